What follows belongs to an exercise in optimizing a design on an open flow for small area, a short achievable clock period and few clock cycles; a production flow would make more cautious choices. At most, simulation tests tie the RTL to the original design; equivalence was not proved. The runs stand in the order in which they began. Some may have run side by side, so a run need not build on the results above it, and the first need not be the original design. Not every run is shown, and edits may drop behaviour that the tests do not exercise. The RTL of runs 2 to 5 was laid out without a check of its function.

<file path="flow/config.mk">
export PLATFORM = sky130hd
export DESIGN_NAME = hexahedron_to_tetrahedra_split
export DESIGN_NICKNAME = hexahedron_to_tetrahedra_split
export VERILOG_FILES = /design/flow/design.v
export SDC_FILE = /design/flow/constraint.sdc
export NUM_CORES = 4
export LEC_CHECK = 0
export CAP_MARGIN = 20
export CORE_MARGIN = 2
export CORE_UTILIZATION = 40
export SLEW_MARGIN = 20
</file>
<file path="flow/constraint.sdc">
create_clock -name core_clock -period 6.5 [get_ports {i_clk}]
set_input_delay 1.3000 -clock core_clock [delete_from_list [all_inputs] [get_ports {i_clk}]]
set_output_delay 1.3000 -clock core_clock [all_outputs]
set_load 0.01 [all_outputs]
</file>
<file path="flow/design.v">
`default_nettype none
package hts_pkg;
    localparam int unsigned NUM_CORNERS = 8;
    localparam int unsigned NUM_MINS    = 6;
    localparam int unsigned MAX_TETS    = 6;
    localparam int unsigned TET_WIDTH   = 32;
    typedef logic [2:0] t_corner;
    typedef logic [2:0] t_tet_idx;
    typedef logic [1:0] t_nbits;
    typedef logic [2:0] t_diag;
    typedef enum logic [1:0] {
        ROT_NONE = 2'd0,
        ROT_120  = 2'd1,
        ROT_240  = 2'd2
    } t_rot;
    localparam t_tet_idx TET_LAST_FIVE = 3'd4;
    localparam t_tet_idx TET_LAST_SIX  = 3'd5;
    function automatic t_corner corner_perm(input t_corner r, input t_corner k);
        case ({r, k})
            6'd0: corner_perm = 3'd0; 6'd1: corner_perm = 3'd1; 6'd2: corner_perm = 3'd2; 6'd3: corner_perm = 3'd3;
            6'd4: corner_perm = 3'd4; 6'd5: corner_perm = 3'd5; 6'd6: corner_perm = 3'd6; 6'd7: corner_perm = 3'd7;
            6'd8: corner_perm = 3'd1; 6'd9: corner_perm = 3'd0; 6'd10: corner_perm = 3'd4; 6'd11: corner_perm = 3'd5;
            6'd12: corner_perm = 3'd2; 6'd13: corner_perm = 3'd3; 6'd14: corner_perm = 3'd7; 6'd15: corner_perm = 3'd6;
            6'd16: corner_perm = 3'd2; 6'd17: corner_perm = 3'd1; 6'd18: corner_perm = 3'd5; 6'd19: corner_perm = 3'd6;
            6'd20: corner_perm = 3'd3; 6'd21: corner_perm = 3'd0; 6'd22: corner_perm = 3'd4; 6'd23: corner_perm = 3'd7;
            6'd24: corner_perm = 3'd3; 6'd25: corner_perm = 3'd0; 6'd26: corner_perm = 3'd1; 6'd27: corner_perm = 3'd2;
            6'd28: corner_perm = 3'd7; 6'd29: corner_perm = 3'd4; 6'd30: corner_perm = 3'd5; 6'd31: corner_perm = 3'd6;
            6'd32: corner_perm = 3'd4; 6'd33: corner_perm = 3'd0; 6'd34: corner_perm = 3'd3; 6'd35: corner_perm = 3'd7;
            6'd36: corner_perm = 3'd5; 6'd37: corner_perm = 3'd1; 6'd38: corner_perm = 3'd2; 6'd39: corner_perm = 3'd6;
            6'd40: corner_perm = 3'd5; 6'd41: corner_perm = 3'd1; 6'd42: corner_perm = 3'd0; 6'd43: corner_perm = 3'd4;
            6'd44: corner_perm = 3'd6; 6'd45: corner_perm = 3'd2; 6'd46: corner_perm = 3'd3; 6'd47: corner_perm = 3'd7;
            6'd48: corner_perm = 3'd6; 6'd49: corner_perm = 3'd2; 6'd50: corner_perm = 3'd1; 6'd51: corner_perm = 3'd5;
            6'd52: corner_perm = 3'd7; 6'd53: corner_perm = 3'd3; 6'd54: corner_perm = 3'd0; 6'd55: corner_perm = 3'd4;
            6'd56: corner_perm = 3'd7; 6'd57: corner_perm = 3'd3; 6'd58: corner_perm = 3'd2; 6'd59: corner_perm = 3'd6;
            6'd60: corner_perm = 3'd4; 6'd61: corner_perm = 3'd0; 6'd62: corner_perm = 3'd1; 6'd63: corner_perm = 3'd5;
            default: corner_perm = 3'd0;
        endcase
    endfunction
    function automatic t_rot rot_of_bits(input t_diag bits);
        case (bits)
            3'd0: rot_of_bits = t_rot'(2'd0);
            3'd1: rot_of_bits = t_rot'(2'd1);
            3'd2: rot_of_bits = t_rot'(2'd2);
            3'd3: rot_of_bits = t_rot'(2'd0);
            3'd4: rot_of_bits = t_rot'(2'd0);
            3'd5: rot_of_bits = t_rot'(2'd2);
            3'd6: rot_of_bits = t_rot'(2'd1);
            3'd7: rot_of_bits = t_rot'(2'd0);
            default: rot_of_bits = t_rot'(2'd0);
        endcase
    endfunction
    function automatic t_corner split_tab(input t_nbits n, input t_tet_idx k, input logic [1:0] c);
        case ({n, k, c})
            7'd0: split_tab = 3'd0; 7'd1: split_tab = 3'd1; 7'd2: split_tab = 3'd2; 7'd3: split_tab = 3'd5;
            7'd4: split_tab = 3'd0; 7'd5: split_tab = 3'd2; 7'd6: split_tab = 3'd7; 7'd7: split_tab = 3'd5;
            7'd8: split_tab = 3'd0; 7'd9: split_tab = 3'd2; 7'd10: split_tab = 3'd3; 7'd11: split_tab = 3'd7;
            7'd12: split_tab = 3'd0; 7'd13: split_tab = 3'd5; 7'd14: split_tab = 3'd7; 7'd15: split_tab = 3'd4;
            7'd16: split_tab = 3'd2; 7'd17: split_tab = 3'd7; 7'd18: split_tab = 3'd5; 7'd19: split_tab = 3'd6;
            7'd20: split_tab = 3'd0; 7'd21: split_tab = 3'd0; 7'd22: split_tab = 3'd0; 7'd23: split_tab = 3'd0;
            7'd32: split_tab = 3'd0; 7'd33: split_tab = 3'd5; 7'd34: split_tab = 3'd7; 7'd35: split_tab = 3'd4;
            7'd36: split_tab = 3'd0; 7'd37: split_tab = 3'd1; 7'd38: split_tab = 3'd7; 7'd39: split_tab = 3'd5;
            7'd40: split_tab = 3'd1; 7'd41: split_tab = 3'd6; 7'd42: split_tab = 3'd7; 7'd43: split_tab = 3'd5;
            7'd44: split_tab = 3'd0; 7'd45: split_tab = 3'd7; 7'd46: split_tab = 3'd2; 7'd47: split_tab = 3'd3;
            7'd48: split_tab = 3'd0; 7'd49: split_tab = 3'd7; 7'd50: split_tab = 3'd1; 7'd51: split_tab = 3'd2;
            7'd52: split_tab = 3'd1; 7'd53: split_tab = 3'd7; 7'd54: split_tab = 3'd6; 7'd55: split_tab = 3'd2;
            7'd64: split_tab = 3'd0; 7'd65: split_tab = 3'd4; 7'd66: split_tab = 3'd5; 7'd67: split_tab = 3'd6;
            7'd68: split_tab = 3'd0; 7'd69: split_tab = 3'd3; 7'd70: split_tab = 3'd7; 7'd71: split_tab = 3'd6;
            7'd72: split_tab = 3'd0; 7'd73: split_tab = 3'd7; 7'd74: split_tab = 3'd4; 7'd75: split_tab = 3'd6;
            7'd76: split_tab = 3'd0; 7'd77: split_tab = 3'd1; 7'd78: split_tab = 3'd2; 7'd79: split_tab = 3'd5;
            7'd80: split_tab = 3'd0; 7'd81: split_tab = 3'd3; 7'd82: split_tab = 3'd6; 7'd83: split_tab = 3'd2;
            7'd84: split_tab = 3'd0; 7'd85: split_tab = 3'd6; 7'd86: split_tab = 3'd5; 7'd87: split_tab = 3'd2;
            7'd96: split_tab = 3'd0; 7'd97: split_tab = 3'd2; 7'd98: split_tab = 3'd3; 7'd99: split_tab = 3'd6;
            7'd100: split_tab = 3'd0; 7'd101: split_tab = 3'd3; 7'd102: split_tab = 3'd7; 7'd103: split_tab = 3'd6;
            7'd104: split_tab = 3'd0; 7'd105: split_tab = 3'd7; 7'd106: split_tab = 3'd4; 7'd107: split_tab = 3'd6;
            7'd108: split_tab = 3'd0; 7'd109: split_tab = 3'd5; 7'd110: split_tab = 3'd6; 7'd111: split_tab = 3'd4;
            7'd112: split_tab = 3'd1; 7'd113: split_tab = 3'd5; 7'd114: split_tab = 3'd6; 7'd115: split_tab = 3'd0;
            7'd116: split_tab = 3'd1; 7'd117: split_tab = 3'd6; 7'd118: split_tab = 3'd2; 7'd119: split_tab = 3'd0;
            default: split_tab = 3'd0;
        endcase
    endfunction
endpackage
`default_nettype wire
`default_nettype none
module hts_lane #(
    parameter int unsigned W    = 32,
    parameter int unsigned LANE = 0
) (
    input  logic [hts_pkg::NUM_CORNERS-1:0][W-1:0] i_v,
    output logic         o_win
);
    always_comb begin
        o_win = 1'b1;
        for (int j = 0; j < hts_pkg::NUM_CORNERS; j++) begin
            if (j < int'(LANE)) begin
                if (!(i_v[LANE] < i_v[j])) begin
                    o_win = 1'b0;
                end
            end else if (j > int'(LANE)) begin
                if (i_v[j] < i_v[LANE]) begin
                    o_win = 1'b0;
                end
            end
        end
    end
endmodule
`default_nettype wire
`default_nettype none
module hts_merge (
    input  logic [hts_pkg::NUM_CORNERS-1:0] i_win,
    output hts_pkg::t_corner                o_corner
);
    always_comb begin
        o_corner = '0;
        for (int k = 0; k < hts_pkg::NUM_CORNERS; k++) begin
            if (i_win[k]) begin
                o_corner = o_corner | hts_pkg::t_corner'(k);
            end
        end
    end
endmodule
`default_nettype wire
`default_nettype none
module hts_emit #(
    parameter int unsigned W = 32
) (
    input  logic                          i_clk,
    input  logic                          i_rst_n,
    input  logic                          i_load,
    input  logic [hts_pkg::NUM_CORNERS-1:0][W-1:0]                  i_vq,
    input  hts_pkg::t_nbits               i_n,
    output logic                          o_ready,
    input  logic                          i_stall,
    output logic                          o_valid,
    output logic [hts_pkg::TET_WIDTH-1:0] o_tet_a,
    output logic [hts_pkg::TET_WIDTH-1:0] o_tet_b,
    output logic [hts_pkg::TET_WIDTH-1:0] o_tet_c,
    output logic [hts_pkg::TET_WIDTH-1:0] o_tet_d,
    output logic                          o_last_of_run
);
    logic         r_vld;
    hts_pkg::t_tet_idx     r_k;
    logic [hts_pkg::NUM_CORNERS-1:0][W-1:0] r_vq;
    hts_pkg::t_nbits       r_n;
    hts_pkg::t_tet_idx     w_last_k;
    logic         w_acc;
    logic         w_end;
    assign w_last_k = (r_n == 2'd0) ? hts_pkg::TET_LAST_FIVE : hts_pkg::TET_LAST_SIX;
    assign w_acc    = r_vld && !i_stall;
    assign w_end    = w_acc && (r_k == w_last_k);
    assign o_ready  = !r_vld || w_end;
    always_ff @(posedge i_clk) begin
        if (!i_rst_n) begin
            r_vld <= 1'b0;
            r_k   <= '0;
        end else if (i_load) begin
            r_vld <= 1'b1;
            r_k   <= '0;
        end else if (w_end) begin
            r_vld <= 1'b0;
            r_k   <= '0;
        end else if (w_acc) begin
            r_k   <= r_k + 3'd1;
        end
    end
    always_ff @(posedge i_clk) begin
        if (i_load) begin
            r_vq <= i_vq;
            r_n  <= i_n;
        end
    end
    assign o_valid       = r_vld;
    assign o_last_of_run = (r_k == w_last_k);
    assign o_tet_a       = hts_pkg::TET_WIDTH'(r_vq[hts_pkg::split_tab(r_n, r_k, 2'd0)]);
    assign o_tet_b       = hts_pkg::TET_WIDTH'(r_vq[hts_pkg::split_tab(r_n, r_k, 2'd1)]);
    assign o_tet_c       = hts_pkg::TET_WIDTH'(r_vq[hts_pkg::split_tab(r_n, r_k, 2'd2)]);
    assign o_tet_d       = hts_pkg::TET_WIDTH'(r_vq[hts_pkg::split_tab(r_n, r_k, 2'd3)]);
endmodule
`default_nettype wire
`default_nettype none
module hexahedron_to_tetrahedra_split #(
    parameter int unsigned INDEX_WIDTH = 32
) (
    input  logic                          i_clk,
    input  logic                          i_rst_n,
    input  logic                          i_valid,
    output logic                          o_stall,
    input  logic [INDEX_WIDTH-1:0]        i_vertex_0,
    input  logic [INDEX_WIDTH-1:0]        i_vertex_1,
    input  logic [INDEX_WIDTH-1:0]        i_vertex_2,
    input  logic [INDEX_WIDTH-1:0]        i_vertex_3,
    input  logic [INDEX_WIDTH-1:0]        i_vertex_4,
    input  logic [INDEX_WIDTH-1:0]        i_vertex_5,
    input  logic [INDEX_WIDTH-1:0]        i_vertex_6,
    input  logic [INDEX_WIDTH-1:0]        i_vertex_7,
    output logic                          o_valid,
    input  logic                          i_stall,
    output logic [hts_pkg::TET_WIDTH-1:0] o_tet_a,
    output logic [hts_pkg::TET_WIDTH-1:0] o_tet_b,
    output logic [hts_pkg::TET_WIDTH-1:0] o_tet_c,
    output logic [hts_pkg::TET_WIDTH-1:0] o_tet_d,
    output logic                          o_last_of_run
);
    localparam int unsigned W = INDEX_WIDTH;
    logic         r1_vld;
    logic [hts_pkg::NUM_CORNERS-1:0][W-1:0] r1_v;
    logic         r2_vld;
    logic [hts_pkg::NUM_CORNERS-1:0][W-1:0] r2_v;
    hts_pkg::t_corner      r2_r;
    logic         r3_vld;
    logic [hts_pkg::NUM_CORNERS-1:0][W-1:0] r3_v;
    logic [hts_pkg::NUM_CORNERS-1:0][2:0]      r3_p;
    logic [hts_pkg::NUM_MINS-1:0][W-1:0] r3_min;
    logic [hts_pkg::NUM_CORNERS-1:0][W-1:0]           w_in_v;
    logic [hts_pkg::NUM_CORNERS-1:0] w_win;
    hts_pkg::t_corner                w_r;
    logic [hts_pkg::NUM_CORNERS-1:0][2:0]                w_p;
    logic [hts_pkg::NUM_CORNERS-1:0][W-1:0]           w_vp;
    logic [hts_pkg::NUM_MINS-1:0][W-1:0]           w_min;
    hts_pkg::t_diag                  w_bits;
    hts_pkg::t_nbits                 w_n;
    hts_pkg::t_rot                   w_rot;
    logic [hts_pkg::NUM_CORNERS-1:0][2:0]                w_pr;
    logic [hts_pkg::NUM_CORNERS-1:0][W-1:0]           w_vq;
    logic w_in_acc;
    logic w_rdy1;
    logic w_rdy2;
    logic w_rdy3;
    logic w_emit_rdy;
    logic w_emit_load;
    assign w_in_v[0] = i_vertex_0;
    assign w_in_v[1] = i_vertex_1;
    assign w_in_v[2] = i_vertex_2;
    assign w_in_v[3] = i_vertex_3;
    assign w_in_v[4] = i_vertex_4;
    assign w_in_v[5] = i_vertex_5;
    assign w_in_v[6] = i_vertex_6;
    assign w_in_v[7] = i_vertex_7;
    assign w_rdy3      = !r3_vld || w_emit_rdy;
    assign w_rdy2      = !r2_vld || w_rdy3;
    assign w_rdy1      = !r1_vld || w_rdy2;
    assign o_stall     = !w_rdy1;
    assign w_in_acc    = i_valid && w_rdy1;
    assign w_emit_load = r3_vld && w_emit_rdy;
    genvar g;
    generate
        for (g = 0; g < hts_pkg::NUM_CORNERS; g++) begin : g_lane
            hts_lane #(
                .W    (W),
                .LANE (g)
            ) u_lane (
                .i_v   (r1_v),
                .o_win (w_win[g])
            );
        end
    endgenerate
    hts_merge u_merge (
        .i_win    (w_win),
        .o_corner (w_r)
    );
    always_comb begin
        for (int k = 0; k < hts_pkg::NUM_CORNERS; k++) begin
            w_p[k]  = hts_pkg::corner_perm(r2_r, hts_pkg::t_corner'(k));
            w_vp[k] = r2_v[w_p[k]];
        end
        w_min[0] = (w_vp[1] < w_vp[6]) ? w_vp[1] : w_vp[6];
        w_min[1] = (w_vp[2] < w_vp[5]) ? w_vp[2] : w_vp[5];
        w_min[2] = (w_vp[3] < w_vp[6]) ? w_vp[3] : w_vp[6];
        w_min[3] = (w_vp[2] < w_vp[7]) ? w_vp[2] : w_vp[7];
        w_min[4] = (w_vp[4] < w_vp[6]) ? w_vp[4] : w_vp[6];
        w_min[5] = (w_vp[5] < w_vp[7]) ? w_vp[5] : w_vp[7];
    end
    always_comb begin
        w_bits[2] = r3_min[0] < r3_min[1];
        w_bits[1] = r3_min[2] < r3_min[3];
        w_bits[0] = r3_min[4] < r3_min[5];
        w_n   = {1'b0, w_bits[0]} + {1'b0, w_bits[1]} + {1'b0, w_bits[2]};
        w_rot = hts_pkg::rot_of_bits(w_bits);
        w_pr  = r3_p;
        case (w_rot)
            hts_pkg::ROT_120: begin
                w_pr[1] = r3_p[4];
                w_pr[4] = r3_p[3];
                w_pr[3] = r3_p[1];
                w_pr[5] = r3_p[7];
                w_pr[7] = r3_p[2];
                w_pr[2] = r3_p[5];
            end
            hts_pkg::ROT_240: begin
                w_pr[1] = r3_p[3];
                w_pr[3] = r3_p[4];
                w_pr[4] = r3_p[1];
                w_pr[5] = r3_p[2];
                w_pr[2] = r3_p[7];
                w_pr[7] = r3_p[5];
            end
            default: begin
                w_pr = r3_p;
            end
        endcase
        for (int k = 0; k < hts_pkg::NUM_CORNERS; k++) begin
            w_vq[k] = r3_v[w_pr[k]];
        end
    end
    always_ff @(posedge i_clk) begin
        if (!i_rst_n) begin
            r1_vld <= 1'b0;
            r2_vld <= 1'b0;
            r3_vld <= 1'b0;
        end else begin
            if (w_rdy1) begin
                r1_vld <= i_valid;
            end
            if (w_rdy2) begin
                r2_vld <= r1_vld;
            end
            if (w_rdy3) begin
                r3_vld <= r2_vld;
            end
        end
    end
    always_ff @(posedge i_clk) begin
        if (w_in_acc) begin
            r1_v <= w_in_v;
        end
        if (w_rdy2 && r1_vld) begin
            r2_v <= r1_v;
            r2_r <= w_r;
        end
        if (w_rdy3 && r2_vld) begin
            r3_v   <= r2_v;
            r3_p   <= w_p;
            r3_min <= w_min;
        end
    end
    hts_emit #(
        .W (W)
    ) u_emit (
        .i_clk         (i_clk),
        .i_rst_n       (i_rst_n),
        .i_load        (w_emit_load),
        .i_vq          (w_vq),
        .i_n           (w_n),
        .o_ready       (w_emit_rdy),
        .i_stall       (i_stall),
        .o_valid       (o_valid),
        .o_tet_a       (o_tet_a),
        .o_tet_b       (o_tet_b),
        .o_tet_c       (o_tet_c),
        .o_tet_d       (o_tet_d),
        .o_last_of_run (o_last_of_run)
    );
endmodule
`default_nettype wire
</file>
<file path="flow/run.sh">
#!/bin/bash
# synth_recipe.tcl (not shown) runs the flow's synth.tcl, then flattens the netlist and writes it again
# the make line also repeats each setting of config.mk as NAME=value (left out here)
make -C /OpenROAD-flow-scripts/flow DESIGN_CONFIG=/design/flow/config.mk WORK_HOME=/design/flow/orfs CLKGATE_MAP_FILE= SYNTH_SCRIPT=/design/flow/synth_recipe.tcl finish
</file>
==> results of run 1 <==
[cell type report]
type / instances / area [µm²]
Multi-Input combinational cell: 7685 / 55400
Antenna cell: 5 / 12.5
Clock buffer: 162 / 3690
Fill cell: 22264 / 130000
Timing Repair Buffer: 667 / 6730
Inverter: 502 / 1890
Clock inverter: 100 / 1170
Sequential cell: 1246 / 37300
Tap cell: 3185 / 3990
[kinds of logic (layout without fill, tap and decap cells)]
family	count (synthesis)	after routing	share of synthesized area (%)
compound gates	2062	2062	13.5
xor+xnor	6	6	0.0623
fa+ha+maj	1154	1154	15.0
buf+inv	1050	1431	4.21
flops	1246	1246	38.8
mux	1005	1005	13.0
other cells	0	5	0
simple gates	3458	3458	15.5
[worst max path at each step]
stage                            endpoint          start  slack (ps)  cells after the start
after floorplan                 r3_min[0]        i_stall       -3400                      2
after global placement    u_emit.r_vq[73]      r3_min[1]         490                     16
after detailed placement  u_emit.r_vq[95]      r3_min[1]         370                     16
after CTS                     o_tet_c[29]  u_emit.r_k[0]         110                     12
after global routing           o_tet_c[7]  u_emit.r_k[0]          60                     12
final                          o_tet_c[1]  u_emit.r_k[1]         400                     13
[flip-flops by register name, summed over array words and instances, names as in the netlist]
signal,flops
u_emit.r_vld,1
r1_vld,1
r3_v,256
u_emit.r_k,3
r3_p,18
u_emit.r_vq,256
u_emit.r_n,2
r1_v,256
r2_vld,1
r2_v,256
r3_min,192
r2_r,3
r3_vld,1
[placed cells by master, fill, tap and decap left out, types with 192 or more instances in the layout]
cell type                         Yosys  final
sky130_fd_sc_hd__nand2_1           2118   2117
sky130_fd_sc_hd__edfxtp_1          1239   1239
sky130_fd_sc_hd__ha_1              1153   1152
sky130_fd_sc_hd__o21ai_0            741    739
sky130_fd_sc_hd__nand3_1            640    640
sky130_fd_sc_hd__mux2i_1            513    513
sky130_fd_sc_hd__inv_1              495    493
sky130_fd_sc_hd__clkdlybuf4s50_1      0    390
sky130_fd_sc_hd__a21oi_1            385    372
sky130_fd_sc_hd__mux2_2             325    325
sky130_fd_sc_hd__a21o_1             265    265
sky130_fd_sc_hd__nor2_1             251    249
sky130_fd_sc_hd__buf_4               12    216
sky130_fd_sc_hd__o211ai_1           192    192
[routing by layer]
metal  vias to the layer above  global-route usage, %
li1                      37615                      -
met1                     40492                   43.9
met2                      4466                   41.3
met3                       547                   4.49
met4                         6                   10.3
met5                         -                      0
[through the flow]
stage | setup TNS (ps) | setup slack, ps | area [µm²] | util, %
2_1_floorplan | -2229060 | -3400 | 96400 | -
3_3_place_gp | 0 | 489 | 105000 | 43.9
3_5_place_dp | 0 | 366 | 105000 | 43.9
4_1_cts | 0 | 107 | 110000 | 45.9
5_1_grt | 0 | 56.5 | 110000 | 45.9
6_report | 0 | 402 | 110000 | 45.9
==> metrics.sh, run 1 <==
CTSHOLDBUFFERS=0
WORST_EP_ARRIVAL_PS=4800
YS_SEQ_ELEMENTS=1246
CTS_MAX_LEVEL=4
MAX_STAGE_DELAY_PS=740
SYNTH_COMMONEST_CELLS='2,118 x sky130_fd_sc_hd__nand2_1, 1,239 x sky130_fd_sc_hd__edfxtp_1, 1,153 x sky130_fd_sc_hd__ha_1'
GRTUSAGETOTAL_PCT=28.9
REGTOREGSTARTPOINT='r2_r[2]'
SYNTH_AREA_LEADER_CELL='sky130_fd_sc_hd__edfxtp_1'
FLOORPLAN.DIE.HEIGHT_UM=495
YS.FLOP_TYPE='sky130_fd_sc_hd__edfxtp_1'
DRT-VIAS-PER-INSTANCE=6.13
CRIT_PATH_FREQUENT_CELL='sky130_fd_sc_hd__nand2_1'
CRITICAL_PATH_REQUIRED_PS=5200
CTS-BUFFERS-INSERTED=143
DETAILEDPLACEMENTHPWL_UM=282000
NUMPLACEDINSTANCES=13283
DESIGN.PORTCOUNT=391
SYNTH_TOP_AREA_SHARE_PCT=38.6
CPMAXSTAGEDELAYCELL='sky130_fd_sc_hd__o21ai_4'
CTS.PATH.MAX_BUFFERS=3
MET3_LENGTH_UM=35200
ROUTE.MET2.WL_UM=149000
ROUTE.TOP_LAYER_USED='met5'
AVGROUTEDWIREPERCELL_UM=26.9
GRT_START_MAX_NET_PINS=153
CLK_ROOT_BUFFER_CELL='sky130_fd_sc_hd__clkbuf_16'
RR_WORST_DEPTH=17
OUTCOME='complete, no violations'
SYNTH_AREA_UM2=96400
REPORT.FINAL.SETUP_VIOL=0
M1WIRELENGTH_UM=166000
GP_CONGESTION=1.01
POST_CTS_RESIZE_COUNT=0
DIEAREA_UM2=245000
BIGGEST_FANOUT_ALONG_THE_WORST_TIMING_PATH=32
GR-TOTAL-OVERFLOW=0
PATH_CELLS='inv_1, ha_1, nand2_1, o21ai_0, nor2_1, o21ai_4, buf_4, nand2_1, nand3_1, nand2_1, o21ai_0, buf_4, clkdlybuf4s50_1'
TIMING.CRITICAL_PATH.TO_TYPE='output pin'
DRTANTENNAVIOLNETS=0
FLOW.AREA_GROWTH_FROM_SYNTHESIS_PCT=14.4
NUMBER_OF_ANTENNA_VIOLATIONS_AT_THE_FIRST_CHECK_IN_GLOBAL_ROUTING=9
WORST_HOLD_SLACK_PS=457
POST_SYNTH_INST_COUNT=9981
DRIVE_ABOVE_1_SHARE_PCT=10.6
CRIT_FAMILY='compound AO/OA/AOI/OAI gates'
SYNTH_SEQUENTIAL_AREA_RATIO_PCT=38.8
CTS_TREE='done'
SYNTH_AREA_PER_CELL_UM2=9.65
SYNTHDISTINCTLIBCELLS=84
ASYNC_RESET_FF_SHARE_PCT=0
IO_BUFFER_COUNT=390
RELSLEWSLACK_PCT=20.7
SETUP.WORST_PATH.CLASS='register to output pin'
SYNTH.NET_COUNT=11395
FINISH.NET_COUNT=11659
CHIP_WIDTH_UM=495
INITIAL_UTILIZATION_PCT=40.1
WORST-R2R-SETUP-SLACK_PS=670
CRITICAL_PATH_SOURCE_TYPE='register'
WORSTMARGINPINSLEW_PS=1160
FIRST_GLOBAL_VIAS=78740
NETLIST_TOP_CELLS_AREA='sky130_fd_sc_hd__edfxtp_1 39%, sky130_fd_sc_hd__ha_1 15%, sky130_fd_sc_hd__nand2_1 8.3%'
FINALHOLDVIOLATIONS=0
HOLD-PATH-ENDPOINT='r2_v[1]'
CLOCK_SKEW_PS=46.3
DRT_FIRST_ITER_VIOLATIONS=10541
FINAL_MIN_PERIOD_OVER_CLOCK_PERIOD_PCT=93.8
HOLD-PATH-CELL-COUNT=0
CTS_SETUP_BUFFERS=0
MAXCAPVIOLATIONS=0
DESIGN.CORE.AREA_UM2=240000
CLKSINKCOUNT=1246
WORST_SETUP_HOLD_PATH_CLK_SLEW_PS=60
HOLD_START='r1_v[1]'
TOTALWIRELENGTH_UM=365000
ACHIEVABLE-FREQUENCY_MHz=164
WORST-PATH-BUF-INV=4
WIRE_LENGTH_OF_THE_FIRST_GLOBAL_ROUTING_PASS_UM=528000
CLK_LATENCY_PS=830
SLEW_VIOLATIONS=0
FIRST_PASS_ITERS=7
SYNTH_WARNINGS=11
POST-SYNTH-TOP-COUNT-CELL='sky130_fd_sc_hd__nand2_1'
NUM_ROWS=180
RSZ0062_AT_GRT='false'
MIN_PATH_TYPE='register to register'
COUNT_OF_FLIP_FLOPS_WITH_A_BUILT_IN_ENABLE_AFTER_SYNTHESIS=1239
TIMING.RR.END='r3_min[32]'
DETAILROUTE.VIA_COUNT=83126
LAYOUT_MIN_CYCLE_TIME_PS=6100
DRC=0
LAYOUTNONFILLERINSTCOUNT=13552
Testbench counts, summed over its fixed seeds: cycles 18,483.
Power of run 1 is not shown: the default activity estimate is doubtful for this run.
==> run 2: changes to the inputs <==
==> flow/design.v (replaced) <==
`default_nettype none
package hts_pkg;
    localparam int unsigned NUM_CORNERS = 8;
    localparam int unsigned NUM_MINS    = 6;
    localparam int unsigned MAX_TETS    = 6;
    localparam int unsigned TET_WIDTH   = 32;
    typedef logic [2:0] t_corner;
    typedef logic [2:0] t_tet_idx;
    typedef logic [1:0] t_nbits;
    typedef logic [2:0] t_diag;
    typedef enum logic [1:0] {
        ROT_NONE = 2'd0,
        ROT_120  = 2'd1,
        ROT_240  = 2'd2
    } t_rot;
    localparam t_tet_idx TET_LAST_FIVE = 3'd4;
    localparam t_tet_idx TET_LAST_SIX  = 3'd5;
    function automatic t_corner corner_perm(input t_corner r, input t_corner k);
        case ({r, k})
            6'd0: corner_perm = 3'd0; 6'd1: corner_perm = 3'd1; 6'd2: corner_perm = 3'd2; 6'd3: corner_perm = 3'd3;
            6'd4: corner_perm = 3'd4; 6'd5: corner_perm = 3'd5; 6'd6: corner_perm = 3'd6; 6'd7: corner_perm = 3'd7;
            6'd8: corner_perm = 3'd1; 6'd9: corner_perm = 3'd0; 6'd10: corner_perm = 3'd4; 6'd11: corner_perm = 3'd5;
            6'd12: corner_perm = 3'd2; 6'd13: corner_perm = 3'd3; 6'd14: corner_perm = 3'd7; 6'd15: corner_perm = 3'd6;
            6'd16: corner_perm = 3'd2; 6'd17: corner_perm = 3'd1; 6'd18: corner_perm = 3'd5; 6'd19: corner_perm = 3'd6;
            6'd20: corner_perm = 3'd3; 6'd21: corner_perm = 3'd0; 6'd22: corner_perm = 3'd4; 6'd23: corner_perm = 3'd7;
            6'd24: corner_perm = 3'd3; 6'd25: corner_perm = 3'd0; 6'd26: corner_perm = 3'd1; 6'd27: corner_perm = 3'd2;
            6'd28: corner_perm = 3'd7; 6'd29: corner_perm = 3'd4; 6'd30: corner_perm = 3'd5; 6'd31: corner_perm = 3'd6;
            6'd32: corner_perm = 3'd4; 6'd33: corner_perm = 3'd0; 6'd34: corner_perm = 3'd3; 6'd35: corner_perm = 3'd7;
            6'd36: corner_perm = 3'd5; 6'd37: corner_perm = 3'd1; 6'd38: corner_perm = 3'd2; 6'd39: corner_perm = 3'd6;
            6'd40: corner_perm = 3'd5; 6'd41: corner_perm = 3'd1; 6'd42: corner_perm = 3'd0; 6'd43: corner_perm = 3'd4;
            6'd44: corner_perm = 3'd6; 6'd45: corner_perm = 3'd2; 6'd46: corner_perm = 3'd3; 6'd47: corner_perm = 3'd7;
            6'd48: corner_perm = 3'd6; 6'd49: corner_perm = 3'd2; 6'd50: corner_perm = 3'd1; 6'd51: corner_perm = 3'd5;
            6'd52: corner_perm = 3'd7; 6'd53: corner_perm = 3'd3; 6'd54: corner_perm = 3'd0; 6'd55: corner_perm = 3'd4;
            6'd56: corner_perm = 3'd7; 6'd57: corner_perm = 3'd3; 6'd58: corner_perm = 3'd2; 6'd59: corner_perm = 3'd6;
            6'd60: corner_perm = 3'd4; 6'd61: corner_perm = 3'd0; 6'd62: corner_perm = 3'd1; 6'd63: corner_perm = 3'd5;
            default: corner_perm = 3'd0;
        endcase
    endfunction
    function automatic t_rot rot_of_bits(input t_diag bits);
        case (bits)
            3'd0: rot_of_bits = t_rot'(2'd0);
            3'd1: rot_of_bits = t_rot'(2'd1);
            3'd2: rot_of_bits = t_rot'(2'd2);
            3'd3: rot_of_bits = t_rot'(2'd0);
            3'd4: rot_of_bits = t_rot'(2'd0);
            3'd5: rot_of_bits = t_rot'(2'd2);
            3'd6: rot_of_bits = t_rot'(2'd1);
            3'd7: rot_of_bits = t_rot'(2'd0);
            default: rot_of_bits = t_rot'(2'd0);
        endcase
    endfunction
    function automatic t_corner split_tab(input t_nbits n, input t_tet_idx k, input logic [1:0] c);
        case ({n, k, c})
            7'd0: split_tab = 3'd0; 7'd1: split_tab = 3'd1; 7'd2: split_tab = 3'd2; 7'd3: split_tab = 3'd5;
            7'd4: split_tab = 3'd0; 7'd5: split_tab = 3'd2; 7'd6: split_tab = 3'd7; 7'd7: split_tab = 3'd5;
            7'd8: split_tab = 3'd0; 7'd9: split_tab = 3'd2; 7'd10: split_tab = 3'd3; 7'd11: split_tab = 3'd7;
            7'd12: split_tab = 3'd0; 7'd13: split_tab = 3'd5; 7'd14: split_tab = 3'd7; 7'd15: split_tab = 3'd4;
            7'd16: split_tab = 3'd2; 7'd17: split_tab = 3'd7; 7'd18: split_tab = 3'd5; 7'd19: split_tab = 3'd6;
            7'd20: split_tab = 3'd0; 7'd21: split_tab = 3'd0; 7'd22: split_tab = 3'd0; 7'd23: split_tab = 3'd0;
            7'd32: split_tab = 3'd0; 7'd33: split_tab = 3'd5; 7'd34: split_tab = 3'd7; 7'd35: split_tab = 3'd4;
            7'd36: split_tab = 3'd0; 7'd37: split_tab = 3'd1; 7'd38: split_tab = 3'd7; 7'd39: split_tab = 3'd5;
            7'd40: split_tab = 3'd1; 7'd41: split_tab = 3'd6; 7'd42: split_tab = 3'd7; 7'd43: split_tab = 3'd5;
            7'd44: split_tab = 3'd0; 7'd45: split_tab = 3'd7; 7'd46: split_tab = 3'd2; 7'd47: split_tab = 3'd3;
            7'd48: split_tab = 3'd0; 7'd49: split_tab = 3'd7; 7'd50: split_tab = 3'd1; 7'd51: split_tab = 3'd2;
            7'd52: split_tab = 3'd1; 7'd53: split_tab = 3'd7; 7'd54: split_tab = 3'd6; 7'd55: split_tab = 3'd2;
            7'd64: split_tab = 3'd0; 7'd65: split_tab = 3'd4; 7'd66: split_tab = 3'd5; 7'd67: split_tab = 3'd6;
            7'd68: split_tab = 3'd0; 7'd69: split_tab = 3'd3; 7'd70: split_tab = 3'd7; 7'd71: split_tab = 3'd6;
            7'd72: split_tab = 3'd0; 7'd73: split_tab = 3'd7; 7'd74: split_tab = 3'd4; 7'd75: split_tab = 3'd6;
            7'd76: split_tab = 3'd0; 7'd77: split_tab = 3'd1; 7'd78: split_tab = 3'd2; 7'd79: split_tab = 3'd5;
            7'd80: split_tab = 3'd0; 7'd81: split_tab = 3'd3; 7'd82: split_tab = 3'd6; 7'd83: split_tab = 3'd2;
            7'd84: split_tab = 3'd0; 7'd85: split_tab = 3'd6; 7'd86: split_tab = 3'd5; 7'd87: split_tab = 3'd2;
            7'd96: split_tab = 3'd0; 7'd97: split_tab = 3'd2; 7'd98: split_tab = 3'd3; 7'd99: split_tab = 3'd6;
            7'd100: split_tab = 3'd0; 7'd101: split_tab = 3'd3; 7'd102: split_tab = 3'd7; 7'd103: split_tab = 3'd6;
            7'd104: split_tab = 3'd0; 7'd105: split_tab = 3'd7; 7'd106: split_tab = 3'd4; 7'd107: split_tab = 3'd6;
            7'd108: split_tab = 3'd0; 7'd109: split_tab = 3'd5; 7'd110: split_tab = 3'd6; 7'd111: split_tab = 3'd4;
            7'd112: split_tab = 3'd1; 7'd113: split_tab = 3'd5; 7'd114: split_tab = 3'd6; 7'd115: split_tab = 3'd0;
            7'd116: split_tab = 3'd1; 7'd117: split_tab = 3'd6; 7'd118: split_tab = 3'd2; 7'd119: split_tab = 3'd0;
            default: split_tab = 3'd0;
        endcase
    endfunction
    function automatic t_corner rot_map(input t_rot rot, input t_corner l);
        case ({rot, l})
            5'b01_001: rot_map = 3'd4;
            5'b01_100: rot_map = 3'd3;
            5'b01_011: rot_map = 3'd1;
            5'b01_101: rot_map = 3'd7;
            5'b01_111: rot_map = 3'd2;
            5'b01_010: rot_map = 3'd5;
            5'b10_001: rot_map = 3'd3;
            5'b10_011: rot_map = 3'd4;
            5'b10_100: rot_map = 3'd1;
            5'b10_101: rot_map = 3'd2;
            5'b10_010: rot_map = 3'd7;
            5'b10_111: rot_map = 3'd5;
            default:   rot_map = l;
        endcase
    endfunction
endpackage
`default_nettype wire
`default_nettype none
module hexahedron_to_tetrahedra_split #(
    parameter int unsigned INDEX_WIDTH = 32
) (
    input  logic                          i_clk,
    input  logic                          i_rst_n,
    input  logic                          i_valid,
    output logic                          o_stall,
    input  logic [INDEX_WIDTH-1:0]        i_vertex_0,
    input  logic [INDEX_WIDTH-1:0]        i_vertex_1,
    input  logic [INDEX_WIDTH-1:0]        i_vertex_2,
    input  logic [INDEX_WIDTH-1:0]        i_vertex_3,
    input  logic [INDEX_WIDTH-1:0]        i_vertex_4,
    input  logic [INDEX_WIDTH-1:0]        i_vertex_5,
    input  logic [INDEX_WIDTH-1:0]        i_vertex_6,
    input  logic [INDEX_WIDTH-1:0]        i_vertex_7,
    output logic                          o_valid,
    input  logic                          i_stall,
    output logic [hts_pkg::TET_WIDTH-1:0] o_tet_a,
    output logic [hts_pkg::TET_WIDTH-1:0] o_tet_b,
    output logic [hts_pkg::TET_WIDTH-1:0] o_tet_c,
    output logic [hts_pkg::TET_WIDTH-1:0] o_tet_d,
    output logic                          o_last_of_run
);
    localparam int unsigned W  = INDEX_WIDTH;
    localparam int unsigned NB = W / 8;        
    logic [7:0][W-1:0] w_in_v;
    assign w_in_v[0] = i_vertex_0;
    assign w_in_v[1] = i_vertex_1;
    assign w_in_v[2] = i_vertex_2;
    assign w_in_v[3] = i_vertex_3;
    assign w_in_v[4] = i_vertex_4;
    assign w_in_v[5] = i_vertex_5;
    assign w_in_v[6] = i_vertex_6;
    assign w_in_v[7] = i_vertex_7;
    logic [2:0] r_cnt;                      
    logic       w_done;
    logic       w_first;
    logic [7:0][7:0] w_byte;
    assign w_done  = (r_cnt == 3'(NB));
    assign w_first = (r_cnt == 3'd0);
    always_comb begin
        for (int k = 0; k < 8; k++) begin
            w_byte[k] = w_in_v[k][8*r_cnt[1:0] +: 8];
        end
    end
    logic [7:0][7:0] r_gt;
    logic [7:0][7:0] r_eq;
    function automatic logic is_edge(input int i, input int j);
        case (i * 8 + j)
            1, 3, 4, 10, 13, 19, 22, 31, 37, 39, 46, 55: is_edge = 1'b1;
            default: is_edge = 1'b0;
        endcase
    endfunction
    always_ff @(posedge i_clk) begin
        if (!w_done) begin
            for (int i = 0; i < 8; i++) begin
                for (int j = i + 1; j < 8; j++) begin
                    r_gt[i][j] <= ({w_byte[j], 1'b0} < {w_byte[i], !w_first && r_gt[i][j]});
                    if (is_edge(i, j)) begin
                        r_eq[i][j] <= (w_byte[i] == w_byte[j]) && (w_first || r_eq[i][j]);
                    end
                end
            end
        end
    end
    logic [7:0]       w_win;                 
    logic [7:0][2:0]  w_dr;                  
    hts_pkg::t_corner w_r;
    hts_pkg::t_diag   w_bits;
    hts_pkg::t_nbits  w_n;
    hts_pkg::t_rot    w_rot;
    assign w_win[0] = !r_gt[0][1] && !r_gt[0][2] && !r_gt[0][3] && !r_gt[0][4] && !r_gt[0][5] && !r_gt[0][6] && !r_gt[0][7];
    assign w_dr[0][2] = (((!r_gt[1][2] && !r_eq[1][2]) || r_gt[2][6]) && ((!r_gt[1][5] && !r_eq[1][5]) || r_gt[5][6]));
    assign w_dr[0][1] = ((r_gt[2][3] || r_gt[2][6]) && ((!r_gt[3][7] && !r_eq[3][7]) || (!r_gt[6][7] && !r_eq[6][7])));
    assign w_dr[0][0] = (((!r_gt[4][5] && !r_eq[4][5]) || r_gt[5][6]) && ((!r_gt[4][7] && !r_eq[4][7]) || (!r_gt[6][7] && !r_eq[6][7])));
    assign w_win[1] = r_gt[0][1] && !r_gt[1][2] && !r_gt[1][3] && !r_gt[1][4] && !r_gt[1][5] && !r_gt[1][6] && !r_gt[1][7];
    assign w_dr[1][2] = (((!r_gt[0][4] && !r_eq[0][4]) || r_gt[4][7]) && ((!r_gt[0][3] && !r_eq[0][3]) || r_gt[3][7]));
    assign w_dr[1][1] = ((r_gt[4][5] || r_gt[4][7]) && ((!r_gt[5][6] && !r_eq[5][6]) || r_gt[6][7]));
    assign w_dr[1][0] = (((!r_gt[2][3] && !r_eq[2][3]) || r_gt[3][7]) && ((!r_gt[2][6] && !r_eq[2][6]) || r_gt[6][7]));
    assign w_win[2] = r_gt[0][2] && r_gt[1][2] && !r_gt[2][3] && !r_gt[2][4] && !r_gt[2][5] && !r_gt[2][6] && !r_gt[2][7];
    assign w_dr[2][2] = (((!r_gt[1][5] && !r_eq[1][5]) || (!r_gt[4][5] && !r_eq[4][5])) && (r_gt[0][1] || r_gt[0][4]));
    assign w_dr[2][1] = ((r_gt[5][6] || (!r_gt[4][5] && !r_eq[4][5])) && ((!r_gt[6][7] && !r_eq[6][7]) || (!r_gt[4][7] && !r_eq[4][7])));
    assign w_dr[2][0] = ((r_gt[0][3] || r_gt[0][4]) && ((!r_gt[3][7] && !r_eq[3][7]) || (!r_gt[4][7] && !r_eq[4][7])));
    assign w_win[3] = r_gt[0][3] && r_gt[1][3] && r_gt[2][3] && !r_gt[3][4] && !r_gt[3][5] && !r_gt[3][6] && !r_gt[3][7];
    assign w_dr[3][2] = (((!r_gt[0][1] && !r_eq[0][1]) || r_gt[1][5]) && ((!r_gt[0][4] && !r_eq[0][4]) || r_gt[4][5]));
    assign w_dr[3][1] = ((r_gt[1][2] || r_gt[1][5]) && ((!r_gt[2][6] && !r_eq[2][6]) || (!r_gt[5][6] && !r_eq[5][6])));
    assign w_dr[3][0] = ((r_gt[4][7] || r_gt[4][5]) && (r_gt[6][7] || (!r_gt[5][6] && !r_eq[5][6])));
    assign w_win[4] = r_gt[0][4] && r_gt[1][4] && r_gt[2][4] && r_gt[3][4] && !r_gt[4][5] && !r_gt[4][6] && !r_gt[4][7];
    assign w_dr[4][2] = (((!r_gt[0][3] && !r_eq[0][3]) || (!r_gt[2][3] && !r_eq[2][3])) && ((!r_gt[0][1] && !r_eq[0][1]) || r_gt[1][2]));
    assign w_dr[4][1] = ((r_gt[3][7] || (!r_gt[2][3] && !r_eq[2][3])) && (r_gt[6][7] || (!r_gt[2][6] && !r_eq[2][6])));
    assign w_dr[4][0] = ((r_gt[1][5] || r_gt[1][2]) && ((!r_gt[5][6] && !r_eq[5][6]) || (!r_gt[2][6] && !r_eq[2][6])));
    assign w_win[5] = r_gt[0][5] && r_gt[1][5] && r_gt[2][5] && r_gt[3][5] && r_gt[4][5] && !r_gt[5][6] && !r_gt[5][7];
    assign w_dr[5][2] = ((r_gt[0][1] || r_gt[0][3]) && ((!r_gt[1][2] && !r_eq[1][2]) || r_gt[2][3]));
    assign w_dr[5][1] = ((r_gt[0][4] || r_gt[0][3]) && ((!r_gt[4][7] && !r_eq[4][7]) || (!r_gt[3][7] && !r_eq[3][7])));
    assign w_dr[5][0] = ((r_gt[2][6] || r_gt[2][3]) && ((!r_gt[6][7] && !r_eq[6][7]) || (!r_gt[3][7] && !r_eq[3][7])));
    assign w_win[6] = r_gt[0][6] && r_gt[1][6] && r_gt[2][6] && r_gt[3][6] && r_gt[4][6] && r_gt[5][6] && !r_gt[6][7];
    assign w_dr[6][2] = ((r_gt[1][2] || (!r_gt[0][1] && !r_eq[0][1])) && ((!r_gt[2][3] && !r_eq[2][3]) || (!r_gt[0][3] && !r_eq[0][3])));
    assign w_dr[6][1] = ((r_gt[1][5] || (!r_gt[0][1] && !r_eq[0][1])) && (r_gt[4][5] || (!r_gt[0][4] && !r_eq[0][4])));
    assign w_dr[6][0] = ((r_gt[3][7] || (!r_gt[0][3] && !r_eq[0][3])) && (r_gt[4][7] || (!r_gt[0][4] && !r_eq[0][4])));
    assign w_win[7] = r_gt[0][7] && r_gt[1][7] && r_gt[2][7] && r_gt[3][7] && r_gt[4][7] && r_gt[5][7] && r_gt[6][7];
    assign w_dr[7][2] = ((r_gt[2][3] || (!r_gt[1][2] && !r_eq[1][2])) && (r_gt[0][3] || r_gt[0][1]));
    assign w_dr[7][1] = ((r_gt[2][6] || (!r_gt[1][2] && !r_eq[1][2])) && (r_gt[5][6] || (!r_gt[1][5] && !r_eq[1][5])));
    assign w_dr[7][0] = ((r_gt[0][4] || r_gt[0][1]) && ((!r_gt[4][5] && !r_eq[4][5]) || (!r_gt[1][5] && !r_eq[1][5])));
    always_comb begin
        w_r    = '0;
        w_bits = '0;
        for (int i = 0; i < 8; i++) begin
            if (w_win[i]) begin
                w_bits = w_bits | w_dr[i];
                w_r    = w_r | 3'(i);
            end
        end
        w_n   = {1'b0, w_bits[0]} + {1'b0, w_bits[1]} + {1'b0, w_bits[2]};
        w_rot = hts_pkg::rot_of_bits(w_bits);
    end
    logic [7:0][W-1:0]     r_v;
    logic                  r_vld;
    hts_pkg::t_tet_idx     r_k;
    hts_pkg::t_nbits       r_n;
    hts_pkg::t_rot         r_rot;
    hts_pkg::t_corner      r_r;
    logic                  r_last;
    logic [3:0][2:0]       r_sel;
    logic w_free;
    logic w_load;
    logic w_take;
    assign w_take  = r_vld && !i_stall;
    assign w_free  = !r_vld || (r_last && !i_stall);
    assign o_stall = !(w_done && w_free);
    assign w_load  = i_valid && w_done && w_free;
    hts_pkg::t_tet_idx s_k;
    hts_pkg::t_nbits   s_n;
    hts_pkg::t_rot     s_rot;
    hts_pkg::t_corner  s_r;
    logic [3:0][2:0]   s_sel;
    logic              s_last;
    always_comb begin
        if (w_load) begin
            s_k = '0; s_n = w_n; s_rot = w_rot; s_r = w_r;
        end else begin
            s_k = r_k + 3'd1; s_n = r_n; s_rot = r_rot; s_r = r_r;
        end
        for (int c = 0; c < 4; c++) begin
            s_sel[c] = hts_pkg::corner_perm(s_r,
                       hts_pkg::rot_map(s_rot, hts_pkg::split_tab(s_n, s_k, 2'(c))));
        end
        s_last = (s_k == ((s_n == 2'd0) ? hts_pkg::TET_LAST_FIVE : hts_pkg::TET_LAST_SIX));
    end
    always_ff @(posedge i_clk) begin
        if (!i_rst_n) begin
            r_vld <= 1'b0;
            r_cnt <= '0;
        end else begin
            if (w_load) begin
                r_vld <= 1'b1;
            end else if (w_take && r_last) begin
                r_vld <= 1'b0;
            end
            if (w_load) begin
                r_cnt <= '0;
            end else if (i_valid && !w_done) begin
                r_cnt <= r_cnt + 3'd1;
            end
        end
    end
    always_ff @(posedge i_clk) begin
        if (w_load) begin
            r_v   <= w_in_v;
            r_n   <= w_n;
            r_rot <= w_rot;
            r_r   <= w_r;
        end
        if (w_load || w_take) begin
            r_k    <= s_k;
            r_sel  <= s_sel;
            r_last <= s_last;
        end
    end
    assign o_valid       = r_vld;
    assign o_last_of_run = r_last;
    assign o_tet_a       = r_v[r_sel[0]];
    assign o_tet_b       = r_v[r_sel[1]];
    assign o_tet_c       = r_v[r_sel[2]];
    assign o_tet_d       = r_v[r_sel[3]];
endmodule
`default_nettype wire
==> run 2 against run 1 <==
Global-route usage grew 1.2 points. Synthesized cell count decreased by 81%. Register-to-register slack gained 100 ps. Core utilization is 4.5 points higher. Fmax grew 6.4%. Still clean. Largest cell class unchanged. Non-clock buffer count fell by 241. Sequential cell count is 923 lower. Hold slack improved by 26 ps.
==> metrics.sh, run 2 <==
OUTCOME='complete, no violations'
MAXCAPVIOLATIONS=0
SYNTH.NET_COUNT=2388
CRITICAL_PATH_REQUIRED_PS=6810
WORST_EP_ARRIVAL_PS=6040
CLKSINKCOUNT=323
ACHIEVABLE-FREQUENCY_MHz=175
FINISH.NET_COUNT=2742
WORST_SETUP_HOLD_PATH_CLK_SLEW_PS=60
CTS_MAX_LEVEL=2
TOTALWIRELENGTH_UM=103000
CLOCK_SKEW_PS=18.5
TIMING.CRITICAL_PATH.TO_TYPE='register'
REPORT.FINAL.SETUP_VIOL=0
DRC=0
SYNTH_AREA_LEADER_CELL='sky130_fd_sc_hd__edfxtp_1'
FILLCELLCOUNT=5514
REGMOSTFLOPS='r_v'
SYNTH_TOP_AREA_SHARE_PCT=35.6
FLOW.AREA_GROWTH_FROM_SYNTHESIS_PCT=24.0
GRT_START_MAX_NET_PINS=81
TOTAL_AREA_OF_MULTI_INPUT_COMBINATIONAL_CELLS_UM2=16000
TOP_REGS='r_v x256, r_gt x28'
DRT-VIAS-PER-INSTANCE=6.46
WORSTMARGINPINSLEW_PS=1060
NUMBER_OF_ANTENNA_VIOLATIONS_AT_THE_FIRST_CHECK_IN_GLOBAL_ROUTING=12
IO_BUFFER_COUNT=390
CHIP_WIDTH_UM=260
DETAILEDPLACEMENTHPWL_UM=77200
LARGEST_REGISTER_FFS=256
MIN_PATH_TYPE='register to register'
DESIGN.PORTCOUNT=391
FIRST_GLOBAL_VIAS=19979
CTS_SETUP_BUFFERS=0
BIGGEST_FANOUT_ALONG_THE_WORST_TIMING_PATH=7
DRIVE_ABOVE_1_SHARE_PCT=24.8
GP_CONGESTION=0.966
CTSHOLDBUFFERS=0
DRTANTENNAVIOLNETS=0
CTS.PATH.MAX_BUFFERS=3
GR-TOTAL-OVERFLOW=0
WORST_HOLD_SLACK_PS=482
WIRE_LENGTH_OF_THE_FIRST_GLOBAL_ROUTING_PASS_UM=146000
FLOORPLAN.DIE.HEIGHT_UM=260
SYNTH_SEQUENTIAL_AREA_RATIO_PCT=36.5
YS_SEQ_ELEMENTS=323
LAYOUT_MIN_CYCLE_TIME_PS=5730
FINAL_CELL_MIX='390 x sky130_fd_sc_hd__clkdlybuf4s50_1, 320 x sky130_fd_sc_hd__mux4_2, 312 x sky130_fd_sc_hd__edfxtp_1'
SYNTH_WARNINGS=1
CTS_TREE='done'
FIRST_PASS_ITERS=7
POST-SYNTH-TOP-COUNT-CELL='sky130_fd_sc_hd__mux4_2'
NETLIST_TOP_CELLS_AREA='sky130_fd_sc_hd__edfxtp_1 36%, sky130_fd_sc_hd__mux4_2 27%, sky130_fd_sc_hd__ha_1 11%'
DRT_FIRST_ITER_VIOLATIONS=2007
RSZ0062_AT_GRT='false'
SEQCELLAREA_UM2=9600
SETUP.WORST_PATH.CLASS='register to register'
CLK_ROOT_BUFFER_CELL='sky130_fd_sc_hd__clkbuf_16'
LEADING_CELL_TYPE_IN_THE_LAYOUT_FILL_AND_TAPS_EXCLUDED='sky130_fd_sc_hd__clkdlybuf4s50_1'
SYNTHDISTINCTLIBCELLS=79
INITIAL_UTILIZATION_PCT=40.6
CRITICAL_PATH_SOURCE_TYPE='register'
SYNTH_AREA_PER_CELL_UM2=13.9
RELSLEWSLACK_PCT=29.5
DETAILROUTE.VIA_COUNT=20281
FINALHOLDVIOLATIONS=0
ASYNC_RESET_FF_SHARE_PCT=0
POST_CTS_RESIZE_COUNT=0
CLK_LATENCY_PS=570
SYNTH_AREA_UM2=26300
NUM_ROWS=93
GRTUSAGETOTAL_PCT=30.1
FINAL_MIN_PERIOD_OVER_CLOCK_PERIOD_PCT=88.1
DESIGN.CORE.AREA_UM2=64700
AVGROUTEDWIREPERCELL_UM=32.8
DIEAREA_UM2=67800
CTS-BUFFERS-INSERTED=41
SYNTH_COMMONEST_CELLS='320 x sky130_fd_sc_hd__mux4_2, 312 x sky130_fd_sc_hd__edfxtp_1, 235 x sky130_fd_sc_hd__ha_1'
COUNT_OF_FLIP_FLOPS_WITH_A_BUILT_IN_ENABLE_AFTER_SYNTHESIS=312
POST_SYNTH_INST_COUNT=1892
YS.FLOP_TYPE='sky130_fd_sc_hd__edfxtp_1'
SLEW_VIOLATIONS=0
SETUP-TNS-FINAL_PS=0
==> run 2: stage by stage <==
| stage | instances | setup slack, ps | util, % | instance area [µm²] |
|---|---|---|---|---|
| after floorplan | 1892 | 538 | - | 26300 |
| after global placement | 3057 | 925 | 48.1 | 31100 |
| after detailed placement | 3057 | 828 | 48.1 | 31100 |
| after CTS | 3131 | 792 | 50.3 | 32500 |
| after global routing | 3136 | 356 | 50.4 | 32600 |
| final | 3141 | 770 | 50.4 | 32600 |
==> run 2: final cells by class <==
class                      instances  area share [%]
antenna                            9          0.0691
clock buffer                      50            3.38
tap                              855            3.28
timing repair buffer             426            13.0
clock inverter                    24           0.914
multi-input combinational       1377            49.0
inverter                          77           0.910
sequential                       323            29.4
==> run 2: cell families (layout without fill, tap and decap cells) <==
kind of cell | Yosys count | in the layout | synth area share [%]
simple gates | 312 | 312 | 6.63
buf+inv | 192 | 577 | 2.75
xor+xnor | 15 | 15 | 0.500
fa+ha+maj | 236 | 236 | 11.3
compound gates | 350 | 350 | 8.84
flops | 323 | 323 | 36.5
mux | 464 | 464 | 33.5
other cells | 0 | 9 | 0
==> run 2: worst max-delay path, stage by stage (launching register included) <==
cell                        delay [ps]
sky130_fd_sc_hd__edfxtp_1          500
sky130_fd_sc_hd__nor4b_1           650
sky130_fd_sc_hd__and2_1            280
sky130_fd_sc_hd__o221ai_1          140
sky130_fd_sc_hd__nand4_1           290
sky130_fd_sc_hd__fa_1              520
sky130_fd_sc_hd__inv_1             100
sky130_fd_sc_hd__a2111oi_0         100
sky130_fd_sc_hd__a31oi_1           480
sky130_fd_sc_hd__o21ai_0           170
sky130_fd_sc_hd__nor3_1            350
sky130_fd_sc_hd__nand2_1           110
sky130_fd_sc_hd__a222oi_1          660
sky130_fd_sc_hd__inv_1             150
sky130_fd_sc_hd__ha_1              240
sky130_fd_sc_hd__nor2_1            150
sky130_fd_sc_hd__o21ai_0           100
sky130_fd_sc_hd__o31ai_1           120
sky130_fd_sc_hd__o21ai_0           170
sky130_fd_sc_hd__nand3_1           110
sky130_fd_sc_hd__a31oi_1            80
==> run 2: final timing paths <==
check / start / to / slack [ps] / cells past startpoint
worst max-delay path: r_gt[37] / r_sel[6] / 770 / 20
worst min register to register: r_rot[0] / r_rot[0] / 480 / 2
worst max register to register: r_gt[37] / r_sel[6] / 770 / 20
worst min-delay path: r_rot[0] / r_rot[0] / 480 / 2
==> run 2: per-layer routing <==
layer | up-vias | share of wire, % | track usage [%]
met4 | 14 | 1.9 | 6.03
met1 | 10465 | 40 | 40.7
met5 | - | 0.089 | 0
li1 | 8588 | - | -
met2 | 1072 | 49 | 50.6
met3 | 142 | 9.0 | 6.07
Power of run 2 is not shown: the default activity estimate is doubtful for this run.
==> run 3: changes to the inputs <==
--- a/flow/design.v
+++ b/flow/design.v
@@ -134,11 +134,10 @@
     assign w_in_v[7] = i_vertex_7;
-    logic [2:0] r_cnt;                      
-    logic       w_done;
+    logic [1:0] r_cnt;                      
+    logic       r_done;                     
     logic       w_first;
     logic [7:0][7:0] w_byte;
-    assign w_done  = (r_cnt == 3'(NB));
-    assign w_first = (r_cnt == 3'd0);
+    assign w_first = (r_cnt == 2'd0);
     always_comb begin
         for (int k = 0; k < 8; k++) begin
-            w_byte[k] = w_in_v[k][8*r_cnt[1:0] +: 8];
+            w_byte[k] = w_in_v[k][8*r_cnt +: 8];
         end
@@ -154,3 +153,3 @@
     always_ff @(posedge i_clk) begin
-        if (!w_done) begin
+        if (!r_done) begin
             for (int i = 0; i < 8; i++) begin
@@ -169,4 +168,2 @@
     hts_pkg::t_diag   w_bits;
-    hts_pkg::t_nbits  w_n;
-    hts_pkg::t_rot    w_rot;
     assign w_win[0] = !r_gt[0][1] && !r_gt[0][2] && !r_gt[0][3] && !r_gt[0][4] && !r_gt[0][5] && !r_gt[0][6] && !r_gt[0][7];
@@ -203,2 +200,3 @@
     assign w_dr[7][0] = ((r_gt[0][4] || r_gt[0][1]) && ((!r_gt[4][5] && !r_eq[4][5]) || (!r_gt[1][5] && !r_eq[1][5])));
+    logic [3:0][7:0] w_sel0;
     always_comb begin
@@ -206,2 +204,3 @@
         w_bits = '0;
+        w_sel0 = '0;
         for (int i = 0; i < 8; i++) begin
@@ -211,5 +210,9 @@
             end
-        end
-        w_n   = {1'b0, w_bits[0]} + {1'b0, w_bits[1]} + {1'b0, w_bits[2]};
-        w_rot = hts_pkg::rot_of_bits(w_bits);
+            for (int c = 0; c < 4; c++) begin
+                w_sel0[c] = w_sel0[c] | ({8{w_win[i]}} & (8'b1 << hts_pkg::corner_perm(3'(i),
+                    hts_pkg::rot_map(hts_pkg::rot_of_bits(w_dr[i]),
+                        hts_pkg::split_tab(hts_pkg::t_nbits'({1'b0, w_dr[i][0]} + {1'b0, w_dr[i][1]} + {1'b0, w_dr[i][2]}),
+                                           3'd0, 2'(c))))));
+            end
+        end
     end
@@ -218,7 +221,6 @@
     hts_pkg::t_tet_idx     r_k;
-    hts_pkg::t_nbits       r_n;
-    hts_pkg::t_rot         r_rot;
+    hts_pkg::t_diag        r_bits;
     hts_pkg::t_corner      r_r;
     logic                  r_last;
-    logic [3:0][2:0]       r_sel;
+    logic [3:0][7:0]       r_sel;                  
     logic w_free;
@@ -226,6 +228,8 @@
     logic w_take;
+    logic w_start;
     assign w_take  = r_vld && !i_stall;
+    assign w_start = !r_vld || r_last;             
     assign w_free  = !r_vld || (r_last && !i_stall);
-    assign o_stall = !(w_done && w_free);
-    assign w_load  = i_valid && w_done && w_free;
+    assign o_stall = !(r_done && w_free);
+    assign w_load  = i_valid && r_done && w_free;
     hts_pkg::t_tet_idx s_k;
@@ -233,13 +237,10 @@
     hts_pkg::t_rot     s_rot;
-    hts_pkg::t_corner  s_r;
-    logic [3:0][2:0]   s_sel;
+    logic [3:0][7:0]   s_sel;
     logic              s_last;
     always_comb begin
-        if (w_load) begin
-            s_k = '0; s_n = w_n; s_rot = w_rot; s_r = w_r;
-        end else begin
-            s_k = r_k + 3'd1; s_n = r_n; s_rot = r_rot; s_r = r_r;
-        end
+        s_k   = r_k + 3'd1;
+        s_n   = {1'b0, r_bits[0]} + {1'b0, r_bits[1]} + {1'b0, r_bits[2]};
+        s_rot = hts_pkg::rot_of_bits(r_bits);
         for (int c = 0; c < 4; c++) begin
-            s_sel[c] = hts_pkg::corner_perm(s_r,
+            s_sel[c] = 8'b1 << hts_pkg::corner_perm(r_r,
                        hts_pkg::rot_map(s_rot, hts_pkg::split_tab(s_n, s_k, 2'(c))));
@@ -250,4 +251,5 @@
         if (!i_rst_n) begin
-            r_vld <= 1'b0;
-            r_cnt <= '0;
+            r_vld  <= 1'b0;
+            r_cnt  <= '0;
+            r_done <= 1'b0;
         end else begin
@@ -259,5 +261,7 @@
             if (w_load) begin
-                r_cnt <= '0;
-            end else if (i_valid && !w_done) begin
-                r_cnt <= r_cnt + 3'd1;
+                r_cnt  <= '0;
+                r_done <= 1'b0;
+            end else if (i_valid && !r_done) begin
+                r_cnt  <= r_cnt + 2'd1;
+                r_done <= (r_cnt == 2'(NB - 1));
             end
@@ -266,12 +270,26 @@
     always_ff @(posedge i_clk) begin
-        if (w_load) begin
-            r_v   <= w_in_v;
-            r_n   <= w_n;
-            r_rot <= w_rot;
-            r_r   <= w_r;
+        if (r_done && w_free) begin
+            r_v    <= w_in_v;
+            r_bits <= w_bits;
+            r_r    <= w_r;
         end
         if (w_load || w_take) begin
-            r_k    <= s_k;
-            r_sel  <= s_sel;
-            r_last <= s_last;
+            if (w_start) begin
+                r_k    <= '0;
+                r_sel  <= w_sel0;
+                r_last <= 1'b0;
+            end else begin
+                r_k    <= s_k;
+                r_sel  <= s_sel;
+                r_last <= s_last;
+            end
+        end
+    end
+    logic [3:0][W-1:0] w_tet;
+    always_comb begin
+        w_tet = '0;
+        for (int c = 0; c < 4; c++) begin
+            for (int k = 0; k < 8; k++) begin
+                w_tet[c] = w_tet[c] | (r_v[k] & {W{r_sel[c][k]}});
+            end
         end
@@ -280,6 +298,6 @@
     assign o_last_of_run = r_last;
-    assign o_tet_a       = r_v[r_sel[0]];
-    assign o_tet_b       = r_v[r_sel[1]];
-    assign o_tet_c       = r_v[r_sel[2]];
-    assign o_tet_d       = r_v[r_sel[3]];
+    assign o_tet_a       = w_tet[0];
+    assign o_tet_b       = w_tet[1];
+    assign o_tet_c       = w_tet[2];
+    assign o_tet_d       = w_tet[3];
 endmodule
==> run 3 against run 2 <==
Area after synthesis grew 19%. Core utilization shrank 1.5 points. Worst setup slack gained 250 ps. Register-to-register slack gained 250 ps. Clock skew grew 20 ps. Synthesized cell count grew 71%. Final area grew 16%.
==> metrics.sh, run 3 <==
OUTCOME='complete, no violations'
DRC=0
CTS_MAX_LEVEL=2
FINAL_CELL_MIX='528 x sky130_fd_sc_hd__a22oi_1, 390 x sky130_fd_sc_hd__clkdlybuf4s50_1, 358 x sky130_fd_sc_hd__ha_1'
GRTUSAGETOTAL_PCT=37.0
POST_CTS_RESIZE_COUNT=0
CRITICAL_PATH_SOURCE_TYPE='register'
POST-SYNTH-TOP-COUNT-CELL='sky130_fd_sc_hd__a22oi_1'
POST_SYNTH_INST_COUNT=3242
ASYNC_RESET_FF_SHARE_PCT=0
SYNTH_COMMONEST_CELLS='528 x sky130_fd_sc_hd__a22oi_1, 358 x sky130_fd_sc_hd__ha_1, 338 x sky130_fd_sc_hd__edfxtp_1'
WORST_SETUP_HOLD_PATH_CLK_SLEW_PS=60
INITIAL_UTILIZATION_PCT=40.4
CRITICAL_PATH_REQUIRED_PS=6820
FINALHOLDVIOLATIONS=0
SYNTH_SEQUENTIAL_AREA_RATIO_PCT=32.7
CLK_ROOT_BUFFER_CELL='sky130_fd_sc_hd__clkbuf_16'
DETAILROUTE.VIA_COUNT=32897
CTS_SETUP_BUFFERS=0
REPORT.FINAL.SETUP_VIOL=0
ACHIEVABLE-FREQUENCY_MHz=182
REGTOREGSTARTPOINT='r_gt[19]'
AVGROUTEDWIREPERCELL_UM=33.5
CTS.PATH.MAX_BUFFERS=3
GR-TOTAL-OVERFLOW=0
WORSTMARGINPINSLEW_PS=1300
CLK_LATENCY_PS=590
FINISH.NET_COUNT=4185
MIN_PATH_TYPE='register to register'
SYNTHDISTINCTLIBCELLS=93
SLEW_VIOLATIONS=0
GP_CONGESTION=1.01
PLACED_AREA_UM2=36400
DRIVE_ABOVE_1_SHARE_PCT=6.77
LAYOUT_MIN_CYCLE_TIME_PS=5480
YS_SEQ_ELEMENTS=344
FLOW.AREA_GROWTH_FROM_SYNTHESIS_PCT=20.9
RR_WORST_DEPTH=19
TOP_REGS='r_v x256, r_sel x32, r_gt x28'
SYNTH.NET_COUNT=3869
BIGGEST_FANOUT_ALONG_THE_WORST_TIMING_PATH=14
WORST_EP_ARRIVAL_PS=5800
SYNTH_AREA_UM2=31400
CLOCK_SKEW_PS=38.6
NUMPLACEDINSTANCES=4551
YS.FLOP_TYPE='sky130_fd_sc_hd__edfxtp_1'
DESIGN.PORTCOUNT=391
SETUP.WORST_PATH.CLASS='register to register'
FINISH.INSTANCE_AREA_UM2=37900
FIRST_PASS_ITERS=10
GRT_START_MAX_NET_PINS=111
SETUP-TNS-FINAL_PS=0
CHIP_WIDTH_UM=284
TOTALWIRELENGTH_UM=156000
SYNTH_AREA_LEADER_CELL='sky130_fd_sc_hd__edfxtp_1'
NETLIST_TOP_CELLS_AREA='sky130_fd_sc_hd__edfxtp_1 32%, sky130_fd_sc_hd__ha_1 14%, sky130_fd_sc_hd__a22oi_1 13%'
NUM_ROWS=102
COUNT_OF_FLIP_FLOPS_WITH_A_BUILT_IN_ENABLE_AFTER_SYNTHESIS=338
SYNTH_AREA_PER_CELL_UM2=9.68
FLOORPLAN.DIE.HEIGHT_UM=284
NUMBER_OF_ANTENNA_VIOLATIONS_AT_THE_FIRST_CHECK_IN_GLOBAL_ROUTING=31
RSZ0062_AT_GRT='false'
FINAL_CORE_UTILIZATION_PCT=48.9
DETAILEDPLACEMENTHPWL_UM=113000
DRT-VIAS-PER-INSTANCE=7.07
SYNTH_TOP_AREA_SHARE_PCT=32.4
FIRST_GLOBAL_VIAS=30279
LEADING_CELL_TYPE_IN_THE_LAYOUT_FILL_AND_TAPS_EXCLUDED='sky130_fd_sc_hd__a22oi_1'
DRT_FIRST_ITER_VIOLATIONS=6185
TIMING.CRITICAL_PATH.TO_TYPE='register'
REGMOSTFLOPS='r_v'
FILLCELLCOUNT=7277
TIMING.CRITICAL_PATH.FROM='r_gt[19]'
RELSLEWSLACK_PCT=13.2
MAXCAPVIOLATIONS=0
DESIGN.CORE.AREA_UM2=77600
WORST-R2R-SETUP-SLACK_PS=1020
LAYOUTNONFILLERINSTCOUNT=4655
WIRE_LENGTH_OF_THE_FIRST_GLOBAL_ROUTING_PASS_UM=220000
CTS-BUFFERS-INSERTED=43
CTS_TREE='done'
TIMING.RR.END='r_sel[9]'
CTSHOLDBUFFERS=0
SYNTH_WARNINGS=1
DRTANTENNAVIOLNETS=0
TIMING.CRITICAL_PATH.TO='r_sel[9]'
LARGEST_REGISTER_FFS=256
FINAL_MIN_PERIOD_OVER_CLOCK_PERIOD_PCT=84.4
DIEAREA_UM2=80700
CLKSINKCOUNT=344
IO_BUFFER_COUNT=390
## run 3: cell families after synthesis
logic type,count (synthesis),synth area share [%]
compound gates,1234,28.0
xor+xnor,18,0.574
fa+ha+maj,368,14.9
buf+inv,348,4.26
flops,344,32.7
mux,104,5.90
simple gates,826,13.6
## run 3: layer usage
metal / GRT usage, % / wire [µm]
met1: 49.3 / 59100
met2: 53.2 / 64500
met3: 14.1 / 23700
met4: 16.1 / 8320
met5: 0 / 68
## run 3: final cells by class
type	count	area (µm²)	share of cell area (%)
well taps	1040	1300	3.43
inverters	164	619	1.63
clock buffers	49	1100	2.90
multi-input cells	2550	19800	52.1
repair buffers	455	4440	11.7
clock inverters	30	363	0.957
flip-flops and latches	344	10300	27.1
diodes	23	57.6	0.152
## run 3: worst min-delay path by stage
stage | startpoint | to | slack, ps | cells after the start
floorplan | r_done | r_vld | 490 | 2
global placement | r_vld | r_vld | 630 | 2
detailed placement | r_vld | r_vld | 630 | 2
CTS | r_vld | r_vld | 640 | 2
global route | r_done | r_vld | 710 | 2
finish | r_vld | r_vld | 630 | 2
## run 3: worst max-delay path, cell delays in order (launching register included)
cell and delay, ps:
sky130_fd_sc_hd__edfxtp_1 500, sky130_fd_sc_hd__o22a_1 330, sky130_fd_sc_hd__nor2_1 120, sky130_fd_sc_hd__buf_4 200
sky130_fd_sc_hd__inv_1 90, sky130_fd_sc_hd__fa_1 650, sky130_fd_sc_hd__inv_1 230, sky130_fd_sc_hd__ha_1 350
sky130_fd_sc_hd__nand2b_1 200, sky130_fd_sc_hd__o221ai_1 200, sky130_fd_sc_hd__o21ai_0 150, sky130_fd_sc_hd__o311a_1 140
sky130_fd_sc_hd__a21oi_1 550, sky130_fd_sc_hd__inv_1 150, sky130_fd_sc_hd__ha_1 250, sky130_fd_sc_hd__o21ai_0 370
sky130_fd_sc_hd__nor2b_1 80, sky130_fd_sc_hd__a221oi_1 300, sky130_fd_sc_hd__o311a_1 240, sky130_fd_sc_hd__o22ai_1 80
## run 3: metrics by stage
step	setup WS [ps]	hold WS, ps
6_report	1020	628
5_1_grt	639	710
4_1_cts	1120	640
3_5_place_dp	1160	628
3_3_place_gp	1210	627
2_1_floorplan	114	491
Power of run 3 is not shown: the default activity estimate is doubtful for this run.
==> run 4: changes to the inputs <==
--- a/flow/design.v
+++ b/flow/design.v
@@ -97,2 +97,32 @@
     endfunction
+    function automatic logic [1:0] cmp8(input logic [7:0] a, input logic [7:0] b);
+        logic [7:0] l0, g0;
+        logic [3:0] l1, g1;
+        logic [1:0] l2, g2;
+        l0 = ~a & b;
+        g0 = a & ~b;
+        for (int i = 0; i < 4; i++) begin
+            l1[i] = l0[2*i+1] | (~g0[2*i+1] & l0[2*i]);
+            g1[i] = g0[2*i+1] | (~l0[2*i+1] & g0[2*i]);
+        end
+        for (int i = 0; i < 2; i++) begin
+            l2[i] = l1[2*i+1] | (~g1[2*i+1] & l1[2*i]);
+            g2[i] = g1[2*i+1] | (~l1[2*i+1] & g1[2*i]);
+        end
+        cmp8[1] = l2[1] | (~g2[1] & l2[0]);
+        cmp8[0] = g2[1] | (~l2[1] & g2[0]);
+    endfunction
+    function automatic t_nbits nbits(input t_diag d);
+        case (d)
+            3'b000:                 nbits = 2'd0;
+            3'b001, 3'b010, 3'b100: nbits = 2'd1;
+            3'b011, 3'b101, 3'b110: nbits = 2'd2;
+            default:                nbits = 2'd3;
+        endcase
+    endfunction
+    function automatic logic [7:0] onehot(input t_corner c);
+        for (int i = 0; i < 8; i++) begin
+            onehot[i] = (c == 3'(i));
+        end
+    endfunction
 endpackage
@@ -152,2 +182,11 @@
     endfunction
+    logic [7:0][7:0][1:0] w_cmp;
+    always_comb begin
+        w_cmp = '0;
+        for (int i = 0; i < 8; i++) begin
+            for (int j = i + 1; j < 8; j++) begin
+                w_cmp[i][j] = hts_pkg::cmp8(w_byte[j], w_byte[i]);
+            end
+        end
+    end
     always_ff @(posedge i_clk) begin
@@ -156,5 +195,5 @@
                 for (int j = i + 1; j < 8; j++) begin
-                    r_gt[i][j] <= ({w_byte[j], 1'b0} < {w_byte[i], !w_first && r_gt[i][j]});
+                    r_gt[i][j] <= w_cmp[i][j][1] || (!w_cmp[i][j][0] && !w_first && r_gt[i][j]);
                     if (is_edge(i, j)) begin
-                        r_eq[i][j] <= (w_byte[i] == w_byte[j]) && (w_first || r_eq[i][j]);
+                        r_eq[i][j] <= !w_cmp[i][j][1] && !w_cmp[i][j][0] && (w_first || r_eq[i][j]);
                     end
@@ -211,5 +250,5 @@
             for (int c = 0; c < 4; c++) begin
-                w_sel0[c] = w_sel0[c] | ({8{w_win[i]}} & (8'b1 << hts_pkg::corner_perm(3'(i),
+                w_sel0[c] = w_sel0[c] | ({8{w_win[i]}} & hts_pkg::onehot(hts_pkg::corner_perm(3'(i),
                     hts_pkg::rot_map(hts_pkg::rot_of_bits(w_dr[i]),
-                        hts_pkg::split_tab(hts_pkg::t_nbits'({1'b0, w_dr[i][0]} + {1'b0, w_dr[i][1]} + {1'b0, w_dr[i][2]}),
+                        hts_pkg::split_tab(hts_pkg::nbits(w_dr[i]),
                                            3'd0, 2'(c))))));
@@ -241,7 +280,7 @@
         s_k   = r_k + 3'd1;
-        s_n   = {1'b0, r_bits[0]} + {1'b0, r_bits[1]} + {1'b0, r_bits[2]};
+        s_n   = hts_pkg::nbits(r_bits);
         s_rot = hts_pkg::rot_of_bits(r_bits);
         for (int c = 0; c < 4; c++) begin
-            s_sel[c] = 8'b1 << hts_pkg::corner_perm(r_r,
-                       hts_pkg::rot_map(s_rot, hts_pkg::split_tab(s_n, s_k, 2'(c))));
+            s_sel[c] = hts_pkg::onehot(hts_pkg::corner_perm(r_r,
+                       hts_pkg::rot_map(s_rot, hts_pkg::split_tab(s_n, s_k, 2'(c)))));
         end
--- a/flow/config.mk
+++ b/flow/config.mk
@@ -7,2 +7,3 @@
 export LEC_CHECK = 0
+export ABC_CLOCK_PERIOD_IN_PS = 3500
 export CAP_MARGIN = 20
@@ -10,2 +11,3 @@
 export CORE_UTILIZATION = 40
+export SETUP_SLACK_MARGIN = 2.0
 export SLEW_MARGIN = 20
==> run 4 against run 3 <==
Sequential cell count did not move. Count of clock-buffer cells in the layout is 4 higher. First-iteration DRC count grew 8.3%. Hold slack got worse by 4.3 ps. Final area rose by 2.6%. Non-clock buffer count is 110 higher. Critical path depth is 15 lower. Core utilization increased by 1.6 points. Still clean. Area after synthesis fell by 1.3%. Cell count grew 5.3%. Sequential share of layout area fell by 0.68 points.
==> metrics.sh, run 4 <==
FINISH.NET_COUNT=4206
GRTUSAGETOTAL_PCT=38.1
CLK_LATENCY_PS=580
TIMING.CRITICAL_PATH.TO_TYPE='output pin'
FLOW.AREA_GROWTH_FROM_SYNTHESIS_PCT=25.7
TOTALWIRELENGTH_UM=162000
SYNTH_COMMONEST_CELLS='531 x sky130_fd_sc_hd__a22oi_1, 338 x sky130_fd_sc_hd__edfxtp_1, 275 x sky130_fd_sc_hd__nand2_1'
LARGEST_REGISTER_FFS=256
WORST-PATH-BUF-INV=2
LAYOUTNONFILLERINSTCOUNT=4903
POST-SYNTH-TOP-COUNT-CELL='sky130_fd_sc_hd__a22oi_1'
YS_SEQ_ELEMENTS=344
GR-TOTAL-OVERFLOW=0
IO_BUFFER_COUNT=390
CTS_MAX_LEVEL=2
SEQCELLAREA_UM2=10300
RELSLEWSLACK_PCT=11.0
FIRST_GLOBAL_VIAS=31072
NUMBER_OF_ANTENNA_VIOLATIONS_AT_THE_FIRST_CHECK_IN_GLOBAL_ROUTING=31
DRC=0
CTS_TREE='done'
DRT_FIRST_ITER_VIOLATIONS=6696
DESIGN.PORTCOUNT=391
FILLCELLCOUNT=7204
DP_WORST_SETUP_SLACK_PS=1320
DRT-VIAS-PER-INSTANCE=7.10
SYNTH.NET_COUNT=3854
SYNTH_SEQUENTIAL_AREA_RATIO_PCT=33.2
INITIAL_UTILIZATION_PCT=40.2
GLOBALROUTEMET1UTIL_PCT=49.3
DETAILROUTE.VIA_COUNT=34795
CTS.PATH.MAX_BUFFERS=3
CRITICAL_PATH_SOURCE_TYPE='register'
REPORT.FINAL.SETUP_VIOL=0
BUSIEST_METAL_LAYER_AFTER_GLOBAL_ROUTING='met2'
SLEW_VIOLATIONS=0
POST_SYNTH_INST_COUNT=3457
CHIP_WIDTH_UM=282
DRIVE_ABOVE_1_SHARE_PCT=12.9
GR-USAGE-MET2_PCT=53.8
SYNTH_WARNINGS=1
DIEAREA_UM2=79600
RSZ0062_AT_GRT='true'
REGMOSTFLOPS='r_v'
CLKSINKCOUNT=344
YS.FLOP_TYPE='sky130_fd_sc_hd__edfxtp_1'
CTS-BUFFERS-INSERTED=42
DESIGN.CORE.AREA_UM2=77100
NETLIST_TOP_CELLS_AREA='sky130_fd_sc_hd__edfxtp_1 33%, sky130_fd_sc_hd__a22oi_1 13%, sky130_fd_sc_hd__ha_1 5.2%'
DETAILEDPLACEMENTHPWL_UM=111000
TOP_REGS='r_v x256, r_sel x32, r_gt x28'
ASYNC_RESET_FF_SHARE_PCT=0
NUMPLACEDINSTANCES=4699
TOTAL_AREA_OF_MULTI_INPUT_COMBINATIONAL_CELLS_UM2=20000
FINAL_MIN_PERIOD_OVER_CLOCK_PERIOD_PCT=72.0
GP_CONGESTION=1.04
SYNTHDISTINCTLIBCELLS=97
SYNTH_AREA_LEADER_CELL='sky130_fd_sc_hd__edfxtp_1'
FINAL_CELL_MIX='531 x sky130_fd_sc_hd__a22oi_1, 382 x sky130_fd_sc_hd__clkdlybuf4s50_1, 338 x sky130_fd_sc_hd__edfxtp_1'
FIRST_PASS_ITERS=10
COUNT_OF_FLIP_FLOPS_WITH_A_BUILT_IN_ENABLE_AFTER_SYNTHESIS=338
FINAL_CRITICAL_PATH_SETUP_SLACK_PS=1820
ACHIEVABLE-FREQUENCY_MHz=214
GROUTE.LAYER.MET3.USAGE_PCT=15.8
CRITICAL_PATH_REQUIRED_PS=5200
WORST_SETUP_HOLD_PATH_CLK_SLEW_PS=60
MAX_STAGE_DELAY_PS=1220
SYNTH_AREA_UM2=31000
CLK_ROOT_BUFFER_CELL='sky130_fd_sc_hd__clkbuf_16'
AVGROUTEDWIREPERCELL_UM=33.0
LAYOUT_MIN_CYCLE_TIME_PS=4680
MIN_PATH_TYPE='register to register'
CRIT_FAMILY='flip-flops'
GRT_START_MAX_NET_PINS=90
WORST_EP_ARRIVAL_PS=3380
FINALHOLDVIOLATIONS=0
FLOORPLAN.DIE.HEIGHT_UM=282
CPMAXSTAGEDELAYCELL='sky130_fd_sc_hd__edfxtp_1'
MAXCAPVIOLATIONS=0
SYNTH_TOP_AREA_SHARE_PCT=32.8
PATH_CELLS='buf_4, a22oi_1, nand4_1, clkdlybuf4s50_1'
SETUP.WORST_PATH.CLASS='register to output pin'
BIGGEST_FANOUT_ALONG_THE_WORST_TIMING_PATH=17
WORSTMARGINPINSLEW_PS=1340
WIRE_LENGTH_OF_THE_FIRST_GLOBAL_ROUTING_PASS_UM=222000
LEADING_CELL_TYPE_IN_THE_LAYOUT_FILL_AND_TAPS_EXCLUDED='sky130_fd_sc_hd__a22oi_1'
SETUP-TNS-FINAL_PS=0
SYNTH_AREA_PER_CELL_UM2=8.95
NUM_ROWS=102
OUTCOME='complete, no violations'
DRTANTENNAVIOLNETS=0
CLOCK_SKEW_PS=14.9
-- run 4: layer usage --
layer  part of all wire (%)  routed length, µm  vias to the layer above
li1                       -                  -                    14459
met1                     36              58900                    16408
met2                     40              65400                     3107
met3                     16              26400                      797
met4                    6.8              11000                       24
met5                  0.081                131                        -
-- run 4: cell families (layout without fill, tap and decap cells) --
logic type                 Yosys count  count (layout)  synth area share, %
AOI/OAI and AO/OA                 1345            1345                 29.7
and+or+nand+nor                    945             945                 15.3
buffers and inverters              372             757                 4.83
DFF                                344             344                 33.2
adders and majority gates          278             278                 10.4
muxes                              156             156                 6.00
xor gates and xnor gates            17              17                0.525
other                                0              21                    0
-- run 4: tightest hold or removal path, delay by kind of cell (launching register included) --
kind / cells / cell delay [ps]
DFF: 1 / 370
AOI/OAI and AO/OA: 2 / 210
-- run 4: final timing paths --
check	startpoint	end	slack (ps)	cells past startpoint
max	r_sel[28]	o_tet_d[8]	1820	4
min	r_done	r_done	620	2
max reg2reg	r_gt[22]	r_sel[20]	2020	23
min reg2reg	r_done	r_done	620	2
-- run 4: through the flow --
step	hold slack [ps]	util (%)	cell area (µm²)
after floorplan	529	-	31100
after global placement	586	46.4	35800
after detailed placement	600	46.4	35800
after CTS	611	48.9	37700
after global routing	623	50.4	38900
final	624	50.5	38900
-- run 4: final cells by class --
cell class	instances	share of cell area (%)
Antenna cell	21	0.135
Clock buffer	53	2.97
Clock inverter	24	0.431
Inverter	115	1.23
Multi-Input combinational cell	2741	51.5
Sequential cell	344	26.4
Tap cell	1040	3.34
Timing Repair Buffer	565	14.0
-- run 4: what timing repair did --
| item | 4_1_cts | 5_1_grt |
|---|---|---|
| pin swaps | 14 | 40 |
| resized for setup | 72 | 157 |
| gates cloned | 0 | 1 |
| hold buffers | 0 | 0 |
| setup buffers | 48 | 56 |
| setup endpoints to repair | 26 | 28 |
Power of run 4 is not shown: the default activity estimate is doubtful for this run.
==> run 5: changes to the inputs <==
--- a/flow/design.v
+++ b/flow/design.v
@@ -174,4 +174,3 @@
     end
-    logic [7:0][7:0] r_gt;
-    logic [7:0][7:0] r_eq;
+    logic [7:0][7:0] r_lt;
     function automatic logic is_edge(input int i, input int j);
@@ -185,5 +184,5 @@
         w_cmp = '0;
-        for (int i = 0; i < 8; i++) begin
-            for (int j = i + 1; j < 8; j++) begin
-                w_cmp[i][j] = hts_pkg::cmp8(w_byte[j], w_byte[i]);
+        for (int x = 1; x < 8; x++) begin
+            for (int y = 0; y < x; y++) begin
+                w_cmp[x][y] = hts_pkg::cmp8(w_byte[x], w_byte[y]);
             end
@@ -193,7 +192,7 @@
         if (!r_done) begin
-            for (int i = 0; i < 8; i++) begin
-                for (int j = i + 1; j < 8; j++) begin
-                    r_gt[i][j] <= w_cmp[i][j][1] || (!w_cmp[i][j][0] && !w_first && r_gt[i][j]);
-                    if (is_edge(i, j)) begin
-                        r_eq[i][j] <= !w_cmp[i][j][1] && !w_cmp[i][j][0] && (w_first || r_eq[i][j]);
+            for (int x = 1; x < 8; x++) begin
+                for (int y = 0; y < x; y++) begin
+                    r_lt[x][y] <= w_cmp[x][y][1] || (!w_cmp[x][y][0] && !w_first && r_lt[x][y]);
+                    if (is_edge(y, x)) begin
+                        r_lt[y][x] <= w_cmp[x][y][0] || (!w_cmp[x][y][1] && !w_first && r_lt[y][x]);
                     end
@@ -205,37 +204,106 @@
     logic [7:0][2:0]  w_dr;                  
+    logic [3:0][7:0]  w_sel0;                
     hts_pkg::t_corner w_r;
     hts_pkg::t_diag   w_bits;
-    assign w_win[0] = !r_gt[0][1] && !r_gt[0][2] && !r_gt[0][3] && !r_gt[0][4] && !r_gt[0][5] && !r_gt[0][6] && !r_gt[0][7];
-    assign w_dr[0][2] = (((!r_gt[1][2] && !r_eq[1][2]) || r_gt[2][6]) && ((!r_gt[1][5] && !r_eq[1][5]) || r_gt[5][6]));
-    assign w_dr[0][1] = ((r_gt[2][3] || r_gt[2][6]) && ((!r_gt[3][7] && !r_eq[3][7]) || (!r_gt[6][7] && !r_eq[6][7])));
-    assign w_dr[0][0] = (((!r_gt[4][5] && !r_eq[4][5]) || r_gt[5][6]) && ((!r_gt[4][7] && !r_eq[4][7]) || (!r_gt[6][7] && !r_eq[6][7])));
-    assign w_win[1] = r_gt[0][1] && !r_gt[1][2] && !r_gt[1][3] && !r_gt[1][4] && !r_gt[1][5] && !r_gt[1][6] && !r_gt[1][7];
-    assign w_dr[1][2] = (((!r_gt[0][4] && !r_eq[0][4]) || r_gt[4][7]) && ((!r_gt[0][3] && !r_eq[0][3]) || r_gt[3][7]));
-    assign w_dr[1][1] = ((r_gt[4][5] || r_gt[4][7]) && ((!r_gt[5][6] && !r_eq[5][6]) || r_gt[6][7]));
-    assign w_dr[1][0] = (((!r_gt[2][3] && !r_eq[2][3]) || r_gt[3][7]) && ((!r_gt[2][6] && !r_eq[2][6]) || r_gt[6][7]));
-    assign w_win[2] = r_gt[0][2] && r_gt[1][2] && !r_gt[2][3] && !r_gt[2][4] && !r_gt[2][5] && !r_gt[2][6] && !r_gt[2][7];
-    assign w_dr[2][2] = (((!r_gt[1][5] && !r_eq[1][5]) || (!r_gt[4][5] && !r_eq[4][5])) && (r_gt[0][1] || r_gt[0][4]));
-    assign w_dr[2][1] = ((r_gt[5][6] || (!r_gt[4][5] && !r_eq[4][5])) && ((!r_gt[6][7] && !r_eq[6][7]) || (!r_gt[4][7] && !r_eq[4][7])));
-    assign w_dr[2][0] = ((r_gt[0][3] || r_gt[0][4]) && ((!r_gt[3][7] && !r_eq[3][7]) || (!r_gt[4][7] && !r_eq[4][7])));
-    assign w_win[3] = r_gt[0][3] && r_gt[1][3] && r_gt[2][3] && !r_gt[3][4] && !r_gt[3][5] && !r_gt[3][6] && !r_gt[3][7];
-    assign w_dr[3][2] = (((!r_gt[0][1] && !r_eq[0][1]) || r_gt[1][5]) && ((!r_gt[0][4] && !r_eq[0][4]) || r_gt[4][5]));
-    assign w_dr[3][1] = ((r_gt[1][2] || r_gt[1][5]) && ((!r_gt[2][6] && !r_eq[2][6]) || (!r_gt[5][6] && !r_eq[5][6])));
-    assign w_dr[3][0] = ((r_gt[4][7] || r_gt[4][5]) && (r_gt[6][7] || (!r_gt[5][6] && !r_eq[5][6])));
-    assign w_win[4] = r_gt[0][4] && r_gt[1][4] && r_gt[2][4] && r_gt[3][4] && !r_gt[4][5] && !r_gt[4][6] && !r_gt[4][7];
-    assign w_dr[4][2] = (((!r_gt[0][3] && !r_eq[0][3]) || (!r_gt[2][3] && !r_eq[2][3])) && ((!r_gt[0][1] && !r_eq[0][1]) || r_gt[1][2]));
-    assign w_dr[4][1] = ((r_gt[3][7] || (!r_gt[2][3] && !r_eq[2][3])) && (r_gt[6][7] || (!r_gt[2][6] && !r_eq[2][6])));
-    assign w_dr[4][0] = ((r_gt[1][5] || r_gt[1][2]) && ((!r_gt[5][6] && !r_eq[5][6]) || (!r_gt[2][6] && !r_eq[2][6])));
-    assign w_win[5] = r_gt[0][5] && r_gt[1][5] && r_gt[2][5] && r_gt[3][5] && r_gt[4][5] && !r_gt[5][6] && !r_gt[5][7];
-    assign w_dr[5][2] = ((r_gt[0][1] || r_gt[0][3]) && ((!r_gt[1][2] && !r_eq[1][2]) || r_gt[2][3]));
-    assign w_dr[5][1] = ((r_gt[0][4] || r_gt[0][3]) && ((!r_gt[4][7] && !r_eq[4][7]) || (!r_gt[3][7] && !r_eq[3][7])));
-    assign w_dr[5][0] = ((r_gt[2][6] || r_gt[2][3]) && ((!r_gt[6][7] && !r_eq[6][7]) || (!r_gt[3][7] && !r_eq[3][7])));
-    assign w_win[6] = r_gt[0][6] && r_gt[1][6] && r_gt[2][6] && r_gt[3][6] && r_gt[4][6] && r_gt[5][6] && !r_gt[6][7];
-    assign w_dr[6][2] = ((r_gt[1][2] || (!r_gt[0][1] && !r_eq[0][1])) && ((!r_gt[2][3] && !r_eq[2][3]) || (!r_gt[0][3] && !r_eq[0][3])));
-    assign w_dr[6][1] = ((r_gt[1][5] || (!r_gt[0][1] && !r_eq[0][1])) && (r_gt[4][5] || (!r_gt[0][4] && !r_eq[0][4])));
-    assign w_dr[6][0] = ((r_gt[3][7] || (!r_gt[0][3] && !r_eq[0][3])) && (r_gt[4][7] || (!r_gt[0][4] && !r_eq[0][4])));
-    assign w_win[7] = r_gt[0][7] && r_gt[1][7] && r_gt[2][7] && r_gt[3][7] && r_gt[4][7] && r_gt[5][7] && r_gt[6][7];
-    assign w_dr[7][2] = ((r_gt[2][3] || (!r_gt[1][2] && !r_eq[1][2])) && (r_gt[0][3] || r_gt[0][1]));
-    assign w_dr[7][1] = ((r_gt[2][6] || (!r_gt[1][2] && !r_eq[1][2])) && (r_gt[5][6] || (!r_gt[1][5] && !r_eq[1][5])));
-    assign w_dr[7][0] = ((r_gt[0][4] || r_gt[0][1]) && ((!r_gt[4][5] && !r_eq[4][5]) || (!r_gt[1][5] && !r_eq[1][5])));
-    logic [3:0][7:0] w_sel0;
+    assign w_win[0] = !r_lt[1][0] && !r_lt[2][0] && !r_lt[3][0] && !r_lt[4][0] && !r_lt[5][0] && !r_lt[6][0] && !r_lt[7][0];
+    assign w_dr[0][2] = (r_lt[1][2] || r_lt[6][2]) && (r_lt[1][5] || r_lt[6][5]);
+    assign w_dr[0][1] = (r_lt[3][2] || r_lt[6][2]) && (r_lt[3][7] || r_lt[6][7]);
+    assign w_dr[0][0] = (r_lt[4][5] || r_lt[6][5]) && (r_lt[4][7] || r_lt[6][7]);
+    assign w_win[1] = r_lt[1][0] && !r_lt[2][1] && !r_lt[3][1] && !r_lt[4][1] && !r_lt[5][1] && !r_lt[6][1] && !r_lt[7][1];
+    assign w_dr[1][2] = (r_lt[0][4] || r_lt[7][4]) && (r_lt[0][3] || r_lt[7][3]);
+    assign w_dr[1][1] = (r_lt[5][4] || r_lt[7][4]) && (r_lt[5][6] || r_lt[7][6]);
+    assign w_dr[1][0] = (r_lt[2][3] || r_lt[7][3]) && (r_lt[2][6] || r_lt[7][6]);
+    assign w_win[2] = r_lt[2][0] && r_lt[2][1] && !r_lt[3][2] && !r_lt[4][2] && !r_lt[5][2] && !r_lt[6][2] && !r_lt[7][2];
+    assign w_dr[2][2] = (r_lt[1][5] || r_lt[4][5]) && (r_lt[1][0] || r_lt[4][0]);
+    assign w_dr[2][1] = (r_lt[6][5] || r_lt[4][5]) && (r_lt[6][7] || r_lt[4][7]);
+    assign w_dr[2][0] = (r_lt[3][0] || r_lt[4][0]) && (r_lt[3][7] || r_lt[4][7]);
+    assign w_win[3] = r_lt[3][0] && r_lt[3][1] && r_lt[3][2] && !r_lt[4][3] && !r_lt[5][3] && !r_lt[6][3] && !r_lt[7][3];
+    assign w_dr[3][2] = (r_lt[0][1] || r_lt[5][1]) && (r_lt[0][4] || r_lt[5][4]);
+    assign w_dr[3][1] = (r_lt[2][1] || r_lt[5][1]) && (r_lt[2][6] || r_lt[5][6]);
+    assign w_dr[3][0] = (r_lt[7][4] || r_lt[5][4]) && (r_lt[7][6] || r_lt[5][6]);
+    assign w_win[4] = r_lt[4][0] && r_lt[4][1] && r_lt[4][2] && r_lt[4][3] && !r_lt[5][4] && !r_lt[6][4] && !r_lt[7][4];
+    assign w_dr[4][2] = (r_lt[0][3] || r_lt[2][3]) && (r_lt[0][1] || r_lt[2][1]);
+    assign w_dr[4][1] = (r_lt[7][3] || r_lt[2][3]) && (r_lt[7][6] || r_lt[2][6]);
+    assign w_dr[4][0] = (r_lt[5][1] || r_lt[2][1]) && (r_lt[5][6] || r_lt[2][6]);
+    assign w_win[5] = r_lt[5][0] && r_lt[5][1] && r_lt[5][2] && r_lt[5][3] && r_lt[5][4] && !r_lt[6][5] && !r_lt[7][5];
+    assign w_dr[5][2] = (r_lt[1][0] || r_lt[3][0]) && (r_lt[1][2] || r_lt[3][2]);
+    assign w_dr[5][1] = (r_lt[4][0] || r_lt[3][0]) && (r_lt[4][7] || r_lt[3][7]);
+    assign w_dr[5][0] = (r_lt[6][2] || r_lt[3][2]) && (r_lt[6][7] || r_lt[3][7]);
+    assign w_win[6] = r_lt[6][0] && r_lt[6][1] && r_lt[6][2] && r_lt[6][3] && r_lt[6][4] && r_lt[6][5] && !r_lt[7][6];
+    assign w_dr[6][2] = (r_lt[2][1] || r_lt[0][1]) && (r_lt[2][3] || r_lt[0][3]);
+    assign w_dr[6][1] = (r_lt[5][1] || r_lt[0][1]) && (r_lt[5][4] || r_lt[0][4]);
+    assign w_dr[6][0] = (r_lt[7][3] || r_lt[0][3]) && (r_lt[7][4] || r_lt[0][4]);
+    assign w_win[7] = r_lt[7][0] && r_lt[7][1] && r_lt[7][2] && r_lt[7][3] && r_lt[7][4] && r_lt[7][5] && r_lt[7][6];
+    assign w_dr[7][2] = (r_lt[3][2] || r_lt[1][2]) && (r_lt[3][0] || r_lt[1][0]);
+    assign w_dr[7][1] = (r_lt[6][2] || r_lt[1][2]) && (r_lt[6][5] || r_lt[1][5]);
+    assign w_dr[7][0] = (r_lt[4][0] || r_lt[1][0]) && (r_lt[4][5] || r_lt[1][5]);
+    assign w_sel0[0] = w_win;
+    assign w_sel0[1][0] = (w_win[1] && (w_dr[1] == 3'b000 || w_dr[1] == 3'b101)) || (w_win[2] && (w_dr[2] == 3'b100)) || (w_win[3] && (w_dr[3] == 3'b000 || w_dr[3] == 3'b101)) || (w_win[4] && (w_dr[4] == 3'b000 || w_dr[4] == 3'b101)) || (w_win[5] && (w_dr[5] == 3'b010 || w_dr[5] == 3'b111)) || (w_win[7] && (w_dr[7] == 3'b100));
+    assign w_sel0[1][1] = (w_win[0] && (w_dr[0] == 3'b000 || w_dr[0] == 3'b101)) || (w_win[2] && (w_dr[2] == 3'b000 || w_dr[2] == 3'b101)) || (w_win[3] && (w_dr[3] == 3'b010 || w_dr[3] == 3'b111)) || (w_win[4] && (w_dr[4] == 3'b100)) || (w_win[5] && (w_dr[5] == 3'b000 || w_dr[5] == 3'b101)) || (w_win[6] && (w_dr[6] == 3'b010 || w_dr[6] == 3'b111));
+    assign w_sel0[1][2] = (w_win[0] && (w_dr[0] == 3'b010 || w_dr[0] == 3'b111)) || (w_win[1] && (w_dr[1] == 3'b011)) || (w_win[3] && (w_dr[3] == 3'b110)) || (w_win[5] && (w_dr[5] == 3'b100)) || (w_win[6] && (w_dr[6] == 3'b000 || w_dr[6] == 3'b101)) || (w_win[7] && (w_dr[7] == 3'b010 || w_dr[7] == 3'b111));
+    assign w_sel0[1][3] = (w_win[0] && (w_dr[0] == 3'b110)) || (w_win[1] && (w_dr[1] == 3'b100)) || (w_win[2] && (w_dr[2] == 3'b011)) || (w_win[4] && (w_dr[4] == 3'b010 || w_dr[4] == 3'b111)) || (w_win[6] && (w_dr[6] == 3'b100)) || (w_win[7] && (w_dr[7] == 3'b000 || w_dr[7] == 3'b101));
+    assign w_sel0[1][4] = (w_win[0] && (w_dr[0] == 3'b011)) || (w_win[1] && (w_dr[1] == 3'b010 || w_dr[1] == 3'b111)) || (w_win[3] && (w_dr[3] == 3'b100)) || (w_win[5] && (w_dr[5] == 3'b110)) || (w_win[6] && (w_dr[6] == 3'b001)) || (w_win[7] && (w_dr[7] == 3'b011));
+    assign w_sel0[1][5] = (w_win[0] && (w_dr[0] == 3'b100)) || (w_win[1] && (w_dr[1] == 3'b110)) || (w_win[2] && (w_dr[2] == 3'b010 || w_dr[2] == 3'b111)) || (w_win[4] && (w_dr[4] == 3'b011)) || (w_win[6] && (w_dr[6] == 3'b110)) || (w_win[7] && (w_dr[7] == 3'b001));
+    assign w_sel0[1][6] = (w_win[1] && (w_dr[1] == 3'b001)) || (w_win[2] && (w_dr[2] == 3'b110)) || (w_win[3] && (w_dr[3] == 3'b001)) || (w_win[4] && (w_dr[4] == 3'b001)) || (w_win[5] && (w_dr[5] == 3'b011)) || (w_win[7] && (w_dr[7] == 3'b110));
+    assign w_sel0[1][7] = (w_win[0] && (w_dr[0] == 3'b001)) || (w_win[2] && (w_dr[2] == 3'b001)) || (w_win[3] && (w_dr[3] == 3'b011)) || (w_win[4] && (w_dr[4] == 3'b110)) || (w_win[5] && (w_dr[5] == 3'b001)) || (w_win[6] && (w_dr[6] == 3'b011));
+    assign w_sel0[2][0] = (w_win[2] && (w_dr[2] == 3'b010 || w_dr[2] == 3'b011)) || (w_win[5] && (w_dr[5] == 3'b000 || w_dr[5] == 3'b001 || w_dr[5] == 3'b101)) || (w_win[7] && (w_dr[7] == 3'b010 || w_dr[7] == 3'b011));
+    assign w_sel0[2][1] = (w_win[3] && (w_dr[3] == 3'b000 || w_dr[3] == 3'b001 || w_dr[3] == 3'b101)) || (w_win[4] && (w_dr[4] == 3'b010 || w_dr[4] == 3'b011)) || (w_win[6] && (w_dr[6] == 3'b000 || w_dr[6] == 3'b001 || w_dr[6] == 3'b101));
+    assign w_sel0[2][2] = (w_win[0] && (w_dr[0] == 3'b000 || w_dr[0] == 3'b001 || w_dr[0] == 3'b101)) || (w_win[3] && (w_dr[3] == 3'b111)) || (w_win[5] && (w_dr[5] == 3'b010 || w_dr[5] == 3'b011)) || (w_win[7] && (w_dr[7] == 3'b000 || w_dr[7] == 3'b001 || w_dr[7] == 3'b101));
+    assign w_sel0[2][3] = (w_win[0] && (w_dr[0] == 3'b111)) || (w_win[1] && (w_dr[1] == 3'b010 || w_dr[1] == 3'b011)) || (w_win[4] && (w_dr[4] == 3'b000 || w_dr[4] == 3'b001 || w_dr[4] == 3'b101)) || (w_win[6] && (w_dr[6] == 3'b010 || w_dr[6] == 3'b011));
+    assign w_sel0[2][4] = (w_win[1] && (w_dr[1] == 3'b000 || w_dr[1] == 3'b001 || w_dr[1] == 3'b101)) || (w_win[3] && (w_dr[3] == 3'b010 || w_dr[3] == 3'b011)) || (w_win[5] && (w_dr[5] == 3'b111)) || (w_win[6] && (w_dr[6] == 3'b100 || w_dr[6] == 3'b110));
+    assign w_sel0[2][5] = (w_win[0] && (w_dr[0] == 3'b010 || w_dr[0] == 3'b011)) || (w_win[1] && (w_dr[1] == 3'b111)) || (w_win[2] && (w_dr[2] == 3'b000 || w_dr[2] == 3'b001 || w_dr[2] == 3'b101)) || (w_win[6] && (w_dr[6] == 3'b111)) || (w_win[7] && (w_dr[7] == 3'b100 || w_dr[7] == 3'b110));
+    assign w_sel0[2][6] = (w_win[1] && (w_dr[1] == 3'b100 || w_dr[1] == 3'b110)) || (w_win[2] && (w_dr[2] == 3'b111)) || (w_win[3] && (w_dr[3] == 3'b100 || w_dr[3] == 3'b110)) || (w_win[4] && (w_dr[4] == 3'b100 || w_dr[4] == 3'b110)) || (w_win[7] && (w_dr[7] == 3'b111));
+    assign w_sel0[2][7] = (w_win[0] && (w_dr[0] == 3'b100 || w_dr[0] == 3'b110)) || (w_win[2] && (w_dr[2] == 3'b100 || w_dr[2] == 3'b110)) || (w_win[4] && (w_dr[4] == 3'b111)) || (w_win[5] && (w_dr[5] == 3'b100 || w_dr[5] == 3'b110));
+    assign w_sel0[3][0] = (w_win[1] && (w_dr[1] == 3'b010)) || (w_win[2] && (w_dr[2] == 3'b000)) || (w_win[3] && (w_dr[3] == 3'b010)) || (w_win[4] && (w_dr[4] == 3'b010)) || (w_win[6] && (w_dr[6] == 3'b011 || w_dr[6] == 3'b101 || w_dr[6] == 3'b110 || w_dr[6] == 3'b111)) || (w_win[7] && (w_dr[7] == 3'b000));
+    assign w_sel0[3][1] = (w_win[0] && (w_dr[0] == 3'b010)) || (w_win[2] && (w_dr[2] == 3'b010)) || (w_win[4] && (w_dr[4] == 3'b000)) || (w_win[5] && (w_dr[5] == 3'b010)) || (w_win[7] && (w_dr[7] == 3'b011 || w_dr[7] == 3'b101 || w_dr[7] == 3'b110 || w_dr[7] == 3'b111));
+    assign w_sel0[3][2] = (w_win[1] && (w_dr[1] == 3'b100)) || (w_win[3] && (w_dr[3] == 3'b001)) || (w_win[4] && (w_dr[4] == 3'b011 || w_dr[4] == 3'b101 || w_dr[4] == 3'b110 || w_dr[4] == 3'b111)) || (w_win[5] && (w_dr[5] == 3'b000)) || (w_win[6] && (w_dr[6] == 3'b010));
+    assign w_sel0[3][3] = (w_win[0] && (w_dr[0] == 3'b001)) || (w_win[1] && (w_dr[1] == 3'b000)) || (w_win[2] && (w_dr[2] == 3'b100)) || (w_win[5] && (w_dr[5] == 3'b011 || w_dr[5] == 3'b101 || w_dr[5] == 3'b110 || w_dr[5] == 3'b111)) || (w_win[6] && (w_dr[6] == 3'b000)) || (w_win[7] && (w_dr[7] == 3'b010));
+    assign w_sel0[3][4] = (w_win[0] && (w_dr[0] == 3'b100)) || (w_win[2] && (w_dr[2] == 3'b011 || w_dr[2] == 3'b101 || w_dr[2] == 3'b110 || w_dr[2] == 3'b111)) || (w_win[3] && (w_dr[3] == 3'b000)) || (w_win[5] && (w_dr[5] == 3'b001)) || (w_win[7] && (w_dr[7] == 3'b100));
+    assign w_sel0[3][5] = (w_win[0] && (w_dr[0] == 3'b000)) || (w_win[1] && (w_dr[1] == 3'b001)) || (w_win[3] && (w_dr[3] == 3'b011 || w_dr[3] == 3'b101 || w_dr[3] == 3'b110 || w_dr[3] == 3'b111)) || (w_win[4] && (w_dr[4] == 3'b100)) || (w_win[6] && (w_dr[6] == 3'b001));
+    assign w_sel0[3][6] = (w_win[0] && (w_dr[0] == 3'b011 || w_dr[0] == 3'b101 || w_dr[0] == 3'b110 || w_dr[0] == 3'b111)) || (w_win[2] && (w_dr[2] == 3'b001)) || (w_win[5] && (w_dr[5] == 3'b100)) || (w_win[7] && (w_dr[7] == 3'b001));
+    assign w_sel0[3][7] = (w_win[1] && (w_dr[1] == 3'b011 || w_dr[1] == 3'b101 || w_dr[1] == 3'b110 || w_dr[1] == 3'b111)) || (w_win[3] && (w_dr[3] == 3'b100)) || (w_win[4] && (w_dr[4] == 3'b001)) || (w_win[6] && (w_dr[6] == 3'b100));
+    function automatic logic [11:0] next_loc(input logic [2:0] bits, input logic [2:0] k);
+        case ({bits, k})
+            6'b000_001: next_loc = {3'd5, 3'd7, 3'd2, 3'd0};
+            6'b000_010: next_loc = {3'd7, 3'd3, 3'd2, 3'd0};
+            6'b000_011: next_loc = {3'd4, 3'd7, 3'd5, 3'd0};
+            6'b000_100: next_loc = {3'd6, 3'd5, 3'd7, 3'd2};
+            6'b001_001: next_loc = {3'd7, 3'd2, 3'd4, 3'd0};
+            6'b001_010: next_loc = {3'd7, 3'd2, 3'd6, 3'd4};
+            6'b001_011: next_loc = {3'd1, 3'd5, 3'd2, 3'd0};
+            6'b001_100: next_loc = {3'd5, 3'd4, 3'd2, 3'd0};
+            6'b001_101: next_loc = {3'd5, 3'd6, 3'd2, 3'd4};
+            6'b010_001: next_loc = {3'd2, 3'd5, 3'd3, 3'd0};
+            6'b010_010: next_loc = {3'd2, 3'd5, 3'd6, 3'd3};
+            6'b010_011: next_loc = {3'd4, 3'd7, 3'd5, 3'd0};
+            6'b010_100: next_loc = {3'd7, 3'd3, 3'd5, 3'd0};
+            6'b010_101: next_loc = {3'd7, 3'd6, 3'd5, 3'd3};
+            6'b011_001: next_loc = {3'd6, 3'd7, 3'd3, 3'd0};
+            6'b011_010: next_loc = {3'd6, 3'd4, 3'd7, 3'd0};
+            6'b011_011: next_loc = {3'd5, 3'd2, 3'd1, 3'd0};
+            6'b011_100: next_loc = {3'd2, 3'd6, 3'd3, 3'd0};
+            6'b011_101: next_loc = {3'd2, 3'd5, 3'd6, 3'd0};
+            6'b100_001: next_loc = {3'd5, 3'd7, 3'd1, 3'd0};
+            6'b100_010: next_loc = {3'd5, 3'd7, 3'd6, 3'd1};
+            6'b100_011: next_loc = {3'd3, 3'd2, 3'd7, 3'd0};
+            6'b100_100: next_loc = {3'd2, 3'd1, 3'd7, 3'd0};
+            6'b100_101: next_loc = {3'd2, 3'd6, 3'd7, 3'd1};
+            6'b101_001: next_loc = {3'd6, 3'd5, 3'd4, 3'd0};
+            6'b101_010: next_loc = {3'd6, 3'd1, 3'd5, 3'd0};
+            6'b101_011: next_loc = {3'd2, 3'd7, 3'd3, 3'd0};
+            6'b101_100: next_loc = {3'd7, 3'd6, 3'd4, 3'd0};
+            6'b101_101: next_loc = {3'd7, 3'd2, 3'd6, 3'd0};
+            6'b110_001: next_loc = {3'd6, 3'd2, 3'd1, 3'd0};
+            6'b110_010: next_loc = {3'd6, 3'd3, 3'd2, 3'd0};
+            6'b110_011: next_loc = {3'd7, 3'd5, 3'd4, 3'd0};
+            6'b110_100: next_loc = {3'd5, 3'd6, 3'd1, 3'd0};
+            6'b110_101: next_loc = {3'd5, 3'd7, 3'd6, 3'd0};
+            6'b111_001: next_loc = {3'd6, 3'd7, 3'd3, 3'd0};
+            6'b111_010: next_loc = {3'd6, 3'd4, 3'd7, 3'd0};
+            6'b111_011: next_loc = {3'd4, 3'd6, 3'd5, 3'd0};
+            6'b111_100: next_loc = {3'd0, 3'd6, 3'd5, 3'd1};
+            6'b111_101: next_loc = {3'd0, 3'd2, 3'd6, 3'd1};
+            default: next_loc = '0;
+        endcase
+    endfunction
     always_comb begin
@@ -243,3 +311,2 @@
         w_bits = '0;
-        w_sel0 = '0;
         for (int i = 0; i < 8; i++) begin
@@ -249,8 +316,2 @@
             end
-            for (int c = 0; c < 4; c++) begin
-                w_sel0[c] = w_sel0[c] | ({8{w_win[i]}} & hts_pkg::onehot(hts_pkg::corner_perm(3'(i),
-                    hts_pkg::rot_map(hts_pkg::rot_of_bits(w_dr[i]),
-                        hts_pkg::split_tab(hts_pkg::nbits(w_dr[i]),
-                                           3'd0, 2'(c))))));
-            end
         end
@@ -274,4 +335,3 @@
     hts_pkg::t_tet_idx s_k;
-    hts_pkg::t_nbits   s_n;
-    hts_pkg::t_rot     s_rot;
+    logic [3:0][2:0]   s_c;
     logic [3:0][7:0]   s_sel;
@@ -279,10 +339,8 @@
     always_comb begin
-        s_k   = r_k + 3'd1;
-        s_n   = hts_pkg::nbits(r_bits);
-        s_rot = hts_pkg::rot_of_bits(r_bits);
+        s_k  = r_k + 3'd1;
+        s_c  = next_loc(r_bits, r_k + 3'd1);
         for (int c = 0; c < 4; c++) begin
-            s_sel[c] = hts_pkg::onehot(hts_pkg::corner_perm(r_r,
-                       hts_pkg::rot_map(s_rot, hts_pkg::split_tab(s_n, s_k, 2'(c)))));
+            s_sel[c] = hts_pkg::onehot(hts_pkg::corner_perm(r_r, s_c[c]));
         end
-        s_last = (s_k == ((s_n == 2'd0) ? hts_pkg::TET_LAST_FIVE : hts_pkg::TET_LAST_SIX));
+        s_last = (s_k == ((r_bits == 3'd0) ? hts_pkg::TET_LAST_FIVE : hts_pkg::TET_LAST_SIX));
     end
--- a/flow/config.mk
+++ b/flow/config.mk
@@ -7,3 +7,2 @@
 export LEC_CHECK = 0
-export ABC_CLOCK_PERIOD_IN_PS = 3500
 export CAP_MARGIN = 20
@@ -11,3 +10,2 @@
 export CORE_UTILIZATION = 40
-export SETUP_SLACK_MARGIN = 2.0
 export SLEW_MARGIN = 20
==> run 5 against run 4 <==
Count of clock-buffer cells in the layout decreased by 5. Highest routed layer unchanged. Clock skew increased by 14 ps. Critical endpoint is now r_sel[15]. Worst setup slack got worse by 270 ps. Fmax decreased by 5.4%. Area after synthesis decreased by 19%. Sequential share of layout area increased by 6.4 points. Still clean on timing, DRC and antenna.
==> metrics.sh, run 5 <==
TOTALWIRELENGTH_UM=138000
CRITICAL_PATH_DEPTH=11
FIRST_GLOBAL_VIAS=26068
NETLIST_TOP_CELLS_AREA='sky130_fd_sc_hd__edfxtp_1 40%, sky130_fd_sc_hd__a22oi_1 16%, sky130_fd_sc_hd__maj3_1 3.8%'
FINAL_CELL_MIX='523 x sky130_fd_sc_hd__a22oi_1, 390 x sky130_fd_sc_hd__clkdlybuf4s50_1, 338 x sky130_fd_sc_hd__edfxtp_1'
REPORT.FINAL.SETUP_VIOL=0
WORST-R2R-SETUP-SLACK_PS=1550
WORST_SETUP_HOLD_PATH_CLK_SLEW_PS=60
DRIVE_ABOVE_1_SHARE_PCT=8.10
POST-SYNTH-TOP-COUNT-CELL='sky130_fd_sc_hd__a22oi_1'
PLACED_AREA_UM2=29800
SETUP-TNS-FINAL_PS=0
YS_SEQ_ELEMENTS=342
OUTCOME='complete, no violations'
LARGEST_REGISTER_FFS=256
GR-TOTAL-OVERFLOW=0
SYNTH_TOP_AREA_SHARE_PCT=40.4
HOLD_START='r_done'
REGMOSTFLOPS='r_v'
CTS_MAX_LEVEL=2
DRT_FIRST_ITER_VIOLATIONS=5658
SETUP.WORST_PATH.CLASS='register to register'
SYNTH_WARNINGS=1
DRT-VIAS-PER-INSTANCE=7.45
BIGGEST_FANOUT_ALONG_THE_WORST_TIMING_PATH=26
AVGROUTEDWIREPERCELL_UM=37.2
LEADING_CELL_TYPE_IN_THE_LAYOUT_FILL_AND_TAPS_EXCLUDED='sky130_fd_sc_hd__a22oi_1'
GRTUSAGETOTAL_PCT=41.3
RSZ0062_AT_GRT='false'
RELSLEWSLACK_PCT=8.34
POST_CTS_RESIZE_COUNT=0
SYNTH_AREA_PER_CELL_UM2=9.84
MAXCAPVIOLATIONS=0
CTS_TREE='done'
POST_SYNTH_INST_COUNT=2552
DETAILROUTE.VIA_COUNT=27704
PATH_CELLS='ha_1, inv_1, ha_1, nand2b_1, nand3_1, a311oi_1, or3_4, xor2_1, mux4_2, or3_4, a32o_1'
GP_CONGESTION=1.01
CLOCK_SKEW_PS=29.0
RR_WORST_DEPTH=11
CLK_ROOT_BUFFER_CELL='sky130_fd_sc_hd__clkbuf_16'
FINALHOLDVIOLATIONS=0
WIRE_LENGTH_OF_THE_FIRST_GLOBAL_ROUTING_PASS_UM=192000
CLKSINKCOUNT=342
SYNTH_SEQUENTIAL_AREA_RATIO_PCT=40.7
NUM_ROWS=91
DETAILEDPLACEMENTHPWL_UM=97200
SYNTH_COMMONEST_CELLS='523 x sky130_fd_sc_hd__a22oi_1, 338 x sky130_fd_sc_hd__edfxtp_1, 195 x sky130_fd_sc_hd__nand2_1'
FINAL_MIN_PERIOD_OVER_CLOCK_PERIOD_PCT=76.2
REGTOREGSTARTPOINT='r_k[0]'
TIMING.CRITICAL_PATH.FROM='r_k[0]'
SYNTH.NET_COUNT=2823
CTS-BUFFERS-INSERTED=42
COUNT_OF_FLIP_FLOPS_WITH_A_BUILT_IN_ENABLE_AFTER_SYNTHESIS=338
WORST-PATH-BUF-INV=1
DIEAREA_UM2=64800
TIMING.CRITICAL_PATH.TO='r_sel[15]'
CLK_LATENCY_PS=600
LAYOUT_MIN_CYCLE_TIME_PS=4950
INITIAL_UTILIZATION_PCT=40.5
ACHIEVABLE-FREQUENCY_MHz=202
TIMING.RR.END='r_sel[15]'
FINISH.NET_COUNT=3115
GRT_START_MAX_NET_PINS=82
CTSHOLDBUFFERS=0
FILLCELLCOUNT=5661
CRITICAL_PATH_REQUIRED_PS=6830
FIRST_PASS_ITERS=13
CTS_SETUP_BUFFERS=0
DESIGN.CORE.AREA_UM2=61900
YS.FLOP_TYPE='sky130_fd_sc_hd__edfxtp_1'
CTS.PATH.MAX_BUFFERS=3
DESIGN.PORTCOUNT=391
SYNTH_AREA_UM2=25100
NUMBER_OF_ANTENNA_VIOLATIONS_AT_THE_FIRST_CHECK_IN_GLOBAL_ROUTING=8
ASYNC_RESET_FF_SHARE_PCT=0
CRIT_FAMILY='adder cells'
FLOW.AREA_GROWTH_FROM_SYNTHESIS_PCT=24.1
CHIP_WIDTH_UM=255
IO_BUFFER_COUNT=390
DRC=0
CPMAXSTAGEDELAYCELL='sky130_fd_sc_hd__ha_1'
FINAL_CRITICAL_PATH_SETUP_SLACK_PS=1550
DP_WORST_SETUP_SLACK_PS=1690
CRITICAL_PATH_SOURCE_TYPE='register'
SLEW_VIOLATIONS=0
MAX_STAGE_DELAY_PS=840
TOP_REGS='r_v x256, r_lt x40, r_sel x32'
TIMING.CRITICAL_PATH.TO_TYPE='register'
FINISH.INSTANCE_AREA_UM2=31200
DRTANTENNAVIOLNETS=0
WORSTMARGINPINSLEW_PS=1370
WORST_EP_ARRIVAL_PS=5280
SYNTHDISTINCTLIBCELLS=88
FLOORPLAN.DIE.HEIGHT_UM=255
SYNTH_AREA_LEADER_CELL='sky130_fd_sc_hd__edfxtp_1'
MIN_PATH_TYPE='register to register'
-- run 5: changes by cell type after synthesis, sizes merged, moves of 43 or more --
cell    before  now
ha         129   11
maj3       141   98
o21ai      238  110
nand2      276  195
clkbuf     211  165
o22ai       90   34
nor2       201  134
a21oi      159   79
inv        112   32
-- run 5: worst min-delay path, cell delays in order (launching register included) --
cell and delay (ps):
sky130_fd_sc_hd__dfxtp_1 350, sky130_fd_sc_hd__a21oi_1 130, sky130_fd_sc_hd__nor2_1 40
-- run 5: how the worst min path moves through the flow --
stage / slack, ps / end / cells after the start
4_1_cts: 570 / r_done / 2
3_3_place_gp: 530 / r_done / 2
6_report: 580 / r_done / 2
3_5_place_dp: 560 / r_done / 2
2_1_floorplan: 500 / r_done / 2
5_1_grt: 600 / r_done / 2
-- run 5: cell type report --
| cell class | count | area [µm²] | area share (%) |
|---|---|---|---|
| multi-input cells | 1964 | 13900 | 44.5 |
| flip-flops and latches | 342 | 10200 | 32.8 |
| repair buffers | 461 | 4520 | 14.5 |
| clock buffers | 48 | 1070 | 3.44 |
| well taps | 837 | 1050 | 3.36 |
| clock inverters | 30 | 293 | 0.939 |
| inverters | 33 | 128 | 0.409 |
| diodes | 2 | 5.00 | 0.0161 |
-- run 5: per-stage QoR --
step / std cells / hold slack, ps / utilization, %
6_report: 3717 / 576 / 50.3
3_5_place_dp: 3635 / 560 / 48.0
4_1_cts: 3713 / 570 / 50.3
2_1_floorplan: 2552 / 499 / -
3_3_place_gp: 3629 / 534 / 47.9
5_1_grt: 3715 / 603 / 50.3
-- run 5: metal layers --
metal  up-vias  GRT usage [%]  part of all wire (%)
met5         -              0                 0.030
met4         6           21.5                   6.9
met3       734           15.6                    16
met2      2754           59.2                    41
met1     13192           54.0                    36
li1      11018              -                     -
-- run 5: logic make-up (layout without fill, tap and decap cells) --
group | count (synthesis) | after routing | share of synthesized area (%)
buffers and inverters | 246 | 572 | 4.14
AO/OA/AOI/OAI | 1008 | 1008 | 28.9
multiplexers | 127 | 127 | 6.87
adder cells (fa/ha/maj) | 109 | 109 | 4.46
AND/OR/NAND/NOR | 708 | 708 | 14.4
flip-flops | 342 | 342 | 40.7
XOR/XNOR | 12 | 12 | 0.493
other | 0 | 2 | 0
Power of run 5 is not shown: the default activity estimate is doubtful for this run.
==> run 6: changes to the inputs <==
--- a/flow/design.v
+++ b/flow/design.v
@@ -164,10 +164,13 @@
     assign w_in_v[7] = i_vertex_7;
-    logic [1:0] r_cnt;                      
-    logic       r_done;                     
-    logic       w_first;
+    logic [NB-1:0] r_ph;                    
+    logic          r_done;                  
+    logic          w_first;
     logic [7:0][7:0] w_byte;
-    assign w_first = (r_cnt == 2'd0);
+    assign w_first = r_ph[0];
     always_comb begin
         for (int k = 0; k < 8; k++) begin
-            w_byte[k] = w_in_v[k][8*r_cnt +: 8];
+            w_byte[k] = '0;
+            for (int b = 0; b < NB; b++) begin
+                w_byte[k] = w_byte[k] | (w_in_v[k][8*b +: 8] & {8{r_ph[b]}});
+            end
         end
@@ -205,4 +208,9 @@
     logic [3:0][7:0]  w_sel0;                
-    hts_pkg::t_corner w_r;
     hts_pkg::t_diag   w_bits;
+    logic [7:0]       r_root;                
+    hts_pkg::t_diag   r_bits;                
+    logic [5:0]       r_k;                   
+    logic [3:0][2:0]  s_loc;
+    logic [3:0][7:0]  s_dec;
+    logic [3:0][7:0]  s_sel;                 
     assign w_win[0] = !r_lt[1][0] && !r_lt[2][0] && !r_lt[3][0] && !r_lt[4][0] && !r_lt[5][0] && !r_lt[6][0] && !r_lt[7][0];
@@ -264,48 +272,51 @@
     assign w_sel0[3][7] = (w_win[1] && (w_dr[1] == 3'b011 || w_dr[1] == 3'b101 || w_dr[1] == 3'b110 || w_dr[1] == 3'b111)) || (w_win[3] && (w_dr[3] == 3'b100)) || (w_win[4] && (w_dr[4] == 3'b001)) || (w_win[6] && (w_dr[6] == 3'b100));
-    function automatic logic [11:0] next_loc(input logic [2:0] bits, input logic [2:0] k);
-        case ({bits, k})
-            6'b000_001: next_loc = {3'd5, 3'd7, 3'd2, 3'd0};
-            6'b000_010: next_loc = {3'd7, 3'd3, 3'd2, 3'd0};
-            6'b000_011: next_loc = {3'd4, 3'd7, 3'd5, 3'd0};
-            6'b000_100: next_loc = {3'd6, 3'd5, 3'd7, 3'd2};
-            6'b001_001: next_loc = {3'd7, 3'd2, 3'd4, 3'd0};
-            6'b001_010: next_loc = {3'd7, 3'd2, 3'd6, 3'd4};
-            6'b001_011: next_loc = {3'd1, 3'd5, 3'd2, 3'd0};
-            6'b001_100: next_loc = {3'd5, 3'd4, 3'd2, 3'd0};
-            6'b001_101: next_loc = {3'd5, 3'd6, 3'd2, 3'd4};
-            6'b010_001: next_loc = {3'd2, 3'd5, 3'd3, 3'd0};
-            6'b010_010: next_loc = {3'd2, 3'd5, 3'd6, 3'd3};
-            6'b010_011: next_loc = {3'd4, 3'd7, 3'd5, 3'd0};
-            6'b010_100: next_loc = {3'd7, 3'd3, 3'd5, 3'd0};
-            6'b010_101: next_loc = {3'd7, 3'd6, 3'd5, 3'd3};
-            6'b011_001: next_loc = {3'd6, 3'd7, 3'd3, 3'd0};
-            6'b011_010: next_loc = {3'd6, 3'd4, 3'd7, 3'd0};
-            6'b011_011: next_loc = {3'd5, 3'd2, 3'd1, 3'd0};
-            6'b011_100: next_loc = {3'd2, 3'd6, 3'd3, 3'd0};
-            6'b011_101: next_loc = {3'd2, 3'd5, 3'd6, 3'd0};
-            6'b100_001: next_loc = {3'd5, 3'd7, 3'd1, 3'd0};
-            6'b100_010: next_loc = {3'd5, 3'd7, 3'd6, 3'd1};
-            6'b100_011: next_loc = {3'd3, 3'd2, 3'd7, 3'd0};
-            6'b100_100: next_loc = {3'd2, 3'd1, 3'd7, 3'd0};
-            6'b100_101: next_loc = {3'd2, 3'd6, 3'd7, 3'd1};
-            6'b101_001: next_loc = {3'd6, 3'd5, 3'd4, 3'd0};
-            6'b101_010: next_loc = {3'd6, 3'd1, 3'd5, 3'd0};
-            6'b101_011: next_loc = {3'd2, 3'd7, 3'd3, 3'd0};
-            6'b101_100: next_loc = {3'd7, 3'd6, 3'd4, 3'd0};
-            6'b101_101: next_loc = {3'd7, 3'd2, 3'd6, 3'd0};
-            6'b110_001: next_loc = {3'd6, 3'd2, 3'd1, 3'd0};
-            6'b110_010: next_loc = {3'd6, 3'd3, 3'd2, 3'd0};
-            6'b110_011: next_loc = {3'd7, 3'd5, 3'd4, 3'd0};
-            6'b110_100: next_loc = {3'd5, 3'd6, 3'd1, 3'd0};
-            6'b110_101: next_loc = {3'd5, 3'd7, 3'd6, 3'd0};
-            6'b111_001: next_loc = {3'd6, 3'd7, 3'd3, 3'd0};
-            6'b111_010: next_loc = {3'd6, 3'd4, 3'd7, 3'd0};
-            6'b111_011: next_loc = {3'd4, 3'd6, 3'd5, 3'd0};
-            6'b111_100: next_loc = {3'd0, 3'd6, 3'd5, 3'd1};
-            6'b111_101: next_loc = {3'd0, 3'd2, 3'd6, 3'd1};
-            default: next_loc = '0;
-        endcase
-    endfunction
+    assign s_loc[0][0] = (r_k[1] && (r_bits == 3'b010 || r_bits == 3'b100)) || (r_k[3] && (r_bits == 3'b111)) || (r_k[4] && (r_bits == 3'b010 || r_bits == 3'b100 || r_bits == 3'b111));
+    assign s_loc[0][1] = (r_k[1] && (r_bits == 3'b010)) || (r_k[3] && (r_bits == 3'b000)) || (r_k[4] && (r_bits == 3'b010));
+    assign s_loc[0][2] = (r_k[1] && (r_bits == 3'b001)) || (r_k[4] && (r_bits == 3'b001));
+    assign s_loc[1][0] = (r_k[0] && (r_bits == 3'b010 || r_bits == 3'b011 || r_bits == 3'b100 || r_bits == 3'b110 || r_bits == 3'b111)) || (r_k[1] && (r_bits == 3'b011 || r_bits == 3'b101 || r_bits == 3'b111)) || (r_k[2] && (r_bits == 3'b000 || r_bits == 3'b010 || r_bits == 3'b011 || r_bits == 3'b100 || r_bits == 3'b101 || r_bits == 3'b111)) || (r_k[3] && (r_bits == 3'b000 || r_bits == 3'b010 || r_bits == 3'b011 || r_bits == 3'b100 || r_bits == 3'b110 || r_bits == 3'b111)) || (r_k[4] && (r_bits == 3'b010 || r_bits == 3'b100));
+    assign s_loc[1][1] = (r_k[0] && (r_bits == 3'b000 || r_bits == 3'b010 || r_bits == 3'b011 || r_bits == 3'b111)) || (r_k[1] && (r_bits == 3'b000 || r_bits == 3'b001 || r_bits == 3'b010 || r_bits == 3'b011 || r_bits == 3'b100 || r_bits == 3'b110 || r_bits == 3'b111)) || (r_k[2] && (r_bits == 3'b001 || r_bits == 3'b100 || r_bits == 3'b101)) || (r_k[3] && (r_bits == 3'b000 || r_bits == 3'b001 || r_bits == 3'b011 || r_bits == 3'b100)) || (r_k[4] && (r_bits == 3'b001 || r_bits == 3'b011 || r_bits == 3'b100 || r_bits == 3'b101 || r_bits == 3'b110 || r_bits == 3'b111));
+    assign s_loc[1][2] = (r_k[0] && (r_bits == 3'b001 || r_bits == 3'b101)) || (r_k[1] && (r_bits == 3'b001 || r_bits == 3'b010 || r_bits == 3'b011 || r_bits == 3'b100 || r_bits == 3'b101 || r_bits == 3'b111)) || (r_k[2] && (r_bits == 3'b000 || r_bits == 3'b010 || r_bits == 3'b100 || r_bits == 3'b110 || r_bits == 3'b111)) || (r_k[3] && (r_bits == 3'b000 || r_bits == 3'b010 || r_bits == 3'b100 || r_bits == 3'b101 || r_bits == 3'b111)) || (r_k[4] && (r_bits == 3'b010 || r_bits == 3'b011 || r_bits == 3'b100 || r_bits == 3'b101 || r_bits == 3'b110 || r_bits == 3'b111));
+    assign s_loc[2][0] = (r_k[0] && (r_bits == 3'b000 || r_bits == 3'b010 || r_bits == 3'b011 || r_bits == 3'b100 || r_bits == 3'b101 || r_bits == 3'b111)) || (r_k[1] && (r_bits == 3'b000 || r_bits == 3'b010 || r_bits == 3'b100 || r_bits == 3'b101 || r_bits == 3'b110)) || (r_k[2] && (r_bits == 3'b000 || r_bits == 3'b001 || r_bits == 3'b010 || r_bits == 3'b101 || r_bits == 3'b110)) || (r_k[3] && (r_bits == 3'b000 || r_bits == 3'b010 || r_bits == 3'b100)) || (r_k[4] && (r_bits == 3'b011 || r_bits == 3'b110));
+    assign s_loc[2][1] = (r_k[0] && (r_bits == 3'b000 || r_bits == 3'b001 || r_bits == 3'b011 || r_bits == 3'b100 || r_bits == 3'b110 || r_bits == 3'b111)) || (r_k[1] && (r_bits == 3'b000 || r_bits == 3'b001 || r_bits == 3'b100 || r_bits == 3'b110)) || (r_k[2] && (r_bits == 3'b000 || r_bits == 3'b010 || r_bits == 3'b011 || r_bits == 3'b100 || r_bits == 3'b101 || r_bits == 3'b111)) || (r_k[3] && (r_bits == 3'b010 || r_bits == 3'b011 || r_bits == 3'b101 || r_bits == 3'b110 || r_bits == 3'b111)) || (r_k[4] && (r_bits == 3'b001 || r_bits == 3'b010 || r_bits == 3'b100 || r_bits == 3'b101 || r_bits == 3'b110 || r_bits == 3'b111));
+    assign s_loc[2][2] = (r_k[0] && (r_bits == 3'b000 || r_bits == 3'b010 || r_bits == 3'b011 || r_bits == 3'b100 || r_bits == 3'b101 || r_bits == 3'b111)) || (r_k[1] && (r_bits == 3'b010 || r_bits == 3'b011 || r_bits == 3'b100 || r_bits == 3'b111)) || (r_k[2] && (r_bits == 3'b000 || r_bits == 3'b001 || r_bits == 3'b010 || r_bits == 3'b101 || r_bits == 3'b110 || r_bits == 3'b111)) || (r_k[3] && (r_bits == 3'b000 || r_bits == 3'b001 || r_bits == 3'b011 || r_bits == 3'b101 || r_bits == 3'b110 || r_bits == 3'b111)) || (r_k[4] && (r_bits == 3'b001 || r_bits == 3'b010 || r_bits == 3'b011 || r_bits == 3'b100 || r_bits == 3'b110));
+    assign s_loc[3][0] = (r_k[0] && (r_bits == 3'b000 || r_bits == 3'b001 || r_bits == 3'b100)) || (r_k[1] && (r_bits == 3'b000 || r_bits == 3'b001 || r_bits == 3'b100)) || (r_k[2] && (r_bits == 3'b001 || r_bits == 3'b011 || r_bits == 3'b100 || r_bits == 3'b110)) || (r_k[3] && (r_bits == 3'b001 || r_bits == 3'b010 || r_bits == 3'b101 || r_bits == 3'b110)) || (r_k[4] && (r_bits == 3'b001 || r_bits == 3'b010 || r_bits == 3'b101 || r_bits == 3'b110));
+    assign s_loc[3][1] = (r_k[0] && (r_bits == 3'b001 || r_bits == 3'b010 || r_bits == 3'b011 || r_bits == 3'b101 || r_bits == 3'b110 || r_bits == 3'b111)) || (r_k[1] && (r_bits == 3'b000 || r_bits == 3'b001 || r_bits == 3'b010 || r_bits == 3'b011 || r_bits == 3'b101 || r_bits == 3'b110 || r_bits == 3'b111)) || (r_k[2] && (r_bits == 3'b100 || r_bits == 3'b101 || r_bits == 3'b110)) || (r_k[3] && (r_bits == 3'b000 || r_bits == 3'b010 || r_bits == 3'b011 || r_bits == 3'b100 || r_bits == 3'b101)) || (r_k[4] && (r_bits == 3'b010 || r_bits == 3'b011 || r_bits == 3'b100 || r_bits == 3'b101));
+    assign s_loc[3][2] = (r_k[0] && (r_bits == 3'b000 || r_bits == 3'b001 || r_bits == 3'b011 || r_bits == 3'b100 || r_bits == 3'b101 || r_bits == 3'b110 || r_bits == 3'b111)) || (r_k[1] && (r_bits == 3'b000 || r_bits == 3'b001 || r_bits == 3'b011 || r_bits == 3'b100 || r_bits == 3'b101 || r_bits == 3'b110 || r_bits == 3'b111)) || (r_k[2] && (r_bits == 3'b000 || r_bits == 3'b010 || r_bits == 3'b011 || r_bits == 3'b110 || r_bits == 3'b111)) || (r_k[3] && (r_bits == 3'b000 || r_bits == 3'b001 || r_bits == 3'b010 || r_bits == 3'b101 || r_bits == 3'b110)) || (r_k[4] && (r_bits == 3'b001 || r_bits == 3'b010 || r_bits == 3'b101 || r_bits == 3'b110));
+    assign s_dec[0] = hts_pkg::onehot(s_loc[0]);
+    assign s_sel[0][0] = (r_root[0] && s_dec[0][0]) || (r_root[1] && s_dec[0][1]) || (r_root[2] && s_dec[0][5]) || (r_root[3] && s_dec[0][1]) || (r_root[4] && s_dec[0][1]) || (r_root[5] && s_dec[0][2]) || (r_root[6] && s_dec[0][6]) || (r_root[7] && s_dec[0][5]);
+    assign s_sel[0][1] = (r_root[0] && s_dec[0][1]) || (r_root[1] && s_dec[0][0]) || (r_root[2] && s_dec[0][1]) || (r_root[3] && s_dec[0][2]) || (r_root[4] && s_dec[0][5]) || (r_root[5] && s_dec[0][1]) || (r_root[6] && s_dec[0][2]) || (r_root[7] && s_dec[0][6]);
+    assign s_sel[0][2] = (r_root[0] && s_dec[0][2]) || (r_root[1] && s_dec[0][4]) || (r_root[2] && s_dec[0][0]) || (r_root[3] && s_dec[0][3]) || (r_root[4] && s_dec[0][6]) || (r_root[5] && s_dec[0][5]) || (r_root[6] && s_dec[0][1]) || (r_root[7] && s_dec[0][2]);
+    assign s_sel[0][3] = (r_root[0] && s_dec[0][3]) || (r_root[1] && s_dec[0][5]) || (r_root[2] && s_dec[0][4]) || (r_root[3] && s_dec[0][0]) || (r_root[4] && s_dec[0][2]) || (r_root[5] && s_dec[0][6]) || (r_root[6] && s_dec[0][5]) || (r_root[7] && s_dec[0][1]);
+    assign s_sel[0][4] = (r_root[0] && s_dec[0][4]) || (r_root[1] && s_dec[0][2]) || (r_root[2] && s_dec[0][6]) || (r_root[3] && s_dec[0][5]) || (r_root[4] && s_dec[0][0]) || (r_root[5] && s_dec[0][3]) || (r_root[6] && s_dec[0][7]) || (r_root[7] && s_dec[0][4]);
+    assign s_sel[0][5] = (r_root[0] && s_dec[0][5]) || (r_root[1] && s_dec[0][3]) || (r_root[2] && s_dec[0][2]) || (r_root[3] && s_dec[0][6]) || (r_root[4] && s_dec[0][4]) || (r_root[5] && s_dec[0][0]) || (r_root[6] && s_dec[0][3]) || (r_root[7] && s_dec[0][7]);
+    assign s_sel[0][6] = (r_root[0] && s_dec[0][6]) || (r_root[1] && s_dec[0][7]) || (r_root[2] && s_dec[0][3]) || (r_root[3] && s_dec[0][7]) || (r_root[4] && s_dec[0][7]) || (r_root[5] && s_dec[0][4]) || (r_root[6] && s_dec[0][0]) || (r_root[7] && s_dec[0][3]);
+    assign s_sel[0][7] = (r_root[0] && s_dec[0][7]) || (r_root[1] && s_dec[0][6]) || (r_root[2] && s_dec[0][7]) || (r_root[3] && s_dec[0][4]) || (r_root[4] && s_dec[0][3]) || (r_root[5] && s_dec[0][7]) || (r_root[6] && s_dec[0][4]) || (r_root[7] && s_dec[0][0]);
+    assign s_dec[1] = hts_pkg::onehot(s_loc[1]);
+    assign s_sel[1][0] = (r_root[0] && s_dec[1][0]) || (r_root[1] && s_dec[1][1]) || (r_root[2] && s_dec[1][5]) || (r_root[3] && s_dec[1][1]) || (r_root[4] && s_dec[1][1]) || (r_root[5] && s_dec[1][2]) || (r_root[6] && s_dec[1][6]) || (r_root[7] && s_dec[1][5]);
+    assign s_sel[1][1] = (r_root[0] && s_dec[1][1]) || (r_root[1] && s_dec[1][0]) || (r_root[2] && s_dec[1][1]) || (r_root[3] && s_dec[1][2]) || (r_root[4] && s_dec[1][5]) || (r_root[5] && s_dec[1][1]) || (r_root[6] && s_dec[1][2]) || (r_root[7] && s_dec[1][6]);
+    assign s_sel[1][2] = (r_root[0] && s_dec[1][2]) || (r_root[1] && s_dec[1][4]) || (r_root[2] && s_dec[1][0]) || (r_root[3] && s_dec[1][3]) || (r_root[4] && s_dec[1][6]) || (r_root[5] && s_dec[1][5]) || (r_root[6] && s_dec[1][1]) || (r_root[7] && s_dec[1][2]);
+    assign s_sel[1][3] = (r_root[0] && s_dec[1][3]) || (r_root[1] && s_dec[1][5]) || (r_root[2] && s_dec[1][4]) || (r_root[3] && s_dec[1][0]) || (r_root[4] && s_dec[1][2]) || (r_root[5] && s_dec[1][6]) || (r_root[6] && s_dec[1][5]) || (r_root[7] && s_dec[1][1]);
+    assign s_sel[1][4] = (r_root[0] && s_dec[1][4]) || (r_root[1] && s_dec[1][2]) || (r_root[2] && s_dec[1][6]) || (r_root[3] && s_dec[1][5]) || (r_root[4] && s_dec[1][0]) || (r_root[5] && s_dec[1][3]) || (r_root[6] && s_dec[1][7]) || (r_root[7] && s_dec[1][4]);
+    assign s_sel[1][5] = (r_root[0] && s_dec[1][5]) || (r_root[1] && s_dec[1][3]) || (r_root[2] && s_dec[1][2]) || (r_root[3] && s_dec[1][6]) || (r_root[4] && s_dec[1][4]) || (r_root[5] && s_dec[1][0]) || (r_root[6] && s_dec[1][3]) || (r_root[7] && s_dec[1][7]);
+    assign s_sel[1][6] = (r_root[0] && s_dec[1][6]) || (r_root[1] && s_dec[1][7]) || (r_root[2] && s_dec[1][3]) || (r_root[3] && s_dec[1][7]) || (r_root[4] && s_dec[1][7]) || (r_root[5] && s_dec[1][4]) || (r_root[6] && s_dec[1][0]) || (r_root[7] && s_dec[1][3]);
+    assign s_sel[1][7] = (r_root[0] && s_dec[1][7]) || (r_root[1] && s_dec[1][6]) || (r_root[2] && s_dec[1][7]) || (r_root[3] && s_dec[1][4]) || (r_root[4] && s_dec[1][3]) || (r_root[5] && s_dec[1][7]) || (r_root[6] && s_dec[1][4]) || (r_root[7] && s_dec[1][0]);
+    assign s_dec[2] = hts_pkg::onehot(s_loc[2]);
+    assign s_sel[2][0] = (r_root[0] && s_dec[2][0]) || (r_root[1] && s_dec[2][1]) || (r_root[2] && s_dec[2][5]) || (r_root[3] && s_dec[2][1]) || (r_root[4] && s_dec[2][1]) || (r_root[5] && s_dec[2][2]) || (r_root[6] && s_dec[2][6]) || (r_root[7] && s_dec[2][5]);
+    assign s_sel[2][1] = (r_root[0] && s_dec[2][1]) || (r_root[1] && s_dec[2][0]) || (r_root[2] && s_dec[2][1]) || (r_root[3] && s_dec[2][2]) || (r_root[4] && s_dec[2][5]) || (r_root[5] && s_dec[2][1]) || (r_root[6] && s_dec[2][2]) || (r_root[7] && s_dec[2][6]);
+    assign s_sel[2][2] = (r_root[0] && s_dec[2][2]) || (r_root[1] && s_dec[2][4]) || (r_root[2] && s_dec[2][0]) || (r_root[3] && s_dec[2][3]) || (r_root[4] && s_dec[2][6]) || (r_root[5] && s_dec[2][5]) || (r_root[6] && s_dec[2][1]) || (r_root[7] && s_dec[2][2]);
+    assign s_sel[2][3] = (r_root[0] && s_dec[2][3]) || (r_root[1] && s_dec[2][5]) || (r_root[2] && s_dec[2][4]) || (r_root[3] && s_dec[2][0]) || (r_root[4] && s_dec[2][2]) || (r_root[5] && s_dec[2][6]) || (r_root[6] && s_dec[2][5]) || (r_root[7] && s_dec[2][1]);
+    assign s_sel[2][4] = (r_root[0] && s_dec[2][4]) || (r_root[1] && s_dec[2][2]) || (r_root[2] && s_dec[2][6]) || (r_root[3] && s_dec[2][5]) || (r_root[4] && s_dec[2][0]) || (r_root[5] && s_dec[2][3]) || (r_root[6] && s_dec[2][7]) || (r_root[7] && s_dec[2][4]);
+    assign s_sel[2][5] = (r_root[0] && s_dec[2][5]) || (r_root[1] && s_dec[2][3]) || (r_root[2] && s_dec[2][2]) || (r_root[3] && s_dec[2][6]) || (r_root[4] && s_dec[2][4]) || (r_root[5] && s_dec[2][0]) || (r_root[6] && s_dec[2][3]) || (r_root[7] && s_dec[2][7]);
+    assign s_sel[2][6] = (r_root[0] && s_dec[2][6]) || (r_root[1] && s_dec[2][7]) || (r_root[2] && s_dec[2][3]) || (r_root[3] && s_dec[2][7]) || (r_root[4] && s_dec[2][7]) || (r_root[5] && s_dec[2][4]) || (r_root[6] && s_dec[2][0]) || (r_root[7] && s_dec[2][3]);
+    assign s_sel[2][7] = (r_root[0] && s_dec[2][7]) || (r_root[1] && s_dec[2][6]) || (r_root[2] && s_dec[2][7]) || (r_root[3] && s_dec[2][4]) || (r_root[4] && s_dec[2][3]) || (r_root[5] && s_dec[2][7]) || (r_root[6] && s_dec[2][4]) || (r_root[7] && s_dec[2][0]);
+    assign s_dec[3] = hts_pkg::onehot(s_loc[3]);
+    assign s_sel[3][0] = (r_root[0] && s_dec[3][0]) || (r_root[1] && s_dec[3][1]) || (r_root[2] && s_dec[3][5]) || (r_root[3] && s_dec[3][1]) || (r_root[4] && s_dec[3][1]) || (r_root[5] && s_dec[3][2]) || (r_root[6] && s_dec[3][6]) || (r_root[7] && s_dec[3][5]);
+    assign s_sel[3][1] = (r_root[0] && s_dec[3][1]) || (r_root[1] && s_dec[3][0]) || (r_root[2] && s_dec[3][1]) || (r_root[3] && s_dec[3][2]) || (r_root[4] && s_dec[3][5]) || (r_root[5] && s_dec[3][1]) || (r_root[6] && s_dec[3][2]) || (r_root[7] && s_dec[3][6]);
+    assign s_sel[3][2] = (r_root[0] && s_dec[3][2]) || (r_root[1] && s_dec[3][4]) || (r_root[2] && s_dec[3][0]) || (r_root[3] && s_dec[3][3]) || (r_root[4] && s_dec[3][6]) || (r_root[5] && s_dec[3][5]) || (r_root[6] && s_dec[3][1]) || (r_root[7] && s_dec[3][2]);
+    assign s_sel[3][3] = (r_root[0] && s_dec[3][3]) || (r_root[1] && s_dec[3][5]) || (r_root[2] && s_dec[3][4]) || (r_root[3] && s_dec[3][0]) || (r_root[4] && s_dec[3][2]) || (r_root[5] && s_dec[3][6]) || (r_root[6] && s_dec[3][5]) || (r_root[7] && s_dec[3][1]);
+    assign s_sel[3][4] = (r_root[0] && s_dec[3][4]) || (r_root[1] && s_dec[3][2]) || (r_root[2] && s_dec[3][6]) || (r_root[3] && s_dec[3][5]) || (r_root[4] && s_dec[3][0]) || (r_root[5] && s_dec[3][3]) || (r_root[6] && s_dec[3][7]) || (r_root[7] && s_dec[3][4]);
+    assign s_sel[3][5] = (r_root[0] && s_dec[3][5]) || (r_root[1] && s_dec[3][3]) || (r_root[2] && s_dec[3][2]) || (r_root[3] && s_dec[3][6]) || (r_root[4] && s_dec[3][4]) || (r_root[5] && s_dec[3][0]) || (r_root[6] && s_dec[3][3]) || (r_root[7] && s_dec[3][7]);
+    assign s_sel[3][6] = (r_root[0] && s_dec[3][6]) || (r_root[1] && s_dec[3][7]) || (r_root[2] && s_dec[3][3]) || (r_root[3] && s_dec[3][7]) || (r_root[4] && s_dec[3][7]) || (r_root[5] && s_dec[3][4]) || (r_root[6] && s_dec[3][0]) || (r_root[7] && s_dec[3][3]);
+    assign s_sel[3][7] = (r_root[0] && s_dec[3][7]) || (r_root[1] && s_dec[3][6]) || (r_root[2] && s_dec[3][7]) || (r_root[3] && s_dec[3][4]) || (r_root[4] && s_dec[3][3]) || (r_root[5] && s_dec[3][7]) || (r_root[6] && s_dec[3][4]) || (r_root[7] && s_dec[3][0]);
     always_comb begin
-        w_r    = '0;
         w_bits = '0;
@@ -314,3 +325,2 @@
                 w_bits = w_bits | w_dr[i];
-                w_r    = w_r | 3'(i);
             end
@@ -320,5 +330,2 @@
     logic                  r_vld;
-    hts_pkg::t_tet_idx     r_k;
-    hts_pkg::t_diag        r_bits;
-    hts_pkg::t_corner      r_r;
     logic                  r_last;
@@ -334,14 +341,4 @@
     assign w_load  = i_valid && r_done && w_free;
-    hts_pkg::t_tet_idx s_k;
-    logic [3:0][2:0]   s_c;
-    logic [3:0][7:0]   s_sel;
-    logic              s_last;
-    always_comb begin
-        s_k  = r_k + 3'd1;
-        s_c  = next_loc(r_bits, r_k + 3'd1);
-        for (int c = 0; c < 4; c++) begin
-            s_sel[c] = hts_pkg::onehot(hts_pkg::corner_perm(r_r, s_c[c]));
-        end
-        s_last = (s_k == ((r_bits == 3'd0) ? hts_pkg::TET_LAST_FIVE : hts_pkg::TET_LAST_SIX));
-    end
+    logic s_last;
+    assign s_last = (r_k[3] && r_bits == 3'd0) || r_k[4];
     always_ff @(posedge i_clk) begin
@@ -349,3 +346,3 @@
             r_vld  <= 1'b0;
-            r_cnt  <= '0;
+            r_ph   <= NB'(1);
             r_done <= 1'b0;
@@ -358,7 +355,7 @@
             if (w_load) begin
-                r_cnt  <= '0;
+                r_ph   <= NB'(1);
                 r_done <= 1'b0;
             end else if (i_valid && !r_done) begin
-                r_cnt  <= r_cnt + 2'd1;
-                r_done <= (r_cnt == 2'(NB - 1));
+                r_ph   <= {r_ph[NB-2:0], r_ph[NB-1]};
+                r_done <= r_ph[NB-1];
             end
@@ -370,3 +367,3 @@
             r_bits <= w_bits;
-            r_r    <= w_r;
+            r_root <= w_win;
         end
@@ -374,3 +371,3 @@
             if (w_start) begin
-                r_k    <= '0;
+                r_k    <= 6'b000001;
                 r_sel  <= w_sel0;
@@ -378,3 +375,3 @@
             end else begin
-                r_k    <= s_k;
+                r_k    <= {r_k[4:0], 1'b0};
                 r_sel  <= s_sel;
==> run 6 against run 5 <==
Count of clock-buffer cells in the layout down 1. Hold slack got worse by 12 ps. Area after synthesis is 0.47% higher.
==> metrics.sh, run 6 <==
OUTCOME='complete, no violations'
POST-SYNTH-TOP-COUNT-CELL='sky130_fd_sc_hd__a22oi_1'
CRITICAL_PATH_REQUIRED_PS=5200
CLK_ROOT_BUFFER_CELL='sky130_fd_sc_hd__clkbuf_16'
SETUP.WORST_PATH.CLASS='register to output pin'
INITIAL_UTILIZATION_PCT=40.2
WIRE_LENGTH_OF_THE_FIRST_GLOBAL_ROUTING_PASS_UM=206000
DRC=0
TIMING.RR.END='r_lt[35]'
SYNTHDISTINCTLIBCELLS=90
GRTUSAGETOTAL_PCT=44.5
MAXCAPVIOLATIONS=0
CLKSINKCOUNT=351
DRT_FIRST_ITER_VIOLATIONS=6769
NETLIST_TOP_CELLS_AREA='sky130_fd_sc_hd__edfxtp_1 41%, sky130_fd_sc_hd__a22oi_1 19%, sky130_fd_sc_hd__nand4_1 3.5%'
WORST_EP_ARRIVAL_PS=3520
SYNTH_WARNINGS=1
AVGROUTEDWIREPERCELL_UM=40.0
DETAILROUTE.VIA_COUNT=29713
FILLCELLCOUNT=5773
DRT-VIAS-PER-INSTANCE=7.87
WORSTMARGINPINSLEW_PS=1300
FIRST_PASS_ITERS=13
RELSLEWSLACK_PCT=13.4
YS.FLOP_TYPE='sky130_fd_sc_hd__edfxtp_1'
CTS_TREE='done'
RR_WORST_DEPTH=9
SLEW_VIOLATIONS=0
FINISH.NET_COUNT=3147
GRT_START_MAX_NET_PINS=155
CTSHOLDBUFFERS=0
SYNTH_AREA_LEADER_CELL='sky130_fd_sc_hd__edfxtp_1'
REPORT.FINAL.SETUP_VIOL=0
FINALHOLDVIOLATIONS=0
LARGEST_REGISTER_FFS=256
CLOCK_SKEW_PS=29.6
ASYNC_RESET_FF_SHARE_PCT=0
IO_BUFFER_COUNT=390
HOLD_START='r_done'
DESIGN.PORTCOUNT=391
TIMING.CRITICAL_PATH.TO_TYPE='output pin'
TOTALWIRELENGTH_UM=151000
LAYOUT_MIN_CYCLE_TIME_PS=4820
POST_SYNTH_INST_COUNT=2635
DIEAREA_UM2=65100
GP_CONGESTION=1.05
CHIP_WIDTH_UM=255
COUNT_OF_FLIP_FLOPS_WITH_A_BUILT_IN_ENABLE_AFTER_SYNTHESIS=345
NUMBER_OF_ANTENNA_VIOLATIONS_AT_THE_FIRST_CHECK_IN_GLOBAL_ROUTING=12
GR-TOTAL-OVERFLOW=0
REGMOSTFLOPS='r_v'
WORST_SETUP_HOLD_PATH_CLK_SLEW_PS=60
HOLD-PATH-ENDPOINT='r_done'
CTS.PATH.MAX_BUFFERS=3
CTS-BUFFERS-INSERTED=44
SYNTH.NET_COUNT=2897
SYNTH_COMMONEST_CELLS='633 x sky130_fd_sc_hd__a22oi_1, 345 x sky130_fd_sc_hd__edfxtp_1, 190 x sky130_fd_sc_hd__nand2_1'
FLOORPLAN.DIE.HEIGHT_UM=255
HOLD-PATH-CELL-COUNT=2
CTS_SETUP_BUFFERS=0
BIGGEST_FANOUT_ALONG_THE_WORST_TIMING_PATH=18
CLK_LATENCY_PS=610
WORST-R2R-SETUP-SLACK_PS=2230
TOP_REGS='r_v x256, r_lt x40, r_sel x32'
DETAILEDPLACEMENTHPWL_UM=104000
SYNTH_AREA_PER_CELL_UM2=9.58
REGTOREGSTARTPOINT='r_ph[2]'
SETUP-TNS-FINAL_PS=0
DRIVE_ABOVE_1_SHARE_PCT=6.87
MIN_PATH_TYPE='register to register'
SYNTH_TOP_AREA_SHARE_PCT=41.1
ACHIEVABLE-FREQUENCY_MHz=207
FINAL_MIN_PERIOD_OVER_CLOCK_PERIOD_PCT=74.2
CTS_MAX_LEVEL=2
FIRST_GLOBAL_VIAS=26905
CRITICAL_PATH_SOURCE_TYPE='register'
POST_CTS_RESIZE_COUNT=0
FINAL_CELL_MIX='633 x sky130_fd_sc_hd__a22oi_1, 390 x sky130_fd_sc_hd__clkdlybuf4s50_1, 345 x sky130_fd_sc_hd__edfxtp_1'
LEADING_CELL_TYPE_IN_THE_LAYOUT_FILL_AND_TAPS_EXCLUDED='sky130_fd_sc_hd__a22oi_1'
DESIGN.CORE.AREA_UM2=62700
SYNTH_SEQUENTIAL_AREA_RATIO_PCT=41.5
DRTANTENNAVIOLNETS=0
RSZ0062_AT_GRT='false'
NUM_ROWS=92
FLOW.AREA_GROWTH_FROM_SYNTHESIS_PCT=23.9
SYNTH_AREA_UM2=25200
YS_SEQ_ELEMENTS=351
run 6: changes by cell type in the layout (fill, tap and decap cells not counted), sizes merged, moves of 23 or more:
cell | previous run | this run
mux2i | 61 | 30
o22ai | 34 | 57
a21oi | 79 | 122
mux2 | 33 | 6
a22oi | 523 | 633
and2 | 9 | 52
nor2b | 47 | 8
nand2b | 75 | 7
mux4 | 33 | 2
run 6: critical path, cell delays in order, from the launching register on:
cell,delay (ps)
sky130_fd_sc_hd__edfxtp_1,1210
sky130_fd_sc_hd__buf_4,570
sky130_fd_sc_hd__a22oi_1,120
sky130_fd_sc_hd__nand4_1,370
sky130_fd_sc_hd__clkdlybuf4s50_1,650
run 6: worst max-delay path by stage:
stage | startpoint | endpoint | cells past startpoint
after global routing | r_sel[29] | o_tet_d[10] | 4
after global placement | i_vertex_4[1] | r_lt[52] | 9
after detailed placement | i_vertex_4[1] | r_lt[52] | 9
after CTS | r_sel[25] | o_tet_d[10] | 4
final | r_sel[31] | o_tet_d[10] | 4
after floorplan | i_stall | r_bits[0] | 3
run 6: logic make-up after synthesis:
kind of cell               after synthesis  share of synthesized area (%)
AOI/OAI and AO/OA                     1209                           34.8
and+or+nand+nor                        645                           12.7
DFF                                    351                           41.5
buffers and inverters                  285                           4.99
adders and majority gates              103                           4.21
muxes                                   38                           1.64
xor gates and xnor gates                 4                          0.139
run 6: area by class of cell:
class                           instances  area, µm²  area share, %
Clock inverter                         27        408           1.31
Clock buffer                           47       1110           3.56
Antenna cell                           16       40.0          0.128
Inverter                               27        105          0.336
Sequential cell                       351      10500           33.6
Timing Repair Buffer                  462       4530           14.5
Tap cell                              846       1060           3.39
Multi-Input combinational cell       1999      13500           43.2
run 6: through the flow:
| step | hold WS [ps] | instances | util [%] | instance area, µm² | setup WS, ps |
|---|---|---|---|---|---|
| after floorplan | 499 | 2635 | - | 25200 | 528 |
| after global placement | 545 | 3679 | 47.2 | 29600 | 1980 |
| after detailed placement | 549 | 3680 | 47.2 | 29600 | 1930 |
| after CTS | 560 | 3754 | 49.6 | 31100 | 1870 |
| after global routing | 584 | 3765 | 49.8 | 31200 | 1800 |
| final | 563 | 3775 | 49.8 | 31300 | 1680 |
run 6: routing by layer:
metal / track usage [%] / up-vias / part of all wire, %
met3: 16.8 / 848 / 16
met1: 59.3 / 14195 / 37
met4: 25.6 / 8 / 7.4
met5: 0.677 / - / 0.086
met2: 61.2 / 3236 / 40
li1: - / 11426 / -
Testbench counts for the RTL of run 6, summed over its fixed seeds: cycles 18,491.
Power of run 6 is not shown: the default activity estimate is doubtful for this run.
==> run 7: changes to the inputs <==
==> flow/flow/run.sh (new file) <==
#!/bin/bash
# Standard layout, with the port buffers made of plain buf_1 cells instead of
# the default delay buffers. Every tool's output goes to a log in this folder.
set -euo pipefail
echo 'export BUFFER_PORTS_ARGS = -buffer_cell sky130_fd_sc_hd__buf_1' >> config.mk
bash standard.sh > standard_flow.log 2>&1
==> flow/standard.sh (new file) <==
#!/bin/bash
# synth_recipe.tcl (not shown) runs the flow's synth.tcl, then flattens the netlist and writes it again
# the make line also repeats each setting of config.mk as NAME=value (left out here)
make -C /OpenROAD-flow-scripts/flow DESIGN_CONFIG=/design/flow/config.mk WORK_HOME=/design/flow/orfs CLKGATE_MAP_FILE= SYNTH_SCRIPT=/design/flow/synth_recipe.tcl "${@:-finish}"
--- a/flow/config.mk
+++ b/flow/config.mk
@@ -11 +11,2 @@
 export SLEW_MARGIN = 20
+export BUFFER_PORTS_ARGS = -buffer_cell sky130_fd_sc_hd__buf_1
removed: flow/run.sh
==> run 7 against run 6 <==
Still clean. Cell count up 0.34%. Wire length fell by 3.0%. Register-to-register slack better by 300 ps. Worst setup slack gained 430 ps. Global-route usage shrank 1.3 points. Count of clock-buffer cells in the layout grew 7. Area after synthesis unchanged. Non-clock buffer count increased by 9. Fmax is 9.8% higher.
==> metrics.sh, run 7 <==
DRT-VIAS-PER-INSTANCE=7.81
MAXCAPVIOLATIONS=0
CHIP_WIDTH_UM=255
NUMPLACEDINSTANCES=3683
CTS_SETUP_BUFFERS=0
CLOCK_SKEW_PS=24.3
CTS_TREE='done'
RELSLEWSLACK_PCT=14.6
DETAILEDPLACEMENTHPWL_UM=101000
CLK_LATENCY_PS=610
POST_SYNTH_FA_HA_MAJ_AREA_FRACTION_PCT=4.21
BIGGEST_FANOUT_ALONG_THE_WORST_TIMING_PATH=20
REPORT.FINAL.SETUP_VIOL=0
GP_CONGESTION=1.06
WORST_SETUP_HOLD_PATH_CLK_SLEW_PS=70
GR-TOTAL-OVERFLOW=0
SYNTH.NET_COUNT=2897
FINALHOLDVIOLATIONS=0
DRC=0
YS_SEQ_ELEMENTS=351
INITIAL_UTILIZATION_PCT=40.2
LEADING_CELL_TYPE_IN_THE_LAYOUT_FILL_AND_TAPS_EXCLUDED='sky130_fd_sc_hd__a22oi_1'
DRTANTENNAVIOLNETS=0
TIMING.CRITICAL_PATH.TO_TYPE='output pin'
FINAL_CORE_UTILIZATION_PCT=46.0
SYNTH-XOR-AREA-SHARE_PCT=0.139
CRITICAL_PATH_SOURCE_TYPE='register'
CTS-BUFFERS-INSERTED=44
POST_CTS_RESIZE_COUNT=0
TOP_REGS='r_v x256, r_lt x40, r_sel x32'
MAX_STAGE_DELAY_PS=1200
CLK_ROOT_BUFFER_CELL='sky130_fd_sc_hd__clkbuf_16'
SYNTH_COMMONEST_CELLS='633 x sky130_fd_sc_hd__a22oi_1, 345 x sky130_fd_sc_hd__edfxtp_1, 190 x sky130_fd_sc_hd__nand2_1'
CRIT_FAMILY='flip-flops'
FLOW.AREA_GROWTH_FROM_SYNTHESIS_PCT=14.3
SYNTH_SIMPLE_GATE_AREA_SHARE_PCT=12.7
SEQCELLAREA_UM2=10500
YS.FLOP_TYPE='sky130_fd_sc_hd__edfxtp_1'
DRT_FIRST_ITER_VIOLATIONS=6643
TOTALWIRELENGTH_UM=147000
MIN_PATH_TYPE='register to register'
DESIGN.CORE.AREA_UM2=62700
SYNTH_COMB_AREA_LEADER='compound AO/OA/AOI/OAI gates'
FINISH.INSTANCE_AREA_UM2=28800
FINAL_MIN_PERIOD_OVER_CLOCK_PERIOD_PCT=67.5
FINISH.NET_COUNT=3156
CLKSINKCOUNT=351
ASYNC_RESET_FF_SHARE_PCT=0
CTSHOLDBUFFERS=0
WORST_EP_ARRIVAL_PS=3090
OUTCOME='complete, no violations'
NETLIST_TOP_CELLS_AREA='sky130_fd_sc_hd__edfxtp_1 41%, sky130_fd_sc_hd__a22oi_1 19%, sky130_fd_sc_hd__nand4_1 3.5%'
DETAILROUTE.VIA_COUNT=29571
DESIGN.PORTCOUNT=391
SETUP.WORST_PATH.CLASS='register to output pin'
GRT_START_MAX_NET_PINS=160
POST_SYNTH_INST_COUNT=2635
SYNTH_AREA_LEADER_CELL='sky130_fd_sc_hd__edfxtp_1'
FILLCELLCOUNT=6031
NUMBER_OF_ANTENNA_VIOLATIONS_AT_THE_FIRST_CHECK_IN_GLOBAL_ROUTING=12
CTS.PATH.MAX_BUFFERS=3
DIEAREA_UM2=65100
SLEW_VIOLATIONS=0
ROUTE.MET2.WL_UM=57500
SYNTHDISTINCTLIBCELLS=90
LARGEST_REGISTER_FFS=256
PLACED_AREA_UM2=27200
FIRST_PASS_ITERS=12
PATH_CELLS='buf_4, a22oi_1, nand4_1, buf_1'
CTS_MAX_LEVEL=2
FLOORPLAN.DIE.HEIGHT_UM=255
M1WIRELENGTH_UM=53200
CRITICAL_PATH_REQUIRED_PS=5200
WORSTMARGINPINSLEW_PS=1280
SYNTH_WARNINGS=1
REGMOSTFLOPS='r_v'
FIRST_GLOBAL_VIAS=27234
TOTAL_AREA_OF_MULTI_INPUT_COMBINATIONAL_CELLS_UM2=13500
CPMAXSTAGEDELAYCELL='sky130_fd_sc_hd__edfxtp_1'
GRTUSAGETOTAL_PCT=43.2
IO_BUFFER_COUNT=390
WORST-PATH-BUF-INV=2
RSZ0062_AT_GRT='false'
DRIVE_ABOVE_1_SHARE_PCT=7.14
MET3_LENGTH_UM=24100
SYNTH_TOP_AREA_SHARE_PCT=41.1
ACHIEVABLE-FREQUENCY_MHz=228
SETUP-TNS-FINAL_PS=0
AVGROUTEDWIREPERCELL_UM=38.7
COUNT_OF_FLIP_FLOPS_WITH_A_BUILT_IN_ENABLE_AFTER_SYNTHESIS=345
SYNTH_SEQUENTIAL_AREA_RATIO_PCT=41.5
NUM_ROWS=92
LAYOUTNONFILLERINSTCOUNT=3788
WIRE_LENGTH_OF_THE_FIRST_GLOBAL_ROUTING_PASS_UM=202000
LAYOUT_MIN_CYCLE_TIME_PS=4390
ROUTE.TOP_LAYER_USED='met5'
FINAL_CELL_MIX='633 x sky130_fd_sc_hd__a22oi_1, 390 x sky130_fd_sc_hd__buf_1, 345 x sky130_fd_sc_hd__edfxtp_1'
POST-SYNTH-TOP-COUNT-CELL='sky130_fd_sc_hd__a22oi_1'
SYNTHMUXAREASHARE_PCT=1.64
SYNTH_AREA_UM2=25200
SYNTH-COMPOUND-AREA-SHARE_PCT=34.8
SYNTH_AREA_PER_CELL_UM2=9.58
run 7: cell counts after synthesis:
Identical to the previous run, type by type.
run 7: worst reg2reg max path: stages, from the launching register on:
cell	delay (ps)
sky130_fd_sc_hd__edfxtp_1	1000
sky130_fd_sc_hd__or3b_2	510
sky130_fd_sc_hd__o21ai_0	90
sky130_fd_sc_hd__a211oi_1	190
sky130_fd_sc_hd__a211o_1	420
sky130_fd_sc_hd__nor2_4	450
sky130_fd_sc_hd__o21ai_0	150
sky130_fd_sc_hd__mux2_2	310
sky130_fd_sc_hd__a211oi_1	550
run 7: path summary, 6_finish.rpt:
kind | startpoint | endpoint | slack, ps | depth (start not counted)
worst max-delay path | r_sel[31] | o_tet_d[10] | 2110 | 4
worst min register to register | r_done | r_done | 590 | 2
worst min-delay path | r_done | r_done | 590 | 2
worst max register to register | r_bits[2] | r_sel[21] | 2530 | 8
run 7: cell type report:
type	instances	share of cell area [%]
clock inverters	27	0.881
inverters	27	0.365
multi-input cells	1999	46.8
well taps	846	3.67
clock buffers	54	4.02
diodes	13	0.113
flip-flops and latches	351	36.4
repair buffers	471	7.71
run 7: cells by family after synthesis:
family,count (synthesis)
flops,351
mux,38
buf+inv,285
compound gates,1209
fa+ha+maj,103
simple gates,645
xor+xnor,4
run 7: routing by layer:
| layer | track usage (%) | up-vias |
|---|---|---|
| li1 | - | 11459 |
| met5 | 0.526 | - |
| met3 | 17.9 | 873 |
| met2 | 58.7 | 3184 |
| met4 | 27.2 | 6 |
| met1 | 56.3 | 14049 |
run 7: through the flow:
stage	setup slack, ps	hold slack [ps]
after global placement	2260	567
after global routing	2210	643
after floorplan	528	499
after CTS	2240	595
final	2110	595
after detailed placement	2230	585
Power of run 7 is not shown: the default activity estimate is doubtful for this run.
==> run 8: changes to the inputs <==
--- a/flow/config.mk
+++ b/flow/config.mk
@@ -10,2 +10,3 @@
 export CORE_UTILIZATION = 40
+export SETUP_SLACK_MARGIN = 3.0
 export SLEW_MARGIN = 20
==> run 8 against run 7 <==
Still clean on timing, DRC and antenna. Sequential share of layout area decreased by 0.90 points. Count of clock-buffer cells in the layout decreased by 5. Clock skew increased by 18 ps. Via count increased by 0.42%. Non-clock buffer count increased by 62. First-iteration DRC count increased by 2.0%. Highest routed layer unchanged.
==> metrics.sh, run 8 <==
RSZ0062_AT_GRT='true'
SYNTH_COMB_AREA_LEADER='compound AO/OA/AOI/OAI gates'
CPMAXSTAGEDELAYCELL='sky130_fd_sc_hd__edfxtp_1'
DETAILROUTE.VIA_COUNT=29696
HOLD-PATH-ENDPOINT='r_done'
CRITICAL_PATH_SOURCE_TYPE='register'
LEADING_CELL_TYPE_IN_THE_LAYOUT_FILL_AND_TAPS_EXCLUDED='sky130_fd_sc_hd__a22oi_1'
CHIP_WIDTH_UM=255
DRT_FIRST_ITER_VIOLATIONS=6777
POST_SYNTH_INST_COUNT=2635
LARGEST_REGISTER_FFS=256
TIMING.CRITICAL_PATH.TO_TYPE='output pin'
DETAILEDPLACEMENTHPWL_UM=99400
REGMOSTFLOPS='r_v'
CRITICAL_PATH_REQUIRED_PS=5200
NUM_ROWS=92
LAYOUT_MIN_CYCLE_TIME_PS=3590
CLKSINKCOUNT=351
MAX_STAGE_DELAY_PS=430
MAXCAPVIOLATIONS=0
DESIGN.CORE.AREA_UM2=62700
CTSHOLDBUFFERS=0
SYNTH_SEQUENTIAL_AREA_RATIO_PCT=41.5
SYNTHDISTINCTLIBCELLS=90
WORSTMARGINPINSLEW_PS=1080
CLK_ROOT_BUFFER_CELL='sky130_fd_sc_hd__clkbuf_16'
SYNTH-XOR-AREA-SHARE_PCT=0.139
FINISH.NET_COUNT=3218
SETUP-TNS-FINAL_PS=0
WORST_SETUP_HOLD_PATH_CLK_SLEW_PS=60
POST_SYNTH_FA_HA_MAJ_AREA_FRACTION_PCT=4.21
AVGROUTEDWIREPERCELL_UM=38.4
SYNTH_WARNINGS=1
WORST_EP_ARRIVAL_PS=2290
PATH_CELLS='buf_4, buf_4, a22oi_1, nand4_1, buf_1'
NETLIST_TOP_CELLS_AREA='sky130_fd_sc_hd__edfxtp_1 41%, sky130_fd_sc_hd__a22oi_1 19%, sky130_fd_sc_hd__nand4_1 3.5%'
FINAL_CELL_MIX='625 x sky130_fd_sc_hd__a22oi_1, 384 x sky130_fd_sc_hd__buf_1, 345 x sky130_fd_sc_hd__edfxtp_1'
WIRE_LENGTH_OF_THE_FIRST_GLOBAL_ROUTING_PASS_UM=200000
FLOW.AREA_GROWTH_FROM_SYNTHESIS_PCT=17.2
SYNTHMUXAREASHARE_PCT=1.64
CTS_MAX_LEVEL=2
SYNTH_AREA_LEADER_CELL='sky130_fd_sc_hd__edfxtp_1'
CTS-BUFFERS-INSERTED=44
GRTUSAGETOTAL_PCT=42.8
DRT-VIAS-PER-INSTANCE=7.72
COUNT_OF_FLIP_FLOPS_WITH_A_BUILT_IN_ENABLE_AFTER_SYNTHESIS=345
YS.FLOP_TYPE='sky130_fd_sc_hd__edfxtp_1'
YS_SEQ_ELEMENTS=351
SYNTH_AREA_PER_CELL_UM2=9.58
SYNTH-COMPOUND-AREA-SHARE_PCT=34.8
OUTCOME='complete, no violations'
WORST-R2R-SETUP-SLACK_PS=3120
ASYNC_RESET_FF_SHARE_PCT=0
CRIT_PATH_FREQUENT_CELL='sky130_fd_sc_hd__buf_4'
RR_WORST_DEPTH=9
POST-SYNTH-TOP-COUNT-CELL='sky130_fd_sc_hd__a22oi_1'
IO_BUFFER_COUNT=390
BIGGEST_FANOUT_ALONG_THE_WORST_TIMING_PATH=19
DRTANTENNAVIOLNETS=0
FIRST_PASS_ITERS=9
REPORT.FINAL.SETUP_VIOL=0
GR-TOTAL-OVERFLOW=0
SYNTH_COMMONEST_CELLS='633 x sky130_fd_sc_hd__a22oi_1, 345 x sky130_fd_sc_hd__edfxtp_1, 190 x sky130_fd_sc_hd__nand2_1'
ACHIEVABLE-FREQUENCY_MHz=278
SETUP.WORST_PATH.CLASS='register to output pin'
REGTOREGSTARTPOINT='r_ph[2]'
TOTALWIRELENGTH_UM=148000
SLEW_VIOLATIONS=0
FINAL_MIN_PERIOD_OVER_CLOCK_PERIOD_PCT=55.2
SYNTH.NET_COUNT=2897
CLK_LATENCY_PS=620
SYNTH_SIMPLE_GATE_AREA_SHARE_PCT=12.7
CTS_TREE='done'
DESIGN.PORTCOUNT=391
GRT_START_MAX_NET_PINS=115
SYNTH_TOP_AREA_SHARE_PCT=41.1
HOLD_START='r_done'
CTS.PATH.MAX_BUFFERS=3
INITIAL_UTILIZATION_PCT=40.2
DIEAREA_UM2=65100
MIN_PATH_TYPE='register to register'
FIRST_GLOBAL_VIAS=27025
SYNTH_AREA_UM2=25200
NUMBER_OF_ANTENNA_VIOLATIONS_AT_THE_FIRST_CHECK_IN_GLOBAL_ROUTING=14
DRC=0
RELSLEWSLACK_PCT=28.3
HOLD-PATH-CELL-COUNT=2
GP_CONGESTION=1.06
CLOCK_SKEW_PS=42.4
FINALHOLDVIOLATIONS=0
TOP_REGS='r_v x256, r_lt x40, r_sel x32'
DRIVE_ABOVE_1_SHARE_PCT=9.94
TIMING.RR.END='r_lt[52]'
FLOORPLAN.DIE.HEIGHT_UM=255
==> run 8: cell counts after synthesis <==
Identical to the previous run, type by type.
==> run 8: repair_timing <==
action / 4_1_cts / 5_1_grt
pin swaps: 1 / 8
gates resized for setup: 8 / 79
setup buffers: 35 / 34
endpoints found under the setup margin: 162 / 40
gates cloned: 0 / 4
==> run 8: final cells by class <==
cell class	instances	area [µm²]
antenna	13	32.5
multi-input combinational	1999	13600
inverter	27	105
tap	846	1060
timing repair buffer	533	2940
fill	6040	33200
clock buffer	49	1140
clock inverter	28	210
sequential	351	10500
==> run 8: routing by layer <==
| metal | wire, µm | GRT usage (%) |
|---|---|---|
| met1 | 52500 | 55.6 |
| met2 | 59700 | 59.7 |
| met3 | 24300 | 17.0 |
| met4 | 11000 | 25.3 |
| met5 | 74 | 0.376 |
==> run 8: critical path, delay by kind of cell, from the launching register on <==
kind	cells	cell delay [ps]
AOI/OAI and AO/OA	1	290
DFF	1	430
and+or+nand+nor	1	320
buffers and inverters	3	630
==> run 8: worst max path at each step <==
stage                             end           from  slack (ps)
after floorplan             r_bits[0]        i_stall         660
after global placement       r_lt[52]  i_vertex_4[1]        2360
after detailed placement     r_lt[52]  i_vertex_4[1]        2370
after CTS                 o_tet_d[10]      r_sel[27]        2910
after global routing      o_tet_d[10]      r_sel[27]        2950
final                     o_tet_a[17]       r_sel[0]        2910
==> run 8: cells by family (layout without fill, tap and decap cells) <==
logic type	Yosys count	after routing
mux	38	38
flops	351	351
fa+ha+maj	103	103
compound gates	1209	1209
xor+xnor	4	4
buf+inv	285	637
other cells	0	13
simple gates	645	645
==> run 8: metrics by stage <==
stage | hold WS (ps) | instances | util, % | cell area (µm²) | worst slack (ps)
2_1_floorplan | 513 | 2635 | - | 25200 | 657
3_3_place_gp | 557 | 3678 | 43.3 | 27100 | 2360
3_5_place_dp | 564 | 3683 | 43.4 | 27200 | 2370
4_1_cts | 571 | 3795 | 46.1 | 28900 | 2910
5_1_grt | 610 | 3840 | 47.1 | 29600 | 2950
6_report | 575 | 3846 | 47.1 | 29600 | 2910
Power of run 8 is not shown: the default activity estimate is doubtful for this run.
==> run 9: changes to the inputs <==
--- a/flow/config.mk
+++ b/flow/config.mk
@@ -12,2 +12,3 @@
 export SLEW_MARGIN = 20
+export TNS_END_PERCENT = 5
 export BUFFER_PORTS_ARGS = -buffer_cell sky130_fd_sc_hd__buf_1
==> run 9 against run 8 <==
Non-clock buffer count fell by 27. Sequential cell count did not move. First-iteration DRC count fell by 1.4%. Core utilization fell by 0.61 points. Fmax fell by 1.0%. Via count fell by 0.42%.
==> metrics.sh, run 9 <==
SYNTH-COMPOUND-AREA-SHARE_PCT=34.8
SYNTH_COMB_AREA_LEADER='compound AO/OA/AOI/OAI gates'
CTS_TREE='done'
INITIAL_UTILIZATION_PCT=40.2
FINISH.NET_COUNT=3191
FILLCELLCOUNT=6065
GR-TOTAL-OVERFLOW=0
TIMING.CRITICAL_PATH.FROM='r_sel[27]'
REPORT.FINAL.SETUP_VIOL=0
DRC=0
SYNTH_COMMONEST_CELLS='633 x sky130_fd_sc_hd__a22oi_1, 345 x sky130_fd_sc_hd__edfxtp_1, 190 x sky130_fd_sc_hd__nand2_1'
TOTALWIRELENGTH_UM=146000
RR_WORST_DEPTH=9
POST_SYNTH_FA_HA_MAJ_AREA_FRACTION_PCT=4.21
BIGGEST_FANOUT_ALONG_THE_WORST_TIMING_PATH=6
FINAL_MIN_PERIOD_OVER_CLOCK_PERIOD_PCT=55.8
WORSTMARGINPINSLEW_PS=1060
COUNT_OF_FLIP_FLOPS_WITH_A_BUILT_IN_ENABLE_AFTER_SYNTHESIS=345
DESIGN.PORTCOUNT=391
SYNTH.NET_COUNT=2897
NUMBER_OF_ANTENNA_VIOLATIONS_AT_THE_FIRST_CHECK_IN_GLOBAL_ROUTING=13
SYNTH_SIMPLE_GATE_AREA_SHARE_PCT=12.7
DRT_FIRST_ITER_VIOLATIONS=6680
REGTOREGSTARTPOINT='r_bits[1]'
YS.FLOP_TYPE='sky130_fd_sc_hd__edfxtp_1'
SEQCELLAREA_UM2=10500
FLOORPLAN.DIE.HEIGHT_UM=255
LEADING_CELL_TYPE_IN_THE_LAYOUT_FILL_AND_TAPS_EXCLUDED='sky130_fd_sc_hd__a22oi_1'
DRT-VIAS-PER-INSTANCE=7.75
FINAL_CRITICAL_PATH_SETUP_SLACK_PS=2870
LAYOUT_MIN_CYCLE_TIME_PS=3630
HOLD_START='r_done'
IO_BUFFER_COUNT=390
GP_CONGESTION=1.06
CLKSINKCOUNT=351
GRT_START_MAX_NET_PINS=115
DETAILROUTE.VIA_COUNT=29570
TIMING.RR.END='r_sel[21]'
CLK_LATENCY_PS=620
CTS.PATH.MAX_BUFFERS=3
SYNTH-XOR-AREA-SHARE_PCT=0.139
GRTUSAGETOTAL_PCT=42.8
SYNTH_WARNINGS=1
FIRST_PASS_ITERS=13
DP_WORST_SETUP_SLACK_PS=2370
WORST-R2R-SETUP-SLACK_PS=3090
SLEW_VIOLATIONS=0
DRTANTENNAVIOLNETS=0
DRIVE_ABOVE_1_SHARE_PCT=8.75
CRITICAL_PATH_SOURCE_TYPE='register'
LARGEST_REGISTER_FFS=256
MAXCAPVIOLATIONS=0
POST-SYNTH-TOP-COUNT-CELL='sky130_fd_sc_hd__a22oi_1'
SYNTH_TOP_AREA_SHARE_PCT=41.1
NUM_ROWS=92
DIEAREA_UM2=65100
POST_SYNTH_INST_COUNT=2635
TIMING.CRITICAL_PATH.TO_TYPE='output pin'
TOTAL_AREA_OF_MULTI_INPUT_COMBINATIONAL_CELLS_UM2=13600
RSZ0062_AT_GRT='true'
CTS-BUFFERS-INSERTED=44
FIRST_GLOBAL_VIAS=26967
YS_SEQ_ELEMENTS=351
SETUP-TNS-FINAL_PS=0
MIN_PATH_TYPE='register to register'
SYNTH_SEQUENTIAL_AREA_RATIO_PCT=41.5
NETLIST_TOP_CELLS_AREA='sky130_fd_sc_hd__edfxtp_1 41%, sky130_fd_sc_hd__a22oi_1 19%, sky130_fd_sc_hd__nand4_1 3.5%'
SYNTH_AREA_LEADER_CELL='sky130_fd_sc_hd__edfxtp_1'
DESIGN.CORE.AREA_UM2=62700
SYNTHDISTINCTLIBCELLS=90
DETAILEDPLACEMENTHPWL_UM=99400
CHIP_WIDTH_UM=255
FINALHOLDVIOLATIONS=0
FINAL_CORE_UTILIZATION_PCT=46.5
SYNTH_AREA_PER_CELL_UM2=9.58
WORST_EP_ARRIVAL_PS=2330
CRITICAL_PATH_REQUIRED_PS=5200
CTSHOLDBUFFERS=0
SYNTHMUXAREASHARE_PCT=1.64
AVGROUTEDWIREPERCELL_UM=38.4
SYNTH_AREA_UM2=25200
FLOW.AREA_GROWTH_FROM_SYNTHESIS_PCT=15.7
FINAL_CELL_MIX='630 x sky130_fd_sc_hd__a22oi_1, 389 x sky130_fd_sc_hd__buf_1, 345 x sky130_fd_sc_hd__edfxtp_1'
CTS_MAX_LEVEL=2
CLOCK_SKEW_PS=42.6
NUMPLACEDINSTANCES=3683
LAYOUTNONFILLERINSTCOUNT=3815
CLK_ROOT_BUFFER_CELL='sky130_fd_sc_hd__clkbuf_16'
RELSLEWSLACK_PCT=29.6
REGMOSTFLOPS='r_v'
WIRE_LENGTH_OF_THE_FIRST_GLOBAL_ROUTING_PASS_UM=200000
WORST_SETUP_HOLD_PATH_CLK_SLEW_PS=60
TOP_REGS='r_v x256, r_lt x40, r_sel x32'
OUTCOME='complete, no violations'
ACHIEVABLE-FREQUENCY_MHz=276
SETUP.WORST_PATH.CLASS='register to output pin'
ASYNC_RESET_FF_SHARE_PCT=0
TIMING.CRITICAL_PATH.TO='o_tet_d[10]'
run 9: cell counts after synthesis:
Identical to the previous run, type by type.
run 9: timing repair:
item	4_1_cts	5_1_grt
endpoints found under the hold margin	0	0
pin swaps	0	3
cloned	0	1
setup endpoints to repair	162	74
resized for setup	1	49
setup buffers	32	13
run 9: worst max-delay path: stages (launching register included):
cell	delay [ps]
sky130_fd_sc_hd__edfxtp_1	520
sky130_fd_sc_hd__buf_12	210
sky130_fd_sc_hd__a22oi_2	170
sky130_fd_sc_hd__nand4_1	490
sky130_fd_sc_hd__buf_2	340
run 9: layout make-up:
class	count	share of cell area [%]
multi-input cells	1999	46.4
flip-flops and latches	351	36.0
repair buffers	506	8.91
clock buffers	49	3.91
well taps	846	3.63
clock inverters	28	0.720
inverters	27	0.360
diodes	9	0.0772
run 9: worst min-delay path by stage:
stage / to / slack (ps) / cells after the start
6_report: r_done / 570 / 2
2_1_floorplan: r_vld / 510 / 2
4_1_cts: r_done / 580 / 2
3_3_place_gp: r_done / 560 / 2
5_1_grt: r_done / 610 / 2
3_5_place_dp: r_done / 560 / 2
run 9: cells by family (layout without fill, tap and decap cells):
group,after synthesis,after routing
XOR/XNOR,4,4
other,0,9
buffers and inverters,285,610
AND/OR/NAND/NOR,645,645
adder cells (fa/ha/maj),103,103
flip-flops,351,351
AO/OA/AOI/OAI,1209,1209
multiplexers,38,38
run 9: through the flow:
step | cell area (µm²) | hold WS (ps)
after global placement | 27100 | 557
after CTS | 28800 | 576
final | 29200 | 575
after floorplan | 25200 | 513
after global routing | 29200 | 610
after detailed placement | 27200 | 564
run 9: per-layer routing:
metal  global-route usage (%)  part of all wire, %  vias to the layer above
met5                        0                0.054                        -
met4                     24.2                  7.1                       10
met3                     16.4                   17                      787
met2                     60.0                   41                     3198
met1                     56.1                   36                    14060
li1                         -                    -                    11515
Power of run 9 is not shown: the default activity estimate is doubtful for this run.
==> run 10: changes to the inputs <==
--- a/flow/design.v
+++ b/flow/design.v
@@ -194,9 +194,7 @@
     always_ff @(posedge i_clk) begin
-        if (!r_done) begin
-            for (int x = 1; x < 8; x++) begin
-                for (int y = 0; y < x; y++) begin
-                    r_lt[x][y] <= w_cmp[x][y][1] || (!w_cmp[x][y][0] && !w_first && r_lt[x][y]);
-                    if (is_edge(y, x)) begin
-                        r_lt[y][x] <= w_cmp[x][y][0] || (!w_cmp[x][y][1] && !w_first && r_lt[y][x]);
-                    end
+        for (int x = 1; x < 8; x++) begin
+            for (int y = 0; y < x; y++) begin
+                r_lt[x][y] <= w_cmp[x][y][1] || (!w_cmp[x][y][0] && !w_first && r_lt[x][y]);
+                if (is_edge(y, x)) begin
+                    r_lt[y][x] <= w_cmp[x][y][0] || (!w_cmp[x][y][1] && !w_first && r_lt[y][x]);
                 end
@@ -209,7 +207,10 @@
     hts_pkg::t_diag   w_bits;
-    logic [7:0]       r_root;                
+    logic [2:0]       w_m;                   
+    logic [2:0][2:0]  w_sig;                 
+    logic [2:0]       r_m;                   
+    logic [2:0][2:0]  r_sig;
     hts_pkg::t_diag   r_bits;                
     logic [5:0]       r_k;                   
-    logic [3:0][2:0]  s_loc;
-    logic [3:0][7:0]  s_dec;
+    logic [3:0][2:0]  s_loc;                 
+    logic [3:0][2:0]  s_code;                
     logic [3:0][7:0]  s_sel;                 
@@ -272,50 +273,70 @@
     assign w_sel0[3][7] = (w_win[1] && (w_dr[1] == 3'b011 || w_dr[1] == 3'b101 || w_dr[1] == 3'b110 || w_dr[1] == 3'b111)) || (w_win[3] && (w_dr[3] == 3'b100)) || (w_win[4] && (w_dr[4] == 3'b001)) || (w_win[6] && (w_dr[6] == 3'b100));
-    assign s_loc[0][0] = (r_k[1] && (r_bits == 3'b010 || r_bits == 3'b100)) || (r_k[3] && (r_bits == 3'b111)) || (r_k[4] && (r_bits == 3'b010 || r_bits == 3'b100 || r_bits == 3'b111));
-    assign s_loc[0][1] = (r_k[1] && (r_bits == 3'b010)) || (r_k[3] && (r_bits == 3'b000)) || (r_k[4] && (r_bits == 3'b010));
-    assign s_loc[0][2] = (r_k[1] && (r_bits == 3'b001)) || (r_k[4] && (r_bits == 3'b001));
-    assign s_loc[1][0] = (r_k[0] && (r_bits == 3'b010 || r_bits == 3'b011 || r_bits == 3'b100 || r_bits == 3'b110 || r_bits == 3'b111)) || (r_k[1] && (r_bits == 3'b011 || r_bits == 3'b101 || r_bits == 3'b111)) || (r_k[2] && (r_bits == 3'b000 || r_bits == 3'b010 || r_bits == 3'b011 || r_bits == 3'b100 || r_bits == 3'b101 || r_bits == 3'b111)) || (r_k[3] && (r_bits == 3'b000 || r_bits == 3'b010 || r_bits == 3'b011 || r_bits == 3'b100 || r_bits == 3'b110 || r_bits == 3'b111)) || (r_k[4] && (r_bits == 3'b010 || r_bits == 3'b100));
-    assign s_loc[1][1] = (r_k[0] && (r_bits == 3'b000 || r_bits == 3'b010 || r_bits == 3'b011 || r_bits == 3'b111)) || (r_k[1] && (r_bits == 3'b000 || r_bits == 3'b001 || r_bits == 3'b010 || r_bits == 3'b011 || r_bits == 3'b100 || r_bits == 3'b110 || r_bits == 3'b111)) || (r_k[2] && (r_bits == 3'b001 || r_bits == 3'b100 || r_bits == 3'b101)) || (r_k[3] && (r_bits == 3'b000 || r_bits == 3'b001 || r_bits == 3'b011 || r_bits == 3'b100)) || (r_k[4] && (r_bits == 3'b001 || r_bits == 3'b011 || r_bits == 3'b100 || r_bits == 3'b101 || r_bits == 3'b110 || r_bits == 3'b111));
-    assign s_loc[1][2] = (r_k[0] && (r_bits == 3'b001 || r_bits == 3'b101)) || (r_k[1] && (r_bits == 3'b001 || r_bits == 3'b010 || r_bits == 3'b011 || r_bits == 3'b100 || r_bits == 3'b101 || r_bits == 3'b111)) || (r_k[2] && (r_bits == 3'b000 || r_bits == 3'b010 || r_bits == 3'b100 || r_bits == 3'b110 || r_bits == 3'b111)) || (r_k[3] && (r_bits == 3'b000 || r_bits == 3'b010 || r_bits == 3'b100 || r_bits == 3'b101 || r_bits == 3'b111)) || (r_k[4] && (r_bits == 3'b010 || r_bits == 3'b011 || r_bits == 3'b100 || r_bits == 3'b101 || r_bits == 3'b110 || r_bits == 3'b111));
-    assign s_loc[2][0] = (r_k[0] && (r_bits == 3'b000 || r_bits == 3'b010 || r_bits == 3'b011 || r_bits == 3'b100 || r_bits == 3'b101 || r_bits == 3'b111)) || (r_k[1] && (r_bits == 3'b000 || r_bits == 3'b010 || r_bits == 3'b100 || r_bits == 3'b101 || r_bits == 3'b110)) || (r_k[2] && (r_bits == 3'b000 || r_bits == 3'b001 || r_bits == 3'b010 || r_bits == 3'b101 || r_bits == 3'b110)) || (r_k[3] && (r_bits == 3'b000 || r_bits == 3'b010 || r_bits == 3'b100)) || (r_k[4] && (r_bits == 3'b011 || r_bits == 3'b110));
-    assign s_loc[2][1] = (r_k[0] && (r_bits == 3'b000 || r_bits == 3'b001 || r_bits == 3'b011 || r_bits == 3'b100 || r_bits == 3'b110 || r_bits == 3'b111)) || (r_k[1] && (r_bits == 3'b000 || r_bits == 3'b001 || r_bits == 3'b100 || r_bits == 3'b110)) || (r_k[2] && (r_bits == 3'b000 || r_bits == 3'b010 || r_bits == 3'b011 || r_bits == 3'b100 || r_bits == 3'b101 || r_bits == 3'b111)) || (r_k[3] && (r_bits == 3'b010 || r_bits == 3'b011 || r_bits == 3'b101 || r_bits == 3'b110 || r_bits == 3'b111)) || (r_k[4] && (r_bits == 3'b001 || r_bits == 3'b010 || r_bits == 3'b100 || r_bits == 3'b101 || r_bits == 3'b110 || r_bits == 3'b111));
-    assign s_loc[2][2] = (r_k[0] && (r_bits == 3'b000 || r_bits == 3'b010 || r_bits == 3'b011 || r_bits == 3'b100 || r_bits == 3'b101 || r_bits == 3'b111)) || (r_k[1] && (r_bits == 3'b010 || r_bits == 3'b011 || r_bits == 3'b100 || r_bits == 3'b111)) || (r_k[2] && (r_bits == 3'b000 || r_bits == 3'b001 || r_bits == 3'b010 || r_bits == 3'b101 || r_bits == 3'b110 || r_bits == 3'b111)) || (r_k[3] && (r_bits == 3'b000 || r_bits == 3'b001 || r_bits == 3'b011 || r_bits == 3'b101 || r_bits == 3'b110 || r_bits == 3'b111)) || (r_k[4] && (r_bits == 3'b001 || r_bits == 3'b010 || r_bits == 3'b011 || r_bits == 3'b100 || r_bits == 3'b110));
-    assign s_loc[3][0] = (r_k[0] && (r_bits == 3'b000 || r_bits == 3'b001 || r_bits == 3'b100)) || (r_k[1] && (r_bits == 3'b000 || r_bits == 3'b001 || r_bits == 3'b100)) || (r_k[2] && (r_bits == 3'b001 || r_bits == 3'b011 || r_bits == 3'b100 || r_bits == 3'b110)) || (r_k[3] && (r_bits == 3'b001 || r_bits == 3'b010 || r_bits == 3'b101 || r_bits == 3'b110)) || (r_k[4] && (r_bits == 3'b001 || r_bits == 3'b010 || r_bits == 3'b101 || r_bits == 3'b110));
-    assign s_loc[3][1] = (r_k[0] && (r_bits == 3'b001 || r_bits == 3'b010 || r_bits == 3'b011 || r_bits == 3'b101 || r_bits == 3'b110 || r_bits == 3'b111)) || (r_k[1] && (r_bits == 3'b000 || r_bits == 3'b001 || r_bits == 3'b010 || r_bits == 3'b011 || r_bits == 3'b101 || r_bits == 3'b110 || r_bits == 3'b111)) || (r_k[2] && (r_bits == 3'b100 || r_bits == 3'b101 || r_bits == 3'b110)) || (r_k[3] && (r_bits == 3'b000 || r_bits == 3'b010 || r_bits == 3'b011 || r_bits == 3'b100 || r_bits == 3'b101)) || (r_k[4] && (r_bits == 3'b010 || r_bits == 3'b011 || r_bits == 3'b100 || r_bits == 3'b101));
-    assign s_loc[3][2] = (r_k[0] && (r_bits == 3'b000 || r_bits == 3'b001 || r_bits == 3'b011 || r_bits == 3'b100 || r_bits == 3'b101 || r_bits == 3'b110 || r_bits == 3'b111)) || (r_k[1] && (r_bits == 3'b000 || r_bits == 3'b001 || r_bits == 3'b011 || r_bits == 3'b100 || r_bits == 3'b101 || r_bits == 3'b110 || r_bits == 3'b111)) || (r_k[2] && (r_bits == 3'b000 || r_bits == 3'b010 || r_bits == 3'b011 || r_bits == 3'b110 || r_bits == 3'b111)) || (r_k[3] && (r_bits == 3'b000 || r_bits == 3'b001 || r_bits == 3'b010 || r_bits == 3'b101 || r_bits == 3'b110)) || (r_k[4] && (r_bits == 3'b001 || r_bits == 3'b010 || r_bits == 3'b101 || r_bits == 3'b110));
-    assign s_dec[0] = hts_pkg::onehot(s_loc[0]);
-    assign s_sel[0][0] = (r_root[0] && s_dec[0][0]) || (r_root[1] && s_dec[0][1]) || (r_root[2] && s_dec[0][5]) || (r_root[3] && s_dec[0][1]) || (r_root[4] && s_dec[0][1]) || (r_root[5] && s_dec[0][2]) || (r_root[6] && s_dec[0][6]) || (r_root[7] && s_dec[0][5]);
-    assign s_sel[0][1] = (r_root[0] && s_dec[0][1]) || (r_root[1] && s_dec[0][0]) || (r_root[2] && s_dec[0][1]) || (r_root[3] && s_dec[0][2]) || (r_root[4] && s_dec[0][5]) || (r_root[5] && s_dec[0][1]) || (r_root[6] && s_dec[0][2]) || (r_root[7] && s_dec[0][6]);
-    assign s_sel[0][2] = (r_root[0] && s_dec[0][2]) || (r_root[1] && s_dec[0][4]) || (r_root[2] && s_dec[0][0]) || (r_root[3] && s_dec[0][3]) || (r_root[4] && s_dec[0][6]) || (r_root[5] && s_dec[0][5]) || (r_root[6] && s_dec[0][1]) || (r_root[7] && s_dec[0][2]);
-    assign s_sel[0][3] = (r_root[0] && s_dec[0][3]) || (r_root[1] && s_dec[0][5]) || (r_root[2] && s_dec[0][4]) || (r_root[3] && s_dec[0][0]) || (r_root[4] && s_dec[0][2]) || (r_root[5] && s_dec[0][6]) || (r_root[6] && s_dec[0][5]) || (r_root[7] && s_dec[0][1]);
-    assign s_sel[0][4] = (r_root[0] && s_dec[0][4]) || (r_root[1] && s_dec[0][2]) || (r_root[2] && s_dec[0][6]) || (r_root[3] && s_dec[0][5]) || (r_root[4] && s_dec[0][0]) || (r_root[5] && s_dec[0][3]) || (r_root[6] && s_dec[0][7]) || (r_root[7] && s_dec[0][4]);
-    assign s_sel[0][5] = (r_root[0] && s_dec[0][5]) || (r_root[1] && s_dec[0][3]) || (r_root[2] && s_dec[0][2]) || (r_root[3] && s_dec[0][6]) || (r_root[4] && s_dec[0][4]) || (r_root[5] && s_dec[0][0]) || (r_root[6] && s_dec[0][3]) || (r_root[7] && s_dec[0][7]);
-    assign s_sel[0][6] = (r_root[0] && s_dec[0][6]) || (r_root[1] && s_dec[0][7]) || (r_root[2] && s_dec[0][3]) || (r_root[3] && s_dec[0][7]) || (r_root[4] && s_dec[0][7]) || (r_root[5] && s_dec[0][4]) || (r_root[6] && s_dec[0][0]) || (r_root[7] && s_dec[0][3]);
-    assign s_sel[0][7] = (r_root[0] && s_dec[0][7]) || (r_root[1] && s_dec[0][6]) || (r_root[2] && s_dec[0][7]) || (r_root[3] && s_dec[0][4]) || (r_root[4] && s_dec[0][3]) || (r_root[5] && s_dec[0][7]) || (r_root[6] && s_dec[0][4]) || (r_root[7] && s_dec[0][0]);
-    assign s_dec[1] = hts_pkg::onehot(s_loc[1]);
-    assign s_sel[1][0] = (r_root[0] && s_dec[1][0]) || (r_root[1] && s_dec[1][1]) || (r_root[2] && s_dec[1][5]) || (r_root[3] && s_dec[1][1]) || (r_root[4] && s_dec[1][1]) || (r_root[5] && s_dec[1][2]) || (r_root[6] && s_dec[1][6]) || (r_root[7] && s_dec[1][5]);
-    assign s_sel[1][1] = (r_root[0] && s_dec[1][1]) || (r_root[1] && s_dec[1][0]) || (r_root[2] && s_dec[1][1]) || (r_root[3] && s_dec[1][2]) || (r_root[4] && s_dec[1][5]) || (r_root[5] && s_dec[1][1]) || (r_root[6] && s_dec[1][2]) || (r_root[7] && s_dec[1][6]);
-    assign s_sel[1][2] = (r_root[0] && s_dec[1][2]) || (r_root[1] && s_dec[1][4]) || (r_root[2] && s_dec[1][0]) || (r_root[3] && s_dec[1][3]) || (r_root[4] && s_dec[1][6]) || (r_root[5] && s_dec[1][5]) || (r_root[6] && s_dec[1][1]) || (r_root[7] && s_dec[1][2]);
-    assign s_sel[1][3] = (r_root[0] && s_dec[1][3]) || (r_root[1] && s_dec[1][5]) || (r_root[2] && s_dec[1][4]) || (r_root[3] && s_dec[1][0]) || (r_root[4] && s_dec[1][2]) || (r_root[5] && s_dec[1][6]) || (r_root[6] && s_dec[1][5]) || (r_root[7] && s_dec[1][1]);
-    assign s_sel[1][4] = (r_root[0] && s_dec[1][4]) || (r_root[1] && s_dec[1][2]) || (r_root[2] && s_dec[1][6]) || (r_root[3] && s_dec[1][5]) || (r_root[4] && s_dec[1][0]) || (r_root[5] && s_dec[1][3]) || (r_root[6] && s_dec[1][7]) || (r_root[7] && s_dec[1][4]);
-    assign s_sel[1][5] = (r_root[0] && s_dec[1][5]) || (r_root[1] && s_dec[1][3]) || (r_root[2] && s_dec[1][2]) || (r_root[3] && s_dec[1][6]) || (r_root[4] && s_dec[1][4]) || (r_root[5] && s_dec[1][0]) || (r_root[6] && s_dec[1][3]) || (r_root[7] && s_dec[1][7]);
-    assign s_sel[1][6] = (r_root[0] && s_dec[1][6]) || (r_root[1] && s_dec[1][7]) || (r_root[2] && s_dec[1][3]) || (r_root[3] && s_dec[1][7]) || (r_root[4] && s_dec[1][7]) || (r_root[5] && s_dec[1][4]) || (r_root[6] && s_dec[1][0]) || (r_root[7] && s_dec[1][3]);
-    assign s_sel[1][7] = (r_root[0] && s_dec[1][7]) || (r_root[1] && s_dec[1][6]) || (r_root[2] && s_dec[1][7]) || (r_root[3] && s_dec[1][4]) || (r_root[4] && s_dec[1][3]) || (r_root[5] && s_dec[1][7]) || (r_root[6] && s_dec[1][4]) || (r_root[7] && s_dec[1][0]);
-    assign s_dec[2] = hts_pkg::onehot(s_loc[2]);
-    assign s_sel[2][0] = (r_root[0] && s_dec[2][0]) || (r_root[1] && s_dec[2][1]) || (r_root[2] && s_dec[2][5]) || (r_root[3] && s_dec[2][1]) || (r_root[4] && s_dec[2][1]) || (r_root[5] && s_dec[2][2]) || (r_root[6] && s_dec[2][6]) || (r_root[7] && s_dec[2][5]);
-    assign s_sel[2][1] = (r_root[0] && s_dec[2][1]) || (r_root[1] && s_dec[2][0]) || (r_root[2] && s_dec[2][1]) || (r_root[3] && s_dec[2][2]) || (r_root[4] && s_dec[2][5]) || (r_root[5] && s_dec[2][1]) || (r_root[6] && s_dec[2][2]) || (r_root[7] && s_dec[2][6]);
-    assign s_sel[2][2] = (r_root[0] && s_dec[2][2]) || (r_root[1] && s_dec[2][4]) || (r_root[2] && s_dec[2][0]) || (r_root[3] && s_dec[2][3]) || (r_root[4] && s_dec[2][6]) || (r_root[5] && s_dec[2][5]) || (r_root[6] && s_dec[2][1]) || (r_root[7] && s_dec[2][2]);
-    assign s_sel[2][3] = (r_root[0] && s_dec[2][3]) || (r_root[1] && s_dec[2][5]) || (r_root[2] && s_dec[2][4]) || (r_root[3] && s_dec[2][0]) || (r_root[4] && s_dec[2][2]) || (r_root[5] && s_dec[2][6]) || (r_root[6] && s_dec[2][5]) || (r_root[7] && s_dec[2][1]);
-    assign s_sel[2][4] = (r_root[0] && s_dec[2][4]) || (r_root[1] && s_dec[2][2]) || (r_root[2] && s_dec[2][6]) || (r_root[3] && s_dec[2][5]) || (r_root[4] && s_dec[2][0]) || (r_root[5] && s_dec[2][3]) || (r_root[6] && s_dec[2][7]) || (r_root[7] && s_dec[2][4]);
-    assign s_sel[2][5] = (r_root[0] && s_dec[2][5]) || (r_root[1] && s_dec[2][3]) || (r_root[2] && s_dec[2][2]) || (r_root[3] && s_dec[2][6]) || (r_root[4] && s_dec[2][4]) || (r_root[5] && s_dec[2][0]) || (r_root[6] && s_dec[2][3]) || (r_root[7] && s_dec[2][7]);
-    assign s_sel[2][6] = (r_root[0] && s_dec[2][6]) || (r_root[1] && s_dec[2][7]) || (r_root[2] && s_dec[2][3]) || (r_root[3] && s_dec[2][7]) || (r_root[4] && s_dec[2][7]) || (r_root[5] && s_dec[2][4]) || (r_root[6] && s_dec[2][0]) || (r_root[7] && s_dec[2][3]);
-    assign s_sel[2][7] = (r_root[0] && s_dec[2][7]) || (r_root[1] && s_dec[2][6]) || (r_root[2] && s_dec[2][7]) || (r_root[3] && s_dec[2][4]) || (r_root[4] && s_dec[2][3]) || (r_root[5] && s_dec[2][7]) || (r_root[6] && s_dec[2][4]) || (r_root[7] && s_dec[2][0]);
-    assign s_dec[3] = hts_pkg::onehot(s_loc[3]);
-    assign s_sel[3][0] = (r_root[0] && s_dec[3][0]) || (r_root[1] && s_dec[3][1]) || (r_root[2] && s_dec[3][5]) || (r_root[3] && s_dec[3][1]) || (r_root[4] && s_dec[3][1]) || (r_root[5] && s_dec[3][2]) || (r_root[6] && s_dec[3][6]) || (r_root[7] && s_dec[3][5]);
-    assign s_sel[3][1] = (r_root[0] && s_dec[3][1]) || (r_root[1] && s_dec[3][0]) || (r_root[2] && s_dec[3][1]) || (r_root[3] && s_dec[3][2]) || (r_root[4] && s_dec[3][5]) || (r_root[5] && s_dec[3][1]) || (r_root[6] && s_dec[3][2]) || (r_root[7] && s_dec[3][6]);
-    assign s_sel[3][2] = (r_root[0] && s_dec[3][2]) || (r_root[1] && s_dec[3][4]) || (r_root[2] && s_dec[3][0]) || (r_root[3] && s_dec[3][3]) || (r_root[4] && s_dec[3][6]) || (r_root[5] && s_dec[3][5]) || (r_root[6] && s_dec[3][1]) || (r_root[7] && s_dec[3][2]);
-    assign s_sel[3][3] = (r_root[0] && s_dec[3][3]) || (r_root[1] && s_dec[3][5]) || (r_root[2] && s_dec[3][4]) || (r_root[3] && s_dec[3][0]) || (r_root[4] && s_dec[3][2]) || (r_root[5] && s_dec[3][6]) || (r_root[6] && s_dec[3][5]) || (r_root[7] && s_dec[3][1]);
-    assign s_sel[3][4] = (r_root[0] && s_dec[3][4]) || (r_root[1] && s_dec[3][2]) || (r_root[2] && s_dec[3][6]) || (r_root[3] && s_dec[3][5]) || (r_root[4] && s_dec[3][0]) || (r_root[5] && s_dec[3][3]) || (r_root[6] && s_dec[3][7]) || (r_root[7] && s_dec[3][4]);
-    assign s_sel[3][5] = (r_root[0] && s_dec[3][5]) || (r_root[1] && s_dec[3][3]) || (r_root[2] && s_dec[3][2]) || (r_root[3] && s_dec[3][6]) || (r_root[4] && s_dec[3][4]) || (r_root[5] && s_dec[3][0]) || (r_root[6] && s_dec[3][3]) || (r_root[7] && s_dec[3][7]);
-    assign s_sel[3][6] = (r_root[0] && s_dec[3][6]) || (r_root[1] && s_dec[3][7]) || (r_root[2] && s_dec[3][3]) || (r_root[3] && s_dec[3][7]) || (r_root[4] && s_dec[3][7]) || (r_root[5] && s_dec[3][4]) || (r_root[6] && s_dec[3][0]) || (r_root[7] && s_dec[3][3]);
-    assign s_sel[3][7] = (r_root[0] && s_dec[3][7]) || (r_root[1] && s_dec[3][6]) || (r_root[2] && s_dec[3][7]) || (r_root[3] && s_dec[3][4]) || (r_root[4] && s_dec[3][3]) || (r_root[5] && s_dec[3][7]) || (r_root[6] && s_dec[3][4]) || (r_root[7] && s_dec[3][0]);
+    assign w_m[0] = w_win[1] || w_win[2] || w_win[5] || w_win[6];
+    assign w_m[1] = w_win[2] || w_win[3] || w_win[6] || w_win[7];
+    assign w_m[2] = w_win[4] || w_win[5] || w_win[6] || w_win[7];
+    assign w_sig[0][0] = (w_win[0] && (w_dr[0] == 3'b000 || w_dr[0] == 3'b011 || w_dr[0] == 3'b100 || w_dr[0] == 3'b111)) || (w_win[1] && (w_dr[1] == 3'b000 || w_dr[1] == 3'b011 || w_dr[1] == 3'b100 || w_dr[1] == 3'b111)) || (w_win[2] && (w_dr[2] == 3'b001 || w_dr[2] == 3'b110)) || (w_win[3] && (w_dr[3] == 3'b010 || w_dr[3] == 3'b101)) || (w_win[4] && (w_dr[4] == 3'b001 || w_dr[4] == 3'b110)) || (w_win[5] && (w_dr[5] == 3'b010 || w_dr[5] == 3'b101)) || (w_win[6] && (w_dr[6] == 3'b001 || w_dr[6] == 3'b110)) || (w_win[7] && (w_dr[7] == 3'b010 || w_dr[7] == 3'b101));
+    assign w_sig[0][1] = (w_win[0] && (w_dr[0] == 3'b001 || w_dr[0] == 3'b110)) || (w_win[1] && (w_dr[1] == 3'b001 || w_dr[1] == 3'b110)) || (w_win[2] && (w_dr[2] == 3'b010 || w_dr[2] == 3'b101)) || (w_win[3] && (w_dr[3] == 3'b000 || w_dr[3] == 3'b011 || w_dr[3] == 3'b100 || w_dr[3] == 3'b111)) || (w_win[4] && (w_dr[4] == 3'b010 || w_dr[4] == 3'b101)) || (w_win[5] && (w_dr[5] == 3'b000 || w_dr[5] == 3'b011 || w_dr[5] == 3'b100 || w_dr[5] == 3'b111)) || (w_win[6] && (w_dr[6] == 3'b010 || w_dr[6] == 3'b101)) || (w_win[7] && (w_dr[7] == 3'b000 || w_dr[7] == 3'b011 || w_dr[7] == 3'b100 || w_dr[7] == 3'b111));
+    assign w_sig[0][2] = (w_win[0] && (w_dr[0] == 3'b010 || w_dr[0] == 3'b101)) || (w_win[1] && (w_dr[1] == 3'b010 || w_dr[1] == 3'b101)) || (w_win[2] && (w_dr[2] == 3'b000 || w_dr[2] == 3'b011 || w_dr[2] == 3'b100 || w_dr[2] == 3'b111)) || (w_win[3] && (w_dr[3] == 3'b001 || w_dr[3] == 3'b110)) || (w_win[4] && (w_dr[4] == 3'b000 || w_dr[4] == 3'b011 || w_dr[4] == 3'b100 || w_dr[4] == 3'b111)) || (w_win[5] && (w_dr[5] == 3'b001 || w_dr[5] == 3'b110)) || (w_win[6] && (w_dr[6] == 3'b000 || w_dr[6] == 3'b011 || w_dr[6] == 3'b100 || w_dr[6] == 3'b111)) || (w_win[7] && (w_dr[7] == 3'b001 || w_dr[7] == 3'b110));
+    assign w_sig[1][0] = (w_win[0] && (w_dr[0] == 3'b010 || w_dr[0] == 3'b101)) || (w_win[1] && (w_dr[1] == 3'b001 || w_dr[1] == 3'b110)) || (w_win[2] && (w_dr[2] == 3'b000 || w_dr[2] == 3'b011 || w_dr[2] == 3'b100 || w_dr[2] == 3'b111)) || (w_win[3] && (w_dr[3] == 3'b000 || w_dr[3] == 3'b011 || w_dr[3] == 3'b100 || w_dr[3] == 3'b111)) || (w_win[4] && (w_dr[4] == 3'b010 || w_dr[4] == 3'b101)) || (w_win[5] && (w_dr[5] == 3'b001 || w_dr[5] == 3'b110)) || (w_win[6] && (w_dr[6] == 3'b010 || w_dr[6] == 3'b101)) || (w_win[7] && (w_dr[7] == 3'b001 || w_dr[7] == 3'b110));
+    assign w_sig[1][1] = (w_win[0] && (w_dr[0] == 3'b000 || w_dr[0] == 3'b011 || w_dr[0] == 3'b100 || w_dr[0] == 3'b111)) || (w_win[1] && (w_dr[1] == 3'b010 || w_dr[1] == 3'b101)) || (w_win[2] && (w_dr[2] == 3'b001 || w_dr[2] == 3'b110)) || (w_win[3] && (w_dr[3] == 3'b001 || w_dr[3] == 3'b110)) || (w_win[4] && (w_dr[4] == 3'b000 || w_dr[4] == 3'b011 || w_dr[4] == 3'b100 || w_dr[4] == 3'b111)) || (w_win[5] && (w_dr[5] == 3'b010 || w_dr[5] == 3'b101)) || (w_win[6] && (w_dr[6] == 3'b000 || w_dr[6] == 3'b011 || w_dr[6] == 3'b100 || w_dr[6] == 3'b111)) || (w_win[7] && (w_dr[7] == 3'b010 || w_dr[7] == 3'b101));
+    assign w_sig[1][2] = (w_win[0] && (w_dr[0] == 3'b001 || w_dr[0] == 3'b110)) || (w_win[1] && (w_dr[1] == 3'b000 || w_dr[1] == 3'b011 || w_dr[1] == 3'b100 || w_dr[1] == 3'b111)) || (w_win[2] && (w_dr[2] == 3'b010 || w_dr[2] == 3'b101)) || (w_win[3] && (w_dr[3] == 3'b010 || w_dr[3] == 3'b101)) || (w_win[4] && (w_dr[4] == 3'b001 || w_dr[4] == 3'b110)) || (w_win[5] && (w_dr[5] == 3'b000 || w_dr[5] == 3'b011 || w_dr[5] == 3'b100 || w_dr[5] == 3'b111)) || (w_win[6] && (w_dr[6] == 3'b001 || w_dr[6] == 3'b110)) || (w_win[7] && (w_dr[7] == 3'b000 || w_dr[7] == 3'b011 || w_dr[7] == 3'b100 || w_dr[7] == 3'b111));
+    assign w_sig[2][0] = (w_win[0] && (w_dr[0] == 3'b001 || w_dr[0] == 3'b110)) || (w_win[1] && (w_dr[1] == 3'b010 || w_dr[1] == 3'b101)) || (w_win[2] && (w_dr[2] == 3'b010 || w_dr[2] == 3'b101)) || (w_win[3] && (w_dr[3] == 3'b001 || w_dr[3] == 3'b110)) || (w_win[4] && (w_dr[4] == 3'b000 || w_dr[4] == 3'b011 || w_dr[4] == 3'b100 || w_dr[4] == 3'b111)) || (w_win[5] && (w_dr[5] == 3'b000 || w_dr[5] == 3'b011 || w_dr[5] == 3'b100 || w_dr[5] == 3'b111)) || (w_win[6] && (w_dr[6] == 3'b000 || w_dr[6] == 3'b011 || w_dr[6] == 3'b100 || w_dr[6] == 3'b111)) || (w_win[7] && (w_dr[7] == 3'b000 || w_dr[7] == 3'b011 || w_dr[7] == 3'b100 || w_dr[7] == 3'b111));
+    assign w_sig[2][1] = (w_win[0] && (w_dr[0] == 3'b010 || w_dr[0] == 3'b101)) || (w_win[1] && (w_dr[1] == 3'b000 || w_dr[1] == 3'b011 || w_dr[1] == 3'b100 || w_dr[1] == 3'b111)) || (w_win[2] && (w_dr[2] == 3'b000 || w_dr[2] == 3'b011 || w_dr[2] == 3'b100 || w_dr[2] == 3'b111)) || (w_win[3] && (w_dr[3] == 3'b010 || w_dr[3] == 3'b101)) || (w_win[4] && (w_dr[4] == 3'b001 || w_dr[4] == 3'b110)) || (w_win[5] && (w_dr[5] == 3'b001 || w_dr[5] == 3'b110)) || (w_win[6] && (w_dr[6] == 3'b001 || w_dr[6] == 3'b110)) || (w_win[7] && (w_dr[7] == 3'b001 || w_dr[7] == 3'b110));
+    assign w_sig[2][2] = (w_win[0] && (w_dr[0] == 3'b000 || w_dr[0] == 3'b011 || w_dr[0] == 3'b100 || w_dr[0] == 3'b111)) || (w_win[1] && (w_dr[1] == 3'b001 || w_dr[1] == 3'b110)) || (w_win[2] && (w_dr[2] == 3'b001 || w_dr[2] == 3'b110)) || (w_win[3] && (w_dr[3] == 3'b000 || w_dr[3] == 3'b011 || w_dr[3] == 3'b100 || w_dr[3] == 3'b111)) || (w_win[4] && (w_dr[4] == 3'b010 || w_dr[4] == 3'b101)) || (w_win[5] && (w_dr[5] == 3'b010 || w_dr[5] == 3'b101)) || (w_win[6] && (w_dr[6] == 3'b010 || w_dr[6] == 3'b101)) || (w_win[7] && (w_dr[7] == 3'b010 || w_dr[7] == 3'b101));
+    assign s_loc[0][0] = (r_k[1] && (r_bits == 3'b001 || r_bits == 3'b010 || r_bits == 3'b100)) || (r_k[3] && (r_bits == 3'b000 || r_bits == 3'b111)) || (r_k[4] && (r_bits == 3'b001 || r_bits == 3'b010 || r_bits == 3'b100 || r_bits == 3'b111));
+    assign s_loc[0][1] = (r_k[3] && (r_bits == 3'b000));
+    assign s_loc[0][2] = '0;
+    assign s_loc[1][0] = (r_k[0] && (r_bits == 3'b000 || r_bits == 3'b001 || r_bits == 3'b010 || r_bits == 3'b100)) || (r_k[1] && (r_bits == 3'b000 || r_bits == 3'b001 || r_bits == 3'b010 || r_bits == 3'b100)) || (r_k[2] && (r_bits == 3'b000 || r_bits == 3'b011 || r_bits == 3'b101 || r_bits == 3'b110 || r_bits == 3'b111)) || (r_k[3] && (r_bits == 3'b111)) || (r_k[4] && (r_bits == 3'b011 || r_bits == 3'b101 || r_bits == 3'b110 || r_bits == 3'b111));
+    assign s_loc[1][1] = (r_k[0] && (r_bits == 3'b000 || r_bits == 3'b011 || r_bits == 3'b101 || r_bits == 3'b110 || r_bits == 3'b111)) || r_k[1] || (r_k[2] && (r_bits == 3'b001 || r_bits == 3'b010 || r_bits == 3'b100)) || (r_k[3] && (r_bits == 3'b000 || r_bits == 3'b001 || r_bits == 3'b010 || r_bits == 3'b011 || r_bits == 3'b100 || r_bits == 3'b101 || r_bits == 3'b110)) || (r_k[4] && (r_bits == 3'b001 || r_bits == 3'b010 || r_bits == 3'b011 || r_bits == 3'b100 || r_bits == 3'b101 || r_bits == 3'b110 || r_bits == 3'b111));
+    assign s_loc[1][2] = (r_k[1] && (r_bits == 3'b001 || r_bits == 3'b010 || r_bits == 3'b011 || r_bits == 3'b100 || r_bits == 3'b101 || r_bits == 3'b110 || r_bits == 3'b111)) || (r_k[2] && (r_bits == 3'b000 || r_bits == 3'b001 || r_bits == 3'b010 || r_bits == 3'b100 || r_bits == 3'b111)) || (r_k[3] && (r_bits == 3'b000 || r_bits == 3'b001 || r_bits == 3'b010 || r_bits == 3'b100 || r_bits == 3'b111)) || (r_k[4] && (r_bits == 3'b001 || r_bits == 3'b010 || r_bits == 3'b011 || r_bits == 3'b100 || r_bits == 3'b101 || r_bits == 3'b110 || r_bits == 3'b111));
+    assign s_loc[2][0] = (r_k[2] && (r_bits == 3'b001 || r_bits == 3'b010 || r_bits == 3'b011 || r_bits == 3'b100 || r_bits == 3'b101 || r_bits == 3'b110 || r_bits == 3'b111)) || r_k[3] || (r_k[4] && (r_bits == 3'b001 || r_bits == 3'b010 || r_bits == 3'b011 || r_bits == 3'b100 || r_bits == 3'b101 || r_bits == 3'b110 || r_bits == 3'b111));
+    assign s_loc[2][1] = r_k[0] || (r_k[1] && (r_bits == 3'b000 || r_bits == 3'b001 || r_bits == 3'b010 || r_bits == 3'b100)) || r_k[2] || (r_k[3] && (r_bits == 3'b011 || r_bits == 3'b101 || r_bits == 3'b110 || r_bits == 3'b111)) || (r_k[4] && (r_bits == 3'b001 || r_bits == 3'b010 || r_bits == 3'b100 || r_bits == 3'b111));
+    assign s_loc[2][2] = r_k[0] || (r_k[1] && (r_bits == 3'b001 || r_bits == 3'b010 || r_bits == 3'b011 || r_bits == 3'b100 || r_bits == 3'b101 || r_bits == 3'b110 || r_bits == 3'b111)) || (r_k[2] && (r_bits == 3'b000 || r_bits == 3'b111)) || (r_k[3] && (r_bits == 3'b000 || r_bits == 3'b011 || r_bits == 3'b101 || r_bits == 3'b110 || r_bits == 3'b111)) || (r_k[4] && (r_bits == 3'b001 || r_bits == 3'b010 || r_bits == 3'b011 || r_bits == 3'b100 || r_bits == 3'b101 || r_bits == 3'b110));
+    assign s_loc[3][0] = r_k[0] || (r_k[1] && (r_bits == 3'b001 || r_bits == 3'b010 || r_bits == 3'b011 || r_bits == 3'b100 || r_bits == 3'b101 || r_bits == 3'b110 || r_bits == 3'b111)) || (r_k[2] && (r_bits == 3'b011 || r_bits == 3'b101 || r_bits == 3'b110)) || (r_k[3] && (r_bits == 3'b000 || r_bits == 3'b001 || r_bits == 3'b010 || r_bits == 3'b011 || r_bits == 3'b100 || r_bits == 3'b101 || r_bits == 3'b110)) || (r_k[4] && (r_bits == 3'b001 || r_bits == 3'b010 || r_bits == 3'b011 || r_bits == 3'b100 || r_bits == 3'b101 || r_bits == 3'b110));
+    assign s_loc[3][1] = (r_k[0] && (r_bits == 3'b011 || r_bits == 3'b101 || r_bits == 3'b110 || r_bits == 3'b111)) || (r_k[1] && (r_bits == 3'b000 || r_bits == 3'b011 || r_bits == 3'b101 || r_bits == 3'b110 || r_bits == 3'b111)) || (r_k[2] && (r_bits == 3'b001 || r_bits == 3'b010 || r_bits == 3'b100)) || (r_k[3] && (r_bits == 3'b000 || r_bits == 3'b001 || r_bits == 3'b010 || r_bits == 3'b011 || r_bits == 3'b100 || r_bits == 3'b101 || r_bits == 3'b110)) || (r_k[4] && (r_bits == 3'b001 || r_bits == 3'b010 || r_bits == 3'b011 || r_bits == 3'b100 || r_bits == 3'b101 || r_bits == 3'b110));
+    assign s_loc[3][2] = r_k[0] || r_k[1] || (r_k[2] && (r_bits == 3'b000 || r_bits == 3'b011 || r_bits == 3'b101 || r_bits == 3'b110 || r_bits == 3'b111)) || (r_k[3] && (r_bits == 3'b000));
+    assign s_code[0][0] = ((r_sig[0][0] && s_loc[0][0]) || (r_sig[0][1] && s_loc[0][1]) || (r_sig[0][2] && s_loc[0][2])) ^ r_m[0];
+    assign s_code[0][1] = ((r_sig[1][0] && s_loc[0][0]) || (r_sig[1][1] && s_loc[0][1]) || (r_sig[1][2] && s_loc[0][2])) ^ r_m[1];
+    assign s_code[0][2] = ((r_sig[2][0] && s_loc[0][0]) || (r_sig[2][1] && s_loc[0][1]) || (r_sig[2][2] && s_loc[0][2])) ^ r_m[2];
+    assign s_sel[0][0] = (s_code[0] == 3'd0);
+    assign s_sel[0][1] = (s_code[0] == 3'd1);
+    assign s_sel[0][2] = (s_code[0] == 3'd3);
+    assign s_sel[0][3] = (s_code[0] == 3'd2);
+    assign s_sel[0][4] = (s_code[0] == 3'd4);
+    assign s_sel[0][5] = (s_code[0] == 3'd5);
+    assign s_sel[0][6] = (s_code[0] == 3'd7);
+    assign s_sel[0][7] = (s_code[0] == 3'd6);
+    assign s_code[1][0] = ((r_sig[0][0] && s_loc[1][0]) || (r_sig[0][1] && s_loc[1][1]) || (r_sig[0][2] && s_loc[1][2])) ^ r_m[0];
+    assign s_code[1][1] = ((r_sig[1][0] && s_loc[1][0]) || (r_sig[1][1] && s_loc[1][1]) || (r_sig[1][2] && s_loc[1][2])) ^ r_m[1];
+    assign s_code[1][2] = ((r_sig[2][0] && s_loc[1][0]) || (r_sig[2][1] && s_loc[1][1]) || (r_sig[2][2] && s_loc[1][2])) ^ r_m[2];
+    assign s_sel[1][0] = (s_code[1] == 3'd0);
+    assign s_sel[1][1] = (s_code[1] == 3'd1);
+    assign s_sel[1][2] = (s_code[1] == 3'd3);
+    assign s_sel[1][3] = (s_code[1] == 3'd2);
+    assign s_sel[1][4] = (s_code[1] == 3'd4);
+    assign s_sel[1][5] = (s_code[1] == 3'd5);
+    assign s_sel[1][6] = (s_code[1] == 3'd7);
+    assign s_sel[1][7] = (s_code[1] == 3'd6);
+    assign s_code[2][0] = ((r_sig[0][0] && s_loc[2][0]) || (r_sig[0][1] && s_loc[2][1]) || (r_sig[0][2] && s_loc[2][2])) ^ r_m[0];
+    assign s_code[2][1] = ((r_sig[1][0] && s_loc[2][0]) || (r_sig[1][1] && s_loc[2][1]) || (r_sig[1][2] && s_loc[2][2])) ^ r_m[1];
+    assign s_code[2][2] = ((r_sig[2][0] && s_loc[2][0]) || (r_sig[2][1] && s_loc[2][1]) || (r_sig[2][2] && s_loc[2][2])) ^ r_m[2];
+    assign s_sel[2][0] = (s_code[2] == 3'd0);
+    assign s_sel[2][1] = (s_code[2] == 3'd1);
+    assign s_sel[2][2] = (s_code[2] == 3'd3);
+    assign s_sel[2][3] = (s_code[2] == 3'd2);
+    assign s_sel[2][4] = (s_code[2] == 3'd4);
+    assign s_sel[2][5] = (s_code[2] == 3'd5);
+    assign s_sel[2][6] = (s_code[2] == 3'd7);
+    assign s_sel[2][7] = (s_code[2] == 3'd6);
+    assign s_code[3][0] = ((r_sig[0][0] && s_loc[3][0]) || (r_sig[0][1] && s_loc[3][1]) || (r_sig[0][2] && s_loc[3][2])) ^ r_m[0];
+    assign s_code[3][1] = ((r_sig[1][0] && s_loc[3][0]) || (r_sig[1][1] && s_loc[3][1]) || (r_sig[1][2] && s_loc[3][2])) ^ r_m[1];
+    assign s_code[3][2] = ((r_sig[2][0] && s_loc[3][0]) || (r_sig[2][1] && s_loc[3][1]) || (r_sig[2][2] && s_loc[3][2])) ^ r_m[2];
+    assign s_sel[3][0] = (s_code[3] == 3'd0);
+    assign s_sel[3][1] = (s_code[3] == 3'd1);
+    assign s_sel[3][2] = (s_code[3] == 3'd3);
+    assign s_sel[3][3] = (s_code[3] == 3'd2);
+    assign s_sel[3][4] = (s_code[3] == 3'd4);
+    assign s_sel[3][5] = (s_code[3] == 3'd5);
+    assign s_sel[3][6] = (s_code[3] == 3'd7);
+    assign s_sel[3][7] = (s_code[3] == 3'd6);
     always_comb begin
@@ -358,3 +379,5 @@
             end else if (i_valid && !r_done) begin
-                r_ph   <= {r_ph[NB-2:0], r_ph[NB-1]};
+                if (!r_ph[NB-1]) begin
+                    r_ph <= {r_ph[NB-2:0], 1'b0};
+                end
                 r_done <= r_ph[NB-1];
@@ -367,3 +390,4 @@
             r_bits <= w_bits;
-            r_root <= w_win;
+            r_m    <= w_m;
+            r_sig  <= w_sig;
         end
--- a/flow/config.mk
+++ b/flow/config.mk
@@ -10,5 +10,5 @@
 export CORE_UTILIZATION = 40
+export CTS_CLUSTER_SIZE = 30
 export SETUP_SLACK_MARGIN = 3.0
 export SLEW_MARGIN = 20
-export TNS_END_PERCENT = 5
 export BUFFER_PORTS_ARGS = -buffer_cell sky130_fd_sc_hd__buf_1
==> run 10 against run 9 <==
Largest cell class unchanged. Synthesized cell count shrank 5.8%. First-iteration DRC count down 12%. Worst setup slack got worse by 7.1 ps. Final area is 0.42% lower. Hold slack improved by 35 ps. Area after synthesis down 4.5%. Register-to-register slack worse by 110 ps. Via count fell by 4.5%. Cell count fell by 3.7%. Clock skew down 18 ps. Die area fell by 4.4%. Critical path depth stayed put.
==> metrics.sh, run 10 <==
POST_SYNTH_FA_HA_MAJ_AREA_FRACTION_PCT=5.62
CTS_TREE='done'
DRTANTENNAVIOLNETS=0
DESIGN.PORTCOUNT=391
DIEAREA_UM2=62200
COUNT_OF_FLIP_FLOPS_WITH_A_BUILT_IN_ENABLE_AFTER_SYNTHESIS=309
NETLIST_TOP_CELLS_AREA='sky130_fd_sc_hd__edfxtp_1 39%, sky130_fd_sc_hd__a22oi_1 19%, sky130_fd_sc_hd__maj3_1 4.0%'
NUM_ROWS=89
FILLCELLCOUNT=5587
DRT-VIAS-PER-INSTANCE=7.69
CLKSINKCOUNT=355
TOP_REGS='r_v x256, r_lt x40, r_sel x32'
SYNTH_AREA_UM2=24100
SYNTHMUXAREASHARE_PCT=0.332
MAXCAPVIOLATIONS=0
FIRST_GLOBAL_VIAS=26365
SYNTH.NET_COUNT=2770
TOTALWIRELENGTH_UM=143000
WORST_SETUP_HOLD_PATH_CLK_SLEW_PS=60
YS_SEQ_ELEMENTS=355
DETAILEDPLACEMENTHPWL_UM=101000
POST-SYNTH-TOP-COUNT-CELL='sky130_fd_sc_hd__a22oi_1'
POST_SYNTH_INST_COUNT=2481
SYNTH_COMMONEST_CELLS='621 x sky130_fd_sc_hd__a22oi_1, 309 x sky130_fd_sc_hd__edfxtp_1, 210 x sky130_fd_sc_hd__nand2_1'
FINALHOLDVIOLATIONS=0
LEADING_CELL_TYPE_IN_THE_LAYOUT_FILL_AND_TAPS_EXCLUDED='sky130_fd_sc_hd__a22oi_1'
FIRST_PASS_ITERS=10
SYNTHDISTINCTLIBCELLS=83
SEQCELLAREA_UM2=10200
LAYOUT_MIN_CYCLE_TIME_PS=3640
FINAL_CORE_UTILIZATION_PCT=49.1
IO_BUFFER_COUNT=390
HOLD-PATH-CELL-COUNT=2
DRC=0
YS.FLOP_TYPE='sky130_fd_sc_hd__edfxtp_1'
BIGGEST_FANOUT_ALONG_THE_WORST_TIMING_PATH=3
SYNTH_TOP_AREA_SHARE_PCT=38.5
AVGROUTEDWIREPERCELL_UM=39.0
FLOW.AREA_GROWTH_FROM_SYNTHESIS_PCT=20.6
WORSTMARGINPINSLEW_PS=1120
MIN_PATH_TYPE='register to register'
NUMBER_OF_ANTENNA_VIOLATIONS_AT_THE_FIRST_CHECK_IN_GLOBAL_ROUTING=12
ASYNC_RESET_FF_SHARE_PCT=0
HOLD-PATH-ENDPOINT='r_vld'
WORST-R2R-SETUP-SLACK_PS=2980
DRIVE_ABOVE_1_SHARE_PCT=10.1
RELSLEWSLACK_PCT=25.4
SYNTH_SIMPLE_GATE_AREA_SHARE_PCT=12.2
RR_WORST_DEPTH=9
FINAL_MIN_PERIOD_OVER_CLOCK_PERIOD_PCT=55.9
SYNTH_SEQUENTIAL_AREA_RATIO_PCT=42.3
GRTUSAGETOTAL_PCT=43.6
REGTOREGSTARTPOINT='r_ph[3]'
WIRE_LENGTH_OF_THE_FIRST_GLOBAL_ROUTING_PASS_UM=197000
FINISH.NET_COUNT=3148
RSZ0062_AT_GRT='true'
SYNTH-XOR-AREA-SHARE_PCT=0.691
GP_CONGESTION=1.11
CTS-BUFFERS-INSERTED=44
CLK_ROOT_BUFFER_CELL='sky130_fd_sc_hd__clkbuf_16'
CLOCK_SKEW_PS=24.5
GRT_START_MAX_NET_PINS=167
CTS_MAX_LEVEL=2
DRT_FIRST_ITER_VIOLATIONS=5851
WORST_EP_ARRIVAL_PS=2340
TOTAL_AREA_OF_MULTI_INPUT_COMBINATIONAL_CELLS_UM2=13000
TIMING.RR.END='r_lt[49]'
CHIP_WIDTH_UM=249
SYNTH_COMB_AREA_LEADER='compound AO/OA/AOI/OAI gates'
TIMING.CRITICAL_PATH.TO_TYPE='output pin'
SETUP-TNS-FINAL_PS=0
SLEW_VIOLATIONS=0
SYNTH-COMPOUND-AREA-SHARE_PCT=34.7
LARGEST_REGISTER_FFS=256
SYNTH_AREA_PER_CELL_UM2=9.71
SYNTH_AREA_LEADER_CELL='sky130_fd_sc_hd__edfxtp_1'
REGMOSTFLOPS='r_v'
FLOORPLAN.DIE.HEIGHT_UM=249
FINAL_CELL_MIX='607 x sky130_fd_sc_hd__a22oi_1, 383 x sky130_fd_sc_hd__buf_1, 309 x sky130_fd_sc_hd__edfxtp_1'
INITIAL_UTILIZATION_PCT=40.7
CLK_LATENCY_PS=590
DETAILROUTE.VIA_COUNT=28242
ACHIEVABLE-FREQUENCY_MHz=275
GR-TOTAL-OVERFLOW=0
CRITICAL_PATH_REQUIRED_PS=5200
CTS.PATH.MAX_BUFFERS=3
HOLD_START='r_vld'
DESIGN.CORE.AREA_UM2=59200
REPORT.FINAL.SETUP_VIOL=0
SYNTH_WARNINGS=1
CRITICAL_PATH_SOURCE_TYPE='register'
SETUP.WORST_PATH.CLASS='register to output pin'
OUTCOME='complete, no violations'
==> run 10: final cells by class <==
type	instances	area share [%]
flip-flops and latches	355	35.1
multi-input cells	1884	44.9
clock buffers	51	4.13
repair buffers	552	11.1
inverters	22	0.297
diodes	7	0.0603
clock inverters	28	1.09
well taps	773	3.33
==> run 10: how the worst max path moves through the flow <==
stage                         startpoint     endpoint  slack [ps]
final                          r_sel[22]  o_tet_c[10]        2860
after detailed placement  i_vertex_5[19]     r_lt[42]        2380
after global routing             r_ph[3]     r_lt[49]        2860
after CTS                      r_sel[18]  o_tet_c[10]        2920
after floorplan                  i_stall    r_bits[0]         600
after global placement     i_vertex_3[9]     r_lt[26]        2320
==> run 10: cells by family (layout without fill, tap and decap cells) <==
family	count (synthesis)	count (layout)
xor+xnor	19	19
compound gates	1132	1132
buf+inv	242	653
fa+ha+maj	127	127
flops	355	355
mux	8	8
other cells	0	7
simple gates	598	598
==> run 10: routing by layer <==
layer	part of all wire, %	track usage, %	routed length (µm)	vias up
met5	0.051	0	73	-
met1	35	53.6	50700	13431
met4	7.7	25.4	11100	10
met3	16	20.0	23400	739
met2	41	62.6	58100	2975
li1	-	-	-	11087
==> run 10: repair_timing <==
action / in CTS / in global routing
setup endpoints to repair: 145 / 41
gates resized for setup: 10 / 84
setup buffers: 57 / 32
pin swaps: 1 / 10
hold endpoints to repair: 0 / 0
hold buffers: 0 / 0
cloned: 0 / 1
==> run 10: worst max-delay path, stage by stage, from the launching register on <==
cell                       delay (ps)
sky130_fd_sc_hd__edfxtp_1         540
sky130_fd_sc_hd__buf_12           210
sky130_fd_sc_hd__a22oi_1          160
sky130_fd_sc_hd__nand4_1          510
sky130_fd_sc_hd__buf_6            340
==> run 10: through the flow <==
step	setup slack, ps	std cells	instance area (µm²)	hold slack (ps)
2_1_floorplan	597	2481	24100	513
3_3_place_gp	2320	3486	26100	549
3_5_place_dp	2380	3494	26300	569
4_1_cts	2920	3630	28400	597
5_1_grt	2860	3667	29100	622
6_report	2860	3672	29100	610
Testbench counts for the RTL of run 10, summed over its fixed seeds: cycles 18,491.
Power of run 10 is not shown: the default activity estimate is doubtful for this run.
==> run 11: changes to the inputs <==
--- a/flow/design.v
+++ b/flow/design.v
@@ -209,2 +209,4 @@
     logic [2:0][2:0]  w_sig;                 
+    logic [3:1][2:0]  w_loc0;                
+    logic [3:1][2:0]  w_code0;               
     logic [2:0]       r_m;                   
@@ -249,26 +251,2 @@
     assign w_sel0[0] = w_win;
-    assign w_sel0[1][0] = (w_win[1] && (w_dr[1] == 3'b000 || w_dr[1] == 3'b101)) || (w_win[2] && (w_dr[2] == 3'b100)) || (w_win[3] && (w_dr[3] == 3'b000 || w_dr[3] == 3'b101)) || (w_win[4] && (w_dr[4] == 3'b000 || w_dr[4] == 3'b101)) || (w_win[5] && (w_dr[5] == 3'b010 || w_dr[5] == 3'b111)) || (w_win[7] && (w_dr[7] == 3'b100));
-    assign w_sel0[1][1] = (w_win[0] && (w_dr[0] == 3'b000 || w_dr[0] == 3'b101)) || (w_win[2] && (w_dr[2] == 3'b000 || w_dr[2] == 3'b101)) || (w_win[3] && (w_dr[3] == 3'b010 || w_dr[3] == 3'b111)) || (w_win[4] && (w_dr[4] == 3'b100)) || (w_win[5] && (w_dr[5] == 3'b000 || w_dr[5] == 3'b101)) || (w_win[6] && (w_dr[6] == 3'b010 || w_dr[6] == 3'b111));
-    assign w_sel0[1][2] = (w_win[0] && (w_dr[0] == 3'b010 || w_dr[0] == 3'b111)) || (w_win[1] && (w_dr[1] == 3'b011)) || (w_win[3] && (w_dr[3] == 3'b110)) || (w_win[5] && (w_dr[5] == 3'b100)) || (w_win[6] && (w_dr[6] == 3'b000 || w_dr[6] == 3'b101)) || (w_win[7] && (w_dr[7] == 3'b010 || w_dr[7] == 3'b111));
-    assign w_sel0[1][3] = (w_win[0] && (w_dr[0] == 3'b110)) || (w_win[1] && (w_dr[1] == 3'b100)) || (w_win[2] && (w_dr[2] == 3'b011)) || (w_win[4] && (w_dr[4] == 3'b010 || w_dr[4] == 3'b111)) || (w_win[6] && (w_dr[6] == 3'b100)) || (w_win[7] && (w_dr[7] == 3'b000 || w_dr[7] == 3'b101));
-    assign w_sel0[1][4] = (w_win[0] && (w_dr[0] == 3'b011)) || (w_win[1] && (w_dr[1] == 3'b010 || w_dr[1] == 3'b111)) || (w_win[3] && (w_dr[3] == 3'b100)) || (w_win[5] && (w_dr[5] == 3'b110)) || (w_win[6] && (w_dr[6] == 3'b001)) || (w_win[7] && (w_dr[7] == 3'b011));
-    assign w_sel0[1][5] = (w_win[0] && (w_dr[0] == 3'b100)) || (w_win[1] && (w_dr[1] == 3'b110)) || (w_win[2] && (w_dr[2] == 3'b010 || w_dr[2] == 3'b111)) || (w_win[4] && (w_dr[4] == 3'b011)) || (w_win[6] && (w_dr[6] == 3'b110)) || (w_win[7] && (w_dr[7] == 3'b001));
-    assign w_sel0[1][6] = (w_win[1] && (w_dr[1] == 3'b001)) || (w_win[2] && (w_dr[2] == 3'b110)) || (w_win[3] && (w_dr[3] == 3'b001)) || (w_win[4] && (w_dr[4] == 3'b001)) || (w_win[5] && (w_dr[5] == 3'b011)) || (w_win[7] && (w_dr[7] == 3'b110));
-    assign w_sel0[1][7] = (w_win[0] && (w_dr[0] == 3'b001)) || (w_win[2] && (w_dr[2] == 3'b001)) || (w_win[3] && (w_dr[3] == 3'b011)) || (w_win[4] && (w_dr[4] == 3'b110)) || (w_win[5] && (w_dr[5] == 3'b001)) || (w_win[6] && (w_dr[6] == 3'b011));
-    assign w_sel0[2][0] = (w_win[2] && (w_dr[2] == 3'b010 || w_dr[2] == 3'b011)) || (w_win[5] && (w_dr[5] == 3'b000 || w_dr[5] == 3'b001 || w_dr[5] == 3'b101)) || (w_win[7] && (w_dr[7] == 3'b010 || w_dr[7] == 3'b011));
-    assign w_sel0[2][1] = (w_win[3] && (w_dr[3] == 3'b000 || w_dr[3] == 3'b001 || w_dr[3] == 3'b101)) || (w_win[4] && (w_dr[4] == 3'b010 || w_dr[4] == 3'b011)) || (w_win[6] && (w_dr[6] == 3'b000 || w_dr[6] == 3'b001 || w_dr[6] == 3'b101));
-    assign w_sel0[2][2] = (w_win[0] && (w_dr[0] == 3'b000 || w_dr[0] == 3'b001 || w_dr[0] == 3'b101)) || (w_win[3] && (w_dr[3] == 3'b111)) || (w_win[5] && (w_dr[5] == 3'b010 || w_dr[5] == 3'b011)) || (w_win[7] && (w_dr[7] == 3'b000 || w_dr[7] == 3'b001 || w_dr[7] == 3'b101));
-    assign w_sel0[2][3] = (w_win[0] && (w_dr[0] == 3'b111)) || (w_win[1] && (w_dr[1] == 3'b010 || w_dr[1] == 3'b011)) || (w_win[4] && (w_dr[4] == 3'b000 || w_dr[4] == 3'b001 || w_dr[4] == 3'b101)) || (w_win[6] && (w_dr[6] == 3'b010 || w_dr[6] == 3'b011));
-    assign w_sel0[2][4] = (w_win[1] && (w_dr[1] == 3'b000 || w_dr[1] == 3'b001 || w_dr[1] == 3'b101)) || (w_win[3] && (w_dr[3] == 3'b010 || w_dr[3] == 3'b011)) || (w_win[5] && (w_dr[5] == 3'b111)) || (w_win[6] && (w_dr[6] == 3'b100 || w_dr[6] == 3'b110));
-    assign w_sel0[2][5] = (w_win[0] && (w_dr[0] == 3'b010 || w_dr[0] == 3'b011)) || (w_win[1] && (w_dr[1] == 3'b111)) || (w_win[2] && (w_dr[2] == 3'b000 || w_dr[2] == 3'b001 || w_dr[2] == 3'b101)) || (w_win[6] && (w_dr[6] == 3'b111)) || (w_win[7] && (w_dr[7] == 3'b100 || w_dr[7] == 3'b110));
-    assign w_sel0[2][6] = (w_win[1] && (w_dr[1] == 3'b100 || w_dr[1] == 3'b110)) || (w_win[2] && (w_dr[2] == 3'b111)) || (w_win[3] && (w_dr[3] == 3'b100 || w_dr[3] == 3'b110)) || (w_win[4] && (w_dr[4] == 3'b100 || w_dr[4] == 3'b110)) || (w_win[7] && (w_dr[7] == 3'b111));
-    assign w_sel0[2][7] = (w_win[0] && (w_dr[0] == 3'b100 || w_dr[0] == 3'b110)) || (w_win[2] && (w_dr[2] == 3'b100 || w_dr[2] == 3'b110)) || (w_win[4] && (w_dr[4] == 3'b111)) || (w_win[5] && (w_dr[5] == 3'b100 || w_dr[5] == 3'b110));
-    assign w_sel0[3][0] = (w_win[1] && (w_dr[1] == 3'b010)) || (w_win[2] && (w_dr[2] == 3'b000)) || (w_win[3] && (w_dr[3] == 3'b010)) || (w_win[4] && (w_dr[4] == 3'b010)) || (w_win[6] && (w_dr[6] == 3'b011 || w_dr[6] == 3'b101 || w_dr[6] == 3'b110 || w_dr[6] == 3'b111)) || (w_win[7] && (w_dr[7] == 3'b000));
-    assign w_sel0[3][1] = (w_win[0] && (w_dr[0] == 3'b010)) || (w_win[2] && (w_dr[2] == 3'b010)) || (w_win[4] && (w_dr[4] == 3'b000)) || (w_win[5] && (w_dr[5] == 3'b010)) || (w_win[7] && (w_dr[7] == 3'b011 || w_dr[7] == 3'b101 || w_dr[7] == 3'b110 || w_dr[7] == 3'b111));
-    assign w_sel0[3][2] = (w_win[1] && (w_dr[1] == 3'b100)) || (w_win[3] && (w_dr[3] == 3'b001)) || (w_win[4] && (w_dr[4] == 3'b011 || w_dr[4] == 3'b101 || w_dr[4] == 3'b110 || w_dr[4] == 3'b111)) || (w_win[5] && (w_dr[5] == 3'b000)) || (w_win[6] && (w_dr[6] == 3'b010));
-    assign w_sel0[3][3] = (w_win[0] && (w_dr[0] == 3'b001)) || (w_win[1] && (w_dr[1] == 3'b000)) || (w_win[2] && (w_dr[2] == 3'b100)) || (w_win[5] && (w_dr[5] == 3'b011 || w_dr[5] == 3'b101 || w_dr[5] == 3'b110 || w_dr[5] == 3'b111)) || (w_win[6] && (w_dr[6] == 3'b000)) || (w_win[7] && (w_dr[7] == 3'b010));
-    assign w_sel0[3][4] = (w_win[0] && (w_dr[0] == 3'b100)) || (w_win[2] && (w_dr[2] == 3'b011 || w_dr[2] == 3'b101 || w_dr[2] == 3'b110 || w_dr[2] == 3'b111)) || (w_win[3] && (w_dr[3] == 3'b000)) || (w_win[5] && (w_dr[5] == 3'b001)) || (w_win[7] && (w_dr[7] == 3'b100));
-    assign w_sel0[3][5] = (w_win[0] && (w_dr[0] == 3'b000)) || (w_win[1] && (w_dr[1] == 3'b001)) || (w_win[3] && (w_dr[3] == 3'b011 || w_dr[3] == 3'b101 || w_dr[3] == 3'b110 || w_dr[3] == 3'b111)) || (w_win[4] && (w_dr[4] == 3'b100)) || (w_win[6] && (w_dr[6] == 3'b001));
-    assign w_sel0[3][6] = (w_win[0] && (w_dr[0] == 3'b011 || w_dr[0] == 3'b101 || w_dr[0] == 3'b110 || w_dr[0] == 3'b111)) || (w_win[2] && (w_dr[2] == 3'b001)) || (w_win[5] && (w_dr[5] == 3'b100)) || (w_win[7] && (w_dr[7] == 3'b001));
-    assign w_sel0[3][7] = (w_win[1] && (w_dr[1] == 3'b011 || w_dr[1] == 3'b101 || w_dr[1] == 3'b110 || w_dr[1] == 3'b111)) || (w_win[3] && (w_dr[3] == 3'b100)) || (w_win[4] && (w_dr[4] == 3'b001)) || (w_win[6] && (w_dr[6] == 3'b100));
     assign w_m[0] = w_win[1] || w_win[2] || w_win[5] || w_win[6];
@@ -285,2 +263,44 @@
     assign w_sig[2][2] = (w_win[0] && (w_dr[0] == 3'b000 || w_dr[0] == 3'b011 || w_dr[0] == 3'b100 || w_dr[0] == 3'b111)) || (w_win[1] && (w_dr[1] == 3'b001 || w_dr[1] == 3'b110)) || (w_win[2] && (w_dr[2] == 3'b001 || w_dr[2] == 3'b110)) || (w_win[3] && (w_dr[3] == 3'b000 || w_dr[3] == 3'b011 || w_dr[3] == 3'b100 || w_dr[3] == 3'b111)) || (w_win[4] && (w_dr[4] == 3'b010 || w_dr[4] == 3'b101)) || (w_win[5] && (w_dr[5] == 3'b010 || w_dr[5] == 3'b101)) || (w_win[6] && (w_dr[6] == 3'b010 || w_dr[6] == 3'b101)) || (w_win[7] && (w_dr[7] == 3'b010 || w_dr[7] == 3'b101));
+    assign w_loc0[1][0] = w_bits == 3'b000 || w_bits == 3'b001 || w_bits == 3'b010 || w_bits == 3'b100 || w_bits == 3'b111;
+    assign w_loc0[1][1] = w_bits == 3'b111;
+    assign w_loc0[1][2] = w_bits == 3'b001 || w_bits == 3'b010 || w_bits == 3'b011 || w_bits == 3'b100 || w_bits == 3'b101 || w_bits == 3'b110;
+    assign w_code0[1][0] = ((w_sig[0][0] && w_loc0[1][0]) || (w_sig[0][1] && w_loc0[1][1]) || (w_sig[0][2] && w_loc0[1][2])) ^ w_m[0];
+    assign w_code0[1][1] = ((w_sig[1][0] && w_loc0[1][0]) || (w_sig[1][1] && w_loc0[1][1]) || (w_sig[1][2] && w_loc0[1][2])) ^ w_m[1];
+    assign w_code0[1][2] = ((w_sig[2][0] && w_loc0[1][0]) || (w_sig[2][1] && w_loc0[1][1]) || (w_sig[2][2] && w_loc0[1][2])) ^ w_m[2];
+    assign w_sel0[1][0] = (w_code0[1] == 3'd0);
+    assign w_sel0[1][1] = (w_code0[1] == 3'd1);
+    assign w_sel0[1][2] = (w_code0[1] == 3'd3);
+    assign w_sel0[1][3] = (w_code0[1] == 3'd2);
+    assign w_sel0[1][4] = (w_code0[1] == 3'd4);
+    assign w_sel0[1][5] = (w_code0[1] == 3'd5);
+    assign w_sel0[1][6] = (w_code0[1] == 3'd7);
+    assign w_sel0[1][7] = (w_code0[1] == 3'd6);
+    assign w_loc0[2][0] = w_bits == 3'b000 || w_bits == 3'b011 || w_bits == 3'b101 || w_bits == 3'b110;
+    assign w_loc0[2][1] = w_bits == 3'b000 || w_bits == 3'b001 || w_bits == 3'b010 || w_bits == 3'b100 || w_bits == 3'b111;
+    assign w_loc0[2][2] = w_bits == 3'b001 || w_bits == 3'b010 || w_bits == 3'b011 || w_bits == 3'b100 || w_bits == 3'b101 || w_bits == 3'b110;
+    assign w_code0[2][0] = ((w_sig[0][0] && w_loc0[2][0]) || (w_sig[0][1] && w_loc0[2][1]) || (w_sig[0][2] && w_loc0[2][2])) ^ w_m[0];
+    assign w_code0[2][1] = ((w_sig[1][0] && w_loc0[2][0]) || (w_sig[1][1] && w_loc0[2][1]) || (w_sig[1][2] && w_loc0[2][2])) ^ w_m[1];
+    assign w_code0[2][2] = ((w_sig[2][0] && w_loc0[2][0]) || (w_sig[2][1] && w_loc0[2][1]) || (w_sig[2][2] && w_loc0[2][2])) ^ w_m[2];
+    assign w_sel0[2][0] = (w_code0[2] == 3'd0);
+    assign w_sel0[2][1] = (w_code0[2] == 3'd1);
+    assign w_sel0[2][2] = (w_code0[2] == 3'd3);
+    assign w_sel0[2][3] = (w_code0[2] == 3'd2);
+    assign w_sel0[2][4] = (w_code0[2] == 3'd4);
+    assign w_sel0[2][5] = (w_code0[2] == 3'd5);
+    assign w_sel0[2][6] = (w_code0[2] == 3'd7);
+    assign w_sel0[2][7] = (w_code0[2] == 3'd6);
+    assign w_loc0[3][0] = w_bits == 3'b000 || w_bits == 3'b011 || w_bits == 3'b101 || w_bits == 3'b110 || w_bits == 3'b111;
+    assign w_loc0[3][1] = w_bits == 3'b011 || w_bits == 3'b101 || w_bits == 3'b110 || w_bits == 3'b111;
+    assign w_loc0[3][2] = w_bits == 3'b000 || w_bits == 3'b001 || w_bits == 3'b010 || w_bits == 3'b011 || w_bits == 3'b100 || w_bits == 3'b101 || w_bits == 3'b110 || w_bits == 3'b111;
+    assign w_code0[3][0] = ((w_sig[0][0] && w_loc0[3][0]) || (w_sig[0][1] && w_loc0[3][1]) || (w_sig[0][2] && w_loc0[3][2])) ^ w_m[0];
+    assign w_code0[3][1] = ((w_sig[1][0] && w_loc0[3][0]) || (w_sig[1][1] && w_loc0[3][1]) || (w_sig[1][2] && w_loc0[3][2])) ^ w_m[1];
+    assign w_code0[3][2] = ((w_sig[2][0] && w_loc0[3][0]) || (w_sig[2][1] && w_loc0[3][1]) || (w_sig[2][2] && w_loc0[3][2])) ^ w_m[2];
+    assign w_sel0[3][0] = (w_code0[3] == 3'd0);
+    assign w_sel0[3][1] = (w_code0[3] == 3'd1);
+    assign w_sel0[3][2] = (w_code0[3] == 3'd3);
+    assign w_sel0[3][3] = (w_code0[3] == 3'd2);
+    assign w_sel0[3][4] = (w_code0[3] == 3'd4);
+    assign w_sel0[3][5] = (w_code0[3] == 3'd5);
+    assign w_sel0[3][6] = (w_code0[3] == 3'd7);
+    assign w_sel0[3][7] = (w_code0[3] == 3'd6);
     assign s_loc[0][0] = (r_k[1] && (r_bits == 3'b001 || r_bits == 3'b010 || r_bits == 3'b100)) || (r_k[3] && (r_bits == 3'b000 || r_bits == 3'b111)) || (r_k[4] && (r_bits == 3'b001 || r_bits == 3'b010 || r_bits == 3'b100 || r_bits == 3'b111));
--- a/flow/config.mk
+++ b/flow/config.mk
@@ -9,3 +9,3 @@
 export CORE_MARGIN = 2
-export CORE_UTILIZATION = 40
+export CORE_UTILIZATION = 55
 export CTS_CLUSTER_SIZE = 30
==> run 11 against run 10 <==
Die area is 29% lower. Still clean on timing, DRC and antenna. First-iteration DRC count is 23% higher. Synthesized cell count is 7.3% lower. Critical path depth is 7 higher.
==> metrics.sh, run 11 <==
OUTCOME='complete, no violations'
CRITICAL_PATH_REQUIRED_PS=6830
CPMAXSTAGEDELAYCELL='sky130_fd_sc_hd__fa_2'
CTS_MAX_LEVEL=2
CHIP_WIDTH_UM=210
DESIGN.PORTCOUNT=391
SYNTH_COMMONEST_CELLS='632 x sky130_fd_sc_hd__a22oi_1, 309 x sky130_fd_sc_hd__edfxtp_1, 159 x sky130_fd_sc_hd__nand2_1'
RSZ0062_AT_GRT='true'
DRT-VIAS-PER-INSTANCE=8.45
YS.FLOP_TYPE='sky130_fd_sc_hd__edfxtp_1'
CTS_TREE='done'
CRITICAL_PATH_SOURCE_TYPE='register'
DIEAREA_UM2=44000
COUNT_OF_FLIP_FLOPS_WITH_A_BUILT_IN_ENABLE_AFTER_SYNTHESIS=309
DRIVE_ABOVE_1_SHARE_PCT=12.8
POST_SYNTH_INST_COUNT=2301
ACHIEVABLE-FREQUENCY_MHz=277
CTS-BUFFERS-INSERTED=43
CTS.PATH.MAX_BUFFERS=3
POST-SYNTH-TOP-COUNT-CELL='sky130_fd_sc_hd__a22oi_1'
GRT_START_MAX_NET_PINS=149
DRC=0
AVGROUTEDWIREPERCELL_UM=39.1
FILLCELLCOUNT=3286
GP_CONGESTION=1.13
LARGEST_REGISTER_FFS=256
DRT_FIRST_ITER_VIOLATIONS=7206
SYNTH_AREA_PER_CELL_UM2=10.1
TIMING.CRITICAL_PATH.TO_TYPE='register'
SYNTH.NET_COUNT=2579
TOP_REGS='r_v x256, r_lt x40, r_sel x32'
DESIGN.CORE.AREA_UM2=41900
SYNTH_WARNINGS=1
NUMBER_OF_ANTENNA_VIOLATIONS_AT_THE_FIRST_CHECK_IN_GLOBAL_ROUTING=18
FINALHOLDVIOLATIONS=0
MAXCAPVIOLATIONS=0
CLKSINKCOUNT=355
ASYNC_RESET_FF_SHARE_PCT=0
SETUP-TNS-FINAL_PS=0
SEQCELLAREA_UM2=10200
FINAL_CELL_MIX='620 x sky130_fd_sc_hd__a22oi_1, 390 x sky130_fd_sc_hd__buf_1, 309 x sky130_fd_sc_hd__edfxtp_1'
FLOW.AREA_GROWTH_FROM_SYNTHESIS_PCT=18.8
FIRST_GLOBAL_VIAS=25573
INITIAL_UTILIZATION_PCT=55.7
SYNTH_AREA_LEADER_CELL='sky130_fd_sc_hd__edfxtp_1'
GR-TOTAL-OVERFLOW=0
MIN_PATH_TYPE='register to register'
TOTALWIRELENGTH_UM=126000
LAYOUT_MIN_CYCLE_TIME_PS=3610
REPORT.FINAL.SETUP_VIOL=0
CLOCK_SKEW_PS=32.4
FINISH.NET_COUNT=2925
DETAILROUTE.VIA_COUNT=27356
SYNTH_TOP_AREA_SHARE_PCT=39.8
RELSLEWSLACK_PCT=30.3
FLOORPLAN.DIE.HEIGHT_UM=210
CRIT_FAMILY='simple AND/OR/NAND/NOR gates'
IO_BUFFER_COUNT=390
CLK_ROOT_BUFFER_CELL='sky130_fd_sc_hd__clkbuf_16'
SYNTH_AREA_UM2=23300
GRTUSAGETOTAL_PCT=55.4
TOTAL_AREA_OF_MULTI_INPUT_COMBINATIONAL_CELLS_UM2=12600
SYNTH_SEQUENTIAL_AREA_RATIO_PCT=43.8
WIRE_LENGTH_OF_THE_FIRST_GLOBAL_ROUTING_PASS_UM=176000
CLK_LATENCY_PS=600
BIGGEST_FANOUT_ALONG_THE_WORST_TIMING_PATH=7
WORST_EP_ARRIVAL_PS=3940
REGMOSTFLOPS='r_v'
MAX_STAGE_DELAY_PS=670
DETAILEDPLACEMENTHPWL_UM=83800
NETLIST_TOP_CELLS_AREA='sky130_fd_sc_hd__edfxtp_1 40%, sky130_fd_sc_hd__a22oi_1 20%, sky130_fd_sc_hd__maj3_1 4.8%'
CTSHOLDBUFFERS=0
WORST-PATH-BUF-INV=1
DRTANTENNAVIOLNETS=0
SYNTHDISTINCTLIBCELLS=82
FIRST_PASS_ITERS=22
FINAL_MIN_PERIOD_OVER_CLOCK_PERIOD_PCT=55.6
YS_SEQ_ELEMENTS=355
WORSTMARGINPINSLEW_PS=1050
SETUP.WORST_PATH.CLASS='register to register'
LEADING_CELL_TYPE_IN_THE_LAYOUT_FILL_AND_TAPS_EXCLUDED='sky130_fd_sc_hd__a22oi_1'
PATH_CELLS='nor3b_2, nand3_1, o2111ai_2, nor4_4, inv_2, fa_2, o31ai_4, a221oi_2, xnor2_2, o21a_2, and3_1'
SLEW_VIOLATIONS=0
NUM_ROWS=75
WORST_SETUP_HOLD_PATH_CLK_SLEW_PS=60
==> run 11: cells by family after synthesis <==
logic type	count (synthesis)	share of synthesized area, %
compound gates	1000	31.8
xor+xnor	20	0.752
simple gates	531	12.0
flops	355	43.8
buf+inv	229	4.13
mux	20	0.875
fa+ha+maj	146	6.62
==> run 11: path summary, 6_finish.rpt <==
kind	startpoint	endpoint	slack, ps	depth (start not counted)
worst max-delay path	r_lt[34]	r_sel[26]	2890	11
worst min-delay path	r_lt[31]	r_lt[31]	580	2
worst max register to register	r_lt[34]	r_sel[26]	2890	11
worst min register to register	r_lt[31]	r_lt[31]	580	2
==> run 11: cell type report <==
| class | count | area share, % |
|---|---|---|
| multi-input combinational | 1717 | 45.6 |
| sequential | 355 | 37.0 |
| timing repair buffer | 500 | 8.92 |
| clock buffer | 51 | 4.07 |
| tap | 539 | 2.44 |
| clock inverter | 28 | 1.41 |
| inverter | 30 | 0.425 |
| antenna | 18 | 0.163 |
==> run 11: per-stage QoR <==
step / hold WS [ps] / instance area [µm²] / utilization [%] / setup slack, ps / cells
floorplan: 464 / 23400 / - / 597 / 2301
CTS: 544 / 27200 / 64.9 / 2950 / 3199
finish: 581 / 27700 / 66.2 / 2890 / 3238
detailed placement: 522 / 25100 / 59.9 / 2140 / 3080
global route: 597 / 27700 / 66.1 / 2880 / 3227
global placement: 500 / 25100 / 59.9 / 2240 / 3080
==> run 11: worst register-to-register path: cells and delay by family (launching register included) <==
| kind | cells | cell delay (ps) |
|---|---|---|
| AND/OR/NAND/NOR | 4 | 930 |
| XOR/XNOR | 1 | 120 |
| AO/OA/AOI/OAI | 4 | 910 |
| adder cells (fa/ha/maj) | 1 | 670 |
| buffers and inverters | 1 | 110 |
| flip-flops | 1 | 610 |
==> run 11: repair_timing <==
item	4_1_cts	5_1_grt
endpoints found under the setup margin	174	96
gates resized for setup	52	82
pin swaps	14	15
setup buffers	40	21
==> run 11: layer usage <==
layer	up-vias	GRT usage, %	part of all wire (%)
li1	10299	-	-
met1	12605	66.8	32
met2	3323	75.3	38
met3	1119	32.1	20
met4	10	34.4	9.5
met5	-	2.34	0.10
Testbench counts for the RTL of run 11, summed over its fixed seeds: cycles 18,491.
Power of run 11 is not shown: the default activity estimate is doubtful for this run.
==> run 12: changes to the inputs <==
==> flow/design.v: back to that of run 10 <==
--- a/flow/config.mk
+++ b/flow/config.mk
@@ -9,3 +9,3 @@
 export CORE_MARGIN = 2
-export CORE_UTILIZATION = 55
+export CORE_UTILIZATION = 50
 export CTS_CLUSTER_SIZE = 30
==> run 12 against run 11 <==
Core utilization decreased by 8.3 points. Still clean on timing, DRC and antenna. Die area rose by 13%. Sequential cell count unchanged.
==> metrics.sh, run 12 <==
OUTCOME='complete, no violations'
TIMING.CRITICAL_PATH.TO_TYPE='output pin'
AVGROUTEDWIREPERCELL_UM=38.9
DRT-VIAS-PER-INSTANCE=8.23
POST_SYNTH_INST_COUNT=2481
WORST_EP_ARRIVAL_PS=2260
CLOCK_SKEW_PS=22.0
CLK_ROOT_BUFFER_CELL='sky130_fd_sc_hd__clkbuf_16'
REGMOSTFLOPS='r_v'
DRTANTENNAVIOLNETS=0
POST-SYNTH-TOP-COUNT-CELL='sky130_fd_sc_hd__a22oi_1'
DRT_FIRST_ITER_VIOLATIONS=6505
RELSLEWSLACK_PCT=29.2
FINAL_MIN_PERIOD_OVER_CLOCK_PERIOD_PCT=54.8
CRITICAL_PATH_REQUIRED_PS=5200
GRTUSAGETOTAL_PCT=51.5
SYNTH_WARNINGS=1
INITIAL_UTILIZATION_PCT=50.6
FINISH.NET_COUNT=3061
SLEW_VIOLATIONS=0
SETUP.WORST_PATH.CLASS='register to output pin'
BIGGEST_FANOUT_ALONG_THE_WORST_TIMING_PATH=32
CTS_MAX_LEVEL=2
TOTALWIRELENGTH_UM=134000
CLK_LATENCY_PS=590
NUM_ROWS=80
FIRST_PASS_ITERS=13
SYNTH_SEQUENTIAL_AREA_RATIO_PCT=42.3
FINALHOLDVIOLATIONS=0
CTS.PATH.MAX_BUFFERS=3
CRITICAL_PATH_SOURCE_TYPE='register'
FIRST_GLOBAL_VIAS=26570
YS.FLOP_TYPE='sky130_fd_sc_hd__edfxtp_1'
CTS-BUFFERS-INSERTED=43
CTS_TREE='done'
DP_WORST_SETUP_SLACK_PS=2420
YS_SEQ_ELEMENTS=355
SYNTH_AREA_LEADER_CELL='sky130_fd_sc_hd__edfxtp_1'
FINAL_CELL_MIX='617 x sky130_fd_sc_hd__a22oi_1, 390 x sky130_fd_sc_hd__buf_1, 309 x sky130_fd_sc_hd__edfxtp_1'
CHIP_WIDTH_UM=224
REPORT.FINAL.SETUP_VIOL=0
CLKSINKCOUNT=355
DESIGN.PORTCOUNT=391
RSZ0062_AT_GRT='true'
SYNTH_COMMONEST_CELLS='621 x sky130_fd_sc_hd__a22oi_1, 309 x sky130_fd_sc_hd__edfxtp_1, 210 x sky130_fd_sc_hd__nand2_1'
DRC=0
IO_BUFFER_COUNT=390
GP_CONGESTION=1.12
GR-TOTAL-OVERFLOW=0
SYNTH_TOP_AREA_SHARE_PCT=38.5
ASYNC_RESET_FF_SHARE_PCT=0
WORST_SETUP_HOLD_PATH_CLK_SLEW_PS=60
WIRE_LENGTH_OF_THE_FIRST_GLOBAL_ROUTING_PASS_UM=186000
SYNTH_AREA_UM2=24100
DETAILEDPLACEMENTHPWL_UM=90700
FLOW.AREA_GROWTH_FROM_SYNTHESIS_PCT=14.5
WORSTMARGINPINSLEW_PS=1050
NETLIST_TOP_CELLS_AREA='sky130_fd_sc_hd__edfxtp_1 39%, sky130_fd_sc_hd__a22oi_1 19%, sky130_fd_sc_hd__maj3_1 4.0%'
SETUP-TNS-FINAL_PS=0
SYNTH_AREA_PER_CELL_UM2=9.71
LARGEST_REGISTER_FFS=256
LEADING_CELL_TYPE_IN_THE_LAYOUT_FILL_AND_TAPS_EXCLUDED='sky130_fd_sc_hd__a22oi_1'
DIEAREA_UM2=50000
SYNTH.NET_COUNT=2770
DRIVE_ABOVE_1_SHARE_PCT=6.49
GRT_START_MAX_NET_PINS=124
MIN_PATH_TYPE='register to register'
FINISH.INSTANCE_AREA_UM2=27600
ACHIEVABLE-FREQUENCY_MHz=281
FLOORPLAN.DIE.HEIGHT_UM=224
FINAL_CRITICAL_PATH_SETUP_SLACK_PS=2940
DESIGN.CORE.AREA_UM2=47600
COUNT_OF_FLIP_FLOPS_WITH_A_BUILT_IN_ENABLE_AFTER_SYNTHESIS=309
LAYOUT_MIN_CYCLE_TIME_PS=3560
NUMBER_OF_ANTENNA_VIOLATIONS_AT_THE_FIRST_CHECK_IN_GLOBAL_ROUTING=21
FILLCELLCOUNT=4199
DETAILROUTE.VIA_COUNT=28303
PLACED_AREA_UM2=25900
SYNTHDISTINCTLIBCELLS=83
TOP_REGS='r_v x256, r_lt x40, r_sel x32'
MAXCAPVIOLATIONS=0
## run 12: changes by cell type in the layout (fill, tap and decap cells not counted), moves of 12 or more
cell                        previous run  this run
sky130_fd_sc_hd__dfxtp_1              22        42
sky130_fd_sc_hd__o21ai_0              58        88
sky130_fd_sc_hd__a22o_1                9        34
sky130_fd_sc_hd__nand2_1             144       207
sky130_fd_sc_hd__dfxtp_2              18         2
sky130_fd_sc_hd__a21oi_1              48        64
sky130_fd_sc_hd__a221o_1               4        21
sky130_fd_sc_hd__nor2_1               62        94
sky130_fd_sc_hd__ha_1                 16        28
sky130_fd_sc_hd__buf_4                87        61
sky130_fd_sc_hd__o2111ai_1             0        22
sky130_fd_sc_hd__maj3_2               23         2
## run 12: logic make-up (layout without fill, tap and decap cells)
| kind of cell | Yosys count | after routing | share of synthesized area (%) |
|---|---|---|---|
| other | 0 | 16 | 0 |
| AND/OR/NAND/NOR | 598 | 598 | 12.2 |
| AO/OA/AOI/OAI | 1132 | 1132 | 34.7 |
| multiplexers | 8 | 8 | 0.332 |
| flip-flops | 355 | 355 | 42.3 |
| buffers and inverters | 242 | 567 | 4.13 |
| XOR/XNOR | 19 | 19 | 0.691 |
| adder cells (fa/ha/maj) | 127 | 127 | 5.62 |
## run 12: repair_timing
action	4_1_cts	5_1_grt
hold buffers	0	0
resized for setup	5	23
setup buffers	13	3
pin swaps	0	1
endpoints found under the setup margin	96	23
## run 12: worst paths after layout
| kind | startpoint | slack [ps] | cells past startpoint | to |
|---|---|---|---|---|
| setup / recovery | r_sel[10] | 2940 | 4 | o_tet_b[12] |
| hold / removal | r_done | 570 | 2 | r_done |
| setup reg to reg | r_ph[2] | 2970 | 8 | r_lt[34] |
| hold reg to reg | r_done | 570 | 2 | r_done |
## run 12: metal layers
| metal | track usage [%] | part of all wire, % |
|---|---|---|
| met5 | 0.880 | 0.085 |
| met4 | 34.0 | 9.4 |
| met3 | 22.3 | 18 |
| met2 | 73.7 | 40 |
| met1 | 62.8 | 33 |
## run 12: area by class of cell
type	instances	area [µm²]	share of cell area, %
flip-flops and latches	355	10200	37.0
multi-input cells	1884	13000	47.1
diodes	16	40.0	0.145
clock buffers	55	1160	4.22
inverters	22	86.3	0.313
well taps	615	769	2.79
clock inverters	24	176	0.640
repair buffers	466	2130	7.72
## run 12: stage by stage
stage	hold WS [ps]	std cells	util, %
after floorplan	513	2481	-
after global placement	541	3326	54.4
after detailed placement	570	3326	54.4
after CTS	577	3418	57.5
after global routing	605	3429	57.8
final	573	3437	57.9
## run 12: worst max-delay path, cell delays in order (launching register included)
cell and delay (ps):
sky130_fd_sc_hd__edfxtp_1 320, sky130_fd_sc_hd__buf_4 540, sky130_fd_sc_hd__a22oi_1 150, sky130_fd_sc_hd__nand4_1 280, sky130_fd_sc_hd__buf_1 310
Testbench counts for the RTL of run 12, summed over its fixed seeds: cycles 18,491.
Power of run 12 is not shown: the default activity estimate is doubtful for this run.
==> run 13: changes to the inputs <==
==> flow/design.v: back to that of run 11 <==
--- a/flow/config.mk
+++ b/flow/config.mk
@@ -11,3 +11,3 @@
 export CTS_CLUSTER_SIZE = 30
-export SETUP_SLACK_MARGIN = 3.0
+export SETUP_SLACK_MARGIN = 3.1
 export SLEW_MARGIN = 20
==> run 13 against run 12 <==
Count of clock-buffer cells in the layout decreased by 1. Via count decreased by 5.5%. Register-to-register slack improved by 110 ps. Global-route usage decreased by 1.4 points. Die area decreased by 3.2%. Still clean on timing, DRC and antenna. Final area increased by 1.5%. Wire length decreased by 4.8%.
==> metrics.sh, run 13 <==
OUTCOME='complete, no violations'
LEADING_CELL_TYPE_IN_THE_LAYOUT_FILL_AND_TAPS_EXCLUDED='sky130_fd_sc_hd__a22oi_1'
SLEW_VIOLATIONS=0
SYNTH_TOP_AREA_SHARE_PCT=39.8
FINAL_MIN_PERIOD_OVER_CLOCK_PERIOD_PCT=54.0
FIRST_GLOBAL_VIAS=24922
CRIT_FAMILY='buffers and inverters'
DRT_FIRST_ITER_VIOLATIONS=5743
SYNTH_COMMONEST_CELLS='632 x sky130_fd_sc_hd__a22oi_1, 309 x sky130_fd_sc_hd__edfxtp_1, 159 x sky130_fd_sc_hd__nand2_1'
SYNTH_AREA_PER_CELL_UM2=10.1
CRITICAL_PATH_SOURCE_TYPE='register'
COUNT_OF_FLIP_FLOPS_WITH_A_BUILT_IN_ENABLE_AFTER_SYNTHESIS=309
DESIGN.PORTCOUNT=391
DRC=0
GRT_START_MAX_NET_PINS=188
CPMAXSTAGEDELAYCELL='sky130_fd_sc_hd__edfxtp_1'
POST_SYNTH_INST_COUNT=2301
RSZ0062_AT_GRT='true'
SYNTH-XOR-AREA-SHARE_PCT=0.752
IO_BUFFER_COUNT=390
SYNTH_SEQUENTIAL_AREA_RATIO_PCT=43.8
NETLIST_TOP_CELLS_AREA='sky130_fd_sc_hd__edfxtp_1 40%, sky130_fd_sc_hd__a22oi_1 20%, sky130_fd_sc_hd__maj3_1 4.8%'
WORST_EP_ARRIVAL_PS=2210
CLK_LATENCY_PS=610
CTS-BUFFERS-INSERTED=42
WORST_HOLD_SLACK_PS=566
NUM_ROWS=79
DESIGN.CORE.AREA_UM2=46300
CLK_ROOT_BUFFER_CELL='sky130_fd_sc_hd__clkbuf_16'
CTSHOLDBUFFERS=0
LAYOUT_MIN_CYCLE_TIME_PS=3510
YS_SEQ_ELEMENTS=355
FILLCELLCOUNT=3885
CRITICAL_PATH_REQUIRED_PS=5200
GR-TOTAL-OVERFLOW=0
CHIP_WIDTH_UM=220
CTS_TREE='done'
REGMOSTFLOPS='r_v'
FLOW.AREA_GROWTH_FROM_SYNTHESIS_PCT=20.1
MAXCAPVIOLATIONS=0
SYNTH_AREA_UM2=23300
SYNTHMUXAREASHARE_PCT=0.875
BIGGEST_FANOUT_ALONG_THE_WORST_TIMING_PATH=16
FINAL_CELL_MIX='616 x sky130_fd_sc_hd__a22oi_1, 389 x sky130_fd_sc_hd__buf_1, 309 x sky130_fd_sc_hd__edfxtp_1'
POST-SYNTH-TOP-COUNT-CELL='sky130_fd_sc_hd__a22oi_1'
INITIAL_UTILIZATION_PCT=50.4
PATH_CELLS='buf_4, a22oi_1, nand4_1, buf_1'
DETAILROUTE.VIA_COUNT=26757
FINALHOLDVIOLATIONS=0
MIN_PATH_TYPE='register to register'
SYNTHDISTINCTLIBCELLS=82
SYNTH_COMB_AREA_LEADER='compound AO/OA/AOI/OAI gates'
SYNTH_AREA_LEADER_CELL='sky130_fd_sc_hd__edfxtp_1'
TOP_REGS='r_v x256, r_lt x40, r_sel x32'
DRT-VIAS-PER-INSTANCE=8.08
YS.FLOP_TYPE='sky130_fd_sc_hd__edfxtp_1'
TOTALWIRELENGTH_UM=127000
SYNTH-COMPOUND-AREA-SHARE_PCT=31.8
POST_SYNTH_FA_HA_MAJ_AREA_FRACTION_PCT=6.62
SETUP-TNS-FINAL_PS=0
CTS.PATH.MAX_BUFFERS=3
SYNTH.NET_COUNT=2579
GP_CONGESTION=1.05
SETUP.WORST_PATH.CLASS='register to output pin'
SYNTH_WARNINGS=1
SYNTH_SIMPLE_GATE_AREA_SHARE_PCT=12.0
CLKSINKCOUNT=355
ASYNC_RESET_FF_SHARE_PCT=0
MAX_STAGE_DELAY_PS=450
CTS_MAX_LEVEL=2
RELSLEWSLACK_PCT=21.8
WIRE_LENGTH_OF_THE_FIRST_GLOBAL_ROUTING_PASS_UM=173000
NUMBER_OF_ANTENNA_VIOLATIONS_AT_THE_FIRST_CHECK_IN_GLOBAL_ROUTING=18
DETAILEDPLACEMENTHPWL_UM=85600
TIMING.CRITICAL_PATH.TO_TYPE='output pin'
CLOCK_SKEW_PS=27.8
WORST_SETUP_HOLD_PATH_CLK_SLEW_PS=60
WORST-PATH-BUF-INV=2
WORSTMARGINPINSLEW_PS=1170
FINISH.NET_COUNT=2939
REPORT.FINAL.SETUP_VIOL=0
AVGROUTEDWIREPERCELL_UM=38.4
LARGEST_REGISTER_FFS=256
FIRST_PASS_ITERS=13
ACHIEVABLE-FREQUENCY_MHz=285
DIEAREA_UM2=48400
GRTUSAGETOTAL_PCT=50.0
FLOORPLAN.DIE.HEIGHT_UM=220
DRIVE_ABOVE_1_SHARE_PCT=14.6
DRTANTENNAVIOLNETS=0
## run 13: tightest hold or removal path, delay by kind of cell (launching register included)
family	cells	cell delay, ps
flops	1	350
simple gates	1	50
compound gates	1	130
## run 13: logic make-up (layout without fill, tap and decap cells)
logic type	Yosys count	count (layout)
XOR/XNOR	20	20
multiplexers	20	20
flip-flops	355	355
AND/OR/NAND/NOR	531	531
adder cells (fa/ha/maj)	146	146
other	0	8
buffers and inverters	229	623
AO/OA/AOI/OAI	1000	1000
## run 13: cell type report
type,count,area (µm²),share of cell area [%]
well taps,607,759,2.71
repair buffers,515,2610,9.32
clock buffers,54,1130,4.02
diodes,8,20.0,0.0715
multi-input cells,1717,12800,45.8
inverters,30,119,0.425
flip-flops and latches,355,10300,36.7
clock inverters,24,272,0.970
## run 13: path summary, 6_finish.rpt
kind	startpoint	end	slack, ps	cells past startpoint
min reg2reg	r_done	r_done	570	2
min	r_done	r_done	570	2
max reg2reg	r_ph[3]	r_lt[60]	3080	11
max	r_sel[22]	o_tet_c[12]	2990	4
## run 13: layer usage
metal | GRT usage, % | vias to the layer above | part of all wire, %
met5 | 5.21 | - | 0.31
met4 | 30.1 | 26 | 8.1
met3 | 24.7 | 894 | 18
met2 | 68.7 | 2956 | 39
met1 | 62.2 | 12552 | 34
li1 | - | 10329 | -
## run 13: stage by stage
stage | setup WS (ps) | util [%] | std cells | instance area, µm²
after global routing | 2990 | 60.5 | 3307 | 28000
after global placement | 2290 | 54.4 | 3147 | 25200
final | 2990 | 60.5 | 3310 | 28000
after detailed placement | 2290 | 54.5 | 3149 | 25200
after CTS | 3090 | 59.2 | 3281 | 27400
after floorplan | 597 | - | 2301 | 23400
## run 13: what timing repair did
action                     CTS  global route
cloned                       0             0
pin swaps                   14            14
gates resized for setup     83            95
setup buffers               54            21
setup endpoints to repair  177            63
Testbench counts for the RTL of run 13, summed over its fixed seeds: cycles 18,491.
Power of run 13 is not shown: the default activity estimate is doubtful for this run.
==> run 14: changes to the inputs <==
--- a/flow/design.v
+++ b/flow/design.v
@@ -213,3 +213,3 @@
     logic [2:0][2:0]  r_sig;
-    hts_pkg::t_diag   r_bits;                
+    hts_pkg::t_nbits  r_n;                   
     logic [5:0]       r_k;                   
@@ -305,14 +305,14 @@
     assign w_sel0[3][7] = (w_code0[3] == 3'd6);
-    assign s_loc[0][0] = (r_k[1] && (r_bits == 3'b001 || r_bits == 3'b010 || r_bits == 3'b100)) || (r_k[3] && (r_bits == 3'b000 || r_bits == 3'b111)) || (r_k[4] && (r_bits == 3'b001 || r_bits == 3'b010 || r_bits == 3'b100 || r_bits == 3'b111));
-    assign s_loc[0][1] = (r_k[3] && (r_bits == 3'b000));
+    assign s_loc[0][0] = (r_k[1] && (r_n == 2'd1)) || (r_k[3] && (r_n == 2'd0 || r_n == 2'd3)) || (r_k[4] && (r_n == 2'd1 || r_n == 2'd3));
+    assign s_loc[0][1] = (r_k[3] && (r_n == 2'd0));
     assign s_loc[0][2] = '0;
-    assign s_loc[1][0] = (r_k[0] && (r_bits == 3'b000 || r_bits == 3'b001 || r_bits == 3'b010 || r_bits == 3'b100)) || (r_k[1] && (r_bits == 3'b000 || r_bits == 3'b001 || r_bits == 3'b010 || r_bits == 3'b100)) || (r_k[2] && (r_bits == 3'b000 || r_bits == 3'b011 || r_bits == 3'b101 || r_bits == 3'b110 || r_bits == 3'b111)) || (r_k[3] && (r_bits == 3'b111)) || (r_k[4] && (r_bits == 3'b011 || r_bits == 3'b101 || r_bits == 3'b110 || r_bits == 3'b111));
-    assign s_loc[1][1] = (r_k[0] && (r_bits == 3'b000 || r_bits == 3'b011 || r_bits == 3'b101 || r_bits == 3'b110 || r_bits == 3'b111)) || r_k[1] || (r_k[2] && (r_bits == 3'b001 || r_bits == 3'b010 || r_bits == 3'b100)) || (r_k[3] && (r_bits == 3'b000 || r_bits == 3'b001 || r_bits == 3'b010 || r_bits == 3'b011 || r_bits == 3'b100 || r_bits == 3'b101 || r_bits == 3'b110)) || (r_k[4] && (r_bits == 3'b001 || r_bits == 3'b010 || r_bits == 3'b011 || r_bits == 3'b100 || r_bits == 3'b101 || r_bits == 3'b110 || r_bits == 3'b111));
-    assign s_loc[1][2] = (r_k[1] && (r_bits == 3'b001 || r_bits == 3'b010 || r_bits == 3'b011 || r_bits == 3'b100 || r_bits == 3'b101 || r_bits == 3'b110 || r_bits == 3'b111)) || (r_k[2] && (r_bits == 3'b000 || r_bits == 3'b001 || r_bits == 3'b010 || r_bits == 3'b100 || r_bits == 3'b111)) || (r_k[3] && (r_bits == 3'b000 || r_bits == 3'b001 || r_bits == 3'b010 || r_bits == 3'b100 || r_bits == 3'b111)) || (r_k[4] && (r_bits == 3'b001 || r_bits == 3'b010 || r_bits == 3'b011 || r_bits == 3'b100 || r_bits == 3'b101 || r_bits == 3'b110 || r_bits == 3'b111));
-    assign s_loc[2][0] = (r_k[2] && (r_bits == 3'b001 || r_bits == 3'b010 || r_bits == 3'b011 || r_bits == 3'b100 || r_bits == 3'b101 || r_bits == 3'b110 || r_bits == 3'b111)) || r_k[3] || (r_k[4] && (r_bits == 3'b001 || r_bits == 3'b010 || r_bits == 3'b011 || r_bits == 3'b100 || r_bits == 3'b101 || r_bits == 3'b110 || r_bits == 3'b111));
-    assign s_loc[2][1] = r_k[0] || (r_k[1] && (r_bits == 3'b000 || r_bits == 3'b001 || r_bits == 3'b010 || r_bits == 3'b100)) || r_k[2] || (r_k[3] && (r_bits == 3'b011 || r_bits == 3'b101 || r_bits == 3'b110 || r_bits == 3'b111)) || (r_k[4] && (r_bits == 3'b001 || r_bits == 3'b010 || r_bits == 3'b100 || r_bits == 3'b111));
-    assign s_loc[2][2] = r_k[0] || (r_k[1] && (r_bits == 3'b001 || r_bits == 3'b010 || r_bits == 3'b011 || r_bits == 3'b100 || r_bits == 3'b101 || r_bits == 3'b110 || r_bits == 3'b111)) || (r_k[2] && (r_bits == 3'b000 || r_bits == 3'b111)) || (r_k[3] && (r_bits == 3'b000 || r_bits == 3'b011 || r_bits == 3'b101 || r_bits == 3'b110 || r_bits == 3'b111)) || (r_k[4] && (r_bits == 3'b001 || r_bits == 3'b010 || r_bits == 3'b011 || r_bits == 3'b100 || r_bits == 3'b101 || r_bits == 3'b110));
-    assign s_loc[3][0] = r_k[0] || (r_k[1] && (r_bits == 3'b001 || r_bits == 3'b010 || r_bits == 3'b011 || r_bits == 3'b100 || r_bits == 3'b101 || r_bits == 3'b110 || r_bits == 3'b111)) || (r_k[2] && (r_bits == 3'b011 || r_bits == 3'b101 || r_bits == 3'b110)) || (r_k[3] && (r_bits == 3'b000 || r_bits == 3'b001 || r_bits == 3'b010 || r_bits == 3'b011 || r_bits == 3'b100 || r_bits == 3'b101 || r_bits == 3'b110)) || (r_k[4] && (r_bits == 3'b001 || r_bits == 3'b010 || r_bits == 3'b011 || r_bits == 3'b100 || r_bits == 3'b101 || r_bits == 3'b110));
-    assign s_loc[3][1] = (r_k[0] && (r_bits == 3'b011 || r_bits == 3'b101 || r_bits == 3'b110 || r_bits == 3'b111)) || (r_k[1] && (r_bits == 3'b000 || r_bits == 3'b011 || r_bits == 3'b101 || r_bits == 3'b110 || r_bits == 3'b111)) || (r_k[2] && (r_bits == 3'b001 || r_bits == 3'b010 || r_bits == 3'b100)) || (r_k[3] && (r_bits == 3'b000 || r_bits == 3'b001 || r_bits == 3'b010 || r_bits == 3'b011 || r_bits == 3'b100 || r_bits == 3'b101 || r_bits == 3'b110)) || (r_k[4] && (r_bits == 3'b001 || r_bits == 3'b010 || r_bits == 3'b011 || r_bits == 3'b100 || r_bits == 3'b101 || r_bits == 3'b110));
-    assign s_loc[3][2] = r_k[0] || r_k[1] || (r_k[2] && (r_bits == 3'b000 || r_bits == 3'b011 || r_bits == 3'b101 || r_bits == 3'b110 || r_bits == 3'b111)) || (r_k[3] && (r_bits == 3'b000));
+    assign s_loc[1][0] = (r_k[0] && (r_n == 2'd0 || r_n == 2'd1)) || (r_k[1] && (r_n == 2'd0 || r_n == 2'd1)) || (r_k[2] && (r_n == 2'd0 || r_n == 2'd2 || r_n == 2'd3)) || (r_k[3] && (r_n == 2'd3)) || (r_k[4] && (r_n == 2'd2 || r_n == 2'd3));
+    assign s_loc[1][1] = (r_k[0] && (r_n == 2'd0 || r_n == 2'd2 || r_n == 2'd3)) || r_k[1] || (r_k[2] && (r_n == 2'd1)) || (r_k[3] && (r_n == 2'd0 || r_n == 2'd1 || r_n == 2'd2)) || (r_k[4] && (r_n == 2'd1 || r_n == 2'd2 || r_n == 2'd3));
+    assign s_loc[1][2] = (r_k[1] && (r_n == 2'd1 || r_n == 2'd2 || r_n == 2'd3)) || (r_k[2] && (r_n == 2'd0 || r_n == 2'd1 || r_n == 2'd3)) || (r_k[3] && (r_n == 2'd0 || r_n == 2'd1 || r_n == 2'd3)) || (r_k[4] && (r_n == 2'd1 || r_n == 2'd2 || r_n == 2'd3));
+    assign s_loc[2][0] = (r_k[2] && (r_n == 2'd1 || r_n == 2'd2 || r_n == 2'd3)) || r_k[3] || (r_k[4] && (r_n == 2'd1 || r_n == 2'd2 || r_n == 2'd3));
+    assign s_loc[2][1] = r_k[0] || (r_k[1] && (r_n == 2'd0 || r_n == 2'd1)) || r_k[2] || (r_k[3] && (r_n == 2'd2 || r_n == 2'd3)) || (r_k[4] && (r_n == 2'd1 || r_n == 2'd3));
+    assign s_loc[2][2] = r_k[0] || (r_k[1] && (r_n == 2'd1 || r_n == 2'd2 || r_n == 2'd3)) || (r_k[2] && (r_n == 2'd0 || r_n == 2'd3)) || (r_k[3] && (r_n == 2'd0 || r_n == 2'd2 || r_n == 2'd3)) || (r_k[4] && (r_n == 2'd1 || r_n == 2'd2));
+    assign s_loc[3][0] = r_k[0] || (r_k[1] && (r_n == 2'd1 || r_n == 2'd2 || r_n == 2'd3)) || (r_k[2] && (r_n == 2'd2)) || (r_k[3] && (r_n == 2'd0 || r_n == 2'd1 || r_n == 2'd2)) || (r_k[4] && (r_n == 2'd1 || r_n == 2'd2));
+    assign s_loc[3][1] = (r_k[0] && (r_n == 2'd2 || r_n == 2'd3)) || (r_k[1] && (r_n == 2'd0 || r_n == 2'd2 || r_n == 2'd3)) || (r_k[2] && (r_n == 2'd1)) || (r_k[3] && (r_n == 2'd0 || r_n == 2'd1 || r_n == 2'd2)) || (r_k[4] && (r_n == 2'd1 || r_n == 2'd2));
+    assign s_loc[3][2] = r_k[0] || r_k[1] || (r_k[2] && (r_n == 2'd0 || r_n == 2'd2 || r_n == 2'd3)) || (r_k[3] && (r_n == 2'd0));
     assign s_code[0][0] = ((r_sig[0][0] && s_loc[0][0]) || (r_sig[0][1] && s_loc[0][1]) || (r_sig[0][2] && s_loc[0][2])) ^ r_m[0];
@@ -383,3 +383,3 @@
     logic s_last;
-    assign s_last = (r_k[3] && r_bits == 3'd0) || r_k[4];
+    assign s_last = (r_k[3] && r_n == 2'd0) || r_k[4];
     always_ff @(posedge i_clk) begin
@@ -409,3 +409,3 @@
             r_v    <= w_in_v;
-            r_bits <= w_bits;
+            r_n    <= hts_pkg::nbits(w_bits);
             r_m    <= w_m;
==> run 14 against run 13 <==
Clock skew is 2.6 ps lower. Still clean. Sequential share of layout area decreased by 0.92 points. Cell count rose by 0.94%. Non-clock buffer count grew 56. First-iteration DRC count rose by 24%. Wire length rose by 4.4%. Count of clock-buffer cells in the layout rose by 5. Register-to-register slack lost 140 ps.
==> metrics.sh, run 14 <==
OUTCOME='complete, no violations'
NETLIST_TOP_CELLS_AREA='sky130_fd_sc_hd__edfxtp_1 40%, sky130_fd_sc_hd__a22oi_1 20%, sky130_fd_sc_hd__maj3_1 5.6%'
FINAL_CRITICAL_PATH_SETUP_SLACK_PS=2940
WORST_EP_ARRIVAL_PS=3900
WORSTMARGINPINSLEW_PS=934
LARGEST_REGISTER_FFS=256
DETAILEDPLACEMENTHPWL_UM=82400
ACHIEVABLE-FREQUENCY_MHz=281
SYNTH_AREA_LEADER_CELL='sky130_fd_sc_hd__edfxtp_1'
POST_SYNTH_INST_COUNT=2281
SETUP.WORST_PATH.CLASS='register to register'
SYNTH_TOP_AREA_SHARE_PCT=40.2
COUNT_OF_FLIP_FLOPS_WITH_A_BUILT_IN_ENABLE_AFTER_SYNTHESIS=308
SETUP-TNS-FINAL_PS=0
SLEW_VIOLATIONS=0
DRT-VIAS-PER-INSTANCE=8.10
AVGROUTEDWIREPERCELL_UM=39.7
RSZ0062_AT_GRT='true'
RELSLEWSLACK_PCT=37.7
TOTALWIRELENGTH_UM=133000
SYNTH_AREA_PER_CELL_UM2=10.1
POST-SYNTH-TOP-COUNT-CELL='sky130_fd_sc_hd__a22oi_1'
NUM_ROWS=78
FINAL_MIN_PERIOD_OVER_CLOCK_PERIOD_PCT=54.7
SYNTH-XOR-AREA-SHARE_PCT=0.686
GRTUSAGETOTAL_PCT=50.0
CRITICAL_PATH_REQUIRED_PS=6840
GR-TOTAL-OVERFLOW=0
YS_SEQ_ELEMENTS=354
DRTANTENNAVIOLNETS=0
DRC=0
TOP_REGS='r_v x256, r_lt x40, r_sel x32'
SYNTH_COMB_AREA_LEADER='compound AO/OA/AOI/OAI gates'
REPORT.FINAL.SETUP_VIOL=0
CRITICAL_PATH_SOURCE_TYPE='register'
SYNTHDISTINCTLIBCELLS=81
WORST_SETUP_HOLD_PATH_CLK_SLEW_PS=60
SYNTH_SEQUENTIAL_AREA_RATIO_PCT=44.2
LEADING_CELL_TYPE_IN_THE_LAYOUT_FILL_AND_TAPS_EXCLUDED='sky130_fd_sc_hd__a22oi_1'
YS.FLOP_TYPE='sky130_fd_sc_hd__edfxtp_1'
CTS_TREE='done'
POST_SYNTH_FA_HA_MAJ_AREA_FRACTION_PCT=7.00
FLOW.AREA_GROWTH_FROM_SYNTHESIS_PCT=24.3
CLK_LATENCY_PS=610
DESIGN.CORE.AREA_UM2=45400
FINALHOLDVIOLATIONS=0
SYNTH.NET_COUNT=2564
FIRST_PASS_ITERS=14
FINISH.NET_COUNT=2983
SYNTH_WARNINGS=1
ASYNC_RESET_FF_SHARE_PCT=0
CTS_MAX_LEVEL=2
CTS.PATH.MAX_BUFFERS=3
FLOORPLAN.DIE.HEIGHT_UM=218
LAYOUTNONFILLERINSTCOUNT=3341
CTSHOLDBUFFERS=0
DRT_FIRST_ITER_VIOLATIONS=7122
REGMOSTFLOPS='r_v'
TIMING.CRITICAL_PATH.TO_TYPE='register'
NUMPLACEDINSTANCES=3125
IO_BUFFER_COUNT=390
WORST_HOLD_SLACK_PS=567
SYNTHMUXAREASHARE_PCT=0.876
GRT_START_MAX_NET_PINS=140
CHIP_WIDTH_UM=218
DIEAREA_UM2=47700
SYNTH_COMMONEST_CELLS='625 x sky130_fd_sc_hd__a22oi_1, 308 x sky130_fd_sc_hd__edfxtp_1, 163 x sky130_fd_sc_hd__clkbuf_1'
CLKSINKCOUNT=354
DRIVE_ABOVE_1_SHARE_PCT=15.3
CLK_ROOT_BUFFER_CELL='sky130_fd_sc_hd__clkbuf_16'
INITIAL_UTILIZATION_PCT=50.7
MAXCAPVIOLATIONS=0
SYNTH_SIMPLE_GATE_AREA_SHARE_PCT=11.6
FIRST_GLOBAL_VIAS=24211
LAYOUT_MIN_CYCLE_TIME_PS=3560
NUMBER_OF_ANTENNA_VIOLATIONS_AT_THE_FIRST_CHECK_IN_GLOBAL_ROUTING=14
CTS-BUFFERS-INSERTED=42
SYNTH-COMPOUND-AREA-SHARE_PCT=31.7
BIGGEST_FANOUT_ALONG_THE_WORST_TIMING_PATH=7
MIN_PATH_TYPE='register to register'
DETAILROUTE.VIA_COUNT=27065
WIRE_LENGTH_OF_THE_FIRST_GLOBAL_ROUTING_PASS_UM=171000
SYNTH_AREA_UM2=23000
CLOCK_SKEW_PS=25.2
GP_CONGESTION=1.06
DESIGN.PORTCOUNT=391
FINAL_CELL_MIX='601 x sky130_fd_sc_hd__a22oi_1, 385 x sky130_fd_sc_hd__buf_1, 308 x sky130_fd_sc_hd__edfxtp_1'
DP_WORST_SETUP_SLACK_PS=2250
[run 14: final timing paths]
kind / startpoint / end / slack (ps) / depth (start not counted)
setup reg to reg: r_lt[43] / r_sel[13] / 2940 / 10
hold / removal: r_done / r_done / 570 / 2
setup / recovery: r_lt[43] / r_sel[13] / 2940 / 10
hold reg to reg: r_done / r_done / 570 / 2
[run 14: final cells by class]
cell class / instances / area [µm²]
antenna: 8 / 20.0
clock buffer: 59 / 1140
clock inverter: 18 / 138
fill: 3737 / 16800
inverter: 34 / 135
multi-input combinational: 1697 / 12600
sequential: 354 / 10200
tap: 600 / 751
timing repair buffer: 571 / 3590
[run 14: logic make-up (layout without fill, tap and decap cells)]
logic type	Yosys count	in the layout
other	0	8
muxes	20	20
buffers and inverters	230	682
DFF	354	354
xor gates and xnor gates	18	18
AOI/OAI and AO/OA	1002	1002
and+or+nand+nor	503	503
adders and majority gates	154	154
[run 14: per-layer routing]
layer / up-vias / GRT usage (%) / wire length (µm)
li1: 10318 / - / -
met1: 12697 / 61.8 / 43100
met2: 3056 / 70.2 / 51700
met3: 975 / 24.0 / 25600
met4: 19 / 30.0 / 12100
met5: - / 1.04 / 269
[run 14: through the flow]
stage	util, %	instance area, µm²
after floorplan	-	23200
after global placement	55.1	25000
after detailed placement	55.1	25000
after CTS	59.8	27100
after global routing	62.9	28600
final	63.0	28600
[run 14: timing repair]
action,in CTS,in global routing
pin swaps,9,33
cloned,0,15
resized for setup,90,137
setup buffers,43,73
setup endpoints to repair,119,50
hold endpoints to repair,0,0
[run 14: worst max-delay path, cell delays in order (launching register included)]
cell                        delay (ps)
sky130_fd_sc_hd__dfxtp_2           380
sky130_fd_sc_hd__or4_4             590
sky130_fd_sc_hd__nor3_1            350
sky130_fd_sc_hd__a2111oi_2          80
sky130_fd_sc_hd__nor4b_4           150
sky130_fd_sc_hd__buf_4             160
sky130_fd_sc_hd__or3_1             460
sky130_fd_sc_hd__and3_4            240
sky130_fd_sc_hd__or4_4             490
sky130_fd_sc_hd__and3_4            200
sky130_fd_sc_hd__and3_1            180
Testbench counts for the RTL of run 14, summed over its fixed seeds: cycles 18,491.
Power of run 14 is not shown: the default activity estimate is doubtful for this run.
==> run 15: changes to the inputs <==
==> flow/design.v: back to that of run 11 <==
--- a/flow/config.mk
+++ b/flow/config.mk
@@ -10,3 +10,3 @@
 export CORE_UTILIZATION = 50
-export CTS_CLUSTER_SIZE = 30
+export PLACE_DENSITY = 0.75
 export SETUP_SLACK_MARGIN = 3.1
==> run 15 against run 14 <==
Still clean on timing, DRC and antenna. Global-route usage fell by 1.9 points. Sequential cell count grew 1. Cell count shrank 2.5%. Worst setup slack gained 82 ps. Clock skew is 9.8 ps higher. Core utilization shrank 3.7 points. First-iteration DRC count grew 0.86%. Die area rose by 1.3%. Area after synthesis grew 1.3%. Count of clock-buffer cells in the layout is 3 lower. Wire length fell by 8.3%. Critical path depth fell by 2. Largest cell class unchanged. Highest routed layer unchanged.
==> metrics.sh, run 15 <==
REGMOSTFLOPS='r_v'
WORST-PATH-BUF-INV=1
FIRST_GLOBAL_VIAS=24371
ACHIEVABLE-FREQUENCY_MHz=288
FINAL_MIN_PERIOD_OVER_CLOCK_PERIOD_PCT=53.4
COUNT_OF_FLIP_FLOPS_WITH_A_BUILT_IN_ENABLE_AFTER_SYNTHESIS=309
WORST_HOLD_SLACK_PS=561
TOP_REGS='r_v x256, r_lt x40, r_sel x32'
FILLCELLCOUNT=3936
PATH_CELLS='buf_1, a22o_1, a221o_1, maj3_1, o21ai_0, maj3_2, o21ai_0, a311o_1'
FINAL_CELL_MIX='615 x sky130_fd_sc_hd__a22oi_1, 389 x sky130_fd_sc_hd__buf_1, 309 x sky130_fd_sc_hd__edfxtp_1'
CTS-BUFFERS-INSERTED=41
CRITICAL_PATH_SOURCE_TYPE='input port'
DIEAREA_UM2=48400
DRTANTENNAVIOLNETS=0
RSZ0062_AT_GRT='true'
CLOCK_SKEW_PS=35.0
CTS_MAX_LEVEL=2
SYNTH_TOP_AREA_SHARE_PCT=39.8
DRC=0
CLKSINKCOUNT=355
GP_CONGESTION=1.05
WORST_EP_ARRIVAL_PS=3940
CRITICAL_PATH_REQUIRED_PS=6970
DETAILEDPLACEMENTHPWL_UM=80300
DESIGN.PORTCOUNT=391
INITIAL_UTILIZATION_PCT=50.4
CRIT_PATH_FREQUENT_CELL='sky130_fd_sc_hd__o21ai_0'
SETUP.WORST_PATH.CLASS='input port to register'
CLK_ROOT_BUFFER_CELL='sky130_fd_sc_hd__clkbuf_16'
DRT-VIAS-PER-INSTANCE=8.10
BIGGEST_FANOUT_ALONG_THE_WORST_TIMING_PATH=8
CTS.PATH.MAX_BUFFERS=3
WIRE_LENGTH_OF_THE_FIRST_GLOBAL_ROUTING_PASS_UM=169000
GRTUSAGETOTAL_PCT=48.1
FIRST_PASS_ITERS=17
MAXCAPVIOLATIONS=0
FINISH.NET_COUNT=2889
YS_SEQ_ELEMENTS=355
SYNTH_AREA_LEADER_CELL='sky130_fd_sc_hd__edfxtp_1'
SETUP-TNS-FINAL_PS=0
AVGROUTEDWIREPERCELL_UM=37.4
CRIT_FAMILY='compound AO/OA/AOI/OAI gates'
CHIP_WIDTH_UM=220
DESIGN.CORE.AREA_UM2=46300
MIN_PATH_TYPE='register to register'
WORSTMARGINPINSLEW_PS=857
SYNTH_AREA_UM2=23300
NETLIST_TOP_CELLS_AREA='sky130_fd_sc_hd__edfxtp_1 40%, sky130_fd_sc_hd__a22oi_1 20%, sky130_fd_sc_hd__maj3_1 4.8%'
NUM_ROWS=79
RELSLEWSLACK_PCT=42.8
FLOORPLAN.DIE.HEIGHT_UM=220
SLEW_VIOLATIONS=0
LARGEST_REGISTER_FFS=256
SYNTH.NET_COUNT=2579
OUTCOME='complete, no violations'
MAX_STAGE_DELAY_PS=490
TOTALWIRELENGTH_UM=122000
YS.FLOP_TYPE='sky130_fd_sc_hd__edfxtp_1'
SYNTH_WARNINGS=1
SYNTH_SEQUENTIAL_AREA_RATIO_PCT=43.8
LEADING_CELL_TYPE_IN_THE_LAYOUT_FILL_AND_TAPS_EXCLUDED='sky130_fd_sc_hd__a22oi_1'
CTS_TREE='done'
DRIVE_ABOVE_1_SHARE_PCT=12.1
REPORT.FINAL.SETUP_VIOL=0
POST_SYNTH_INST_COUNT=2301
GRT_START_MAX_NET_PINS=121
SYNTH_AREA_PER_CELL_UM2=10.1
POST-SYNTH-TOP-COUNT-CELL='sky130_fd_sc_hd__a22oi_1'
IO_BUFFER_COUNT=390
TIMING.CRITICAL_PATH.TO_TYPE='register'
DETAILROUTE.VIA_COUNT=26391
FINALHOLDVIOLATIONS=0
GR-TOTAL-OVERFLOW=0
WORST_SETUP_HOLD_PATH_CLK_SLEW_PS=60
LAYOUT_MIN_CYCLE_TIME_PS=3470
CTSHOLDBUFFERS=0
ASYNC_RESET_FF_SHARE_PCT=0
DRT_FIRST_ITER_VIOLATIONS=7183
NUMBER_OF_ANTENNA_VIOLATIONS_AT_THE_FIRST_CHECK_IN_GLOBAL_ROUTING=17
CLK_LATENCY_PS=590
SYNTH_COMMONEST_CELLS='632 x sky130_fd_sc_hd__a22oi_1, 309 x sky130_fd_sc_hd__edfxtp_1, 159 x sky130_fd_sc_hd__nand2_1'
SYNTHDISTINCTLIBCELLS=82
FLOW.AREA_GROWTH_FROM_SYNTHESIS_PCT=17.5
CPMAXSTAGEDELAYCELL='sky130_fd_sc_hd__a221o_1'
==> run 15: per-layer routing <==
| metal | wire length, µm | part of all wire (%) | GRT usage, % | vias up |
|---|---|---|---|---|
| met5 | 57 | 0.047 | 1.77 | - |
| met4 | 10100 | 8.3 | 26.4 | 8 |
| met3 | 23400 | 19 | 26.7 | 904 |
| met2 | 47900 | 39 | 66.0 | 2930 |
| met1 | 40400 | 33 | 59.4 | 12334 |
| li1 | - | - | - | 10215 |
==> run 15: worst reg2reg max path, delay by kind of cell, from the launching register on <==
family / cells / cell delay (ps)
compound gates: 3 / 1070
fa+ha+maj: 5 / 1540
buf+inv: 1 / 230
flops: 1 / 460
==> run 15: cell type report <==
| class | instances | area [µm²] | area share [%] |
|---|---|---|---|
| diodes | 10 | 25.0 | 0.0913 |
| clock buffers | 56 | 1140 | 4.18 |
| clock inverters | 18 | 171 | 0.626 |
| inverters | 30 | 118 | 0.429 |
| multi-input cells | 1717 | 12700 | 46.4 |
| flip-flops and latches | 355 | 10200 | 37.4 |
| well taps | 607 | 759 | 2.77 |
| repair buffers | 466 | 2220 | 8.11 |
==> run 15: logic make-up after synthesis <==
group	after synthesis	share of synthesized area [%]
AO/OA/AOI/OAI	1000	31.8
XOR/XNOR	20	0.752
adder cells (fa/ha/maj)	146	6.62
buffers and inverters	229	4.13
flip-flops	355	43.8
multiplexers	20	0.875
AND/OR/NAND/NOR	531	12.0
==> run 15: timing repair <==
item / CTS / global route
pin swaps: 13 / 22
setup endpoints to repair: 54 / 97
gates resized for setup: 57 / 105
setup buffers: 19 / 10
==> run 15: worst paths after layout <==
kind	from	to	slack, ps	cells past startpoint
worst max-delay path	i_vertex_6[17]	r_lt[22]	3030	8
worst min-delay path	r_lt[55]	r_lt[55]	560	2
worst max register to register	r_ph[2]	r_lt[25]	3140	9
worst min register to register	r_lt[55]	r_lt[55]	560	2
==> run 15: through the flow <==
| step | instance area [µm²] | util [%] | worst slack, ps | cells |
|---|---|---|---|---|
| final | 27400 | 59.2 | 3030 | 3259 |
| after CTS | 26900 | 58.2 | 3100 | 3239 |
| after detailed placement | 25200 | 54.4 | 2170 | 3146 |
| after floorplan | 23400 | - | 597 | 2301 |
| after global routing | 27400 | 59.2 | 3010 | 3257 |
| after global placement | 25200 | 54.4 | 2210 | 3145 |
Testbench counts for the RTL of run 15, summed over its fixed seeds: cycles 18,491.
Power of run 15 is not shown: the default activity estimate is doubtful for this run.
==> run 16: changes to the inputs <==
--- a/flow/config.mk
+++ b/flow/config.mk
@@ -10,3 +10,3 @@
 export CORE_UTILIZATION = 50
-export PLACE_DENSITY = 0.75
+export PLACE_DENSITY = 0.85
 export SETUP_SLACK_MARGIN = 3.1
==> run 16 against run 15 <==
Still clean on timing, DRC and antenna. Fmax about the same. Final area increased by 1.5%. Register-to-register slack improved by 30 ps. Hold slack better by 14 ps. Die area is the same. Synthesized cell count unchanged. Sequential share of layout area shrank 0.56 points. Highest routed layer unchanged.
==> metrics.sh, run 16 <==
IO_BUFFER_COUNT=390
RSZ0062_AT_GRT='true'
LARGEST_REGISTER_FFS=256
SYNTHDISTINCTLIBCELLS=82
TOTALWIRELENGTH_UM=124000
MAX_STAGE_DELAY_PS=460
CLK_ROOT_BUFFER_CELL='sky130_fd_sc_hd__clkbuf_16'
CTSHOLDBUFFERS=0
GRTUSAGETOTAL_PCT=49.1
DRT_FIRST_ITER_VIOLATIONS=7486
FLOORPLAN.DIE.HEIGHT_UM=220
REGMOSTFLOPS='r_v'
DIEAREA_UM2=48400
CTS_TREE='done'
SYNTH_AREA_LEADER_CELL='sky130_fd_sc_hd__edfxtp_1'
AVGROUTEDWIREPERCELL_UM=37.6
TIMING.CRITICAL_PATH.TO='o_tet_d[7]'
TOP_REGS='r_v x256, r_lt x40, r_sel x32'
FIRST_GLOBAL_VIAS=24649
LAYOUT_MIN_CYCLE_TIME_PS=3470
DETAILEDPLACEMENTHPWL_UM=81500
FINALHOLDVIOLATIONS=0
SETUP.WORST_PATH.CLASS='register to output pin'
CLOCK_SKEW_PS=28.4
FINISH.NET_COUNT=2925
WORST_SETUP_HOLD_PATH_CLK_SLEW_PS=60
BIGGEST_FANOUT_ALONG_THE_WORST_TIMING_PATH=32
NUMBER_OF_ANTENNA_VIOLATIONS_AT_THE_FIRST_CHECK_IN_GLOBAL_ROUTING=7
WIRE_LENGTH_OF_THE_FIRST_GLOBAL_ROUTING_PASS_UM=172000
WORST-R2R-SETUP-SLACK_PS=3170
CRITICAL_PATH_SOURCE_TYPE='register'
SLEW_VIOLATIONS=0
RR_WORST_DEPTH=12
LAYOUTNONFILLERINSTCOUNT=3297
WORST_HOLD_SLACK_PS=575
CHIP_WIDTH_UM=220
MAXCAPVIOLATIONS=0
DRIVE_ABOVE_1_SHARE_PCT=13.9
DESIGN.CORE.AREA_UM2=46300
TIMING.CRITICAL_PATH.TO_TYPE='output pin'
SYNTH_WARNINGS=1
FINAL_CELL_MIX='615 x sky130_fd_sc_hd__a22oi_1, 387 x sky130_fd_sc_hd__buf_1, 309 x sky130_fd_sc_hd__edfxtp_1'
INITIAL_UTILIZATION_PCT=50.4
DESIGN.PORTCOUNT=391
CLK_LATENCY_PS=590
TIMING.RR.END='r_sel[26]'
CLKSINKCOUNT=355
POST-SYNTH-TOP-COUNT-CELL='sky130_fd_sc_hd__a22oi_1'
ASYNC_RESET_FF_SHARE_PCT=0
SYNTH.NET_COUNT=2579
RELSLEWSLACK_PCT=27.9
FLOW.AREA_GROWTH_FROM_SYNTHESIS_PCT=19.3
CPMAXSTAGEDELAYCELL='sky130_fd_sc_hd__buf_6'
NUM_ROWS=79
OUTCOME='complete, no violations'
GP_CONGESTION=1.07
REPORT.FINAL.SETUP_VIOL=0
WORST_EP_ARRIVAL_PS=2170
NETLIST_TOP_CELLS_AREA='sky130_fd_sc_hd__edfxtp_1 40%, sky130_fd_sc_hd__a22oi_1 20%, sky130_fd_sc_hd__maj3_1 4.8%'
DRC=0
YS.FLOP_TYPE='sky130_fd_sc_hd__edfxtp_1'
DRTANTENNAVIOLNETS=0
COUNT_OF_FLIP_FLOPS_WITH_A_BUILT_IN_ENABLE_AFTER_SYNTHESIS=309
REGTOREGSTARTPOINT='r_lt[50]'
TIMING.CRITICAL_PATH.FROM='r_sel[27]'
SYNTH_AREA_UM2=23300
YS_SEQ_ELEMENTS=355
PATH_CELLS='buf_6, a22oi_1, nand4_1, buf_1'
SYNTH_COMMONEST_CELLS='632 x sky130_fd_sc_hd__a22oi_1, 309 x sky130_fd_sc_hd__edfxtp_1, 159 x sky130_fd_sc_hd__nand2_1'
CRITICAL_PATH_REQUIRED_PS=5200
DETAILROUTE.VIA_COUNT=27037
LEADING_CELL_TYPE_IN_THE_LAYOUT_FILL_AND_TAPS_EXCLUDED='sky130_fd_sc_hd__a22oi_1'
GR-TOTAL-OVERFLOW=0
WORSTMARGINPINSLEW_PS=1080
MIN_PATH_TYPE='register to register'
CTS_MAX_LEVEL=2
SYNTH_TOP_AREA_SHARE_PCT=39.8
POST_SYNTH_INST_COUNT=2301
FIRST_PASS_ITERS=19
CTS-BUFFERS-INSERTED=42
FINAL_MIN_PERIOD_OVER_CLOCK_PERIOD_PCT=53.4
CTS.PATH.MAX_BUFFERS=3
SETUP-TNS-FINAL_PS=0
GRT_START_MAX_NET_PINS=100
SYNTH_AREA_PER_CELL_UM2=10.1
ACHIEVABLE-FREQUENCY_MHz=288
SYNTH_SEQUENTIAL_AREA_RATIO_PCT=43.8
DRT-VIAS-PER-INSTANCE=8.20
NUMPLACEDINSTANCES=3148
HOLD-PATH-CELL-COUNT=2
-- run 16: layer usage --
layer | up-vias | track usage, % | share of wire (%)
met4 | 4 | 32.5 | 9.6
li1 | 10300 | - | -
met2 | 3289 | 65.7 | 39
met1 | 12425 | 58.9 | 32
met3 | 1019 | 28.5 | 19
met5 | - | 2.71 | 0.068
-- run 16: through the flow --
step	area (µm²)	setup WS, ps	utilization, %
6_report	27800	3030	60.1
3_5_place_dp	25200	2280	54.5
3_3_place_gp	25200	2300	54.5
2_1_floorplan	23400	597	-
5_1_grt	27800	3040	60.1
4_1_cts	27100	3090	58.5
-- run 16: what timing repair did --
item,4_1_cts,5_1_grt
pin swaps,16,30
gates resized for setup,87,112
endpoints found under the setup margin,145,121
setup buffers,24,38
-- run 16: worst min-delay path by stage --
stage / startpoint / endpoint / slack, ps
2_1_floorplan: r_lt[31] / r_lt[31] / 460
3_3_place_gp: r_lt[55] / r_lt[55] / 500
3_5_place_dp: r_lt[55] / r_lt[55] / 530
4_1_cts: r_lt[60] / r_lt[60] / 560
5_1_grt: r_lt[62] / r_lt[62] / 600
6_report: r_done / r_done / 570
-- run 16: kinds of logic after synthesis --
| logic type | synth area share, % |
|---|---|
| flops | 43.8 |
| compound gates | 31.8 |
| mux | 0.875 |
| fa+ha+maj | 6.62 |
| simple gates | 12.0 |
| xor+xnor | 0.752 |
| buf+inv | 4.13 |
-- run 16: worst max-delay path: cells and delay by family, from the launching register on --
family	cells	cell delay [ps]
buffers and inverters	2	850
DFF	1	340
and+or+nand+nor	1	190
AOI/OAI and AO/OA	1	160
-- run 16: layout make-up --
cell class | instances | area (µm²)
Fill cell | 3823 | 18500
Clock inverter | 26 | 226
Tap cell | 607 | 759
Timing Repair Buffer | 501 | 2580
Inverter | 30 | 118
Antenna cell | 9 | 22.5
Clock buffer | 52 | 1090
Sequential cell | 355 | 10200
Multi-Input combinational cell | 1717 | 12800
Power of run 16 is not shown: the default activity estimate is doubtful for this run.
==> run 17: changes to the inputs <==
==> flow/design.v: back to that of run 14 <==
--- a/flow/config.mk
+++ b/flow/config.mk
@@ -10,3 +10,3 @@
 export CORE_UTILIZATION = 50
-export PLACE_DENSITY = 0.85
+export PLACE_DENSITY = 0.75
 export SETUP_SLACK_MARGIN = 3.1
==> run 17 against run 16 <==
Still clean. First-iteration DRC count decreased by 6.7%. Critical path depth increased by 7. Area after synthesis down 1.3%. Worst setup slack got worse by 41 ps. Sequential cell count shrank 1. Synthesized cell count fell by 0.87%. Die area is 1.3% lower. Core utilization increased by 2.1 points. Cell count up 0.12%. Hold slack improved by 18 ps. Wire length rose by 1.5%. Via count fell by 1.6%. Critical endpoint is now r_sel[31].
==> metrics.sh, run 17 <==
OUTCOME='complete, no violations'
SYNTH_AREA_PER_CELL_UM2=10.1
GRT_START_MAX_NET_PINS=133
YS_SEQ_ELEMENTS=354
CPMAXSTAGEDELAYCELL='sky130_fd_sc_hd__dfxtp_1'
REGMOSTFLOPS='r_v'
SETUP-TNS-FINAL_PS=0
MAXCAPVIOLATIONS=0
CLOCK_SKEW_PS=15.4
ACHIEVABLE-FREQUENCY_MHz=285
SYNTH_AREA_UM2=23000
FINAL_CELL_MIX='596 x sky130_fd_sc_hd__a22oi_1, 384 x sky130_fd_sc_hd__buf_1, 308 x sky130_fd_sc_hd__edfxtp_1'
TIMING.CRITICAL_PATH.TO_TYPE='register'
ASYNC_RESET_FF_SHARE_PCT=0
CTS-BUFFERS-INSERTED=41
WORST_SETUP_HOLD_PATH_CLK_SLEW_PS=60
GR-TOTAL-OVERFLOW=0
INITIAL_UTILIZATION_PCT=50.7
CLKSINKCOUNT=354
LARGEST_REGISTER_FFS=256
COUNT_OF_FLIP_FLOPS_WITH_A_BUILT_IN_ENABLE_AFTER_SYNTHESIS=308
DESIGN.CORE.AREA_UM2=45400
SYNTHDISTINCTLIBCELLS=81
WORST_EP_ARRIVAL_PS=3840
TOP_REGS='r_v x256, r_lt x40, r_sel x32'
FLOORPLAN.DIE.HEIGHT_UM=218
DRT-VIAS-PER-INSTANCE=8.06
SYNTH_SEQUENTIAL_AREA_RATIO_PCT=44.2
SYNTH_AREA_LEADER_CELL='sky130_fd_sc_hd__edfxtp_1'
FILLCELLCOUNT=3755
FINAL_MIN_PERIOD_OVER_CLOCK_PERIOD_PCT=54.1
LEADING_CELL_TYPE_IN_THE_LAYOUT_FILL_AND_TAPS_EXCLUDED='sky130_fd_sc_hd__a22oi_1'
DIEAREA_UM2=47700
IO_BUFFER_COUNT=390
PATH_CELLS='or3b_4, nor3_4, a2111oi_2, nor4b_4, fa_1, inv_2, o31ai_2, a221oi_2, mux2i_2, and2_4, nor3_1'
WORSTMARGINPINSLEW_PS=914
CTS_MAX_LEVEL=2
CRIT_FAMILY='simple AND/OR/NAND/NOR gates'
FINAL_CORE_UTILIZATION_PCT=62.2
CRITICAL_PATH_SOURCE_TYPE='register'
FINISH.NET_COUNT=2948
SETUP.WORST_PATH.CLASS='register to register'
BIGGEST_FANOUT_ALONG_THE_WORST_TIMING_PATH=4
CHIP_WIDTH_UM=218
MIN_PATH_TYPE='register to register'
GP_CONGESTION=1.08
DRC=0
NETLIST_TOP_CELLS_AREA='sky130_fd_sc_hd__edfxtp_1 40%, sky130_fd_sc_hd__a22oi_1 20%, sky130_fd_sc_hd__maj3_1 5.6%'
SYNTH_WARNINGS=1
FINALHOLDVIOLATIONS=0
CTS_TREE='done'
GRTUSAGETOTAL_PCT=48.8
DESIGN.PORTCOUNT=391
DP_WORST_SETUP_SLACK_PS=2310
CRITICAL_PATH_REQUIRED_PS=6830
DRIVE_ABOVE_1_SHARE_PCT=14.9
WORST-PATH-BUF-INV=1
POST-SYNTH-TOP-COUNT-CELL='sky130_fd_sc_hd__a22oi_1'
DETAILROUTE.VIA_COUNT=26594
FIRST_PASS_ITERS=11
DRTANTENNAVIOLNETS=0
RELSLEWSLACK_PCT=39.1
SYNTH_COMMONEST_CELLS='625 x sky130_fd_sc_hd__a22oi_1, 308 x sky130_fd_sc_hd__edfxtp_1, 163 x sky130_fd_sc_hd__clkbuf_1'
SLEW_VIOLATIONS=0
AVGROUTEDWIREPERCELL_UM=38.1
RSZ0062_AT_GRT='true'
REPORT.FINAL.SETUP_VIOL=0
FINAL_CRITICAL_PATH_SETUP_SLACK_PS=2990
CLK_ROOT_BUFFER_CELL='sky130_fd_sc_hd__clkbuf_16'
NUM_ROWS=78
DRT_FIRST_ITER_VIOLATIONS=6982
WORST_HOLD_SLACK_PS=593
YS.FLOP_TYPE='sky130_fd_sc_hd__edfxtp_1'
DETAILEDPLACEMENTHPWL_UM=80500
POST_SYNTH_INST_COUNT=2281
CLK_LATENCY_PS=590
FLOW.AREA_GROWTH_FROM_SYNTHESIS_PCT=22.7
MAX_STAGE_DELAY_PS=570
NUMBER_OF_ANTENNA_VIOLATIONS_AT_THE_FIRST_CHECK_IN_GLOBAL_ROUTING=8
FIRST_GLOBAL_VIAS=24407
LAYOUT_MIN_CYCLE_TIME_PS=3510
SYNTH_TOP_AREA_SHARE_PCT=40.2
CTS.PATH.MAX_BUFFERS=3
SYNTH.NET_COUNT=2564
TOTALWIRELENGTH_UM=126000
WIRE_LENGTH_OF_THE_FIRST_GLOBAL_ROUTING_PASS_UM=167000
==> run 17: changes by cell type after synthesis, moves of 7 or more <==
cell                       delta
sky130_fd_sc_hd__maj3_1      +18
sky130_fd_sc_hd__buf_2       -15
sky130_fd_sc_hd__maj3_2      -15
sky130_fd_sc_hd__clkbuf_1    +14
sky130_fd_sc_hd__o21ai_0     +14
sky130_fd_sc_hd__nand3_1     -13
sky130_fd_sc_hd__and2_1       -9
sky130_fd_sc_hd__and3_1       -9
sky130_fd_sc_hd__o22ai_1      +9
sky130_fd_sc_hd__a21o_1       +8
sky130_fd_sc_hd__a21oi_1      +8
sky130_fd_sc_hd__inv_1        +8
sky130_fd_sc_hd__a221oi_2     -7
sky130_fd_sc_hd__a22oi_1      -7
==> run 17: worst paths after layout <==
path | cells past startpoint | start | slack, ps | endpoint
setup / recovery | 11 | r_lt[42] | 2990 | r_sel[31]
hold reg to reg | 2 | r_done | 590 | r_done
setup reg to reg | 11 | r_lt[42] | 2990 | r_sel[31]
hold / removal | 2 | r_done | 590 | r_done
==> run 17: area by class of cell <==
class | instances | area [µm²] | share of cell area, %
inverters | 34 | 133 | 0.470
clock inverters | 22 | 154 | 0.545
flip-flops and latches | 354 | 10200 | 36.2
diodes | 5 | 12.5 | 0.0443
clock buffers | 52 | 1120 | 3.97
repair buffers | 537 | 3160 | 11.2
multi-input cells | 1697 | 12700 | 45.0
well taps | 600 | 751 | 2.66
==> run 17: stage by stage <==
step / area, µm² / instances
after detailed placement: 25000 / 3122
after global routing: 28200 / 3299
after floorplan: 23200 / 2281
final: 28200 / 3301
after global placement: 25000 / 3122
after CTS: 26900 / 3234
==> run 17: kinds of logic (layout without fill, tap and decap cells) <==
family	count (synthesis)	after routing	share of synthesized area, %
compound gates	1002	1002	31.7
xor+xnor	18	18	0.686
fa+ha+maj	154	154	7.00
buf+inv	230	645	3.93
flops	354	354	44.2
mux	20	20	0.876
other cells	0	5	0
simple gates	503	503	11.6
==> run 17: worst min-delay path, cell delays in order (launching register included) <==
cell	delay, ps
sky130_fd_sc_hd__dfxtp_1	360
sky130_fd_sc_hd__a21oi_1	140
sky130_fd_sc_hd__nor2_1	50
==> run 17: routing by layer <==
metal / global-route usage (%) / part of all wire [%] / vias up
li1: - / - / 10249
met1: 61.0 / 33 / 12343
met2: 68.3 / 39 / 3072
met3: 22.2 / 19 / 920
met4: 29.3 / 8.7 / 10
met5: 1.98 / 0.20 / -
==> run 17: what timing repair did <==
item	4_1_cts	5_1_grt
pin swaps	16	28
cloned	0	8
hold buffers	0	0
gates resized for setup	91	157
endpoints found under the setup margin	150	54
setup buffers	38	53
Testbench counts for the RTL of run 17, summed over its fixed seeds: cycles 18,491.
Power of run 17 is not shown: the default activity estimate is doubtful for this run.

-- static timing again, ports no longer ideal --
The flow's constraints put no driver on any port. The routed layouts listed below were extracted and timed again, unchanged, in two steps.
Step 1 (the two cells are an assumption about what drives the block):
set clk [get_ports {i_clk}]
set_driving_cell -lib_cell sky130_fd_sc_hd__clkbuf_16 $clk
set_driving_cell -lib_cell sky130_fd_sc_hd__buf_2 [delete_from_list [all_inputs] $clk]
Step 2, shift: input delay + t, output delay - t, t = (earliest + latest rising clock arrival at the registers) / 2. This alone moves slack from input paths to output paths.
Slacks: ideal / step 1 / step 2; pairs: ideal / step 1.
run | t, ns | slack for setup (ns) | clock arrival spread, ns | pins driven straight from the clock port
run 1 | 0.905 | 0.402 / 0.302 / 0.670 | 0.048 / 0.048 | 1
run 2 | 0.622 | 0.770 / 0.770 / 0.770 | 0.025 / 0.026 | 1
run 3 | 0.655 | 1.016 / 1.016 / 1.016 | 0.059 / 0.058 | 1
run 4 | 0.639 | 1.817 / 1.755 / 1.442 | 0.021 / 0.021 | 1
run 5 | 0.649 | 1.550 / 1.497 / 1.550 | 0.033 / 0.033 | 1
run 6 | 0.657 | 1.680 / 1.615 / 1.857 | 0.033 / 0.034 | 1
run 7 | 0.661 | 2.110 / 2.045 / 2.280 | 0.027 / 0.027 | 1
run 8 | 0.663 | 2.909 / 2.843 / 2.424 | 0.044 / 0.045 | 1
run 9 | 0.662 | 2.872 / 2.804 / 2.428 | 0.044 / 0.044 | 1
run 10 | 0.649 | 2.865 / 2.795 / 2.299 | 0.027 / 0.026 | 1
run 11 | 0.651 | 2.887 / 2.869 / 2.368 | 0.033 / 0.033 | 1
run 12 | 0.645 | 2.940 / 2.880 / 2.388 | 0.034 / 0.035 | 1
run 13 | 0.651 | 2.989 / 2.930 / 2.440 | 0.032 / 0.032 | 1
run 14 | 0.661 | 2.945 / 2.918 / 2.405 | 0.031 / 0.031 | 1
run 15 | 0.635 | 3.027 / 2.978 / 2.418 | 0.037 / 0.037 | 1
run 16 | 0.644 | 3.026 / 2.964 / 2.417 | 0.031 / 0.032 | 1
run 17 | 0.639 | 2.986 / 2.930 / 2.519 | 0.018 / 0.017 | 1
After both steps setup and hold are still met in every run listed.
